From an optimization exercise on the open Yosys and OpenROAD flow, aimed at small area, a short achievable clock period and few clock cycles per item; shortcuts taken in it are not production practice. Only simulation tests tie the RTL to the original design; equivalence was not proved. Runs are listed by start time; runs that overlapped did not see each other's results, and the first one shown may already differ from the original design. Not every run is shown, and edits may drop behaviour that the tests do not exercise. Power figures rest on the tool's default switching activity, not on a simulated workload.

File: flow/design.v
`default_nettype none
package bicubic_pkg;
    localparam int FRAC_BITS    = 8;     
    localparam int WEIGHT_ONE   = 256;   
    localparam int WEIGHT_SHIFT = 17;    
    localparam int ROUND_BIAS   = 128;   
    localparam int PIXEL_MAX    = 255;
    typedef logic [7:0]          pixel_t;
    typedef logic [13:0]         img_addr_t;
    typedef logic [9:0]          res_addr_t;   
    typedef logic [5:0]          coord_t;
    typedef logic [15:0]         pos_t;        
    typedef logic [7:0]          frac_t;
    typedef logic signed [10:0]  weight_t;
    typedef struct packed {
        logic [6:0] v0;
        logic [6:0] h0;
        logic [4:0] sw;
        logic [4:0] sh;
        coord_t     tw;
        coord_t     th;
    } job_cfg_t;
    typedef struct packed {
        logic [7:0] ix;
        logic [7:0] iy;
        frac_t      fx;
        frac_t      fy;
    } sample_pos_t;
    typedef struct packed {
        pixel_t [3:0][3:0] px;   
    } pixel_window_t;
    typedef struct packed {
        weight_t w0;
        weight_t w1;
        weight_t w2;
        weight_t w3;
    } weight_set_t;
    typedef struct packed {
        logic      en;
        img_addr_t addr;
    } src_rd_t;
    typedef struct packed {
        logic      en;
        res_addr_t addr;
        pixel_t    data;
    } res_wr_t;
endpackage
`default_nettype wire
`default_nettype none
module cubic_weights (
    input  wire                        CLK,
    input  wire                        RST,
    input  wire bicubic_pkg::frac_t    frac,
    output bicubic_pkg::weight_set_t   weights
);
    logic signed [27:0]   f;
    logic signed [27:0]   f2;
    logic signed [27:0]   f3;
    logic signed [27:0]   n0;
    logic signed [27:0]   n2;
    logic signed [27:0]   n3;
    bicubic_pkg::weight_t w0;
    bicubic_pkg::weight_t w1;
    bicubic_pkg::weight_t w2;
    bicubic_pkg::weight_t w3;
    assign f  = 28'(frac);
    assign f2 = f * f;      
    assign f3 = f2 * f;
    assign n0 = -f3 + (f2 <<< 9) - (f <<< 16);
    assign n2 = -(f3 + (f3 <<< 1)) + (f2 <<< 10) + (f <<< 16);
    assign n3 = f3 - (f2 <<< 8);
    assign w0 = n0[bicubic_pkg::WEIGHT_SHIFT +: 11];
    assign w2 = n2[bicubic_pkg::WEIGHT_SHIFT +: 11];
    assign w3 = n3[bicubic_pkg::WEIGHT_SHIFT +: 11];
    assign w1 = bicubic_pkg::weight_t'(bicubic_pkg::WEIGHT_ONE) - w0 - w2 - w3;
    always_ff @(posedge CLK or posedge RST) begin
        if (RST) begin
            weights <= '0;
        end else begin
            weights <= {w0, w1, w2, w3};
        end
    end
endmodule
`default_nettype wire
`default_nettype none
module interp_engine (
    input  wire                              CLK,
    input  wire                              RST,
    input  wire                              calc_start,
    input  wire bicubic_pkg::sample_pos_t    sample_pos,
    input  wire bicubic_pkg::pixel_window_t  window,
    output bicubic_pkg::pixel_t              result,
    output logic                             result_valid
);
    bicubic_pkg::weight_set_t   wx;
    bicubic_pkg::weight_set_t   wy;
    bicubic_pkg::pixel_t [3:0]  row_res;
    logic [2:0]                 phase;     
    logic [1:0]                 row_sel;
    function automatic bicubic_pkg::pixel_t filter4(
        input bicubic_pkg::weight_set_t w,
        input bicubic_pkg::pixel_t [3:0] s
    );
        logic signed [21:0] acc;
        acc = w.w0 * $signed({1'b0, s[0]})
            + w.w1 * $signed({1'b0, s[1]})
            + w.w2 * $signed({1'b0, s[2]})
            + w.w3 * $signed({1'b0, s[3]});
        acc = (acc + 22'(bicubic_pkg::ROUND_BIAS)) >>> bicubic_pkg::FRAC_BITS;
        if (acc < 0) begin
            filter4 = '0;
        end else if (acc > 22'(bicubic_pkg::PIXEL_MAX)) begin
            filter4 = 8'hff;
        end else begin
            filter4 = acc[7:0];
        end
    endfunction
    cubic_weights u_weights_x (
        .CLK     (CLK),
        .RST     (RST),
        .frac    (sample_pos.fx),
        .weights (wx)
    );
    cubic_weights u_weights_y (
        .CLK     (CLK),
        .RST     (RST),
        .frac    (sample_pos.fy),
        .weights (wy)
    );
    assign row_sel = 2'(phase - 3'd1);
    always_ff @(posedge CLK or posedge RST) begin
        if (RST) begin
            phase        <= '0;
            result_valid <= 1'b0;
        end else begin
            if (calc_start) begin
                phase <= 3'd1;   
            end else if (phase == 3'd5) begin
                phase <= '0;
            end else if (phase != '0) begin
                phase <= phase + 3'd1;
            end
            result_valid <= (phase == 3'd5);
        end
    end
    always_ff @(posedge CLK) begin
        if ((phase >= 3'd1) && (phase <= 3'd4)) begin
            row_res[row_sel] <= filter4(wx, window.px[row_sel]);   
        end else if (phase == 3'd5) begin
            result <= filter4(wy, row_res);    
        end
    end
endmodule
`default_nettype wire
`default_nettype none
module window_fetch #(
    parameter int unsigned SRC_WIDTH  = 100,
    parameter int unsigned SRC_HEIGHT = 100
) (
    input  wire                            CLK,
    input  wire                            RST,
    input  wire                            fetch_start,
    input  wire bicubic_pkg::sample_pos_t  sample_pos,
    input  wire bicubic_pkg::pixel_t       src_data,
    output bicubic_pkg::src_rd_t           src_rd,
    output bicubic_pkg::pixel_window_t     window,
    output logic                           window_valid
);
    logic                   rd_active;
    logic [3:0]             rd_idx;       
    logic                   cap_active;
    logic [3:0]             cap_idx;
    logic [8:0]             rd_row;
    logic [8:0]             rd_col;
    bicubic_pkg::img_addr_t row_base;
    assign rd_row = 9'(sample_pos.iy) + 9'(rd_idx[3:2]) - 9'd1;
    assign rd_col = 9'(sample_pos.ix) + 9'(rd_idx[1:0]) - 9'd1;
    always_comb begin
        row_base = '0;
        for (int b = 0; b < 14; b++) begin
            if (SRC_WIDTH[b]) begin
                row_base = row_base + (bicubic_pkg::img_addr_t'(rd_row) << b);
            end
        end
    end
    always_ff @(posedge CLK or posedge RST) begin
        if (RST) begin
            rd_active  <= 1'b0;
            rd_idx     <= '0;
            cap_active <= 1'b0;
            cap_idx    <= '0;
        end else begin
            if (fetch_start) begin
                rd_active <= 1'b1;
                rd_idx    <= '0;
            end else if (rd_active) begin
                rd_idx <= rd_idx + 4'd1;
                if (rd_idx == 4'd15) rd_active <= 1'b0;
            end
            cap_active <= rd_active;   
            cap_idx    <= rd_idx;
        end
    end
    always_ff @(posedge CLK) begin
        if (cap_active) window.px[cap_idx[3:2]][cap_idx[1:0]] <= src_data;
    end
    assign src_rd       = {rd_active, row_base + bicubic_pkg::img_addr_t'(rd_col)};
    assign window_valid = cap_active && (cap_idx == 4'd15);   
endmodule
`default_nettype wire
`default_nettype none
module target_stepper (
    input  wire                          CLK,
    input  wire                          RST,
    input  wire bicubic_pkg::job_cfg_t   cfg,
    input  wire                          cfg_load,
    input  wire                          advance,
    output bicubic_pkg::sample_pos_t     sample_pos,
    output bicubic_pkg::res_addr_t       res_addr,
    output logic                         last_pixel
);
    bicubic_pkg::coord_t tx;
    bicubic_pkg::coord_t ty;
    bicubic_pkg::coord_t tw_q;
    bicubic_pkg::coord_t th_q;
    logic [6:0]          h0_q;
    bicubic_pkg::pos_t   step_x;
    bicubic_pkg::pos_t   step_y;
    bicubic_pkg::pos_t   pos_x;
    bicubic_pkg::pos_t   pos_y;
    logic                row_end;
    function automatic logic [2:0] size_log2(input bicubic_pkg::coord_t size);
        case (size)
            6'd16:   size_log2 = 3'd4;
            6'd32:   size_log2 = 3'd5;
            default: size_log2 = 3'd3;
        endcase
    endfunction
    assign row_end = (tx == tw_q - 6'd1);
    always_ff @(posedge CLK or posedge RST) begin
        if (RST) begin
            tx   <= '0;
            ty   <= '0;
            tw_q <= '0;
            th_q <= '0;
        end else if (cfg_load) begin
            tx   <= '0;
            ty   <= '0;
            tw_q <= cfg.tw;
            th_q <= cfg.th;
        end else if (advance) begin
            if (row_end) begin
                tx <= '0;
                ty <= ty + 6'd1;
            end else begin
                tx <= tx + 6'd1;
            end
        end
    end
    always_ff @(posedge CLK) begin
        if (cfg_load) begin
            h0_q   <= cfg.h0;
            step_x <= (bicubic_pkg::pos_t'(cfg.sw) << bicubic_pkg::FRAC_BITS) >> size_log2(cfg.tw);
            step_y <= (bicubic_pkg::pos_t'(cfg.sh) << bicubic_pkg::FRAC_BITS) >> size_log2(cfg.th);
            pos_x  <= bicubic_pkg::pos_t'(cfg.h0) << bicubic_pkg::FRAC_BITS;
            pos_y  <= bicubic_pkg::pos_t'(cfg.v0) << bicubic_pkg::FRAC_BITS;
        end else if (advance) begin
            if (row_end) begin
                pos_x <= bicubic_pkg::pos_t'(h0_q) << bicubic_pkg::FRAC_BITS;   
                pos_y <= pos_y + step_y;
            end else begin
                pos_x <= pos_x + step_x;
            end
        end
    end
    assign sample_pos = {pos_x[15:8], pos_y[15:8], pos_x[7:0], pos_y[7:0]};
    assign res_addr   = (bicubic_pkg::res_addr_t'(ty) << size_log2(tw_q))
                        + bicubic_pkg::res_addr_t'(tx);
    assign last_pixel = row_end && (ty == th_q - 6'd1);
endmodule
`default_nettype wire
`default_nettype none
module scale_sequencer (
    input  wire                          CLK,
    input  wire                          RST,
    input  wire                          window_valid,
    input  wire                          result_valid,
    input  wire                          last_pixel,
    input  wire bicubic_pkg::res_addr_t  res_addr,
    input  wire bicubic_pkg::pixel_t     result,
    output logic                         cfg_load,
    output logic                         fetch_start,
    output logic                         calc_start,
    output logic                         advance,
    output bicubic_pkg::res_wr_t         res_wr,
    output logic                         done
);
    typedef enum logic [2:0] {
        IDLE,
        LOAD,
        FETCH,
        CALC,
        WRITE,
        STEP,
        FINISH
    } state_t;
    state_t state;
    state_t state_nx;
    logic                   wr_en;
    bicubic_pkg::res_addr_t wr_addr;
    bicubic_pkg::pixel_t    wr_data;
    logic                   wr_take;
    always_comb begin
        state_nx = state;
        case (state)
            IDLE:    state_nx = LOAD;
            LOAD:    state_nx = FETCH;
            FETCH:   if (window_valid) state_nx = CALC;
            CALC:    if (result_valid) state_nx = WRITE;
            WRITE:   state_nx = last_pixel ? FINISH : STEP;
            STEP:    state_nx = FETCH;
            FINISH:  state_nx = IDLE;
            default: state_nx = IDLE;
        endcase
    end
    assign wr_take = (state == CALC) && result_valid;   
    always_ff @(posedge CLK or posedge RST) begin
        if (RST) begin
            state       <= IDLE;
            fetch_start <= 1'b0;
            calc_start  <= 1'b0;
            wr_en       <= 1'b0;
        end else begin
            state       <= state_nx;
            fetch_start <= (state_nx == FETCH) && (state != FETCH);
            calc_start  <= (state_nx == CALC) && (state != CALC);
            wr_en       <= wr_take;
        end
    end
    always_ff @(posedge CLK) begin
        if (wr_take) begin
            wr_addr <= res_addr;
            wr_data <= result;
        end
    end
    assign cfg_load = (state == LOAD);
    assign advance  = (state == STEP);    
    assign done     = (state == FINISH);
    assign res_wr   = {wr_en, wr_addr, wr_data};
endmodule
`default_nettype wire
`default_nettype none
module bicubic_top (
    input  wire        CLK,
    input  wire        RST,
    input  wire [6:0]  cfg_v0,
    input  wire [6:0]  cfg_h0,
    input  wire [4:0]  cfg_sw,
    input  wire [4:0]  cfg_sh,
    input  wire [5:0]  cfg_tw,
    input  wire [5:0]  cfg_th,
    output wire        src_rd_en,
    output wire [13:0] src_rd_addr,
    input  wire [7:0]  src_data,
    output wire        res_wr_en,
    output wire [9:0]  res_wr_addr,
    output wire [7:0]  res_wr_data,
    output logic       done
);
    localparam int unsigned SRC_WIDTH  = 100;
    localparam int unsigned SRC_HEIGHT = 100;
    bicubic_pkg::job_cfg_t cfg;
    bicubic_pkg::src_rd_t  src_rd;
    bicubic_pkg::res_wr_t  res_wr;
    assign cfg = {cfg_v0, cfg_h0, cfg_sw, cfg_sh, cfg_tw, cfg_th};
    assign {src_rd_en, src_rd_addr} = src_rd;
    assign {res_wr_en, res_wr_addr, res_wr_data} = res_wr;
    logic cfg_load;
    logic fetch_start;
    logic calc_start;
    logic advance;
    logic window_valid;
    logic result_valid;
    logic last_pixel;
    bicubic_pkg::sample_pos_t   sample_pos;
    bicubic_pkg::res_addr_t     res_addr;
    bicubic_pkg::pixel_window_t window;
    bicubic_pkg::pixel_t        result;
    scale_sequencer u_sequencer (
        .CLK          (CLK),
        .RST          (RST),
        .window_valid (window_valid),
        .result_valid (result_valid),
        .last_pixel   (last_pixel),
        .res_addr     (res_addr),
        .result       (result),
        .cfg_load     (cfg_load),
        .fetch_start  (fetch_start),
        .calc_start   (calc_start),
        .advance      (advance),
        .res_wr       (res_wr),
        .done         (done)
    );
    target_stepper u_stepper (
        .CLK        (CLK),
        .RST        (RST),
        .cfg        (cfg),
        .cfg_load   (cfg_load),
        .advance    (advance),
        .sample_pos (sample_pos),
        .res_addr   (res_addr),
        .last_pixel (last_pixel)
    );
    window_fetch #(
        .SRC_WIDTH  (SRC_WIDTH),
        .SRC_HEIGHT (SRC_HEIGHT)
    ) u_fetch (
        .CLK          (CLK),
        .RST          (RST),
        .fetch_start  (fetch_start),
        .sample_pos   (sample_pos),
        .src_data     (src_data),
        .src_rd       (src_rd),
        .window       (window),
        .window_valid (window_valid)
    );
    interp_engine u_engine (
        .CLK          (CLK),
        .RST          (RST),
        .calc_start   (calc_start),
        .sample_pos   (sample_pos),
        .window       (window),
        .result       (result),
        .result_valid (result_valid)
    );
endmodule
`default_nettype wire
File: flow/run.sh
#!/bin/bash
# synth_recipe.tcl (not shown) runs the flow's synth.tcl, then flattens the netlist and writes it again
# the make line also repeats each setting of config.mk as NAME=value (left out here)
make -C /OpenROAD-flow-scripts/flow DESIGN_CONFIG=/design/flow/config.mk WORK_HOME=/design/flow/orfs CLKGATE_MAP_FILE= SYNTH_SCRIPT=/design/flow/synth_recipe.tcl finish
File: flow/config.mk
export PLATFORM = sky130hd
export DESIGN_NAME = bicubic_top
export DESIGN_NICKNAME = bicubic_top
export VERILOG_FILES = /design/flow/design.v
export SDC_FILE = /design/flow/constraint.sdc
export NUM_CORES = 4
export LEC_CHECK = 0
export CAP_MARGIN = 20
export CORE_MARGIN = 2
export CORE_UTILIZATION = 40
export SLEW_MARGIN = 20
File: flow/constraint.sdc
create_clock -name core_clock -period 13.0 [get_ports {CLK}]
set_input_delay 2.6000 -clock core_clock [delete_from_list [all_inputs] [get_ports {CLK}]]
set_output_delay 2.6000 -clock core_clock [all_outputs]
set_load 0.01 [all_outputs]
==> results of run 1 <==
[what timing repair did]
action | CTS | global route
resized for setup | 4 | 129
pin swaps | 0 | 34
setup endpoints to repair | 1 | 6
setup buffers | 0 | 18
[sequential cells by signal, summed over array words and instances, names as in the netlist, 7 cells and up]
name / cells
u_stepper.pos_x: 15
u_engine.u_weights_x.weights: 44
u_stepper.h0_q: 7
u_stepper.step_x: 12
u_stepper.pos_y: 15
u_fetch.window: 128
u_engine.u_weights_y.weights: 44
u_sequencer.wr_data: 8
u_stepper.step_y: 12
u_engine.row_res: 32
u_sequencer.wr_addr: 10
u_engine.result: 8
[Yosys cell counts, types with 15 or more instances]
library cell / number
fa_1: 911
a22o_1: 66
a21o_1: 96
mux2_2: 65
and2_1: 456
or2_2: 15
ha_1: 887
o31ai_1: 15
nand3_1: 58
inv_1: 1499
xor2_1: 130
o22ai_1: 38
edfxtp_1: 231
or3_1: 24
nor2b_1: 48
mux2i_1: 19
a31oi_1: 17
and3_1: 22
mux4_2: 32
o21a_1: 43
nand4_1: 19
a211oi_1: 24
dfxtp_1: 16
nand2b_1: 34
dfrtp_1: 132
clkbuf_1: 120
o21bai_1: 69
xnor2_1: 249
o21ai_0: 168
nand2_1: 538
a21oi_1: 252
nor3_1: 60
nor2_1: 310
o211ai_1: 15
[layer usage]
layer	part of all wire, %	vias to the layer above
li1	-	22147
met1	47	22945
met2	48	744
met3	3.6	149
met4	1.8	0
met5	0	-
[worst paths after layout]
kind	startpoint	endpoint	slack, ns	cells after the start
min in group asynchronous	RST	u_sequencer.wr_en$_DFF_PP0_	2.48	2
max in group asynchronous	RST	u_engine.phase[0]$_DFFE_PP0P_	9.31	3
setup / recovery	u_stepper.pos_y[2]$_SDFFE_PP0P_	u_engine.u_weights_y.weights[32]$_DFF_PP0_	0.43	52
hold / removal	u_engine.result[5]$_SDFFCE_PN0P_	u_sequencer.wr_data[5]$_DFFE_PP_	0.42	0
setup reg to reg	u_stepper.pos_y[2]$_SDFFE_PP0P_	u_engine.u_weights_y.weights[32]$_DFF_PP0_	0.43	52
hold reg to reg	u_engine.result[5]$_SDFFCE_PN0P_	u_sequencer.wr_data[5]$_DFFE_PP_	0.42	0
[stage by stage]
step / hold WS, ns / worst slack (ns) / cells / util (%)
floorplan: 0.375 / 0.0347 / 6900 / -
global placement: 0.397 / 0.0609 / 9142 / 43.0
detailed placement: 0.405 / -0.103 / 9142 / 43.0
CTS: 0.419 / 0.0289 / 9226 / 44.0
global route: 0.431 / -0.0681 / 9245 / 44.4
finish: 0.419 / 0.433 / 9245 / 44.4
[layout make-up]
cell class	count	area (sq um)	area share [%]
inverters	1507	5660	7.92
repair buffers	235	2010	2.81
multi-input cells	4880	49000	68.5
well taps	2160	2700	3.78
clock inverters	19	270	0.378
flip-flops and latches	379	10600	14.8
clock buffers	65	1300	1.81
[cell usage in the layout (no fill, tap or decap), drive strengths merged, types with 15 or more instances in the layout]
master         instances
conb                  53
and2                 458
and3                  22
xor2                 130
mux2                  65
buf                  155
o22ai                 38
dfxtp                 16
inv                 1510
o31ai                 15
o21ai                171
or2                   15
mux2i                 19
ha                   887
a21o                  96
fa                   911
nor2b                 48
a31oi                 17
a22o                  66
xnor2                250
nand2                539
nor2                 310
dfrtp                132
nand3                 58
nand4                 19
clkdlybuf4s50         80
nor3                  60
a211oi                25
or3                   24
o21bai                69
o21a                  44
mux4                  32
o211ai                15
a21oi                253
clkbuf                65
edfxtp               231
nand2b                34
[logic make-up (layout without fill, tap and decap cells)]
logic type      count (synthesis)  count (layout)  synth area share [%]
flops                         379             379                  16.2
mux                           116             116                  2.53
other cells                     2              53                0.0116
buf+inv                      1641            1826                  9.50
xor+xnor                      381             381                  5.17
fa+ha+maj                    1798            1798                  45.1
compound gates                911             911                  9.24
simple gates                 1621            1621                  12.2
==> results.txt, run 1 <==
met1 Use GR 26.3%; Clock Pin Slew Worst Setup and Hold Paths 0.06 ns; clock sinks 379; Final Cycle Share 96.7%; boundary pin count 81; most frequent CP cell fa_1; Area contributors post-synth fa_1, ha_1, edfxtp_1; Worst-Skew Late Latency 0.62 ns; vias per inst 4.97; Core Area 161000 sq um; Worst Skew 0.0318 ns; Worst path max stage delay 0.61 ns; crit path launch type flop; CTS H-tree lvls 2; cell family with most CP delay adder cells; Slew headroom 33.1%; clock tree from TritonCTS built; DRC Markers 0; CP Data Required Time 13.49 ns; Die Y 407 um; Mapped Area 65000 sq um; Initial Util 40.4%; post-synth top area share 28.1%; ys flop type edfxtp_1; Routed WL per cell 16.8 um; PortBufs 80; Worst EP arrival 13.06 ns; sum of negative setup slack 0 ns; WL final 155000 um; ant diodes 0; Die Wd 407 um; largest net degree at the start of global routing 95; post-detailed-route count of antenna-violating nets 0; post-DP HPWL 131000 um; Setup CP Type flop to flop; Final setup viols 0; sequential element share of the synthesized area 16.2%; number of global-route vias before repair 48543; Layout fillers 15427; worst-margin pin slew 1.00 ns; Post-Synthesis Cells 6849; EDFF count, synth 231; max-slew violation count 0; GRT met2 Usage 32.2%; Max FO, Critical Path 5; GR peak layer met2; area delta synth->final 9.96%; syn avg cell area 9.49 sq um; Via Count 45985; status finished clean; post-route cell area 71500 sq um; die area 166000 sq um; final critical-path required period 12.57 ns; maxcap violations 0; Synth warnings 5; clock root cell clkbuf_16; GR Layer Usage met3 1.78%; Setup crit end kind flop; antenna violations before repair 0; initial DRC count 2301; CTS Hold Buffers Added 0; routability cong. 0.877; asr flop ratio synth 34.8%; Min-Delay Path Class flop to flop; first-pass GRT wire length 257000 um; nets 8892; Crit path buffers/inverters 8; maximum clock frequency 79.6 MHz; Post-DP Area 69300 sq um; grt total ovfl 0; Yosys cell types 86; flip-flop and latch count after synthesis 379; critical path's slowest cell fa_1; GRT Util Overall 19.0%; num rows 147; Initial DRT Pass Iterations 5; Num CTS Buffers 45; Final Hold Violating Endpoints 0; share of cells above drive strength 1 6.69%; Synth area leader fa_1; Clock Tree Buf Depth 3
Testbench counts, summed over its fixed seeds: cycles 558,264, pixels 20,672.
Power of run 1 is left out: the tool's default activity adds up to more than one toggle a clock period on the data nets, which glitch-free logic cannot reach.
==> inputs of run 2 (changes only) <==
==> flow/design.v (replaced) <==
`default_nettype none
module bicubic_top (
    input  wire        CLK,
    input  wire        RST,
    input  wire [6:0]  cfg_v0,
    input  wire [6:0]  cfg_h0,
    input  wire [4:0]  cfg_sw,
    input  wire [4:0]  cfg_sh,
    input  wire [5:0]  cfg_tw,
    input  wire [5:0]  cfg_th,
    output wire        src_rd_en,
    output wire [13:0] src_rd_addr,
    input  wire [7:0]  src_data,
    output wire        res_wr_en,
    output wire [9:0]  res_wr_addr,
    output wire [7:0]  res_wr_data,
    output logic       done
);
    function automatic logic [8:0] hwt(input logic [4:0] k, input logic [1:0] t);
        case ({k, t})
            7'd0: hwt = 9'd0;
            7'd1: hwt = 9'd256;
            7'd2: hwt = 9'd0;
            7'd3: hwt = 9'd0;
            7'd4: hwt = 9'd4;
            7'd5: hwt = 9'd257;
            7'd6: hwt = 9'd4;
            7'd7: hwt = 9'd1;
            7'd8: hwt = 9'd8;
            7'd9: hwt = 9'd256;
            7'd10: hwt = 9'd9;
            7'd11: hwt = 9'd1;
            7'd12: hwt = 9'd10;
            7'd13: hwt = 9'd252;
            7'd14: hwt = 9'd16;
            7'd15: hwt = 9'd2;
            7'd16: hwt = 9'd13;
            7'd17: hwt = 9'd248;
            7'd18: hwt = 9'd23;
            7'd19: hwt = 9'd2;
            7'd20: hwt = 9'd15;
            7'd21: hwt = 9'd243;
            7'd22: hwt = 9'd31;
            7'd23: hwt = 9'd3;
            7'd24: hwt = 9'd16;
            7'd25: hwt = 9'd237;
            7'd26: hwt = 9'd39;
            7'd27: hwt = 9'd4;
            7'd28: hwt = 9'd18;
            7'd29: hwt = 9'd231;
            7'd30: hwt = 9'd48;
            7'd31: hwt = 9'd5;
            7'd32: hwt = 9'd18;
            7'd33: hwt = 9'd222;
            7'd34: hwt = 9'd58;
            7'd35: hwt = 9'd6;
            7'd36: hwt = 9'd19;
            7'd37: hwt = 9'd216;
            7'd38: hwt = 9'd67;
            7'd39: hwt = 9'd8;
            7'd40: hwt = 9'd19;
            7'd41: hwt = 9'd206;
            7'd42: hwt = 9'd78;
            7'd43: hwt = 9'd9;
            7'd44: hwt = 9'd19;
            7'd45: hwt = 9'd197;
            7'd46: hwt = 9'd88;
            7'd47: hwt = 9'd10;
            7'd48: hwt = 9'd19;
            7'd49: hwt = 9'd188;
            7'd50: hwt = 9'd99;
            7'd51: hwt = 9'd12;
            7'd52: hwt = 9'd19;
            7'd53: hwt = 9'd178;
            7'd54: hwt = 9'd110;
            7'd55: hwt = 9'd13;
            7'd56: hwt = 9'd18;
            7'd57: hwt = 9'd167;
            7'd58: hwt = 9'd121;
            7'd59: hwt = 9'd14;
            7'd60: hwt = 9'd17;
            7'd61: hwt = 9'd156;
            7'd62: hwt = 9'd132;
            7'd63: hwt = 9'd15;
            7'd64: hwt = 9'd16;
            7'd65: hwt = 9'd144;
            7'd66: hwt = 9'd144;
            7'd67: hwt = 9'd16;
            7'd68: hwt = 9'd15;
            7'd69: hwt = 9'd134;
            7'd70: hwt = 9'd154;
            7'd71: hwt = 9'd17;
            7'd72: hwt = 9'd14;
            7'd73: hwt = 9'd123;
            7'd74: hwt = 9'd165;
            7'd75: hwt = 9'd18;
            7'd76: hwt = 9'd13;
            7'd77: hwt = 9'd112;
            7'd78: hwt = 9'd176;
            7'd79: hwt = 9'd19;
            7'd80: hwt = 9'd12;
            7'd81: hwt = 9'd101;
            7'd82: hwt = 9'd186;
            7'd83: hwt = 9'd19;
            7'd84: hwt = 9'd10;
            7'd85: hwt = 9'd90;
            7'd86: hwt = 9'd195;
            7'd87: hwt = 9'd19;
            7'd88: hwt = 9'd9;
            7'd89: hwt = 9'd79;
            7'd90: hwt = 9'd205;
            7'd91: hwt = 9'd19;
            7'd92: hwt = 9'd8;
            7'd93: hwt = 9'd70;
            7'd94: hwt = 9'd213;
            7'd95: hwt = 9'd19;
            7'd96: hwt = 9'd6;
            7'd97: hwt = 9'd58;
            7'd98: hwt = 9'd222;
            7'd99: hwt = 9'd18;
            7'd100: hwt = 9'd5;
            7'd101: hwt = 9'd50;
            7'd102: hwt = 9'd229;
            7'd103: hwt = 9'd18;
            7'd104: hwt = 9'd4;
            7'd105: hwt = 9'd40;
            7'd106: hwt = 9'd236;
            7'd107: hwt = 9'd16;
            7'd108: hwt = 9'd3;
            7'd109: hwt = 9'd33;
            7'd110: hwt = 9'd241;
            7'd111: hwt = 9'd15;
            7'd112: hwt = 9'd2;
            7'd113: hwt = 9'd25;
            7'd114: hwt = 9'd246;
            7'd115: hwt = 9'd13;
            7'd116: hwt = 9'd2;
            7'd117: hwt = 9'd18;
            7'd118: hwt = 9'd250;
            7'd119: hwt = 9'd10;
            7'd120: hwt = 9'd1;
            7'd121: hwt = 9'd12;
            7'd122: hwt = 9'd253;
            7'd123: hwt = 9'd8;
            7'd124: hwt = 9'd1;
            7'd125: hwt = 9'd6;
            7'd126: hwt = 9'd255;
            7'd127: hwt = 9'd4;
            default: hwt = '0;
        endcase
    endfunction
    function automatic logic [13:0] vwt(input logic [4:0] k, input logic ph);
        case ({k, ph})
            6'd0: vwt = {9'd256, 5'd0};
            6'd1: vwt = {9'd0, 5'd0};
            6'd2: vwt = {9'd257, 5'd4};
            6'd3: vwt = {9'd4, 5'd1};
            6'd4: vwt = {9'd256, 5'd8};
            6'd5: vwt = {9'd9, 5'd1};
            6'd6: vwt = {9'd252, 5'd10};
            6'd7: vwt = {9'd16, 5'd2};
            6'd8: vwt = {9'd248, 5'd13};
            6'd9: vwt = {9'd23, 5'd2};
            6'd10: vwt = {9'd243, 5'd15};
            6'd11: vwt = {9'd31, 5'd3};
            6'd12: vwt = {9'd237, 5'd16};
            6'd13: vwt = {9'd39, 5'd4};
            6'd14: vwt = {9'd231, 5'd18};
            6'd15: vwt = {9'd48, 5'd5};
            6'd16: vwt = {9'd222, 5'd18};
            6'd17: vwt = {9'd58, 5'd6};
            6'd18: vwt = {9'd216, 5'd19};
            6'd19: vwt = {9'd67, 5'd8};
            6'd20: vwt = {9'd206, 5'd19};
            6'd21: vwt = {9'd78, 5'd9};
            6'd22: vwt = {9'd197, 5'd19};
            6'd23: vwt = {9'd88, 5'd10};
            6'd24: vwt = {9'd188, 5'd19};
            6'd25: vwt = {9'd99, 5'd12};
            6'd26: vwt = {9'd178, 5'd19};
            6'd27: vwt = {9'd110, 5'd13};
            6'd28: vwt = {9'd167, 5'd18};
            6'd29: vwt = {9'd121, 5'd14};
            6'd30: vwt = {9'd156, 5'd17};
            6'd31: vwt = {9'd132, 5'd15};
            6'd32: vwt = {9'd144, 5'd16};
            6'd33: vwt = {9'd144, 5'd16};
            6'd34: vwt = {9'd134, 5'd15};
            6'd35: vwt = {9'd154, 5'd17};
            6'd36: vwt = {9'd123, 5'd14};
            6'd37: vwt = {9'd165, 5'd18};
            6'd38: vwt = {9'd112, 5'd13};
            6'd39: vwt = {9'd176, 5'd19};
            6'd40: vwt = {9'd101, 5'd12};
            6'd41: vwt = {9'd186, 5'd19};
            6'd42: vwt = {9'd90, 5'd10};
            6'd43: vwt = {9'd195, 5'd19};
            6'd44: vwt = {9'd79, 5'd9};
            6'd45: vwt = {9'd205, 5'd19};
            6'd46: vwt = {9'd70, 5'd8};
            6'd47: vwt = {9'd213, 5'd19};
            6'd48: vwt = {9'd58, 5'd6};
            6'd49: vwt = {9'd222, 5'd18};
            6'd50: vwt = {9'd50, 5'd5};
            6'd51: vwt = {9'd229, 5'd18};
            6'd52: vwt = {9'd40, 5'd4};
            6'd53: vwt = {9'd236, 5'd16};
            6'd54: vwt = {9'd33, 5'd3};
            6'd55: vwt = {9'd241, 5'd15};
            6'd56: vwt = {9'd25, 5'd2};
            6'd57: vwt = {9'd246, 5'd13};
            6'd58: vwt = {9'd18, 5'd2};
            6'd59: vwt = {9'd250, 5'd10};
            6'd60: vwt = {9'd12, 5'd1};
            6'd61: vwt = {9'd253, 5'd8};
            6'd62: vwt = {9'd6, 5'd1};
            6'd63: vwt = {9'd255, 5'd4};
            default: vwt = '0;
        endcase
    endfunction
    function automatic logic [17:0] cst(input logic [4:0] k);
        case (k)
            5'd0: cst = 18'sd128;
            5'd1: cst = -18'sd1147;
            5'd2: cst = -18'sd2167;
            5'd3: cst = -18'sd2932;
            5'd4: cst = -18'sd3697;
            5'd5: cst = -18'sd4462;
            5'd6: cst = -18'sd4972;
            5'd7: cst = -18'sd5737;
            5'd8: cst = -18'sd5992;
            5'd9: cst = -18'sd6757;
            5'd10: cst = -18'sd7012;
            5'd11: cst = -18'sd7267;
            5'd12: cst = -18'sd7777;
            5'd13: cst = -18'sd8032;
            5'd14: cst = -18'sd8032;
            5'd15: cst = -18'sd8032;
            5'd16: cst = -18'sd8032;
            5'd17: cst = -18'sd8032;
            5'd18: cst = -18'sd8032;
            5'd19: cst = -18'sd8032;
            5'd20: cst = -18'sd7777;
            5'd21: cst = -18'sd7267;
            5'd22: cst = -18'sd7012;
            5'd23: cst = -18'sd6757;
            5'd24: cst = -18'sd5992;
            5'd25: cst = -18'sd5737;
            5'd26: cst = -18'sd4972;
            5'd27: cst = -18'sd4462;
            5'd28: cst = -18'sd3697;
            5'd29: cst = -18'sd2932;
            5'd30: cst = -18'sd2167;
            5'd31: cst = -18'sd1147;
            default: cst = '0;
        endcase
    endfunction
    function automatic logic [7:0] clamp8(input logic [17:0] a);
        if (a[17])      clamp8 = 8'd0;
        else if (a[16]) clamp8 = 8'hff;
        else            clamp8 = a[15:8];
    endfunction
    logic       tw8, tw16, th8, th16;
    logic [6:0] sx8, sy8;         
    logic [2:0] ceil_h;           
    assign tw8  = cfg_tw[3];
    assign tw16 = cfg_tw[4];
    assign th8  = cfg_th[3];
    assign th16 = cfg_th[4];
    assign sx8  = tw8 ? {cfg_sw, 2'b00} : tw16 ? {1'b0, cfg_sw, 1'b0} : {2'b00, cfg_sw};
    assign sy8  = th8 ? {cfg_sh, 2'b00} : th16 ? {1'b0, cfg_sh, 1'b0} : {2'b00, cfg_sh};
    assign ceil_h = th8  ? 3'((6'(cfg_sh) + 6'd7) >> 3)
                  : th16 ? 3'((6'(cfg_sh) + 6'd15) >> 4)
                  : {2'b00, |cfg_sh};
    logic       st;
    logic [1:0] ist;
    always_ff @(posedge CLK or posedge RST) begin
        if (RST) st <= 1'b1;
        else     st <= done;
    end
    logic        rd_en;
    logic [13:0] rd_addr;
    logic [13:0] ctop;        
    logic        rd_act;
    logic [1:0]  rc;          
    logic [5:0]  rj;          
    logic [5:0]  rows_m1;     
    logic [4:0]  rtx;         
    logic [4:0]  cfx;         
    logic [2:0]  dixq;        
    logic        cs1;         
    logic [2:0]  nrow;        
    logic [2:0]  pend;        
    logic [2:0]  dd1;         
    logic        shift;
    logic        row_end, col_end, job_end, credit;
    logic [7:0]  fx_sum;
    logic [13:0] aa, ab, asum;
    assign row_end = (rc == 2'd3);
    assign col_end = row_end && (rj == rows_m1);
    assign job_end = col_end && (rtx == 5'd0);
    assign credit  = ({1'b0, nrow} <= {1'b0, pend} + {1'b0, dd1});
    assign fx_sum  = {3'b000, cfx} + {1'b0, sx8};
    always_comb begin
        aa = rd_addr;
        ab = 14'd1;
        if (ist != 2'd0)  ab = ctop;
        else if (col_end) begin
            aa = ctop;
            ab = {11'd0, dixq};
        end else if (row_end) ab = 14'd97;
    end
    assign asum = aa + ab;
    always_ff @(posedge CLK or posedge RST) begin
        if (RST) begin
            ist    <= '0;
            rd_en  <= 1'b0;
            rd_act <= 1'b0;
            rc     <= '0;
            nrow   <= '0;
            cs1    <= 1'b0;
        end else begin
            cs1 <= rd_en && col_end && !job_end;
            if (st) begin
                ist <= 2'd1;
            end else if (ist != 2'd0) begin
                ist <= ist + 2'd1;
                if (ist == 2'd3) begin
                    rd_en  <= 1'b1;
                    rd_act <= 1'b1;
                    rc     <= '0;
                    nrow   <= 3'd1;
                end
            end else if (rd_en) begin
                rc <= rc + 2'd1;
                if (job_end) begin
                    rd_en  <= 1'b0;
                    rd_act <= 1'b0;
                    nrow   <= nrow - 3'(shift);
                end else if (row_end) begin
                    rd_en <= credit;
                    nrow  <= nrow + 3'(credit) - 3'(shift);
                end else begin
                    nrow  <= nrow - 3'(shift);
                end
            end else begin
                rd_en <= rd_act && credit;
                nrow  <= nrow + 3'(rd_act && credit) - 3'(shift);
            end
        end
    end
    always_ff @(posedge CLK) begin
        dixq <= fx_sum[7:5];
        if (cs1) cfx <= fx_sum[4:0];
        if (st) begin
            rd_addr <= {8'({1'b0, cfg_v0} - 8'd2), 6'd27};
            ctop    <= {2'b00, cfg_v0, 5'd0};
            rows_m1 <= {3'b000, ceil_h};
            rtx     <= tw8 ? 5'd7 : tw16 ? 5'd15 : 5'd31;
            rj      <= '0;
            cfx     <= '0;
        end else if (ist != 2'd0) begin
            rd_addr <= asum;
            case (ist)
                2'd1:    ctop <= {5'd0, cfg_v0, 2'd0};
                2'd2:    ctop <= {7'd0, cfg_h0};
                default: ctop <= asum;
            endcase
            if (ist == 2'd1) rows_m1 <= 6'(cfg_sh) + 6'd3 - rows_m1;
        end else if (rd_en) begin
            rd_addr <= asum;
            if (col_end) begin
                ctop <= asum;
                rj   <= '0;
                rtx  <= rtx - 5'd1;
            end else if (row_end) begin
                rj <= rj + 6'd1;
            end
        end
    end
    assign src_rd_en   = rd_en;
    assign src_rd_addr = rd_addr;
    logic        va, vb, fin;
    logic [1:0]  mtap;        
    logic [7:0]  dq;
    logic [8:0]  hw_q;        
    logic [17:0] acc_s, acc_c;
    logic        hneg, hfirst;
    logic [7:0]  hs;
    logic [17:0] h_s, h_c;
    always_ff @(posedge CLK or posedge RST) begin
        if (RST) begin
            va   <= 1'b0;
            vb   <= 1'b0;
            fin  <= 1'b0;
            mtap <= '0;
        end else begin
            va   <= rd_en;
            vb   <= va;
            fin  <= vb && (mtap == 2'd3);
            if (vb) mtap <= mtap + 2'd1;
        end
    end
    assign hfirst = (mtap == 2'd0);
    assign hneg   = (mtap == 2'd0) || (mtap == 2'd3);
    assign hs     = hneg ? ~dq : dq;
    wire ht_1 = (hw_q[0] & hs[7]) ^ (hw_q[1] & hs[6]) ^ (hw_q[2] & hs[5]);
    wire ht_2 = ((hw_q[0] & hs[7]) & (hw_q[1] & hs[6])) | ((hw_q[0] & hs[7]) & (hw_q[2] & hs[5])) | ((hw_q[1] & hs[6]) & (hw_q[2] & hs[5]));
    wire ht_3 = (hw_q[1] & hs[7]) ^ (hw_q[2] & hs[6]) ^ (hw_q[3] & hs[5]);
    wire ht_4 = ((hw_q[1] & hs[7]) & (hw_q[2] & hs[6])) | ((hw_q[1] & hs[7]) & (hw_q[3] & hs[5])) | ((hw_q[2] & hs[6]) & (hw_q[3] & hs[5]));
    wire ht_5 = (hw_q[4] & hs[4]) ^ (hw_q[5] & hs[3]) ^ (hw_q[6] & hs[2]);
    wire ht_6 = ((hw_q[4] & hs[4]) & (hw_q[5] & hs[3])) | ((hw_q[4] & hs[4]) & (hw_q[6] & hs[2])) | ((hw_q[5] & hs[3]) & (hw_q[6] & hs[2]));
    wire ht_7 = (hw_q[2] & hs[7]) ^ (hw_q[3] & hs[6]) ^ (hw_q[4] & hs[5]);
    wire ht_8 = ((hw_q[2] & hs[7]) & (hw_q[3] & hs[6])) | ((hw_q[2] & hs[7]) & (hw_q[4] & hs[5])) | ((hw_q[3] & hs[6]) & (hw_q[4] & hs[5]));
    wire ht_9 = (hw_q[5] & hs[4]) ^ (hw_q[6] & hs[3]);
    wire ht_10 = (hw_q[5] & hs[4]) & (hw_q[6] & hs[3]);
    wire ht_11 = (hw_q[3] & hs[7]) ^ (hw_q[4] & hs[6]) ^ (hw_q[5] & hs[5]);
    wire ht_12 = ((hw_q[3] & hs[7]) & (hw_q[4] & hs[6])) | ((hw_q[3] & hs[7]) & (hw_q[5] & hs[5])) | ((hw_q[4] & hs[6]) & (hw_q[5] & hs[5]));
    wire ht_13 = (hw_q[0] & hs[3]) ^ (hw_q[1] & hs[2]);
    wire ht_14 = (hw_q[0] & hs[3]) & (hw_q[1] & hs[2]);
    wire ht_15 = (hw_q[0] & hs[4]) ^ (hw_q[1] & hs[3]) ^ (hw_q[2] & hs[2]);
    wire ht_16 = ((hw_q[0] & hs[4]) & (hw_q[1] & hs[3])) | ((hw_q[0] & hs[4]) & (hw_q[2] & hs[2])) | ((hw_q[1] & hs[3]) & (hw_q[2] & hs[2]));
    wire ht_17 = (hw_q[3] & hs[1]) ^ (hw_q[4] & hs[0]);
    wire ht_18 = (hw_q[3] & hs[1]) & (hw_q[4] & hs[0]);
    wire ht_19 = (hw_q[0] & hs[5]) ^ (hw_q[1] & hs[4]) ^ (hw_q[2] & hs[3]);
    wire ht_20 = ((hw_q[0] & hs[5]) & (hw_q[1] & hs[4])) | ((hw_q[0] & hs[5]) & (hw_q[2] & hs[3])) | ((hw_q[1] & hs[4]) & (hw_q[2] & hs[3]));
    wire ht_21 = (hw_q[3] & hs[2]) ^ (hw_q[4] & hs[1]) ^ (hw_q[5] & hs[0]);
    wire ht_22 = ((hw_q[3] & hs[2]) & (hw_q[4] & hs[1])) | ((hw_q[3] & hs[2]) & (hw_q[5] & hs[0])) | ((hw_q[4] & hs[1]) & (hw_q[5] & hs[0]));
    wire ht_23 = (hw_q[0] & hs[6]) ^ (hw_q[1] & hs[5]) ^ (hw_q[2] & hs[4]);
    wire ht_24 = ((hw_q[0] & hs[6]) & (hw_q[1] & hs[5])) | ((hw_q[0] & hs[6]) & (hw_q[2] & hs[4])) | ((hw_q[1] & hs[5]) & (hw_q[2] & hs[4]));
    wire ht_25 = (hw_q[3] & hs[3]) ^ (hw_q[4] & hs[2]) ^ (hw_q[5] & hs[1]);
    wire ht_26 = ((hw_q[3] & hs[3]) & (hw_q[4] & hs[2])) | ((hw_q[3] & hs[3]) & (hw_q[5] & hs[1])) | ((hw_q[4] & hs[2]) & (hw_q[5] & hs[1]));
    wire ht_27 = (hw_q[6] & hs[0]) ^ (acc_s[6] & ~hfirst);
    wire ht_28 = (hw_q[6] & hs[0]) & (acc_s[6] & ~hfirst);
    wire ht_29 = ht_1 ^ (hw_q[3] & hs[4]) ^ (hw_q[4] & hs[3]);
    wire ht_30 = (ht_1 & (hw_q[3] & hs[4])) | (ht_1 & (hw_q[4] & hs[3])) | ((hw_q[3] & hs[4]) & (hw_q[4] & hs[3]));
    wire ht_31 = (hw_q[5] & hs[2]) ^ (hw_q[6] & hs[1]) ^ (hw_q[7] & hs[0]);
    wire ht_32 = ((hw_q[5] & hs[2]) & (hw_q[6] & hs[1])) | ((hw_q[5] & hs[2]) & (hw_q[7] & hs[0])) | ((hw_q[6] & hs[1]) & (hw_q[7] & hs[0]));
    wire ht_33 = (acc_s[7] & ~hfirst) ^ (acc_c[7] & ~hfirst) ^ hfirst;
    wire ht_34 = ((acc_s[7] & ~hfirst) & (acc_c[7] & ~hfirst)) | ((acc_s[7] & ~hfirst) & hfirst) | ((acc_c[7] & ~hfirst) & hfirst);
    wire ht_35 = ht_3 ^ ht_5 ^ (hw_q[7] & hs[1]);
    wire ht_36 = (ht_3 & ht_5) | (ht_3 & (hw_q[7] & hs[1])) | (ht_5 & (hw_q[7] & hs[1]));
    wire ht_37 = (hw_q[8] & hs[0]) ^ (hneg & ~hw_q[0]) ^ hneg;
    wire ht_38 = ((hw_q[8] & hs[0]) & (hneg & ~hw_q[0])) | ((hw_q[8] & hs[0]) & hneg) | ((hneg & ~hw_q[0]) & hneg);
    wire ht_39 = (acc_s[8] & ~hfirst) ^ (acc_c[8] & ~hfirst) ^ ht_2;
    wire ht_40 = ((acc_s[8] & ~hfirst) & (acc_c[8] & ~hfirst)) | ((acc_s[8] & ~hfirst) & ht_2) | ((acc_c[8] & ~hfirst) & ht_2);
    wire ht_41 = ht_7 ^ ht_9 ^ (hw_q[7] & hs[2]);
    wire ht_42 = (ht_7 & ht_9) | (ht_7 & (hw_q[7] & hs[2])) | (ht_9 & (hw_q[7] & hs[2]));
    wire ht_43 = (hw_q[8] & hs[1]) ^ (hneg & ~hw_q[1]) ^ (acc_s[9] & ~hfirst);
    wire ht_44 = ((hw_q[8] & hs[1]) & (hneg & ~hw_q[1])) | ((hw_q[8] & hs[1]) & (acc_s[9] & ~hfirst)) | ((hneg & ~hw_q[1]) & (acc_s[9] & ~hfirst));
    wire ht_45 = (acc_c[9] & ~hfirst) ^ ht_4 ^ ht_6;
    wire ht_46 = ((acc_c[9] & ~hfirst) & ht_4) | ((acc_c[9] & ~hfirst) & ht_6) | (ht_4 & ht_6);
    wire ht_47 = ht_11 ^ (hw_q[6] & hs[4]) ^ (hw_q[7] & hs[3]);
    wire ht_48 = (ht_11 & (hw_q[6] & hs[4])) | (ht_11 & (hw_q[7] & hs[3])) | ((hw_q[6] & hs[4]) & (hw_q[7] & hs[3]));
    wire ht_49 = (hw_q[8] & hs[2]) ^ (hneg & ~hw_q[2]) ^ (acc_s[10] & ~hfirst);
    wire ht_50 = ((hw_q[8] & hs[2]) & (hneg & ~hw_q[2])) | ((hw_q[8] & hs[2]) & (acc_s[10] & ~hfirst)) | ((hneg & ~hw_q[2]) & (acc_s[10] & ~hfirst));
    wire ht_51 = (acc_c[10] & ~hfirst) ^ ht_8 ^ ht_10;
    wire ht_52 = ((acc_c[10] & ~hfirst) & ht_8) | ((acc_c[10] & ~hfirst) & ht_10) | (ht_8 & ht_10);
    wire ht_53 = (hw_q[4] & hs[7]) ^ (hw_q[5] & hs[6]) ^ (hw_q[6] & hs[5]);
    wire ht_54 = ((hw_q[4] & hs[7]) & (hw_q[5] & hs[6])) | ((hw_q[4] & hs[7]) & (hw_q[6] & hs[5])) | ((hw_q[5] & hs[6]) & (hw_q[6] & hs[5]));
    wire ht_55 = (hw_q[7] & hs[4]) ^ (hw_q[8] & hs[3]) ^ (hneg & ~hw_q[3]);
    wire ht_56 = ((hw_q[7] & hs[4]) & (hw_q[8] & hs[3])) | ((hw_q[7] & hs[4]) & (hneg & ~hw_q[3])) | ((hw_q[8] & hs[3]) & (hneg & ~hw_q[3]));
    wire ht_57 = (acc_s[11] & ~hfirst) ^ (acc_c[11] & ~hfirst) ^ ht_12;
    wire ht_58 = ((acc_s[11] & ~hfirst) & (acc_c[11] & ~hfirst)) | ((acc_s[11] & ~hfirst) & ht_12) | ((acc_c[11] & ~hfirst) & ht_12);
    wire ht_59 = (hw_q[5] & hs[7]) ^ (hw_q[6] & hs[6]) ^ (hw_q[7] & hs[5]);
    wire ht_60 = ((hw_q[5] & hs[7]) & (hw_q[6] & hs[6])) | ((hw_q[5] & hs[7]) & (hw_q[7] & hs[5])) | ((hw_q[6] & hs[6]) & (hw_q[7] & hs[5]));
    wire ht_61 = (hw_q[8] & hs[4]) ^ (hneg & ~hw_q[4]) ^ (acc_s[12] & ~hfirst);
    wire ht_62 = ((hw_q[8] & hs[4]) & (hneg & ~hw_q[4])) | ((hw_q[8] & hs[4]) & (acc_s[12] & ~hfirst)) | ((hneg & ~hw_q[4]) & (acc_s[12] & ~hfirst));
    wire ht_63 = (hw_q[6] & hs[7]) ^ (hw_q[7] & hs[6]) ^ (hw_q[8] & hs[5]);
    wire ht_64 = ((hw_q[6] & hs[7]) & (hw_q[7] & hs[6])) | ((hw_q[6] & hs[7]) & (hw_q[8] & hs[5])) | ((hw_q[7] & hs[6]) & (hw_q[8] & hs[5]));
    wire ht_65 = (hw_q[0] & hs[1]) ^ (hw_q[1] & hs[0]);
    wire ht_66 = (hw_q[0] & hs[1]) & (hw_q[1] & hs[0]);
    wire ht_67 = (hw_q[0] & hs[2]) ^ (hw_q[1] & hs[1]) ^ (hw_q[2] & hs[0]);
    wire ht_68 = ((hw_q[0] & hs[2]) & (hw_q[1] & hs[1])) | ((hw_q[0] & hs[2]) & (hw_q[2] & hs[0])) | ((hw_q[1] & hs[1]) & (hw_q[2] & hs[0]));
    wire ht_69 = (hneg & hw_q[2]) ^ (acc_s[2] & ~hfirst);
    wire ht_70 = (hneg & hw_q[2]) & (acc_s[2] & ~hfirst);
    wire ht_71 = ht_13 ^ (hw_q[2] & hs[1]) ^ (hw_q[3] & hs[0]);
    wire ht_72 = (ht_13 & (hw_q[2] & hs[1])) | (ht_13 & (hw_q[3] & hs[0])) | ((hw_q[2] & hs[1]) & (hw_q[3] & hs[0]));
    wire ht_73 = (hneg & hw_q[3]) ^ (acc_s[3] & ~hfirst) ^ (acc_c[3] & ~hfirst);
    wire ht_74 = ((hneg & hw_q[3]) & (acc_s[3] & ~hfirst)) | ((hneg & hw_q[3]) & (acc_c[3] & ~hfirst)) | ((acc_s[3] & ~hfirst) & (acc_c[3] & ~hfirst));
    wire ht_75 = ht_15 ^ ht_17 ^ (hneg & hw_q[4]);
    wire ht_76 = (ht_15 & ht_17) | (ht_15 & (hneg & hw_q[4])) | (ht_17 & (hneg & hw_q[4]));
    wire ht_77 = (acc_s[4] & ~hfirst) ^ (acc_c[4] & ~hfirst) ^ ht_14;
    wire ht_78 = ((acc_s[4] & ~hfirst) & (acc_c[4] & ~hfirst)) | ((acc_s[4] & ~hfirst) & ht_14) | ((acc_c[4] & ~hfirst) & ht_14);
    wire ht_79 = ht_19 ^ ht_21 ^ (acc_s[5] & ~hfirst);
    wire ht_80 = (ht_19 & ht_21) | (ht_19 & (acc_s[5] & ~hfirst)) | (ht_21 & (acc_s[5] & ~hfirst));
    wire ht_81 = (acc_c[5] & ~hfirst) ^ ht_16 ^ ht_18;
    wire ht_82 = ((acc_c[5] & ~hfirst) & ht_16) | ((acc_c[5] & ~hfirst) & ht_18) | (ht_16 & ht_18);
    wire ht_83 = ht_23 ^ ht_25 ^ ht_27;
    wire ht_84 = (ht_23 & ht_25) | (ht_23 & ht_27) | (ht_25 & ht_27);
    wire ht_85 = (acc_c[6] & ~hfirst) ^ ht_20 ^ ht_22;
    wire ht_86 = ((acc_c[6] & ~hfirst) & ht_20) | ((acc_c[6] & ~hfirst) & ht_22) | (ht_20 & ht_22);
    wire ht_87 = ht_29 ^ ht_31 ^ ht_33;
    wire ht_88 = (ht_29 & ht_31) | (ht_29 & ht_33) | (ht_31 & ht_33);
    wire ht_89 = ht_24 ^ ht_26 ^ ht_28;
    wire ht_90 = (ht_24 & ht_26) | (ht_24 & ht_28) | (ht_26 & ht_28);
    wire ht_91 = ht_35 ^ ht_37 ^ ht_39;
    wire ht_92 = (ht_35 & ht_37) | (ht_35 & ht_39) | (ht_37 & ht_39);
    wire ht_93 = ht_30 ^ ht_32 ^ ht_34;
    wire ht_94 = (ht_30 & ht_32) | (ht_30 & ht_34) | (ht_32 & ht_34);
    wire ht_95 = ht_41 ^ ht_43 ^ ht_45;
    wire ht_96 = (ht_41 & ht_43) | (ht_41 & ht_45) | (ht_43 & ht_45);
    wire ht_97 = ht_36 ^ ht_38 ^ ht_40;
    wire ht_98 = (ht_36 & ht_38) | (ht_36 & ht_40) | (ht_38 & ht_40);
    wire ht_99 = ht_47 ^ ht_49 ^ ht_51;
    wire ht_100 = (ht_47 & ht_49) | (ht_47 & ht_51) | (ht_49 & ht_51);
    wire ht_101 = ht_42 ^ ht_44 ^ ht_46;
    wire ht_102 = (ht_42 & ht_44) | (ht_42 & ht_46) | (ht_44 & ht_46);
    wire ht_103 = ht_53 ^ ht_55 ^ ht_57;
    wire ht_104 = (ht_53 & ht_55) | (ht_53 & ht_57) | (ht_55 & ht_57);
    wire ht_105 = ht_48 ^ ht_50 ^ ht_52;
    wire ht_106 = (ht_48 & ht_50) | (ht_48 & ht_52) | (ht_50 & ht_52);
    wire ht_107 = ht_59 ^ ht_61 ^ (acc_c[12] & ~hfirst);
    wire ht_108 = (ht_59 & ht_61) | (ht_59 & (acc_c[12] & ~hfirst)) | (ht_61 & (acc_c[12] & ~hfirst));
    wire ht_109 = ht_54 ^ ht_56 ^ ht_58;
    wire ht_110 = (ht_54 & ht_56) | (ht_54 & ht_58) | (ht_56 & ht_58);
    wire ht_111 = ht_63 ^ hneg ^ (acc_s[13] & ~hfirst);
    wire ht_112 = (ht_63 & hneg) | (ht_63 & (acc_s[13] & ~hfirst)) | (hneg & (acc_s[13] & ~hfirst));
    wire ht_113 = (acc_c[13] & ~hfirst) ^ ht_60 ^ ht_62;
    wire ht_114 = ((acc_c[13] & ~hfirst) & ht_60) | ((acc_c[13] & ~hfirst) & ht_62) | (ht_60 & ht_62);
    wire ht_115 = (hw_q[7] & hs[7]) ^ (hw_q[8] & hs[6]) ^ hneg;
    wire ht_116 = ((hw_q[7] & hs[7]) & (hw_q[8] & hs[6])) | ((hw_q[7] & hs[7]) & hneg) | ((hw_q[8] & hs[6]) & hneg);
    wire ht_117 = (acc_s[14] & ~hfirst) ^ (acc_c[14] & ~hfirst) ^ ht_64;
    wire ht_118 = ((acc_s[14] & ~hfirst) & (acc_c[14] & ~hfirst)) | ((acc_s[14] & ~hfirst) & ht_64) | ((acc_c[14] & ~hfirst) & ht_64);
    wire ht_119 = (hw_q[8] & hs[7]) ^ hneg ^ (acc_s[15] & ~hfirst);
    wire ht_120 = ((hw_q[8] & hs[7]) & hneg) | ((hw_q[8] & hs[7]) & (acc_s[15] & ~hfirst)) | (hneg & (acc_s[15] & ~hfirst));
    wire ht_121 = (hw_q[0] & hs[0]) ^ (hneg & hw_q[0]);
    wire ht_122 = (hw_q[0] & hs[0]) & (hneg & hw_q[0]);
    wire ht_123 = ht_65 ^ (hneg & hw_q[1]) ^ (acc_s[1] & ~hfirst);
    wire ht_124 = (ht_65 & (hneg & hw_q[1])) | (ht_65 & (acc_s[1] & ~hfirst)) | ((hneg & hw_q[1]) & (acc_s[1] & ~hfirst));
    wire ht_125 = ht_67 ^ ht_69 ^ (acc_c[2] & ~hfirst);
    wire ht_126 = (ht_67 & ht_69) | (ht_67 & (acc_c[2] & ~hfirst)) | (ht_69 & (acc_c[2] & ~hfirst));
    wire ht_127 = ht_71 ^ ht_73 ^ ht_68;
    wire ht_128 = (ht_71 & ht_73) | (ht_71 & ht_68) | (ht_73 & ht_68);
    wire ht_129 = ht_75 ^ ht_77 ^ ht_72;
    wire ht_130 = (ht_75 & ht_77) | (ht_75 & ht_72) | (ht_77 & ht_72);
    wire ht_131 = ht_79 ^ ht_81 ^ ht_76;
    wire ht_132 = (ht_79 & ht_81) | (ht_79 & ht_76) | (ht_81 & ht_76);
    wire ht_133 = ht_83 ^ ht_85 ^ ht_80;
    wire ht_134 = (ht_83 & ht_85) | (ht_83 & ht_80) | (ht_85 & ht_80);
    wire ht_135 = ht_87 ^ ht_89 ^ ht_84;
    wire ht_136 = (ht_87 & ht_89) | (ht_87 & ht_84) | (ht_89 & ht_84);
    wire ht_137 = ht_91 ^ ht_93 ^ ht_88;
    wire ht_138 = (ht_91 & ht_93) | (ht_91 & ht_88) | (ht_93 & ht_88);
    wire ht_139 = ht_95 ^ ht_97 ^ ht_92;
    wire ht_140 = (ht_95 & ht_97) | (ht_95 & ht_92) | (ht_97 & ht_92);
    wire ht_141 = ht_99 ^ ht_101 ^ ht_96;
    wire ht_142 = (ht_99 & ht_101) | (ht_99 & ht_96) | (ht_101 & ht_96);
    wire ht_143 = ht_103 ^ ht_105 ^ ht_100;
    wire ht_144 = (ht_103 & ht_105) | (ht_103 & ht_100) | (ht_105 & ht_100);
    wire ht_145 = ht_107 ^ ht_109 ^ ht_104;
    wire ht_146 = (ht_107 & ht_109) | (ht_107 & ht_104) | (ht_109 & ht_104);
    wire ht_147 = ht_111 ^ ht_113 ^ ht_108;
    wire ht_148 = (ht_111 & ht_113) | (ht_111 & ht_108) | (ht_113 & ht_108);
    wire ht_149 = ht_115 ^ ht_117 ^ ht_112;
    wire ht_150 = (ht_115 & ht_117) | (ht_115 & ht_112) | (ht_117 & ht_112);
    wire ht_151 = ht_119 ^ (acc_c[15] & ~hfirst) ^ ht_116;
    wire ht_152 = (ht_119 & (acc_c[15] & ~hfirst)) | (ht_119 & ht_116) | ((acc_c[15] & ~hfirst) & ht_116);
    wire ht_153 = hneg ^ (acc_s[16] & ~hfirst) ^ (acc_c[16] & ~hfirst);
    wire ht_154 = (hneg & (acc_s[16] & ~hfirst)) | (hneg & (acc_c[16] & ~hfirst)) | ((acc_s[16] & ~hfirst) & (acc_c[16] & ~hfirst));
    wire ht_155 = hneg ^ (acc_s[17] & ~hfirst);
    wire ht_156 = hneg & (acc_s[17] & ~hfirst);
    wire ht_157 = ht_121 ^ (acc_s[0] & ~hfirst);
    wire ht_158 = ht_121 & (acc_s[0] & ~hfirst);
    wire ht_159 = ht_123 ^ (acc_c[1] & ~hfirst) ^ ht_122;
    wire ht_160 = (ht_123 & (acc_c[1] & ~hfirst)) | (ht_123 & ht_122) | ((acc_c[1] & ~hfirst) & ht_122);
    wire ht_161 = ht_125 ^ ht_66 ^ ht_124;
    wire ht_162 = (ht_125 & ht_66) | (ht_125 & ht_124) | (ht_66 & ht_124);
    wire ht_163 = ht_127 ^ ht_70 ^ ht_126;
    wire ht_164 = (ht_127 & ht_70) | (ht_127 & ht_126) | (ht_70 & ht_126);
    wire ht_165 = ht_129 ^ ht_74 ^ ht_128;
    wire ht_166 = (ht_129 & ht_74) | (ht_129 & ht_128) | (ht_74 & ht_128);
    wire ht_167 = ht_131 ^ ht_78 ^ ht_130;
    wire ht_168 = (ht_131 & ht_78) | (ht_131 & ht_130) | (ht_78 & ht_130);
    wire ht_169 = ht_133 ^ ht_82 ^ ht_132;
    wire ht_170 = (ht_133 & ht_82) | (ht_133 & ht_132) | (ht_82 & ht_132);
    wire ht_171 = ht_135 ^ ht_86 ^ ht_134;
    wire ht_172 = (ht_135 & ht_86) | (ht_135 & ht_134) | (ht_86 & ht_134);
    wire ht_173 = ht_137 ^ ht_90 ^ ht_136;
    wire ht_174 = (ht_137 & ht_90) | (ht_137 & ht_136) | (ht_90 & ht_136);
    wire ht_175 = ht_139 ^ ht_94 ^ ht_138;
    wire ht_176 = (ht_139 & ht_94) | (ht_139 & ht_138) | (ht_94 & ht_138);
    wire ht_177 = ht_141 ^ ht_98 ^ ht_140;
    wire ht_178 = (ht_141 & ht_98) | (ht_141 & ht_140) | (ht_98 & ht_140);
    wire ht_179 = ht_143 ^ ht_102 ^ ht_142;
    wire ht_180 = (ht_143 & ht_102) | (ht_143 & ht_142) | (ht_102 & ht_142);
    wire ht_181 = ht_145 ^ ht_106 ^ ht_144;
    wire ht_182 = (ht_145 & ht_106) | (ht_145 & ht_144) | (ht_106 & ht_144);
    wire ht_183 = ht_147 ^ ht_110 ^ ht_146;
    wire ht_184 = (ht_147 & ht_110) | (ht_147 & ht_146) | (ht_110 & ht_146);
    wire ht_185 = ht_149 ^ ht_114 ^ ht_148;
    wire ht_186 = (ht_149 & ht_114) | (ht_149 & ht_148) | (ht_114 & ht_148);
    wire ht_187 = ht_151 ^ ht_118 ^ ht_150;
    wire ht_188 = (ht_151 & ht_118) | (ht_151 & ht_150) | (ht_118 & ht_150);
    wire ht_189 = ht_153 ^ ht_120 ^ ht_152;
    wire ht_190 = (ht_153 & ht_120) | (ht_153 & ht_152) | (ht_120 & ht_152);
    wire ht_191 = ht_155 ^ (acc_c[17] & ~hfirst) ^ ht_154;
    wire ht_192 = (ht_155 & (acc_c[17] & ~hfirst)) | (ht_155 & ht_154) | ((acc_c[17] & ~hfirst) & ht_154);
    assign h_s = {ht_191, ht_189, ht_187, ht_185, ht_183, ht_181, ht_179, ht_177, ht_175, ht_173, ht_171, ht_169, ht_167, ht_165, ht_163, ht_161, ht_159, ht_157};
    assign h_c = {ht_190, ht_188, ht_186, ht_184, ht_182, ht_180, ht_178, ht_176, ht_174, ht_172, ht_170, ht_168, ht_166, ht_164, ht_162, ht_160, ht_158, (acc_c[0] & ~hfirst)};
    always_ff @(posedge CLK) begin
        dq   <= src_data;
        hw_q <= hwt(cfx, vb ? mtap + 2'd1 : mtap);
        if (vb) begin
            acc_s <= h_s;
            acc_c <= h_c;
        end
    end
    logic [7:0]  hrow;        
    logic        hv;
    logic [7:0]  win0, win1, win2, win3;    
    logic        vact, vph, wst, wlast;
    logic [4:0]  vty, vtx;
    logic [4:0]  fy, fyn;     
    logic [13:0] vw_q;        
    logic [17:0] vacc_s, vacc_c;
    logic        wr_en;
    logic [9:0]  wr_addr;
    logic [7:0]  wr_data;
    logic        vstart, last_row, next_last_row, vlast;
    logic [7:0]  fyn_sum;
    logic [7:0]  vx, vy;
    logic [17:0] v_s, v_c;
    assign vstart        = vact && !vph && (pend == 3'd0);
    assign last_row      = th8 ? (vty == 5'd7) : th16 ? (vty == 5'd15) : (vty == 5'd31);
    assign next_last_row = th8 ? (vty == 5'd6) : th16 ? (vty == 5'd14) : (vty == 5'd30);
    assign vlast         = last_row && (tw8 ? (vtx == 5'd7) : tw16 ? (vtx == 5'd15) : (vtx == 5'd31));
    assign fyn_sum       = {3'b000, fyn} + {1'b0, sy8};
    assign shift         = hv && (vph ? (dd1 != 3'd0) : (pend != 3'd0));
    assign vx            = vph ? win2 : win1;
    assign vy            = vph ? win3 : win0;
    wire vt_1 = (vw_q[5] & vx[6]) ^ (vw_q[6] & vx[5]);
    wire vt_2 = (vw_q[5] & vx[6]) & (vw_q[6] & vx[5]);
    wire vt_3 = (vw_q[5] & vx[7]) ^ (vw_q[6] & vx[6]) ^ (vw_q[7] & vx[5]);
    wire vt_4 = ((vw_q[5] & vx[7]) & (vw_q[6] & vx[6])) | ((vw_q[5] & vx[7]) & (vw_q[7] & vx[5])) | ((vw_q[6] & vx[6]) & (vw_q[7] & vx[5]));
    wire vt_5 = (vw_q[8] & vx[4]) ^ (vw_q[9] & vx[3]) ^ (vw_q[10] & vx[2]);
    wire vt_6 = ((vw_q[8] & vx[4]) & (vw_q[9] & vx[3])) | ((vw_q[8] & vx[4]) & (vw_q[10] & vx[2])) | ((vw_q[9] & vx[3]) & (vw_q[10] & vx[2]));
    wire vt_7 = (vw_q[6] & vx[7]) ^ (vw_q[7] & vx[6]) ^ (vw_q[8] & vx[5]);
    wire vt_8 = ((vw_q[6] & vx[7]) & (vw_q[7] & vx[6])) | ((vw_q[6] & vx[7]) & (vw_q[8] & vx[5])) | ((vw_q[7] & vx[6]) & (vw_q[8] & vx[5]));
    wire vt_9 = (vw_q[9] & vx[4]) ^ (vw_q[10] & vx[3]) ^ (vw_q[11] & vx[2]);
    wire vt_10 = ((vw_q[9] & vx[4]) & (vw_q[10] & vx[3])) | ((vw_q[9] & vx[4]) & (vw_q[11] & vx[2])) | ((vw_q[10] & vx[3]) & (vw_q[11] & vx[2]));
    wire vt_11 = (vw_q[12] & vx[1]) ^ (vw_q[13] & vx[0]);
    wire vt_12 = (vw_q[12] & vx[1]) & (vw_q[13] & vx[0]);
    wire vt_13 = (vw_q[7] & vx[7]) ^ (vw_q[8] & vx[6]) ^ (vw_q[9] & vx[5]);
    wire vt_14 = ((vw_q[7] & vx[7]) & (vw_q[8] & vx[6])) | ((vw_q[7] & vx[7]) & (vw_q[9] & vx[5])) | ((vw_q[8] & vx[6]) & (vw_q[9] & vx[5]));
    wire vt_15 = (vw_q[10] & vx[4]) ^ (vw_q[11] & vx[3]);
    wire vt_16 = (vw_q[10] & vx[4]) & (vw_q[11] & vx[3]);
    wire vt_17 = (vw_q[5] & vx[3]) ^ (vw_q[6] & vx[2]) ^ (vw_q[7] & vx[1]);
    wire vt_18 = ((vw_q[5] & vx[3]) & (vw_q[6] & vx[2])) | ((vw_q[5] & vx[3]) & (vw_q[7] & vx[1])) | ((vw_q[6] & vx[2]) & (vw_q[7] & vx[1]));
    wire vt_19 = (vw_q[5] & vx[4]) ^ (vw_q[6] & vx[3]) ^ (vw_q[7] & vx[2]);
    wire vt_20 = ((vw_q[5] & vx[4]) & (vw_q[6] & vx[3])) | ((vw_q[5] & vx[4]) & (vw_q[7] & vx[2])) | ((vw_q[6] & vx[3]) & (vw_q[7] & vx[2]));
    wire vt_21 = (vw_q[8] & vx[1]) ^ (vw_q[9] & vx[0]) ^ (vw_q[0] & ~vy[4]);
    wire vt_22 = ((vw_q[8] & vx[1]) & (vw_q[9] & vx[0])) | ((vw_q[8] & vx[1]) & (vw_q[0] & ~vy[4])) | ((vw_q[9] & vx[0]) & (vw_q[0] & ~vy[4]));
    wire vt_23 = (vw_q[1] & ~vy[3]) ^ (vw_q[2] & ~vy[2]);
    wire vt_24 = (vw_q[1] & ~vy[3]) & (vw_q[2] & ~vy[2]);
    wire vt_25 = (vw_q[5] & vx[5]) ^ (vw_q[6] & vx[4]) ^ (vw_q[7] & vx[3]);
    wire vt_26 = ((vw_q[5] & vx[5]) & (vw_q[6] & vx[4])) | ((vw_q[5] & vx[5]) & (vw_q[7] & vx[3])) | ((vw_q[6] & vx[4]) & (vw_q[7] & vx[3]));
    wire vt_27 = (vw_q[8] & vx[2]) ^ (vw_q[9] & vx[1]) ^ (vw_q[10] & vx[0]);
    wire vt_28 = ((vw_q[8] & vx[2]) & (vw_q[9] & vx[1])) | ((vw_q[8] & vx[2]) & (vw_q[10] & vx[0])) | ((vw_q[9] & vx[1]) & (vw_q[10] & vx[0]));
    wire vt_29 = (vw_q[0] & ~vy[5]) ^ (vw_q[1] & ~vy[4]) ^ (vw_q[2] & ~vy[3]);
    wire vt_30 = ((vw_q[0] & ~vy[5]) & (vw_q[1] & ~vy[4])) | ((vw_q[0] & ~vy[5]) & (vw_q[2] & ~vy[3])) | ((vw_q[1] & ~vy[4]) & (vw_q[2] & ~vy[3]));
    wire vt_31 = (vw_q[3] & ~vy[2]) ^ (vw_q[4] & ~vy[1]);
    wire vt_32 = (vw_q[3] & ~vy[2]) & (vw_q[4] & ~vy[1]);
    wire vt_33 = vt_1 ^ (vw_q[7] & vx[4]) ^ (vw_q[8] & vx[3]);
    wire vt_34 = (vt_1 & (vw_q[7] & vx[4])) | (vt_1 & (vw_q[8] & vx[3])) | ((vw_q[7] & vx[4]) & (vw_q[8] & vx[3]));
    wire vt_35 = (vw_q[9] & vx[2]) ^ (vw_q[10] & vx[1]) ^ (vw_q[11] & vx[0]);
    wire vt_36 = ((vw_q[9] & vx[2]) & (vw_q[10] & vx[1])) | ((vw_q[9] & vx[2]) & (vw_q[11] & vx[0])) | ((vw_q[10] & vx[1]) & (vw_q[11] & vx[0]));
    wire vt_37 = (vw_q[0] & ~vy[6]) ^ (vw_q[1] & ~vy[5]) ^ (vw_q[2] & ~vy[4]);
    wire vt_38 = ((vw_q[0] & ~vy[6]) & (vw_q[1] & ~vy[5])) | ((vw_q[0] & ~vy[6]) & (vw_q[2] & ~vy[4])) | ((vw_q[1] & ~vy[5]) & (vw_q[2] & ~vy[4]));
    wire vt_39 = (vw_q[3] & ~vy[3]) ^ (vw_q[4] & ~vy[2]) ^ (vacc_s[6] & vph);
    wire vt_40 = ((vw_q[3] & ~vy[3]) & (vw_q[4] & ~vy[2])) | ((vw_q[3] & ~vy[3]) & (vacc_s[6] & vph)) | ((vw_q[4] & ~vy[2]) & (vacc_s[6] & vph));
    wire vt_41 = vt_3 ^ vt_5 ^ (vw_q[11] & vx[1]);
    wire vt_42 = (vt_3 & vt_5) | (vt_3 & (vw_q[11] & vx[1])) | (vt_5 & (vw_q[11] & vx[1]));
    wire vt_43 = (vw_q[12] & vx[0]) ^ (vw_q[0] & ~vy[7]) ^ (vw_q[1] & ~vy[6]);
    wire vt_44 = ((vw_q[12] & vx[0]) & (vw_q[0] & ~vy[7])) | ((vw_q[12] & vx[0]) & (vw_q[1] & ~vy[6])) | ((vw_q[0] & ~vy[7]) & (vw_q[1] & ~vy[6]));
    wire vt_45 = (vw_q[2] & ~vy[5]) ^ (vw_q[3] & ~vy[4]) ^ (vw_q[4] & ~vy[3]);
    wire vt_46 = ((vw_q[2] & ~vy[5]) & (vw_q[3] & ~vy[4])) | ((vw_q[2] & ~vy[5]) & (vw_q[4] & ~vy[3])) | ((vw_q[3] & ~vy[4]) & (vw_q[4] & ~vy[3]));
    wire vt_47 = (vacc_s[7] & vph) ^ (vacc_c[7] & vph) ^ ~vph;
    wire vt_48 = ((vacc_s[7] & vph) & (vacc_c[7] & vph)) | ((vacc_s[7] & vph) & ~vph) | ((vacc_c[7] & vph) & ~vph);
    wire vt_49 = vt_7 ^ vt_9 ^ vt_11;
    wire vt_50 = (vt_7 & vt_9) | (vt_7 & vt_11) | (vt_9 & vt_11);
    wire vt_51 = (vw_q[1] & ~vy[7]) ^ (vw_q[2] & ~vy[6]) ^ (vw_q[3] & ~vy[5]);
    wire vt_52 = ((vw_q[1] & ~vy[7]) & (vw_q[2] & ~vy[6])) | ((vw_q[1] & ~vy[7]) & (vw_q[3] & ~vy[5])) | ((vw_q[2] & ~vy[6]) & (vw_q[3] & ~vy[5]));
    wire vt_53 = (vw_q[4] & ~vy[4]) ^ ~vw_q[0] ^ (vacc_s[8] & vph);
    wire vt_54 = ((vw_q[4] & ~vy[4]) & ~vw_q[0]) | ((vw_q[4] & ~vy[4]) & (vacc_s[8] & vph)) | (~vw_q[0] & (vacc_s[8] & vph));
    wire vt_55 = (vacc_c[8] & vph) ^ 1'b1 ^ vt_4;
    wire vt_56 = ((vacc_c[8] & vph) & 1'b1) | ((vacc_c[8] & vph) & vt_4) | (1'b1 & vt_4);
    wire vt_57 = vt_13 ^ vt_15 ^ (vw_q[12] & vx[2]);
    wire vt_58 = (vt_13 & vt_15) | (vt_13 & (vw_q[12] & vx[2])) | (vt_15 & (vw_q[12] & vx[2]));
    wire vt_59 = (vw_q[13] & vx[1]) ^ (vw_q[2] & ~vy[7]) ^ (vw_q[3] & ~vy[6]);
    wire vt_60 = ((vw_q[13] & vx[1]) & (vw_q[2] & ~vy[7])) | ((vw_q[13] & vx[1]) & (vw_q[3] & ~vy[6])) | ((vw_q[2] & ~vy[7]) & (vw_q[3] & ~vy[6]));
    wire vt_61 = (vw_q[4] & ~vy[5]) ^ ~vw_q[1] ^ (vacc_s[9] & vph);
    wire vt_62 = ((vw_q[4] & ~vy[5]) & ~vw_q[1]) | ((vw_q[4] & ~vy[5]) & (vacc_s[9] & vph)) | (~vw_q[1] & (vacc_s[9] & vph));
    wire vt_63 = (vacc_c[9] & vph) ^ vt_8 ^ vt_10;
    wire vt_64 = ((vacc_c[9] & vph) & vt_8) | ((vacc_c[9] & vph) & vt_10) | (vt_8 & vt_10);
    wire vt_65 = (vw_q[8] & vx[7]) ^ (vw_q[9] & vx[6]) ^ (vw_q[10] & vx[5]);
    wire vt_66 = ((vw_q[8] & vx[7]) & (vw_q[9] & vx[6])) | ((vw_q[8] & vx[7]) & (vw_q[10] & vx[5])) | ((vw_q[9] & vx[6]) & (vw_q[10] & vx[5]));
    wire vt_67 = (vw_q[11] & vx[4]) ^ (vw_q[12] & vx[3]) ^ (vw_q[13] & vx[2]);
    wire vt_68 = ((vw_q[11] & vx[4]) & (vw_q[12] & vx[3])) | ((vw_q[11] & vx[4]) & (vw_q[13] & vx[2])) | ((vw_q[12] & vx[3]) & (vw_q[13] & vx[2]));
    wire vt_69 = (vw_q[3] & ~vy[7]) ^ (vw_q[4] & ~vy[6]) ^ ~vw_q[2];
    wire vt_70 = ((vw_q[3] & ~vy[7]) & (vw_q[4] & ~vy[6])) | ((vw_q[3] & ~vy[7]) & ~vw_q[2]) | ((vw_q[4] & ~vy[6]) & ~vw_q[2]);
    wire vt_71 = (vacc_s[10] & vph) ^ (vacc_c[10] & vph) ^ vt_14;
    wire vt_72 = ((vacc_s[10] & vph) & (vacc_c[10] & vph)) | ((vacc_s[10] & vph) & vt_14) | ((vacc_c[10] & vph) & vt_14);
    wire vt_73 = (vw_q[9] & vx[7]) ^ (vw_q[10] & vx[6]) ^ (vw_q[11] & vx[5]);
    wire vt_74 = ((vw_q[9] & vx[7]) & (vw_q[10] & vx[6])) | ((vw_q[9] & vx[7]) & (vw_q[11] & vx[5])) | ((vw_q[10] & vx[6]) & (vw_q[11] & vx[5]));
    wire vt_75 = (vw_q[12] & vx[4]) ^ (vw_q[13] & vx[3]) ^ (vw_q[4] & ~vy[7]);
    wire vt_76 = ((vw_q[12] & vx[4]) & (vw_q[13] & vx[3])) | ((vw_q[12] & vx[4]) & (vw_q[4] & ~vy[7])) | ((vw_q[13] & vx[3]) & (vw_q[4] & ~vy[7]));
    wire vt_77 = (vw_q[5] & vx[1]) ^ (vw_q[6] & vx[0]);
    wire vt_78 = (vw_q[5] & vx[1]) & (vw_q[6] & vx[0]);
    wire vt_79 = (vw_q[5] & vx[2]) ^ (vw_q[6] & vx[1]) ^ (vw_q[7] & vx[0]);
    wire vt_80 = ((vw_q[5] & vx[2]) & (vw_q[6] & vx[1])) | ((vw_q[5] & vx[2]) & (vw_q[7] & vx[0])) | ((vw_q[6] & vx[1]) & (vw_q[7] & vx[0]));
    wire vt_81 = (vw_q[0] & ~vy[2]) ^ (vw_q[1] & ~vy[1]) ^ (vw_q[2] & ~vy[0]);
    wire vt_82 = ((vw_q[0] & ~vy[2]) & (vw_q[1] & ~vy[1])) | ((vw_q[0] & ~vy[2]) & (vw_q[2] & ~vy[0])) | ((vw_q[1] & ~vy[1]) & (vw_q[2] & ~vy[0]));
    wire vt_83 = vt_17 ^ (vw_q[8] & vx[0]) ^ (vw_q[0] & ~vy[3]);
    wire vt_84 = (vt_17 & (vw_q[8] & vx[0])) | (vt_17 & (vw_q[0] & ~vy[3])) | ((vw_q[8] & vx[0]) & (vw_q[0] & ~vy[3]));
    wire vt_85 = (vw_q[1] & ~vy[2]) ^ (vw_q[2] & ~vy[1]) ^ (vw_q[3] & ~vy[0]);
    wire vt_86 = ((vw_q[1] & ~vy[2]) & (vw_q[2] & ~vy[1])) | ((vw_q[1] & ~vy[2]) & (vw_q[3] & ~vy[0])) | ((vw_q[2] & ~vy[1]) & (vw_q[3] & ~vy[0]));
    wire vt_87 = vw_q[3] ^ (vacc_s[3] & vph);
    wire vt_88 = vw_q[3] & (vacc_s[3] & vph);
    wire vt_89 = vt_19 ^ vt_21 ^ vt_23;
    wire vt_90 = (vt_19 & vt_21) | (vt_19 & vt_23) | (vt_21 & vt_23);
    wire vt_91 = (vw_q[3] & ~vy[1]) ^ (vw_q[4] & ~vy[0]) ^ vw_q[4];
    wire vt_92 = ((vw_q[3] & ~vy[1]) & (vw_q[4] & ~vy[0])) | ((vw_q[3] & ~vy[1]) & vw_q[4]) | ((vw_q[4] & ~vy[0]) & vw_q[4]);
    wire vt_93 = (vacc_s[4] & vph) ^ (vacc_c[4] & vph) ^ vt_18;
    wire vt_94 = ((vacc_s[4] & vph) & (vacc_c[4] & vph)) | ((vacc_s[4] & vph) & vt_18) | ((vacc_c[4] & vph) & vt_18);
    wire vt_95 = vt_25 ^ vt_27 ^ vt_29;
    wire vt_96 = (vt_25 & vt_27) | (vt_25 & vt_29) | (vt_27 & vt_29);
    wire vt_97 = vt_31 ^ (vacc_s[5] & vph) ^ (vacc_c[5] & vph);
    wire vt_98 = (vt_31 & (vacc_s[5] & vph)) | (vt_31 & (vacc_c[5] & vph)) | ((vacc_s[5] & vph) & (vacc_c[5] & vph));
    wire vt_99 = vt_20 ^ vt_22 ^ vt_24;
    wire vt_100 = (vt_20 & vt_22) | (vt_20 & vt_24) | (vt_22 & vt_24);
    wire vt_101 = vt_33 ^ vt_35 ^ vt_37;
    wire vt_102 = (vt_33 & vt_35) | (vt_33 & vt_37) | (vt_35 & vt_37);
    wire vt_103 = vt_39 ^ (vacc_c[6] & vph) ^ vt_26;
    wire vt_104 = (vt_39 & (vacc_c[6] & vph)) | (vt_39 & vt_26) | ((vacc_c[6] & vph) & vt_26);
    wire vt_105 = vt_28 ^ vt_30 ^ vt_32;
    wire vt_106 = (vt_28 & vt_30) | (vt_28 & vt_32) | (vt_30 & vt_32);
    wire vt_107 = vt_41 ^ vt_43 ^ vt_45;
    wire vt_108 = (vt_41 & vt_43) | (vt_41 & vt_45) | (vt_43 & vt_45);
    wire vt_109 = vt_47 ^ vt_2 ^ vt_34;
    wire vt_110 = (vt_47 & vt_2) | (vt_47 & vt_34) | (vt_2 & vt_34);
    wire vt_111 = vt_36 ^ vt_38 ^ vt_40;
    wire vt_112 = (vt_36 & vt_38) | (vt_36 & vt_40) | (vt_38 & vt_40);
    wire vt_113 = vt_49 ^ vt_51 ^ vt_53;
    wire vt_114 = (vt_49 & vt_51) | (vt_49 & vt_53) | (vt_51 & vt_53);
    wire vt_115 = vt_55 ^ vt_6 ^ vt_42;
    wire vt_116 = (vt_55 & vt_6) | (vt_55 & vt_42) | (vt_6 & vt_42);
    wire vt_117 = vt_44 ^ vt_46 ^ vt_48;
    wire vt_118 = (vt_44 & vt_46) | (vt_44 & vt_48) | (vt_46 & vt_48);
    wire vt_119 = vt_57 ^ vt_59 ^ vt_61;
    wire vt_120 = (vt_57 & vt_59) | (vt_57 & vt_61) | (vt_59 & vt_61);
    wire vt_121 = vt_63 ^ vt_12 ^ vt_50;
    wire vt_122 = (vt_63 & vt_12) | (vt_63 & vt_50) | (vt_12 & vt_50);
    wire vt_123 = vt_52 ^ vt_54 ^ vt_56;
    wire vt_124 = (vt_52 & vt_54) | (vt_52 & vt_56) | (vt_54 & vt_56);
    wire vt_125 = vt_65 ^ vt_67 ^ vt_69;
    wire vt_126 = (vt_65 & vt_67) | (vt_65 & vt_69) | (vt_67 & vt_69);
    wire vt_127 = vt_71 ^ vt_16 ^ vt_58;
    wire vt_128 = (vt_71 & vt_16) | (vt_71 & vt_58) | (vt_16 & vt_58);
    wire vt_129 = vt_60 ^ vt_62 ^ vt_64;
    wire vt_130 = (vt_60 & vt_62) | (vt_60 & vt_64) | (vt_62 & vt_64);
    wire vt_131 = vt_73 ^ vt_75 ^ ~vw_q[3];
    wire vt_132 = (vt_73 & vt_75) | (vt_73 & ~vw_q[3]) | (vt_75 & ~vw_q[3]);
    wire vt_133 = (vacc_s[11] & vph) ^ (vacc_c[11] & vph) ^ vt_66;
    wire vt_134 = ((vacc_s[11] & vph) & (vacc_c[11] & vph)) | ((vacc_s[11] & vph) & vt_66) | ((vacc_c[11] & vph) & vt_66);
    wire vt_135 = vt_68 ^ vt_70 ^ vt_72;
    wire vt_136 = (vt_68 & vt_70) | (vt_68 & vt_72) | (vt_70 & vt_72);
    wire vt_137 = (vw_q[10] & vx[7]) ^ (vw_q[11] & vx[6]) ^ (vw_q[12] & vx[5]);
    wire vt_138 = ((vw_q[10] & vx[7]) & (vw_q[11] & vx[6])) | ((vw_q[10] & vx[7]) & (vw_q[12] & vx[5])) | ((vw_q[11] & vx[6]) & (vw_q[12] & vx[5]));
    wire vt_139 = (vw_q[13] & vx[4]) ^ ~vw_q[4] ^ (vacc_s[12] & vph);
    wire vt_140 = ((vw_q[13] & vx[4]) & ~vw_q[4]) | ((vw_q[13] & vx[4]) & (vacc_s[12] & vph)) | (~vw_q[4] & (vacc_s[12] & vph));
    wire vt_141 = (vacc_c[12] & vph) ^ vt_74 ^ vt_76;
    wire vt_142 = ((vacc_c[12] & vph) & vt_74) | ((vacc_c[12] & vph) & vt_76) | (vt_74 & vt_76);
    wire vt_143 = (vw_q[11] & vx[7]) ^ (vw_q[12] & vx[6]) ^ (vw_q[13] & vx[5]);
    wire vt_144 = ((vw_q[11] & vx[7]) & (vw_q[12] & vx[6])) | ((vw_q[11] & vx[7]) & (vw_q[13] & vx[5])) | ((vw_q[12] & vx[6]) & (vw_q[13] & vx[5]));
    wire vt_145 = (vacc_s[13] & vph) ^ (vacc_c[13] & vph);
    wire vt_146 = (vacc_s[13] & vph) & (vacc_c[13] & vph);
    wire vt_147 = (vw_q[12] & vx[7]) ^ (vw_q[13] & vx[6]);
    wire vt_148 = (vw_q[12] & vx[7]) & (vw_q[13] & vx[6]);
    wire vt_149 = (vw_q[5] & vx[0]) ^ (vw_q[0] & ~vy[0]);
    wire vt_150 = (vw_q[5] & vx[0]) & (vw_q[0] & ~vy[0]);
    wire vt_151 = vt_77 ^ (vw_q[0] & ~vy[1]) ^ (vw_q[1] & ~vy[0]);
    wire vt_152 = (vt_77 & (vw_q[0] & ~vy[1])) | (vt_77 & (vw_q[1] & ~vy[0])) | ((vw_q[0] & ~vy[1]) & (vw_q[1] & ~vy[0]));
    wire vt_153 = vw_q[1] ^ (vacc_s[1] & vph);
    wire vt_154 = vw_q[1] & (vacc_s[1] & vph);
    wire vt_155 = vt_79 ^ vt_81 ^ vw_q[2];
    wire vt_156 = (vt_79 & vt_81) | (vt_79 & vw_q[2]) | (vt_81 & vw_q[2]);
    wire vt_157 = (vacc_s[2] & vph) ^ (vacc_c[2] & vph) ^ vt_78;
    wire vt_158 = ((vacc_s[2] & vph) & (vacc_c[2] & vph)) | ((vacc_s[2] & vph) & vt_78) | ((vacc_c[2] & vph) & vt_78);
    wire vt_159 = vt_83 ^ vt_85 ^ vt_87;
    wire vt_160 = (vt_83 & vt_85) | (vt_83 & vt_87) | (vt_85 & vt_87);
    wire vt_161 = (vacc_c[3] & vph) ^ vt_80 ^ vt_82;
    wire vt_162 = ((vacc_c[3] & vph) & vt_80) | ((vacc_c[3] & vph) & vt_82) | (vt_80 & vt_82);
    wire vt_163 = vt_89 ^ vt_91 ^ vt_93;
    wire vt_164 = (vt_89 & vt_91) | (vt_89 & vt_93) | (vt_91 & vt_93);
    wire vt_165 = vt_84 ^ vt_86 ^ vt_88;
    wire vt_166 = (vt_84 & vt_86) | (vt_84 & vt_88) | (vt_86 & vt_88);
    wire vt_167 = vt_95 ^ vt_97 ^ vt_99;
    wire vt_168 = (vt_95 & vt_97) | (vt_95 & vt_99) | (vt_97 & vt_99);
    wire vt_169 = vt_90 ^ vt_92 ^ vt_94;
    wire vt_170 = (vt_90 & vt_92) | (vt_90 & vt_94) | (vt_92 & vt_94);
    wire vt_171 = vt_101 ^ vt_103 ^ vt_105;
    wire vt_172 = (vt_101 & vt_103) | (vt_101 & vt_105) | (vt_103 & vt_105);
    wire vt_173 = vt_96 ^ vt_98 ^ vt_100;
    wire vt_174 = (vt_96 & vt_98) | (vt_96 & vt_100) | (vt_98 & vt_100);
    wire vt_175 = vt_107 ^ vt_109 ^ vt_111;
    wire vt_176 = (vt_107 & vt_109) | (vt_107 & vt_111) | (vt_109 & vt_111);
    wire vt_177 = vt_102 ^ vt_104 ^ vt_106;
    wire vt_178 = (vt_102 & vt_104) | (vt_102 & vt_106) | (vt_104 & vt_106);
    wire vt_179 = vt_113 ^ vt_115 ^ vt_117;
    wire vt_180 = (vt_113 & vt_115) | (vt_113 & vt_117) | (vt_115 & vt_117);
    wire vt_181 = vt_108 ^ vt_110 ^ vt_112;
    wire vt_182 = (vt_108 & vt_110) | (vt_108 & vt_112) | (vt_110 & vt_112);
    wire vt_183 = vt_119 ^ vt_121 ^ vt_123;
    wire vt_184 = (vt_119 & vt_121) | (vt_119 & vt_123) | (vt_121 & vt_123);
    wire vt_185 = vt_114 ^ vt_116 ^ vt_118;
    wire vt_186 = (vt_114 & vt_116) | (vt_114 & vt_118) | (vt_116 & vt_118);
    wire vt_187 = vt_125 ^ vt_127 ^ vt_129;
    wire vt_188 = (vt_125 & vt_127) | (vt_125 & vt_129) | (vt_127 & vt_129);
    wire vt_189 = vt_120 ^ vt_122 ^ vt_124;
    wire vt_190 = (vt_120 & vt_122) | (vt_120 & vt_124) | (vt_122 & vt_124);
    wire vt_191 = vt_131 ^ vt_133 ^ vt_135;
    wire vt_192 = (vt_131 & vt_133) | (vt_131 & vt_135) | (vt_133 & vt_135);
    wire vt_193 = vt_126 ^ vt_128 ^ vt_130;
    wire vt_194 = (vt_126 & vt_128) | (vt_126 & vt_130) | (vt_128 & vt_130);
    wire vt_195 = vt_137 ^ vt_139 ^ vt_141;
    wire vt_196 = (vt_137 & vt_139) | (vt_137 & vt_141) | (vt_139 & vt_141);
    wire vt_197 = vt_132 ^ vt_134 ^ vt_136;
    wire vt_198 = (vt_132 & vt_134) | (vt_132 & vt_136) | (vt_134 & vt_136);
    wire vt_199 = vt_143 ^ vt_145 ^ 1'b1;
    wire vt_200 = (vt_143 & vt_145) | (vt_143 & 1'b1) | (vt_145 & 1'b1);
    wire vt_201 = vt_138 ^ vt_140 ^ vt_142;
    wire vt_202 = (vt_138 & vt_140) | (vt_138 & vt_142) | (vt_140 & vt_142);
    wire vt_203 = vt_147 ^ (vacc_s[14] & vph) ^ (vacc_c[14] & vph);
    wire vt_204 = (vt_147 & (vacc_s[14] & vph)) | (vt_147 & (vacc_c[14] & vph)) | ((vacc_s[14] & vph) & (vacc_c[14] & vph));
    wire vt_205 = 1'b1 ^ vt_144 ^ vt_146;
    wire vt_206 = (1'b1 & vt_144) | (1'b1 & vt_146) | (vt_144 & vt_146);
    wire vt_207 = (vw_q[13] & vx[7]) ^ (vacc_s[15] & vph) ^ (vacc_c[15] & vph);
    wire vt_208 = ((vw_q[13] & vx[7]) & (vacc_s[15] & vph)) | ((vw_q[13] & vx[7]) & (vacc_c[15] & vph)) | ((vacc_s[15] & vph) & (vacc_c[15] & vph));
    wire vt_209 = 1'b1 ^ vt_148;
    wire vt_210 = 1'b1 & vt_148;
    wire vt_211 = (vacc_s[16] & vph) ^ (vacc_c[16] & vph);
    wire vt_212 = (vacc_s[16] & vph) & (vacc_c[16] & vph);
    wire vt_213 = vt_149 ^ vw_q[0];
    wire vt_214 = vt_149 & vw_q[0];
    wire vt_215 = vt_151 ^ vt_153 ^ (vacc_c[1] & vph);
    wire vt_216 = (vt_151 & vt_153) | (vt_151 & (vacc_c[1] & vph)) | (vt_153 & (vacc_c[1] & vph));
    wire vt_217 = vt_155 ^ vt_157 ^ vt_152;
    wire vt_218 = (vt_155 & vt_157) | (vt_155 & vt_152) | (vt_157 & vt_152);
    wire vt_219 = vt_159 ^ vt_161 ^ vt_156;
    wire vt_220 = (vt_159 & vt_161) | (vt_159 & vt_156) | (vt_161 & vt_156);
    wire vt_221 = vt_163 ^ vt_165 ^ vt_160;
    wire vt_222 = (vt_163 & vt_165) | (vt_163 & vt_160) | (vt_165 & vt_160);
    wire vt_223 = vt_167 ^ vt_169 ^ vt_164;
    wire vt_224 = (vt_167 & vt_169) | (vt_167 & vt_164) | (vt_169 & vt_164);
    wire vt_225 = vt_171 ^ vt_173 ^ vt_168;
    wire vt_226 = (vt_171 & vt_173) | (vt_171 & vt_168) | (vt_173 & vt_168);
    wire vt_227 = vt_175 ^ vt_177 ^ vt_172;
    wire vt_228 = (vt_175 & vt_177) | (vt_175 & vt_172) | (vt_177 & vt_172);
    wire vt_229 = vt_179 ^ vt_181 ^ vt_176;
    wire vt_230 = (vt_179 & vt_181) | (vt_179 & vt_176) | (vt_181 & vt_176);
    wire vt_231 = vt_183 ^ vt_185 ^ vt_180;
    wire vt_232 = (vt_183 & vt_185) | (vt_183 & vt_180) | (vt_185 & vt_180);
    wire vt_233 = vt_187 ^ vt_189 ^ vt_184;
    wire vt_234 = (vt_187 & vt_189) | (vt_187 & vt_184) | (vt_189 & vt_184);
    wire vt_235 = vt_191 ^ vt_193 ^ vt_188;
    wire vt_236 = (vt_191 & vt_193) | (vt_191 & vt_188) | (vt_193 & vt_188);
    wire vt_237 = vt_195 ^ vt_197 ^ vt_192;
    wire vt_238 = (vt_195 & vt_197) | (vt_195 & vt_192) | (vt_197 & vt_192);
    wire vt_239 = vt_199 ^ vt_201 ^ vt_196;
    wire vt_240 = (vt_199 & vt_201) | (vt_199 & vt_196) | (vt_201 & vt_196);
    wire vt_241 = vt_203 ^ vt_205 ^ vt_200;
    wire vt_242 = (vt_203 & vt_205) | (vt_203 & vt_200) | (vt_205 & vt_200);
    wire vt_243 = vt_207 ^ vt_209 ^ vt_204;
    wire vt_244 = (vt_207 & vt_209) | (vt_207 & vt_204) | (vt_209 & vt_204);
    wire vt_245 = vt_211 ^ 1'b1 ^ vt_208;
    wire vt_246 = (vt_211 & 1'b1) | (vt_211 & vt_208) | (1'b1 & vt_208);
    wire vt_247 = (vacc_s[17] & vph) ^ (vacc_c[17] & vph) ^ 1'b1;
    wire vt_248 = ((vacc_s[17] & vph) & (vacc_c[17] & vph)) | ((vacc_s[17] & vph) & 1'b1) | ((vacc_c[17] & vph) & 1'b1);
    wire vt_249 = vt_213 ^ (vacc_s[0] & vph);
    wire vt_250 = vt_213 & (vacc_s[0] & vph);
    wire vt_251 = vt_215 ^ vt_150 ^ vt_214;
    wire vt_252 = (vt_215 & vt_150) | (vt_215 & vt_214) | (vt_150 & vt_214);
    wire vt_253 = vt_217 ^ vt_154 ^ vt_216;
    wire vt_254 = (vt_217 & vt_154) | (vt_217 & vt_216) | (vt_154 & vt_216);
    wire vt_255 = vt_219 ^ vt_158 ^ vt_218;
    wire vt_256 = (vt_219 & vt_158) | (vt_219 & vt_218) | (vt_158 & vt_218);
    wire vt_257 = vt_221 ^ vt_162 ^ vt_220;
    wire vt_258 = (vt_221 & vt_162) | (vt_221 & vt_220) | (vt_162 & vt_220);
    wire vt_259 = vt_223 ^ vt_166 ^ vt_222;
    wire vt_260 = (vt_223 & vt_166) | (vt_223 & vt_222) | (vt_166 & vt_222);
    wire vt_261 = vt_225 ^ vt_170 ^ vt_224;
    wire vt_262 = (vt_225 & vt_170) | (vt_225 & vt_224) | (vt_170 & vt_224);
    wire vt_263 = vt_227 ^ vt_174 ^ vt_226;
    wire vt_264 = (vt_227 & vt_174) | (vt_227 & vt_226) | (vt_174 & vt_226);
    wire vt_265 = vt_229 ^ vt_178 ^ vt_228;
    wire vt_266 = (vt_229 & vt_178) | (vt_229 & vt_228) | (vt_178 & vt_228);
    wire vt_267 = vt_231 ^ vt_182 ^ vt_230;
    wire vt_268 = (vt_231 & vt_182) | (vt_231 & vt_230) | (vt_182 & vt_230);
    wire vt_269 = vt_233 ^ vt_186 ^ vt_232;
    wire vt_270 = (vt_233 & vt_186) | (vt_233 & vt_232) | (vt_186 & vt_232);
    wire vt_271 = vt_235 ^ vt_190 ^ vt_234;
    wire vt_272 = (vt_235 & vt_190) | (vt_235 & vt_234) | (vt_190 & vt_234);
    wire vt_273 = vt_237 ^ vt_194 ^ vt_236;
    wire vt_274 = (vt_237 & vt_194) | (vt_237 & vt_236) | (vt_194 & vt_236);
    wire vt_275 = vt_239 ^ vt_198 ^ vt_238;
    wire vt_276 = (vt_239 & vt_198) | (vt_239 & vt_238) | (vt_198 & vt_238);
    wire vt_277 = vt_241 ^ vt_202 ^ vt_240;
    wire vt_278 = (vt_241 & vt_202) | (vt_241 & vt_240) | (vt_202 & vt_240);
    wire vt_279 = vt_243 ^ vt_206 ^ vt_242;
    wire vt_280 = (vt_243 & vt_206) | (vt_243 & vt_242) | (vt_206 & vt_242);
    wire vt_281 = vt_245 ^ vt_210 ^ vt_244;
    wire vt_282 = (vt_245 & vt_210) | (vt_245 & vt_244) | (vt_210 & vt_244);
    wire vt_283 = vt_247 ^ vt_212 ^ vt_246;
    wire vt_284 = (vt_247 & vt_212) | (vt_247 & vt_246) | (vt_212 & vt_246);
    assign v_s = {vt_283, vt_281, vt_279, vt_277, vt_275, vt_273, vt_271, vt_269, vt_267, vt_265, vt_263, vt_261, vt_259, vt_257, vt_255, vt_253, vt_251, vt_249};
    assign v_c = {vt_282, vt_280, vt_278, vt_276, vt_274, vt_272, vt_270, vt_268, vt_266, vt_264, vt_262, vt_260, vt_258, vt_256, vt_254, vt_252, vt_250, (vacc_c[0] & vph)};
    always_ff @(posedge CLK or posedge RST) begin
        if (RST) begin
            hv    <= 1'b0;
            vact  <= 1'b0;
            vph   <= 1'b0;
            pend  <= '0;
            dd1   <= '0;
            wst   <= 1'b0;
            wr_en <= 1'b0;
            done  <= 1'b0;
        end else begin
            hv    <= fin || (hv && !shift);
            wst   <= vph;
            wr_en <= wst;
            done  <= wst && wlast;
            if (st) begin
                vact <= 1'b1;
                vph  <= 1'b0;
                pend <= 3'd4;
                dd1  <= 3'(sy8[6:5]);
            end else begin
                pend <= (vph ? dd1 : pend) - 3'(shift);
                if (vstart) vph <= 1'b1;
                if (vph) begin
                    vph <= 1'b0;
                    if (vlast) vact <= 1'b0;
                    dd1 <= (!last_row && next_last_row) ? 3'd4 : fyn_sum[7:5];
                end
            end
        end
    end
    always_ff @(posedge CLK) begin
        if (fin) hrow <= clamp8(acc_s + acc_c);
        if (shift) begin
            win0 <= win1;
            win1 <= win2;
            win2 <= win3;
            win3 <= hrow;
        end
        vw_q <= vwt(vph ? fyn : fy, vstart);
        if (vstart || vph) begin
            vacc_s <= v_s;
            vacc_c <= v_c;
        end
        if (st) begin
            vty <= '0;
            vtx <= '0;
            fy  <= '0;
            fyn <= sy8[4:0];
        end else if (vph) begin
            wlast   <= vlast;
            wr_addr <= tw8 ? 10'({vty, vtx[2:0]}) : tw16 ? 10'({vty, vtx[3:0]}) : {vty, vtx};
            fy      <= fyn;
            fyn     <= (!last_row && next_last_row) ? 5'd0 : fyn_sum[4:0];
            if (last_row) begin
                vty <= '0;
                vtx <= vtx + 5'd1;
            end else begin
                vty <= vty + 5'd1;
            end
        end
        if (wst) wr_data <= clamp8(vacc_s + vacc_c);
    end
    assign res_wr_en   = wr_en;
    assign res_wr_addr = wr_addr;
    assign res_wr_data = wr_data;
endmodule
`default_nettype wire
==> run 2 against run 1 <==
  * Setup slack better by 7.2 ns
  * Sequential cell count is 116 lower
  * Critical endpoint is now vacc_s[8]$_DFFE_PP_
  * Clock-buffer cell count is 21 lower
  * Cell count is 67% lower
  * Synthesized area is 66% lower
  * Sequential share of layout area is 14 points higher
  * Still clean
==> results.txt, run 2 <==
CTS H-tree lvls 2; cell with the most instances after synthesis nand2_1; flip-flop and latch count after synthesis 263; initial DRC count 1005; PortBufs 72; boundary pin count 81; commonest non-fill, non-tap cell in the layout nand2_1; Final Cycle Share 41.3%; ant diodes 0; Core Area 54100 sq um; Final Hold Violating Endpoints 0; post-place setup slack 7.57 ns; Critical Path, Cell by Cell buf_4 > mux2_2 > and2_1 > fa_1 > fa_1 > inv_1 > fa_1 > inv_1 > fa_1 > inv_1 > fa_1 > inv_1 > fa_1; die area 56900 sq um; highest-count cells in the layout ignoring fill and taps nand2_1, inv_1, fa_1; status finished clean; Synth area leader edfxtp_1; Area contributors post-synth edfxtp_1, fa_1, ha_1; antenna violations before repair 0; sum of negative setup slack 0 ns; WL final 51000 um; xor/xnor cell area share of the yosys netlist 3.50%; post-CTS setup buffer count 0; Setup crit end kind flop; Worst EP arrival 5.64 ns; DRC Markers 0; sequential element share of the synthesized area 31.8%; Post-Synthesis Cells 2264; multiplexer area fraction after synthesis 3.50%; routability cong. 0.868; Routed WL per cell 16.9 um; Num CTS Buffers 34; EDFF count, synth 159; maxcap violations 0; critical path's slowest cell buf_4; area delta synth->final 11.5%; hold endpoint vb$_DFF_PP0_; Die Y 239 um; Final WS setup 7.63 ns; max-slew violation count 0; Worst Skew 0.0185 ns; post-detailed-route count of antenna-violating nets 0; nets 2682; top cells by count, synth nand2_1, inv_1, fa_1, edfxtp_1, ha_1; worst-margin pin slew 1.12 ns; fraction of the mapped netlist area in adder cells 26.9%; post-DP HPWL 37500 um; grt total ovfl 0; Slew headroom 23.7%; RSZ-0062 raised after global routing no; leakage 10.3 nW; Hold Crit Start va$_DFF_PP0_; hold depth 0; Setup CP Type flop to flop; Clock Tree Buf Depth 3; GRT met2 Usage 30.7%; most frequent CP cell fa_1; Synth warnings 1; cell family with most CP delay adder cells; clock sinks 263; final critical-path required period 5.37 ns; ys flop type edfxtp_1; CTS-repair resized insts 0; share of cells above drive strength 1 6.30%; CP Data Required Time 13.27 ns; vias per inst 5.32; Crit path buffers/inverters 5; Clock Pin Slew Worst Setup and Hold Paths 0.06 ns; Layout fillers 5104; met1 Use GR 24.7%; Initial Util 40.6%; GR Layer Usage met3 3.19%; CTS Hold Buffers Added 0; Simple-Gate Fraction of Synth Area 15.0%; GR peak layer met2; Reg2Reg Capture Point vacc_s[8]$_DFFE_PP_; Min-Delay Path Class flop to flop; pwr/cell area 78.8 nW/um^2; GRT Util Overall 18.5%; Mapped Area 22000 sq um; largest net degree at the start of global routing 106; clock root cell clkbuf_16; main combinational cell family by area after synthesis adder cells; asr flop ratio synth 10.6%; Worst path max stage delay 0.69 ns; Worst R2R Path Depth 13; RR Startpoint vph$_DFF_PP0_; clock tree from TritonCTS built; number of global-route vias before repair 16454; first-pass GRT wire length 85200 um; compound-gate portion of the synthesized area 12.6%; num rows 85; R2R Setup Slk 7.63 ns; Max IR drop VDD 0.0777 mV; WHS 0.352 ns; post-synth top area share 21.7%; crit path launch type flop; Worst-Skew Late Latency 0.54 ns; Via Count 16014; maximum clock frequency 186 MHz; Die Wd 239 um; Initial DRT Pass Iterations 8; Final setup viols 0; syn avg cell area 9.72 sq um; Max FO, Critical Path 73; Yosys cell types 85
run 2: cell types whose count changed after synthesis, moves of 68 or more:
cell,change
xor2_1,-88
inv_1,-1238
a21oi_1,-128
a21o_1,-68
fa_1,-700
xnor2_1,-203
ha_1,-752
and2_1,-348
edfxtp_1,-72
nand2_1,-276
nor2_1,-184
dfrtp_1,-105
run 2: final cells by class:
class | instances | area (sq um) | area share, %
well taps | 696 | 871 | 3.55
repair buffers | 95 | 893 | 3.64
clock inverters | 18 | 203 | 0.827
flip-flops and latches | 263 | 7000 | 28.6
inverters | 266 | 998 | 4.07
clock buffers | 44 | 982 | 4.01
multi-input cells | 1630 | 13600 | 55.3
run 2: how the worst max path moves through the flow:
stage / start / to / depth (start not counted) / slack, ns
final: vph$_DFF_PP0_ / vacc_s[8]$_DFFE_PP_ / 13 / 7.63
after global routing: vph$_DFF_PP0_ / vacc_s[7]$_DFFE_PP_ / 13 / 7.38
after CTS: vph$_DFF_PP0_ / vacc_s[8]$_DFFE_PP_ / 13 / 7.58
after detailed placement: cfg_th[4] / dd1[1]$_DFFE_PP0P_ / 12 / 7.57
after global placement: cfg_th[4] / dd1[1]$_DFFE_PP0P_ / 12 / 7.57
after floorplan: vph$_DFF_PP0_ / nrow[2]$_DFFE_PP0P_ / 15 / 7.58
run 2: metal layers:
metal,wire (um),vias to the layer above
met2,24000,421
li1,-,7689
met4,1440,0
met1,22900,7810
met5,0,-
met3,2650,94
run 2: metrics by stage:
step	cell area [sq um]	instances	total power, mW	utilization (%)
detailed placement	23300	2950	0.961	43.1
floorplan	22000	2264	0.934	-
global placement	23300	2950	0.959	43.1
CTS	24500	3012	1.96	45.3
finish	24500	3012	1.93	45.3
global route	24500	3012	2.01	45.3
run 2: power by group:
part	switching (mW)	total, mW	internal (mW)
Clock	0.388	0.988	0.600
Combinational	0.0327	0.0621	0.0294
Sequential	0.00131	0.881	0.879
Total	0.422	1.93	1.51
run 2: cells by family (layout without fill, tap and decap cells):
| group | Yosys count | count (layout) |
|---|---|---|
| buffers and inverters | 371 | 423 |
| AOI/OAI and AO/OA | 436 | 436 |
| muxes | 70 | 70 |
| xor gates and xnor gates | 88 | 88 |
| adders and majority gates | 346 | 346 |
| and+or+nand+nor | 690 | 690 |
| DFF | 263 | 263 |
run 2: worst reg2reg max path: cells and delay by family, from the launching register on:
kind | cells | cell delay, ns
fa+ha+maj | 6 | 3.12
simple gates | 1 | 0.21
buf+inv | 5 | 0.92
mux | 1 | 0.52
flops | 1 | 0.33
Testbench counts for the RTL of run 2, summed over its fixed seeds: cycles 98,244, pixels 20,672.
==> inputs of run 3 (changes only) <==
--- a/flow/design.v
+++ b/flow/design.v
@@ -264,2 +264,3 @@
     logic [6:0] sx8, sy8;         
+    logic [6:0] sx8_q, sy8_q;     
     logic [2:0] ceil_h;           
@@ -301,4 +302,4 @@
     assign job_end = col_end && (rtx == 5'd0);
-    assign credit  = ({1'b0, nrow} <= {1'b0, pend} + {1'b0, dd1});
-    assign fx_sum  = {3'b000, cfx} + {1'b0, sx8};
+    assign credit  = ({1'b0, nrow} <= {1'b0, pend} + {1'b0, dd1} + 4'd1);
+    assign fx_sum  = {3'b000, cfx} + {1'b0, sx8_q};
     always_comb begin
@@ -358,2 +359,4 @@
             rows_m1 <= {3'b000, ceil_h};
+            sx8_q   <= sx8;
+            sy8_q   <= sy8;
             rtx     <= tw8 ? 5'd7 : tw16 ? 5'd15 : 5'd31;
@@ -384,3 +387,3 @@
     logic [1:0]  mtap;        
-    logic [7:0]  dq;
+    logic [7:0]  dq;          
     logic [8:0]  hw_q;        
@@ -403,5 +406,7 @@
     end
-    assign hfirst = (mtap == 2'd0);
-    assign hneg   = (mtap == 2'd0) || (mtap == 2'd3);
-    assign hs     = hneg ? ~dq : dq;
+    logic [1:0] mtap_n;
+    logic [8:0] hw_d;
+    assign mtap_n = vb ? mtap + 2'd1 : mtap;
+    assign hw_d   = hwt(cfx, mtap_n);
+    assign hs     = dq;
     wire ht_1 = (hw_q[0] & hs[7]) ^ (hw_q[1] & hs[6]) ^ (hw_q[2] & hs[5]);
@@ -601,4 +606,6 @@
     always_ff @(posedge CLK) begin
-        dq   <= src_data;
-        hw_q <= hwt(cfx, vb ? mtap + 2'd1 : mtap);
+        dq     <= (mtap_n == 2'd0 || mtap_n == 2'd3) ? ~src_data : src_data;
+        hneg   <= (mtap_n == 2'd0 || mtap_n == 2'd3);
+        hfirst <= (mtap_n == 2'd0);
+        hw_q   <= hw_d;
         if (vb) begin
@@ -608,4 +615,6 @@
     end
-    logic [7:0]  hrow;        
+    logic [7:0]  hrow, hrow2;  
+    logic [1:0]  hc;           
     logic        hv;
+    assign hv = (hc != 2'd0);
     logic [7:0]  win0, win1, win2, win3;    
@@ -621,3 +630,4 @@
     logic [7:0]  fyn_sum;
-    logic [7:0]  vx, vy;
+    logic [7:0]  vx, vy;      
+    logic [7:0]  hrow_d, wr_data_d;
     logic [17:0] v_s, v_c;
@@ -627,6 +637,8 @@
     assign vlast         = last_row && (tw8 ? (vtx == 5'd7) : tw16 ? (vtx == 5'd15) : (vtx == 5'd31));
-    assign fyn_sum       = {3'b000, fyn} + {1'b0, sy8};
+    assign fyn_sum       = {3'b000, fyn} + {1'b0, sy8_q};
     assign shift         = hv && (vph ? (dd1 != 3'd0) : (pend != 3'd0));
-    assign vx            = vph ? win2 : win1;
-    assign vy            = vph ? win3 : win0;
+    logic [13:0] vw_d;
+    assign vw_d      = vwt(vph ? fyn : fy, vstart);
+    assign hrow_d    = clamp8(acc_s + acc_c);
+    assign wr_data_d = clamp8(vacc_s + vacc_c);
     wire vt_1 = (vw_q[5] & vx[6]) ^ (vw_q[6] & vx[5]);
@@ -919,3 +931,3 @@
         if (RST) begin
-            hv    <= 1'b0;
+            hc    <= '0;
             vact  <= 1'b0;
@@ -928,3 +940,3 @@
         end else begin
-            hv    <= fin || (hv && !shift);
+            hc    <= hc + 2'(fin) - 2'(shift);
             wst   <= vph;
@@ -949,3 +961,7 @@
     always_ff @(posedge CLK) begin
-        if (fin) hrow <= clamp8(acc_s + acc_c);
+        if (fin) begin
+            if (hc == 2'd0 || (hc == 2'd1 && shift)) hrow  <= hrow_d;
+            else                                     hrow2 <= hrow_d;
+        end
+        if (shift && hc == 2'd2) hrow <= hrow2;
         if (shift) begin
@@ -956,3 +972,10 @@
         end
-        vw_q <= vwt(vph ? fyn : fy, vstart);
+        vw_q <= vw_d;
+        if (vstart) begin
+            vx <= win2;
+            vy <= win3;
+        end else begin
+            vx <= shift ? win2 : win1;
+            vy <= shift ? win1 : win0;
+        end
         if (vstart || vph) begin
@@ -978,3 +1001,3 @@
         end
-        if (wst) wr_data <= clamp8(vacc_s + vacc_c);
+        if (wst) wr_data <= wr_data_d;
     end
==> run 3 against run 2 <==
  * Sequential share of layout area rose by 1.6 points
  * Design area rose by 6.6%
  * Register-to-register slack improved by 0.88 ns
  * Clock-buffer cell count grew 10
  * Via count increased by 7.0%
  * Core utilization down 0.094 points
==> results.txt, run 3 <==
Slew headroom 34.1%; Sequential Area 7890 sq um; sequential element share of the synthesized area 33.6%; R2R Setup Slk 8.51 ns; die area 60600 sq um; status finished clean; Core Area 57800 sq um; Setup CP Type input pin to flop; syn avg cell area 9.79 sq um; Via Count 17141; max-slew violation count 0; Worst EP arrival 4.93 ns; worst-margin pin slew 0.987 ns; routability cong. 0.900; Worst Skew 0.0241 ns; Worst-Skew Late Latency 0.56 ns; Synth warnings 1; Post-Synthesis Cells 2396; crit path launch type input pin; Layout fillers 5492; asr flop ratio synth 9.54%; top layer in use met4; WL final 55400 um; number of global-route vias before repair 17558; Multi-input gate area 14200 sq um; area delta synth->final 11.4%; clock sinks 304; Initial DRT Pass Iterations 6; Initial Util 40.6%; largest net degree at the start of global routing 87; vias per inst 5.32; nets 2825; Crit path buffers/inverters 1; Min-Delay Path Class flop to flop; Clock Pin Slew Worst Setup and Hold Paths 0.06 ns; highest-count cells in the layout ignoring fill and taps inv_1, fa_1, nand2_1; most frequent CP cell nor2_1; boundary pin count 81; post-synth top area share 21.1%; wire length on met2 26600 um; Yosys cell types 78; Clock Tree Buf Depth 3; EDFF count, synth 165; sum of negative setup slack 0 ns; first-pass GRT wire length 91600 um; ant diodes 0; cell family with most CP delay simple AND/OR/NAND/NOR gates; Final Cycle Share 34.6%; commonest non-fill, non-tap cell in the layout inv_1; GRT Util Overall 18.6%; Die Wd 246 um; flip-flop and latch count after synthesis 304; Synth area leader edfxtp_1; Mapped Area 23400 sq um; top cells by count, synth inv_1, fa_1, nand2_1, nor2_1, edfxtp_1; num rows 88; final critical-path required period 4.50 ns; Routed WL per cell 17.2 um; Area contributors post-synth edfxtp_1, fa_1, dfxtp_1; RSZ-0062 raised after global routing no; initial DRC count 1243; clock root cell clkbuf_16; Num CTS Buffers 38; WL met1 25000 um; clock tree from TritonCTS built; antenna violations before repair 0; Critical Path, Cell by Cell clkdlybuf4s50_1 > nor2_1 > and3_1 > o21ai_0 > nor2_1 > nand4_1 > xor2_1 > nor2_1; CTS Hold Buffers Added 0; Max FO, Critical Path 15; CTS H-tree lvls 2; critical path's slowest cell clkdlybuf4s50_1; maxcap violations 0; Worst path max stage delay 0.67 ns; Final Hold Violating Endpoints 0; ys flop type edfxtp_1; maximum clock frequency 222 MHz; WL met3 2720 um; DRC Markers 0; post-detailed-route count of antenna-violating nets 0; CTS-repair resized insts 0; post-CTS setup buffer count 0; share of cells above drive strength 1 6.10%; grt total ovfl 0; PortBufs 72; cell with the most instances after synthesis inv_1; CP Data Required Time 13.43 ns; post-DP HPWL 40500 um; Setup crit end kind flop; Final setup viols 0; Die Y 246 um
-- run 3: kinds of logic after synthesis --
group | Yosys count | synth area share [%]
and+or+nand+nor | 740 | 15.3
AOI/OAI and AO/OA | 462 | 12.5
buffers and inverters | 369 | 5.97
adders and majority gates | 349 | 25.4
DFF | 304 | 33.6
xor gates and xnor gates | 90 | 3.36
muxes | 82 | 3.88
-- run 3: final timing paths --
path,startpoint,endpoint,cells past startpoint
worst max-delay path,cfg_th[3],vtx[3]$_SDFFE_PP0P_,8
max in group asynchronous,RST,st$_DFF_PP1_,3
min in group asynchronous,RST,mtap[0]$_DFF_PP0_,3
worst max register to register,ist[0]$_DFFE_PP0P_,rd_addr[10]$_DFFE_PP_,17
worst min-delay path,va$_DFF_PP0_,vb$_DFF_PP0_,0
worst min register to register,va$_DFF_PP0_,vb$_DFF_PP0_,0
-- run 3: worst register-to-register path, stage by stage, from the launching register on --
cell and delay, ns:
dfrtp_1 0.40, inv_1 0.09, ha_1 0.48, buf_4 0.31, nand2_1 0.10, nor2_1 0.14, buf_4 0.27, mux2_2 0.37
ha_1 0.21, inv_1 0.09, fa_1 0.22, nor2b_1 0.06, o21a_1 0.18, o21ai_0 0.37, a21oi_1 0.23, a311oi_1 0.36
xor2_1 0.23, o21ai_0 0.10
-- run 3: area by class of cell --
type / count / area share (%)
Multi-Input combinational cell: 1723 / 54.3
Timing Repair Buffer: 92 / 3.33
Clock buffer: 54 / 4.15
Inverter: 271 / 3.89
Tap cell: 765 / 3.66
Clock inverter: 16 / 0.479
Sequential cell: 304 / 30.2
-- run 3: metrics by stage --
| step | util (%) | instances | area [sq um] | setup slack [ns] | hold slack [ns] |
|---|---|---|---|---|---|
| floorplan | - | 2396 | 23500 | 8.47 | 0.331 |
| global placement | 43.1 | 3155 | 24900 | 7.92 | 0.344 |
| detailed placement | 43.1 | 3155 | 24900 | 7.92 | 0.343 |
| CTS | 45.2 | 3225 | 26100 | 8.47 | 0.358 |
| global route | 45.2 | 3225 | 26100 | 8.20 | 0.359 |
| finish | 45.2 | 3225 | 26100 | 8.50 | 0.354 |
-- run 3: per-layer routing --
metal	global-route usage, %	up-vias
met5	0	-
met2	30.7	434
met3	2.97	90
li1	-	8125
met1	25.4	8492
met4	5.22	0
Testbench counts for the RTL of run 3, summed over its fixed seeds: cycles 89,169, pixels 20,672.
Power of run 3 is not shown: the default activity estimate is doubtful for this run.
==> inputs of run 4 (changes only) <==
--- a/flow/design.v
+++ b/flow/design.v
@@ -257,3 +257,3 @@
     endfunction
-    function automatic logic [7:0] clamp8(input logic [17:0] a);
+    function automatic logic [7:0] clamp8(input logic [17:8] a);
         if (a[17])      clamp8 = 8'd0;
@@ -263,2 +263,3 @@
     logic       tw8, tw16, th8, th16;
+    logic       tw8_q, tw16_q, th8_q, th16_q;    
     logic [6:0] sx8, sy8;         
@@ -287,2 +288,3 @@
     logic [5:0]  rj;          
+    logic        rjlast;      
     logic [5:0]  rows_m1;     
@@ -300,3 +302,3 @@
     assign row_end = (rc == 2'd3);
-    assign col_end = row_end && (rj == rows_m1);
+    assign col_end = row_end && rjlast;
     assign job_end = col_end && (rtx == 5'd0);
@@ -360,5 +362,10 @@
             sx8_q   <= sx8;
+            tw8_q   <= tw8;
+            tw16_q  <= tw16;
+            th8_q   <= th8;
+            th16_q  <= th16;
             sy8_q   <= sy8;
             rtx     <= tw8 ? 5'd7 : tw16 ? 5'd15 : 5'd31;
-            rj      <= '0;
+            rj      <= 6'(cfg_sh) + 6'd3;    
+            rjlast  <= 1'b0;
             cfx     <= '0;
@@ -371,3 +378,4 @@
             endcase
-            if (ist == 2'd1) rows_m1 <= 6'(cfg_sh) + 6'd3 - rows_m1;
+            if (ist == 2'd1) rows_m1 <= rj - rows_m1;
+            if (ist == 2'd2) rj <= '0;
         end else if (rd_en) begin
@@ -375,7 +383,9 @@
             if (col_end) begin
-                ctop <= asum;
-                rj   <= '0;
+                ctop   <= asum;
+                rj     <= '0;
+                rjlast <= 1'b0;
                 rtx  <= rtx - 5'd1;
             end else if (row_end) begin
-                rj <= rj + 6'd1;
+                rj     <= rj + 6'd1;
+                rjlast <= (rj + 6'd1 == rows_m1);
             end
@@ -610,6 +620,4 @@
         hw_q   <= hw_d;
-        if (vb) begin
-            acc_s <= h_s;
-            acc_c <= h_c;
-        end
+        acc_s <= h_s;
+        acc_c <= h_c;
     end
@@ -634,5 +642,5 @@
     assign vstart        = vact && !vph && (pend == 3'd0);
-    assign last_row      = th8 ? (vty == 5'd7) : th16 ? (vty == 5'd15) : (vty == 5'd31);
-    assign next_last_row = th8 ? (vty == 5'd6) : th16 ? (vty == 5'd14) : (vty == 5'd30);
-    assign vlast         = last_row && (tw8 ? (vtx == 5'd7) : tw16 ? (vtx == 5'd15) : (vtx == 5'd31));
+    assign last_row      = th8_q ? (vty == 5'd7) : th16_q ? (vty == 5'd15) : (vty == 5'd31);
+    assign next_last_row = th8_q ? (vty == 5'd6) : th16_q ? (vty == 5'd14) : (vty == 5'd30);
+    assign vlast         = last_row && (tw8_q ? (vtx == 5'd7) : tw16_q ? (vtx == 5'd15) : (vtx == 5'd31));
     assign fyn_sum       = {3'b000, fyn} + {1'b0, sy8_q};
@@ -641,4 +649,130 @@
     assign vw_d      = vwt(vph ? fyn : fy, vstart);
-    assign hrow_d    = clamp8(acc_s + acc_c);
-    assign wr_data_d = clamp8(vacc_s + vacc_c);
+    wire [17:0] hadd_a = acc_s;
+    wire [17:0] hadd_b = acc_c;
+    wire [17:0] hadd_p = hadd_a ^ hadd_b;
+    wire [17:0] hadd_g = hadd_a & hadd_b;
+    wire hadd_G1 = hadd_g[1] | (hadd_p[1] & hadd_g[0]);
+    wire hadd_P1 = hadd_p[1] & hadd_p[0];
+    wire hadd_G2 = hadd_g[3] | (hadd_p[3] & hadd_g[2]);
+    wire hadd_P2 = hadd_p[3] & hadd_p[2];
+    wire hadd_G3 = hadd_g[5] | (hadd_p[5] & hadd_g[4]);
+    wire hadd_P3 = hadd_p[5] & hadd_p[4];
+    wire hadd_G4 = hadd_g[7] | (hadd_p[7] & hadd_g[6]);
+    wire hadd_P4 = hadd_p[7] & hadd_p[6];
+    wire hadd_G5 = hadd_g[9] | (hadd_p[9] & hadd_g[8]);
+    wire hadd_P5 = hadd_p[9] & hadd_p[8];
+    wire hadd_G6 = hadd_g[11] | (hadd_p[11] & hadd_g[10]);
+    wire hadd_P6 = hadd_p[11] & hadd_p[10];
+    wire hadd_G7 = hadd_g[13] | (hadd_p[13] & hadd_g[12]);
+    wire hadd_P7 = hadd_p[13] & hadd_p[12];
+    wire hadd_G8 = hadd_g[15] | (hadd_p[15] & hadd_g[14]);
+    wire hadd_P8 = hadd_p[15] & hadd_p[14];
+    wire hadd_G9 = hadd_g[17] | (hadd_p[17] & hadd_g[16]);
+    wire hadd_P9 = hadd_p[17] & hadd_p[16];
+    wire hadd_G10 = hadd_G2 | (hadd_P2 & hadd_G1);
+    wire hadd_P10 = hadd_P2 & hadd_P1;
+    wire hadd_G11 = hadd_G4 | (hadd_P4 & hadd_G3);
+    wire hadd_P11 = hadd_P4 & hadd_P3;
+    wire hadd_G12 = hadd_G6 | (hadd_P6 & hadd_G5);
+    wire hadd_P12 = hadd_P6 & hadd_P5;
+    wire hadd_G13 = hadd_G8 | (hadd_P8 & hadd_G7);
+    wire hadd_P13 = hadd_P8 & hadd_P7;
+    wire hadd_G14 = hadd_G11 | (hadd_P11 & hadd_G10);
+    wire hadd_P14 = hadd_P11 & hadd_P10;
+    wire hadd_G15 = hadd_G13 | (hadd_P13 & hadd_G12);
+    wire hadd_P15 = hadd_P13 & hadd_P12;
+    wire hadd_G16 = hadd_G15 | (hadd_P15 & hadd_G14);
+    wire hadd_P16 = hadd_P15 & hadd_P14;
+    wire hadd_G17 = hadd_G12 | (hadd_P12 & hadd_G14);
+    wire hadd_P17 = hadd_P12 & hadd_P14;
+    wire hadd_G18 = hadd_G3 | (hadd_P3 & hadd_G10);
+    wire hadd_P18 = hadd_P3 & hadd_P10;
+    wire hadd_G19 = hadd_G5 | (hadd_P5 & hadd_G14);
+    wire hadd_P19 = hadd_P5 & hadd_P14;
+    wire hadd_G20 = hadd_G7 | (hadd_P7 & hadd_G17);
+    wire hadd_P20 = hadd_P7 & hadd_P17;
+    wire hadd_G21 = hadd_G9 | (hadd_P9 & hadd_G16);
+    wire hadd_P21 = hadd_P9 & hadd_P16;
+    wire hadd_G22 = hadd_g[2] | (hadd_p[2] & hadd_G1);
+    wire hadd_P22 = hadd_p[2] & hadd_P1;
+    wire hadd_G23 = hadd_g[4] | (hadd_p[4] & hadd_G10);
+    wire hadd_P23 = hadd_p[4] & hadd_P10;
+    wire hadd_G24 = hadd_g[6] | (hadd_p[6] & hadd_G18);
+    wire hadd_P24 = hadd_p[6] & hadd_P18;
+    wire hadd_G25 = hadd_g[8] | (hadd_p[8] & hadd_G14);
+    wire hadd_P25 = hadd_p[8] & hadd_P14;
+    wire hadd_G26 = hadd_g[10] | (hadd_p[10] & hadd_G19);
+    wire hadd_P26 = hadd_p[10] & hadd_P19;
+    wire hadd_G27 = hadd_g[12] | (hadd_p[12] & hadd_G17);
+    wire hadd_P27 = hadd_p[12] & hadd_P17;
+    wire hadd_G28 = hadd_g[14] | (hadd_p[14] & hadd_G20);
+    wire hadd_P28 = hadd_p[14] & hadd_P20;
+    wire hadd_G29 = hadd_g[16] | (hadd_p[16] & hadd_G16);
+    wire hadd_P29 = hadd_p[16] & hadd_P16;
+    wire [17:8] hadd_sum = {hadd_p[17] ^ hadd_G29, hadd_p[16] ^ hadd_G16, hadd_p[15] ^ hadd_G28, hadd_p[14] ^ hadd_G20, hadd_p[13] ^ hadd_G27, hadd_p[12] ^ hadd_G17, hadd_p[11] ^ hadd_G26, hadd_p[10] ^ hadd_G19, hadd_p[9] ^ hadd_G25, hadd_p[8] ^ hadd_G14};
+    wire [17:0] vadd_a = vacc_s;
+    wire [17:0] vadd_b = vacc_c;
+    wire [17:0] vadd_p = vadd_a ^ vadd_b;
+    wire [17:0] vadd_g = vadd_a & vadd_b;
+    wire vadd_G1 = vadd_g[1] | (vadd_p[1] & vadd_g[0]);
+    wire vadd_P1 = vadd_p[1] & vadd_p[0];
+    wire vadd_G2 = vadd_g[3] | (vadd_p[3] & vadd_g[2]);
+    wire vadd_P2 = vadd_p[3] & vadd_p[2];
+    wire vadd_G3 = vadd_g[5] | (vadd_p[5] & vadd_g[4]);
+    wire vadd_P3 = vadd_p[5] & vadd_p[4];
+    wire vadd_G4 = vadd_g[7] | (vadd_p[7] & vadd_g[6]);
+    wire vadd_P4 = vadd_p[7] & vadd_p[6];
+    wire vadd_G5 = vadd_g[9] | (vadd_p[9] & vadd_g[8]);
+    wire vadd_P5 = vadd_p[9] & vadd_p[8];
+    wire vadd_G6 = vadd_g[11] | (vadd_p[11] & vadd_g[10]);
+    wire vadd_P6 = vadd_p[11] & vadd_p[10];
+    wire vadd_G7 = vadd_g[13] | (vadd_p[13] & vadd_g[12]);
+    wire vadd_P7 = vadd_p[13] & vadd_p[12];
+    wire vadd_G8 = vadd_g[15] | (vadd_p[15] & vadd_g[14]);
+    wire vadd_P8 = vadd_p[15] & vadd_p[14];
+    wire vadd_G9 = vadd_g[17] | (vadd_p[17] & vadd_g[16]);
+    wire vadd_P9 = vadd_p[17] & vadd_p[16];
+    wire vadd_G10 = vadd_G2 | (vadd_P2 & vadd_G1);
+    wire vadd_P10 = vadd_P2 & vadd_P1;
+    wire vadd_G11 = vadd_G4 | (vadd_P4 & vadd_G3);
+    wire vadd_P11 = vadd_P4 & vadd_P3;
+    wire vadd_G12 = vadd_G6 | (vadd_P6 & vadd_G5);
+    wire vadd_P12 = vadd_P6 & vadd_P5;
+    wire vadd_G13 = vadd_G8 | (vadd_P8 & vadd_G7);
+    wire vadd_P13 = vadd_P8 & vadd_P7;
+    wire vadd_G14 = vadd_G11 | (vadd_P11 & vadd_G10);
+    wire vadd_P14 = vadd_P11 & vadd_P10;
+    wire vadd_G15 = vadd_G13 | (vadd_P13 & vadd_G12);
+    wire vadd_P15 = vadd_P13 & vadd_P12;
+    wire vadd_G16 = vadd_G15 | (vadd_P15 & vadd_G14);
+    wire vadd_P16 = vadd_P15 & vadd_P14;
+    wire vadd_G17 = vadd_G12 | (vadd_P12 & vadd_G14);
+    wire vadd_P17 = vadd_P12 & vadd_P14;
+    wire vadd_G18 = vadd_G3 | (vadd_P3 & vadd_G10);
+    wire vadd_P18 = vadd_P3 & vadd_P10;
+    wire vadd_G19 = vadd_G5 | (vadd_P5 & vadd_G14);
+    wire vadd_P19 = vadd_P5 & vadd_P14;
+    wire vadd_G20 = vadd_G7 | (vadd_P7 & vadd_G17);
+    wire vadd_P20 = vadd_P7 & vadd_P17;
+    wire vadd_G21 = vadd_G9 | (vadd_P9 & vadd_G16);
+    wire vadd_P21 = vadd_P9 & vadd_P16;
+    wire vadd_G22 = vadd_g[2] | (vadd_p[2] & vadd_G1);
+    wire vadd_P22 = vadd_p[2] & vadd_P1;
+    wire vadd_G23 = vadd_g[4] | (vadd_p[4] & vadd_G10);
+    wire vadd_P23 = vadd_p[4] & vadd_P10;
+    wire vadd_G24 = vadd_g[6] | (vadd_p[6] & vadd_G18);
+    wire vadd_P24 = vadd_p[6] & vadd_P18;
+    wire vadd_G25 = vadd_g[8] | (vadd_p[8] & vadd_G14);
+    wire vadd_P25 = vadd_p[8] & vadd_P14;
+    wire vadd_G26 = vadd_g[10] | (vadd_p[10] & vadd_G19);
+    wire vadd_P26 = vadd_p[10] & vadd_P19;
+    wire vadd_G27 = vadd_g[12] | (vadd_p[12] & vadd_G17);
+    wire vadd_P27 = vadd_p[12] & vadd_P17;
+    wire vadd_G28 = vadd_g[14] | (vadd_p[14] & vadd_G20);
+    wire vadd_P28 = vadd_p[14] & vadd_P20;
+    wire vadd_G29 = vadd_g[16] | (vadd_p[16] & vadd_G16);
+    wire vadd_P29 = vadd_p[16] & vadd_P16;
+    wire [17:8] vadd_sum = {vadd_p[17] ^ vadd_G29, vadd_p[16] ^ vadd_G16, vadd_p[15] ^ vadd_G28, vadd_p[14] ^ vadd_G20, vadd_p[13] ^ vadd_G27, vadd_p[12] ^ vadd_G17, vadd_p[11] ^ vadd_G26, vadd_p[10] ^ vadd_G19, vadd_p[9] ^ vadd_G25, vadd_p[8] ^ vadd_G14};
+    assign hrow_d    = clamp8(hadd_sum);
+    assign wr_data_d = clamp8(vadd_sum);
     wire vt_1 = (vw_q[5] & vx[6]) ^ (vw_q[6] & vx[5]);
@@ -980,6 +1114,4 @@
         end
-        if (vstart || vph) begin
-            vacc_s <= v_s;
-            vacc_c <= v_c;
-        end
+        vacc_s <= v_s;
+        vacc_c <= v_c;
         if (st) begin
@@ -991,3 +1123,3 @@
             wlast   <= vlast;
-            wr_addr <= tw8 ? 10'({vty, vtx[2:0]}) : tw16 ? 10'({vty, vtx[3:0]}) : {vty, vtx};
+            wr_addr <= tw8_q ? 10'({vty, vtx[2:0]}) : tw16_q ? 10'({vty, vtx[3:0]}) : {vty, vtx};
             fy      <= fyn;
@@ -1001,3 +1133,3 @@
         end
-        if (wst) wr_data <= wr_data_d;
+        wr_data <= wr_data_d;     
     end
==> run 4 against run 3 <==
  * Still clean on timing, DRC and antenna
  * Wire length down 7.6%
  * Synthesized cell count fell by 2.8%
  * Via count decreased by 5.0%
  * Core utilization is 0.051 points lower
  * Sequential share of layout area fell by 1.5 points
  * Worst hold slack lost 0.0062 ns
  * Global-route usage is 1.2 points lower
  * Sequential cell count increased by 5
==> results.txt, run 4 <==
status finished clean; CTS-repair resized insts 0; crit path launch type flop; CP Data Required Time 10.40 ns; share of cells above drive strength 1 6.55%; Layout fillers 5304; EDFF count, synth 95; Die Wd 242 um; final critical-path required period 4.58 ns; cell with the most instances after synthesis inv_1; Final Cycle Share 35.2%; Yosys cell types 76; Initial DRT Pass Iterations 7; Final Hold Violating Endpoints 0; Via Count 16291; Multi-input gate area 14000 sq um; CTS Hold Buffers Added 0; boundary pin count 81; cell family with most CP delay flip-flops; clock tree from TritonCTS built; Routed WL per cell 16.3 um; Post-Synthesis Cells 2329; CTS H-tree lvls 2; Synth area leader fa_1; WL final 51200 um; die area 58700 sq um; Setup CP Type flop to output pin; Clock Tree Buf Depth 3; num rows 87; largest net degree at the start of global routing 90; Area contributors post-synth fa_1, dfxtp_1, edfxtp_1; number of global-route vias before repair 16733; Num CTS Buffers 38; area delta synth->final 11.9%; syn avg cell area 9.75 sq um; Final setup viols 0; Worst Skew 0.0324 ns; Sequential Area 7290 sq um; worst-margin pin slew 0.952 ns; commonest non-fill, non-tap cell in the layout inv_1; Slew headroom 35.6%; top cells by count, synth inv_1, nand2_1, fa_1, dfxtp_1, ha_1; grt total ovfl 0; Core Area 56300 sq um; ys flop type dfxtp_1; max-slew violation count 0; asr flop ratio synth 9.39%; Worst path max stage delay 0.75 ns; post-detailed-route count of antenna-violating nets 0; nets 2753; first-pass GRT wire length 85300 um; antenna violations before repair 1; ant diodes 0; Die Y 242 um; PortBufs 72; initial DRC count 1054; Max FO, Critical Path 18; Clock Pin Slew Worst Setup and Hold Paths 0.06 ns; vias per inst 5.19; critical path's slowest cell dfrtp_1; clock sinks 309; sum of negative setup slack 0 ns; Setup crit end kind output pin; RSZ-0062 raised after global routing no; clock root cell clkbuf_16; Synth warnings 1; Crit path buffers/inverters 1; Min-Delay Path Class flop to flop; post-synth top area share 19.6%; Mapped Area 22700 sq um; DRC Markers 0; maxcap violations 0; Worst EP arrival 1.98 ns; flip-flop and latch count after synthesis 309; sequential element share of the synthesized area 32.1%; post-DP HPWL 38200 um; highest-count cells in the layout ignoring fill and taps inv_1, nand2_1, fa_1; routability cong. 0.896; GRT Util Overall 17.5%; Critical Path, Cell by Cell clkdlybuf4s50_1; post-CTS setup buffer count 0; maximum clock frequency 218 MHz; Initial Util 40.3%; Worst-Skew Late Latency 0.56 ns
[run 4: changes by cell type in the layout (fill, tap and decap cells not counted), sizes merged, moves of 19 or more]
cell    change
nor2       -81
dfxtp      +75
edfxtp     -70
nand2      +40
and2       -35
o21ai      -19
[run 4: cell type report]
class	count	share of cell area, %
Multi-Input combinational cell	1652	55.2
Sequential cell	309	28.7
Clock buffer	54	4.47
Tap cell	756	3.72
Inverter	257	3.80
Clock inverter	16	0.734
Timing Repair Buffer	92	3.43
[run 4: kinds of logic (layout without fill, tap and decap cells)]
family | after synthesis | after routing | synth area share [%]
buffers and inverters | 368 | 419 | 6.19
AOI/OAI and AO/OA | 442 | 442 | 12.4
DFF | 309 | 309 | 32.1
and+or+nand+nor | 668 | 668 | 14.2
xor gates and xnor gates | 87 | 87 | 3.36
adders and majority gates | 357 | 357 | 27.0
muxes | 98 | 98 | 4.76
[run 4: metrics by stage]
step / hold WS (ns) / instances / cell area, sq um / util (%) / worst slack [ns]
2_1_floorplan: 0.331 / 2329 / 22700 / - / 8.56
3_3_place_gp: 0.343 / 3066 / 24100 / 42.8 / 8.39
3_5_place_dp: 0.337 / 3066 / 24100 / 42.8 / 8.38
4_1_cts: 0.350 / 3136 / 25400 / 45.2 / 8.37
5_1_grt: 0.356 / 3136 / 25400 / 45.2 / 8.23
6_report: 0.348 / 3136 / 25400 / 45.2 / 8.42
[run 4: metal layers]
metal / part of all wire (%) / global-route usage (%) / vias up
met5: 0 / 0 / -
met4: 2.0 / 5.63 / 0
met3: 3.6 / 2.03 / 72
met2: 49 / 30.0 / 352
met1: 46 / 23.1 / 7988
li1: - / - / 7879
[run 4: path summary, 6_finish.rpt]
kind	startpoint	endpoint	slack, ns	cells past startpoint
setup / recovery	rd_en$_DFFE_PP0P_	src_rd_en	8.42	1
hold / removal	va$_DFF_PP0_	vb$_DFF_PP0_	0.35	0
setup reg to reg	vph$_DFF_PP0_	vacc_s[7]$_DFF_P_	8.52	11
hold reg to reg	va$_DFF_PP0_	vb$_DFF_PP0_	0.35	0
max in group asynchronous	RST	st$_DFF_PP1_	10.21	3
min in group asynchronous	RST	mtap[0]$_DFF_PP0_	2.43	3
Testbench counts for the RTL of run 4, summed over its fixed seeds: cycles 89,169, pixels 20,672.
Power of run 4 is not shown: the default activity estimate is doubtful for this run.
==> inputs of run 5 (changes only) <==
--- a/flow/config.mk
+++ b/flow/config.mk
@@ -10,2 +10,5 @@
 export CORE_UTILIZATION = 40
+export CTS_BUF_LIST = sky130_fd_sc_hd__clkbuf_8
+export CTS_CLUSTER_DIAMETER = 50
+export CTS_CLUSTER_SIZE = 12
 export SLEW_MARGIN = 20
==> run 5 against run 4 <==
  * Sequential share of layout area up 0.29 points
  * Clock-buffer cell count shrank 7
  * Design area fell by 1.0%
  * Critical path type unchanged
  * Synthesized area unchanged
  * Still clean
==> results.txt, run 5 <==
cell with the most instances after synthesis inv_1; DRC Markers 0; CP Data Required Time 10.40 ns; Layout fillers 5336; clock sinks 309; Worst-Skew Late Latency 0.68 ns; top cells by count, synth inv_1, nand2_1, fa_1, dfxtp_1, ha_1; GR Layer Usage met3 2.76%; GRT Util Overall 17.5%; first-pass GRT wire length 85600 um; die area 58700 sq um; Levels on crit path 1; met1 Use GR 23.0%; Final Hold Violating Endpoints 0; crit path launch type flop; cell family with most CP delay flip-flops; initial DRC count 833; Worst R2R Path Depth 11; Setup crit end kind output pin; clock tree from TritonCTS built; num rows 87; Worst EP arrival 2.09 ns; post-CTS setup buffer count 0; antenna violations before repair 2; Clock Pin Slew Worst Setup and Hold Paths 0.07 ns; Yosys cell types 76; sequential element share of the synthesized area 32.1%; ys flop type dfxtp_1; final critical-path required period 4.69 ns; Max FO, Critical Path 18; grt total ovfl 0; worst-margin pin slew 0.979 ns; Multi-input gate area 14000 sq um; WL final 51200 um; Final setup viols 0; number of global-route vias before repair 16786; Setup CP Type flop to output pin; Die Wd 242 um; post-DP HPWL 38200 um; largest net degree at the start of global routing 90; Reg2Reg Capture Point vacc_s[7]$_DFF_P_; nets 2761; flip-flop and latch count after synthesis 309; Synth warnings 1; boundary pin count 81; clock root cell clkbuf_8; hold depth 0; maxcap violations 0; area delta synth->final 10.8%; critical path's slowest cell dfrtp_1; Critical Path, Cell by Cell clkdlybuf4s50_1; RSZ-0062 raised after global routing no; post-synth top area share 19.6%; Sequential Area 7290 sq um; Num CTS Buffers 46; Synth area leader fa_1; Core Area 56300 sq um; Worst Skew 0.0618 ns; max-slew violation count 0; EDFF count, synth 95; maximum clock frequency 213 MHz; GRT met2 Usage 29.9%; PortBufs 72; vias per inst 5.17; commonest non-fill, non-tap cell in the layout inv_1; CTS-repair resized insts 0; Slew headroom 34.7%; Clock Tree Buf Depth 3; CTS H-tree lvls 2; Post-Synthesis Cells 2329; Initial DRT Pass Iterations 5; sum of negative setup slack 0 ns; status finished clean; Die Y 242 um; CTS Hold Buffers Added 0; hold endpoint vb$_DFF_PP0_; post-detailed-route count of antenna-violating nets 0; share of cells above drive strength 1 7.22%; Initial Util 40.3%; Via Count 16295; syn avg cell area 9.75 sq um; GR peak layer met2; routability cong. 0.896; highest-count cells in the layout ignoring fill and taps inv_1, nand2_1, fa_1; R2R Setup Slk 8.46 ns; Mapped Area 22700 sq um; RR Startpoint vph$_DFF_PP0_; asr flop ratio synth 9.39%; Hold Crit Start va$_DFF_PP0_; Crit path buffers/inverters 1; Area contributors post-synth fa_1, dfxtp_1, edfxtp_1; Min-Delay Path Class flop to flop; Worst path max stage delay 0.76 ns; Routed WL per cell 16.3 um; Final Cycle Share 36.1%
==> run 5: per-stage QoR <==
| step | setup slack (ns) | std cells | instance area (sq um) | utilization (%) | hold slack, ns |
|---|---|---|---|---|---|
| floorplan | 8.56 | 2329 | 22700 | - | 0.331 |
| global placement | 8.39 | 3066 | 24100 | 42.8 | 0.343 |
| detailed placement | 8.38 | 3066 | 24100 | 42.8 | 0.337 |
| CTS | 8.23 | 3152 | 25200 | 44.7 | 0.354 |
| global route | 8.22 | 3153 | 25200 | 44.7 | 0.361 |
| finish | 8.31 | 3153 | 25200 | 44.7 | 0.351 |
==> run 5: how the worst max path moves through the flow <==
stage,start,to
2_1_floorplan,vph$_DFF_PP0_,vacc_s[6]$_DFF_P_
3_3_place_gp,cfg_sh[0],rows_m1[1]$_DFFE_PP_
3_5_place_dp,cfg_sh[0],rows_m1[1]$_DFFE_PP_
4_1_cts,rd_en$_DFFE_PP0P_,src_rd_en
5_1_grt,rc[0]$_DFFE_PP0P_,rd_addr[13]$_DFFE_PP_
6_report,rd_en$_DFFE_PP0P_,src_rd_en
==> run 5: final cells by class <==
class | instances | share of cell area, %
multi-input cells | 1652 | 55.7
flip-flops and latches | 309 | 29.0
inverters | 257 | 3.84
well taps | 756 | 3.76
repair buffers | 92 | 3.46
clock buffers | 47 | 2.57
clock inverters | 39 | 1.66
diodes | 1 | 0.00995
==> run 5: kinds of logic after synthesis <==
| kind of cell | count (synthesis) | share of synthesized area (%) |
|---|---|---|
| compound gates | 442 | 12.4 |
| xor+xnor | 87 | 3.36 |
| fa+ha+maj | 357 | 27.0 |
| buf+inv | 368 | 6.19 |
| flops | 309 | 32.1 |
| mux | 98 | 4.76 |
| simple gates | 668 | 14.2 |
==> run 5: per-layer routing <==
layer,wire (um),vias to the layer above
li1,-,7905
met1,23200,7966
met2,24900,331
met3,2030,93
met4,1170,0
met5,0,-
Power of run 5 is not shown: the default activity estimate is doubtful for this run.
==> inputs of run 6 (changes only) <==
--- a/flow/design.v
+++ b/flow/design.v
@@ -282,3 +282,4 @@
     end
-    logic        rd_en;
+    logic        rd_en, rd_en_o;
+    logic        rend_q, cend_q;
     logic [13:0] rd_addr;
@@ -301,4 +302,4 @@
     logic [13:0] aa, ab, asum;
-    assign row_end = (rc == 2'd3);
-    assign col_end = row_end && rjlast;
+    assign row_end = rend_q;
+    assign col_end = cend_q;
     assign job_end = col_end && (rtx == 5'd0);
@@ -316,11 +317,22 @@
     assign asum = aa + ab;
+    logic rd_en_nx;
+    always_comb begin
+        rd_en_nx = rd_en;
+        if (st)                rd_en_nx = 1'b0;
+        else if (ist != 2'd0)  rd_en_nx = (ist == 2'd3);
+        else if (rd_en) begin
+            if (job_end)       rd_en_nx = 1'b0;
+            else if (row_end)  rd_en_nx = credit;
+        end else               rd_en_nx = rd_act && credit;
+    end
     always_ff @(posedge CLK or posedge RST) begin
         if (RST) begin
-            ist    <= '0;
-            rd_en  <= 1'b0;
-            rd_act <= 1'b0;
-            rc     <= '0;
-            nrow   <= '0;
-            cs1    <= 1'b0;
+            ist     <= '0;
+            rd_en_o <= 1'b0;
+            rd_act  <= 1'b0;
+            rc      <= '0;
+            nrow    <= '0;
+            cs1     <= 1'b0;
         end else begin
+            rd_en_o <= rd_en_nx;
             cs1 <= rd_en && col_end && !job_end;
@@ -331,3 +343,2 @@
                 if (ist == 2'd3) begin
-                    rd_en  <= 1'b1;
                     rd_act <= 1'b1;
@@ -339,3 +350,2 @@
                 if (job_end) begin
-                    rd_en  <= 1'b0;
                     rd_act <= 1'b0;
@@ -343,3 +353,2 @@
                 end else if (row_end) begin
-                    rd_en <= credit;
                     nrow  <= nrow + 3'(credit) - 3'(shift);
@@ -349,3 +358,2 @@
             end else begin
-                rd_en <= rd_act && credit;
                 nrow  <= nrow + 3'(rd_act && credit) - 3'(shift);
@@ -355,2 +363,12 @@
     always_ff @(posedge CLK) begin
+        rd_en <= rd_en_nx;
+        if (st || ist != 2'd0) begin
+            rend_q <= 1'b0;
+            cend_q <= 1'b0;
+        end else if (rd_en) begin
+            rend_q <= (rc == 2'd2);
+            cend_q <= (rc == 2'd2) && rjlast;
+        end
+    end
+    always_ff @(posedge CLK) begin
         dixq <= fx_sum[7:5];
@@ -393,3 +411,3 @@
     end
-    assign src_rd_en   = rd_en;
+    assign src_rd_en   = rd_en_o;
     assign src_rd_addr = rd_addr;
@@ -629,2 +647,3 @@
     logic        vact, vph, wst, wlast;
+    logic        vgate;       
     logic [4:0]  vty, vtx;
@@ -815,4 +834,4 @@
     wire vt_38 = ((vw_q[0] & ~vy[6]) & (vw_q[1] & ~vy[5])) | ((vw_q[0] & ~vy[6]) & (vw_q[2] & ~vy[4])) | ((vw_q[1] & ~vy[5]) & (vw_q[2] & ~vy[4]));
-    wire vt_39 = (vw_q[3] & ~vy[3]) ^ (vw_q[4] & ~vy[2]) ^ (vacc_s[6] & vph);
-    wire vt_40 = ((vw_q[3] & ~vy[3]) & (vw_q[4] & ~vy[2])) | ((vw_q[3] & ~vy[3]) & (vacc_s[6] & vph)) | ((vw_q[4] & ~vy[2]) & (vacc_s[6] & vph));
+    wire vt_39 = (vw_q[3] & ~vy[3]) ^ (vw_q[4] & ~vy[2]) ^ (vacc_s[6] & vgate);
+    wire vt_40 = ((vw_q[3] & ~vy[3]) & (vw_q[4] & ~vy[2])) | ((vw_q[3] & ~vy[3]) & (vacc_s[6] & vgate)) | ((vw_q[4] & ~vy[2]) & (vacc_s[6] & vgate));
     wire vt_41 = vt_3 ^ vt_5 ^ (vw_q[11] & vx[1]);
@@ -823,4 +842,4 @@
     wire vt_46 = ((vw_q[2] & ~vy[5]) & (vw_q[3] & ~vy[4])) | ((vw_q[2] & ~vy[5]) & (vw_q[4] & ~vy[3])) | ((vw_q[3] & ~vy[4]) & (vw_q[4] & ~vy[3]));
-    wire vt_47 = (vacc_s[7] & vph) ^ (vacc_c[7] & vph) ^ ~vph;
-    wire vt_48 = ((vacc_s[7] & vph) & (vacc_c[7] & vph)) | ((vacc_s[7] & vph) & ~vph) | ((vacc_c[7] & vph) & ~vph);
+    wire vt_47 = (vacc_s[7] & vgate) ^ (vacc_c[7] & vgate) ^ ~vgate;
+    wire vt_48 = ((vacc_s[7] & vgate) & (vacc_c[7] & vgate)) | ((vacc_s[7] & vgate) & ~vgate) | ((vacc_c[7] & vgate) & ~vgate);
     wire vt_49 = vt_7 ^ vt_9 ^ vt_11;
@@ -829,6 +848,6 @@
     wire vt_52 = ((vw_q[1] & ~vy[7]) & (vw_q[2] & ~vy[6])) | ((vw_q[1] & ~vy[7]) & (vw_q[3] & ~vy[5])) | ((vw_q[2] & ~vy[6]) & (vw_q[3] & ~vy[5]));
-    wire vt_53 = (vw_q[4] & ~vy[4]) ^ ~vw_q[0] ^ (vacc_s[8] & vph);
-    wire vt_54 = ((vw_q[4] & ~vy[4]) & ~vw_q[0]) | ((vw_q[4] & ~vy[4]) & (vacc_s[8] & vph)) | (~vw_q[0] & (vacc_s[8] & vph));
-    wire vt_55 = (vacc_c[8] & vph) ^ 1'b1 ^ vt_4;
-    wire vt_56 = ((vacc_c[8] & vph) & 1'b1) | ((vacc_c[8] & vph) & vt_4) | (1'b1 & vt_4);
+    wire vt_53 = (vw_q[4] & ~vy[4]) ^ ~vw_q[0] ^ (vacc_s[8] & vgate);
+    wire vt_54 = ((vw_q[4] & ~vy[4]) & ~vw_q[0]) | ((vw_q[4] & ~vy[4]) & (vacc_s[8] & vgate)) | (~vw_q[0] & (vacc_s[8] & vgate));
+    wire vt_55 = (vacc_c[8] & vgate) ^ 1'b1 ^ vt_4;
+    wire vt_56 = ((vacc_c[8] & vgate) & 1'b1) | ((vacc_c[8] & vgate) & vt_4) | (1'b1 & vt_4);
     wire vt_57 = vt_13 ^ vt_15 ^ (vw_q[12] & vx[2]);
@@ -837,6 +856,6 @@
     wire vt_60 = ((vw_q[13] & vx[1]) & (vw_q[2] & ~vy[7])) | ((vw_q[13] & vx[1]) & (vw_q[3] & ~vy[6])) | ((vw_q[2] & ~vy[7]) & (vw_q[3] & ~vy[6]));
-    wire vt_61 = (vw_q[4] & ~vy[5]) ^ ~vw_q[1] ^ (vacc_s[9] & vph);
-    wire vt_62 = ((vw_q[4] & ~vy[5]) & ~vw_q[1]) | ((vw_q[4] & ~vy[5]) & (vacc_s[9] & vph)) | (~vw_q[1] & (vacc_s[9] & vph));
-    wire vt_63 = (vacc_c[9] & vph) ^ vt_8 ^ vt_10;
-    wire vt_64 = ((vacc_c[9] & vph) & vt_8) | ((vacc_c[9] & vph) & vt_10) | (vt_8 & vt_10);
+    wire vt_61 = (vw_q[4] & ~vy[5]) ^ ~vw_q[1] ^ (vacc_s[9] & vgate);
+    wire vt_62 = ((vw_q[4] & ~vy[5]) & ~vw_q[1]) | ((vw_q[4] & ~vy[5]) & (vacc_s[9] & vgate)) | (~vw_q[1] & (vacc_s[9] & vgate));
+    wire vt_63 = (vacc_c[9] & vgate) ^ vt_8 ^ vt_10;
+    wire vt_64 = ((vacc_c[9] & vgate) & vt_8) | ((vacc_c[9] & vgate) & vt_10) | (vt_8 & vt_10);
     wire vt_65 = (vw_q[8] & vx[7]) ^ (vw_q[9] & vx[6]) ^ (vw_q[10] & vx[5]);
@@ -847,4 +866,4 @@
     wire vt_70 = ((vw_q[3] & ~vy[7]) & (vw_q[4] & ~vy[6])) | ((vw_q[3] & ~vy[7]) & ~vw_q[2]) | ((vw_q[4] & ~vy[6]) & ~vw_q[2]);
-    wire vt_71 = (vacc_s[10] & vph) ^ (vacc_c[10] & vph) ^ vt_14;
-    wire vt_72 = ((vacc_s[10] & vph) & (vacc_c[10] & vph)) | ((vacc_s[10] & vph) & vt_14) | ((vacc_c[10] & vph) & vt_14);
+    wire vt_71 = (vacc_s[10] & vgate) ^ (vacc_c[10] & vgate) ^ vt_14;
+    wire vt_72 = ((vacc_s[10] & vgate) & (vacc_c[10] & vgate)) | ((vacc_s[10] & vgate) & vt_14) | ((vacc_c[10] & vgate) & vt_14);
     wire vt_73 = (vw_q[9] & vx[7]) ^ (vw_q[10] & vx[6]) ^ (vw_q[11] & vx[5]);
@@ -863,4 +882,4 @@
     wire vt_86 = ((vw_q[1] & ~vy[2]) & (vw_q[2] & ~vy[1])) | ((vw_q[1] & ~vy[2]) & (vw_q[3] & ~vy[0])) | ((vw_q[2] & ~vy[1]) & (vw_q[3] & ~vy[0]));
-    wire vt_87 = vw_q[3] ^ (vacc_s[3] & vph);
-    wire vt_88 = vw_q[3] & (vacc_s[3] & vph);
+    wire vt_87 = vw_q[3] ^ (vacc_s[3] & vgate);
+    wire vt_88 = vw_q[3] & (vacc_s[3] & vgate);
     wire vt_89 = vt_19 ^ vt_21 ^ vt_23;
@@ -869,8 +888,8 @@
     wire vt_92 = ((vw_q[3] & ~vy[1]) & (vw_q[4] & ~vy[0])) | ((vw_q[3] & ~vy[1]) & vw_q[4]) | ((vw_q[4] & ~vy[0]) & vw_q[4]);
-    wire vt_93 = (vacc_s[4] & vph) ^ (vacc_c[4] & vph) ^ vt_18;
-    wire vt_94 = ((vacc_s[4] & vph) & (vacc_c[4] & vph)) | ((vacc_s[4] & vph) & vt_18) | ((vacc_c[4] & vph) & vt_18);
+    wire vt_93 = (vacc_s[4] & vgate) ^ (vacc_c[4] & vgate) ^ vt_18;
+    wire vt_94 = ((vacc_s[4] & vgate) & (vacc_c[4] & vgate)) | ((vacc_s[4] & vgate) & vt_18) | ((vacc_c[4] & vgate) & vt_18);
     wire vt_95 = vt_25 ^ vt_27 ^ vt_29;
     wire vt_96 = (vt_25 & vt_27) | (vt_25 & vt_29) | (vt_27 & vt_29);
-    wire vt_97 = vt_31 ^ (vacc_s[5] & vph) ^ (vacc_c[5] & vph);
-    wire vt_98 = (vt_31 & (vacc_s[5] & vph)) | (vt_31 & (vacc_c[5] & vph)) | ((vacc_s[5] & vph) & (vacc_c[5] & vph));
+    wire vt_97 = vt_31 ^ (vacc_s[5] & vgate) ^ (vacc_c[5] & vgate);
+    wire vt_98 = (vt_31 & (vacc_s[5] & vgate)) | (vt_31 & (vacc_c[5] & vgate)) | ((vacc_s[5] & vgate) & (vacc_c[5] & vgate));
     wire vt_99 = vt_20 ^ vt_22 ^ vt_24;
@@ -879,4 +898,4 @@
     wire vt_102 = (vt_33 & vt_35) | (vt_33 & vt_37) | (vt_35 & vt_37);
-    wire vt_103 = vt_39 ^ (vacc_c[6] & vph) ^ vt_26;
-    wire vt_104 = (vt_39 & (vacc_c[6] & vph)) | (vt_39 & vt_26) | ((vacc_c[6] & vph) & vt_26);
+    wire vt_103 = vt_39 ^ (vacc_c[6] & vgate) ^ vt_26;
+    wire vt_104 = (vt_39 & (vacc_c[6] & vgate)) | (vt_39 & vt_26) | ((vacc_c[6] & vgate) & vt_26);
     wire vt_105 = vt_28 ^ vt_30 ^ vt_32;
@@ -909,4 +928,4 @@
     wire vt_132 = (vt_73 & vt_75) | (vt_73 & ~vw_q[3]) | (vt_75 & ~vw_q[3]);
-    wire vt_133 = (vacc_s[11] & vph) ^ (vacc_c[11] & vph) ^ vt_66;
-    wire vt_134 = ((vacc_s[11] & vph) & (vacc_c[11] & vph)) | ((vacc_s[11] & vph) & vt_66) | ((vacc_c[11] & vph) & vt_66);
+    wire vt_133 = (vacc_s[11] & vgate) ^ (vacc_c[11] & vgate) ^ vt_66;
+    wire vt_134 = ((vacc_s[11] & vgate) & (vacc_c[11] & vgate)) | ((vacc_s[11] & vgate) & vt_66) | ((vacc_c[11] & vgate) & vt_66);
     wire vt_135 = vt_68 ^ vt_70 ^ vt_72;
@@ -915,10 +934,10 @@
     wire vt_138 = ((vw_q[10] & vx[7]) & (vw_q[11] & vx[6])) | ((vw_q[10] & vx[7]) & (vw_q[12] & vx[5])) | ((vw_q[11] & vx[6]) & (vw_q[12] & vx[5]));
-    wire vt_139 = (vw_q[13] & vx[4]) ^ ~vw_q[4] ^ (vacc_s[12] & vph);
-    wire vt_140 = ((vw_q[13] & vx[4]) & ~vw_q[4]) | ((vw_q[13] & vx[4]) & (vacc_s[12] & vph)) | (~vw_q[4] & (vacc_s[12] & vph));
-    wire vt_141 = (vacc_c[12] & vph) ^ vt_74 ^ vt_76;
-    wire vt_142 = ((vacc_c[12] & vph) & vt_74) | ((vacc_c[12] & vph) & vt_76) | (vt_74 & vt_76);
+    wire vt_139 = (vw_q[13] & vx[4]) ^ ~vw_q[4] ^ (vacc_s[12] & vgate);
+    wire vt_140 = ((vw_q[13] & vx[4]) & ~vw_q[4]) | ((vw_q[13] & vx[4]) & (vacc_s[12] & vgate)) | (~vw_q[4] & (vacc_s[12] & vgate));
+    wire vt_141 = (vacc_c[12] & vgate) ^ vt_74 ^ vt_76;
+    wire vt_142 = ((vacc_c[12] & vgate) & vt_74) | ((vacc_c[12] & vgate) & vt_76) | (vt_74 & vt_76);
     wire vt_143 = (vw_q[11] & vx[7]) ^ (vw_q[12] & vx[6]) ^ (vw_q[13] & vx[5]);
     wire vt_144 = ((vw_q[11] & vx[7]) & (vw_q[12] & vx[6])) | ((vw_q[11] & vx[7]) & (vw_q[13] & vx[5])) | ((vw_q[12] & vx[6]) & (vw_q[13] & vx[5]));
-    wire vt_145 = (vacc_s[13] & vph) ^ (vacc_c[13] & vph);
-    wire vt_146 = (vacc_s[13] & vph) & (vacc_c[13] & vph);
+    wire vt_145 = (vacc_s[13] & vgate) ^ (vacc_c[13] & vgate);
+    wire vt_146 = (vacc_s[13] & vgate) & (vacc_c[13] & vgate);
     wire vt_147 = (vw_q[12] & vx[7]) ^ (vw_q[13] & vx[6]);
@@ -929,12 +948,12 @@
     wire vt_152 = (vt_77 & (vw_q[0] & ~vy[1])) | (vt_77 & (vw_q[1] & ~vy[0])) | ((vw_q[0] & ~vy[1]) & (vw_q[1] & ~vy[0]));
-    wire vt_153 = vw_q[1] ^ (vacc_s[1] & vph);
-    wire vt_154 = vw_q[1] & (vacc_s[1] & vph);
+    wire vt_153 = vw_q[1] ^ (vacc_s[1] & vgate);
+    wire vt_154 = vw_q[1] & (vacc_s[1] & vgate);
     wire vt_155 = vt_79 ^ vt_81 ^ vw_q[2];
     wire vt_156 = (vt_79 & vt_81) | (vt_79 & vw_q[2]) | (vt_81 & vw_q[2]);
-    wire vt_157 = (vacc_s[2] & vph) ^ (vacc_c[2] & vph) ^ vt_78;
-    wire vt_158 = ((vacc_s[2] & vph) & (vacc_c[2] & vph)) | ((vacc_s[2] & vph) & vt_78) | ((vacc_c[2] & vph) & vt_78);
+    wire vt_157 = (vacc_s[2] & vgate) ^ (vacc_c[2] & vgate) ^ vt_78;
+    wire vt_158 = ((vacc_s[2] & vgate) & (vacc_c[2] & vgate)) | ((vacc_s[2] & vgate) & vt_78) | ((vacc_c[2] & vgate) & vt_78);
     wire vt_159 = vt_83 ^ vt_85 ^ vt_87;
     wire vt_160 = (vt_83 & vt_85) | (vt_83 & vt_87) | (vt_85 & vt_87);
-    wire vt_161 = (vacc_c[3] & vph) ^ vt_80 ^ vt_82;
-    wire vt_162 = ((vacc_c[3] & vph) & vt_80) | ((vacc_c[3] & vph) & vt_82) | (vt_80 & vt_82);
+    wire vt_161 = (vacc_c[3] & vgate) ^ vt_80 ^ vt_82;
+    wire vt_162 = ((vacc_c[3] & vgate) & vt_80) | ((vacc_c[3] & vgate) & vt_82) | (vt_80 & vt_82);
     wire vt_163 = vt_89 ^ vt_91 ^ vt_93;
@@ -979,16 +998,16 @@
     wire vt_202 = (vt_138 & vt_140) | (vt_138 & vt_142) | (vt_140 & vt_142);
-    wire vt_203 = vt_147 ^ (vacc_s[14] & vph) ^ (vacc_c[14] & vph);
-    wire vt_204 = (vt_147 & (vacc_s[14] & vph)) | (vt_147 & (vacc_c[14] & vph)) | ((vacc_s[14] & vph) & (vacc_c[14] & vph));
+    wire vt_203 = vt_147 ^ (vacc_s[14] & vgate) ^ (vacc_c[14] & vgate);
+    wire vt_204 = (vt_147 & (vacc_s[14] & vgate)) | (vt_147 & (vacc_c[14] & vgate)) | ((vacc_s[14] & vgate) & (vacc_c[14] & vgate));
     wire vt_205 = 1'b1 ^ vt_144 ^ vt_146;
     wire vt_206 = (1'b1 & vt_144) | (1'b1 & vt_146) | (vt_144 & vt_146);
-    wire vt_207 = (vw_q[13] & vx[7]) ^ (vacc_s[15] & vph) ^ (vacc_c[15] & vph);
-    wire vt_208 = ((vw_q[13] & vx[7]) & (vacc_s[15] & vph)) | ((vw_q[13] & vx[7]) & (vacc_c[15] & vph)) | ((vacc_s[15] & vph) & (vacc_c[15] & vph));
+    wire vt_207 = (vw_q[13] & vx[7]) ^ (vacc_s[15] & vgate) ^ (vacc_c[15] & vgate);
+    wire vt_208 = ((vw_q[13] & vx[7]) & (vacc_s[15] & vgate)) | ((vw_q[13] & vx[7]) & (vacc_c[15] & vgate)) | ((vacc_s[15] & vgate) & (vacc_c[15] & vgate));
     wire vt_209 = 1'b1 ^ vt_148;
     wire vt_210 = 1'b1 & vt_148;
-    wire vt_211 = (vacc_s[16] & vph) ^ (vacc_c[16] & vph);
-    wire vt_212 = (vacc_s[16] & vph) & (vacc_c[16] & vph);
+    wire vt_211 = (vacc_s[16] & vgate) ^ (vacc_c[16] & vgate);
+    wire vt_212 = (vacc_s[16] & vgate) & (vacc_c[16] & vgate);
     wire vt_213 = vt_149 ^ vw_q[0];
     wire vt_214 = vt_149 & vw_q[0];
-    wire vt_215 = vt_151 ^ vt_153 ^ (vacc_c[1] & vph);
-    wire vt_216 = (vt_151 & vt_153) | (vt_151 & (vacc_c[1] & vph)) | (vt_153 & (vacc_c[1] & vph));
+    wire vt_215 = vt_151 ^ vt_153 ^ (vacc_c[1] & vgate);
+    wire vt_216 = (vt_151 & vt_153) | (vt_151 & (vacc_c[1] & vgate)) | (vt_153 & (vacc_c[1] & vgate));
     wire vt_217 = vt_155 ^ vt_157 ^ vt_152;
@@ -1023,6 +1042,6 @@
     wire vt_246 = (vt_211 & 1'b1) | (vt_211 & vt_208) | (1'b1 & vt_208);
-    wire vt_247 = (vacc_s[17] & vph) ^ (vacc_c[17] & vph) ^ 1'b1;
-    wire vt_248 = ((vacc_s[17] & vph) & (vacc_c[17] & vph)) | ((vacc_s[17] & vph) & 1'b1) | ((vacc_c[17] & vph) & 1'b1);
-    wire vt_249 = vt_213 ^ (vacc_s[0] & vph);
-    wire vt_250 = vt_213 & (vacc_s[0] & vph);
+    wire vt_247 = (vacc_s[17] & vgate) ^ (vacc_c[17] & vgate) ^ 1'b1;
+    wire vt_248 = ((vacc_s[17] & vgate) & (vacc_c[17] & vgate)) | ((vacc_s[17] & vgate) & 1'b1) | ((vacc_c[17] & vgate) & 1'b1);
+    wire vt_249 = vt_213 ^ (vacc_s[0] & vgate);
+    wire vt_250 = vt_213 & (vacc_s[0] & vgate);
     wire vt_251 = vt_215 ^ vt_150 ^ vt_214;
@@ -1062,3 +1081,3 @@
     assign v_s = {vt_283, vt_281, vt_279, vt_277, vt_275, vt_273, vt_271, vt_269, vt_267, vt_265, vt_263, vt_261, vt_259, vt_257, vt_255, vt_253, vt_251, vt_249};
-    assign v_c = {vt_282, vt_280, vt_278, vt_276, vt_274, vt_272, vt_270, vt_268, vt_266, vt_264, vt_262, vt_260, vt_258, vt_256, vt_254, vt_252, vt_250, (vacc_c[0] & vph)};
+    assign v_c = {vt_282, vt_280, vt_278, vt_276, vt_274, vt_272, vt_270, vt_268, vt_266, vt_264, vt_262, vt_260, vt_258, vt_256, vt_254, vt_252, vt_250, (vacc_c[0] & vgate)};
     always_ff @(posedge CLK or posedge RST) begin
@@ -1106,3 +1125,4 @@
         end
-        vw_q <= vw_d;
+        vw_q  <= vw_d;
+        vgate <= vstart;    
         if (vstart) begin
--- a/flow/config.mk
+++ b/flow/config.mk
@@ -10,5 +10,2 @@
 export CORE_UTILIZATION = 40
-export CTS_BUF_LIST = sky130_fd_sc_hd__clkbuf_8
-export CTS_CLUSTER_DIAMETER = 50
-export CTS_CLUSTER_SIZE = 12
 export SLEW_MARGIN = 20
==> run 6 against run 5 <==
  * Die area is 0.82% higher
  * Register-to-register slack better by 0.38 ns
  * Cell count hardly changed
  * Clock skew is 0.023 ns lower
  * Non-clock buffer count is 5 lower
  * First-iteration DRC count is 60% higher
  * Synthesized cell count is 1.2% higher
  * Sequential share of layout area is 0.13 points lower
  * Setup slack better by 0.52 ns
==> results.txt, run 6 <==
CTS H-tree lvls 2; final critical-path required period 4.17 ns; Worst EP arrival 1.57 ns; clock sinks 313; worst-margin pin slew 1.00 ns; boundary pin count 81; WL final 51500 um; maximum clock frequency 240 MHz; Post-Synthesis Cells 2358; Sequential Area 7370 sq um; Min-Delay Path Class flop to flop; Max IR drop VDD 0.0892 mV; number of global-route vias before repair 17091; vias per inst 5.22; EDFF count, synth 95; critical path's slowest cell clkdlybuf4s50_1; Setup crit end kind output pin; highest-count cells in the layout ignoring fill and taps inv_1, nand2_1, fa_1; xor/xnor cell area share of the yosys netlist 3.17%; Final Hold Violating Endpoints 0; Mapped Area 22900 sq um; flip-flop and latch count after synthesis 313; Area contributors post-synth fa_1, dfxtp_1, edfxtp_1; num rows 87; die area 59200 sq um; status finished clean; Final Util 45.2%; main combinational cell family by area after synthesis adder cells; Layout fillers 5327; Yosys cell types 84; post-DP HPWL 37700 um; syn avg cell area 9.71 sq um; area delta synth->final 11.6%; top layer in use met4; routability cong. 0.886; leakage 10.9 nW; Multi-input gate area 14100 sq um; grt total ovfl 0; RR Startpoint vw_q[8]$_DFF_P_; Simple-Gate Fraction of Synth Area 14.8%; Synth warnings 1; R2R Setup Slk 8.84 ns; initial DRC count 1332; pwr/cell area 90.0 nW/um^2; post-synth top area share 19.4%; Slew headroom 32.9%; asr flop ratio synth 9.27%; GRT Util Overall 17.7%; post-CTS setup buffer count 0; crit path launch type flop; Final Cycle Share 32.1%; Setup CP Type flop to output pin; max-slew violation count 0; share of cells above drive strength 1 5.96%; CTS Hold Buffers Added 0; top cells by count, synth inv_1, nand2_1, fa_1, dfxtp_1, nor2_1; CP Data Required Time 10.40 ns; Reg2Reg Capture Point vacc_s[7]$_DFF_P_; first-pass GRT wire length 87000 um; Num CTS Buffers 39; Via Count 16468; wire length on met2 25200 um; hold endpoint vb$_DFF_PP0_; Worst-Skew Late Latency 0.59 ns; largest net degree at the start of global routing 59; DRC Markers 0; clock root cell clkbuf_16; Worst Skew 0.0387 ns; clock tree from TritonCTS built; compound-gate portion of the synthesized area 12.4%; Critical Path, Cell by Cell clkdlybuf4s50_1; Worst R2R Path Depth 12; Crit path buffers/inverters 1; Hold Crit Start va$_DFF_PP0_; Clock Tree Buf Depth 3; cell with the most instances after synthesis inv_1; multiplexer area fraction after synthesis 4.36%; antenna violations before repair 0; Clock Pin Slew Worst Setup and Hold Paths 0.06 ns; ant diodes 0; Initial Util 40.5%; sum of negative setup slack 0 ns; fraction of the mapped netlist area in adder cells 26.7%; ys flop type dfxtp_1; RSZ-0062 raised after global routing no; Die Y 243 um; Final setup viols 0; Max FO, Critical Path 2; Levels on crit path 1; post-detailed-route count of antenna-violating nets 0; WL met3 2270 um; Worst path max stage delay 0.61 ns; sequential element share of the synthesized area 32.2%; hold depth 0; commonest non-fill, non-tap cell in the layout inv_1; PortBufs 72; CTS-repair resized insts 0; Core Area 56500 sq um; Routed WL per cell 16.3 um; Initial DRT Pass Iterations 6; WL met1 23100 um; Synth area leader fa_1; cell family with most CP delay buffers and inverters; nets 2769; Die Wd 243 um; maxcap violations 0
-- run 6: changes by cell type after synthesis, moves of 7 or more --
cell     change
a31oi_1     -19
nand2_1     -16
nor2_1      +46
o21ai_1      +7
o22ai_1      -8
o31ai_1      +8
-- run 6: kinds of logic after synthesis --
kind of cell | after synthesis
AO/OA/AOI/OAI | 436
XOR/XNOR | 82
adder cells (fa/ha/maj) | 356
buffers and inverters | 375
flip-flops | 313
multiplexers | 93
AND/OR/NAND/NOR | 703
-- run 6: stage by stage --
stage          power (mW)  setup WS (ns)  instances  area (sq um)  hold WS, ns
2_1_floorplan        1.13           8.98       2358         22900        0.331
3_3_place_gp         1.17           8.39       3082         24200        0.337
3_5_place_dp         1.18           8.31       3082         24200        0.342
4_1_cts              2.33           8.77       3154         25500        0.356
5_1_grt              2.39           8.70       3154         25500        0.362
6_report             2.30           8.83       3154         25500        0.352
-- run 6: area by class of cell --
cell class / count / area share, %
clock inverters: 16 / 1.09
multi-input cells: 1670 / 55.1
inverters: 256 / 3.77
clock buffers: 56 / 4.23
flip-flops and latches: 313 / 28.8
repair buffers: 87 / 3.26
well taps: 756 / 3.70
-- run 6: metal layers --
layer | up-vias | global-route usage [%]
met3 | 77 | 2.76
met2 | 357 | 30.1
met5 | - | 0
met1 | 8132 | 23.5
li1 | 7902 | -
met4 | 0 | 4.19
-- run 6: worst max path at each step --
stage                    start                    to  slack (ns)
2_1_floorplan    vx[4]$_DFF_P_     vacc_s[7]$_DFF_P_        8.98
3_3_place_gp         cfg_sh[0]  rows_m1[0]$_DFFE_PP_        8.39
3_5_place_dp         cfg_sh[0]  rows_m1[0]$_DFFE_PP_        8.31
4_1_cts         done$_DFF_PP0_                  done        8.77
5_1_grt        vw_q[8]$_DFF_P_     vacc_s[7]$_DFF_P_        8.70
6_report        done$_DFF_PP0_                  done        8.83
-- run 6: report_power, final --
part	switching (mW)	internal, mW
clock	0.452	0.688
combinational	0.0635	0.0589
sequential	0.0148	1.02
Testbench counts for the RTL of run 6, summed over its fixed seeds: cycles 89,169, pixels 20,672.
==> inputs of run 7 (changes only) <==
==> flow/design.v: back to that of run 4 <==
--- a/flow/config.mk
+++ b/flow/config.mk
@@ -10,2 +10,5 @@
 export CORE_UTILIZATION = 40
+export CTS_BUF_LIST = sky130_fd_sc_hd__clkbuf_16
+export CTS_CLUSTER_DIAMETER = 60
+export CTS_CLUSTER_SIZE = 30
 export SLEW_MARGIN = 20
==> run 7 against run 6 <==
  * Sequential cell count is 4 lower
  * Design area is 1.1% lower
  * Global-route usage is 0.23 points lower
  * Still clean on timing, DRC and antenna
  * Non-clock buffer count is 5 higher
  * Synthesized cell count is 1.2% lower
  * Clock skew is 0.0050 ns lower
  * Synthesized area is 0.83% lower
  * Fmax is 8.9% lower
  * Worst hold slack worse by 0.00071 ns
  * Clock-buffer cell count is 22 lower
==> results.txt, run 7 <==
status finished clean; Worst Skew 0.0337 ns; initial DRC count 929; die area 58700 sq um; wire length on met2 24900 um; routability cong. 0.896; Min-Delay Path Class flop to flop; worst-margin pin slew 0.940 ns; Levels on crit path 1; Worst EP arrival 1.98 ns; Setup crit end kind output pin; clock root cell clkbuf_16; cell family with most CP delay flip-flops; ys flop type dfxtp_1; clock tree from TritonCTS built; Num CTS Buffers 34; Area contributors post-synth fa_1, dfxtp_1, edfxtp_1; post-detailed-route count of antenna-violating nets 0; CTS Hold Buffers Added 0; DRC Markers 0; Final Cycle Share 35.2%; WL met3 2100 um; Post-Synthesis Cells 2329; Die Y 242 um; nets 2749; sequential element share of the synthesized area 32.1%; post-DP HPWL 38200 um; Core Area 56300 sq um; num rows 87; Critical Path, Cell by Cell clkdlybuf4s50_1; vias per inst 5.19; number of global-route vias before repair 16681; CTS H-tree lvls 2; R2R Setup Slk 8.51 ns; Worst path max stage delay 0.76 ns; flip-flop and latch count after synthesis 309; max-slew violation count 0; asr flop ratio synth 9.39%; Synth area leader fa_1; antenna violations before repair 1; highest-count cells in the layout ignoring fill and taps inv_1, nand2_1, fa_1; Setup CP Type flop to output pin; top layer in use met4; Max FO, Critical Path 18; share of cells above drive strength 1 6.49%; Post-DP Area 24100 sq um; final critical-path required period 4.58 ns; clock sinks 309; post-route cell area 25300 sq um; top cells by count, synth inv_1, nand2_1, fa_1, dfxtp_1, ha_1; first-pass GRT wire length 85100 um; area delta synth->final 11.3%; WL met1 22800 um; grt total ovfl 0; largest net degree at the start of global routing 90; EDFF count, synth 95; ant diodes 0; Worst R2R Path Depth 11; Yosys cell types 76; GRT Util Overall 17.4%; maxcap violations 0; Synth warnings 1; Clock Pin Slew Worst Setup and Hold Paths 0.07 ns; PortBufs 72; hold depth 0; Final Hold Violating Endpoints 0; Die Wd 242 um; Mapped Area 22700 sq um; maximum clock frequency 218 MHz; critical path's slowest cell dfrtp_1; Initial Util 40.3%; cell with the most instances after synthesis inv_1; sum of negative setup slack 0 ns; Routed WL per cell 16.3 um; Worst-Skew Late Latency 0.56 ns; Final Util 44.9%; boundary pin count 81; Crit path buffers/inverters 1; CP Data Required Time 10.40 ns; Final setup viols 0; post-synth top area share 19.6%; crit path launch type flop; CTS-repair resized insts 0; Initial DRT Pass Iterations 5; post-CTS setup buffer count 0; WL final 50900 um; Layout fillers 5308; Slew headroom 36.5%; commonest non-fill, non-tap cell in the layout inv_1; syn avg cell area 9.75 sq um; Clock Tree Buf Depth 3; Via Count 16219; RSZ-0062 raised after global routing no
## run 7: cell type report
| type | instances | area [sq um] | share of cell area [%] |
|---|---|---|---|
| Inverter | 257 | 965 | 3.82 |
| Multi-Input combinational cell | 1652 | 14000 | 55.5 |
| Sequential cell | 309 | 7290 | 28.8 |
| Clock buffer | 34 | 851 | 3.37 |
| Tap cell | 756 | 946 | 3.74 |
| Clock inverter | 28 | 329 | 1.30 |
| Timing Repair Buffer | 92 | 871 | 3.45 |
## run 7: per-layer routing
layer	GRT usage, %	vias to the layer above
li1	-	7864
met1	22.9	7909
met2	29.9	362
met3	2.19	84
met4	5.59	0
met5	0	-
## run 7: final timing paths
kind | startpoint | end
setup / recovery | rd_en$_DFFE_PP0P_ | src_rd_en
hold / removal | va$_DFF_PP0_ | vb$_DFF_PP0_
setup reg to reg | vph$_DFF_PP0_ | vacc_s[7]$_DFF_P_
hold reg to reg | va$_DFF_PP0_ | vb$_DFF_PP0_
max in group asynchronous | RST | st$_DFF_PP1_
min in group asynchronous | RST | mtap[1]$_DFF_PP0_
## run 7: per-stage QoR
stage               cells  setup WS, ns  hold WS [ns]
CTS                  3128          8.38         0.353
floorplan            2329          8.56         0.331
finish               3128          8.42         0.351
detailed placement   3066          8.38         0.337
global route         3128          8.22         0.360
global placement     3066          8.39         0.343
## run 7: logic make-up (layout without fill, tap and decap cells)
kind of cell	Yosys count	in the layout	share of synthesized area, %
buf+inv	368	411	6.19
simple gates	668	668	14.2
compound gates	442	442	12.4
flops	309	309	32.1
mux	98	98	4.76
fa+ha+maj	357	357	27.0
xor+xnor	87	87	3.36
Testbench counts for the RTL of run 7, summed over its fixed seeds: cycles 89,169, pixels 20,672.
Power of run 7 is not shown: the default activity estimate is doubtful for this run.
==> inputs of run 8 (changes only) <==
--- a/flow/config.mk
+++ b/flow/config.mk
@@ -11,4 +11,4 @@
 export CTS_BUF_LIST = sky130_fd_sc_hd__clkbuf_16
-export CTS_CLUSTER_DIAMETER = 60
-export CTS_CLUSTER_SIZE = 30
+export CTS_CLUSTER_DIAMETER = 80
+export CTS_CLUSTER_SIZE = 24
 export SLEW_MARGIN = 20
==> run 8 against run 7 <==
  * Still clean on timing, DRC and antenna
  * Clock-buffer cell count down 9
  * Clock skew up 0.0076 ns
  * Synthesized area unchanged
  * Synthesized cell count unchanged
  * Core utilization down 0.44 points
  * Sequential cell count unchanged
  * First-iteration DRC count up 1.9%
  * Critical path depth unchanged
  * Setup slack worse by 0.032 ns
  * Register-to-register slack worse by 0.03 ns
  * Non-clock buffer count unchanged
  * Worst hold slack better by 0.0063 ns
  * Critical path type unchanged
  * Critical endpoint unchanged
  * Highest routed layer unchanged
==> results.txt, run 8 <==
Slew headroom 35.8%; Area contributors post-synth fa_1, dfxtp_1, edfxtp_1; first-pass GRT wire length 84500 um; Crit path buffers/inverters 1; sum of negative setup slack 0 ns; Final Util 44.5%; number of global-route vias before repair 16564; area delta synth->final 10.2%; routability cong. 0.896; status finished clean; critical path's slowest cell dfrtp_1; Setup crit end kind output pin; Reg2Reg Capture Point vacc_s[7]$_DFF_P_; WL final 50600 um; post-place setup slack 8.38 ns; clock root cell clkbuf_16; maximum clock frequency 217 MHz; share of cells above drive strength 1 5.98%; CP Data Required Time 10.40 ns; Worst Skew 0.0414 ns; post-synth top area share 19.6%; post-DP HPWL 38200 um; clock sinks 309; RR Startpoint vph$_DFF_PP0_; largest net degree at the start of global routing 90; CP endpoint src_rd_en; num rows 87; Levels on crit path 1; Die Wd 242 um; Final setup viols 0; Initial DRT Pass Iterations 5; initial DRC count 947; worst-margin pin slew 0.963 ns; final critical-path required period 4.61 ns; CTS Hold Buffers Added 0; Initial Util 40.3%; cell with the most instances after synthesis inv_1; post-CTS setup buffer count 0; Worst setup startpoint rd_en$_DFFE_PP0P_; commonest non-fill, non-tap cell in the layout inv_1; R2R Setup Slk 8.48 ns; cell family with most CP delay flip-flops; antenna violations before repair 1; Clock Tree Buf Depth 3; Final Hold Violating Endpoints 0; Clock Pin Slew Worst Setup and Hold Paths 0.10 ns; Critical Path, Cell by Cell clkdlybuf4s50_1; post-detailed-route count of antenna-violating nets 0; highest-count cells in the layout ignoring fill and taps inv_1, nand2_1, fa_1; Via Count 16169; Worst-Skew Late Latency 0.58 ns; max-slew violation count 0; Post-DP Area 24100 sq um; Core Area 56300 sq um; flip-flop and latch count after synthesis 309; sequential element share of the synthesized area 32.1%; boundary pin count 81; crit path launch type flop; Final WS setup 8.39 ns; maxcap violations 0; Die Y 242 um; Worst R2R Path Depth 11; asr flop ratio synth 9.39%; vias per inst 5.20; clock tree from TritonCTS built; grt total ovfl 0; Min-Delay Path Class flop to flop; top cells by count, synth inv_1, nand2_1, fa_1, dfxtp_1, ha_1; Setup CP Type flop to output pin; EDFF count, synth 95; Worst EP arrival 2.01 ns; post-route cell area 25000 sq um; ys flop type dfxtp_1; Yosys cell types 76; RSZ-0062 raised after global routing no; Synth area leader fa_1; Layout fillers 5325; Max FO, Critical Path 18; Post-Synthesis Cells 2329; Routed WL per cell 16.3 um; PortBufs 72; Final Cycle Share 35.5%; Synth warnings 1; nets 2740; Num CTS Buffers 25; CTS H-tree lvls 1; CTS-repair resized insts 0; GRT Util Overall 17.2%; syn avg cell area 9.75 sq um; Worst path max stage delay 0.77 ns; DRC Markers 0; die area 58700 sq um; ant diodes 0; Mapped Area 22700 sq um
run 8: logic make-up (layout without fill, tap and decap cells):
family                     Yosys count  after routing  share of synthesized area [%]
DFF                                309            309                           32.1
buffers and inverters              368            395                           6.19
AOI/OAI and AO/OA                  442            442                           12.4
and+or+nand+nor                    668            668                           14.2
muxes                               98             98                           4.76
adders and majority gates          357            357                           27.0
xor gates and xnor gates            87             87                           3.36
run 8: stage by stage:
stage               hold slack (ns)  instances
floorplan                     0.331       2329
global placement              0.343       3066
detailed placement            0.337       3066
CTS                           0.360       3112
global route                  0.368       3112
finish                        0.357       3112
run 8: routing by layer:
layer  part of all wire [%]  wire length, um  track usage (%)  up-vias
met4                    2.1             1040             4.21        0
met3                    3.6             1810             1.86       72
met5                      0                0                0        -
li1                       -                -                -     7836
met1                     46            23100             22.9     7924
met2                     49            24700             30.0      337
run 8: final cells by class:
cell class / instances / area, sq um / share of cell area [%]
inverter: 257 / 965 / 3.86
clock inverter: 21 / 304 / 1.22
timing repair buffer: 92 / 871 / 3.48
multi-input combinational: 1652 / 14000 / 56.0
sequential: 309 / 7290 / 29.1
clock buffer: 25 / 626 / 2.50
tap: 756 / 946 / 3.78
run 8: worst min-delay path by stage:
stage	from	end	slack [ns]	depth (start not counted)
2_1_floorplan	va$_DFF_PP0_	vb$_DFF_PP0_	0.33	0
3_3_place_gp	va$_DFF_PP0_	vb$_DFF_PP0_	0.34	0
3_5_place_dp	va$_DFF_PP0_	vb$_DFF_PP0_	0.34	0
4_1_cts	va$_DFF_PP0_	vb$_DFF_PP0_	0.36	0
5_1_grt	va$_DFF_PP0_	vb$_DFF_PP0_	0.37	0
6_report	va$_DFF_PP0_	vb$_DFF_PP0_	0.36	0
Power of run 8 is not shown: the default activity estimate is doubtful for this run.
==> inputs of run 9 (changes only) <==
==> flow/design.v: back to that of run 6 <==
--- a/flow/config.mk
+++ b/flow/config.mk
@@ -11,4 +11,4 @@
 export CTS_BUF_LIST = sky130_fd_sc_hd__clkbuf_16
-export CTS_CLUSTER_DIAMETER = 80
-export CTS_CLUSTER_SIZE = 24
+export CTS_CLUSTER_DIAMETER = 70
+export CTS_CLUSTER_SIZE = 28
 export SLEW_MARGIN = 20
==> run 9 against run 8 <==
  * Still clean
  * First-iteration DRC count increased by 34%
  * Clock-buffer cell count increased by 4
  * Wire length increased by 0.30%
  * Clock skew increased by 0.0030 ns
  * Critical path depth unchanged
  * Sequential share of layout area about the same
  * Worst hold slack improved by 0.0039 ns
  * Fmax increased by 9.9%
  * Register-to-register slack improved by 0.37 ns
  * Core utilization increased by 0.27 points
  * Critical path type unchanged
  * Critical endpoint is now src_rd_addr[13]
==> results.txt, run 9 <==
highest-count cells in the layout ignoring fill and taps inv_1, nand2_1, fa_1; leakage 10.8 nW; Slew headroom 34.1%; sum of negative setup slack 0 ns; nets 2759; Worst EP arrival 1.60 ns; antenna violations before repair 0; maximum clock frequency 238 MHz; Crit path buffers/inverters 1; Yosys cell types 84; Worst-Skew Late Latency 0.61 ns; area delta synth->final 10.4%; Power, Total 2.11 mW; cell family with most CP delay buffers and inverters; Synth warnings 1; Final setup viols 0; EDFF count, synth 95; Initial Util 40.5%; xor/xnor cell area share of the yosys netlist 3.17%; ant diodes 0; Post-DP Area 24200 sq um; asr flop ratio synth 9.27%; num rows 87; Die Y 243 um; CTS Hold Buffers Added 0; WL final 50800 um; Setup CP Type flop to output pin; vias per inst 5.21; Core Area 56500 sq um; GRT Util Overall 17.4%; flip-flop and latch count after synthesis 313; Worst path max stage delay 0.56 ns; Num CTS Buffers 29; Clock Pin Slew Worst Setup and Hold Paths 0.10 ns; Clock Tree Buf Depth 3; initial DRC count 1268; critical path's slowest cell clkdlybuf4s50_1; Max FO, Critical Path 4; Min-Delay Path Class flop to flop; routability cong. 0.886; multiplexer area fraction after synthesis 4.36%; ys flop type dfxtp_1; Initial DRT Pass Iterations 6; PortBufs 72; grt total ovfl 0; clock tree from TritonCTS built; share of cells above drive strength 1 5.67%; pwr/cell area 83.4 nW/um^2; worst-margin pin slew 0.986 ns; Setup crit end kind output pin; Die Wd 243 um; boundary pin count 81; post-DP HPWL 37700 um; die area 59200 sq um; Post-Synthesis Cells 2358; CTS H-tree lvls 1; first-pass GRT wire length 86300 um; Worst Skew 0.0444 ns; clock sinks 313; Final Cycle Share 32.3%; Synth area leader fa_1; status finished clean; compound-gate portion of the synthesized area 12.4%; maxcap violations 0; RSZ-0062 raised after global routing no; cell with the most instances after synthesis inv_1; Routed WL per cell 16.2 um; Final Hold Violating Endpoints 0; post-route cell area 25300 sq um; Area contributors post-synth fa_1, dfxtp_1, edfxtp_1; post-synth top area share 19.4%; largest net degree at the start of global routing 59; main combinational cell family by area after synthesis adder cells; final critical-path required period 4.20 ns; post-CTS setup buffer count 0; DRC Markers 0; Critical Path, Cell by Cell clkdlybuf4s50_1; CTS-repair resized insts 0; sequential element share of the synthesized area 32.2%; clock root cell clkbuf_16; Simple-Gate Fraction of Synth Area 14.8%; CP Data Required Time 10.40 ns; commonest non-fill, non-tap cell in the layout inv_1; Via Count 16340; Max IR drop VDD 0.103 mV; post-detailed-route count of antenna-violating nets 0; fraction of the mapped netlist area in adder cells 26.7%; Layout fillers 5346; top cells by count, synth inv_1, nand2_1, fa_1, dfxtp_1, nor2_1; max-slew violation count 0; number of global-route vias before repair 16913; Mapped Area 22900 sq um; crit path launch type flop; syn avg cell area 9.71 sq um
## run 9: changes by cell type in the layout (fill, tap and decap cells not counted), moves of 6 or more
cell	previous run	this run
nor2_1	118	164
a31oi_1	32	13
nand2_1	246	230
o22ai_1	19	11
o31ai_1	8	16
o21ai_1	0	7
a211oi_1	18	24
a21o_1	22	28
a21oi_1	114	108
## run 9: cell type report
type | instances | area (sq um) | area share (%)
inverters | 256 | 962 | 3.81
flip-flops and latches | 313 | 7370 | 29.2
clock inverters | 25 | 359 | 1.42
multi-input cells | 1670 | 14100 | 55.7
well taps | 756 | 946 | 3.74
repair buffers | 87 | 833 | 3.30
clock buffers | 29 | 726 | 2.87
## run 9: metrics by stage
stage | instances | worst slack [ns] | hold slack (ns) | utilization (%)
final | 3136 | 8.80 | 0.361 | 44.7
after global placement | 3082 | 8.39 | 0.337 | 42.8
after floorplan | 2358 | 8.98 | 0.331 | -
after detailed placement | 3082 | 8.31 | 0.342 | 42.8
after global routing | 3136 | 8.68 | 0.374 | 44.7
after CTS | 3136 | 8.74 | 0.365 | 44.7
## run 9: cells by family after synthesis
kind of cell               after synthesis
and+or+nand+nor                        703
muxes                                   93
AOI/OAI and AO/OA                      436
DFF                                    313
adders and majority gates              356
xor gates and xnor gates                82
buffers and inverters                  375
## run 9: final timing paths
kind,from,endpoint,slack (ns),cells past startpoint
max in group asynchronous,RST,st$_DFF_PP1_,10.25,3
worst max register to register,vw_q[8]$_DFF_P_,vacc_s[7]$_DFF_P_,8.85,12
worst min-delay path,va$_DFF_PP0_,vb$_DFF_PP0_,0.36,0
worst max-delay path,rd_addr[13]$_DFFE_PP_,src_rd_addr[13],8.80,1
min in group asynchronous,RST,mtap[1]$_DFF_PP0_,2.37,3
worst min register to register,va$_DFF_PP0_,vb$_DFF_PP0_,0.36,0
## run 9: per-layer routing
layer  GRT usage (%)  wire length [um]
met1            23.3             23100
met2            30.0             24800
met3            1.81              1810
met4            4.35              1130
met5               0                 0
## run 9: report_power, final
part	internal [mW]	leakage (nW)	switching (mW)	total (mW)
Sequential	1.02	2.76	0.0147	1.03
Clock	0.461	0.531	0.491	0.952
Combinational	0.0586	7.48	0.0626	0.121
Total	1.54	10.8	0.568	2.11
Testbench counts for the RTL of run 9, summed over its fixed seeds: cycles 89,169, pixels 20,672.
==> inputs of run 10 (changes only) <==
--- a/flow/config.mk
+++ b/flow/config.mk
@@ -9,6 +9,6 @@
 export CORE_MARGIN = 2
-export CORE_UTILIZATION = 40
+export CORE_UTILIZATION = 60
 export CTS_BUF_LIST = sky130_fd_sc_hd__clkbuf_16
-export CTS_CLUSTER_DIAMETER = 70
-export CTS_CLUSTER_SIZE = 28
+export CTS_CLUSTER_DIAMETER = 80
+export CTS_CLUSTER_SIZE = 24
 export SLEW_MARGIN = 20
==> run 10 against run 9 <==
  * Fmax increased by 0.19%
  * Design area down 2.1%
  * Synthesized area did not move
  * Die area shrank 33%
  * Still clean
  * Critical path depth is 11 higher
  * Clock power decreased by 15%
  * Setup slack improved by 0.0080 ns
==> results.txt, run 10 <==
status finished clean; CTS H-tree lvls 1; DRC Markers 0; Post-Synthesis Cells 2358; Max FO, Critical Path 9; EDFF count, synth 95; top cells by count, synth inv_1, nand2_1, fa_1, dfxtp_1, nor2_1; Initial DRT Pass Iterations 5; GRT Util Overall 26.4%; Worst EP arrival 4.69 ns; Clock Pin Slew Worst Setup and Hold Paths 0.09 ns; CP Data Required Time 13.50 ns; Synth warnings 1; WL final 50200 um; maxcap violations 0; CTS Hold Buffers Added 0; hold endpoint vb$_DFF_PP0_; largest net degree at the start of global routing 55; WL met3 2420 um; worst-margin pin slew 1.00 ns; sum of negative setup slack 0 ns; routability cong. 0.889; clock sinks 313; Worst Skew 0.0179 ns; number of global-route vias before repair 16821; Area contributors post-synth fa_1, dfxtp_1, edfxtp_1; Final setup viols 0; Final Hold Violating Endpoints 0; clock root cell clkbuf_16; WL met1 22800 um; Die Wd 199 um; Num CTS Buffers 24; leakage 10.7 nW; Core Area 37600 sq um; PortBufs 72; cell with the most instances after synthesis inv_1; Hold Crit Start va$_DFF_PP0_; Yosys cell types 84; post-synth top area share 19.4%; Clock Tree Buf Depth 3; maximum clock frequency 239 MHz; first-pass GRT wire length 84500 um; Worst R2R Path Depth 12; Initial Util 60.9%; post-DP HPWL 36700 um; max-slew violation count 0; Setup crit end kind flop; post-detailed-route count of antenna-violating nets 0; RSZ-0062 raised after global routing no; final critical-path required period 4.19 ns; Final Cycle Share 32.2%; ant diodes 0; wire length on met2 23900 um; asr flop ratio synth 9.27%; highest-count cells in the layout ignoring fill and taps inv_1, nand2_1, fa_1; num rows 71; hold depth 0; area delta synth->final 8.08%; top layer in use met4; Layout fillers 3148; vias per inst 5.75; RR Startpoint vx[3]$_DFF_P_; grt total ovfl 0; Worst-Skew Late Latency 0.57 ns; antenna violations before repair 0; Setup CP Type flop to flop; die area 39700 sq um; commonest non-fill, non-tap cell in the layout inv_1; crit path launch type flop; Synth area leader fa_1; CTS-repair resized insts 0; ys flop type dfxtp_1; share of cells above drive strength 1 5.36%; pwr/cell area 79.4 nW/um^2; initial DRC count 1160; clock tree from TritonCTS built; sequential element share of the synthesized area 32.2%; Routed WL per cell 17.4 um; Min-Delay Path Class flop to flop; nets 2754; Mapped Area 22900 sq um; Die Y 199 um; Reg2Reg Capture Point vacc_s[7]$_DFF_P_; Slew headroom 33.1%; Max IR drop VDD 0.0985 mV; flip-flop and latch count after synthesis 313; syn avg cell area 9.71 sq um; boundary pin count 81; Final Util 65.8%; R2R Setup Slk 8.81 ns; post-CTS setup buffer count 0; Via Count 16560
run 10: layout make-up:
class,count,area [sq um],area share [%]
clock buffer,25,626,2.53
clock inverter,19,241,0.976
inverter,256,962,3.89
multi-input combinational,1670,14100,56.9
sequential,313,7370,29.8
tap,511,639,2.58
timing repair buffer,87,833,3.37
run 10: worst max path at each step:
stage | start | endpoint | slack [ns]
2_1_floorplan | vx[4]$_DFF_P_ | vacc_s[7]$_DFF_P_ | 8.98
3_3_place_gp | cfg_sh[0] | rows_m1[0]$_DFFE_PP_ | 8.37
3_5_place_dp | cfg_sh[0] | rows_m1[0]$_DFFE_PP_ | 8.23
4_1_cts | vx[3]$_DFF_P_ | vacc_s[7]$_DFF_P_ | 8.81
5_1_grt | vx[4]$_DFF_P_ | vacc_s[7]$_DFF_P_ | 8.68
6_report | vx[3]$_DFF_P_ | vacc_s[7]$_DFF_P_ | 8.81
run 10: metal layers:
layer	vias to the layer above	global-route usage (%)
li1	7872	-
met1	8145	36.9
met2	460	44.0
met3	83	3.22
met4	0	6.47
met5	-	0
run 10: logic make-up (layout without fill, tap and decap cells):
logic type	after synthesis	after routing	share of synthesized area, %
xor gates and xnor gates	82	82	3.17
buffers and inverters	375	387	6.38
muxes	93	93	4.36
adders and majority gates	356	356	26.7
DFF	313	313	32.2
and+or+nand+nor	703	703	14.8
AOI/OAI and AO/OA	436	436	12.4
run 10: critical path: stages (launching register included):
cell and delay (ns):
dfxtp_1 0.59, nand2_1 0.13, fa_1 0.52, inv_1 0.05, fa_1 0.50, inv_1 0.05, fa_1 0.52, inv_1 0.05
fa_1 0.53, inv_1 0.06, fa_1 0.53, inv_1 0.06, fa_1 0.52
run 10: where the power goes:
group | internal (mW) | switching, mW | leakage, nW | total, mW
clock network | 0.384 | 0.423 | 0.426 | 0.808
logic | 0.0591 | 0.0647 | 7.48 | 0.124
registers | 1.02 | 0.0150 | 2.76 | 1.03
total | 1.46 | 0.503 | 10.7 | 1.96
run 10: metrics by stage:
stage	hold WS [ns]	instance area (sq um)	setup slack [ns]	std cells	power (mW)
after floorplan	0.331	22900	8.98	2358	1.13
after global placement	0.338	23900	8.37	2837	1.18
after detailed placement	0.344	23900	8.23	2837	1.18
after CTS	0.369	24700	8.81	2881	1.99
after global routing	0.371	24700	8.68	2881	2.04
final	0.365	24700	8.81	2881	1.96
==> inputs of run 11 (changes only) <==
--- a/flow/config.mk
+++ b/flow/config.mk
@@ -7,5 +7,6 @@
 export LEC_CHECK = 0
+export ABC_AREA = 1
 export CAP_MARGIN = 20
 export CORE_MARGIN = 2
-export CORE_UTILIZATION = 60
+export CORE_UTILIZATION = 40
 export CTS_BUF_LIST = sky130_fd_sc_hd__clkbuf_16
==> run 11 against run 10 <==
  * Still clean
  * Worst hold slack worse by 0.0047 ns
  * Fmax shrank 8.6%
  * Clock skew up 0.015 ns
  * Register-to-register slack worse by 0.40 ns
  * Global-route usage fell by 8.2 points
  * Clock-buffer cell count increased by 4
  * Sequential share of layout area shrank 1.0 points
  * Die area rose by 51%
  * Synthesized cell count grew 22%
  * Synthesized area increased by 1.7%
  * Wire length grew 6.8%
  * Critical path depth up 5
==> results.txt, run 11 <==
status finished clean; Routed WL per cell 14.6 um; sequential element share of the synthesized area 31.6%; EDFF count, synth 95; share of cells above drive strength 1 3.81%; antenna violations before repair 0; worst-margin pin slew 1.07 ns; Num CTS Buffers 28; die area 60100 sq um; asr flop ratio synth 9.27%; routability cong. 0.947; Min-Delay Path Class flop to flop; GRT Util Overall 18.2%; Die Wd 245 um; Worst Skew 0.0324 ns; area delta synth->final 10.1%; Sequential Area 7360 sq um; Post-Synthesis Cells 2888; Worst-Skew Late Latency 0.60 ns; flip-flop and latch count after synthesis 313; CTS-repair resized insts 0; Setup CP Type flop to flop; number of global-route vias before repair 18483; Critical Path, Cell by Cell inv_1 > ha_1 > nand2_1 > o21ai_0 > ha_1 > inv_1 > fa_1 > inv_1 > nand3_1 > nand3_1 > nand2_1 > nand2_1 > nand2_1 > nand2_1 > nand2_1 > nand3_1 > nand2_1; Synth area leader fa_1; Slew headroom 28.3%; Initial Util 40.4%; grt total ovfl 0; Die Y 245 um; sum of negative setup slack 0 ns; ant diodes 0; cell family with most CP delay simple AND/OR/NAND/NOR gates; Final Util 44.5%; Worst path max stage delay 0.86 ns; Synth warnings 1; Final Cycle Share 35.3%; clock tree from TritonCTS built; syn avg cell area 8.06 sq um; WL final 53600 um; Setup crit end kind flop; num rows 88; post-DP HPWL 40800 um; Final setup viols 0; CTS H-tree lvls 1; Post-DP Area 24500 sq um; first-pass GRT wire length 91200 um; ys flop type dfxtp_1; Crit path buffers/inverters 3; max-slew violation count 0; Worst EP arrival 4.94 ns; PortBufs 72; CTS Hold Buffers Added 0; cell with the most instances after synthesis nand2_1; post-detailed-route count of antenna-violating nets 0; Final Hold Violating Endpoints 0; boundary pin count 81; RSZ-0062 raised after global routing no; crit path launch type flop; initial DRC count 1221; post-synth top area share 19.1%; critical path's slowest cell nand2_1; Initial DRT Pass Iterations 5; commonest non-fill, non-tap cell in the layout nand2_1; vias per inst 4.91; clock sinks 313; highest-count cells in the layout ignoring fill and taps nand2_1, inv_1, fa_1; CP Data Required Time 13.36 ns; top cells by count, synth nand2_1, inv_1, fa_1, dfxtp_1, nor2_1; final critical-path required period 4.58 ns; Clock Tree Buf Depth 3; clock root cell clkbuf_16; Via Count 18071; Core Area 57600 sq um; post-CTS setup buffer count 0; largest net degree at the start of global routing 50; most frequent CP cell nand2_1; Yosys cell types 59; Clock Pin Slew Worst Setup and Hold Paths 0.09 ns; Mapped Area 23300 sq um; nets 3295; post-route cell area 25600 sq um; maximum clock frequency 218 MHz; Max FO, Critical Path 29; maxcap violations 0; DRC Markers 0; Layout fillers 5609; Area contributors post-synth fa_1, dfxtp_1, nand2_1; post-place setup slack 8.47 ns; Multi-input gate area 13300 sq um; Final WS setup 8.42 ns
run 11: cell types whose count changed after synthesis, sizes merged, moves of 42 or more:
cell / previous run / this run
mux2: 51 / 0
nand2: 230 / 772
nor2b: 47 / 0
and2: 117 / 3
mux2i: 42 / 0
inv: 252 / 551
nand3: 41 / 154
run 11: final cells by class:
cell class	count	area share (%)
clock buffer	29	2.83
clock inverter	23	1.41
inverter	558	8.20
multi-input combinational	1910	51.9
sequential	313	28.7
tap	765	3.74
timing repair buffer	82	3.15
run 11: path summary, 6_finish.rpt:
| check | cells past startpoint | slack, ns | endpoint | startpoint |
|---|---|---|---|---|
| max | 17 | 8.42 | rd_addr[12]$_DFFE_PP_ | ist[0]$_DFFE_PP0P_ |
| min | 0 | 0.36 | vb$_DFF_PP0_ | va$_DFF_PP0_ |
| max reg2reg | 17 | 8.42 | rd_addr[12]$_DFFE_PP_ | ist[0]$_DFFE_PP0P_ |
| min reg2reg | 0 | 0.36 | vb$_DFF_PP0_ | va$_DFF_PP0_ |
| max in group asynchronous | 3 | 10.22 | st$_DFF_PP1_ | RST |
| min in group asynchronous | 3 | 2.39 | rd_en_o$_DFF_PP0_ | RST |
run 11: worst reg2reg max path: cells and delay by family (launching register included):
| kind | cells | cell delay (ns) |
|---|---|---|
| AND/OR/NAND/NOR | 10 | 1.63 |
| AO/OA/AOI/OAI | 1 | 0.41 |
| buffers and inverters | 3 | 0.28 |
| adder cells (fa/ha/maj) | 3 | 1.57 |
| flip-flops | 1 | 0.43 |
run 11: cell families (layout without fill, tap and decap cells):
family	count (synthesis)	count (layout)	share of synthesized area (%)
AOI/OAI and AO/OA	329	329	8.10
xor gates and xnor gates	56	56	2.17
adders and majority gates	356	356	26.3
buffers and inverters	665	692	11.2
DFF	313	313	31.6
and+or+nand+nor	1169	1169	20.6
run 11: metrics by stage:
step | hold slack [ns] | std cells
2_1_floorplan | 0.331 | 2888
3_3_place_gp | 0.341 | 3627
3_5_place_dp | 0.342 | 3627
4_1_cts | 0.362 | 3679
5_1_grt | 0.377 | 3680
6_report | 0.361 | 3680
run 11: metal layers:
metal / up-vias / GRT usage, % / share of wire, % / wire, um
met5: - / 0 / 0 / 0
met2: 438 / 31.5 / 48 / 25900
li1: 8943 / - / - / -
met4: 0 / 4.48 / 2.2 / 1190
met1: 8607 / 24.0 / 45 / 24200
met3: 83 / 2.48 / 4.5 / 2410
Power of run 11 is not shown: the default activity estimate is doubtful for this run.
==> inputs of run 12 (changes only) <==
--- a/flow/config.mk
+++ b/flow/config.mk
@@ -7,3 +7,2 @@
 export LEC_CHECK = 0
-export ABC_AREA = 1
 export CAP_MARGIN = 20
==> run 12 against run 11 <==
  * Wire length shrank 5.5%
  * Cell count shrank 15%
  * Setup slack gained 0.41 ns
  * First-iteration DRC count grew 2.0%
  * Die area shrank 1.6%
  * Core utilization is essentially flat
  * Register-to-register slack gained 0.41 ns
  * Sequential cell count is the same
  * Via count shrank 9.3%
  * Clock-buffer cell count shrank 2
  * Synthesized cell count shrank 18%
  * Largest cell class unchanged
==> results.txt, run 12 <==
asr flop ratio synth 9.27%; top cells by count, synth inv_1, nand2_1, fa_1, dfxtp_1, nor2_1; Via Count 16395; Yosys cell types 84; DRC Markers 0; final critical-path required period 4.18 ns; crit path launch type flop; nets 2756; initial DRC count 1245; pwr/cell area 80.4 nW/um^2; Worst path max stage delay 0.61 ns; ys flop type dfxtp_1; Final WS setup 8.82 ns; Crit path buffers/inverters 1; sum of negative setup slack 0 ns; Core Area 56500 sq um; WHS 0.361 ns; clock tree from TritonCTS built; Post-Synthesis Cells 2358; Final setup viols 0; Initial Util 40.5%; commonest non-fill, non-tap cell in the layout inv_1; Setup crit end kind output pin; CP Data Required Time 10.40 ns; Worst Skew 0.0541 ns; post-synth top area share 19.4%; boundary pin count 81; RSZ-0062 raised after global routing no; status finished clean; vias per inst 5.24; clock root cell clkbuf_16; largest net degree at the start of global routing 59; post-route cell area 25100 sq um; Worst-Skew Late Latency 0.60 ns; first-pass GRT wire length 86000 um; sequential element share of the synthesized area 32.2%; CTS Hold Buffers Added 0; post-detailed-route count of antenna-violating nets 0; Die Y 243 um; Final Cycle Share 32.1%; number of global-route vias before repair 16871; Power, Total 2.02 mW; Synth area leader fa_1; syn avg cell area 9.71 sq um; Die Wd 243 um; routability cong. 0.886; highest-count cells in the layout ignoring fill and taps inv_1, nand2_1, fa_1; area delta synth->final 9.78%; clock sinks 313; Critical Path, Cell by Cell clkdlybuf4s50_1; Clock Pin Slew Worst Setup and Hold Paths 0.09 ns; Setup CP Type flop to output pin; PortBufs 72; GRT Util Overall 17.3%; post-place setup slack 8.31 ns; maximum clock frequency 239 MHz; flip-flop and latch count after synthesis 313; Clock Tree Buf Depth 3; die area 59200 sq um; EDFF count, synth 95; Synth warnings 1; share of cells above drive strength 1 5.43%; maxcap violations 0; grt total ovfl 0; cell family with most CP delay buffers and inverters; leakage 10.7 nW; post-CTS setup buffer count 0; cell with the most instances after synthesis inv_1; Routed WL per cell 16.2 um; ant diodes 0; post-DP HPWL 37700 um; Max IR drop VDD 0.0839 mV; Slew headroom 32.0%; Max FO, Critical Path 2; worst-margin pin slew 1.02 ns; antenna violations before repair 0; Layout fillers 5369; Min-Delay Path Class flop to flop; Initial DRT Pass Iterations 5; Mapped Area 22900 sq um; Num CTS Buffers 26; max-slew violation count 0; Post-DP Area 24200 sq um; critical path's slowest cell clkdlybuf4s50_1; num rows 87; CTS-repair resized insts 0; Worst EP arrival 1.58 ns; CTS H-tree lvls 1; WL final 50700 um; Area contributors post-synth fa_1, dfxtp_1, edfxtp_1; Final Hold Violating Endpoints 0
-- run 12: changes by cell type in the layout (fill, tap and decap cells not counted), moves of 40 or more --
cell     delta
mux2_2     +51
mux2i_1    +40
and2_1    +114
nor2b_1    +46
nand3_1   -112
nand2_1   -532
inv_1     -292
-- run 12: stage by stage --
| stage | std cells | util [%] |
|---|---|---|
| after CTS | 3130 | 44.5 |
| after floorplan | 2358 | - |
| after global placement | 3082 | 42.8 |
| after global routing | 3130 | 44.5 |
| final | 3130 | 44.5 |
| after detailed placement | 3082 | 42.8 |
-- run 12: cell type report --
type	instances	area, sq um	share of cell area (%)
timing repair buffer	87	833	3.32
clock inverter	21	275	1.10
clock buffer	27	676	2.69
sequential	313	7370	29.3
tap	756	946	3.76
multi-input combinational	1670	14100	56.0
inverter	256	962	3.83
-- run 12: path summary, 6_finish.rpt --
check	start	endpoint	slack [ns]	cells after the start
setup / recovery	done$_DFF_PP0_	done	8.82	1
hold / removal	va$_DFF_PP0_	vb$_DFF_PP0_	0.36	0
setup reg to reg	vw_q[8]$_DFF_P_	vacc_s[7]$_DFF_P_	8.83	12
hold reg to reg	va$_DFF_PP0_	vb$_DFF_PP0_	0.36	0
max in group asynchronous	RST	st$_DFF_PP1_	10.23	3
min in group asynchronous	RST	mtap[1]$_DFF_PP0_	2.40	3
-- run 12: per-layer routing --
metal	global-route usage [%]	routed length (um)	vias up	share of wire, %
li1	-	-	7882	-
met1	23.3	23000	8085	45
met2	29.7	24700	365	49
met5	0	0	-	0
met3	1.75	1910	63	3.8
met4	4.24	1080	0	2.1
-- run 12: report_power, final --
part / internal [mW] / switching [mW]
combinational: 0.0587 / 0.0629
sequential: 1.02 / 0.0146
clock: 0.417 / 0.449
total: 1.49 / 0.527
-- run 12: kinds of logic after synthesis --
family / share of synthesized area [%]
compound gates: 12.4
xor+xnor: 3.17
fa+ha+maj: 26.7
buf+inv: 6.38
flops: 32.2
mux: 4.36
simple gates: 14.8
-- run 12: worst reg2reg max path: cells and delay by family, from the launching register on --
family / cells / cell delay (ns)
adder cells (fa/ha/maj): 6 / 3.16
flip-flops: 1 / 0.53
buffers and inverters: 5 / 0.27
AND/OR/NAND/NOR: 1 / 0.15
==> inputs of run 13 (changes only) <==
--- a/flow/design.v
+++ b/flow/design.v
@@ -257,6 +257,6 @@
     endfunction
-    function automatic logic [7:0] clamp8(input logic [17:8] a);
-        if (a[17])      clamp8 = 8'd0;
-        else if (a[16]) clamp8 = 8'hff;
-        else            clamp8 = a[15:8];
+    function automatic logic [7:0] clamp8(input logic [16:8] a);
+        if (a[16:14] == 3'd0)           clamp8 = 8'd0;
+        else if (a[16] && |a[15:14])    clamp8 = 8'hff;
+        else                            clamp8 = {a[15:14] - 2'd1, a[13:8]};
     endfunction
@@ -417,6 +417,6 @@
     logic [8:0]  hw_q;        
-    logic [17:0] acc_s, acc_c;
+    logic [16:0] acc_s, acc_c;
     logic        hneg, hfirst;
     logic [7:0]  hs;
-    logic [17:0] h_s, h_c;
+    logic [16:0] h_s, h_c;
     always_ff @(posedge CLK or posedge RST) begin
@@ -503,132 +503,134 @@
     wire ht_64 = ((hw_q[6] & hs[7]) & (hw_q[7] & hs[6])) | ((hw_q[6] & hs[7]) & (hw_q[8] & hs[5])) | ((hw_q[7] & hs[6]) & (hw_q[8] & hs[5]));
-    wire ht_65 = (hw_q[0] & hs[1]) ^ (hw_q[1] & hs[0]);
-    wire ht_66 = (hw_q[0] & hs[1]) & (hw_q[1] & hs[0]);
-    wire ht_67 = (hw_q[0] & hs[2]) ^ (hw_q[1] & hs[1]) ^ (hw_q[2] & hs[0]);
-    wire ht_68 = ((hw_q[0] & hs[2]) & (hw_q[1] & hs[1])) | ((hw_q[0] & hs[2]) & (hw_q[2] & hs[0])) | ((hw_q[1] & hs[1]) & (hw_q[2] & hs[0]));
-    wire ht_69 = (hneg & hw_q[2]) ^ (acc_s[2] & ~hfirst);
-    wire ht_70 = (hneg & hw_q[2]) & (acc_s[2] & ~hfirst);
-    wire ht_71 = ht_13 ^ (hw_q[2] & hs[1]) ^ (hw_q[3] & hs[0]);
-    wire ht_72 = (ht_13 & (hw_q[2] & hs[1])) | (ht_13 & (hw_q[3] & hs[0])) | ((hw_q[2] & hs[1]) & (hw_q[3] & hs[0]));
-    wire ht_73 = (hneg & hw_q[3]) ^ (acc_s[3] & ~hfirst) ^ (acc_c[3] & ~hfirst);
-    wire ht_74 = ((hneg & hw_q[3]) & (acc_s[3] & ~hfirst)) | ((hneg & hw_q[3]) & (acc_c[3] & ~hfirst)) | ((acc_s[3] & ~hfirst) & (acc_c[3] & ~hfirst));
-    wire ht_75 = ht_15 ^ ht_17 ^ (hneg & hw_q[4]);
-    wire ht_76 = (ht_15 & ht_17) | (ht_15 & (hneg & hw_q[4])) | (ht_17 & (hneg & hw_q[4]));
-    wire ht_77 = (acc_s[4] & ~hfirst) ^ (acc_c[4] & ~hfirst) ^ ht_14;
-    wire ht_78 = ((acc_s[4] & ~hfirst) & (acc_c[4] & ~hfirst)) | ((acc_s[4] & ~hfirst) & ht_14) | ((acc_c[4] & ~hfirst) & ht_14);
-    wire ht_79 = ht_19 ^ ht_21 ^ (acc_s[5] & ~hfirst);
-    wire ht_80 = (ht_19 & ht_21) | (ht_19 & (acc_s[5] & ~hfirst)) | (ht_21 & (acc_s[5] & ~hfirst));
-    wire ht_81 = (acc_c[5] & ~hfirst) ^ ht_16 ^ ht_18;
-    wire ht_82 = ((acc_c[5] & ~hfirst) & ht_16) | ((acc_c[5] & ~hfirst) & ht_18) | (ht_16 & ht_18);
-    wire ht_83 = ht_23 ^ ht_25 ^ ht_27;
-    wire ht_84 = (ht_23 & ht_25) | (ht_23 & ht_27) | (ht_25 & ht_27);
-    wire ht_85 = (acc_c[6] & ~hfirst) ^ ht_20 ^ ht_22;
-    wire ht_86 = ((acc_c[6] & ~hfirst) & ht_20) | ((acc_c[6] & ~hfirst) & ht_22) | (ht_20 & ht_22);
-    wire ht_87 = ht_29 ^ ht_31 ^ ht_33;
-    wire ht_88 = (ht_29 & ht_31) | (ht_29 & ht_33) | (ht_31 & ht_33);
-    wire ht_89 = ht_24 ^ ht_26 ^ ht_28;
-    wire ht_90 = (ht_24 & ht_26) | (ht_24 & ht_28) | (ht_26 & ht_28);
-    wire ht_91 = ht_35 ^ ht_37 ^ ht_39;
-    wire ht_92 = (ht_35 & ht_37) | (ht_35 & ht_39) | (ht_37 & ht_39);
-    wire ht_93 = ht_30 ^ ht_32 ^ ht_34;
-    wire ht_94 = (ht_30 & ht_32) | (ht_30 & ht_34) | (ht_32 & ht_34);
-    wire ht_95 = ht_41 ^ ht_43 ^ ht_45;
-    wire ht_96 = (ht_41 & ht_43) | (ht_41 & ht_45) | (ht_43 & ht_45);
-    wire ht_97 = ht_36 ^ ht_38 ^ ht_40;
-    wire ht_98 = (ht_36 & ht_38) | (ht_36 & ht_40) | (ht_38 & ht_40);
-    wire ht_99 = ht_47 ^ ht_49 ^ ht_51;
-    wire ht_100 = (ht_47 & ht_49) | (ht_47 & ht_51) | (ht_49 & ht_51);
-    wire ht_101 = ht_42 ^ ht_44 ^ ht_46;
-    wire ht_102 = (ht_42 & ht_44) | (ht_42 & ht_46) | (ht_44 & ht_46);
-    wire ht_103 = ht_53 ^ ht_55 ^ ht_57;
-    wire ht_104 = (ht_53 & ht_55) | (ht_53 & ht_57) | (ht_55 & ht_57);
-    wire ht_105 = ht_48 ^ ht_50 ^ ht_52;
-    wire ht_106 = (ht_48 & ht_50) | (ht_48 & ht_52) | (ht_50 & ht_52);
-    wire ht_107 = ht_59 ^ ht_61 ^ (acc_c[12] & ~hfirst);
-    wire ht_108 = (ht_59 & ht_61) | (ht_59 & (acc_c[12] & ~hfirst)) | (ht_61 & (acc_c[12] & ~hfirst));
-    wire ht_109 = ht_54 ^ ht_56 ^ ht_58;
-    wire ht_110 = (ht_54 & ht_56) | (ht_54 & ht_58) | (ht_56 & ht_58);
-    wire ht_111 = ht_63 ^ hneg ^ (acc_s[13] & ~hfirst);
-    wire ht_112 = (ht_63 & hneg) | (ht_63 & (acc_s[13] & ~hfirst)) | (hneg & (acc_s[13] & ~hfirst));
-    wire ht_113 = (acc_c[13] & ~hfirst) ^ ht_60 ^ ht_62;
-    wire ht_114 = ((acc_c[13] & ~hfirst) & ht_60) | ((acc_c[13] & ~hfirst) & ht_62) | (ht_60 & ht_62);
-    wire ht_115 = (hw_q[7] & hs[7]) ^ (hw_q[8] & hs[6]) ^ hneg;
-    wire ht_116 = ((hw_q[7] & hs[7]) & (hw_q[8] & hs[6])) | ((hw_q[7] & hs[7]) & hneg) | ((hw_q[8] & hs[6]) & hneg);
-    wire ht_117 = (acc_s[14] & ~hfirst) ^ (acc_c[14] & ~hfirst) ^ ht_64;
-    wire ht_118 = ((acc_s[14] & ~hfirst) & (acc_c[14] & ~hfirst)) | ((acc_s[14] & ~hfirst) & ht_64) | ((acc_c[14] & ~hfirst) & ht_64);
-    wire ht_119 = (hw_q[8] & hs[7]) ^ hneg ^ (acc_s[15] & ~hfirst);
-    wire ht_120 = ((hw_q[8] & hs[7]) & hneg) | ((hw_q[8] & hs[7]) & (acc_s[15] & ~hfirst)) | (hneg & (acc_s[15] & ~hfirst));
-    wire ht_121 = (hw_q[0] & hs[0]) ^ (hneg & hw_q[0]);
-    wire ht_122 = (hw_q[0] & hs[0]) & (hneg & hw_q[0]);
-    wire ht_123 = ht_65 ^ (hneg & hw_q[1]) ^ (acc_s[1] & ~hfirst);
-    wire ht_124 = (ht_65 & (hneg & hw_q[1])) | (ht_65 & (acc_s[1] & ~hfirst)) | ((hneg & hw_q[1]) & (acc_s[1] & ~hfirst));
-    wire ht_125 = ht_67 ^ ht_69 ^ (acc_c[2] & ~hfirst);
-    wire ht_126 = (ht_67 & ht_69) | (ht_67 & (acc_c[2] & ~hfirst)) | (ht_69 & (acc_c[2] & ~hfirst));
-    wire ht_127 = ht_71 ^ ht_73 ^ ht_68;
-    wire ht_128 = (ht_71 & ht_73) | (ht_71 & ht_68) | (ht_73 & ht_68);
-    wire ht_129 = ht_75 ^ ht_77 ^ ht_72;
-    wire ht_130 = (ht_75 & ht_77) | (ht_75 & ht_72) | (ht_77 & ht_72);
-    wire ht_131 = ht_79 ^ ht_81 ^ ht_76;
-    wire ht_132 = (ht_79 & ht_81) | (ht_79 & ht_76) | (ht_81 & ht_76);
-    wire ht_133 = ht_83 ^ ht_85 ^ ht_80;
-    wire ht_134 = (ht_83 & ht_85) | (ht_83 & ht_80) | (ht_85 & ht_80);
-    wire ht_135 = ht_87 ^ ht_89 ^ ht_84;
-    wire ht_136 = (ht_87 & ht_89) | (ht_87 & ht_84) | (ht_89 & ht_84);
-    wire ht_137 = ht_91 ^ ht_93 ^ ht_88;
-    wire ht_138 = (ht_91 & ht_93) | (ht_91 & ht_88) | (ht_93 & ht_88);
-    wire ht_139 = ht_95 ^ ht_97 ^ ht_92;
-    wire ht_140 = (ht_95 & ht_97) | (ht_95 & ht_92) | (ht_97 & ht_92);
-    wire ht_141 = ht_99 ^ ht_101 ^ ht_96;
-    wire ht_142 = (ht_99 & ht_101) | (ht_99 & ht_96) | (ht_101 & ht_96);
-    wire ht_143 = ht_103 ^ ht_105 ^ ht_100;
-    wire ht_144 = (ht_103 & ht_105) | (ht_103 & ht_100) | (ht_105 & ht_100);
-    wire ht_145 = ht_107 ^ ht_109 ^ ht_104;
-    wire ht_146 = (ht_107 & ht_109) | (ht_107 & ht_104) | (ht_109 & ht_104);
-    wire ht_147 = ht_111 ^ ht_113 ^ ht_108;
-    wire ht_148 = (ht_111 & ht_113) | (ht_111 & ht_108) | (ht_113 & ht_108);
-    wire ht_149 = ht_115 ^ ht_117 ^ ht_112;
-    wire ht_150 = (ht_115 & ht_117) | (ht_115 & ht_112) | (ht_117 & ht_112);
-    wire ht_151 = ht_119 ^ (acc_c[15] & ~hfirst) ^ ht_116;
-    wire ht_152 = (ht_119 & (acc_c[15] & ~hfirst)) | (ht_119 & ht_116) | ((acc_c[15] & ~hfirst) & ht_116);
-    wire ht_153 = hneg ^ (acc_s[16] & ~hfirst) ^ (acc_c[16] & ~hfirst);
-    wire ht_154 = (hneg & (acc_s[16] & ~hfirst)) | (hneg & (acc_c[16] & ~hfirst)) | ((acc_s[16] & ~hfirst) & (acc_c[16] & ~hfirst));
-    wire ht_155 = hneg ^ (acc_s[17] & ~hfirst);
-    wire ht_156 = hneg & (acc_s[17] & ~hfirst);
-    wire ht_157 = ht_121 ^ (acc_s[0] & ~hfirst);
-    wire ht_158 = ht_121 & (acc_s[0] & ~hfirst);
-    wire ht_159 = ht_123 ^ (acc_c[1] & ~hfirst) ^ ht_122;
-    wire ht_160 = (ht_123 & (acc_c[1] & ~hfirst)) | (ht_123 & ht_122) | ((acc_c[1] & ~hfirst) & ht_122);
-    wire ht_161 = ht_125 ^ ht_66 ^ ht_124;
-    wire ht_162 = (ht_125 & ht_66) | (ht_125 & ht_124) | (ht_66 & ht_124);
-    wire ht_163 = ht_127 ^ ht_70 ^ ht_126;
-    wire ht_164 = (ht_127 & ht_70) | (ht_127 & ht_126) | (ht_70 & ht_126);
-    wire ht_165 = ht_129 ^ ht_74 ^ ht_128;
-    wire ht_166 = (ht_129 & ht_74) | (ht_129 & ht_128) | (ht_74 & ht_128);
-    wire ht_167 = ht_131 ^ ht_78 ^ ht_130;
-    wire ht_168 = (ht_131 & ht_78) | (ht_131 & ht_130) | (ht_78 & ht_130);
-    wire ht_169 = ht_133 ^ ht_82 ^ ht_132;
-    wire ht_170 = (ht_133 & ht_82) | (ht_133 & ht_132) | (ht_82 & ht_132);
-    wire ht_171 = ht_135 ^ ht_86 ^ ht_134;
-    wire ht_172 = (ht_135 & ht_86) | (ht_135 & ht_134) | (ht_86 & ht_134);
-    wire ht_173 = ht_137 ^ ht_90 ^ ht_136;
-    wire ht_174 = (ht_137 & ht_90) | (ht_137 & ht_136) | (ht_90 & ht_136);
-    wire ht_175 = ht_139 ^ ht_94 ^ ht_138;
-    wire ht_176 = (ht_139 & ht_94) | (ht_139 & ht_138) | (ht_94 & ht_138);
-    wire ht_177 = ht_141 ^ ht_98 ^ ht_140;
-    wire ht_178 = (ht_141 & ht_98) | (ht_141 & ht_140) | (ht_98 & ht_140);
-    wire ht_179 = ht_143 ^ ht_102 ^ ht_142;
-    wire ht_180 = (ht_143 & ht_102) | (ht_143 & ht_142) | (ht_102 & ht_142);
-    wire ht_181 = ht_145 ^ ht_106 ^ ht_144;
-    wire ht_182 = (ht_145 & ht_106) | (ht_145 & ht_144) | (ht_106 & ht_144);
-    wire ht_183 = ht_147 ^ ht_110 ^ ht_146;
-    wire ht_184 = (ht_147 & ht_110) | (ht_147 & ht_146) | (ht_110 & ht_146);
-    wire ht_185 = ht_149 ^ ht_114 ^ ht_148;
-    wire ht_186 = (ht_149 & ht_114) | (ht_149 & ht_148) | (ht_114 & ht_148);
-    wire ht_187 = ht_151 ^ ht_118 ^ ht_150;
-    wire ht_188 = (ht_151 & ht_118) | (ht_151 & ht_150) | (ht_118 & ht_150);
-    wire ht_189 = ht_153 ^ ht_120 ^ ht_152;
-    wire ht_190 = (ht_153 & ht_120) | (ht_153 & ht_152) | (ht_120 & ht_152);
-    wire ht_191 = ht_155 ^ (acc_c[17] & ~hfirst) ^ ht_154;
-    wire ht_192 = (ht_155 & (acc_c[17] & ~hfirst)) | (ht_155 & ht_154) | ((acc_c[17] & ~hfirst) & ht_154);
-    assign h_s = {ht_191, ht_189, ht_187, ht_185, ht_183, ht_181, ht_179, ht_177, ht_175, ht_173, ht_171, ht_169, ht_167, ht_165, ht_163, ht_161, ht_159, ht_157};
-    assign h_c = {ht_190, ht_188, ht_186, ht_184, ht_182, ht_180, ht_178, ht_176, ht_174, ht_172, ht_170, ht_168, ht_166, ht_164, ht_162, ht_160, ht_158, (acc_c[0] & ~hfirst)};
+    wire ht_65 = (hw_q[7] & hs[7]) ^ (hw_q[8] & hs[6]);
+    wire ht_66 = (hw_q[7] & hs[7]) & (hw_q[8] & hs[6]);
+    wire ht_67 = (hw_q[0] & hs[1]) ^ (hw_q[1] & hs[0]);
+    wire ht_68 = (hw_q[0] & hs[1]) & (hw_q[1] & hs[0]);
+    wire ht_69 = (hw_q[0] & hs[2]) ^ (hw_q[1] & hs[1]) ^ (hw_q[2] & hs[0]);
+    wire ht_70 = ((hw_q[0] & hs[2]) & (hw_q[1] & hs[1])) | ((hw_q[0] & hs[2]) & (hw_q[2] & hs[0])) | ((hw_q[1] & hs[1]) & (hw_q[2] & hs[0]));
+    wire ht_71 = (hneg & hw_q[2]) ^ (acc_s[2] & ~hfirst);
+    wire ht_72 = (hneg & hw_q[2]) & (acc_s[2] & ~hfirst);
+    wire ht_73 = ht_13 ^ (hw_q[2] & hs[1]) ^ (hw_q[3] & hs[0]);
+    wire ht_74 = (ht_13 & (hw_q[2] & hs[1])) | (ht_13 & (hw_q[3] & hs[0])) | ((hw_q[2] & hs[1]) & (hw_q[3] & hs[0]));
+    wire ht_75 = (hneg & hw_q[3]) ^ (acc_s[3] & ~hfirst) ^ (acc_c[3] & ~hfirst);
+    wire ht_76 = ((hneg & hw_q[3]) & (acc_s[3] & ~hfirst)) | ((hneg & hw_q[3]) & (acc_c[3] & ~hfirst)) | ((acc_s[3] & ~hfirst) & (acc_c[3] & ~hfirst));
+    wire ht_77 = ht_15 ^ ht_17 ^ (hneg & hw_q[4]);
+    wire ht_78 = (ht_15 & ht_17) | (ht_15 & (hneg & hw_q[4])) | (ht_17 & (hneg & hw_q[4]));
+    wire ht_79 = (acc_s[4] & ~hfirst) ^ (acc_c[4] & ~hfirst) ^ ht_14;
+    wire ht_80 = ((acc_s[4] & ~hfirst) & (acc_c[4] & ~hfirst)) | ((acc_s[4] & ~hfirst) & ht_14) | ((acc_c[4] & ~hfirst) & ht_14);
+    wire ht_81 = ht_19 ^ ht_21 ^ (acc_s[5] & ~hfirst);
+    wire ht_82 = (ht_19 & ht_21) | (ht_19 & (acc_s[5] & ~hfirst)) | (ht_21 & (acc_s[5] & ~hfirst));
+    wire ht_83 = (acc_c[5] & ~hfirst) ^ ht_16 ^ ht_18;
+    wire ht_84 = ((acc_c[5] & ~hfirst) & ht_16) | ((acc_c[5] & ~hfirst) & ht_18) | (ht_16 & ht_18);
+    wire ht_85 = ht_23 ^ ht_25 ^ ht_27;
+    wire ht_86 = (ht_23 & ht_25) | (ht_23 & ht_27) | (ht_25 & ht_27);
+    wire ht_87 = (acc_c[6] & ~hfirst) ^ ht_20 ^ ht_22;
+    wire ht_88 = ((acc_c[6] & ~hfirst) & ht_20) | ((acc_c[6] & ~hfirst) & ht_22) | (ht_20 & ht_22);
+    wire ht_89 = ht_29 ^ ht_31 ^ ht_33;
+    wire ht_90 = (ht_29 & ht_31) | (ht_29 & ht_33) | (ht_31 & ht_33);
+    wire ht_91 = ht_24 ^ ht_26 ^ ht_28;
+    wire ht_92 = (ht_24 & ht_26) | (ht_24 & ht_28) | (ht_26 & ht_28);
+    wire ht_93 = ht_35 ^ ht_37 ^ ht_39;
+    wire ht_94 = (ht_35 & ht_37) | (ht_35 & ht_39) | (ht_37 & ht_39);
+    wire ht_95 = ht_30 ^ ht_32 ^ ht_34;
+    wire ht_96 = (ht_30 & ht_32) | (ht_30 & ht_34) | (ht_32 & ht_34);
+    wire ht_97 = ht_41 ^ ht_43 ^ ht_45;
+    wire ht_98 = (ht_41 & ht_43) | (ht_41 & ht_45) | (ht_43 & ht_45);
+    wire ht_99 = ht_36 ^ ht_38 ^ ht_40;
+    wire ht_100 = (ht_36 & ht_38) | (ht_36 & ht_40) | (ht_38 & ht_40);
+    wire ht_101 = ht_47 ^ ht_49 ^ ht_51;
+    wire ht_102 = (ht_47 & ht_49) | (ht_47 & ht_51) | (ht_49 & ht_51);
+    wire ht_103 = ht_42 ^ ht_44 ^ ht_46;
+    wire ht_104 = (ht_42 & ht_44) | (ht_42 & ht_46) | (ht_44 & ht_46);
+    wire ht_105 = ht_53 ^ ht_55 ^ ht_57;
+    wire ht_106 = (ht_53 & ht_55) | (ht_53 & ht_57) | (ht_55 & ht_57);
+    wire ht_107 = ht_48 ^ ht_50 ^ ht_52;
+    wire ht_108 = (ht_48 & ht_50) | (ht_48 & ht_52) | (ht_50 & ht_52);
+    wire ht_109 = ht_59 ^ ht_61 ^ (acc_c[12] & ~hfirst);
+    wire ht_110 = (ht_59 & ht_61) | (ht_59 & (acc_c[12] & ~hfirst)) | (ht_61 & (acc_c[12] & ~hfirst));
+    wire ht_111 = ht_54 ^ ht_56 ^ ht_58;
+    wire ht_112 = (ht_54 & ht_56) | (ht_54 & ht_58) | (ht_56 & ht_58);
+    wire ht_113 = ht_63 ^ hneg ^ (acc_s[13] & ~hfirst);
+    wire ht_114 = (ht_63 & hneg) | (ht_63 & (acc_s[13] & ~hfirst)) | (hneg & (acc_s[13] & ~hfirst));
+    wire ht_115 = (acc_c[13] & ~hfirst) ^ ht_60 ^ ht_62;
+    wire ht_116 = ((acc_c[13] & ~hfirst) & ht_60) | ((acc_c[13] & ~hfirst) & ht_62) | (ht_60 & ht_62);
+    wire ht_117 = ht_65 ^ hneg ^ (acc_s[14] & ~hfirst);
+    wire ht_118 = (ht_65 & hneg) | (ht_65 & (acc_s[14] & ~hfirst)) | (hneg & (acc_s[14] & ~hfirst));
+    wire ht_119 = (acc_c[14] & ~hfirst) ^ hfirst ^ ht_64;
+    wire ht_120 = ((acc_c[14] & ~hfirst) & hfirst) | ((acc_c[14] & ~hfirst) & ht_64) | (hfirst & ht_64);
+    wire ht_121 = (hw_q[8] & hs[7]) ^ hneg ^ (acc_s[15] & ~hfirst);
+    wire ht_122 = ((hw_q[8] & hs[7]) & hneg) | ((hw_q[8] & hs[7]) & (acc_s[15] & ~hfirst)) | (hneg & (acc_s[15] & ~hfirst));
+    wire ht_123 = (acc_c[15] & ~hfirst) ^ ht_66;
+    wire ht_124 = (acc_c[15] & ~hfirst) & ht_66;
+    wire ht_125 = hneg ^ (acc_s[16] & ~hfirst);
+    wire ht_126 = hneg & (acc_s[16] & ~hfirst);
+    wire ht_127 = (hw_q[0] & hs[0]) ^ (hneg & hw_q[0]);
+    wire ht_128 = (hw_q[0] & hs[0]) & (hneg & hw_q[0]);
+    wire ht_129 = ht_67 ^ (hneg & hw_q[1]) ^ (acc_s[1] & ~hfirst);
+    wire ht_130 = (ht_67 & (hneg & hw_q[1])) | (ht_67 & (acc_s[1] & ~hfirst)) | ((hneg & hw_q[1]) & (acc_s[1] & ~hfirst));
+    wire ht_131 = ht_69 ^ ht_71 ^ (acc_c[2] & ~hfirst);
+    wire ht_132 = (ht_69 & ht_71) | (ht_69 & (acc_c[2] & ~hfirst)) | (ht_71 & (acc_c[2] & ~hfirst));
+    wire ht_133 = ht_73 ^ ht_75 ^ ht_70;
+    wire ht_134 = (ht_73 & ht_75) | (ht_73 & ht_70) | (ht_75 & ht_70);
+    wire ht_135 = ht_77 ^ ht_79 ^ ht_74;
+    wire ht_136 = (ht_77 & ht_79) | (ht_77 & ht_74) | (ht_79 & ht_74);
+    wire ht_137 = ht_81 ^ ht_83 ^ ht_78;
+    wire ht_138 = (ht_81 & ht_83) | (ht_81 & ht_78) | (ht_83 & ht_78);
+    wire ht_139 = ht_85 ^ ht_87 ^ ht_82;
+    wire ht_140 = (ht_85 & ht_87) | (ht_85 & ht_82) | (ht_87 & ht_82);
+    wire ht_141 = ht_89 ^ ht_91 ^ ht_86;
+    wire ht_142 = (ht_89 & ht_91) | (ht_89 & ht_86) | (ht_91 & ht_86);
+    wire ht_143 = ht_93 ^ ht_95 ^ ht_90;
+    wire ht_144 = (ht_93 & ht_95) | (ht_93 & ht_90) | (ht_95 & ht_90);
+    wire ht_145 = ht_97 ^ ht_99 ^ ht_94;
+    wire ht_146 = (ht_97 & ht_99) | (ht_97 & ht_94) | (ht_99 & ht_94);
+    wire ht_147 = ht_101 ^ ht_103 ^ ht_98;
+    wire ht_148 = (ht_101 & ht_103) | (ht_101 & ht_98) | (ht_103 & ht_98);
+    wire ht_149 = ht_105 ^ ht_107 ^ ht_102;
+    wire ht_150 = (ht_105 & ht_107) | (ht_105 & ht_102) | (ht_107 & ht_102);
+    wire ht_151 = ht_109 ^ ht_111 ^ ht_106;
+    wire ht_152 = (ht_109 & ht_111) | (ht_109 & ht_106) | (ht_111 & ht_106);
+    wire ht_153 = ht_113 ^ ht_115 ^ ht_110;
+    wire ht_154 = (ht_113 & ht_115) | (ht_113 & ht_110) | (ht_115 & ht_110);
+    wire ht_155 = ht_117 ^ ht_119 ^ ht_114;
+    wire ht_156 = (ht_117 & ht_119) | (ht_117 & ht_114) | (ht_119 & ht_114);
+    wire ht_157 = ht_121 ^ ht_123 ^ ht_118;
+    wire ht_158 = (ht_121 & ht_123) | (ht_121 & ht_118) | (ht_123 & ht_118);
+    wire ht_159 = ht_125 ^ (acc_c[16] & ~hfirst) ^ ht_122;
+    wire ht_160 = (ht_125 & (acc_c[16] & ~hfirst)) | (ht_125 & ht_122) | ((acc_c[16] & ~hfirst) & ht_122);
+    wire ht_161 = ht_127 ^ (acc_s[0] & ~hfirst);
+    wire ht_162 = ht_127 & (acc_s[0] & ~hfirst);
+    wire ht_163 = ht_129 ^ (acc_c[1] & ~hfirst) ^ ht_128;
+    wire ht_164 = (ht_129 & (acc_c[1] & ~hfirst)) | (ht_129 & ht_128) | ((acc_c[1] & ~hfirst) & ht_128);
+    wire ht_165 = ht_131 ^ ht_68 ^ ht_130;
+    wire ht_166 = (ht_131 & ht_68) | (ht_131 & ht_130) | (ht_68 & ht_130);
+    wire ht_167 = ht_133 ^ ht_72 ^ ht_132;
+    wire ht_168 = (ht_133 & ht_72) | (ht_133 & ht_132) | (ht_72 & ht_132);
+    wire ht_169 = ht_135 ^ ht_76 ^ ht_134;
+    wire ht_170 = (ht_135 & ht_76) | (ht_135 & ht_134) | (ht_76 & ht_134);
+    wire ht_171 = ht_137 ^ ht_80 ^ ht_136;
+    wire ht_172 = (ht_137 & ht_80) | (ht_137 & ht_136) | (ht_80 & ht_136);
+    wire ht_173 = ht_139 ^ ht_84 ^ ht_138;
+    wire ht_174 = (ht_139 & ht_84) | (ht_139 & ht_138) | (ht_84 & ht_138);
+    wire ht_175 = ht_141 ^ ht_88 ^ ht_140;
+    wire ht_176 = (ht_141 & ht_88) | (ht_141 & ht_140) | (ht_88 & ht_140);
+    wire ht_177 = ht_143 ^ ht_92 ^ ht_142;
+    wire ht_178 = (ht_143 & ht_92) | (ht_143 & ht_142) | (ht_92 & ht_142);
+    wire ht_179 = ht_145 ^ ht_96 ^ ht_144;
+    wire ht_180 = (ht_145 & ht_96) | (ht_145 & ht_144) | (ht_96 & ht_144);
+    wire ht_181 = ht_147 ^ ht_100 ^ ht_146;
+    wire ht_182 = (ht_147 & ht_100) | (ht_147 & ht_146) | (ht_100 & ht_146);
+    wire ht_183 = ht_149 ^ ht_104 ^ ht_148;
+    wire ht_184 = (ht_149 & ht_104) | (ht_149 & ht_148) | (ht_104 & ht_148);
+    wire ht_185 = ht_151 ^ ht_108 ^ ht_150;
+    wire ht_186 = (ht_151 & ht_108) | (ht_151 & ht_150) | (ht_108 & ht_150);
+    wire ht_187 = ht_153 ^ ht_112 ^ ht_152;
+    wire ht_188 = (ht_153 & ht_112) | (ht_153 & ht_152) | (ht_112 & ht_152);
+    wire ht_189 = ht_155 ^ ht_116 ^ ht_154;
+    wire ht_190 = (ht_155 & ht_116) | (ht_155 & ht_154) | (ht_116 & ht_154);
+    wire ht_191 = ht_157 ^ ht_120 ^ ht_156;
+    wire ht_192 = (ht_157 & ht_120) | (ht_157 & ht_156) | (ht_120 & ht_156);
+    wire ht_193 = ht_159 ^ ht_124 ^ ht_158;
+    wire ht_194 = (ht_159 & ht_124) | (ht_159 & ht_158) | (ht_124 & ht_158);
+    assign h_s = {ht_193, ht_191, ht_189, ht_187, ht_185, ht_183, ht_181, ht_179, ht_177, ht_175, ht_173, ht_171, ht_169, ht_167, ht_165, ht_163, ht_161};
+    assign h_c = {ht_192, ht_190, ht_188, ht_186, ht_184, ht_182, ht_180, ht_178, ht_176, ht_174, ht_172, ht_170, ht_168, ht_166, ht_164, ht_162, (acc_c[0] & ~hfirst)};
     always_ff @(posedge CLK) begin
@@ -651,3 +653,3 @@
     logic [13:0] vw_q;        
-    logic [17:0] vacc_s, vacc_c;
+    logic [16:0] vacc_s, vacc_c;
     logic        wr_en;
@@ -659,3 +661,3 @@
     logic [7:0]  hrow_d, wr_data_d;
-    logic [17:0] v_s, v_c;
+    logic [16:0] v_s, v_c;
     assign vstart        = vact && !vph && (pend == 3'd0);
@@ -668,6 +670,6 @@
     assign vw_d      = vwt(vph ? fyn : fy, vstart);
-    wire [17:0] hadd_a = acc_s;
-    wire [17:0] hadd_b = acc_c;
-    wire [17:0] hadd_p = hadd_a ^ hadd_b;
-    wire [17:0] hadd_g = hadd_a & hadd_b;
+    wire [16:0] hadd_a = acc_s;
+    wire [16:0] hadd_b = acc_c;
+    wire [16:0] hadd_p = hadd_a ^ hadd_b;
+    wire [16:0] hadd_g = hadd_a & hadd_b;
     wire hadd_G1 = hadd_g[1] | (hadd_p[1] & hadd_g[0]);
@@ -688,49 +690,45 @@
     wire hadd_P8 = hadd_p[15] & hadd_p[14];
-    wire hadd_G9 = hadd_g[17] | (hadd_p[17] & hadd_g[16]);
-    wire hadd_P9 = hadd_p[17] & hadd_p[16];
-    wire hadd_G10 = hadd_G2 | (hadd_P2 & hadd_G1);
-    wire hadd_P10 = hadd_P2 & hadd_P1;
-    wire hadd_G11 = hadd_G4 | (hadd_P4 & hadd_G3);
-    wire hadd_P11 = hadd_P4 & hadd_P3;
-    wire hadd_G12 = hadd_G6 | (hadd_P6 & hadd_G5);
-    wire hadd_P12 = hadd_P6 & hadd_P5;
-    wire hadd_G13 = hadd_G8 | (hadd_P8 & hadd_G7);
-    wire hadd_P13 = hadd_P8 & hadd_P7;
-    wire hadd_G14 = hadd_G11 | (hadd_P11 & hadd_G10);
-    wire hadd_P14 = hadd_P11 & hadd_P10;
-    wire hadd_G15 = hadd_G13 | (hadd_P13 & hadd_G12);
-    wire hadd_P15 = hadd_P13 & hadd_P12;
-    wire hadd_G16 = hadd_G15 | (hadd_P15 & hadd_G14);
-    wire hadd_P16 = hadd_P15 & hadd_P14;
-    wire hadd_G17 = hadd_G12 | (hadd_P12 & hadd_G14);
-    wire hadd_P17 = hadd_P12 & hadd_P14;
-    wire hadd_G18 = hadd_G3 | (hadd_P3 & hadd_G10);
-    wire hadd_P18 = hadd_P3 & hadd_P10;
-    wire hadd_G19 = hadd_G5 | (hadd_P5 & hadd_G14);
-    wire hadd_P19 = hadd_P5 & hadd_P14;
-    wire hadd_G20 = hadd_G7 | (hadd_P7 & hadd_G17);
-    wire hadd_P20 = hadd_P7 & hadd_P17;
-    wire hadd_G21 = hadd_G9 | (hadd_P9 & hadd_G16);
-    wire hadd_P21 = hadd_P9 & hadd_P16;
-    wire hadd_G22 = hadd_g[2] | (hadd_p[2] & hadd_G1);
-    wire hadd_P22 = hadd_p[2] & hadd_P1;
-    wire hadd_G23 = hadd_g[4] | (hadd_p[4] & hadd_G10);
-    wire hadd_P23 = hadd_p[4] & hadd_P10;
-    wire hadd_G24 = hadd_g[6] | (hadd_p[6] & hadd_G18);
-    wire hadd_P24 = hadd_p[6] & hadd_P18;
-    wire hadd_G25 = hadd_g[8] | (hadd_p[8] & hadd_G14);
-    wire hadd_P25 = hadd_p[8] & hadd_P14;
-    wire hadd_G26 = hadd_g[10] | (hadd_p[10] & hadd_G19);
-    wire hadd_P26 = hadd_p[10] & hadd_P19;
-    wire hadd_G27 = hadd_g[12] | (hadd_p[12] & hadd_G17);
-    wire hadd_P27 = hadd_p[12] & hadd_P17;
-    wire hadd_G28 = hadd_g[14] | (hadd_p[14] & hadd_G20);
-    wire hadd_P28 = hadd_p[14] & hadd_P20;
-    wire hadd_G29 = hadd_g[16] | (hadd_p[16] & hadd_G16);
-    wire hadd_P29 = hadd_p[16] & hadd_P16;
-    wire [17:8] hadd_sum = {hadd_p[17] ^ hadd_G29, hadd_p[16] ^ hadd_G16, hadd_p[15] ^ hadd_G28, hadd_p[14] ^ hadd_G20, hadd_p[13] ^ hadd_G27, hadd_p[12] ^ hadd_G17, hadd_p[11] ^ hadd_G26, hadd_p[10] ^ hadd_G19, hadd_p[9] ^ hadd_G25, hadd_p[8] ^ hadd_G14};
-    wire [17:0] vadd_a = vacc_s;
-    wire [17:0] vadd_b = vacc_c;
-    wire [17:0] vadd_p = vadd_a ^ vadd_b;
-    wire [17:0] vadd_g = vadd_a & vadd_b;
+    wire hadd_G9 = hadd_G2 | (hadd_P2 & hadd_G1);
+    wire hadd_P9 = hadd_P2 & hadd_P1;
+    wire hadd_G10 = hadd_G4 | (hadd_P4 & hadd_G3);
+    wire hadd_P10 = hadd_P4 & hadd_P3;
+    wire hadd_G11 = hadd_G6 | (hadd_P6 & hadd_G5);
+    wire hadd_P11 = hadd_P6 & hadd_P5;
+    wire hadd_G12 = hadd_G8 | (hadd_P8 & hadd_G7);
+    wire hadd_P12 = hadd_P8 & hadd_P7;
+    wire hadd_G13 = hadd_G10 | (hadd_P10 & hadd_G9);
+    wire hadd_P13 = hadd_P10 & hadd_P9;
+    wire hadd_G14 = hadd_G12 | (hadd_P12 & hadd_G11);
+    wire hadd_P14 = hadd_P12 & hadd_P11;
+    wire hadd_G15 = hadd_G14 | (hadd_P14 & hadd_G13);
+    wire hadd_P15 = hadd_P14 & hadd_P13;
+    wire hadd_G16 = hadd_G11 | (hadd_P11 & hadd_G13);
+    wire hadd_P16 = hadd_P11 & hadd_P13;
+    wire hadd_G17 = hadd_G3 | (hadd_P3 & hadd_G9);
+    wire hadd_P17 = hadd_P3 & hadd_P9;
+    wire hadd_G18 = hadd_G5 | (hadd_P5 & hadd_G13);
+    wire hadd_P18 = hadd_P5 & hadd_P13;
+    wire hadd_G19 = hadd_G7 | (hadd_P7 & hadd_G16);
+    wire hadd_P19 = hadd_P7 & hadd_P16;
+    wire hadd_G20 = hadd_g[2] | (hadd_p[2] & hadd_G1);
+    wire hadd_P20 = hadd_p[2] & hadd_P1;
+    wire hadd_G21 = hadd_g[4] | (hadd_p[4] & hadd_G9);
+    wire hadd_P21 = hadd_p[4] & hadd_P9;
+    wire hadd_G22 = hadd_g[6] | (hadd_p[6] & hadd_G17);
+    wire hadd_P22 = hadd_p[6] & hadd_P17;
+    wire hadd_G23 = hadd_g[8] | (hadd_p[8] & hadd_G13);
+    wire hadd_P23 = hadd_p[8] & hadd_P13;
+    wire hadd_G24 = hadd_g[10] | (hadd_p[10] & hadd_G18);
+    wire hadd_P24 = hadd_p[10] & hadd_P18;
+    wire hadd_G25 = hadd_g[12] | (hadd_p[12] & hadd_G16);
+    wire hadd_P25 = hadd_p[12] & hadd_P16;
+    wire hadd_G26 = hadd_g[14] | (hadd_p[14] & hadd_G19);
+    wire hadd_P26 = hadd_p[14] & hadd_P19;
+    wire hadd_G27 = hadd_g[16] | (hadd_p[16] & hadd_G15);
+    wire hadd_P27 = hadd_p[16] & hadd_P15;
+    wire [16:8] hadd_sum = {hadd_p[16] ^ hadd_G15, hadd_p[15] ^ hadd_G26, hadd_p[14] ^ hadd_G19, hadd_p[13] ^ hadd_G25, hadd_p[12] ^ hadd_G16, hadd_p[11] ^ hadd_G24, hadd_p[10] ^ hadd_G18, hadd_p[9] ^ hadd_G23, hadd_p[8] ^ hadd_G13};
+    wire [16:0] vadd_a = vacc_s;
+    wire [16:0] vadd_b = vacc_c;
+    wire [16:0] vadd_p = vadd_a ^ vadd_b;
+    wire [16:0] vadd_g = vadd_a & vadd_b;
     wire vadd_G1 = vadd_g[1] | (vadd_p[1] & vadd_g[0]);
@@ -751,45 +749,41 @@
     wire vadd_P8 = vadd_p[15] & vadd_p[14];
-    wire vadd_G9 = vadd_g[17] | (vadd_p[17] & vadd_g[16]);
-    wire vadd_P9 = vadd_p[17] & vadd_p[16];
-    wire vadd_G10 = vadd_G2 | (vadd_P2 & vadd_G1);
-    wire vadd_P10 = vadd_P2 & vadd_P1;
-    wire vadd_G11 = vadd_G4 | (vadd_P4 & vadd_G3);
-    wire vadd_P11 = vadd_P4 & vadd_P3;
-    wire vadd_G12 = vadd_G6 | (vadd_P6 & vadd_G5);
-    wire vadd_P12 = vadd_P6 & vadd_P5;
-    wire vadd_G13 = vadd_G8 | (vadd_P8 & vadd_G7);
-    wire vadd_P13 = vadd_P8 & vadd_P7;
-    wire vadd_G14 = vadd_G11 | (vadd_P11 & vadd_G10);
-    wire vadd_P14 = vadd_P11 & vadd_P10;
-    wire vadd_G15 = vadd_G13 | (vadd_P13 & vadd_G12);
-    wire vadd_P15 = vadd_P13 & vadd_P12;
-    wire vadd_G16 = vadd_G15 | (vadd_P15 & vadd_G14);
-    wire vadd_P16 = vadd_P15 & vadd_P14;
-    wire vadd_G17 = vadd_G12 | (vadd_P12 & vadd_G14);
-    wire vadd_P17 = vadd_P12 & vadd_P14;
-    wire vadd_G18 = vadd_G3 | (vadd_P3 & vadd_G10);
-    wire vadd_P18 = vadd_P3 & vadd_P10;
-    wire vadd_G19 = vadd_G5 | (vadd_P5 & vadd_G14);
-    wire vadd_P19 = vadd_P5 & vadd_P14;
-    wire vadd_G20 = vadd_G7 | (vadd_P7 & vadd_G17);
-    wire vadd_P20 = vadd_P7 & vadd_P17;
-    wire vadd_G21 = vadd_G9 | (vadd_P9 & vadd_G16);
-    wire vadd_P21 = vadd_P9 & vadd_P16;
-    wire vadd_G22 = vadd_g[2] | (vadd_p[2] & vadd_G1);
-    wire vadd_P22 = vadd_p[2] & vadd_P1;
-    wire vadd_G23 = vadd_g[4] | (vadd_p[4] & vadd_G10);
-    wire vadd_P23 = vadd_p[4] & vadd_P10;
-    wire vadd_G24 = vadd_g[6] | (vadd_p[6] & vadd_G18);
-    wire vadd_P24 = vadd_p[6] & vadd_P18;
-    wire vadd_G25 = vadd_g[8] | (vadd_p[8] & vadd_G14);
-    wire vadd_P25 = vadd_p[8] & vadd_P14;
-    wire vadd_G26 = vadd_g[10] | (vadd_p[10] & vadd_G19);
-    wire vadd_P26 = vadd_p[10] & vadd_P19;
-    wire vadd_G27 = vadd_g[12] | (vadd_p[12] & vadd_G17);
-    wire vadd_P27 = vadd_p[12] & vadd_P17;
-    wire vadd_G28 = vadd_g[14] | (vadd_p[14] & vadd_G20);
-    wire vadd_P28 = vadd_p[14] & vadd_P20;
-    wire vadd_G29 = vadd_g[16] | (vadd_p[16] & vadd_G16);
-    wire vadd_P29 = vadd_p[16] & vadd_P16;
-    wire [17:8] vadd_sum = {vadd_p[17] ^ vadd_G29, vadd_p[16] ^ vadd_G16, vadd_p[15] ^ vadd_G28, vadd_p[14] ^ vadd_G20, vadd_p[13] ^ vadd_G27, vadd_p[12] ^ vadd_G17, vadd_p[11] ^ vadd_G26, vadd_p[10] ^ vadd_G19, vadd_p[9] ^ vadd_G25, vadd_p[8] ^ vadd_G14};
+    wire vadd_G9 = vadd_G2 | (vadd_P2 & vadd_G1);
+    wire vadd_P9 = vadd_P2 & vadd_P1;
+    wire vadd_G10 = vadd_G4 | (vadd_P4 & vadd_G3);
+    wire vadd_P10 = vadd_P4 & vadd_P3;
+    wire vadd_G11 = vadd_G6 | (vadd_P6 & vadd_G5);
+    wire vadd_P11 = vadd_P6 & vadd_P5;
+    wire vadd_G12 = vadd_G8 | (vadd_P8 & vadd_G7);
+    wire vadd_P12 = vadd_P8 & vadd_P7;
+    wire vadd_G13 = vadd_G10 | (vadd_P10 & vadd_G9);
+    wire vadd_P13 = vadd_P10 & vadd_P9;
+    wire vadd_G14 = vadd_G12 | (vadd_P12 & vadd_G11);
+    wire vadd_P14 = vadd_P12 & vadd_P11;
+    wire vadd_G15 = vadd_G14 | (vadd_P14 & vadd_G13);
+    wire vadd_P15 = vadd_P14 & vadd_P13;
+    wire vadd_G16 = vadd_G11 | (vadd_P11 & vadd_G13);
+    wire vadd_P16 = vadd_P11 & vadd_P13;
+    wire vadd_G17 = vadd_G3 | (vadd_P3 & vadd_G9);
+    wire vadd_P17 = vadd_P3 & vadd_P9;
+    wire vadd_G18 = vadd_G5 | (vadd_P5 & vadd_G13);
+    wire vadd_P18 = vadd_P5 & vadd_P13;
+    wire vadd_G19 = vadd_G7 | (vadd_P7 & vadd_G16);
+    wire vadd_P19 = vadd_P7 & vadd_P16;
+    wire vadd_G20 = vadd_g[2] | (vadd_p[2] & vadd_G1);
+    wire vadd_P20 = vadd_p[2] & vadd_P1;
+    wire vadd_G21 = vadd_g[4] | (vadd_p[4] & vadd_G9);
+    wire vadd_P21 = vadd_p[4] & vadd_P9;
+    wire vadd_G22 = vadd_g[6] | (vadd_p[6] & vadd_G17);
+    wire vadd_P22 = vadd_p[6] & vadd_P17;
+    wire vadd_G23 = vadd_g[8] | (vadd_p[8] & vadd_G13);
+    wire vadd_P23 = vadd_p[8] & vadd_P13;
+    wire vadd_G24 = vadd_g[10] | (vadd_p[10] & vadd_G18);
+    wire vadd_P24 = vadd_p[10] & vadd_P18;
+    wire vadd_G25 = vadd_g[12] | (vadd_p[12] & vadd_G16);
+    wire vadd_P25 = vadd_p[12] & vadd_P16;
+    wire vadd_G26 = vadd_g[14] | (vadd_p[14] & vadd_G19);
+    wire vadd_P26 = vadd_p[14] & vadd_P19;
+    wire vadd_G27 = vadd_g[16] | (vadd_p[16] & vadd_G15);
+    wire vadd_P27 = vadd_p[16] & vadd_P15;
+    wire [16:8] vadd_sum = {vadd_p[16] ^ vadd_G15, vadd_p[15] ^ vadd_G26, vadd_p[14] ^ vadd_G19, vadd_p[13] ^ vadd_G25, vadd_p[12] ^ vadd_G16, vadd_p[11] ^ vadd_G24, vadd_p[10] ^ vadd_G18, vadd_p[9] ^ vadd_G23, vadd_p[8] ^ vadd_G13};
     assign hrow_d    = clamp8(hadd_sum);
@@ -942,4 +936,4 @@
     wire vt_146 = (vacc_s[13] & vgate) & (vacc_c[13] & vgate);
-    wire vt_147 = (vw_q[12] & vx[7]) ^ (vw_q[13] & vx[6]);
-    wire vt_148 = (vw_q[12] & vx[7]) & (vw_q[13] & vx[6]);
+    wire vt_147 = (vw_q[12] & vx[7]) ^ (vw_q[13] & vx[6]) ^ (vacc_s[14] & vgate);
+    wire vt_148 = ((vw_q[12] & vx[7]) & (vw_q[13] & vx[6])) | ((vw_q[12] & vx[7]) & (vacc_s[14] & vgate)) | ((vw_q[13] & vx[6]) & (vacc_s[14] & vgate));
     wire vt_149 = (vw_q[5] & vx[0]) ^ (vw_q[0] & ~vy[0]);
@@ -998,4 +992,4 @@
     wire vt_202 = (vt_138 & vt_140) | (vt_138 & vt_142) | (vt_140 & vt_142);
-    wire vt_203 = vt_147 ^ (vacc_s[14] & vgate) ^ (vacc_c[14] & vgate);
-    wire vt_204 = (vt_147 & (vacc_s[14] & vgate)) | (vt_147 & (vacc_c[14] & vgate)) | ((vacc_s[14] & vgate) & (vacc_c[14] & vgate));
+    wire vt_203 = vt_147 ^ (vacc_c[14] & vgate) ^ ~vgate;
+    wire vt_204 = (vt_147 & (vacc_c[14] & vgate)) | (vt_147 & ~vgate) | ((vacc_c[14] & vgate) & ~vgate);
     wire vt_205 = 1'b1 ^ vt_144 ^ vt_146;
@@ -1042,42 +1036,38 @@
     wire vt_246 = (vt_211 & 1'b1) | (vt_211 & vt_208) | (1'b1 & vt_208);
-    wire vt_247 = (vacc_s[17] & vgate) ^ (vacc_c[17] & vgate) ^ 1'b1;
-    wire vt_248 = ((vacc_s[17] & vgate) & (vacc_c[17] & vgate)) | ((vacc_s[17] & vgate) & 1'b1) | ((vacc_c[17] & vgate) & 1'b1);
-    wire vt_249 = vt_213 ^ (vacc_s[0] & vgate);
-    wire vt_250 = vt_213 & (vacc_s[0] & vgate);
-    wire vt_251 = vt_215 ^ vt_150 ^ vt_214;
-    wire vt_252 = (vt_215 & vt_150) | (vt_215 & vt_214) | (vt_150 & vt_214);
-    wire vt_253 = vt_217 ^ vt_154 ^ vt_216;
-    wire vt_254 = (vt_217 & vt_154) | (vt_217 & vt_216) | (vt_154 & vt_216);
-    wire vt_255 = vt_219 ^ vt_158 ^ vt_218;
-    wire vt_256 = (vt_219 & vt_158) | (vt_219 & vt_218) | (vt_158 & vt_218);
-    wire vt_257 = vt_221 ^ vt_162 ^ vt_220;
-    wire vt_258 = (vt_221 & vt_162) | (vt_221 & vt_220) | (vt_162 & vt_220);
-    wire vt_259 = vt_223 ^ vt_166 ^ vt_222;
-    wire vt_260 = (vt_223 & vt_166) | (vt_223 & vt_222) | (vt_166 & vt_222);
-    wire vt_261 = vt_225 ^ vt_170 ^ vt_224;
-    wire vt_262 = (vt_225 & vt_170) | (vt_225 & vt_224) | (vt_170 & vt_224);
-    wire vt_263 = vt_227 ^ vt_174 ^ vt_226;
-    wire vt_264 = (vt_227 & vt_174) | (vt_227 & vt_226) | (vt_174 & vt_226);
-    wire vt_265 = vt_229 ^ vt_178 ^ vt_228;
-    wire vt_266 = (vt_229 & vt_178) | (vt_229 & vt_228) | (vt_178 & vt_228);
-    wire vt_267 = vt_231 ^ vt_182 ^ vt_230;
-    wire vt_268 = (vt_231 & vt_182) | (vt_231 & vt_230) | (vt_182 & vt_230);
-    wire vt_269 = vt_233 ^ vt_186 ^ vt_232;
-    wire vt_270 = (vt_233 & vt_186) | (vt_233 & vt_232) | (vt_186 & vt_232);
-    wire vt_271 = vt_235 ^ vt_190 ^ vt_234;
-    wire vt_272 = (vt_235 & vt_190) | (vt_235 & vt_234) | (vt_190 & vt_234);
-    wire vt_273 = vt_237 ^ vt_194 ^ vt_236;
-    wire vt_274 = (vt_237 & vt_194) | (vt_237 & vt_236) | (vt_194 & vt_236);
-    wire vt_275 = vt_239 ^ vt_198 ^ vt_238;
-    wire vt_276 = (vt_239 & vt_198) | (vt_239 & vt_238) | (vt_198 & vt_238);
-    wire vt_277 = vt_241 ^ vt_202 ^ vt_240;
-    wire vt_278 = (vt_241 & vt_202) | (vt_241 & vt_240) | (vt_202 & vt_240);
-    wire vt_279 = vt_243 ^ vt_206 ^ vt_242;
-    wire vt_280 = (vt_243 & vt_206) | (vt_243 & vt_242) | (vt_206 & vt_242);
-    wire vt_281 = vt_245 ^ vt_210 ^ vt_244;
-    wire vt_282 = (vt_245 & vt_210) | (vt_245 & vt_244) | (vt_210 & vt_244);
-    wire vt_283 = vt_247 ^ vt_212 ^ vt_246;
-    wire vt_284 = (vt_247 & vt_212) | (vt_247 & vt_246) | (vt_212 & vt_246);
-    assign v_s = {vt_283, vt_281, vt_279, vt_277, vt_275, vt_273, vt_271, vt_269, vt_267, vt_265, vt_263, vt_261, vt_259, vt_257, vt_255, vt_253, vt_251, vt_249};
-    assign v_c = {vt_282, vt_280, vt_278, vt_276, vt_274, vt_272, vt_270, vt_268, vt_266, vt_264, vt_262, vt_260, vt_258, vt_256, vt_254, vt_252, vt_250, (vacc_c[0] & vgate)};
+    wire vt_247 = vt_213 ^ (vacc_s[0] & vgate);
+    wire vt_248 = vt_213 & (vacc_s[0] & vgate);
+    wire vt_249 = vt_215 ^ vt_150 ^ vt_214;
+    wire vt_250 = (vt_215 & vt_150) | (vt_215 & vt_214) | (vt_150 & vt_214);
+    wire vt_251 = vt_217 ^ vt_154 ^ vt_216;
+    wire vt_252 = (vt_217 & vt_154) | (vt_217 & vt_216) | (vt_154 & vt_216);
+    wire vt_253 = vt_219 ^ vt_158 ^ vt_218;
+    wire vt_254 = (vt_219 & vt_158) | (vt_219 & vt_218) | (vt_158 & vt_218);
+    wire vt_255 = vt_221 ^ vt_162 ^ vt_220;
+    wire vt_256 = (vt_221 & vt_162) | (vt_221 & vt_220) | (vt_162 & vt_220);
+    wire vt_257 = vt_223 ^ vt_166 ^ vt_222;
+    wire vt_258 = (vt_223 & vt_166) | (vt_223 & vt_222) | (vt_166 & vt_222);
+    wire vt_259 = vt_225 ^ vt_170 ^ vt_224;
+    wire vt_260 = (vt_225 & vt_170) | (vt_225 & vt_224) | (vt_170 & vt_224);
+    wire vt_261 = vt_227 ^ vt_174 ^ vt_226;
+    wire vt_262 = (vt_227 & vt_174) | (vt_227 & vt_226) | (vt_174 & vt_226);
+    wire vt_263 = vt_229 ^ vt_178 ^ vt_228;
+    wire vt_264 = (vt_229 & vt_178) | (vt_229 & vt_228) | (vt_178 & vt_228);
+    wire vt_265 = vt_231 ^ vt_182 ^ vt_230;
+    wire vt_266 = (vt_231 & vt_182) | (vt_231 & vt_230) | (vt_182 & vt_230);
+    wire vt_267 = vt_233 ^ vt_186 ^ vt_232;
+    wire vt_268 = (vt_233 & vt_186) | (vt_233 & vt_232) | (vt_186 & vt_232);
+    wire vt_269 = vt_235 ^ vt_190 ^ vt_234;
+    wire vt_270 = (vt_235 & vt_190) | (vt_235 & vt_234) | (vt_190 & vt_234);
+    wire vt_271 = vt_237 ^ vt_194 ^ vt_236;
+    wire vt_272 = (vt_237 & vt_194) | (vt_237 & vt_236) | (vt_194 & vt_236);
+    wire vt_273 = vt_239 ^ vt_198 ^ vt_238;
+    wire vt_274 = (vt_239 & vt_198) | (vt_239 & vt_238) | (vt_198 & vt_238);
+    wire vt_275 = vt_241 ^ vt_202 ^ vt_240;
+    wire vt_276 = (vt_241 & vt_202) | (vt_241 & vt_240) | (vt_202 & vt_240);
+    wire vt_277 = vt_243 ^ vt_206 ^ vt_242;
+    wire vt_278 = (vt_243 & vt_206) | (vt_243 & vt_242) | (vt_206 & vt_242);
+    wire vt_279 = vt_245 ^ vt_210 ^ vt_244;
+    wire vt_280 = (vt_245 & vt_210) | (vt_245 & vt_244) | (vt_210 & vt_244);
+    assign v_s = {vt_279, vt_277, vt_275, vt_273, vt_271, vt_269, vt_267, vt_265, vt_263, vt_261, vt_259, vt_257, vt_255, vt_253, vt_251, vt_249, vt_247};
+    assign v_c = {vt_278, vt_276, vt_274, vt_272, vt_270, vt_268, vt_266, vt_264, vt_262, vt_260, vt_258, vt_256, vt_254, vt_252, vt_250, vt_248, (vacc_c[0] & vgate)};
     always_ff @(posedge CLK or posedge RST) begin
==> run 13 against run 12 <==
  * Setup slack got worse by 0.012 ns
  * Critical path type unchanged
  * Worst hold slack gained 0.011 ns
  * Wire length shrank 3.6%
  * First-iteration DRC count is 21% lower
  * Non-clock buffer count grew 2
==> results.txt, run 13 <==
status finished clean; Yosys cell types 83; cell family with most CP delay buffers and inverters; maximum clock frequency 239 MHz; Final WS setup 8.81 ns; Clock Tree Buf Depth 3; CTS H-tree lvls 1; Critical Path, Cell by Cell clkdlybuf4s50_1; CP Data Required Time 10.40 ns; WHS 0.372 ns; Sequential Area 7290 sq um; number of global-route vias before repair 16695; Mapped Area 22600 sq um; post-CTS setup buffer count 0; num rows 87; RR Startpoint vph$_DFF_PP0_; Post-DP Area 24000 sq um; Routed WL per cell 15.6 um; Setup CP Type flop to output pin; Crit path buffers/inverters 1; Worst path max stage delay 0.56 ns; worst-margin pin slew 1.09 ns; RSZ-0062 raised after global routing no; wire length on met2 24100 um; critical path's slowest cell clkdlybuf4s50_1; Worst R2R Path Depth 15; Synth area leader fa_1; clock tree from TritonCTS built; GRT Util Overall 16.7%; ant diodes 0; vias per inst 5.14; Levels on crit path 1; antenna violations before repair 0; ys flop type dfxtp_1; maxcap violations 0; asr flop ratio synth 9.39%; flip-flop and latch count after synthesis 309; Power, Total 2.04 mW; CTS Hold Buffers Added 0; nets 2760; largest net degree at the start of global routing 79; leakage 10.9 nW; CTS-repair resized insts 0; sequential element share of the synthesized area 32.2%; boundary pin count 81; WL met3 1720 um; WL met1 22100 um; Setup crit end kind output pin; post-route cell area 25000 sq um; syn avg cell area 9.65 sq um; Worst setup startpoint rd_addr[13]$_DFFE_PP_; Min-Delay Path Class flop to flop; Worst-Skew Late Latency 0.60 ns; highest-count cells in the layout ignoring fill and taps inv_1, fa_1, nand2_1; clock sinks 309; Reg2Reg Capture Point nrow[2]$_DFFE_PP0P_; Final Hold Violating Endpoints 0; crit path launch type flop; top layer in use met4; EDFF count, synth 95; initial DRC count 982; WL final 48900 um; Final setup viols 0; post-synth top area share 19.2%; Worst EP arrival 1.59 ns; Die Wd 242 um; Initial Util 40.3%; Multi-input gate area 13900 sq um; Via Count 16133; area delta synth->final 10.4%; Post-Synthesis Cells 2347; first-pass GRT wire length 82600 um; Layout fillers 5397; Initial DRT Pass Iterations 5; PortBufs 72; DRC Markers 0; Area contributors post-synth fa_1, dfxtp_1, edfxtp_1; grt total ovfl 0; Synth warnings 1; commonest non-fill, non-tap cell in the layout inv_1; final critical-path required period 4.19 ns; top cells by count, synth inv_1, fa_1, nand2_1, nor2_1, dfxtp_1; Clock Pin Slew Worst Setup and Hold Paths 0.09 ns; max-slew violation count 0; Worst Skew 0.0365 ns; post-detailed-route count of antenna-violating nets 0; Die Y 242 um; cell with the most instances after synthesis inv_1; post-DP HPWL 36500 um; Core Area 56200 sq um; routability cong. 0.881; CP endpoint src_rd_addr[13]; Max FO, Critical Path 4; sum of negative setup slack 0 ns; R2R Setup Slk 8.89 ns; Num CTS Buffers 26; Max IR drop VDD 0.0792 mV; share of cells above drive strength 1 5.63%; Slew headroom 27.3%; post-place setup slack 8.43 ns; Final Cycle Share 32.2%; die area 58500 sq um; pwr/cell area 81.7 nW/um^2; clock root cell clkbuf_16
[run 13: cell families (layout without fill, tap and decap cells)]
logic type / count (synthesis) / count (layout) / share of synthesized area, %
AOI/OAI and AO/OA: 416 / 416 / 11.6
xor gates and xnor gates: 88 / 88 / 3.44
adders and majority gates: 352 / 352 / 26.6
buffers and inverters: 384 / 419 / 6.52
DFF: 309 / 309 / 32.2
muxes: 95 / 95 / 4.64
and+or+nand+nor: 703 / 703 / 15.0
[run 13: metrics by stage]
stage,utilization [%],cells
after global placement,42.8,3090
after CTS,44.5,3138
after detailed placement,42.8,3090
final,44.5,3138
after global routing,44.5,3138
after floorplan,-,2347
[run 13: report_power, final]
part | total (mW) | internal, mW | leakage [nW] | switching [mW]
Combinational | 0.131 | 0.0632 | 7.69 | 0.0675
Sequential | 1.02 | 1.01 | 2.73 | 0.0126
Clock | 0.890 | 0.429 | 0.470 | 0.462
Total | 2.04 | 1.50 | 10.9 | 0.542
[run 13: worst register-to-register path: stages (launching register included)]
cell      delay (ns)
dfrtp_1         1.00
nor2_1          0.12
a41oi_1         0.45
o21a_1          0.19
buf_4           0.41
ha_1            0.32
inv_1           0.06
ha_1            0.14
inv_1           0.05
fa_1            0.40
nand2b_1        0.16
o22ai_1         0.15
o21ai_0         0.14
a211oi_1        0.27
a31oi_1         0.06
o21ai_0         0.14
[run 13: area by class of cell]
type / count / share of cell area (%)
repair buffers: 89 / 3.39
clock inverters: 22 / 1.30
flip-flops and latches: 309 / 29.1
well taps: 756 / 3.78
inverters: 282 / 4.25
clock buffers: 26 / 2.60
multi-input cells: 1654 / 55.5
[run 13: worst min path at each step]
stage,from,slack [ns],endpoint,cells after the start
2_1_floorplan,va$_DFF_PP0_,0.33,vb$_DFF_PP0_,0
4_1_cts,va$_DFF_PP0_,0.37,vb$_DFF_PP0_,0
3_5_place_dp,va$_DFF_PP0_,0.34,vb$_DFF_PP0_,0
6_report,va$_DFF_PP0_,0.37,vb$_DFF_PP0_,0
5_1_grt,va$_DFF_PP0_,0.39,vb$_DFF_PP0_,0
3_3_place_gp,va$_DFF_PP0_,0.34,vb$_DFF_PP0_,0
[run 13: per-layer routing]
metal,vias up,track usage (%)
met5,-,0
met4,0,4.03
met3,71,1.75
met2,341,29.3
met1,7898,22.0
li1,7823,-
Testbench counts for the RTL of run 13, summed over its fixed seeds: cycles 89,169, pixels 20,672.
==> inputs of run 14 (changes only) <==
--- a/flow/design.v
+++ b/flow/design.v
@@ -287,3 +287,3 @@
     logic        rd_act;
-    logic [1:0]  rc;          
+    logic [2:0]  rc;          
     logic [5:0]  rj;          
@@ -291,5 +291,7 @@
     logic [5:0]  rows_m1;     
-    logic [4:0]  rtx;         
-    logic [4:0]  cfx;         
-    logic [2:0]  dixq;        
+    logic [3:0]  rtx;         
+    logic [2:0]  rdab;        
+    logic [4:0]  cfxa, cfxb;  
+    logic [2:0]  mdab;        
+    logic [3:0]  rstep;       
     logic        cs1;         
@@ -300,3 +302,3 @@
     logic        row_end, col_end, job_end, credit;
-    logic [7:0]  fx_sum;
+    logic [7:0]  fx_s1, fx_s2;
     logic [13:0] aa, ab, asum;
@@ -304,5 +306,6 @@
     assign col_end = cend_q;
-    assign job_end = col_end && (rtx == 5'd0);
+    assign job_end = col_end && (rtx == 4'd0);
     assign credit  = ({1'b0, nrow} <= {1'b0, pend} + {1'b0, dd1} + 4'd1);
-    assign fx_sum  = {3'b000, cfx} + {1'b0, sx8_q};
+    assign fx_s1   = {3'b000, cfxb} + {1'b0, sx8_q};
+    assign fx_s2   = {3'b000, fx_s1[4:0]} + {1'b0, sx8_q};
     always_comb begin
@@ -313,4 +316,4 @@
             aa = ctop;
-            ab = {11'd0, dixq};
-        end else if (row_end) ab = 14'd97;
+            ab = {10'd0, rstep};
+        end else if (row_end) ab = 14'd97 - {11'd0, rdab};
     end
@@ -348,3 +351,3 @@
             end else if (rd_en) begin
-                rc <= rc + 2'd1;
+                rc <= row_end ? 3'd0 : rc + 3'd1;
                 if (job_end) begin
@@ -368,4 +371,4 @@
         end else if (rd_en) begin
-            rend_q <= (rc == 2'd2);
-            cend_q <= (rc == 2'd2) && rjlast;
+            rend_q <= (rc == {1'b0, rdab} + 3'd2);
+            cend_q <= (rc == {1'b0, rdab} + 3'd2) && rjlast;
         end
@@ -373,4 +376,8 @@
     always_ff @(posedge CLK) begin
-        dixq <= fx_sum[7:5];
-        if (cs1) cfx <= fx_sum[4:0];
+        rstep <= {1'b0, mdab} + {1'b0, fx_s1[7:5]};
+        if (cs1) begin
+            cfxa <= fx_s1[4:0];
+            cfxb <= fx_s2[4:0];
+            mdab <= fx_s2[7:5];
+        end
         if (st) begin
@@ -385,6 +392,9 @@
             sy8_q   <= sy8;
-            rtx     <= tw8 ? 5'd7 : tw16 ? 5'd15 : 5'd31;
+            rtx     <= tw8 ? 4'd3 : tw16 ? 4'd7 : 4'd15;
             rj      <= 6'(cfg_sh) + 6'd3;    
             rjlast  <= 1'b0;
-            cfx     <= '0;
+            cfxa    <= '0;
+            cfxb    <= sx8[4:0];
+            mdab    <= 3'(sx8[6:5]);
+            rdab    <= 3'(sx8[6:5]);
         end else if (ist != 2'd0) begin
@@ -404,3 +414,4 @@
                 rjlast <= 1'b0;
-                rtx  <= rtx - 5'd1;
+                rtx    <= rtx - 4'd1;
+                rdab   <= fx_s2[7:5];
             end else if (row_end) begin
@@ -413,10 +424,12 @@
     assign src_rd_addr = rd_addr;
-    logic        va, vb, fin;
-    logic [1:0]  mtap;        
-    logic [7:0]  dq;          
-    logic [8:0]  hw_q;        
-    logic [16:0] acc_s, acc_c;
-    logic        hneg, hfirst;
-    logic [7:0]  hs;
-    logic [16:0] h_s, h_c;
+    logic        va, vb, fina, finb;
+    logic [2:0]  qa;          
+    logic [7:0]  dqa, dqb;    
+    logic [8:0]  hwa_q, hwb_q;
+    logic        nega, firsta, lasta, negb, firstb, lastb;
+    logic [16:0] acca_s, acca_c, accb_s, accb_c;
+    logic [16:0] ha_s, ha_c, hb_s, hb_c;
+    logic [2:0]  qb;
+    logic        vta, vtb;    
+    logic [8:0]  hwa_d, hwb_d;
     always_ff @(posedge CLK or posedge RST) begin
@@ -425,4 +438,4 @@
             vb   <= 1'b0;
-            fin  <= 1'b0;
-            mtap <= '0;
+            fina <= 1'b0;
+            finb <= 1'b0;
         end else begin
@@ -430,223 +443,431 @@
             vb   <= va;
-            fin  <= vb && (mtap == 2'd3);
-            if (vb) mtap <= mtap + 2'd1;
+            fina <= vb && lasta;
+            finb <= vb && lastb;
         end
     end
-    logic [1:0] mtap_n;
-    logic [8:0] hw_d;
-    assign mtap_n = vb ? mtap + 2'd1 : mtap;
-    assign hw_d   = hwt(cfx, mtap_n);
-    assign hs     = dq;
-    wire ht_1 = (hw_q[0] & hs[7]) ^ (hw_q[1] & hs[6]) ^ (hw_q[2] & hs[5]);
-    wire ht_2 = ((hw_q[0] & hs[7]) & (hw_q[1] & hs[6])) | ((hw_q[0] & hs[7]) & (hw_q[2] & hs[5])) | ((hw_q[1] & hs[6]) & (hw_q[2] & hs[5]));
-    wire ht_3 = (hw_q[1] & hs[7]) ^ (hw_q[2] & hs[6]) ^ (hw_q[3] & hs[5]);
-    wire ht_4 = ((hw_q[1] & hs[7]) & (hw_q[2] & hs[6])) | ((hw_q[1] & hs[7]) & (hw_q[3] & hs[5])) | ((hw_q[2] & hs[6]) & (hw_q[3] & hs[5]));
-    wire ht_5 = (hw_q[4] & hs[4]) ^ (hw_q[5] & hs[3]) ^ (hw_q[6] & hs[2]);
-    wire ht_6 = ((hw_q[4] & hs[4]) & (hw_q[5] & hs[3])) | ((hw_q[4] & hs[4]) & (hw_q[6] & hs[2])) | ((hw_q[5] & hs[3]) & (hw_q[6] & hs[2]));
-    wire ht_7 = (hw_q[2] & hs[7]) ^ (hw_q[3] & hs[6]) ^ (hw_q[4] & hs[5]);
-    wire ht_8 = ((hw_q[2] & hs[7]) & (hw_q[3] & hs[6])) | ((hw_q[2] & hs[7]) & (hw_q[4] & hs[5])) | ((hw_q[3] & hs[6]) & (hw_q[4] & hs[5]));
-    wire ht_9 = (hw_q[5] & hs[4]) ^ (hw_q[6] & hs[3]);
-    wire ht_10 = (hw_q[5] & hs[4]) & (hw_q[6] & hs[3]);
-    wire ht_11 = (hw_q[3] & hs[7]) ^ (hw_q[4] & hs[6]) ^ (hw_q[5] & hs[5]);
-    wire ht_12 = ((hw_q[3] & hs[7]) & (hw_q[4] & hs[6])) | ((hw_q[3] & hs[7]) & (hw_q[5] & hs[5])) | ((hw_q[4] & hs[6]) & (hw_q[5] & hs[5]));
-    wire ht_13 = (hw_q[0] & hs[3]) ^ (hw_q[1] & hs[2]);
-    wire ht_14 = (hw_q[0] & hs[3]) & (hw_q[1] & hs[2]);
-    wire ht_15 = (hw_q[0] & hs[4]) ^ (hw_q[1] & hs[3]) ^ (hw_q[2] & hs[2]);
-    wire ht_16 = ((hw_q[0] & hs[4]) & (hw_q[1] & hs[3])) | ((hw_q[0] & hs[4]) & (hw_q[2] & hs[2])) | ((hw_q[1] & hs[3]) & (hw_q[2] & hs[2]));
-    wire ht_17 = (hw_q[3] & hs[1]) ^ (hw_q[4] & hs[0]);
-    wire ht_18 = (hw_q[3] & hs[1]) & (hw_q[4] & hs[0]);
-    wire ht_19 = (hw_q[0] & hs[5]) ^ (hw_q[1] & hs[4]) ^ (hw_q[2] & hs[3]);
-    wire ht_20 = ((hw_q[0] & hs[5]) & (hw_q[1] & hs[4])) | ((hw_q[0] & hs[5]) & (hw_q[2] & hs[3])) | ((hw_q[1] & hs[4]) & (hw_q[2] & hs[3]));
-    wire ht_21 = (hw_q[3] & hs[2]) ^ (hw_q[4] & hs[1]) ^ (hw_q[5] & hs[0]);
-    wire ht_22 = ((hw_q[3] & hs[2]) & (hw_q[4] & hs[1])) | ((hw_q[3] & hs[2]) & (hw_q[5] & hs[0])) | ((hw_q[4] & hs[1]) & (hw_q[5] & hs[0]));
-    wire ht_23 = (hw_q[0] & hs[6]) ^ (hw_q[1] & hs[5]) ^ (hw_q[2] & hs[4]);
-    wire ht_24 = ((hw_q[0] & hs[6]) & (hw_q[1] & hs[5])) | ((hw_q[0] & hs[6]) & (hw_q[2] & hs[4])) | ((hw_q[1] & hs[5]) & (hw_q[2] & hs[4]));
-    wire ht_25 = (hw_q[3] & hs[3]) ^ (hw_q[4] & hs[2]) ^ (hw_q[5] & hs[1]);
-    wire ht_26 = ((hw_q[3] & hs[3]) & (hw_q[4] & hs[2])) | ((hw_q[3] & hs[3]) & (hw_q[5] & hs[1])) | ((hw_q[4] & hs[2]) & (hw_q[5] & hs[1]));
-    wire ht_27 = (hw_q[6] & hs[0]) ^ (acc_s[6] & ~hfirst);
-    wire ht_28 = (hw_q[6] & hs[0]) & (acc_s[6] & ~hfirst);
-    wire ht_29 = ht_1 ^ (hw_q[3] & hs[4]) ^ (hw_q[4] & hs[3]);
-    wire ht_30 = (ht_1 & (hw_q[3] & hs[4])) | (ht_1 & (hw_q[4] & hs[3])) | ((hw_q[3] & hs[4]) & (hw_q[4] & hs[3]));
-    wire ht_31 = (hw_q[5] & hs[2]) ^ (hw_q[6] & hs[1]) ^ (hw_q[7] & hs[0]);
-    wire ht_32 = ((hw_q[5] & hs[2]) & (hw_q[6] & hs[1])) | ((hw_q[5] & hs[2]) & (hw_q[7] & hs[0])) | ((hw_q[6] & hs[1]) & (hw_q[7] & hs[0]));
-    wire ht_33 = (acc_s[7] & ~hfirst) ^ (acc_c[7] & ~hfirst) ^ hfirst;
-    wire ht_34 = ((acc_s[7] & ~hfirst) & (acc_c[7] & ~hfirst)) | ((acc_s[7] & ~hfirst) & hfirst) | ((acc_c[7] & ~hfirst) & hfirst);
-    wire ht_35 = ht_3 ^ ht_5 ^ (hw_q[7] & hs[1]);
-    wire ht_36 = (ht_3 & ht_5) | (ht_3 & (hw_q[7] & hs[1])) | (ht_5 & (hw_q[7] & hs[1]));
-    wire ht_37 = (hw_q[8] & hs[0]) ^ (hneg & ~hw_q[0]) ^ hneg;
-    wire ht_38 = ((hw_q[8] & hs[0]) & (hneg & ~hw_q[0])) | ((hw_q[8] & hs[0]) & hneg) | ((hneg & ~hw_q[0]) & hneg);
-    wire ht_39 = (acc_s[8] & ~hfirst) ^ (acc_c[8] & ~hfirst) ^ ht_2;
-    wire ht_40 = ((acc_s[8] & ~hfirst) & (acc_c[8] & ~hfirst)) | ((acc_s[8] & ~hfirst) & ht_2) | ((acc_c[8] & ~hfirst) & ht_2);
-    wire ht_41 = ht_7 ^ ht_9 ^ (hw_q[7] & hs[2]);
-    wire ht_42 = (ht_7 & ht_9) | (ht_7 & (hw_q[7] & hs[2])) | (ht_9 & (hw_q[7] & hs[2]));
-    wire ht_43 = (hw_q[8] & hs[1]) ^ (hneg & ~hw_q[1]) ^ (acc_s[9] & ~hfirst);
-    wire ht_44 = ((hw_q[8] & hs[1]) & (hneg & ~hw_q[1])) | ((hw_q[8] & hs[1]) & (acc_s[9] & ~hfirst)) | ((hneg & ~hw_q[1]) & (acc_s[9] & ~hfirst));
-    wire ht_45 = (acc_c[9] & ~hfirst) ^ ht_4 ^ ht_6;
-    wire ht_46 = ((acc_c[9] & ~hfirst) & ht_4) | ((acc_c[9] & ~hfirst) & ht_6) | (ht_4 & ht_6);
-    wire ht_47 = ht_11 ^ (hw_q[6] & hs[4]) ^ (hw_q[7] & hs[3]);
-    wire ht_48 = (ht_11 & (hw_q[6] & hs[4])) | (ht_11 & (hw_q[7] & hs[3])) | ((hw_q[6] & hs[4]) & (hw_q[7] & hs[3]));
-    wire ht_49 = (hw_q[8] & hs[2]) ^ (hneg & ~hw_q[2]) ^ (acc_s[10] & ~hfirst);
-    wire ht_50 = ((hw_q[8] & hs[2]) & (hneg & ~hw_q[2])) | ((hw_q[8] & hs[2]) & (acc_s[10] & ~hfirst)) | ((hneg & ~hw_q[2]) & (acc_s[10] & ~hfirst));
-    wire ht_51 = (acc_c[10] & ~hfirst) ^ ht_8 ^ ht_10;
-    wire ht_52 = ((acc_c[10] & ~hfirst) & ht_8) | ((acc_c[10] & ~hfirst) & ht_10) | (ht_8 & ht_10);
-    wire ht_53 = (hw_q[4] & hs[7]) ^ (hw_q[5] & hs[6]) ^ (hw_q[6] & hs[5]);
-    wire ht_54 = ((hw_q[4] & hs[7]) & (hw_q[5] & hs[6])) | ((hw_q[4] & hs[7]) & (hw_q[6] & hs[5])) | ((hw_q[5] & hs[6]) & (hw_q[6] & hs[5]));
-    wire ht_55 = (hw_q[7] & hs[4]) ^ (hw_q[8] & hs[3]) ^ (hneg & ~hw_q[3]);
-    wire ht_56 = ((hw_q[7] & hs[4]) & (hw_q[8] & hs[3])) | ((hw_q[7] & hs[4]) & (hneg & ~hw_q[3])) | ((hw_q[8] & hs[3]) & (hneg & ~hw_q[3]));
-    wire ht_57 = (acc_s[11] & ~hfirst) ^ (acc_c[11] & ~hfirst) ^ ht_12;
-    wire ht_58 = ((acc_s[11] & ~hfirst) & (acc_c[11] & ~hfirst)) | ((acc_s[11] & ~hfirst) & ht_12) | ((acc_c[11] & ~hfirst) & ht_12);
-    wire ht_59 = (hw_q[5] & hs[7]) ^ (hw_q[6] & hs[6]) ^ (hw_q[7] & hs[5]);
-    wire ht_60 = ((hw_q[5] & hs[7]) & (hw_q[6] & hs[6])) | ((hw_q[5] & hs[7]) & (hw_q[7] & hs[5])) | ((hw_q[6] & hs[6]) & (hw_q[7] & hs[5]));
-    wire ht_61 = (hw_q[8] & hs[4]) ^ (hneg & ~hw_q[4]) ^ (acc_s[12] & ~hfirst);
-    wire ht_62 = ((hw_q[8] & hs[4]) & (hneg & ~hw_q[4])) | ((hw_q[8] & hs[4]) & (acc_s[12] & ~hfirst)) | ((hneg & ~hw_q[4]) & (acc_s[12] & ~hfirst));
-    wire ht_63 = (hw_q[6] & hs[7]) ^ (hw_q[7] & hs[6]) ^ (hw_q[8] & hs[5]);
-    wire ht_64 = ((hw_q[6] & hs[7]) & (hw_q[7] & hs[6])) | ((hw_q[6] & hs[7]) & (hw_q[8] & hs[5])) | ((hw_q[7] & hs[6]) & (hw_q[8] & hs[5]));
-    wire ht_65 = (hw_q[7] & hs[7]) ^ (hw_q[8] & hs[6]);
-    wire ht_66 = (hw_q[7] & hs[7]) & (hw_q[8] & hs[6]);
-    wire ht_67 = (hw_q[0] & hs[1]) ^ (hw_q[1] & hs[0]);
-    wire ht_68 = (hw_q[0] & hs[1]) & (hw_q[1] & hs[0]);
-    wire ht_69 = (hw_q[0] & hs[2]) ^ (hw_q[1] & hs[1]) ^ (hw_q[2] & hs[0]);
-    wire ht_70 = ((hw_q[0] & hs[2]) & (hw_q[1] & hs[1])) | ((hw_q[0] & hs[2]) & (hw_q[2] & hs[0])) | ((hw_q[1] & hs[1]) & (hw_q[2] & hs[0]));
-    wire ht_71 = (hneg & hw_q[2]) ^ (acc_s[2] & ~hfirst);
-    wire ht_72 = (hneg & hw_q[2]) & (acc_s[2] & ~hfirst);
-    wire ht_73 = ht_13 ^ (hw_q[2] & hs[1]) ^ (hw_q[3] & hs[0]);
-    wire ht_74 = (ht_13 & (hw_q[2] & hs[1])) | (ht_13 & (hw_q[3] & hs[0])) | ((hw_q[2] & hs[1]) & (hw_q[3] & hs[0]));
-    wire ht_75 = (hneg & hw_q[3]) ^ (acc_s[3] & ~hfirst) ^ (acc_c[3] & ~hfirst);
-    wire ht_76 = ((hneg & hw_q[3]) & (acc_s[3] & ~hfirst)) | ((hneg & hw_q[3]) & (acc_c[3] & ~hfirst)) | ((acc_s[3] & ~hfirst) & (acc_c[3] & ~hfirst));
-    wire ht_77 = ht_15 ^ ht_17 ^ (hneg & hw_q[4]);
-    wire ht_78 = (ht_15 & ht_17) | (ht_15 & (hneg & hw_q[4])) | (ht_17 & (hneg & hw_q[4]));
-    wire ht_79 = (acc_s[4] & ~hfirst) ^ (acc_c[4] & ~hfirst) ^ ht_14;
-    wire ht_80 = ((acc_s[4] & ~hfirst) & (acc_c[4] & ~hfirst)) | ((acc_s[4] & ~hfirst) & ht_14) | ((acc_c[4] & ~hfirst) & ht_14);
-    wire ht_81 = ht_19 ^ ht_21 ^ (acc_s[5] & ~hfirst);
-    wire ht_82 = (ht_19 & ht_21) | (ht_19 & (acc_s[5] & ~hfirst)) | (ht_21 & (acc_s[5] & ~hfirst));
-    wire ht_83 = (acc_c[5] & ~hfirst) ^ ht_16 ^ ht_18;
-    wire ht_84 = ((acc_c[5] & ~hfirst) & ht_16) | ((acc_c[5] & ~hfirst) & ht_18) | (ht_16 & ht_18);
-    wire ht_85 = ht_23 ^ ht_25 ^ ht_27;
-    wire ht_86 = (ht_23 & ht_25) | (ht_23 & ht_27) | (ht_25 & ht_27);
-    wire ht_87 = (acc_c[6] & ~hfirst) ^ ht_20 ^ ht_22;
-    wire ht_88 = ((acc_c[6] & ~hfirst) & ht_20) | ((acc_c[6] & ~hfirst) & ht_22) | (ht_20 & ht_22);
-    wire ht_89 = ht_29 ^ ht_31 ^ ht_33;
-    wire ht_90 = (ht_29 & ht_31) | (ht_29 & ht_33) | (ht_31 & ht_33);
-    wire ht_91 = ht_24 ^ ht_26 ^ ht_28;
-    wire ht_92 = (ht_24 & ht_26) | (ht_24 & ht_28) | (ht_26 & ht_28);
-    wire ht_93 = ht_35 ^ ht_37 ^ ht_39;
-    wire ht_94 = (ht_35 & ht_37) | (ht_35 & ht_39) | (ht_37 & ht_39);
-    wire ht_95 = ht_30 ^ ht_32 ^ ht_34;
-    wire ht_96 = (ht_30 & ht_32) | (ht_30 & ht_34) | (ht_32 & ht_34);
-    wire ht_97 = ht_41 ^ ht_43 ^ ht_45;
-    wire ht_98 = (ht_41 & ht_43) | (ht_41 & ht_45) | (ht_43 & ht_45);
-    wire ht_99 = ht_36 ^ ht_38 ^ ht_40;
-    wire ht_100 = (ht_36 & ht_38) | (ht_36 & ht_40) | (ht_38 & ht_40);
-    wire ht_101 = ht_47 ^ ht_49 ^ ht_51;
-    wire ht_102 = (ht_47 & ht_49) | (ht_47 & ht_51) | (ht_49 & ht_51);
-    wire ht_103 = ht_42 ^ ht_44 ^ ht_46;
-    wire ht_104 = (ht_42 & ht_44) | (ht_42 & ht_46) | (ht_44 & ht_46);
-    wire ht_105 = ht_53 ^ ht_55 ^ ht_57;
-    wire ht_106 = (ht_53 & ht_55) | (ht_53 & ht_57) | (ht_55 & ht_57);
-    wire ht_107 = ht_48 ^ ht_50 ^ ht_52;
-    wire ht_108 = (ht_48 & ht_50) | (ht_48 & ht_52) | (ht_50 & ht_52);
-    wire ht_109 = ht_59 ^ ht_61 ^ (acc_c[12] & ~hfirst);
-    wire ht_110 = (ht_59 & ht_61) | (ht_59 & (acc_c[12] & ~hfirst)) | (ht_61 & (acc_c[12] & ~hfirst));
-    wire ht_111 = ht_54 ^ ht_56 ^ ht_58;
-    wire ht_112 = (ht_54 & ht_56) | (ht_54 & ht_58) | (ht_56 & ht_58);
-    wire ht_113 = ht_63 ^ hneg ^ (acc_s[13] & ~hfirst);
-    wire ht_114 = (ht_63 & hneg) | (ht_63 & (acc_s[13] & ~hfirst)) | (hneg & (acc_s[13] & ~hfirst));
-    wire ht_115 = (acc_c[13] & ~hfirst) ^ ht_60 ^ ht_62;
-    wire ht_116 = ((acc_c[13] & ~hfirst) & ht_60) | ((acc_c[13] & ~hfirst) & ht_62) | (ht_60 & ht_62);
-    wire ht_117 = ht_65 ^ hneg ^ (acc_s[14] & ~hfirst);
-    wire ht_118 = (ht_65 & hneg) | (ht_65 & (acc_s[14] & ~hfirst)) | (hneg & (acc_s[14] & ~hfirst));
-    wire ht_119 = (acc_c[14] & ~hfirst) ^ hfirst ^ ht_64;
-    wire ht_120 = ((acc_c[14] & ~hfirst) & hfirst) | ((acc_c[14] & ~hfirst) & ht_64) | (hfirst & ht_64);
-    wire ht_121 = (hw_q[8] & hs[7]) ^ hneg ^ (acc_s[15] & ~hfirst);
-    wire ht_122 = ((hw_q[8] & hs[7]) & hneg) | ((hw_q[8] & hs[7]) & (acc_s[15] & ~hfirst)) | (hneg & (acc_s[15] & ~hfirst));
-    wire ht_123 = (acc_c[15] & ~hfirst) ^ ht_66;
-    wire ht_124 = (acc_c[15] & ~hfirst) & ht_66;
-    wire ht_125 = hneg ^ (acc_s[16] & ~hfirst);
-    wire ht_126 = hneg & (acc_s[16] & ~hfirst);
-    wire ht_127 = (hw_q[0] & hs[0]) ^ (hneg & hw_q[0]);
-    wire ht_128 = (hw_q[0] & hs[0]) & (hneg & hw_q[0]);
-    wire ht_129 = ht_67 ^ (hneg & hw_q[1]) ^ (acc_s[1] & ~hfirst);
-    wire ht_130 = (ht_67 & (hneg & hw_q[1])) | (ht_67 & (acc_s[1] & ~hfirst)) | ((hneg & hw_q[1]) & (acc_s[1] & ~hfirst));
-    wire ht_131 = ht_69 ^ ht_71 ^ (acc_c[2] & ~hfirst);
-    wire ht_132 = (ht_69 & ht_71) | (ht_69 & (acc_c[2] & ~hfirst)) | (ht_71 & (acc_c[2] & ~hfirst));
-    wire ht_133 = ht_73 ^ ht_75 ^ ht_70;
-    wire ht_134 = (ht_73 & ht_75) | (ht_73 & ht_70) | (ht_75 & ht_70);
-    wire ht_135 = ht_77 ^ ht_79 ^ ht_74;
-    wire ht_136 = (ht_77 & ht_79) | (ht_77 & ht_74) | (ht_79 & ht_74);
-    wire ht_137 = ht_81 ^ ht_83 ^ ht_78;
-    wire ht_138 = (ht_81 & ht_83) | (ht_81 & ht_78) | (ht_83 & ht_78);
-    wire ht_139 = ht_85 ^ ht_87 ^ ht_82;
-    wire ht_140 = (ht_85 & ht_87) | (ht_85 & ht_82) | (ht_87 & ht_82);
-    wire ht_141 = ht_89 ^ ht_91 ^ ht_86;
-    wire ht_142 = (ht_89 & ht_91) | (ht_89 & ht_86) | (ht_91 & ht_86);
-    wire ht_143 = ht_93 ^ ht_95 ^ ht_90;
-    wire ht_144 = (ht_93 & ht_95) | (ht_93 & ht_90) | (ht_95 & ht_90);
-    wire ht_145 = ht_97 ^ ht_99 ^ ht_94;
-    wire ht_146 = (ht_97 & ht_99) | (ht_97 & ht_94) | (ht_99 & ht_94);
-    wire ht_147 = ht_101 ^ ht_103 ^ ht_98;
-    wire ht_148 = (ht_101 & ht_103) | (ht_101 & ht_98) | (ht_103 & ht_98);
-    wire ht_149 = ht_105 ^ ht_107 ^ ht_102;
-    wire ht_150 = (ht_105 & ht_107) | (ht_105 & ht_102) | (ht_107 & ht_102);
-    wire ht_151 = ht_109 ^ ht_111 ^ ht_106;
-    wire ht_152 = (ht_109 & ht_111) | (ht_109 & ht_106) | (ht_111 & ht_106);
-    wire ht_153 = ht_113 ^ ht_115 ^ ht_110;
-    wire ht_154 = (ht_113 & ht_115) | (ht_113 & ht_110) | (ht_115 & ht_110);
-    wire ht_155 = ht_117 ^ ht_119 ^ ht_114;
-    wire ht_156 = (ht_117 & ht_119) | (ht_117 & ht_114) | (ht_119 & ht_114);
-    wire ht_157 = ht_121 ^ ht_123 ^ ht_118;
-    wire ht_158 = (ht_121 & ht_123) | (ht_121 & ht_118) | (ht_123 & ht_118);
-    wire ht_159 = ht_125 ^ (acc_c[16] & ~hfirst) ^ ht_122;
-    wire ht_160 = (ht_125 & (acc_c[16] & ~hfirst)) | (ht_125 & ht_122) | ((acc_c[16] & ~hfirst) & ht_122);
-    wire ht_161 = ht_127 ^ (acc_s[0] & ~hfirst);
-    wire ht_162 = ht_127 & (acc_s[0] & ~hfirst);
-    wire ht_163 = ht_129 ^ (acc_c[1] & ~hfirst) ^ ht_128;
-    wire ht_164 = (ht_129 & (acc_c[1] & ~hfirst)) | (ht_129 & ht_128) | ((acc_c[1] & ~hfirst) & ht_128);
-    wire ht_165 = ht_131 ^ ht_68 ^ ht_130;
-    wire ht_166 = (ht_131 & ht_68) | (ht_131 & ht_130) | (ht_68 & ht_130);
-    wire ht_167 = ht_133 ^ ht_72 ^ ht_132;
-    wire ht_168 = (ht_133 & ht_72) | (ht_133 & ht_132) | (ht_72 & ht_132);
-    wire ht_169 = ht_135 ^ ht_76 ^ ht_134;
-    wire ht_170 = (ht_135 & ht_76) | (ht_135 & ht_134) | (ht_76 & ht_134);
-    wire ht_171 = ht_137 ^ ht_80 ^ ht_136;
-    wire ht_172 = (ht_137 & ht_80) | (ht_137 & ht_136) | (ht_80 & ht_136);
-    wire ht_173 = ht_139 ^ ht_84 ^ ht_138;
-    wire ht_174 = (ht_139 & ht_84) | (ht_139 & ht_138) | (ht_84 & ht_138);
-    wire ht_175 = ht_141 ^ ht_88 ^ ht_140;
-    wire ht_176 = (ht_141 & ht_88) | (ht_141 & ht_140) | (ht_88 & ht_140);
-    wire ht_177 = ht_143 ^ ht_92 ^ ht_142;
-    wire ht_178 = (ht_143 & ht_92) | (ht_143 & ht_142) | (ht_92 & ht_142);
-    wire ht_179 = ht_145 ^ ht_96 ^ ht_144;
-    wire ht_180 = (ht_145 & ht_96) | (ht_145 & ht_144) | (ht_96 & ht_144);
-    wire ht_181 = ht_147 ^ ht_100 ^ ht_146;
-    wire ht_182 = (ht_147 & ht_100) | (ht_147 & ht_146) | (ht_100 & ht_146);
-    wire ht_183 = ht_149 ^ ht_104 ^ ht_148;
-    wire ht_184 = (ht_149 & ht_104) | (ht_149 & ht_148) | (ht_104 & ht_148);
-    wire ht_185 = ht_151 ^ ht_108 ^ ht_150;
-    wire ht_186 = (ht_151 & ht_108) | (ht_151 & ht_150) | (ht_108 & ht_150);
-    wire ht_187 = ht_153 ^ ht_112 ^ ht_152;
-    wire ht_188 = (ht_153 & ht_112) | (ht_153 & ht_152) | (ht_112 & ht_152);
-    wire ht_189 = ht_155 ^ ht_116 ^ ht_154;
-    wire ht_190 = (ht_155 & ht_116) | (ht_155 & ht_154) | (ht_116 & ht_154);
-    wire ht_191 = ht_157 ^ ht_120 ^ ht_156;
-    wire ht_192 = (ht_157 & ht_120) | (ht_157 & ht_156) | (ht_120 & ht_156);
-    wire ht_193 = ht_159 ^ ht_124 ^ ht_158;
-    wire ht_194 = (ht_159 & ht_124) | (ht_159 & ht_158) | (ht_124 & ht_158);
-    assign h_s = {ht_193, ht_191, ht_189, ht_187, ht_185, ht_183, ht_181, ht_179, ht_177, ht_175, ht_173, ht_171, ht_169, ht_167, ht_165, ht_163, ht_161};
-    assign h_c = {ht_192, ht_190, ht_188, ht_186, ht_184, ht_182, ht_180, ht_178, ht_176, ht_174, ht_172, ht_170, ht_168, ht_166, ht_164, ht_162, (acc_c[0] & ~hfirst)};
+    assign qb    = qa - mdab;
+    assign vta   = !qa[2];
+    assign vtb   = (qa >= mdab) && !qb[2];
+    assign hwa_d = hwt(cfxa, qa[1:0]);
+    assign hwb_d = hwt(cfxb, qb[1:0]);
+    wire hta_1 = (hwa_q[0] & dqa[7]) ^ (hwa_q[1] & dqa[6]) ^ (hwa_q[2] & dqa[5]);
+    wire hta_2 = ((hwa_q[0] & dqa[7]) & (hwa_q[1] & dqa[6])) | ((hwa_q[0] & dqa[7]) & (hwa_q[2] & dqa[5])) | ((hwa_q[1] & dqa[6]) & (hwa_q[2] & dqa[5]));
+    wire hta_3 = (hwa_q[1] & dqa[7]) ^ (hwa_q[2] & dqa[6]) ^ (hwa_q[3] & dqa[5]);
+    wire hta_4 = ((hwa_q[1] & dqa[7]) & (hwa_q[2] & dqa[6])) | ((hwa_q[1] & dqa[7]) & (hwa_q[3] & dqa[5])) | ((hwa_q[2] & dqa[6]) & (hwa_q[3] & dqa[5]));
+    wire hta_5 = (hwa_q[4] & dqa[4]) ^ (hwa_q[5] & dqa[3]) ^ (hwa_q[6] & dqa[2]);
+    wire hta_6 = ((hwa_q[4] & dqa[4]) & (hwa_q[5] & dqa[3])) | ((hwa_q[4] & dqa[4]) & (hwa_q[6] & dqa[2])) | ((hwa_q[5] & dqa[3]) & (hwa_q[6] & dqa[2]));
+    wire hta_7 = (hwa_q[2] & dqa[7]) ^ (hwa_q[3] & dqa[6]) ^ (hwa_q[4] & dqa[5]);
+    wire hta_8 = ((hwa_q[2] & dqa[7]) & (hwa_q[3] & dqa[6])) | ((hwa_q[2] & dqa[7]) & (hwa_q[4] & dqa[5])) | ((hwa_q[3] & dqa[6]) & (hwa_q[4] & dqa[5]));
+    wire hta_9 = (hwa_q[5] & dqa[4]) ^ (hwa_q[6] & dqa[3]);
+    wire hta_10 = (hwa_q[5] & dqa[4]) & (hwa_q[6] & dqa[3]);
+    wire hta_11 = (hwa_q[3] & dqa[7]) ^ (hwa_q[4] & dqa[6]) ^ (hwa_q[5] & dqa[5]);
+    wire hta_12 = ((hwa_q[3] & dqa[7]) & (hwa_q[4] & dqa[6])) | ((hwa_q[3] & dqa[7]) & (hwa_q[5] & dqa[5])) | ((hwa_q[4] & dqa[6]) & (hwa_q[5] & dqa[5]));
+    wire hta_13 = (hwa_q[0] & dqa[3]) ^ (hwa_q[1] & dqa[2]);
+    wire hta_14 = (hwa_q[0] & dqa[3]) & (hwa_q[1] & dqa[2]);
+    wire hta_15 = (hwa_q[0] & dqa[4]) ^ (hwa_q[1] & dqa[3]) ^ (hwa_q[2] & dqa[2]);
+    wire hta_16 = ((hwa_q[0] & dqa[4]) & (hwa_q[1] & dqa[3])) | ((hwa_q[0] & dqa[4]) & (hwa_q[2] & dqa[2])) | ((hwa_q[1] & dqa[3]) & (hwa_q[2] & dqa[2]));
+    wire hta_17 = (hwa_q[3] & dqa[1]) ^ (hwa_q[4] & dqa[0]);
+    wire hta_18 = (hwa_q[3] & dqa[1]) & (hwa_q[4] & dqa[0]);
+    wire hta_19 = (hwa_q[0] & dqa[5]) ^ (hwa_q[1] & dqa[4]) ^ (hwa_q[2] & dqa[3]);
+    wire hta_20 = ((hwa_q[0] & dqa[5]) & (hwa_q[1] & dqa[4])) | ((hwa_q[0] & dqa[5]) & (hwa_q[2] & dqa[3])) | ((hwa_q[1] & dqa[4]) & (hwa_q[2] & dqa[3]));
+    wire hta_21 = (hwa_q[3] & dqa[2]) ^ (hwa_q[4] & dqa[1]) ^ (hwa_q[5] & dqa[0]);
+    wire hta_22 = ((hwa_q[3] & dqa[2]) & (hwa_q[4] & dqa[1])) | ((hwa_q[3] & dqa[2]) & (hwa_q[5] & dqa[0])) | ((hwa_q[4] & dqa[1]) & (hwa_q[5] & dqa[0]));
+    wire hta_23 = (hwa_q[0] & dqa[6]) ^ (hwa_q[1] & dqa[5]) ^ (hwa_q[2] & dqa[4]);
+    wire hta_24 = ((hwa_q[0] & dqa[6]) & (hwa_q[1] & dqa[5])) | ((hwa_q[0] & dqa[6]) & (hwa_q[2] & dqa[4])) | ((hwa_q[1] & dqa[5]) & (hwa_q[2] & dqa[4]));
+    wire hta_25 = (hwa_q[3] & dqa[3]) ^ (hwa_q[4] & dqa[2]) ^ (hwa_q[5] & dqa[1]);
+    wire hta_26 = ((hwa_q[3] & dqa[3]) & (hwa_q[4] & dqa[2])) | ((hwa_q[3] & dqa[3]) & (hwa_q[5] & dqa[1])) | ((hwa_q[4] & dqa[2]) & (hwa_q[5] & dqa[1]));
+    wire hta_27 = (hwa_q[6] & dqa[0]) ^ (acca_s[6] & ~firsta);
+    wire hta_28 = (hwa_q[6] & dqa[0]) & (acca_s[6] & ~firsta);
+    wire hta_29 = hta_1 ^ (hwa_q[3] & dqa[4]) ^ (hwa_q[4] & dqa[3]);
+    wire hta_30 = (hta_1 & (hwa_q[3] & dqa[4])) | (hta_1 & (hwa_q[4] & dqa[3])) | ((hwa_q[3] & dqa[4]) & (hwa_q[4] & dqa[3]));
+    wire hta_31 = (hwa_q[5] & dqa[2]) ^ (hwa_q[6] & dqa[1]) ^ (hwa_q[7] & dqa[0]);
+    wire hta_32 = ((hwa_q[5] & dqa[2]) & (hwa_q[6] & dqa[1])) | ((hwa_q[5] & dqa[2]) & (hwa_q[7] & dqa[0])) | ((hwa_q[6] & dqa[1]) & (hwa_q[7] & dqa[0]));
+    wire hta_33 = (acca_s[7] & ~firsta) ^ (acca_c[7] & ~firsta) ^ firsta;
+    wire hta_34 = ((acca_s[7] & ~firsta) & (acca_c[7] & ~firsta)) | ((acca_s[7] & ~firsta) & firsta) | ((acca_c[7] & ~firsta) & firsta);
+    wire hta_35 = hta_3 ^ hta_5 ^ (hwa_q[7] & dqa[1]);
+    wire hta_36 = (hta_3 & hta_5) | (hta_3 & (hwa_q[7] & dqa[1])) | (hta_5 & (hwa_q[7] & dqa[1]));
+    wire hta_37 = (hwa_q[8] & dqa[0]) ^ (nega & ~hwa_q[0]) ^ nega;
+    wire hta_38 = ((hwa_q[8] & dqa[0]) & (nega & ~hwa_q[0])) | ((hwa_q[8] & dqa[0]) & nega) | ((nega & ~hwa_q[0]) & nega);
+    wire hta_39 = (acca_s[8] & ~firsta) ^ (acca_c[8] & ~firsta) ^ hta_2;
+    wire hta_40 = ((acca_s[8] & ~firsta) & (acca_c[8] & ~firsta)) | ((acca_s[8] & ~firsta) & hta_2) | ((acca_c[8] & ~firsta) & hta_2);
+    wire hta_41 = hta_7 ^ hta_9 ^ (hwa_q[7] & dqa[2]);
+    wire hta_42 = (hta_7 & hta_9) | (hta_7 & (hwa_q[7] & dqa[2])) | (hta_9 & (hwa_q[7] & dqa[2]));
+    wire hta_43 = (hwa_q[8] & dqa[1]) ^ (nega & ~hwa_q[1]) ^ (acca_s[9] & ~firsta);
+    wire hta_44 = ((hwa_q[8] & dqa[1]) & (nega & ~hwa_q[1])) | ((hwa_q[8] & dqa[1]) & (acca_s[9] & ~firsta)) | ((nega & ~hwa_q[1]) & (acca_s[9] & ~firsta));
+    wire hta_45 = (acca_c[9] & ~firsta) ^ hta_4 ^ hta_6;
+    wire hta_46 = ((acca_c[9] & ~firsta) & hta_4) | ((acca_c[9] & ~firsta) & hta_6) | (hta_4 & hta_6);
+    wire hta_47 = hta_11 ^ (hwa_q[6] & dqa[4]) ^ (hwa_q[7] & dqa[3]);
+    wire hta_48 = (hta_11 & (hwa_q[6] & dqa[4])) | (hta_11 & (hwa_q[7] & dqa[3])) | ((hwa_q[6] & dqa[4]) & (hwa_q[7] & dqa[3]));
+    wire hta_49 = (hwa_q[8] & dqa[2]) ^ (nega & ~hwa_q[2]) ^ (acca_s[10] & ~firsta);
+    wire hta_50 = ((hwa_q[8] & dqa[2]) & (nega & ~hwa_q[2])) | ((hwa_q[8] & dqa[2]) & (acca_s[10] & ~firsta)) | ((nega & ~hwa_q[2]) & (acca_s[10] & ~firsta));
+    wire hta_51 = (acca_c[10] & ~firsta) ^ hta_8 ^ hta_10;
+    wire hta_52 = ((acca_c[10] & ~firsta) & hta_8) | ((acca_c[10] & ~firsta) & hta_10) | (hta_8 & hta_10);
+    wire hta_53 = (hwa_q[4] & dqa[7]) ^ (hwa_q[5] & dqa[6]) ^ (hwa_q[6] & dqa[5]);
+    wire hta_54 = ((hwa_q[4] & dqa[7]) & (hwa_q[5] & dqa[6])) | ((hwa_q[4] & dqa[7]) & (hwa_q[6] & dqa[5])) | ((hwa_q[5] & dqa[6]) & (hwa_q[6] & dqa[5]));
+    wire hta_55 = (hwa_q[7] & dqa[4]) ^ (hwa_q[8] & dqa[3]) ^ (nega & ~hwa_q[3]);
+    wire hta_56 = ((hwa_q[7] & dqa[4]) & (hwa_q[8] & dqa[3])) | ((hwa_q[7] & dqa[4]) & (nega & ~hwa_q[3])) | ((hwa_q[8] & dqa[3]) & (nega & ~hwa_q[3]));
+    wire hta_57 = (acca_s[11] & ~firsta) ^ (acca_c[11] & ~firsta) ^ hta_12;
+    wire hta_58 = ((acca_s[11] & ~firsta) & (acca_c[11] & ~firsta)) | ((acca_s[11] & ~firsta) & hta_12) | ((acca_c[11] & ~firsta) & hta_12);
+    wire hta_59 = (hwa_q[5] & dqa[7]) ^ (hwa_q[6] & dqa[6]) ^ (hwa_q[7] & dqa[5]);
+    wire hta_60 = ((hwa_q[5] & dqa[7]) & (hwa_q[6] & dqa[6])) | ((hwa_q[5] & dqa[7]) & (hwa_q[7] & dqa[5])) | ((hwa_q[6] & dqa[6]) & (hwa_q[7] & dqa[5]));
+    wire hta_61 = (hwa_q[8] & dqa[4]) ^ (nega & ~hwa_q[4]) ^ (acca_s[12] & ~firsta);
+    wire hta_62 = ((hwa_q[8] & dqa[4]) & (nega & ~hwa_q[4])) | ((hwa_q[8] & dqa[4]) & (acca_s[12] & ~firsta)) | ((nega & ~hwa_q[4]) & (acca_s[12] & ~firsta));
+    wire hta_63 = (hwa_q[6] & dqa[7]) ^ (hwa_q[7] & dqa[6]) ^ (hwa_q[8] & dqa[5]);
+    wire hta_64 = ((hwa_q[6] & dqa[7]) & (hwa_q[7] & dqa[6])) | ((hwa_q[6] & dqa[7]) & (hwa_q[8] & dqa[5])) | ((hwa_q[7] & dqa[6]) & (hwa_q[8] & dqa[5]));
+    wire hta_65 = (hwa_q[7] & dqa[7]) ^ (hwa_q[8] & dqa[6]);
+    wire hta_66 = (hwa_q[7] & dqa[7]) & (hwa_q[8] & dqa[6]);
+    wire hta_67 = (hwa_q[0] & dqa[1]) ^ (hwa_q[1] & dqa[0]);
+    wire hta_68 = (hwa_q[0] & dqa[1]) & (hwa_q[1] & dqa[0]);
+    wire hta_69 = (hwa_q[0] & dqa[2]) ^ (hwa_q[1] & dqa[1]) ^ (hwa_q[2] & dqa[0]);
+    wire hta_70 = ((hwa_q[0] & dqa[2]) & (hwa_q[1] & dqa[1])) | ((hwa_q[0] & dqa[2]) & (hwa_q[2] & dqa[0])) | ((hwa_q[1] & dqa[1]) & (hwa_q[2] & dqa[0]));
+    wire hta_71 = (nega & hwa_q[2]) ^ (acca_s[2] & ~firsta);
+    wire hta_72 = (nega & hwa_q[2]) & (acca_s[2] & ~firsta);
+    wire hta_73 = hta_13 ^ (hwa_q[2] & dqa[1]) ^ (hwa_q[3] & dqa[0]);
+    wire hta_74 = (hta_13 & (hwa_q[2] & dqa[1])) | (hta_13 & (hwa_q[3] & dqa[0])) | ((hwa_q[2] & dqa[1]) & (hwa_q[3] & dqa[0]));
+    wire hta_75 = (nega & hwa_q[3]) ^ (acca_s[3] & ~firsta) ^ (acca_c[3] & ~firsta);
+    wire hta_76 = ((nega & hwa_q[3]) & (acca_s[3] & ~firsta)) | ((nega & hwa_q[3]) & (acca_c[3] & ~firsta)) | ((acca_s[3] & ~firsta) & (acca_c[3] & ~firsta));
+    wire hta_77 = hta_15 ^ hta_17 ^ (nega & hwa_q[4]);
+    wire hta_78 = (hta_15 & hta_17) | (hta_15 & (nega & hwa_q[4])) | (hta_17 & (nega & hwa_q[4]));
+    wire hta_79 = (acca_s[4] & ~firsta) ^ (acca_c[4] & ~firsta) ^ hta_14;
+    wire hta_80 = ((acca_s[4] & ~firsta) & (acca_c[4] & ~firsta)) | ((acca_s[4] & ~firsta) & hta_14) | ((acca_c[4] & ~firsta) & hta_14);
+    wire hta_81 = hta_19 ^ hta_21 ^ (acca_s[5] & ~firsta);
+    wire hta_82 = (hta_19 & hta_21) | (hta_19 & (acca_s[5] & ~firsta)) | (hta_21 & (acca_s[5] & ~firsta));
+    wire hta_83 = (acca_c[5] & ~firsta) ^ hta_16 ^ hta_18;
+    wire hta_84 = ((acca_c[5] & ~firsta) & hta_16) | ((acca_c[5] & ~firsta) & hta_18) | (hta_16 & hta_18);
+    wire hta_85 = hta_23 ^ hta_25 ^ hta_27;
+    wire hta_86 = (hta_23 & hta_25) | (hta_23 & hta_27) | (hta_25 & hta_27);
+    wire hta_87 = (acca_c[6] & ~firsta) ^ hta_20 ^ hta_22;
+    wire hta_88 = ((acca_c[6] & ~firsta) & hta_20) | ((acca_c[6] & ~firsta) & hta_22) | (hta_20 & hta_22);
+    wire hta_89 = hta_29 ^ hta_31 ^ hta_33;
+    wire hta_90 = (hta_29 & hta_31) | (hta_29 & hta_33) | (hta_31 & hta_33);
+    wire hta_91 = hta_24 ^ hta_26 ^ hta_28;
+    wire hta_92 = (hta_24 & hta_26) | (hta_24 & hta_28) | (hta_26 & hta_28);
+    wire hta_93 = hta_35 ^ hta_37 ^ hta_39;
+    wire hta_94 = (hta_35 & hta_37) | (hta_35 & hta_39) | (hta_37 & hta_39);
+    wire hta_95 = hta_30 ^ hta_32 ^ hta_34;
+    wire hta_96 = (hta_30 & hta_32) | (hta_30 & hta_34) | (hta_32 & hta_34);
+    wire hta_97 = hta_41 ^ hta_43 ^ hta_45;
+    wire hta_98 = (hta_41 & hta_43) | (hta_41 & hta_45) | (hta_43 & hta_45);
+    wire hta_99 = hta_36 ^ hta_38 ^ hta_40;
+    wire hta_100 = (hta_36 & hta_38) | (hta_36 & hta_40) | (hta_38 & hta_40);
+    wire hta_101 = hta_47 ^ hta_49 ^ hta_51;
+    wire hta_102 = (hta_47 & hta_49) | (hta_47 & hta_51) | (hta_49 & hta_51);
+    wire hta_103 = hta_42 ^ hta_44 ^ hta_46;
+    wire hta_104 = (hta_42 & hta_44) | (hta_42 & hta_46) | (hta_44 & hta_46);
+    wire hta_105 = hta_53 ^ hta_55 ^ hta_57;
+    wire hta_106 = (hta_53 & hta_55) | (hta_53 & hta_57) | (hta_55 & hta_57);
+    wire hta_107 = hta_48 ^ hta_50 ^ hta_52;
+    wire hta_108 = (hta_48 & hta_50) | (hta_48 & hta_52) | (hta_50 & hta_52);
+    wire hta_109 = hta_59 ^ hta_61 ^ (acca_c[12] & ~firsta);
+    wire hta_110 = (hta_59 & hta_61) | (hta_59 & (acca_c[12] & ~firsta)) | (hta_61 & (acca_c[12] & ~firsta));
+    wire hta_111 = hta_54 ^ hta_56 ^ hta_58;
+    wire hta_112 = (hta_54 & hta_56) | (hta_54 & hta_58) | (hta_56 & hta_58);
+    wire hta_113 = hta_63 ^ nega ^ (acca_s[13] & ~firsta);
+    wire hta_114 = (hta_63 & nega) | (hta_63 & (acca_s[13] & ~firsta)) | (nega & (acca_s[13] & ~firsta));
+    wire hta_115 = (acca_c[13] & ~firsta) ^ hta_60 ^ hta_62;
+    wire hta_116 = ((acca_c[13] & ~firsta) & hta_60) | ((acca_c[13] & ~firsta) & hta_62) | (hta_60 & hta_62);
+    wire hta_117 = hta_65 ^ nega ^ (acca_s[14] & ~firsta);
+    wire hta_118 = (hta_65 & nega) | (hta_65 & (acca_s[14] & ~firsta)) | (nega & (acca_s[14] & ~firsta));
+    wire hta_119 = (acca_c[14] & ~firsta) ^ firsta ^ hta_64;
+    wire hta_120 = ((acca_c[14] & ~firsta) & firsta) | ((acca_c[14] & ~firsta) & hta_64) | (firsta & hta_64);
+    wire hta_121 = (hwa_q[8] & dqa[7]) ^ nega ^ (acca_s[15] & ~firsta);
+    wire hta_122 = ((hwa_q[8] & dqa[7]) & nega) | ((hwa_q[8] & dqa[7]) & (acca_s[15] & ~firsta)) | (nega & (acca_s[15] & ~firsta));
+    wire hta_123 = (acca_c[15] & ~firsta) ^ hta_66;
+    wire hta_124 = (acca_c[15] & ~firsta) & hta_66;
+    wire hta_125 = nega ^ (acca_s[16] & ~firsta);
+    wire hta_126 = nega & (acca_s[16] & ~firsta);
+    wire hta_127 = (hwa_q[0] & dqa[0]) ^ (nega & hwa_q[0]);
+    wire hta_128 = (hwa_q[0] & dqa[0]) & (nega & hwa_q[0]);
+    wire hta_129 = hta_67 ^ (nega & hwa_q[1]) ^ (acca_s[1] & ~firsta);
+    wire hta_130 = (hta_67 & (nega & hwa_q[1])) | (hta_67 & (acca_s[1] & ~firsta)) | ((nega & hwa_q[1]) & (acca_s[1] & ~firsta));
+    wire hta_131 = hta_69 ^ hta_71 ^ (acca_c[2] & ~firsta);
+    wire hta_132 = (hta_69 & hta_71) | (hta_69 & (acca_c[2] & ~firsta)) | (hta_71 & (acca_c[2] & ~firsta));
+    wire hta_133 = hta_73 ^ hta_75 ^ hta_70;
+    wire hta_134 = (hta_73 & hta_75) | (hta_73 & hta_70) | (hta_75 & hta_70);
+    wire hta_135 = hta_77 ^ hta_79 ^ hta_74;
+    wire hta_136 = (hta_77 & hta_79) | (hta_77 & hta_74) | (hta_79 & hta_74);
+    wire hta_137 = hta_81 ^ hta_83 ^ hta_78;
+    wire hta_138 = (hta_81 & hta_83) | (hta_81 & hta_78) | (hta_83 & hta_78);
+    wire hta_139 = hta_85 ^ hta_87 ^ hta_82;
+    wire hta_140 = (hta_85 & hta_87) | (hta_85 & hta_82) | (hta_87 & hta_82);
+    wire hta_141 = hta_89 ^ hta_91 ^ hta_86;
+    wire hta_142 = (hta_89 & hta_91) | (hta_89 & hta_86) | (hta_91 & hta_86);
+    wire hta_143 = hta_93 ^ hta_95 ^ hta_90;
+    wire hta_144 = (hta_93 & hta_95) | (hta_93 & hta_90) | (hta_95 & hta_90);
+    wire hta_145 = hta_97 ^ hta_99 ^ hta_94;
+    wire hta_146 = (hta_97 & hta_99) | (hta_97 & hta_94) | (hta_99 & hta_94);
+    wire hta_147 = hta_101 ^ hta_103 ^ hta_98;
+    wire hta_148 = (hta_101 & hta_103) | (hta_101 & hta_98) | (hta_103 & hta_98);
+    wire hta_149 = hta_105 ^ hta_107 ^ hta_102;
+    wire hta_150 = (hta_105 & hta_107) | (hta_105 & hta_102) | (hta_107 & hta_102);
+    wire hta_151 = hta_109 ^ hta_111 ^ hta_106;
+    wire hta_152 = (hta_109 & hta_111) | (hta_109 & hta_106) | (hta_111 & hta_106);
+    wire hta_153 = hta_113 ^ hta_115 ^ hta_110;
+    wire hta_154 = (hta_113 & hta_115) | (hta_113 & hta_110) | (hta_115 & hta_110);
+    wire hta_155 = hta_117 ^ hta_119 ^ hta_114;
+    wire hta_156 = (hta_117 & hta_119) | (hta_117 & hta_114) | (hta_119 & hta_114);
+    wire hta_157 = hta_121 ^ hta_123 ^ hta_118;
+    wire hta_158 = (hta_121 & hta_123) | (hta_121 & hta_118) | (hta_123 & hta_118);
+    wire hta_159 = hta_125 ^ (acca_c[16] & ~firsta) ^ hta_122;
+    wire hta_160 = (hta_125 & (acca_c[16] & ~firsta)) | (hta_125 & hta_122) | ((acca_c[16] & ~firsta) & hta_122);
+    wire hta_161 = hta_127 ^ (acca_s[0] & ~firsta);
+    wire hta_162 = hta_127 & (acca_s[0] & ~firsta);
+    wire hta_163 = hta_129 ^ (acca_c[1] & ~firsta) ^ hta_128;
+    wire hta_164 = (hta_129 & (acca_c[1] & ~firsta)) | (hta_129 & hta_128) | ((acca_c[1] & ~firsta) & hta_128);
+    wire hta_165 = hta_131 ^ hta_68 ^ hta_130;
+    wire hta_166 = (hta_131 & hta_68) | (hta_131 & hta_130) | (hta_68 & hta_130);
+    wire hta_167 = hta_133 ^ hta_72 ^ hta_132;
+    wire hta_168 = (hta_133 & hta_72) | (hta_133 & hta_132) | (hta_72 & hta_132);
+    wire hta_169 = hta_135 ^ hta_76 ^ hta_134;
+    wire hta_170 = (hta_135 & hta_76) | (hta_135 & hta_134) | (hta_76 & hta_134);
+    wire hta_171 = hta_137 ^ hta_80 ^ hta_136;
+    wire hta_172 = (hta_137 & hta_80) | (hta_137 & hta_136) | (hta_80 & hta_136);
+    wire hta_173 = hta_139 ^ hta_84 ^ hta_138;
+    wire hta_174 = (hta_139 & hta_84) | (hta_139 & hta_138) | (hta_84 & hta_138);
+    wire hta_175 = hta_141 ^ hta_88 ^ hta_140;
+    wire hta_176 = (hta_141 & hta_88) | (hta_141 & hta_140) | (hta_88 & hta_140);
+    wire hta_177 = hta_143 ^ hta_92 ^ hta_142;
+    wire hta_178 = (hta_143 & hta_92) | (hta_143 & hta_142) | (hta_92 & hta_142);
+    wire hta_179 = hta_145 ^ hta_96 ^ hta_144;
+    wire hta_180 = (hta_145 & hta_96) | (hta_145 & hta_144) | (hta_96 & hta_144);
+    wire hta_181 = hta_147 ^ hta_100 ^ hta_146;
+    wire hta_182 = (hta_147 & hta_100) | (hta_147 & hta_146) | (hta_100 & hta_146);
+    wire hta_183 = hta_149 ^ hta_104 ^ hta_148;
+    wire hta_184 = (hta_149 & hta_104) | (hta_149 & hta_148) | (hta_104 & hta_148);
+    wire hta_185 = hta_151 ^ hta_108 ^ hta_150;
+    wire hta_186 = (hta_151 & hta_108) | (hta_151 & hta_150) | (hta_108 & hta_150);
+    wire hta_187 = hta_153 ^ hta_112 ^ hta_152;
+    wire hta_188 = (hta_153 & hta_112) | (hta_153 & hta_152) | (hta_112 & hta_152);
+    wire hta_189 = hta_155 ^ hta_116 ^ hta_154;
+    wire hta_190 = (hta_155 & hta_116) | (hta_155 & hta_154) | (hta_116 & hta_154);
+    wire hta_191 = hta_157 ^ hta_120 ^ hta_156;
+    wire hta_192 = (hta_157 & hta_120) | (hta_157 & hta_156) | (hta_120 & hta_156);
+    wire hta_193 = hta_159 ^ hta_124 ^ hta_158;
+    wire hta_194 = (hta_159 & hta_124) | (hta_159 & hta_158) | (hta_124 & hta_158);
+    assign ha_s = {hta_193, hta_191, hta_189, hta_187, hta_185, hta_183, hta_181, hta_179, hta_177, hta_175, hta_173, hta_171, hta_169, hta_167, hta_165, hta_163, hta_161};
+    assign ha_c = {hta_192, hta_190, hta_188, hta_186, hta_184, hta_182, hta_180, hta_178, hta_176, hta_174, hta_172, hta_170, hta_168, hta_166, hta_164, hta_162, (acca_c[0] & ~firsta)};
+    wire htb_1 = (hwb_q[0] & dqb[7]) ^ (hwb_q[1] & dqb[6]) ^ (hwb_q[2] & dqb[5]);
+    wire htb_2 = ((hwb_q[0] & dqb[7]) & (hwb_q[1] & dqb[6])) | ((hwb_q[0] & dqb[7]) & (hwb_q[2] & dqb[5])) | ((hwb_q[1] & dqb[6]) & (hwb_q[2] & dqb[5]));
+    wire htb_3 = (hwb_q[1] & dqb[7]) ^ (hwb_q[2] & dqb[6]) ^ (hwb_q[3] & dqb[5]);
+    wire htb_4 = ((hwb_q[1] & dqb[7]) & (hwb_q[2] & dqb[6])) | ((hwb_q[1] & dqb[7]) & (hwb_q[3] & dqb[5])) | ((hwb_q[2] & dqb[6]) & (hwb_q[3] & dqb[5]));
+    wire htb_5 = (hwb_q[4] & dqb[4]) ^ (hwb_q[5] & dqb[3]) ^ (hwb_q[6] & dqb[2]);
+    wire htb_6 = ((hwb_q[4] & dqb[4]) & (hwb_q[5] & dqb[3])) | ((hwb_q[4] & dqb[4]) & (hwb_q[6] & dqb[2])) | ((hwb_q[5] & dqb[3]) & (hwb_q[6] & dqb[2]));
+    wire htb_7 = (hwb_q[2] & dqb[7]) ^ (hwb_q[3] & dqb[6]) ^ (hwb_q[4] & dqb[5]);
+    wire htb_8 = ((hwb_q[2] & dqb[7]) & (hwb_q[3] & dqb[6])) | ((hwb_q[2] & dqb[7]) & (hwb_q[4] & dqb[5])) | ((hwb_q[3] & dqb[6]) & (hwb_q[4] & dqb[5]));
+    wire htb_9 = (hwb_q[5] & dqb[4]) ^ (hwb_q[6] & dqb[3]);
+    wire htb_10 = (hwb_q[5] & dqb[4]) & (hwb_q[6] & dqb[3]);
+    wire htb_11 = (hwb_q[3] & dqb[7]) ^ (hwb_q[4] & dqb[6]) ^ (hwb_q[5] & dqb[5]);
+    wire htb_12 = ((hwb_q[3] & dqb[7]) & (hwb_q[4] & dqb[6])) | ((hwb_q[3] & dqb[7]) & (hwb_q[5] & dqb[5])) | ((hwb_q[4] & dqb[6]) & (hwb_q[5] & dqb[5]));
+    wire htb_13 = (hwb_q[0] & dqb[3]) ^ (hwb_q[1] & dqb[2]);
+    wire htb_14 = (hwb_q[0] & dqb[3]) & (hwb_q[1] & dqb[2]);
+    wire htb_15 = (hwb_q[0] & dqb[4]) ^ (hwb_q[1] & dqb[3]) ^ (hwb_q[2] & dqb[2]);
+    wire htb_16 = ((hwb_q[0] & dqb[4]) & (hwb_q[1] & dqb[3])) | ((hwb_q[0] & dqb[4]) & (hwb_q[2] & dqb[2])) | ((hwb_q[1] & dqb[3]) & (hwb_q[2] & dqb[2]));
+    wire htb_17 = (hwb_q[3] & dqb[1]) ^ (hwb_q[4] & dqb[0]);
+    wire htb_18 = (hwb_q[3] & dqb[1]) & (hwb_q[4] & dqb[0]);
+    wire htb_19 = (hwb_q[0] & dqb[5]) ^ (hwb_q[1] & dqb[4]) ^ (hwb_q[2] & dqb[3]);
+    wire htb_20 = ((hwb_q[0] & dqb[5]) & (hwb_q[1] & dqb[4])) | ((hwb_q[0] & dqb[5]) & (hwb_q[2] & dqb[3])) | ((hwb_q[1] & dqb[4]) & (hwb_q[2] & dqb[3]));
+    wire htb_21 = (hwb_q[3] & dqb[2]) ^ (hwb_q[4] & dqb[1]) ^ (hwb_q[5] & dqb[0]);
+    wire htb_22 = ((hwb_q[3] & dqb[2]) & (hwb_q[4] & dqb[1])) | ((hwb_q[3] & dqb[2]) & (hwb_q[5] & dqb[0])) | ((hwb_q[4] & dqb[1]) & (hwb_q[5] & dqb[0]));
+    wire htb_23 = (hwb_q[0] & dqb[6]) ^ (hwb_q[1] & dqb[5]) ^ (hwb_q[2] & dqb[4]);
+    wire htb_24 = ((hwb_q[0] & dqb[6]) & (hwb_q[1] & dqb[5])) | ((hwb_q[0] & dqb[6]) & (hwb_q[2] & dqb[4])) | ((hwb_q[1] & dqb[5]) & (hwb_q[2] & dqb[4]));
+    wire htb_25 = (hwb_q[3] & dqb[3]) ^ (hwb_q[4] & dqb[2]) ^ (hwb_q[5] & dqb[1]);
+    wire htb_26 = ((hwb_q[3] & dqb[3]) & (hwb_q[4] & dqb[2])) | ((hwb_q[3] & dqb[3]) & (hwb_q[5] & dqb[1])) | ((hwb_q[4] & dqb[2]) & (hwb_q[5] & dqb[1]));
+    wire htb_27 = (hwb_q[6] & dqb[0]) ^ (accb_s[6] & ~firstb);
+    wire htb_28 = (hwb_q[6] & dqb[0]) & (accb_s[6] & ~firstb);
+    wire htb_29 = htb_1 ^ (hwb_q[3] & dqb[4]) ^ (hwb_q[4] & dqb[3]);
+    wire htb_30 = (htb_1 & (hwb_q[3] & dqb[4])) | (htb_1 & (hwb_q[4] & dqb[3])) | ((hwb_q[3] & dqb[4]) & (hwb_q[4] & dqb[3]));
+    wire htb_31 = (hwb_q[5] & dqb[2]) ^ (hwb_q[6] & dqb[1]) ^ (hwb_q[7] & dqb[0]);
+    wire htb_32 = ((hwb_q[5] & dqb[2]) & (hwb_q[6] & dqb[1])) | ((hwb_q[5] & dqb[2]) & (hwb_q[7] & dqb[0])) | ((hwb_q[6] & dqb[1]) & (hwb_q[7] & dqb[0]));
+    wire htb_33 = (accb_s[7] & ~firstb) ^ (accb_c[7] & ~firstb) ^ firstb;
+    wire htb_34 = ((accb_s[7] & ~firstb) & (accb_c[7] & ~firstb)) | ((accb_s[7] & ~firstb) & firstb) | ((accb_c[7] & ~firstb) & firstb);
+    wire htb_35 = htb_3 ^ htb_5 ^ (hwb_q[7] & dqb[1]);
+    wire htb_36 = (htb_3 & htb_5) | (htb_3 & (hwb_q[7] & dqb[1])) | (htb_5 & (hwb_q[7] & dqb[1]));
+    wire htb_37 = (hwb_q[8] & dqb[0]) ^ (negb & ~hwb_q[0]) ^ negb;
+    wire htb_38 = ((hwb_q[8] & dqb[0]) & (negb & ~hwb_q[0])) | ((hwb_q[8] & dqb[0]) & negb) | ((negb & ~hwb_q[0]) & negb);
+    wire htb_39 = (accb_s[8] & ~firstb) ^ (accb_c[8] & ~firstb) ^ htb_2;
+    wire htb_40 = ((accb_s[8] & ~firstb) & (accb_c[8] & ~firstb)) | ((accb_s[8] & ~firstb) & htb_2) | ((accb_c[8] & ~firstb) & htb_2);
+    wire htb_41 = htb_7 ^ htb_9 ^ (hwb_q[7] & dqb[2]);
+    wire htb_42 = (htb_7 & htb_9) | (htb_7 & (hwb_q[7] & dqb[2])) | (htb_9 & (hwb_q[7] & dqb[2]));
+    wire htb_43 = (hwb_q[8] & dqb[1]) ^ (negb & ~hwb_q[1]) ^ (accb_s[9] & ~firstb);
+    wire htb_44 = ((hwb_q[8] & dqb[1]) & (negb & ~hwb_q[1])) | ((hwb_q[8] & dqb[1]) & (accb_s[9] & ~firstb)) | ((negb & ~hwb_q[1]) & (accb_s[9] & ~firstb));
+    wire htb_45 = (accb_c[9] & ~firstb) ^ htb_4 ^ htb_6;
+    wire htb_46 = ((accb_c[9] & ~firstb) & htb_4) | ((accb_c[9] & ~firstb) & htb_6) | (htb_4 & htb_6);
+    wire htb_47 = htb_11 ^ (hwb_q[6] & dqb[4]) ^ (hwb_q[7] & dqb[3]);
+    wire htb_48 = (htb_11 & (hwb_q[6] & dqb[4])) | (htb_11 & (hwb_q[7] & dqb[3])) | ((hwb_q[6] & dqb[4]) & (hwb_q[7] & dqb[3]));
+    wire htb_49 = (hwb_q[8] & dqb[2]) ^ (negb & ~hwb_q[2]) ^ (accb_s[10] & ~firstb);
+    wire htb_50 = ((hwb_q[8] & dqb[2]) & (negb & ~hwb_q[2])) | ((hwb_q[8] & dqb[2]) & (accb_s[10] & ~firstb)) | ((negb & ~hwb_q[2]) & (accb_s[10] & ~firstb));
+    wire htb_51 = (accb_c[10] & ~firstb) ^ htb_8 ^ htb_10;
+    wire htb_52 = ((accb_c[10] & ~firstb) & htb_8) | ((accb_c[10] & ~firstb) & htb_10) | (htb_8 & htb_10);
+    wire htb_53 = (hwb_q[4] & dqb[7]) ^ (hwb_q[5] & dqb[6]) ^ (hwb_q[6] & dqb[5]);
+    wire htb_54 = ((hwb_q[4] & dqb[7]) & (hwb_q[5] & dqb[6])) | ((hwb_q[4] & dqb[7]) & (hwb_q[6] & dqb[5])) | ((hwb_q[5] & dqb[6]) & (hwb_q[6] & dqb[5]));
+    wire htb_55 = (hwb_q[7] & dqb[4]) ^ (hwb_q[8] & dqb[3]) ^ (negb & ~hwb_q[3]);
+    wire htb_56 = ((hwb_q[7] & dqb[4]) & (hwb_q[8] & dqb[3])) | ((hwb_q[7] & dqb[4]) & (negb & ~hwb_q[3])) | ((hwb_q[8] & dqb[3]) & (negb & ~hwb_q[3]));
+    wire htb_57 = (accb_s[11] & ~firstb) ^ (accb_c[11] & ~firstb) ^ htb_12;
+    wire htb_58 = ((accb_s[11] & ~firstb) & (accb_c[11] & ~firstb)) | ((accb_s[11] & ~firstb) & htb_12) | ((accb_c[11] & ~firstb) & htb_12);
+    wire htb_59 = (hwb_q[5] & dqb[7]) ^ (hwb_q[6] & dqb[6]) ^ (hwb_q[7] & dqb[5]);
+    wire htb_60 = ((hwb_q[5] & dqb[7]) & (hwb_q[6] & dqb[6])) | ((hwb_q[5] & dqb[7]) & (hwb_q[7] & dqb[5])) | ((hwb_q[6] & dqb[6]) & (hwb_q[7] & dqb[5]));
+    wire htb_61 = (hwb_q[8] & dqb[4]) ^ (negb & ~hwb_q[4]) ^ (accb_s[12] & ~firstb);
+    wire htb_62 = ((hwb_q[8] & dqb[4]) & (negb & ~hwb_q[4])) | ((hwb_q[8] & dqb[4]) & (accb_s[12] & ~firstb)) | ((negb & ~hwb_q[4]) & (accb_s[12] & ~firstb));
+    wire htb_63 = (hwb_q[6] & dqb[7]) ^ (hwb_q[7] & dqb[6]) ^ (hwb_q[8] & dqb[5]);
+    wire htb_64 = ((hwb_q[6] & dqb[7]) & (hwb_q[7] & dqb[6])) | ((hwb_q[6] & dqb[7]) & (hwb_q[8] & dqb[5])) | ((hwb_q[7] & dqb[6]) & (hwb_q[8] & dqb[5]));
+    wire htb_65 = (hwb_q[7] & dqb[7]) ^ (hwb_q[8] & dqb[6]);
+    wire htb_66 = (hwb_q[7] & dqb[7]) & (hwb_q[8] & dqb[6]);
+    wire htb_67 = (hwb_q[0] & dqb[1]) ^ (hwb_q[1] & dqb[0]);
+    wire htb_68 = (hwb_q[0] & dqb[1]) & (hwb_q[1] & dqb[0]);
+    wire htb_69 = (hwb_q[0] & dqb[2]) ^ (hwb_q[1] & dqb[1]) ^ (hwb_q[2] & dqb[0]);
+    wire htb_70 = ((hwb_q[0] & dqb[2]) & (hwb_q[1] & dqb[1])) | ((hwb_q[0] & dqb[2]) & (hwb_q[2] & dqb[0])) | ((hwb_q[1] & dqb[1]) & (hwb_q[2] & dqb[0]));
+    wire htb_71 = (negb & hwb_q[2]) ^ (accb_s[2] & ~firstb);
+    wire htb_72 = (negb & hwb_q[2]) & (accb_s[2] & ~firstb);
+    wire htb_73 = htb_13 ^ (hwb_q[2] & dqb[1]) ^ (hwb_q[3] & dqb[0]);
+    wire htb_74 = (htb_13 & (hwb_q[2] & dqb[1])) | (htb_13 & (hwb_q[3] & dqb[0])) | ((hwb_q[2] & dqb[1]) & (hwb_q[3] & dqb[0]));
+    wire htb_75 = (negb & hwb_q[3]) ^ (accb_s[3] & ~firstb) ^ (accb_c[3] & ~firstb);
+    wire htb_76 = ((negb & hwb_q[3]) & (accb_s[3] & ~firstb)) | ((negb & hwb_q[3]) & (accb_c[3] & ~firstb)) | ((accb_s[3] & ~firstb) & (accb_c[3] & ~firstb));
+    wire htb_77 = htb_15 ^ htb_17 ^ (negb & hwb_q[4]);
+    wire htb_78 = (htb_15 & htb_17) | (htb_15 & (negb & hwb_q[4])) | (htb_17 & (negb & hwb_q[4]));
+    wire htb_79 = (accb_s[4] & ~firstb) ^ (accb_c[4] & ~firstb) ^ htb_14;
+    wire htb_80 = ((accb_s[4] & ~firstb) & (accb_c[4] & ~firstb)) | ((accb_s[4] & ~firstb) & htb_14) | ((accb_c[4] & ~firstb) & htb_14);
+    wire htb_81 = htb_19 ^ htb_21 ^ (accb_s[5] & ~firstb);
+    wire htb_82 = (htb_19 & htb_21) | (htb_19 & (accb_s[5] & ~firstb)) | (htb_21 & (accb_s[5] & ~firstb));
+    wire htb_83 = (accb_c[5] & ~firstb) ^ htb_16 ^ htb_18;
+    wire htb_84 = ((accb_c[5] & ~firstb) & htb_16) | ((accb_c[5] & ~firstb) & htb_18) | (htb_16 & htb_18);
+    wire htb_85 = htb_23 ^ htb_25 ^ htb_27;
+    wire htb_86 = (htb_23 & htb_25) | (htb_23 & htb_27) | (htb_25 & htb_27);
+    wire htb_87 = (accb_c[6] & ~firstb) ^ htb_20 ^ htb_22;
+    wire htb_88 = ((accb_c[6] & ~firstb) & htb_20) | ((accb_c[6] & ~firstb) & htb_22) | (htb_20 & htb_22);
+    wire htb_89 = htb_29 ^ htb_31 ^ htb_33;
+    wire htb_90 = (htb_29 & htb_31) | (htb_29 & htb_33) | (htb_31 & htb_33);
+    wire htb_91 = htb_24 ^ htb_26 ^ htb_28;
+    wire htb_92 = (htb_24 & htb_26) | (htb_24 & htb_28) | (htb_26 & htb_28);
+    wire htb_93 = htb_35 ^ htb_37 ^ htb_39;
+    wire htb_94 = (htb_35 & htb_37) | (htb_35 & htb_39) | (htb_37 & htb_39);
+    wire htb_95 = htb_30 ^ htb_32 ^ htb_34;
+    wire htb_96 = (htb_30 & htb_32) | (htb_30 & htb_34) | (htb_32 & htb_34);
+    wire htb_97 = htb_41 ^ htb_43 ^ htb_45;
+    wire htb_98 = (htb_41 & htb_43) | (htb_41 & htb_45) | (htb_43 & htb_45);
+    wire htb_99 = htb_36 ^ htb_38 ^ htb_40;
+    wire htb_100 = (htb_36 & htb_38) | (htb_36 & htb_40) | (htb_38 & htb_40);
+    wire htb_101 = htb_47 ^ htb_49 ^ htb_51;
+    wire htb_102 = (htb_47 & htb_49) | (htb_47 & htb_51) | (htb_49 & htb_51);
+    wire htb_103 = htb_42 ^ htb_44 ^ htb_46;
+    wire htb_104 = (htb_42 & htb_44) | (htb_42 & htb_46) | (htb_44 & htb_46);
+    wire htb_105 = htb_53 ^ htb_55 ^ htb_57;
+    wire htb_106 = (htb_53 & htb_55) | (htb_53 & htb_57) | (htb_55 & htb_57);
+    wire htb_107 = htb_48 ^ htb_50 ^ htb_52;
+    wire htb_108 = (htb_48 & htb_50) | (htb_48 & htb_52) | (htb_50 & htb_52);
+    wire htb_109 = htb_59 ^ htb_61 ^ (accb_c[12] & ~firstb);
+    wire htb_110 = (htb_59 & htb_61) | (htb_59 & (accb_c[12] & ~firstb)) | (htb_61 & (accb_c[12] & ~firstb));
+    wire htb_111 = htb_54 ^ htb_56 ^ htb_58;
+    wire htb_112 = (htb_54 & htb_56) | (htb_54 & htb_58) | (htb_56 & htb_58);
+    wire htb_113 = htb_63 ^ negb ^ (accb_s[13] & ~firstb);
+    wire htb_114 = (htb_63 & negb) | (htb_63 & (accb_s[13] & ~firstb)) | (negb & (accb_s[13] & ~firstb));
+    wire htb_115 = (accb_c[13] & ~firstb) ^ htb_60 ^ htb_62;
+    wire htb_116 = ((accb_c[13] & ~firstb) & htb_60) | ((accb_c[13] & ~firstb) & htb_62) | (htb_60 & htb_62);
+    wire htb_117 = htb_65 ^ negb ^ (accb_s[14] & ~firstb);
+    wire htb_118 = (htb_65 & negb) | (htb_65 & (accb_s[14] & ~firstb)) | (negb & (accb_s[14] & ~firstb));
+    wire htb_119 = (accb_c[14] & ~firstb) ^ firstb ^ htb_64;
+    wire htb_120 = ((accb_c[14] & ~firstb) & firstb) | ((accb_c[14] & ~firstb) & htb_64) | (firstb & htb_64);
+    wire htb_121 = (hwb_q[8] & dqb[7]) ^ negb ^ (accb_s[15] & ~firstb);
+    wire htb_122 = ((hwb_q[8] & dqb[7]) & negb) | ((hwb_q[8] & dqb[7]) & (accb_s[15] & ~firstb)) | (negb & (accb_s[15] & ~firstb));
+    wire htb_123 = (accb_c[15] & ~firstb) ^ htb_66;
+    wire htb_124 = (accb_c[15] & ~firstb) & htb_66;
+    wire htb_125 = negb ^ (accb_s[16] & ~firstb);
+    wire htb_126 = negb & (accb_s[16] & ~firstb);
+    wire htb_127 = (hwb_q[0] & dqb[0]) ^ (negb & hwb_q[0]);
+    wire htb_128 = (hwb_q[0] & dqb[0]) & (negb & hwb_q[0]);
+    wire htb_129 = htb_67 ^ (negb & hwb_q[1]) ^ (accb_s[1] & ~firstb);
+    wire htb_130 = (htb_67 & (negb & hwb_q[1])) | (htb_67 & (accb_s[1] & ~firstb)) | ((negb & hwb_q[1]) & (accb_s[1] & ~firstb));
+    wire htb_131 = htb_69 ^ htb_71 ^ (accb_c[2] & ~firstb);
+    wire htb_132 = (htb_69 & htb_71) | (htb_69 & (accb_c[2] & ~firstb)) | (htb_71 & (accb_c[2] & ~firstb));
+    wire htb_133 = htb_73 ^ htb_75 ^ htb_70;
+    wire htb_134 = (htb_73 & htb_75) | (htb_73 & htb_70) | (htb_75 & htb_70);
+    wire htb_135 = htb_77 ^ htb_79 ^ htb_74;
+    wire htb_136 = (htb_77 & htb_79) | (htb_77 & htb_74) | (htb_79 & htb_74);
+    wire htb_137 = htb_81 ^ htb_83 ^ htb_78;
+    wire htb_138 = (htb_81 & htb_83) | (htb_81 & htb_78) | (htb_83 & htb_78);
+    wire htb_139 = htb_85 ^ htb_87 ^ htb_82;
+    wire htb_140 = (htb_85 & htb_87) | (htb_85 & htb_82) | (htb_87 & htb_82);
+    wire htb_141 = htb_89 ^ htb_91 ^ htb_86;
+    wire htb_142 = (htb_89 & htb_91) | (htb_89 & htb_86) | (htb_91 & htb_86);
+    wire htb_143 = htb_93 ^ htb_95 ^ htb_90;
+    wire htb_144 = (htb_93 & htb_95) | (htb_93 & htb_90) | (htb_95 & htb_90);
+    wire htb_145 = htb_97 ^ htb_99 ^ htb_94;
+    wire htb_146 = (htb_97 & htb_99) | (htb_97 & htb_94) | (htb_99 & htb_94);
+    wire htb_147 = htb_101 ^ htb_103 ^ htb_98;
+    wire htb_148 = (htb_101 & htb_103) | (htb_101 & htb_98) | (htb_103 & htb_98);
+    wire htb_149 = htb_105 ^ htb_107 ^ htb_102;
+    wire htb_150 = (htb_105 & htb_107) | (htb_105 & htb_102) | (htb_107 & htb_102);
+    wire htb_151 = htb_109 ^ htb_111 ^ htb_106;
+    wire htb_152 = (htb_109 & htb_111) | (htb_109 & htb_106) | (htb_111 & htb_106);
+    wire htb_153 = htb_113 ^ htb_115 ^ htb_110;
+    wire htb_154 = (htb_113 & htb_115) | (htb_113 & htb_110) | (htb_115 & htb_110);
+    wire htb_155 = htb_117 ^ htb_119 ^ htb_114;
+    wire htb_156 = (htb_117 & htb_119) | (htb_117 & htb_114) | (htb_119 & htb_114);
+    wire htb_157 = htb_121 ^ htb_123 ^ htb_118;
+    wire htb_158 = (htb_121 & htb_123) | (htb_121 & htb_118) | (htb_123 & htb_118);
+    wire htb_159 = htb_125 ^ (accb_c[16] & ~firstb) ^ htb_122;
+    wire htb_160 = (htb_125 & (accb_c[16] & ~firstb)) | (htb_125 & htb_122) | ((accb_c[16] & ~firstb) & htb_122);
+    wire htb_161 = htb_127 ^ (accb_s[0] & ~firstb);
+    wire htb_162 = htb_127 & (accb_s[0] & ~firstb);
+    wire htb_163 = htb_129 ^ (accb_c[1] & ~firstb) ^ htb_128;
+    wire htb_164 = (htb_129 & (accb_c[1] & ~firstb)) | (htb_129 & htb_128) | ((accb_c[1] & ~firstb) & htb_128);
+    wire htb_165 = htb_131 ^ htb_68 ^ htb_130;
+    wire htb_166 = (htb_131 & htb_68) | (htb_131 & htb_130) | (htb_68 & htb_130);
+    wire htb_167 = htb_133 ^ htb_72 ^ htb_132;
+    wire htb_168 = (htb_133 & htb_72) | (htb_133 & htb_132) | (htb_72 & htb_132);
+    wire htb_169 = htb_135 ^ htb_76 ^ htb_134;
+    wire htb_170 = (htb_135 & htb_76) | (htb_135 & htb_134) | (htb_76 & htb_134);
+    wire htb_171 = htb_137 ^ htb_80 ^ htb_136;
+    wire htb_172 = (htb_137 & htb_80) | (htb_137 & htb_136) | (htb_80 & htb_136);
+    wire htb_173 = htb_139 ^ htb_84 ^ htb_138;
+    wire htb_174 = (htb_139 & htb_84) | (htb_139 & htb_138) | (htb_84 & htb_138);
+    wire htb_175 = htb_141 ^ htb_88 ^ htb_140;
+    wire htb_176 = (htb_141 & htb_88) | (htb_141 & htb_140) | (htb_88 & htb_140);
+    wire htb_177 = htb_143 ^ htb_92 ^ htb_142;
+    wire htb_178 = (htb_143 & htb_92) | (htb_143 & htb_142) | (htb_92 & htb_142);
+    wire htb_179 = htb_145 ^ htb_96 ^ htb_144;
+    wire htb_180 = (htb_145 & htb_96) | (htb_145 & htb_144) | (htb_96 & htb_144);
+    wire htb_181 = htb_147 ^ htb_100 ^ htb_146;
+    wire htb_182 = (htb_147 & htb_100) | (htb_147 & htb_146) | (htb_100 & htb_146);
+    wire htb_183 = htb_149 ^ htb_104 ^ htb_148;
+    wire htb_184 = (htb_149 & htb_104) | (htb_149 & htb_148) | (htb_104 & htb_148);
+    wire htb_185 = htb_151 ^ htb_108 ^ htb_150;
+    wire htb_186 = (htb_151 & htb_108) | (htb_151 & htb_150) | (htb_108 & htb_150);
+    wire htb_187 = htb_153 ^ htb_112 ^ htb_152;
+    wire htb_188 = (htb_153 & htb_112) | (htb_153 & htb_152) | (htb_112 & htb_152);
+    wire htb_189 = htb_155 ^ htb_116 ^ htb_154;
+    wire htb_190 = (htb_155 & htb_116) | (htb_155 & htb_154) | (htb_116 & htb_154);
+    wire htb_191 = htb_157 ^ htb_120 ^ htb_156;
+    wire htb_192 = (htb_157 & htb_120) | (htb_157 & htb_156) | (htb_120 & htb_156);
+    wire htb_193 = htb_159 ^ htb_124 ^ htb_158;
+    wire htb_194 = (htb_159 & htb_124) | (htb_159 & htb_158) | (htb_124 & htb_158);
+    assign hb_s = {htb_193, htb_191, htb_189, htb_187, htb_185, htb_183, htb_181, htb_179, htb_177, htb_175, htb_173, htb_171, htb_169, htb_167, htb_165, htb_163, htb_161};
+    assign hb_c = {htb_192, htb_190, htb_188, htb_186, htb_184, htb_182, htb_180, htb_178, htb_176, htb_174, htb_172, htb_170, htb_168, htb_166, htb_164, htb_162, (accb_c[0] & ~firstb)};
     always_ff @(posedge CLK) begin
-        dq     <= (mtap_n == 2'd0 || mtap_n == 2'd3) ? ~src_data : src_data;
-        hneg   <= (mtap_n == 2'd0 || mtap_n == 2'd3);
-        hfirst <= (mtap_n == 2'd0);
-        hw_q   <= hw_d;
-        acc_s <= h_s;
-        acc_c <= h_c;
+        qa     <= rc;
+        dqa    <= (qa[1:0] == 2'd0 || qa[1:0] == 2'd3) ? ~src_data : src_data;
+        nega   <= (qa[1:0] == 2'd0 || qa[1:0] == 2'd3);
+        firsta <= (qa[1:0] == 2'd0);
+        lasta  <= vta && (qa[1:0] == 2'd3);
+        hwa_q  <= hwa_d;
+        dqb    <= (qb[1:0] == 2'd0 || qb[1:0] == 2'd3) ? ~src_data : src_data;
+        negb   <= (qb[1:0] == 2'd0 || qb[1:0] == 2'd3);
+        firstb <= vtb && (qb[1:0] == 2'd0);
+        lastb  <= vtb && (qb[1:0] == 2'd3);
+        hwb_q  <= hwb_d;
+        acca_s <= ha_s;
+        acca_c <= ha_c;
+        accb_s <= hb_s;
+        accb_c <= hb_c;
     end
-    logic [7:0]  hrow, hrow2;  
-    logic [1:0]  hc;           
+    logic [7:0]  hrowa, hrowa2, hrowb, hrowb2;
+    logic [1:0]  hca, hcb;
     logic        hv;
-    assign hv = (hc != 2'd0);
-    logic [7:0]  win0, win1, win2, win3;    
-    logic        vact, vph, wst, wlast;
+    assign hv = (hcb != 2'd0);
+    logic [7:0]  wa0, wa1, wa2, wa3, wb0, wb1, wb2, wb3;    
+    logic        vact, wst, wlast;
+    logic [1:0]  vp;          
+    logic        vrun;        
     logic        vgate;       
-    logic [4:0]  vty, vtx;
+    logic [4:0]  vty;
+    logic [3:0]  vtx;         
     logic [4:0]  fy, fyn;     
@@ -657,74 +878,134 @@
     logic [7:0]  wr_data;
-    logic        vstart, last_row, next_last_row, vlast;
+    logic        vstart, last_row, next_last_row, vlast, vend;
     logic [7:0]  fyn_sum;
     logic [7:0]  vx, vy;      
-    logic [7:0]  hrow_d, wr_data_d;
+    logic [7:0]  hrowa_d, hrowb_d, wr_data_d;
     logic [16:0] v_s, v_c;
-    assign vstart        = vact && !vph && (pend == 3'd0);
+    assign vstart        = vact && !vrun && (pend == 3'd0);
+    assign vend          = vrun && (vp == 2'd3);
     assign last_row      = th8_q ? (vty == 5'd7) : th16_q ? (vty == 5'd15) : (vty == 5'd31);
     assign next_last_row = th8_q ? (vty == 5'd6) : th16_q ? (vty == 5'd14) : (vty == 5'd30);
-    assign vlast         = last_row && (tw8_q ? (vtx == 5'd7) : tw16_q ? (vtx == 5'd15) : (vtx == 5'd31));
+    assign vlast         = last_row && (tw8_q ? (vtx == 4'd3) : tw16_q ? (vtx == 4'd7) : (vtx == 4'd15));
     assign fyn_sum       = {3'b000, fyn} + {1'b0, sy8_q};
-    assign shift         = hv && (vph ? (dd1 != 3'd0) : (pend != 3'd0));
+    assign shift         = hv && (vrun ? (vend && dd1 != 3'd0) : (pend != 3'd0));
     logic [13:0] vw_d;
-    assign vw_d      = vwt(vph ? fyn : fy, vstart);
-    wire [16:0] hadd_a = acc_s;
-    wire [16:0] hadd_b = acc_c;
-    wire [16:0] hadd_p = hadd_a ^ hadd_b;
-    wire [16:0] hadd_g = hadd_a & hadd_b;
-    wire hadd_G1 = hadd_g[1] | (hadd_p[1] & hadd_g[0]);
-    wire hadd_P1 = hadd_p[1] & hadd_p[0];
-    wire hadd_G2 = hadd_g[3] | (hadd_p[3] & hadd_g[2]);
-    wire hadd_P2 = hadd_p[3] & hadd_p[2];
-    wire hadd_G3 = hadd_g[5] | (hadd_p[5] & hadd_g[4]);
-    wire hadd_P3 = hadd_p[5] & hadd_p[4];
-    wire hadd_G4 = hadd_g[7] | (hadd_p[7] & hadd_g[6]);
-    wire hadd_P4 = hadd_p[7] & hadd_p[6];
-    wire hadd_G5 = hadd_g[9] | (hadd_p[9] & hadd_g[8]);
-    wire hadd_P5 = hadd_p[9] & hadd_p[8];
-    wire hadd_G6 = hadd_g[11] | (hadd_p[11] & hadd_g[10]);
-    wire hadd_P6 = hadd_p[11] & hadd_p[10];
-    wire hadd_G7 = hadd_g[13] | (hadd_p[13] & hadd_g[12]);
-    wire hadd_P7 = hadd_p[13] & hadd_p[12];
-    wire hadd_G8 = hadd_g[15] | (hadd_p[15] & hadd_g[14]);
-    wire hadd_P8 = hadd_p[15] & hadd_p[14];
-    wire hadd_G9 = hadd_G2 | (hadd_P2 & hadd_G1);
-    wire hadd_P9 = hadd_P2 & hadd_P1;
-    wire hadd_G10 = hadd_G4 | (hadd_P4 & hadd_G3);
-    wire hadd_P10 = hadd_P4 & hadd_P3;
-    wire hadd_G11 = hadd_G6 | (hadd_P6 & hadd_G5);
-    wire hadd_P11 = hadd_P6 & hadd_P5;
-    wire hadd_G12 = hadd_G8 | (hadd_P8 & hadd_G7);
-    wire hadd_P12 = hadd_P8 & hadd_P7;
-    wire hadd_G13 = hadd_G10 | (hadd_P10 & hadd_G9);
-    wire hadd_P13 = hadd_P10 & hadd_P9;
-    wire hadd_G14 = hadd_G12 | (hadd_P12 & hadd_G11);
-    wire hadd_P14 = hadd_P12 & hadd_P11;
-    wire hadd_G15 = hadd_G14 | (hadd_P14 & hadd_G13);
-    wire hadd_P15 = hadd_P14 & hadd_P13;
-    wire hadd_G16 = hadd_G11 | (hadd_P11 & hadd_G13);
-    wire hadd_P16 = hadd_P11 & hadd_P13;
-    wire hadd_G17 = hadd_G3 | (hadd_P3 & hadd_G9);
-    wire hadd_P17 = hadd_P3 & hadd_P9;
-    wire hadd_G18 = hadd_G5 | (hadd_P5 & hadd_G13);
-    wire hadd_P18 = hadd_P5 & hadd_P13;
-    wire hadd_G19 = hadd_G7 | (hadd_P7 & hadd_G16);
-    wire hadd_P19 = hadd_P7 & hadd_P16;
-    wire hadd_G20 = hadd_g[2] | (hadd_p[2] & hadd_G1);
-    wire hadd_P20 = hadd_p[2] & hadd_P1;
-    wire hadd_G21 = hadd_g[4] | (hadd_p[4] & hadd_G9);
-    wire hadd_P21 = hadd_p[4] & hadd_P9;
-    wire hadd_G22 = hadd_g[6] | (hadd_p[6] & hadd_G17);
-    wire hadd_P22 = hadd_p[6] & hadd_P17;
-    wire hadd_G23 = hadd_g[8] | (hadd_p[8] & hadd_G13);
-    wire hadd_P23 = hadd_p[8] & hadd_P13;
-    wire hadd_G24 = hadd_g[10] | (hadd_p[10] & hadd_G18);
-    wire hadd_P24 = hadd_p[10] & hadd_P18;
-    wire hadd_G25 = hadd_g[12] | (hadd_p[12] & hadd_G16);
-    wire hadd_P25 = hadd_p[12] & hadd_P16;
-    wire hadd_G26 = hadd_g[14] | (hadd_p[14] & hadd_G19);
-    wire hadd_P26 = hadd_p[14] & hadd_P19;
-    wire hadd_G27 = hadd_g[16] | (hadd_p[16] & hadd_G15);
-    wire hadd_P27 = hadd_p[16] & hadd_P15;
-    wire [16:8] hadd_sum = {hadd_p[16] ^ hadd_G15, hadd_p[15] ^ hadd_G26, hadd_p[14] ^ hadd_G19, hadd_p[13] ^ hadd_G25, hadd_p[12] ^ hadd_G16, hadd_p[11] ^ hadd_G24, hadd_p[10] ^ hadd_G18, hadd_p[9] ^ hadd_G23, hadd_p[8] ^ hadd_G13};
+    assign vw_d = vwt(vend ? fyn : fy, vstart || (vrun && vp == 2'd2));
+    wire [16:0] hadda_a = acca_s;
+    wire [16:0] hadda_b = acca_c;
+    wire [16:0] hadda_p = hadda_a ^ hadda_b;
+    wire [16:0] hadda_g = hadda_a & hadda_b;
+    wire hadda_G1 = hadda_g[1] | (hadda_p[1] & hadda_g[0]);
+    wire hadda_P1 = hadda_p[1] & hadda_p[0];
+    wire hadda_G2 = hadda_g[3] | (hadda_p[3] & hadda_g[2]);
+    wire hadda_P2 = hadda_p[3] & hadda_p[2];
+    wire hadda_G3 = hadda_g[5] | (hadda_p[5] & hadda_g[4]);
+    wire hadda_P3 = hadda_p[5] & hadda_p[4];
+    wire hadda_G4 = hadda_g[7] | (hadda_p[7] & hadda_g[6]);
+    wire hadda_P4 = hadda_p[7] & hadda_p[6];
+    wire hadda_G5 = hadda_g[9] | (hadda_p[9] & hadda_g[8]);
+    wire hadda_P5 = hadda_p[9] & hadda_p[8];
+    wire hadda_G6 = hadda_g[11] | (hadda_p[11] & hadda_g[10]);
+    wire hadda_P6 = hadda_p[11] & hadda_p[10];
+    wire hadda_G7 = hadda_g[13] | (hadda_p[13] & hadda_g[12]);
+    wire hadda_P7 = hadda_p[13] & hadda_p[12];
+    wire hadda_G8 = hadda_g[15] | (hadda_p[15] & hadda_g[14]);
+    wire hadda_P8 = hadda_p[15] & hadda_p[14];
+    wire hadda_G9 = hadda_G2 | (hadda_P2 & hadda_G1);
+    wire hadda_P9 = hadda_P2 & hadda_P1;
+    wire hadda_G10 = hadda_G4 | (hadda_P4 & hadda_G3);
+    wire hadda_P10 = hadda_P4 & hadda_P3;
+    wire hadda_G11 = hadda_G6 | (hadda_P6 & hadda_G5);
+    wire hadda_P11 = hadda_P6 & hadda_P5;
+    wire hadda_G12 = hadda_G8 | (hadda_P8 & hadda_G7);
+    wire hadda_P12 = hadda_P8 & hadda_P7;
+    wire hadda_G13 = hadda_G10 | (hadda_P10 & hadda_G9);
+    wire hadda_P13 = hadda_P10 & hadda_P9;
+    wire hadda_G14 = hadda_G12 | (hadda_P12 & hadda_G11);
+    wire hadda_P14 = hadda_P12 & hadda_P11;
+    wire hadda_G15 = hadda_G14 | (hadda_P14 & hadda_G13);
+    wire hadda_P15 = hadda_P14 & hadda_P13;
+    wire hadda_G16 = hadda_G11 | (hadda_P11 & hadda_G13);
+    wire hadda_P16 = hadda_P11 & hadda_P13;
+    wire hadda_G17 = hadda_G3 | (hadda_P3 & hadda_G9);
+    wire hadda_P17 = hadda_P3 & hadda_P9;
+    wire hadda_G18 = hadda_G5 | (hadda_P5 & hadda_G13);
+    wire hadda_P18 = hadda_P5 & hadda_P13;
+    wire hadda_G19 = hadda_G7 | (hadda_P7 & hadda_G16);
+    wire hadda_P19 = hadda_P7 & hadda_P16;
+    wire hadda_G20 = hadda_g[2] | (hadda_p[2] & hadda_G1);
+    wire hadda_P20 = hadda_p[2] & hadda_P1;
+    wire hadda_G21 = hadda_g[4] | (hadda_p[4] & hadda_G9);
+    wire hadda_P21 = hadda_p[4] & hadda_P9;
+    wire hadda_G22 = hadda_g[6] | (hadda_p[6] & hadda_G17);
+    wire hadda_P22 = hadda_p[6] & hadda_P17;
+    wire hadda_G23 = hadda_g[8] | (hadda_p[8] & hadda_G13);
+    wire hadda_P23 = hadda_p[8] & hadda_P13;
+    wire hadda_G24 = hadda_g[10] | (hadda_p[10] & hadda_G18);
+    wire hadda_P24 = hadda_p[10] & hadda_P18;
+    wire hadda_G25 = hadda_g[12] | (hadda_p[12] & hadda_G16);
+    wire hadda_P25 = hadda_p[12] & hadda_P16;
+    wire hadda_G26 = hadda_g[14] | (hadda_p[14] & hadda_G19);
+    wire hadda_P26 = hadda_p[14] & hadda_P19;
+    wire hadda_G27 = hadda_g[16] | (hadda_p[16] & hadda_G15);
+    wire hadda_P27 = hadda_p[16] & hadda_P15;
+    wire [16:8] hadda_sum = {hadda_p[16] ^ hadda_G15, hadda_p[15] ^ hadda_G26, hadda_p[14] ^ hadda_G19, hadda_p[13] ^ hadda_G25, hadda_p[12] ^ hadda_G16, hadda_p[11] ^ hadda_G24, hadda_p[10] ^ hadda_G18, hadda_p[9] ^ hadda_G23, hadda_p[8] ^ hadda_G13};
+    wire [16:0] haddb_a = accb_s;
+    wire [16:0] haddb_b = accb_c;
+    wire [16:0] haddb_p = haddb_a ^ haddb_b;
+    wire [16:0] haddb_g = haddb_a & haddb_b;
+    wire haddb_G1 = haddb_g[1] | (haddb_p[1] & haddb_g[0]);
+    wire haddb_P1 = haddb_p[1] & haddb_p[0];
+    wire haddb_G2 = haddb_g[3] | (haddb_p[3] & haddb_g[2]);
+    wire haddb_P2 = haddb_p[3] & haddb_p[2];
+    wire haddb_G3 = haddb_g[5] | (haddb_p[5] & haddb_g[4]);
+    wire haddb_P3 = haddb_p[5] & haddb_p[4];
+    wire haddb_G4 = haddb_g[7] | (haddb_p[7] & haddb_g[6]);
+    wire haddb_P4 = haddb_p[7] & haddb_p[6];
+    wire haddb_G5 = haddb_g[9] | (haddb_p[9] & haddb_g[8]);
+    wire haddb_P5 = haddb_p[9] & haddb_p[8];
+    wire haddb_G6 = haddb_g[11] | (haddb_p[11] & haddb_g[10]);
+    wire haddb_P6 = haddb_p[11] & haddb_p[10];
+    wire haddb_G7 = haddb_g[13] | (haddb_p[13] & haddb_g[12]);
+    wire haddb_P7 = haddb_p[13] & haddb_p[12];
+    wire haddb_G8 = haddb_g[15] | (haddb_p[15] & haddb_g[14]);
+    wire haddb_P8 = haddb_p[15] & haddb_p[14];
+    wire haddb_G9 = haddb_G2 | (haddb_P2 & haddb_G1);
+    wire haddb_P9 = haddb_P2 & haddb_P1;
+    wire haddb_G10 = haddb_G4 | (haddb_P4 & haddb_G3);
+    wire haddb_P10 = haddb_P4 & haddb_P3;
+    wire haddb_G11 = haddb_G6 | (haddb_P6 & haddb_G5);
+    wire haddb_P11 = haddb_P6 & haddb_P5;
+    wire haddb_G12 = haddb_G8 | (haddb_P8 & haddb_G7);
+    wire haddb_P12 = haddb_P8 & haddb_P7;
+    wire haddb_G13 = haddb_G10 | (haddb_P10 & haddb_G9);
+    wire haddb_P13 = haddb_P10 & haddb_P9;
+    wire haddb_G14 = haddb_G12 | (haddb_P12 & haddb_G11);
+    wire haddb_P14 = haddb_P12 & haddb_P11;
+    wire haddb_G15 = haddb_G14 | (haddb_P14 & haddb_G13);
+    wire haddb_P15 = haddb_P14 & haddb_P13;
+    wire haddb_G16 = haddb_G11 | (haddb_P11 & haddb_G13);
+    wire haddb_P16 = haddb_P11 & haddb_P13;
+    wire haddb_G17 = haddb_G3 | (haddb_P3 & haddb_G9);
+    wire haddb_P17 = haddb_P3 & haddb_P9;
+    wire haddb_G18 = haddb_G5 | (haddb_P5 & haddb_G13);
+    wire haddb_P18 = haddb_P5 & haddb_P13;
+    wire haddb_G19 = haddb_G7 | (haddb_P7 & haddb_G16);
+    wire haddb_P19 = haddb_P7 & haddb_P16;
+    wire haddb_G20 = haddb_g[2] | (haddb_p[2] & haddb_G1);
+    wire haddb_P20 = haddb_p[2] & haddb_P1;
+    wire haddb_G21 = haddb_g[4] | (haddb_p[4] & haddb_G9);
+    wire haddb_P21 = haddb_p[4] & haddb_P9;
+    wire haddb_G22 = haddb_g[6] | (haddb_p[6] & haddb_G17);
+    wire haddb_P22 = haddb_p[6] & haddb_P17;
+    wire haddb_G23 = haddb_g[8] | (haddb_p[8] & haddb_G13);
+    wire haddb_P23 = haddb_p[8] & haddb_P13;
+    wire haddb_G24 = haddb_g[10] | (haddb_p[10] & haddb_G18);
+    wire haddb_P24 = haddb_p[10] & haddb_P18;
+    wire haddb_G25 = haddb_g[12] | (haddb_p[12] & haddb_G16);
+    wire haddb_P25 = haddb_p[12] & haddb_P16;
+    wire haddb_G26 = haddb_g[14] | (haddb_p[14] & haddb_G19);
+    wire haddb_P26 = haddb_p[14] & haddb_P19;
+    wire haddb_G27 = haddb_g[16] | (haddb_p[16] & haddb_G15);
+    wire haddb_P27 = haddb_p[16] & haddb_P15;
+    wire [16:8] haddb_sum = {haddb_p[16] ^ haddb_G15, haddb_p[15] ^ haddb_G26, haddb_p[14] ^ haddb_G19, haddb_p[13] ^ haddb_G25, haddb_p[12] ^ haddb_G16, haddb_p[11] ^ haddb_G24, haddb_p[10] ^ haddb_G18, haddb_p[9] ^ haddb_G23, haddb_p[8] ^ haddb_G13};
     wire [16:0] vadd_a = vacc_s;
@@ -788,3 +1069,4 @@
     wire [16:8] vadd_sum = {vadd_p[16] ^ vadd_G15, vadd_p[15] ^ vadd_G26, vadd_p[14] ^ vadd_G19, vadd_p[13] ^ vadd_G25, vadd_p[12] ^ vadd_G16, vadd_p[11] ^ vadd_G24, vadd_p[10] ^ vadd_G18, vadd_p[9] ^ vadd_G23, vadd_p[8] ^ vadd_G13};
-    assign hrow_d    = clamp8(hadd_sum);
+    assign hrowa_d   = clamp8(hadda_sum);
+    assign hrowb_d   = clamp8(haddb_sum);
     assign wr_data_d = clamp8(vadd_sum);
@@ -1074,5 +1356,7 @@
         if (RST) begin
-            hc    <= '0;
+            hca   <= '0;
+            hcb   <= '0;
             vact  <= 1'b0;
-            vph   <= 1'b0;
+            vrun  <= 1'b0;
+            vp    <= '0;
             pend  <= '0;
@@ -1083,4 +1367,5 @@
         end else begin
-            hc    <= hc + 2'(fin) - 2'(shift);
-            wst   <= vph;
+            hca   <= hca + 2'(fina) - 2'(shift);
+            hcb   <= hcb + 2'(finb) - 2'(shift);
+            wst   <= vrun && vp[0];
             wr_en <= wst;
@@ -1089,3 +1374,4 @@
                 vact <= 1'b1;
-                vph  <= 1'b0;
+                vrun <= 1'b0;
+                vp   <= '0;
                 pend <= 3'd4;
@@ -1093,8 +1379,13 @@
             end else begin
-                pend <= (vph ? dd1 : pend) - 3'(shift);
-                if (vstart) vph <= 1'b1;
-                if (vph) begin
-                    vph <= 1'b0;
-                    if (vlast) vact <= 1'b0;
-                    dd1 <= (!last_row && next_last_row) ? 3'd4 : fyn_sum[7:5];
+                pend <= (vend ? dd1 : pend) - 3'(shift);
+                if (vstart) begin
+                    vrun <= 1'b1;
+                    vp   <= 2'd1;
+                end else if (vrun) begin
+                    vp <= vp + 2'd1;
+                    if (vend) begin
+                        vrun <= 1'b0;
+                        if (vlast) vact <= 1'b0;
+                        dd1 <= (!last_row && next_last_row) ? 3'd4 : fyn_sum[7:5];
+                    end
                 end
@@ -1104,21 +1395,36 @@
     always_ff @(posedge CLK) begin
-        if (fin) begin
-            if (hc == 2'd0 || (hc == 2'd1 && shift)) hrow  <= hrow_d;
-            else                                     hrow2 <= hrow_d;
+        if (fina) begin
+            if (hca == 2'd0 || (hca == 2'd1 && shift)) hrowa  <= hrowa_d;
+            else                                       hrowa2 <= hrowa_d;
+        end
+        if (shift && hca == 2'd2) hrowa <= hrowa2;
+        if (finb) begin
+            if (hcb == 2'd0 || (hcb == 2'd1 && shift)) hrowb  <= hrowb_d;
+            else                                       hrowb2 <= hrowb_d;
         end
-        if (shift && hc == 2'd2) hrow <= hrow2;
+        if (shift && hcb == 2'd2) hrowb <= hrowb2;
         if (shift) begin
-            win0 <= win1;
-            win1 <= win2;
-            win2 <= win3;
-            win3 <= hrow;
+            wa0 <= wa1;
+            wa1 <= wa2;
+            wa2 <= wa3;
+            wa3 <= hrowa;
+            wb0 <= wb1;
+            wb1 <= wb2;
+            wb2 <= wb3;
+            wb3 <= hrowb;
         end
         vw_q  <= vw_d;
-        vgate <= vstart;    
+        vgate <= vstart || (vrun && vp == 2'd2);
         if (vstart) begin
-            vx <= win2;
-            vy <= win3;
+            vx <= wa2;
+            vy <= wa3;
+        end else if (vrun && vp == 2'd1) begin
+            vx <= wb1;
+            vy <= wb0;
+        end else if (vrun && vp == 2'd2) begin
+            vx <= wb2;
+            vy <= wb3;
         end else begin
-            vx <= shift ? win2 : win1;
-            vy <= shift ? win1 : win0;
+            vx <= shift ? wa2 : wa1;
+            vy <= shift ? wa1 : wa0;
         end
@@ -1131,12 +1437,14 @@
             fyn <= sy8[4:0];
-        end else if (vph) begin
-            wlast   <= vlast;
-            wr_addr <= tw8_q ? 10'({vty, vtx[2:0]}) : tw16_q ? 10'({vty, vtx[3:0]}) : {vty, vtx};
-            fy      <= fyn;
-            fyn     <= (!last_row && next_last_row) ? 5'd0 : fyn_sum[4:0];
-            if (last_row) begin
-                vty <= '0;
-                vtx <= vtx + 5'd1;
-            end else begin
-                vty <= vty + 5'd1;
+        end else if (vrun && vp[0]) begin
+            wlast   <= vp[1] && vlast;
+            wr_addr <= tw8_q ? 10'({vty, vtx[1:0], vp[1]}) : tw16_q ? 10'({vty, vtx[2:0], vp[1]}) : {vty, vtx, vp[1]};
+            if (vp[1]) begin
+                fy  <= fyn;
+                fyn <= (!last_row && next_last_row) ? 5'd0 : fyn_sum[4:0];
+                if (last_row) begin
+                    vty <= '0;
+                    vtx <= vtx + 4'd1;
+                end else begin
+                    vty <= vty + 5'd1;
+                end
             end
==> run 14 against run 13 <==
  * Clock power up 18%
  * Synthesized cell count up 36%
  * Global-route usage up 0.27 points
  * Setup slack worse by 0.25 ns
  * Clock skew down 0.0031 ns
  * Synthesized area up 39%
  * Critical endpoint is now hwb_q[0]$_DFF_P_
==> results.txt, run 14 <==
status finished clean; RSZ-0062 raised after global routing no; Initial DRT Pass Iterations 6; commonest non-fill, non-tap cell in the layout inv_1; Num CTS Buffers 30; Max FO, Critical Path 24; Routed WL per cell 16.1 um; DRC Markers 0; num rows 102; top cells by count, synth inv_1, fa_1, nand2_1, dfxtp_1, and2_1; Worst setup startpoint qa[0]$_DFF_P_; Net Sw Frac 29.5%; Core Area 77600 sq um; leakage 14.7 nW; sequential element share of the synthesized area 32.7%; cell family with most CP delay adder cells; Clock Tree Buf Depth 3; Setup crit end kind flop; die area 80800 sq um; ys flop type dfxtp_1; critical path's slowest cell ha_1; WL final 68200 um; Final Hold Violating Endpoints 0; worst-margin pin slew 1.05 ns; Max IR drop VDD 0.114 mV; area delta synth->final 8.51%; Slew headroom 28.3%; hold depth 0; Post-Synthesis Cells 3191; clock root cell clkbuf_16; combinational power share 20.4%; EDFF count, synth 151; Worst EP arrival 4.95 ns; flip-flop and latch count after synthesis 429; pwr/cell area 94.5 nW/um^2; Net Sw Power 0.949 mW; Clock power frac 32.5%; grt total ovfl 0; nets 3706; Die Wd 284 um; Clock Pin Slew Worst Setup and Hold Paths 0.09 ns; post-DP HPWL 50700 um; Via Count 21602; R2R Setup Slk 8.56 ns; Synth area leader fa_1; number of global-route vias before repair 21668; clock tree from TritonCTS built; Power Internal 2.27 mW; clock sinks 429; Yosys cell types 86; routability cong. 0.851; Crit path buffers/inverters 2; post-synth top area share 19.5%; post-detailed-route count of antenna-violating nets 0; syn avg cell area 9.84 sq um; Hold Crit Start va$_DFF_PP0_; Die Y 284 um; RR Startpoint qa[0]$_DFF_P_; max-slew violation count 0; CP Data Required Time 13.51 ns; Mapped Area 31400 sq um; share of cells above drive strength 1 4.51%; Power, Total 3.22 mW; Area contributors post-synth fa_1, dfxtp_1, edfxtp_1; PortBufs 72; CTS H-tree lvls 1; Final setup viols 0; Min-Delay Path Class flop to flop; highest-count cells in the layout ignoring fill and taps inv_1, fa_1, nand2_1; vias per inst 5.11; Worst Skew 0.0334 ns; Flop pwr share 47.0%; Worst path max stage delay 0.99 ns; hold endpoint vb$_DFF_PP0_; maxcap violations 0; Worst R2R Path Depth 11; crit path launch type flop; first-pass GRT wire length 114000 um; Setup CP Type flop to flop; antenna violations before repair 0; initial DRC count 1674; cell with the most instances after synthesis inv_1; ant diodes 0; post-CTS setup buffer count 0; CTS-repair resized insts 0; sum of negative setup slack 0 ns; boundary pin count 81; maximum clock frequency 225 MHz; Worst-Skew Late Latency 0.63 ns; Reg2Reg Capture Point hwb_q[0]$_DFF_P_; final critical-path required period 4.44 ns; Critical Path, Cell by Cell inv_1 > ha_1 > inv_1 > fa_1 > ha_1 > nor2_1 > a21oi_1 > nor3b_1 > a2111oi_0 > a211oi_1 > a31o_2; asr flop ratio synth 7.69%; GRT Util Overall 17.0%; largest net degree at the start of global routing 76; Synth warnings 1; Final Cycle Share 34.1%; Initial Util 40.5%; CTS Hold Buffers Added 0
run 14: cell count changes after synthesis, moves of 51 or more:
cell	change
nand2_1	+80
ha_1	+51
dfxtp_1	+60
inv_1	+80
and2_1	+75
edfxtp_1	+56
fa_1	+89
run 14: cell type report:
cell class	count	area (sq um)
Fill cell	7608	43500
Sequential cell	429	10300
Timing Repair Buffer	92	871
Clock inverter	24	289
Clock buffer	31	776
Inverter	366	1370
Tap cell	1040	1300
Multi-Input combinational cell	2249	19200
run 14: how the worst max path moves through the flow:
| stage | endpoint | cells after the start |
|---|---|---|
| floorplan | rows_m1[1]$_DFFE_PP_ | 7 |
| CTS | done | 1 |
| global placement | rows_m1[0]$_DFFE_PP_ | 9 |
| finish | hwb_q[0]$_DFF_P_ | 11 |
| detailed placement | rows_m1[0]$_DFFE_PP_ | 9 |
| global route | hwb_q[0]$_DFF_P_ | 11 |
run 14: logic make-up (layout without fill, tap and decap cells):
family | Yosys count | in the layout | synth area share (%)
AOI/OAI and AO/OA | 588 | 588 | 11.9
xor gates and xnor gates | 127 | 127 | 3.54
adders and majority gates | 507 | 507 | 27.4
buffers and inverters | 513 | 513 | 6.22
DFF | 429 | 429 | 32.7
muxes | 108 | 108 | 3.84
and+or+nand+nor | 919 | 919 | 14.4
run 14: metrics by stage:
stage | worst slack (ns) | hold WS [ns] | cells | instance area [sq um] | util, %
after detailed placement | 8.37 | 0.336 | 4176 | 33000 | 42.5
final | 8.56 | 0.354 | 4231 | 34100 | 43.9
after CTS | 8.59 | 0.357 | 4231 | 34100 | 43.9
after global placement | 8.37 | 0.338 | 4176 | 33000 | 42.5
after global routing | 8.14 | 0.374 | 4231 | 34100 | 43.9
after floorplan | 9.12 | 0.331 | 3191 | 31400 | -
run 14: power groups by stage:
stage | Clock [mW] | Combinational (mW) | Sequential, mW
6_report | 1.05 | 0.658 | 1.51
4_1_cts | 1.09 | 0.672 | 1.51
3_3_place_gp | 0 | 0.647 | 1.54
5_1_grt | 1.13 | 0.782 | 1.52
2_1_floorplan | 0 | 0.514 | 1.53
3_5_place_dp | 0 | 0.666 | 1.54
run 14: metal layers:
metal | part of all wire [%] | track usage [%] | up-vias
li1 | - | - | 10606
met1 | 47 | 24.1 | 10535
met2 | 47 | 28.2 | 397
met3 | 3.6 | 1.76 | 64
met4 | 1.8 | 3.26 | 0
met5 | 0 | 0 | -
Testbench counts for the RTL of run 14, summed over its fixed seeds: cycles 61,826, pixels 20,672.
==> inputs of run 15 (changes only) <==
--- a/flow/design.v
+++ b/flow/design.v
@@ -277,2 +277,4 @@
     logic       st;
+    logic       wst, wlast;   
+    logic       done_i;
     logic [1:0] ist;
@@ -280,4 +282,5 @@
         if (RST) st <= 1'b1;
-        else     st <= done;
+        else     st <= done_i;
     end
+    always_ff @(posedge CLK) done_i <= wst && wlast;
     logic        rd_en, rd_en_o;
@@ -431,3 +434,3 @@
     logic [16:0] ha_s, ha_c, hb_s, hb_c;
-    logic [2:0]  qb;
+    logic [2:0]  qb;          
     logic        vta, vtb;    
@@ -447,5 +450,3 @@
     end
-    assign qb    = qa - mdab;
     assign vta   = !qa[2];
-    assign vtb   = (qa >= mdab) && !qb[2];
     assign hwa_d = hwt(cfxa, qa[1:0]);
@@ -846,2 +847,4 @@
         qa     <= rc;
+        qb     <= rc - rdab;
+        vtb    <= (rc >= rdab) && (rc - rdab <= 3'd3);
         dqa    <= (qa[1:0] == 2'd0 || qa[1:0] == 2'd3) ? ~src_data : src_data;
@@ -866,3 +869,3 @@
     logic [7:0]  wa0, wa1, wa2, wa3, wb0, wb1, wb2, wb3;    
-    logic        vact, wst, wlast;
+    logic        vact;
     logic [1:0]  vp;          
==> run 15 against run 14 <==
  * Clock-buffer cell count increased by 6
  * Largest cell class unchanged
  * Worst hold slack got worse by 0.052 ns
  * Sequential power increased by 3%
==> results.txt, run 15 <==
status finished clean; Yosys cell types 90; maxcap violations 0; CP endpoint src_rd_addr[13]; Initial Util 40.6%; Area contributors post-synth fa_1, dfxtp_1, edfxtp_1; Max IR drop VDD 0.113 mV; max-slew violation count 0; grt total ovfl 0; Max FO, Critical Path 4; Worst-Skew Late Latency 0.59 ns; clock sinks 433; flip-flop and latch count after synthesis 433; Via Count 21696; clock root cell clkbuf_16; WL final 67700 um; RSZ-0062 raised after global routing no; post-detailed-route count of antenna-violating nets 0; Die Y 285 um; maximum clock frequency 240 MHz; Critical Path, Cell by Cell clkdlybuf4s50_1; sequential element share of the synthesized area 32.8%; CTS-repair resized insts 0; leakage 14.7 nW; CTS Hold Buffers Added 0; Routed WL per cell 15.9 um; Worst path max stage delay 0.56 ns; antenna violations before repair 0; Setup CP Type flop to output pin; RR Startpoint cend_q$_SDFFE_PP0P_; WHS 0.302 ns; post-DP HPWL 50100 um; commonest non-fill, non-tap cell in the layout inv_1; nets 3722; highest-count cells in the layout ignoring fill and taps inv_1, fa_1, nand2_1; pwr/cell area 103 nW/um^2; Num CTS Buffers 34; final critical-path required period 4.17 ns; EDFF count, synth 151; crit path launch type flop; Hold Crit Start done_i$_DFF_P_; cell with the most instances after synthesis inv_1; initial DRC count 1425; Levels on crit path 1; share of cells above drive strength 1 4.74%; Slew headroom 30.6%; Synth area leader fa_1; CP Data Required Time 10.40 ns; routability cong. 0.848; Core Area 77700 sq um; largest net degree at the start of global routing 70; Final setup viols 0; Post-Synthesis Cells 3207; worst-margin pin slew 1.04 ns; area delta synth->final 8.86%; die area 81100 sq um; Synth warnings 1; syn avg cell area 9.83 sq um; sum of negative setup slack 0 ns; R2R Setup Slk 8.91 ns; Power, Total 3.53 mW; Crit path buffers/inverters 1; ys flop type dfxtp_1; first-pass GRT wire length 114000 um; GRT Util Overall 16.9%; critical path's slowest cell clkdlybuf4s50_1; num rows 102; PortBufs 72; Initial DRT Pass Iterations 6; post-synth top area share 19.4%; CTS H-tree lvls 2; Clock Pin Slew Worst Setup and Hold Paths 0.09 ns; post-CTS setup buffer count 0; Die Wd 285 um; number of global-route vias before repair 21697; Worst EP arrival 1.57 ns; Reg2Reg Capture Point ctop[12]$_SDFFE_PP0P_; clock tree from TritonCTS built; Worst Skew 0.0464 ns; cell family with most CP delay buffers and inverters; ant diodes 0; Worst R2R Path Depth 12; Final Util 44.1%; Final Cycle Share 32.1%; Min-Delay Path Class flop to flop; DRC Markers 0; Final Hold Violating Endpoints 0; Setup crit end kind output pin; boundary pin count 81; asr flop ratio synth 7.62%; top cells by count, synth inv_1, fa_1, nand2_1, dfxtp_1, and2_1; Mapped Area 31500 sq um; Clock Tree Buf Depth 3; Layout fillers 7461; Worst setup startpoint rd_addr[13]$_DFFE_PP_; vias per inst 5.10
## run 15: changes by cell type in the layout (fill, tap and decap cells not counted), moves of 14 or more
cell,before,now
o21ai_0,162,135
a21oi_1,148,172
o21ai_1,5,29
nand2_1,278,263
nor2_1,191,206
maj3_1,15,1
nand3_1,31,45
## run 15: area by class of cell
class / count / area (sq um) / share of cell area, %
multi-input combinational: 2274 / 19300 / 56.2
tap: 1040 / 1300 / 3.79
clock inverter: 25 / 278 / 0.810
inverter: 348 / 1310 / 3.81
timing repair buffer: 93 / 878 / 2.56
clock buffer: 37 / 926 / 2.70
sequential: 433 / 10300 / 30.2
## run 15: per-layer routing
metal	global-route usage (%)	up-vias	share of wire (%)
li1	-	10670	-
met2	28.2	364	47
met3	1.89	86	3.3
met5	0	-	0
met4	4.79	0	2.4
met1	23.3	10576	47
## run 15: metrics by stage
step | setup slack, ns | area, sq um | cells
4_1_cts | 8.77 | 34300 | 4250
3_3_place_gp | 8.38 | 33100 | 4188
6_report | 8.83 | 34300 | 4250
3_5_place_dp | 8.38 | 33100 | 4188
5_1_grt | 8.64 | 34300 | 4250
2_1_floorplan | 9.11 | 31500 | 3207
## run 15: kinds of logic after synthesis
| family | after synthesis | synth area share, % |
|---|---|---|
| compound gates | 607 | 12.2 |
| xor+xnor | 124 | 3.49 |
| fa+ha+maj | 496 | 27.0 |
| buf+inv | 500 | 6.06 |
| flops | 433 | 32.8 |
| mux | 109 | 3.81 |
| simple gates | 938 | 14.7 |
## run 15: worst min-delay path by stage
stage,endpoint,slack (ns),depth (start not counted)
3_3_place_gp,st$_DFF_PP1_,0.29,0
4_1_cts,st$_DFF_PP1_,0.30,0
3_5_place_dp,st$_DFF_PP1_,0.29,0
6_report,st$_DFF_PP1_,0.30,0
5_1_grt,st$_DFF_PP1_,0.31,0
2_1_floorplan,st$_DFF_PP1_,0.28,0
## run 15: report_power, final
part	total (mW)	switching (mW)	internal [mW]	leakage [nW]
Clock	1.15	0.576	0.570	0.603
Combinational	0.827	0.440	0.388	10.3
Sequential	1.56	0.0473	1.51	3.80
Total	3.53	1.06	2.47	14.7
Testbench counts for the RTL of run 15, summed over its fixed seeds: cycles 61,826, pixels 20,672.
==> inputs of run 16 (changes only) <==
--- a/flow/config.mk
+++ b/flow/config.mk
@@ -13,2 +13,3 @@
 export CTS_CLUSTER_SIZE = 24
+export PLACE_DENSITY = 0.7
 export SLEW_MARGIN = 20
==> run 16 against run 15 <==
  * Sequential cell count is the same
  * Cell count fell by 0.26%
  * Sequential power barely moved
  * Synthesized area did not move
  * Power shrank 2.5%
  * Core utilization decreased by 0.22 points
  * Critical path type unchanged
  * Critical endpoint unchanged
  * Largest cell class unchanged
  * Highest routed layer unchanged
==> results.txt, run 16 <==
Post-Synthesis Cells 3207; Yosys cell types 90; PortBufs 72; Layout fillers 7364; sum of negative setup slack 0 ns; crit path launch type flop; leakage 14.6 nW; asr flop ratio synth 7.62%; GRT Util Overall 16.3%; area delta synth->final 8.32%; ys flop type dfxtp_1; Die Wd 285 um; Setup CP Type flop to output pin; top cells by count, synth inv_1, fa_1, nand2_1, dfxtp_1, and2_1; Final setup viols 0; Initial Util 40.6%; post-CTS setup buffer count 0; maxcap violations 0; number of global-route vias before repair 21771; Min-Delay Path Class flop to flop; initial DRC count 1601; Setup crit end kind output pin; Die Y 285 um; worst-margin pin slew 1.11 ns; post-DP HPWL 48900 um; post-synth top area share 19.4%; Num CTS Buffers 29; post-detailed-route count of antenna-violating nets 0; clock root cell clkbuf_16; syn avg cell area 9.83 sq um; CTS Hold Buffers Added 0; Initial DRT Pass Iterations 6; Max IR drop VDD 0.116 mV; Synth warnings 1; Final Hold Violating Endpoints 0; Critical Path, Cell by Cell clkdlybuf4s50_1; CTS H-tree lvls 1; critical path's slowest cell clkdlybuf4s50_1; status finished clean; EDFF count, synth 151; share of cells above drive strength 1 4.31%; cell family with most CP delay buffers and inverters; maximum clock frequency 234 MHz; largest net degree at the start of global routing 67; sequential element share of the synthesized area 32.8%; Clock Pin Slew Worst Setup and Hold Paths 0.09 ns; routability cong. 0.866; RSZ-0062 raised after global routing no; Routed WL per cell 15.6 um; commonest non-fill, non-tap cell in the layout inv_1; Core Area 77700 sq um; Synth area leader fa_1; Area contributors post-synth fa_1, dfxtp_1, edfxtp_1; final critical-path required period 4.27 ns; Clock Tree Buf Depth 3; die area 81100 sq um; Worst-Skew Late Latency 0.64 ns; flip-flop and latch count after synthesis 433; antenna violations before repair 0; pwr/cell area 101 nW/um^2; DRC Markers 0; Max FO, Critical Path 4; Crit path buffers/inverters 1; Worst Skew 0.0696 ns; ant diodes 0; Worst path max stage delay 0.60 ns; clock tree from TritonCTS built; CTS-repair resized insts 0; Mapped Area 31500 sq um; highest-count cells in the layout ignoring fill and taps inv_1, fa_1, nand2_1; first-pass GRT wire length 111000 um; max-slew violation count 0; Slew headroom 26.1%; WL final 66000 um; clock sinks 433; boundary pin count 81; num rows 102; Power, Total 3.44 mW; nets 3714; cell with the most instances after synthesis inv_1; Worst EP arrival 1.67 ns; CP Data Required Time 10.40 ns; grt total ovfl 0; vias per inst 5.15; Via Count 21846; Final Cycle Share 32.9%
[run 16: cell counts after synthesis]
No cell type changed its count.
[run 16: logic make-up (layout without fill, tap and decap cells)]
| group | count (synthesis) | in the layout | synth area share, % |
|---|---|---|---|
| multiplexers | 109 | 109 | 3.81 |
| AO/OA/AOI/OAI | 607 | 607 | 12.2 |
| XOR/XNOR | 124 | 124 | 3.49 |
| AND/OR/NAND/NOR | 938 | 938 | 14.7 |
| flip-flops | 433 | 433 | 32.8 |
| buffers and inverters | 500 | 492 | 6.06 |
| adder cells (fa/ha/maj) | 496 | 496 | 27.0 |
[run 16: per-stage QoR]
stage / utilization (%) / worst slack, ns / area, sq um / hold WS (ns) / std cells
after floorplan: - / 9.11 / 31500 / 0.284 / 3207
after global placement: 42.6 / 8.41 / 33100 / 0.286 / 4184
after detailed placement: 42.6 / 8.39 / 33100 / 0.288 / 4184
after CTS: 43.9 / 8.67 / 34100 / 0.303 / 4238
after global routing: 43.9 / 8.56 / 34100 / 0.309 / 4239
final: 43.9 / 8.73 / 34100 / 0.300 / 4239
[run 16: path summary, 6_finish.rpt]
check / slack [ns] / start / to / cells after the start
min: 0.30 / done_i$_DFF_P_ / st$_DFF_PP1_ / 0
max reg2reg: 8.94 / vgate$_DFF_P_ / vacc_s[8]$_DFF_P_ / 11
min in group asynchronous: 2.59 / RST / dd1[0]$_DFFE_PP0P_ / 2
max: 8.73 / rd_addr[13]$_DFFE_PP_ / src_rd_addr[13] / 1
min reg2reg: 0.30 / done_i$_DFF_P_ / st$_DFF_PP1_ / 0
max in group asynchronous: 9.85 / RST / vact$_DFFE_PP0P_ / 2
[run 16: final cells by class]
cell class	count	area, sq um	area share, %
clock buffers	30	751	2.20
flip-flops and latches	433	10300	30.3
multi-input cells	2274	19300	56.4
well taps	1040	1300	3.81
inverters	348	1310	3.83
repair buffers	90	863	2.53
clock inverters	24	300	0.880
[run 16: per-layer routing]
layer  vias to the layer above  routed length [um]  part of all wire [%]  global-route usage (%)
met3                        77                2920                   4.4                    2.09
met5                         -                   0                     0                       0
li1                      10648                   -                     -                       -
met1                     10648               30200                    46                    22.4
met4                         0                1370                   2.1                    3.76
met2                       473               31500                    48                    27.4
[run 16: report_power, final]
part | switching (mW) | leakage (nW) | internal, mW
registers | 0.0489 | 3.80 | 1.51
logic | 0.447 | 10.3 | 0.392
clock network | 0.550 | 0.536 | 0.493
total | 1.05 | 14.6 | 2.40
==> inputs of run 17 (changes only) <==
--- a/flow/config.mk
+++ b/flow/config.mk
@@ -11,5 +11,4 @@
 export CTS_BUF_LIST = sky130_fd_sc_hd__clkbuf_16
-export CTS_CLUSTER_DIAMETER = 80
-export CTS_CLUSTER_SIZE = 24
-export PLACE_DENSITY = 0.7
+export CTS_CLUSTER_DIAMETER = 70
+export CTS_CLUSTER_SIZE = 30
 export SLEW_MARGIN = 20
==> run 17 against run 16 <==
  * Cell count up 0.33%
  * Core utilization up 0.27 points
  * Clock-buffer cell count grew 6
  * Clock skew fell by 0.031 ns
  * Sequential share of layout area is 0.19 points lower
  * Synthesized cell count unchanged
  * Sequential power barely moved
  * Highest routed layer unchanged
==> results.txt, run 17 <==
highest-count cells in the layout ignoring fill and taps inv_1, fa_1, nand2_1; Via Count 21720; post-DP HPWL 50100 um; Clock Pin Slew Worst Setup and Hold Paths 0.08 ns; pwr/cell area 103 nW/um^2; Final WS setup 8.83 ns; Final Hold Violating Endpoints 0; placed insts 4188; sum of negative setup slack 0 ns; Post-DP Area 33100 sq um; worst-margin pin slew 1.03 ns; Net Sw Power 1.09 mW; Post-Synthesis Cells 3207; Synth warnings 1; final critical-path required period 4.17 ns; maxcap violations 0; top cells by count, synth inv_1, fa_1, nand2_1, dfxtp_1, and2_1; Initial DRT Pass Iterations 5; commonest non-fill, non-tap cell in the layout inv_1; Critical Path, Cell by Cell clkdlybuf4s50_1; GRT Util Overall 16.9%; largest net degree at the start of global routing 70; vias per inst 5.11; ys flop type dfxtp_1; nets 3724; Worst-Skew Late Latency 0.59 ns; grt total ovfl 0; Die Y 285 um; cell family with most CP delay buffers and inverters; syn avg cell area 9.83 sq um; Final setup viols 0; Num CTS Buffers 36; Area contributors post-synth fa_1, dfxtp_1, edfxtp_1; post-synth top area share 19.4%; status finished clean; CP Data Required Time 10.40 ns; Mapped Area 31500 sq um; antenna violations before repair 0; WHS 0.299 ns; boundary pin count 81; Routed WL per cell 15.9 um; flip-flop and latch count after synthesis 433; critical path's slowest cell clkdlybuf4s50_1; leakage 14.7 nW; Clock Tree Buf Depth 3; Initial Util 40.6%; Yosys cell types 90; number of global-route vias before repair 21709; Max FO, Critical Path 4; WL final 67600 um; Power Internal 2.45 mW; Power, Total 3.54 mW; clock tree from TritonCTS built; Worst path max stage delay 0.56 ns; PortBufs 72; Die Wd 285 um; Slew headroom 30.9%; num rows 102; maximum clock frequency 240 MHz; share of cells above drive strength 1 4.89%; EDFF count, synth 151; clock root cell clkbuf_16; post-place setup slack 8.38 ns; Setup crit end kind output pin; cell with the most instances after synthesis inv_1; CTS H-tree lvls 2; Non-Filler Instances 4253; Synth area leader fa_1; area delta synth->final 8.99%; Max IR drop VDD 0.0925 mV; sequential element share of the synthesized area 32.8%; Core Area 77700 sq um; asr flop ratio synth 7.62%; crit path launch type flop; initial DRC count 1608; first-pass GRT wire length 114000 um; Clock power frac 32.5%; DRC Markers 0; ant diodes 0; die area 81100 sq um; Crit path buffers/inverters 1; CTS-repair resized insts 0; Setup CP Type flop to output pin; RSZ-0062 raised after global routing no; Net Sw Frac 30.7%; max-slew violation count 0; post-detailed-route count of antenna-violating nets 0; Final Cycle Share 32.0%; post-CTS setup buffer count 0; clock sinks 433; combinational power share 23.4%; post-route cell area 34400 sq um; CTS Hold Buffers Added 0; Flop pwr share 44.1%; Worst Skew 0.0384 ns; Min-Delay Path Class flop to flop; Final Util 44.2%; routability cong. 0.848; Worst EP arrival 1.57 ns
-- run 17: changes by cell type in the layout (fill, tap and decap cells not counted), moves of 3 or more --
cell       delta
buf_4         +4
inv_1         -4
clkinv_16     +3
clkbuf_16     +6
inv_6         +5
clkinv_2      +4
-- run 17: cells by family (layout without fill, tap and decap cells) --
group	count (synthesis)	after routing	share of synthesized area (%)
and+or+nand+nor	938	938	14.7
adders and majority gates	496	496	27.0
buffers and inverters	500	506	6.06
AOI/OAI and AO/OA	607	607	12.2
DFF	433	433	32.8
xor gates and xnor gates	124	124	3.49
muxes	109	109	3.81
-- run 17: final timing paths --
check / from / endpoint / slack (ns) / depth (start not counted)
min reg2reg: done_i$_DFF_P_ / st$_DFF_PP1_ / 0.30 / 0
min: done_i$_DFF_P_ / st$_DFF_PP1_ / 0.30 / 0
max reg2reg: cend_q$_SDFFE_PP0P_ / ctop[12]$_SDFFE_PP0P_ / 8.94 / 12
max: rd_addr[13]$_DFFE_PP_ / src_rd_addr[13] / 8.83 / 1
max in group asynchronous: RST / vb$_DFF_PP0_ / 9.82 / 2
min in group asynchronous: RST / fina$_DFF_PP0_ / 2.62 / 2
-- run 17: power groups by stage --
stage	logic (mW)	registers (mW)	clock network, mW
2_1_floorplan	0.667	1.57	0
3_3_place_gp	0.822	1.59	0
3_5_place_dp	0.841	1.59	0
4_1_cts	0.846	1.56	1.20
5_1_grt	0.971	1.57	1.24
6_report	0.829	1.56	1.15
-- run 17: final cells by class --
| cell class | count | area, sq um |
|---|---|---|
| fill | 7469 | 43400 |
| multi-input combinational | 2274 | 19300 |
| sequential | 433 | 10300 |
| inverter | 348 | 1310 |
| tap | 1040 | 1300 |
| clock buffer | 36 | 901 |
| timing repair buffer | 93 | 878 |
| clock inverter | 29 | 345 |
-- run 17: routing by layer --
| layer | vias to the layer above | part of all wire [%] | GRT usage, % |
|---|---|---|---|
| li1 | 10681 | - | - |
| met1 | 10562 | 47 | 23.4 |
| met2 | 393 | 47 | 28.1 |
| met3 | 84 | 3.2 | 1.83 |
| met4 | 0 | 2.5 | 4.84 |
| met5 | - | 0 | 0 |

[static timing again, ports no longer ideal]
No port has a modelled driver above. Below, the same layouts with a new extraction and two added sets of constraints. Step 1 (the two cells are an assumption about what drives the block):
set clk [get_ports {CLK}]
set_driving_cell -lib_cell sky130_fd_sc_hd__clkbuf_16 $clk
set_driving_cell -lib_cell sky130_fd_sc_hd__buf_2 [delete_from_list [all_inputs] $clk]
Step 2 moves the port delays by t, midway between the first and last clock arrival at a register: inputs arrive t later, outputs are due t later. That takes back most of the time a late clock gives input paths. Slacks: ideal ports / drivers / drivers and shift; pairs: ideal ports / drivers.
| run | t (ns) | setup WS [ns] | clock arrival spread, ns | worst slew at a driven data input, ns | cell pins on the clock port's net |
|---|---|---|---|---|---|
| run 1 | 0.679 | 0.433 / 0.433 / 0.433 | 0.032 / 0.032 | 0.07 | 1 |
| run 2 | 0.592 | 7.633 / 7.633 / 7.564 | 0.024 / 0.024 | 0.04 | 1 |
| run 3 | 0.607 | 8.499 / 8.472 / 7.925 | 0.026 / 0.027 | 0.04 | 1 |
| run 4 | 0.603 | 8.421 / 8.368 / 8.336 | 0.037 / 0.036 | 0.04 | 1 |
| run 5 | 0.697 | 8.310 / 8.258 / 8.381 | 0.066 / 0.066 | 0.04 | 1 |
| run 6 | 0.629 | 8.828 / 8.770 / 8.289 | 0.040 / 0.041 | 0.04 | 1 |
| run 7 | 0.597 | 8.422 / 8.365 / 8.353 | 0.034 / 0.034 | 0.04 | 1 |
| run 8 | 0.617 | 8.390 / 8.336 / 8.367 | 0.044 / 0.044 | 0.04 | 1 |
| run 9 | 0.643 | 8.804 / 8.750 / 8.285 | 0.052 / 0.051 | 0.04 | 1 |
| run 10 | 0.613 | 8.812 / 8.812 / 8.254 | 0.019 / 0.019 | 0.07 | 1 |
| run 11 | 0.643 | 8.415 / 8.415 / 8.415 | 0.042 / 0.042 | 0.04 | 1 |
| run 12 | 0.621 | 8.822 / 8.770 / 8.277 | 0.055 / 0.055 | 0.04 | 1 |
| run 13 | 0.647 | 8.810 / 8.750 / 8.447 | 0.040 / 0.039 | 0.04 | 1 |
| run 14 | 0.681 | 8.565 / 8.565 / 8.370 | 0.035 / 0.035 | 0.05 | 1 |
| run 15 | 0.625 | 8.828 / 8.765 / 8.395 | 0.048 / 0.048 | 0.06 | 1 |
| run 16 | 0.672 | 8.729 / 8.666 / 8.428 | 0.070 / 0.070 | 0.04 | 1 |
| run 17 | 0.637 | 8.834 / 8.770 / 8.387 | 0.043 / 0.043 | 0.06 | 1 |
After both steps every run listed still meets setup and hold. For run 3, which loses most, drivers alone change the setup slack by -0.027 ns; drivers and shift together by -0.574 ns.
